This is an optimization exercise on Yosys and OpenROAD, whose aim is small area and a short achievable clock period, not a production implementation. Function was checked by simulation only, so behaviour that the tests miss may differ from the original. Order is by start time. A run may have started before the one above it ended, and the first run may already hold edits. Not every run is shown, and edits may drop behaviour that the tests do not exercise.

==> flow/design.v <==
package fma_pkg;
  typedef logic [64:0]        fp_operand_t;     
  typedef logic [11:0]        raw_exponent_t;
  typedef logic [52:0]        mantissa_t;       
  typedef logic signed [13:0] exponent_t;
  typedef logic [163:0]       wide_mantissa_t;  
  typedef logic [53:0]        rnd_mantissa_t;
  typedef logic [2:0]         grs_t;
  typedef logic [7:0]         lzc_count_t;
  typedef enum logic [2:0] {
    fmadd,
    fmsub,
    fnmadd,
    fnmsub,
    fadd,
    fsub,
    fmul
  } fma_op_t;
  typedef enum logic [1:0] {
    fmt_double = 2'd0,
    fmt_single = 2'd1
  } fp_fmt_t;
  localparam exponent_t recode_offset = 14'sd2047;
  localparam exponent_t double_bias   = 14'sd1023;
  localparam exponent_t single_bias   = 14'sd127;
  localparam fp_operand_t one_operand = {1'b0, 12'd2047, 52'd0};
  localparam exponent_t special_exponent = 14'sh0FFF;
  localparam int align_left_limit  = 56;   
  localparam int align_right_limit = 108;  
  localparam int subnormal_limit   = 63;
endpackage
module fma_operand_prep (
  input  logic                 in_valid,
  input  fma_pkg::fma_op_t     op,
  input  fma_pkg::fp_fmt_t     fmt,
  input  fma_pkg::fp_operand_t operand_a,
  input  fma_pkg::fp_operand_t operand_b,
  input  fma_pkg::fp_operand_t operand_c,
  output logic                   ops_valid,
  output fma_pkg::fp_fmt_t       ops_fmt,
  output logic                   ops_sign_a,
  output logic                   ops_sign_b,
  output logic                   ops_sign_c,
  output fma_pkg::raw_exponent_t ops_exponent_a,
  output fma_pkg::raw_exponent_t ops_exponent_b,
  output fma_pkg::raw_exponent_t ops_exponent_c,
  output fma_pkg::mantissa_t     ops_mantissa_a,
  output fma_pkg::mantissa_t     ops_mantissa_b,
  output fma_pkg::mantissa_t     ops_mantissa_c,
  output logic                   ops_quiet_a,    
  output logic                   ops_quiet_b,
  output logic                   ops_quiet_c,
  output logic                   ops_sign_mul,
  output logic                   ops_sign_add
);
  fma_pkg::fp_operand_t fused_b;
  fma_pkg::fp_operand_t fused_c;
  logic        neg_add;
  logic        neg_mul;
  function automatic logic [52:0] unpack_mantissa(logic [64:0] value);
    unpack_mantissa = {|value[63:52], value[51:0]};
  endfunction
  always_comb begin
    fused_b = operand_b;
    fused_c = operand_c;
    if (op == fma_pkg::fadd || op == fma_pkg::fsub) begin
      fused_c = operand_b;    
      fused_b = fma_pkg::one_operand;
    end else if (op == fma_pkg::fmul) begin
      fused_c = {operand_a[64] ^ operand_b[64], 64'd0};   
    end
  end
  assign neg_add = (op == fma_pkg::fmsub) || (op == fma_pkg::fnmadd) || (op == fma_pkg::fsub);
  assign neg_mul = (op == fma_pkg::fnmsub) || (op == fma_pkg::fnmadd);
  assign ops_valid      = in_valid;
  assign ops_fmt        = fmt;
  assign ops_sign_a     = operand_a[64];
  assign ops_sign_b     = fused_b[64];
  assign ops_sign_c     = fused_c[64];
  assign ops_exponent_a = operand_a[63:52];
  assign ops_exponent_b = fused_b[63:52];
  assign ops_exponent_c = fused_c[63:52];
  assign ops_mantissa_a = unpack_mantissa(operand_a);
  assign ops_mantissa_b = unpack_mantissa(fused_b);
  assign ops_mantissa_c = unpack_mantissa(fused_c);
  assign ops_quiet_a    = operand_a[51];
  assign ops_quiet_b    = fused_b[51];
  assign ops_quiet_c    = fused_c[51];
  assign ops_sign_mul = operand_a[64] ^ fused_b[64] ^ neg_mul;
  assign ops_sign_add = fused_c[64] ^ neg_add;
endmodule
module fma_special_case (
  input  fma_pkg::raw_exponent_t ops_exponent_a,
  input  fma_pkg::raw_exponent_t ops_exponent_b,
  input  fma_pkg::raw_exponent_t ops_exponent_c,
  input  fma_pkg::mantissa_t     ops_mantissa_a,
  input  fma_pkg::mantissa_t     ops_mantissa_b,
  input  fma_pkg::mantissa_t     ops_mantissa_c,
  input  logic                   ops_quiet_a,
  input  logic                   ops_quiet_b,
  input  logic                   ops_quiet_c,
  input  logic                   ops_sign_mul,
  input  logic                   ops_sign_add,
  output logic                   flag_snan,
  output logic                   flag_qnan,
  output logic                   flag_infs
);
  logic inf_a, snan_a, qnan_a, zero_a;
  logic inf_b, snan_b, qnan_b, zero_b;
  logic inf_c, snan_c, qnan_c;
  function automatic logic [2:0] classify(logic [11:0] exponent, logic [52:0] mantissa,
                                          logic quiet);
    logic max_exponent;
    logic fraction_zero;
    max_exponent  = (exponent == fma_pkg::special_exponent[11:0]);
    fraction_zero = (mantissa[51:0] == '0);
    classify = {max_exponent & fraction_zero, max_exponent & ~fraction_zero & ~quiet,
            max_exponent & ~fraction_zero & quiet};
  endfunction
  function automatic logic is_zero(logic [11:0] exponent, logic [52:0] mantissa);
    is_zero = (exponent == '0) && (mantissa[51:0] == '0);
  endfunction
  assign {inf_a, snan_a, qnan_a} = classify(ops_exponent_a, ops_mantissa_a, ops_quiet_a);
  assign {inf_b, snan_b, qnan_b} = classify(ops_exponent_b, ops_mantissa_b, ops_quiet_b);
  assign {inf_c, snan_c, qnan_c} = classify(ops_exponent_c, ops_mantissa_c, ops_quiet_c);
  assign zero_a = is_zero(ops_exponent_a, ops_mantissa_a);
  assign zero_b = is_zero(ops_exponent_b, ops_mantissa_b);
  always_comb begin
    flag_snan = 1'b0;
    flag_qnan = 1'b0;
    flag_infs = 1'b0;
    if (snan_a | snan_b | snan_c) begin
      flag_snan = 1'b1;
    end else if ((inf_a & zero_b) | (inf_b & zero_a)) begin
      flag_snan = 1'b1;                        
    end else if (qnan_a | qnan_b | qnan_c) begin
      flag_qnan = 1'b1;
    end else if ((inf_a | inf_b) & inf_c & (ops_sign_add != ops_sign_mul)) begin
      flag_snan = 1'b1;                        
    end else if (inf_a | inf_b | inf_c) begin
      flag_infs = 1'b1;
    end
  end
endmodule
module fma_align_stage (
  input  logic                   clock,
  input  logic                   reset,
  input  logic                   clear,
  input  logic                   ops_valid,
  input  fma_pkg::fp_fmt_t       ops_fmt,
  input  fma_pkg::raw_exponent_t ops_exponent_a,
  input  fma_pkg::raw_exponent_t ops_exponent_b,
  input  fma_pkg::raw_exponent_t ops_exponent_c,
  input  fma_pkg::mantissa_t     ops_mantissa_a,
  input  fma_pkg::mantissa_t     ops_mantissa_b,
  input  fma_pkg::mantissa_t     ops_mantissa_c,
  input  logic                   ops_sign_mul,
  input  logic                   ops_sign_add,
  input  logic                   flag_snan,
  input  logic                   flag_qnan,
  input  logic                   flag_infs,
  output logic                    aligned_valid,
  output fma_pkg::fp_fmt_t        aligned_fmt,
  output logic                    aligned_sign_mul,
  output logic                    aligned_sign_add,
  output fma_pkg::exponent_t      aligned_exponent,    
  output logic [105:0]            aligned_product,     
  output logic [5:0]              aligned_shift_mul,   
  output logic [160:0]            aligned_mant_add,    
  output logic                    aligned_flag_snan,
  output logic                    aligned_flag_qnan,
  output logic                    aligned_flag_infs
);
  fma_pkg::exponent_t exponent_add;
  fma_pkg::exponent_t exponent_mul;
  fma_pkg::exponent_t exponent_dif;
  fma_pkg::exponent_t exponent_mac;
  fma_pkg::exponent_t bias;
  logic               exponent_neg;    
  logic [105:0]       product;
  logic [6:0]         shift_add;
  logic [5:0]         shift_mul;
  logic [160:0]       lane_add;
  always_comb begin
    exponent_add = fma_pkg::exponent_t'({2'b00, ops_exponent_c});   
    exponent_mul = fma_pkg::exponent_t'({2'b00, ops_exponent_a})
                 + fma_pkg::exponent_t'({2'b00, ops_exponent_b}) - fma_pkg::recode_offset;
    if (ops_exponent_a == fma_pkg::special_exponent[11:0] ||
        ops_exponent_b == fma_pkg::special_exponent[11:0])
      exponent_mul = fma_pkg::special_exponent;
  end
  fma_mul i_fma_mul (
    .a (ops_mantissa_a),
    .b (ops_mantissa_b),
    .p (product)
  );
  assign exponent_dif = exponent_mul - exponent_add;
  assign exponent_neg = exponent_dif[13];
  always_comb begin
    shift_add = '0;
    shift_mul = '0;
    if (exponent_neg)
      shift_mul = (exponent_dif > -fma_pkg::align_left_limit) ? 6'(-exponent_dif)
                                                               : 6'(fma_pkg::align_left_limit);
    else
      shift_add = (exponent_dif < fma_pkg::align_right_limit) ? 7'(exponent_dif)
                                                               : 7'(fma_pkg::align_right_limit);
  end
  assign lane_add = {ops_mantissa_c, 108'd0} >> shift_add;
  assign exponent_mac = exponent_neg ? exponent_add : exponent_mul;
  assign bias = (ops_fmt == fma_pkg::fmt_single) ? fma_pkg::single_bias : fma_pkg::double_bias;
  always_ff @(posedge clock) begin
    if (!reset)
      aligned_valid <= 1'b0;
    else
      aligned_valid <= ops_valid & ~clear;
  end
  always_ff @(posedge clock) begin
    aligned_fmt       <= ops_fmt;
    aligned_sign_mul  <= ops_sign_mul;
    aligned_sign_add  <= ops_sign_add;
    aligned_exponent  <= exponent_mac - bias;
    aligned_product   <= product;
    aligned_shift_mul <= shift_mul;
    aligned_mant_add  <= lane_add;
    aligned_flag_snan <= flag_snan;
    aligned_flag_qnan <= flag_qnan;
    aligned_flag_infs <= flag_infs;
  end
endmodule
module fma_mul (
  input  logic [52:0]  a,
  input  logic [52:0]  b,
  output logic [105:0] p
);
  logic [55:0] bx;
  logic [26:0] neg, one, two, ns;
  logic [53:0] pp0;
  logic [53:0] pp1;
  logic [53:0] pp2;
  logic [53:0] pp3;
  logic [53:0] pp4;
  logic [53:0] pp5;
  logic [53:0] pp6;
  logic [53:0] pp7;
  logic [53:0] pp8;
  logic [53:0] pp9;
  logic [53:0] pp10;
  logic [53:0] pp11;
  logic [53:0] pp12;
  logic [53:0] pp13;
  logic [53:0] pp14;
  logic [53:0] pp15;
  logic [53:0] pp16;
  logic [53:0] pp17;
  logic [53:0] pp18;
  logic [53:0] pp19;
  logic [53:0] pp20;
  logic [53:0] pp21;
  logic [53:0] pp22;
  logic [53:0] pp23;
  logic [53:0] pp24;
  logic [53:0] pp25;
  logic [53:0] pp26;
  logic [105:0] row_s, row_c;
  logic s1;
  logic c2;
  logic s3;
  logic c4;
  logic s5;
  logic c6;
  logic s7;
  logic c8;
  logic s9;
  logic c10;
  logic s11;
  logic c12;
  logic s13;
  logic c14;
  logic s15;
  logic c16;
  logic s17;
  logic c18;
  logic s19;
  logic c20;
  logic s21;
  logic c22;
  logic s23;
  logic c24;
  logic s25;
  logic c26;
  logic s27;
  logic c28;
  logic s29;
  logic c30;
  logic s31;
  logic c32;
  logic s33;
  logic c34;
  logic s35;
  logic c36;
  logic s37;
  logic c38;
  logic s39;
  logic c40;
  logic s41;
  logic c42;
  logic s43;
  logic c44;
  logic s45;
  logic c46;
  logic s47;
  logic c48;
  logic s49;
  logic c50;
  logic s51;
  logic c52;
  logic s53;
  logic c54;
  logic s55;
  logic c56;
  logic s57;
  logic c58;
  logic s59;
  logic c60;
  logic s61;
  logic c62;
  logic s63;
  logic c64;
  logic s65;
  logic c66;
  logic s67;
  logic c68;
  logic s69;
  logic c70;
  logic s71;
  logic c72;
  logic s73;
  logic c74;
  logic s75;
  logic c76;
  logic s77;
  logic c78;
  logic s79;
  logic c80;
  logic s81;
  logic c82;
  logic s83;
  logic c84;
  logic s85;
  logic c86;
  logic s87;
  logic c88;
  logic s89;
  logic c90;
  logic s91;
  logic c92;
  logic s93;
  logic c94;
  logic s95;
  logic c96;
  logic s97;
  logic c98;
  logic s99;
  logic c100;
  logic s101;
  logic c102;
  logic s103;
  logic c104;
  logic s105;
  logic c106;
  logic s107;
  logic c108;
  logic s109;
  logic c110;
  logic s111;
  logic c112;
  logic s113;
  logic c114;
  logic s115;
  logic c116;
  logic s117;
  logic c118;
  logic s119;
  logic c120;
  logic s121;
  logic c122;
  logic s123;
  logic c124;
  logic s125;
  logic c126;
  logic s127;
  logic c128;
  logic s129;
  logic c130;
  logic s131;
  logic c132;
  logic s133;
  logic c134;
  logic s135;
  logic c136;
  logic s137;
  logic c138;
  logic s139;
  logic c140;
  logic s141;
  logic c142;
  logic s143;
  logic c144;
  logic s145;
  logic c146;
  logic s147;
  logic c148;
  logic s149;
  logic c150;
  logic s151;
  logic c152;
  logic s153;
  logic c154;
  logic s155;
  logic c156;
  logic s157;
  logic c158;
  logic s159;
  logic c160;
  logic s161;
  logic c162;
  logic s163;
  logic c164;
  logic s165;
  logic c166;
  logic s167;
  logic c168;
  logic s169;
  logic c170;
  logic s171;
  logic c172;
  logic s173;
  logic c174;
  logic s175;
  logic c176;
  logic s177;
  logic c178;
  logic s179;
  logic c180;
  logic s181;
  logic c182;
  logic s183;
  logic c184;
  logic s185;
  logic c186;
  logic s187;
  logic c188;
  logic s189;
  logic c190;
  logic s191;
  logic c192;
  logic s193;
  logic c194;
  logic s195;
  logic c196;
  logic s197;
  logic c198;
  logic s199;
  logic c200;
  logic s201;
  logic c202;
  logic s203;
  logic c204;
  logic s205;
  logic c206;
  logic s207;
  logic c208;
  logic s209;
  logic c210;
  logic s211;
  logic c212;
  logic s213;
  logic c214;
  logic s215;
  logic c216;
  logic s217;
  logic c218;
  logic s219;
  logic c220;
  logic s221;
  logic c222;
  logic s223;
  logic c224;
  logic s225;
  logic c226;
  logic s227;
  logic c228;
  logic s229;
  logic c230;
  logic s231;
  logic c232;
  logic s233;
  logic c234;
  logic s235;
  logic c236;
  logic s237;
  logic c238;
  logic s239;
  logic c240;
  logic s241;
  logic c242;
  logic s243;
  logic c244;
  logic s245;
  logic c246;
  logic s247;
  logic c248;
  logic s249;
  logic c250;
  logic s251;
  logic c252;
  logic s253;
  logic c254;
  logic s255;
  logic c256;
  logic s257;
  logic c258;
  logic s259;
  logic c260;
  logic s261;
  logic c262;
  logic s263;
  logic c264;
  logic s265;
  logic c266;
  logic s267;
  logic c268;
  logic s269;
  logic c270;
  logic s271;
  logic c272;
  logic s273;
  logic c274;
  logic s275;
  logic c276;
  logic s277;
  logic c278;
  logic s279;
  logic c280;
  logic s281;
  logic c282;
  logic s283;
  logic c284;
  logic s285;
  logic c286;
  logic s287;
  logic c288;
  logic s289;
  logic c290;
  logic s291;
  logic c292;
  logic s293;
  logic c294;
  logic s295;
  logic c296;
  logic s297;
  logic c298;
  logic s299;
  logic c300;
  logic s301;
  logic c302;
  logic s303;
  logic c304;
  logic s305;
  logic c306;
  logic s307;
  logic c308;
  logic s309;
  logic c310;
  logic s311;
  logic c312;
  logic s313;
  logic c314;
  logic s315;
  logic c316;
  logic s317;
  logic c318;
  logic s319;
  logic c320;
  logic s321;
  logic c322;
  logic s323;
  logic c324;
  logic s325;
  logic c326;
  logic s327;
  logic c328;
  logic s329;
  logic c330;
  logic s331;
  logic c332;
  logic s333;
  logic c334;
  logic s335;
  logic c336;
  logic s337;
  logic c338;
  logic s339;
  logic c340;
  logic s341;
  logic c342;
  logic s343;
  logic c344;
  logic s345;
  logic c346;
  logic s347;
  logic c348;
  logic s349;
  logic c350;
  logic s351;
  logic c352;
  logic s353;
  logic c354;
  logic s355;
  logic c356;
  logic s357;
  logic c358;
  logic s359;
  logic c360;
  logic s361;
  logic c362;
  logic s363;
  logic c364;
  logic s365;
  logic c366;
  logic s367;
  logic c368;
  logic s369;
  logic c370;
  logic s371;
  logic c372;
  logic s373;
  logic c374;
  logic s375;
  logic c376;
  logic s377;
  logic c378;
  logic s379;
  logic c380;
  logic s381;
  logic c382;
  logic s383;
  logic c384;
  logic s385;
  logic c386;
  logic s387;
  logic c388;
  logic s389;
  logic c390;
  logic s391;
  logic c392;
  logic s393;
  logic c394;
  logic s395;
  logic c396;
  logic s397;
  logic c398;
  logic s399;
  logic c400;
  logic s401;
  logic c402;
  logic s403;
  logic c404;
  logic s405;
  logic c406;
  logic s407;
  logic c408;
  logic s409;
  logic c410;
  logic s411;
  logic c412;
  logic s413;
  logic c414;
  logic s415;
  logic c416;
  logic s417;
  logic c418;
  logic s419;
  logic c420;
  logic s421;
  logic c422;
  logic s423;
  logic c424;
  logic s425;
  logic c426;
  logic s427;
  logic c428;
  logic s429;
  logic c430;
  logic s431;
  logic c432;
  logic s433;
  logic c434;
  logic s435;
  logic c436;
  logic s437;
  logic c438;
  logic s439;
  logic c440;
  logic s441;
  logic c442;
  logic s443;
  logic c444;
  logic s445;
  logic c446;
  logic s447;
  logic c448;
  logic s449;
  logic c450;
  logic s451;
  logic c452;
  logic s453;
  logic c454;
  logic s455;
  logic c456;
  logic s457;
  logic c458;
  logic s459;
  logic c460;
  logic s461;
  logic c462;
  logic s463;
  logic c464;
  logic s465;
  logic c466;
  logic s467;
  logic c468;
  logic s469;
  logic c470;
  logic s471;
  logic c472;
  logic s473;
  logic c474;
  logic s475;
  logic c476;
  logic s477;
  logic c478;
  logic s479;
  logic c480;
  logic s481;
  logic c482;
  logic s483;
  logic c484;
  logic s485;
  logic c486;
  logic s487;
  logic c488;
  logic s489;
  logic c490;
  logic s491;
  logic c492;
  logic s493;
  logic c494;
  logic s495;
  logic c496;
  logic s497;
  logic c498;
  logic s499;
  logic c500;
  logic s501;
  logic c502;
  logic s503;
  logic c504;
  logic s505;
  logic c506;
  logic s507;
  logic c508;
  logic s509;
  logic c510;
  logic s511;
  logic c512;
  logic s513;
  logic c514;
  logic s515;
  logic c516;
  logic s517;
  logic c518;
  logic s519;
  logic c520;
  logic s521;
  logic c522;
  logic s523;
  logic c524;
  logic s525;
  logic c526;
  logic s527;
  logic c528;
  logic s529;
  logic c530;
  logic s531;
  logic c532;
  logic s533;
  logic c534;
  logic s535;
  logic c536;
  logic s537;
  logic c538;
  logic s539;
  logic c540;
  logic s541;
  logic c542;
  logic s543;
  logic c544;
  logic s545;
  logic c546;
  logic s547;
  logic c548;
  logic s549;
  logic c550;
  logic s551;
  logic c552;
  logic s553;
  logic c554;
  logic s555;
  logic c556;
  logic s557;
  logic c558;
  logic s559;
  logic c560;
  logic s561;
  logic c562;
  logic s563;
  logic c564;
  logic s565;
  logic c566;
  logic s567;
  logic c568;
  logic s569;
  logic c570;
  logic s571;
  logic c572;
  logic s573;
  logic c574;
  logic s575;
  logic c576;
  logic s577;
  logic c578;
  logic s579;
  logic c580;
  logic s581;
  logic c582;
  logic s583;
  logic c584;
  logic s585;
  logic c586;
  logic s587;
  logic c588;
  logic s589;
  logic c590;
  logic s591;
  logic c592;
  logic s593;
  logic c594;
  logic s595;
  logic c596;
  logic s597;
  logic c598;
  logic s599;
  logic c600;
  logic s601;
  logic c602;
  logic s603;
  logic c604;
  logic s605;
  logic c606;
  logic s607;
  logic c608;
  logic s609;
  logic c610;
  logic s611;
  logic c612;
  logic s613;
  logic c614;
  logic s615;
  logic c616;
  logic s617;
  logic c618;
  logic s619;
  logic c620;
  logic s621;
  logic c622;
  logic s623;
  logic c624;
  logic s625;
  logic c626;
  logic s627;
  logic c628;
  logic s629;
  logic c630;
  logic s631;
  logic c632;
  logic s633;
  logic c634;
  logic s635;
  logic c636;
  logic s637;
  logic c638;
  logic s639;
  logic c640;
  logic s641;
  logic c642;
  logic s643;
  logic c644;
  logic s645;
  logic c646;
  logic s647;
  logic c648;
  logic s649;
  logic c650;
  logic s651;
  logic c652;
  logic s653;
  logic c654;
  logic s655;
  logic c656;
  logic s657;
  logic c658;
  logic s659;
  logic c660;
  logic s661;
  logic c662;
  logic s663;
  logic c664;
  logic s665;
  logic c666;
  logic s667;
  logic c668;
  logic s669;
  logic c670;
  logic s671;
  logic c672;
  logic s673;
  logic c674;
  logic s675;
  logic c676;
  logic s677;
  logic c678;
  logic s679;
  logic c680;
  logic s681;
  logic c682;
  logic s683;
  logic c684;
  logic s685;
  logic c686;
  logic s687;
  logic c688;
  logic s689;
  logic c690;
  logic s691;
  logic c692;
  logic s693;
  logic c694;
  logic s695;
  logic c696;
  logic s697;
  logic c698;
  logic s699;
  logic c700;
  logic s701;
  logic c702;
  logic s703;
  logic c704;
  logic s705;
  logic c706;
  logic s707;
  logic c708;
  logic s709;
  logic c710;
  logic s711;
  logic c712;
  logic s713;
  logic c714;
  logic s715;
  logic c716;
  logic s717;
  logic c718;
  logic s719;
  logic c720;
  logic s721;
  logic c722;
  logic s723;
  logic c724;
  logic s725;
  logic c726;
  logic s727;
  logic c728;
  logic s729;
  logic c730;
  logic s731;
  logic c732;
  logic s733;
  logic c734;
  logic s735;
  logic c736;
  logic s737;
  logic c738;
  logic s739;
  logic c740;
  logic s741;
  logic c742;
  logic s743;
  logic c744;
  logic s745;
  logic c746;
  logic s747;
  logic c748;
  logic s749;
  logic c750;
  logic s751;
  logic c752;
  logic s753;
  logic c754;
  logic s755;
  logic c756;
  logic s757;
  logic c758;
  logic s759;
  logic c760;
  logic s761;
  logic c762;
  logic s763;
  logic c764;
  logic s765;
  logic c766;
  logic s767;
  logic c768;
  logic s769;
  logic c770;
  logic s771;
  logic c772;
  logic s773;
  logic c774;
  logic s775;
  logic c776;
  logic s777;
  logic c778;
  logic s779;
  logic c780;
  logic s781;
  logic c782;
  logic s783;
  logic c784;
  logic s785;
  logic c786;
  logic s787;
  logic c788;
  logic s789;
  logic c790;
  logic s791;
  logic c792;
  logic s793;
  logic c794;
  logic s795;
  logic c796;
  logic s797;
  logic c798;
  logic s799;
  logic c800;
  logic s801;
  logic c802;
  logic s803;
  logic c804;
  logic s805;
  logic c806;
  logic s807;
  logic c808;
  logic s809;
  logic c810;
  logic s811;
  logic c812;
  logic s813;
  logic c814;
  logic s815;
  logic c816;
  logic s817;
  logic c818;
  logic s819;
  logic c820;
  logic s821;
  logic c822;
  logic s823;
  logic c824;
  logic s825;
  logic c826;
  logic s827;
  logic c828;
  logic s829;
  logic c830;
  logic s831;
  logic c832;
  logic s833;
  logic c834;
  logic s835;
  logic c836;
  logic s837;
  logic c838;
  logic s839;
  logic c840;
  logic s841;
  logic c842;
  logic s843;
  logic c844;
  logic s845;
  logic c846;
  logic s847;
  logic c848;
  logic s849;
  logic c850;
  logic s851;
  logic c852;
  logic s853;
  logic c854;
  logic s855;
  logic c856;
  logic s857;
  logic c858;
  logic s859;
  logic c860;
  logic s861;
  logic c862;
  logic s863;
  logic c864;
  logic s865;
  logic c866;
  logic s867;
  logic c868;
  logic s869;
  logic c870;
  logic s871;
  logic c872;
  logic s873;
  logic c874;
  logic s875;
  logic c876;
  logic s877;
  logic c878;
  logic s879;
  logic c880;
  logic s881;
  logic c882;
  logic s883;
  logic c884;
  logic s885;
  logic c886;
  logic s887;
  logic c888;
  logic s889;
  logic c890;
  logic s891;
  logic c892;
  logic s893;
  logic c894;
  logic s895;
  logic c896;
  logic s897;
  logic c898;
  logic s899;
  logic c900;
  logic s901;
  logic c902;
  logic s903;
  logic c904;
  logic s905;
  logic c906;
  logic s907;
  logic c908;
  logic s909;
  logic c910;
  logic s911;
  logic c912;
  logic s913;
  logic c914;
  logic s915;
  logic c916;
  logic s917;
  logic c918;
  logic s919;
  logic c920;
  logic s921;
  logic c922;
  logic s923;
  logic c924;
  logic s925;
  logic c926;
  logic s927;
  logic c928;
  logic s929;
  logic c930;
  logic s931;
  logic c932;
  logic s933;
  logic c934;
  logic s935;
  logic c936;
  logic s937;
  logic c938;
  logic s939;
  logic c940;
  logic s941;
  logic c942;
  logic s943;
  logic c944;
  logic s945;
  logic c946;
  logic s947;
  logic c948;
  logic s949;
  logic c950;
  logic s951;
  logic c952;
  logic s953;
  logic c954;
  logic s955;
  logic c956;
  logic s957;
  logic c958;
  logic s959;
  logic c960;
  logic s961;
  logic c962;
  logic s963;
  logic c964;
  logic s965;
  logic c966;
  logic s967;
  logic c968;
  logic s969;
  logic c970;
  logic s971;
  logic c972;
  logic s973;
  logic c974;
  logic s975;
  logic c976;
  logic s977;
  logic c978;
  logic s979;
  logic c980;
  logic s981;
  logic c982;
  logic s983;
  logic c984;
  logic s985;
  logic c986;
  logic s987;
  logic c988;
  logic s989;
  logic c990;
  logic s991;
  logic c992;
  logic s993;
  logic c994;
  logic s995;
  logic c996;
  logic s997;
  logic c998;
  logic s999;
  logic c1000;
  logic s1001;
  logic c1002;
  logic s1003;
  logic c1004;
  logic s1005;
  logic c1006;
  logic s1007;
  logic c1008;
  logic s1009;
  logic c1010;
  logic s1011;
  logic c1012;
  logic s1013;
  logic c1014;
  logic s1015;
  logic c1016;
  logic s1017;
  logic c1018;
  logic s1019;
  logic c1020;
  logic s1021;
  logic c1022;
  logic s1023;
  logic c1024;
  logic s1025;
  logic c1026;
  logic s1027;
  logic c1028;
  logic s1029;
  logic c1030;
  logic s1031;
  logic c1032;
  logic s1033;
  logic c1034;
  logic s1035;
  logic c1036;
  logic s1037;
  logic c1038;
  logic s1039;
  logic c1040;
  logic s1041;
  logic c1042;
  logic s1043;
  logic c1044;
  logic s1045;
  logic c1046;
  logic s1047;
  logic c1048;
  logic s1049;
  logic c1050;
  logic s1051;
  logic c1052;
  logic s1053;
  logic c1054;
  logic s1055;
  logic c1056;
  logic s1057;
  logic c1058;
  logic s1059;
  logic c1060;
  logic s1061;
  logic c1062;
  logic s1063;
  logic c1064;
  logic s1065;
  logic c1066;
  logic s1067;
  logic c1068;
  logic s1069;
  logic c1070;
  logic s1071;
  logic c1072;
  logic s1073;
  logic c1074;
  logic s1075;
  logic c1076;
  logic s1077;
  logic c1078;
  logic s1079;
  logic c1080;
  logic s1081;
  logic c1082;
  logic s1083;
  logic c1084;
  logic s1085;
  logic c1086;
  logic s1087;
  logic c1088;
  logic s1089;
  logic c1090;
  logic s1091;
  logic c1092;
  logic s1093;
  logic c1094;
  logic s1095;
  logic c1096;
  logic s1097;
  logic c1098;
  logic s1099;
  logic c1100;
  logic s1101;
  logic c1102;
  logic s1103;
  logic c1104;
  logic s1105;
  logic c1106;
  logic s1107;
  logic c1108;
  logic s1109;
  logic c1110;
  logic s1111;
  logic c1112;
  logic s1113;
  logic c1114;
  logic s1115;
  logic c1116;
  logic s1117;
  logic c1118;
  logic s1119;
  logic c1120;
  logic s1121;
  logic c1122;
  logic s1123;
  logic c1124;
  logic s1125;
  logic c1126;
  logic s1127;
  logic c1128;
  logic s1129;
  logic c1130;
  logic s1131;
  logic c1132;
  logic s1133;
  logic c1134;
  logic s1135;
  logic c1136;
  logic s1137;
  logic c1138;
  logic s1139;
  logic c1140;
  logic s1141;
  logic c1142;
  logic s1143;
  logic c1144;
  logic s1145;
  logic c1146;
  logic s1147;
  logic c1148;
  logic s1149;
  logic c1150;
  logic s1151;
  logic c1152;
  logic s1153;
  logic c1154;
  logic s1155;
  logic c1156;
  logic s1157;
  logic c1158;
  logic s1159;
  logic c1160;
  logic s1161;
  logic c1162;
  logic s1163;
  logic c1164;
  logic s1165;
  logic c1166;
  logic s1167;
  logic c1168;
  logic s1169;
  logic c1170;
  logic s1171;
  logic c1172;
  logic s1173;
  logic c1174;
  logic s1175;
  logic c1176;
  logic s1177;
  logic c1178;
  logic s1179;
  logic c1180;
  logic s1181;
  logic c1182;
  logic s1183;
  logic c1184;
  logic s1185;
  logic c1186;
  logic s1187;
  logic c1188;
  logic s1189;
  logic c1190;
  logic s1191;
  logic c1192;
  logic s1193;
  logic c1194;
  logic s1195;
  logic c1196;
  logic s1197;
  logic c1198;
  logic s1199;
  logic c1200;
  logic s1201;
  logic c1202;
  logic s1203;
  logic c1204;
  logic s1205;
  logic c1206;
  logic s1207;
  logic c1208;
  logic s1209;
  logic c1210;
  logic s1211;
  logic c1212;
  logic s1213;
  logic c1214;
  logic s1215;
  logic c1216;
  logic s1217;
  logic c1218;
  logic s1219;
  logic c1220;
  logic s1221;
  logic c1222;
  logic s1223;
  logic c1224;
  logic s1225;
  logic c1226;
  logic s1227;
  logic c1228;
  logic s1229;
  logic c1230;
  logic s1231;
  logic c1232;
  logic s1233;
  logic c1234;
  logic s1235;
  logic c1236;
  logic s1237;
  logic c1238;
  logic s1239;
  logic c1240;
  logic s1241;
  logic c1242;
  logic s1243;
  logic c1244;
  logic s1245;
  logic c1246;
  logic s1247;
  logic c1248;
  logic s1249;
  logic c1250;
  logic s1251;
  logic c1252;
  logic s1253;
  logic c1254;
  logic s1255;
  logic c1256;
  logic s1257;
  logic c1258;
  logic s1259;
  logic c1260;
  logic s1261;
  logic c1262;
  logic s1263;
  logic c1264;
  logic s1265;
  logic c1266;
  logic s1267;
  logic c1268;
  logic s1269;
  logic c1270;
  logic s1271;
  logic c1272;
  logic s1273;
  logic c1274;
  logic s1275;
  logic c1276;
  logic s1277;
  logic c1278;
  logic s1279;
  logic c1280;
  logic s1281;
  logic c1282;
  logic s1283;
  logic c1284;
  logic s1285;
  logic c1286;
  logic s1287;
  logic c1288;
  logic s1289;
  logic c1290;
  logic s1291;
  logic c1292;
  logic s1293;
  logic c1294;
  logic s1295;
  logic c1296;
  logic s1297;
  logic c1298;
  logic s1299;
  logic c1300;
  logic s1301;
  logic c1302;
  logic s1303;
  logic c1304;
  logic s1305;
  logic c1306;
  logic s1307;
  logic c1308;
  logic s1309;
  logic c1310;
  logic s1311;
  logic c1312;
  logic s1313;
  logic c1314;
  logic s1315;
  logic c1316;
  logic s1317;
  logic c1318;
  logic s1319;
  logic c1320;
  logic s1321;
  logic c1322;
  logic s1323;
  logic c1324;
  logic s1325;
  logic c1326;
  logic s1327;
  logic c1328;
  logic s1329;
  logic c1330;
  logic s1331;
  logic c1332;
  logic s1333;
  logic c1334;
  logic s1335;
  logic c1336;
  logic s1337;
  logic c1338;
  logic s1339;
  logic c1340;
  logic s1341;
  logic c1342;
  logic s1343;
  logic c1344;
  logic s1345;
  logic c1346;
  logic s1347;
  logic c1348;
  logic s1349;
  logic c1350;
  logic s1351;
  logic c1352;
  logic s1353;
  logic c1354;
  logic s1355;
  logic c1356;
  logic s1357;
  logic c1358;
  logic s1359;
  logic c1360;
  logic s1361;
  logic c1362;
  logic s1363;
  logic c1364;
  logic s1365;
  logic c1366;
  logic s1367;
  logic c1368;
  logic s1369;
  logic c1370;
  logic s1371;
  logic c1372;
  logic s1373;
  logic c1374;
  logic s1375;
  logic c1376;
  logic s1377;
  logic c1378;
  logic s1379;
  logic c1380;
  logic s1381;
  logic c1382;
  logic s1383;
  logic c1384;
  logic s1385;
  logic c1386;
  logic s1387;
  logic c1388;
  logic s1389;
  logic c1390;
  logic s1391;
  logic c1392;
  logic s1393;
  logic c1394;
  logic s1395;
  logic c1396;
  logic s1397;
  logic c1398;
  logic s1399;
  logic c1400;
  logic s1401;
  logic c1402;
  logic s1403;
  logic c1404;
  logic s1405;
  logic c1406;
  logic s1407;
  logic c1408;
  logic s1409;
  logic c1410;
  logic s1411;
  logic c1412;
  logic s1413;
  logic c1414;
  logic s1415;
  logic c1416;
  logic s1417;
  logic c1418;
  logic s1419;
  logic c1420;
  logic s1421;
  logic c1422;
  logic s1423;
  logic c1424;
  logic s1425;
  logic c1426;
  logic s1427;
  logic c1428;
  logic s1429;
  logic c1430;
  logic s1431;
  logic c1432;
  logic s1433;
  logic c1434;
  logic s1435;
  logic c1436;
  logic s1437;
  logic c1438;
  logic s1439;
  logic c1440;
  logic s1441;
  logic c1442;
  logic s1443;
  logic c1444;
  logic s1445;
  logic c1446;
  logic s1447;
  logic c1448;
  logic s1449;
  logic c1450;
  logic s1451;
  logic c1452;
  logic s1453;
  logic c1454;
  logic s1455;
  logic c1456;
  logic s1457;
  logic c1458;
  logic s1459;
  logic c1460;
  logic s1461;
  logic c1462;
  logic s1463;
  logic c1464;
  logic s1465;
  logic c1466;
  logic s1467;
  logic c1468;
  logic s1469;
  logic c1470;
  logic s1471;
  logic c1472;
  logic s1473;
  logic c1474;
  logic s1475;
  logic c1476;
  logic s1477;
  logic c1478;
  logic s1479;
  logic c1480;
  logic s1481;
  logic c1482;
  logic s1483;
  logic c1484;
  logic s1485;
  logic c1486;
  logic s1487;
  logic c1488;
  logic s1489;
  logic c1490;
  logic s1491;
  logic c1492;
  logic s1493;
  logic c1494;
  logic s1495;
  logic c1496;
  logic s1497;
  logic c1498;
  logic s1499;
  logic c1500;
  logic s1501;
  logic c1502;
  logic s1503;
  logic c1504;
  logic s1505;
  logic c1506;
  logic s1507;
  logic c1508;
  logic s1509;
  logic c1510;
  logic s1511;
  logic c1512;
  logic s1513;
  logic c1514;
  logic s1515;
  logic c1516;
  logic s1517;
  logic c1518;
  logic s1519;
  logic c1520;
  logic s1521;
  logic c1522;
  logic s1523;
  logic c1524;
  logic s1525;
  logic c1526;
  logic s1527;
  logic c1528;
  logic s1529;
  logic c1530;
  logic s1531;
  logic c1532;
  logic s1533;
  logic c1534;
  logic s1535;
  logic c1536;
  logic s1537;
  logic c1538;
  logic s1539;
  logic c1540;
  logic s1541;
  logic c1542;
  logic s1543;
  logic c1544;
  logic s1545;
  logic c1546;
  logic s1547;
  logic c1548;
  logic s1549;
  logic c1550;
  logic s1551;
  logic c1552;
  logic s1553;
  logic c1554;
  logic s1555;
  logic c1556;
  logic s1557;
  logic c1558;
  logic s1559;
  logic c1560;
  logic s1561;
  logic c1562;
  logic s1563;
  logic c1564;
  logic s1565;
  logic c1566;
  logic s1567;
  logic c1568;
  logic s1569;
  logic c1570;
  logic s1571;
  logic c1572;
  logic s1573;
  logic c1574;
  logic s1575;
  logic c1576;
  logic s1577;
  logic c1578;
  logic s1579;
  logic c1580;
  logic s1581;
  logic c1582;
  logic s1583;
  logic c1584;
  logic s1585;
  logic c1586;
  logic s1587;
  logic c1588;
  logic s1589;
  logic c1590;
  logic s1591;
  logic c1592;
  logic s1593;
  logic c1594;
  logic s1595;
  logic c1596;
  logic s1597;
  logic c1598;
  logic s1599;
  logic c1600;
  logic s1601;
  logic c1602;
  logic s1603;
  logic c1604;
  logic s1605;
  logic c1606;
  logic s1607;
  logic c1608;
  logic s1609;
  logic c1610;
  logic s1611;
  logic c1612;
  logic s1613;
  logic c1614;
  logic s1615;
  logic c1616;
  logic s1617;
  logic c1618;
  logic s1619;
  logic c1620;
  logic s1621;
  logic c1622;
  logic s1623;
  logic c1624;
  logic s1625;
  logic c1626;
  logic s1627;
  logic c1628;
  logic s1629;
  logic c1630;
  logic s1631;
  logic c1632;
  logic s1633;
  logic c1634;
  logic s1635;
  logic c1636;
  logic s1637;
  logic c1638;
  logic s1639;
  logic c1640;
  logic s1641;
  logic c1642;
  logic s1643;
  logic c1644;
  logic s1645;
  logic c1646;
  logic s1647;
  logic c1648;
  logic s1649;
  logic c1650;
  logic s1651;
  logic c1652;
  logic s1653;
  logic c1654;
  logic s1655;
  logic c1656;
  logic s1657;
  logic c1658;
  logic s1659;
  logic c1660;
  logic s1661;
  logic c1662;
  logic s1663;
  logic c1664;
  logic s1665;
  logic c1666;
  logic s1667;
  logic c1668;
  logic s1669;
  logic c1670;
  logic s1671;
  logic c1672;
  logic s1673;
  logic c1674;
  logic s1675;
  logic c1676;
  logic s1677;
  logic c1678;
  logic s1679;
  logic c1680;
  logic s1681;
  logic c1682;
  logic s1683;
  logic c1684;
  logic s1685;
  logic c1686;
  logic s1687;
  logic c1688;
  logic s1689;
  logic c1690;
  logic s1691;
  logic c1692;
  logic s1693;
  logic c1694;
  logic s1695;
  logic c1696;
  logic s1697;
  logic c1698;
  logic s1699;
  logic c1700;
  logic s1701;
  logic c1702;
  logic s1703;
  logic c1704;
  logic s1705;
  logic c1706;
  logic s1707;
  logic c1708;
  logic s1709;
  logic c1710;
  logic s1711;
  logic c1712;
  logic s1713;
  logic c1714;
  logic s1715;
  logic c1716;
  logic s1717;
  logic c1718;
  logic s1719;
  logic c1720;
  logic s1721;
  logic c1722;
  logic s1723;
  logic c1724;
  logic s1725;
  logic c1726;
  logic s1727;
  logic c1728;
  logic s1729;
  logic c1730;
  logic s1731;
  logic c1732;
  logic s1733;
  logic c1734;
  logic s1735;
  logic c1736;
  logic s1737;
  logic c1738;
  logic s1739;
  logic c1740;
  logic s1741;
  logic c1742;
  logic s1743;
  logic c1744;
  logic s1745;
  logic c1746;
  logic s1747;
  logic c1748;
  logic s1749;
  logic c1750;
  logic s1751;
  logic c1752;
  logic s1753;
  logic c1754;
  logic s1755;
  logic c1756;
  logic s1757;
  logic c1758;
  logic s1759;
  logic c1760;
  logic s1761;
  logic c1762;
  logic s1763;
  logic c1764;
  logic s1765;
  logic c1766;
  logic s1767;
  logic c1768;
  logic s1769;
  logic c1770;
  logic s1771;
  logic c1772;
  logic s1773;
  logic c1774;
  logic s1775;
  logic c1776;
  logic s1777;
  logic c1778;
  logic s1779;
  logic c1780;
  logic s1781;
  logic c1782;
  logic s1783;
  logic c1784;
  logic s1785;
  logic c1786;
  logic s1787;
  logic c1788;
  logic s1789;
  logic c1790;
  logic s1791;
  logic c1792;
  logic s1793;
  logic c1794;
  logic s1795;
  logic c1796;
  logic s1797;
  logic c1798;
  logic s1799;
  logic c1800;
  logic s1801;
  logic c1802;
  logic s1803;
  logic c1804;
  logic s1805;
  logic c1806;
  logic s1807;
  logic c1808;
  logic s1809;
  logic c1810;
  logic s1811;
  logic c1812;
  logic s1813;
  logic c1814;
  logic s1815;
  logic c1816;
  logic s1817;
  logic c1818;
  logic s1819;
  logic c1820;
  logic s1821;
  logic c1822;
  logic s1823;
  logic c1824;
  logic s1825;
  logic c1826;
  logic s1827;
  logic c1828;
  logic s1829;
  logic c1830;
  logic s1831;
  logic c1832;
  logic s1833;
  logic c1834;
  logic s1835;
  logic c1836;
  logic s1837;
  logic c1838;
  logic s1839;
  logic c1840;
  logic s1841;
  logic c1842;
  logic s1843;
  logic c1844;
  logic s1845;
  logic c1846;
  logic s1847;
  logic c1848;
  logic s1849;
  logic c1850;
  logic s1851;
  logic c1852;
  logic s1853;
  logic c1854;
  logic s1855;
  logic c1856;
  logic s1857;
  logic c1858;
  logic s1859;
  logic c1860;
  logic s1861;
  logic c1862;
  logic s1863;
  logic c1864;
  logic s1865;
  logic c1866;
  logic s1867;
  logic c1868;
  logic s1869;
  logic c1870;
  logic s1871;
  logic c1872;
  logic s1873;
  logic c1874;
  logic s1875;
  logic c1876;
  logic s1877;
  logic c1878;
  logic s1879;
  logic c1880;
  logic s1881;
  logic c1882;
  logic s1883;
  logic c1884;
  logic s1885;
  logic c1886;
  logic s1887;
  logic c1888;
  logic s1889;
  logic c1890;
  logic s1891;
  logic c1892;
  logic s1893;
  logic c1894;
  logic s1895;
  logic c1896;
  logic s1897;
  logic c1898;
  logic s1899;
  logic c1900;
  logic s1901;
  logic c1902;
  logic s1903;
  logic c1904;
  logic s1905;
  logic c1906;
  logic s1907;
  logic c1908;
  logic s1909;
  logic c1910;
  logic s1911;
  logic c1912;
  logic s1913;
  logic c1914;
  logic s1915;
  logic c1916;
  logic s1917;
  logic c1918;
  logic s1919;
  logic c1920;
  logic s1921;
  logic c1922;
  logic s1923;
  logic c1924;
  logic s1925;
  logic c1926;
  logic s1927;
  logic c1928;
  logic s1929;
  logic c1930;
  logic s1931;
  logic c1932;
  logic s1933;
  logic c1934;
  logic s1935;
  logic c1936;
  logic s1937;
  logic c1938;
  logic s1939;
  logic c1940;
  logic s1941;
  logic c1942;
  logic s1943;
  logic c1944;
  logic s1945;
  logic c1946;
  logic s1947;
  logic c1948;
  logic s1949;
  logic c1950;
  logic s1951;
  logic c1952;
  logic s1953;
  logic c1954;
  logic s1955;
  logic c1956;
  logic s1957;
  logic c1958;
  logic s1959;
  logic c1960;
  logic s1961;
  logic c1962;
  logic s1963;
  logic c1964;
  logic s1965;
  logic c1966;
  logic s1967;
  logic c1968;
  logic s1969;
  logic c1970;
  logic s1971;
  logic c1972;
  logic s1973;
  logic c1974;
  logic s1975;
  logic c1976;
  logic s1977;
  logic c1978;
  logic s1979;
  logic c1980;
  logic s1981;
  logic c1982;
  logic s1983;
  logic c1984;
  logic s1985;
  logic c1986;
  logic s1987;
  logic c1988;
  logic s1989;
  logic c1990;
  logic s1991;
  logic c1992;
  logic s1993;
  logic c1994;
  logic s1995;
  logic c1996;
  logic s1997;
  logic c1998;
  logic s1999;
  logic c2000;
  logic s2001;
  logic c2002;
  logic s2003;
  logic c2004;
  logic s2005;
  logic c2006;
  logic s2007;
  logic c2008;
  logic s2009;
  logic c2010;
  logic s2011;
  logic c2012;
  logic s2013;
  logic c2014;
  logic s2015;
  logic c2016;
  logic s2017;
  logic c2018;
  logic s2019;
  logic c2020;
  logic s2021;
  logic c2022;
  logic s2023;
  logic c2024;
  logic s2025;
  logic c2026;
  logic s2027;
  logic c2028;
  logic s2029;
  logic c2030;
  logic s2031;
  logic c2032;
  logic s2033;
  logic c2034;
  logic s2035;
  logic c2036;
  logic s2037;
  logic c2038;
  logic s2039;
  logic c2040;
  logic s2041;
  logic c2042;
  logic s2043;
  logic c2044;
  logic s2045;
  logic c2046;
  logic s2047;
  logic c2048;
  logic s2049;
  logic c2050;
  logic s2051;
  logic c2052;
  logic s2053;
  logic c2054;
  logic s2055;
  logic c2056;
  logic s2057;
  logic c2058;
  logic s2059;
  logic c2060;
  logic s2061;
  logic c2062;
  logic s2063;
  logic c2064;
  logic s2065;
  logic c2066;
  logic s2067;
  logic c2068;
  logic s2069;
  logic c2070;
  logic s2071;
  logic c2072;
  logic s2073;
  logic c2074;
  logic s2075;
  logic c2076;
  logic s2077;
  logic c2078;
  logic s2079;
  logic c2080;
  logic s2081;
  logic c2082;
  logic s2083;
  logic c2084;
  logic s2085;
  logic c2086;
  logic s2087;
  logic c2088;
  logic s2089;
  logic c2090;
  logic s2091;
  logic c2092;
  logic s2093;
  logic c2094;
  logic s2095;
  logic c2096;
  logic s2097;
  logic c2098;
  logic s2099;
  logic c2100;
  logic s2101;
  logic c2102;
  logic s2103;
  logic c2104;
  logic s2105;
  logic c2106;
  logic s2107;
  logic c2108;
  logic s2109;
  logic c2110;
  logic s2111;
  logic c2112;
  logic s2113;
  logic c2114;
  logic s2115;
  logic c2116;
  logic s2117;
  logic c2118;
  logic s2119;
  logic c2120;
  logic s2121;
  logic c2122;
  logic s2123;
  logic c2124;
  logic s2125;
  logic c2126;
  logic s2127;
  logic c2128;
  logic s2129;
  logic c2130;
  logic s2131;
  logic c2132;
  logic s2133;
  logic c2134;
  logic s2135;
  logic c2136;
  logic s2137;
  logic c2138;
  logic s2139;
  logic c2140;
  logic s2141;
  logic c2142;
  logic s2143;
  logic c2144;
  logic s2145;
  logic c2146;
  logic s2147;
  logic c2148;
  logic s2149;
  logic c2150;
  logic s2151;
  logic c2152;
  logic s2153;
  logic c2154;
  logic s2155;
  logic c2156;
  logic s2157;
  logic c2158;
  logic s2159;
  logic c2160;
  logic s2161;
  logic c2162;
  logic s2163;
  logic c2164;
  logic s2165;
  logic c2166;
  logic s2167;
  logic c2168;
  logic s2169;
  logic c2170;
  logic s2171;
  logic c2172;
  logic s2173;
  logic c2174;
  logic s2175;
  logic c2176;
  logic s2177;
  logic c2178;
  logic s2179;
  logic c2180;
  logic s2181;
  logic c2182;
  logic s2183;
  logic c2184;
  logic s2185;
  logic c2186;
  logic s2187;
  logic c2188;
  logic s2189;
  logic c2190;
  logic s2191;
  logic c2192;
  logic s2193;
  logic c2194;
  logic s2195;
  logic c2196;
  logic s2197;
  logic c2198;
  logic s2199;
  logic c2200;
  logic s2201;
  logic c2202;
  logic s2203;
  logic c2204;
  logic s2205;
  logic c2206;
  logic s2207;
  logic c2208;
  logic s2209;
  logic c2210;
  logic s2211;
  logic c2212;
  logic s2213;
  logic c2214;
  logic s2215;
  logic c2216;
  logic s2217;
  logic c2218;
  logic s2219;
  logic c2220;
  logic s2221;
  logic c2222;
  logic s2223;
  logic c2224;
  logic s2225;
  logic c2226;
  logic s2227;
  logic c2228;
  logic s2229;
  logic c2230;
  logic s2231;
  logic c2232;
  logic s2233;
  logic c2234;
  logic s2235;
  logic c2236;
  logic s2237;
  logic c2238;
  logic s2239;
  logic c2240;
  logic s2241;
  logic c2242;
  logic s2243;
  logic c2244;
  logic s2245;
  logic c2246;
  logic s2247;
  logic c2248;
  logic s2249;
  logic c2250;
  logic s2251;
  logic c2252;
  logic s2253;
  logic c2254;
  logic s2255;
  logic c2256;
  logic s2257;
  logic c2258;
  logic s2259;
  logic c2260;
  logic s2261;
  logic c2262;
  logic s2263;
  logic c2264;
  logic s2265;
  logic c2266;
  logic s2267;
  logic c2268;
  logic s2269;
  logic c2270;
  logic s2271;
  logic c2272;
  logic s2273;
  logic c2274;
  logic s2275;
  logic c2276;
  logic s2277;
  logic c2278;
  logic s2279;
  logic c2280;
  logic s2281;
  logic c2282;
  logic s2283;
  logic c2284;
  logic s2285;
  logic c2286;
  logic s2287;
  logic c2288;
  logic s2289;
  logic c2290;
  logic s2291;
  logic c2292;
  logic s2293;
  logic c2294;
  logic s2295;
  logic c2296;
  logic s2297;
  logic c2298;
  logic s2299;
  logic c2300;
  logic s2301;
  logic c2302;
  logic s2303;
  logic c2304;
  logic s2305;
  logic c2306;
  logic s2307;
  logic c2308;
  logic s2309;
  logic c2310;
  logic s2311;
  logic c2312;
  logic s2313;
  logic c2314;
  logic s2315;
  logic c2316;
  logic s2317;
  logic c2318;
  logic s2319;
  logic c2320;
  logic s2321;
  logic c2322;
  logic s2323;
  logic c2324;
  logic s2325;
  logic c2326;
  logic s2327;
  logic c2328;
  logic s2329;
  logic c2330;
  logic s2331;
  logic c2332;
  logic s2333;
  logic c2334;
  logic s2335;
  logic c2336;
  logic s2337;
  logic c2338;
  logic s2339;
  logic c2340;
  logic s2341;
  logic c2342;
  logic s2343;
  logic c2344;
  logic s2345;
  logic c2346;
  logic s2347;
  logic c2348;
  logic s2349;
  logic c2350;
  logic s2351;
  logic c2352;
  logic s2353;
  logic c2354;
  logic s2355;
  logic c2356;
  logic s2357;
  logic c2358;
  logic s2359;
  logic c2360;
  logic s2361;
  logic c2362;
  logic s2363;
  logic c2364;
  logic s2365;
  logic c2366;
  logic s2367;
  logic c2368;
  logic s2369;
  logic c2370;
  logic s2371;
  logic c2372;
  logic s2373;
  logic c2374;
  logic s2375;
  logic c2376;
  logic s2377;
  logic c2378;
  logic s2379;
  logic c2380;
  logic s2381;
  logic c2382;
  logic s2383;
  logic c2384;
  logic s2385;
  logic c2386;
  logic s2387;
  logic c2388;
  logic s2389;
  logic c2390;
  logic s2391;
  logic c2392;
  logic s2393;
  logic c2394;
  logic s2395;
  logic c2396;
  logic s2397;
  logic c2398;
  logic s2399;
  logic c2400;
  logic s2401;
  logic c2402;
  logic s2403;
  logic c2404;
  logic s2405;
  logic c2406;
  logic s2407;
  logic c2408;
  logic s2409;
  logic c2410;
  logic s2411;
  logic c2412;
  logic s2413;
  logic c2414;
  logic s2415;
  logic c2416;
  logic s2417;
  logic c2418;
  logic s2419;
  logic c2420;
  logic s2421;
  logic c2422;
  logic s2423;
  logic c2424;
  logic s2425;
  logic c2426;
  logic s2427;
  logic c2428;
  logic s2429;
  logic c2430;
  logic s2431;
  logic c2432;
  logic s2433;
  logic c2434;
  logic s2435;
  logic c2436;
  logic s2437;
  logic c2438;
  logic s2439;
  logic c2440;
  logic s2441;
  logic c2442;
  logic s2443;
  logic c2444;
  logic s2445;
  logic c2446;
  logic s2447;
  logic c2448;
  logic s2449;
  logic c2450;
  logic s2451;
  logic c2452;
  logic s2453;
  logic c2454;
  logic s2455;
  logic c2456;
  logic s2457;
  logic c2458;
  logic s2459;
  logic c2460;
  logic s2461;
  logic c2462;
  logic s2463;
  logic c2464;
  logic s2465;
  logic c2466;
  logic s2467;
  logic c2468;
  logic s2469;
  logic c2470;
  logic s2471;
  logic c2472;
  logic s2473;
  logic c2474;
  logic s2475;
  logic c2476;
  logic s2477;
  logic c2478;
  logic s2479;
  logic c2480;
  logic s2481;
  logic c2482;
  logic s2483;
  logic c2484;
  logic s2485;
  logic c2486;
  logic s2487;
  logic c2488;
  logic s2489;
  logic c2490;
  logic s2491;
  logic c2492;
  logic s2493;
  logic c2494;
  logic s2495;
  logic c2496;
  logic s2497;
  logic c2498;
  logic s2499;
  logic c2500;
  logic s2501;
  logic c2502;
  logic s2503;
  logic c2504;
  logic s2505;
  logic c2506;
  logic s2507;
  logic c2508;
  logic s2509;
  logic c2510;
  logic s2511;
  logic c2512;
  logic s2513;
  logic c2514;
  logic s2515;
  logic c2516;
  logic s2517;
  logic c2518;
  logic s2519;
  logic c2520;
  logic s2521;
  logic c2522;
  logic s2523;
  logic c2524;
  logic s2525;
  logic c2526;
  logic s2527;
  logic c2528;
  logic s2529;
  logic c2530;
  logic s2531;
  logic c2532;
  logic s2533;
  logic c2534;
  logic s2535;
  logic c2536;
  logic s2537;
  logic c2538;
  logic s2539;
  logic c2540;
  logic s2541;
  logic c2542;
  logic s2543;
  logic c2544;
  logic s2545;
  logic c2546;
  logic s2547;
  logic c2548;
  logic s2549;
  logic c2550;
  logic s2551;
  logic c2552;
  logic s2553;
  logic c2554;
  logic s2555;
  logic c2556;
  logic s2557;
  logic c2558;
  logic s2559;
  logic c2560;
  logic s2561;
  logic c2562;
  logic s2563;
  logic c2564;
  logic s2565;
  logic c2566;
  logic s2567;
  logic c2568;
  logic s2569;
  logic c2570;
  logic s2571;
  logic c2572;
  logic s2573;
  logic c2574;
  logic s2575;
  logic c2576;
  logic s2577;
  logic c2578;
  logic s2579;
  logic c2580;
  logic s2581;
  logic c2582;
  logic s2583;
  logic c2584;
  logic s2585;
  logic c2586;
  logic s2587;
  logic c2588;
  logic s2589;
  logic c2590;
  logic s2591;
  logic c2592;
  logic s2593;
  logic c2594;
  logic s2595;
  logic c2596;
  logic s2597;
  logic c2598;
  logic s2599;
  logic c2600;
  logic s2601;
  logic c2602;
  logic s2603;
  logic c2604;
  logic s2605;
  logic c2606;
  logic s2607;
  logic c2608;
  logic s2609;
  logic c2610;
  logic s2611;
  logic c2612;
  logic s2613;
  logic c2614;
  logic s2615;
  logic c2616;
  logic s2617;
  logic c2618;
  logic s2619;
  logic c2620;
  logic s2621;
  logic c2622;
  logic s2623;
  logic c2624;
  logic s2625;
  logic c2626;
  logic s2627;
  logic c2628;
  logic s2629;
  logic c2630;
  logic s2631;
  logic c2632;
  logic s2633;
  logic c2634;
  logic s2635;
  logic c2636;
  logic s2637;
  logic c2638;
  logic s2639;
  logic c2640;
  logic s2641;
  logic c2642;
  logic s2643;
  logic c2644;
  logic s2645;
  logic c2646;
  logic s2647;
  logic c2648;
  logic s2649;
  logic c2650;
  logic s2651;
  logic c2652;
  logic s2653;
  logic c2654;
  logic s2655;
  logic c2656;
  logic s2657;
  logic c2658;
  logic s2659;
  logic c2660;
  logic s2661;
  logic c2662;
  logic s2663;
  logic c2664;
  logic s2665;
  logic c2666;
  logic s2667;
  logic c2668;
  logic s2669;
  logic c2670;
  logic s2671;
  logic c2672;
  logic s2673;
  logic c2674;
  logic s2675;
  logic c2676;
  logic s2677;
  logic c2678;
  logic s2679;
  logic c2680;
  logic s2681;
  logic c2682;
  logic s2683;
  logic c2684;
  logic s2685;
  logic c2686;
  logic s2687;
  logic c2688;
  logic s2689;
  logic c2690;
  logic s2691;
  logic c2692;
  logic s2693;
  logic c2694;
  logic s2695;
  logic c2696;
  logic s2697;
  logic c2698;
  logic s2699;
  logic c2700;
  logic s2701;
  logic c2702;
  logic s2703;
  logic c2704;
  logic s2705;
  logic c2706;
  logic s2707;
  logic c2708;
  logic s2709;
  logic c2710;
  logic s2711;
  logic c2712;
  logic s2713;
  logic c2714;
  logic s2715;
  logic c2716;
  logic s2717;
  logic c2718;
  logic s2719;
  logic c2720;
  logic s2721;
  logic c2722;
  logic s2723;
  logic c2724;
  logic s2725;
  logic c2726;
  logic s2727;
  logic c2728;
  logic s2729;
  logic c2730;
  logic s2731;
  logic c2732;
  logic s2733;
  logic c2734;
  logic s2735;
  logic c2736;
  logic s2737;
  logic c2738;
  logic s2739;
  logic c2740;
  logic s2741;
  logic c2742;
  logic s2743;
  logic c2744;
  logic s2745;
  logic c2746;
  logic s2747;
  logic c2748;
  logic s2749;
  logic c2750;
  logic s2751;
  logic c2752;
  logic s2753;
  logic c2754;
  logic s2755;
  logic c2756;
  logic s2757;
  logic c2758;
  logic s2759;
  logic c2760;
  logic s2761;
  logic c2762;
  logic s2763;
  logic c2764;
  logic s2765;
  logic c2766;
  logic s2767;
  logic c2768;
  logic s2769;
  logic c2770;
  logic s2771;
  logic c2772;
  logic s2773;
  logic c2774;
  logic s2775;
  logic c2776;
  logic s2777;
  logic c2778;
  logic s2779;
  logic c2780;
  logic s2781;
  logic c2782;
  logic s2783;
  logic c2784;
  logic s2785;
  logic c2786;
  logic s2787;
  logic c2788;
  logic s2789;
  logic c2790;
  logic s2791;
  logic c2792;
  logic s2793;
  logic c2794;
  logic s2795;
  logic c2796;
  logic s2797;
  logic c2798;
  logic s2799;
  logic c2800;
  logic s2801;
  logic c2802;
  logic s2803;
  logic c2804;
  logic s2805;
  logic c2806;
  logic s2807;
  logic c2808;
  logic [26:0][53:0] ppr;
  logic [54:0] ax;
  assign ax = {1'b0, a, 1'b0};   
  assign bx = {2'b00, b, 1'b0};   
  for (genvar j = 0; j < 27; j++) begin : g_booth
    logic b0, b1, b2;
    assign b0 = bx[2*j];
    assign b1 = bx[2*j+1];
    assign b2 = bx[2*j+2];
    assign neg[j] = b2 & ~(b1 & b0);
    assign one[j] = b1 ^ b0;
    assign two[j] = (b2 & ~b1 & ~b0) | (~b2 & b1 & b0);
    assign ns[j]  = ~neg[j];
    for (genvar i = 0; i < 54; i++) begin : g_bit
      assign ppr[j][i] = ((one[j] & ax[i+1]) | (two[j] & ax[i])) ^ neg[j];
    end
  end
  assign pp0 = ppr[0];
  assign pp1 = ppr[1];
  assign pp2 = ppr[2];
  assign pp3 = ppr[3];
  assign pp4 = ppr[4];
  assign pp5 = ppr[5];
  assign pp6 = ppr[6];
  assign pp7 = ppr[7];
  assign pp8 = ppr[8];
  assign pp9 = ppr[9];
  assign pp10 = ppr[10];
  assign pp11 = ppr[11];
  assign pp12 = ppr[12];
  assign pp13 = ppr[13];
  assign pp14 = ppr[14];
  assign pp15 = ppr[15];
  assign pp16 = ppr[16];
  assign pp17 = ppr[17];
  assign pp18 = ppr[18];
  assign pp19 = ppr[19];
  assign pp20 = ppr[20];
  assign pp21 = ppr[21];
  assign pp22 = ppr[22];
  assign pp23 = ppr[23];
  assign pp24 = ppr[24];
  assign pp25 = ppr[25];
  assign pp26 = ppr[26];
  assign s1 = pp0[36] ^ pp1[34];
  assign c2 = pp0[36] & pp1[34];
  assign s3 = pp0[37] ^ pp1[35];
  assign c4 = pp0[37] & pp1[35];
  assign s5 = pp0[38] ^ pp1[36] ^ pp2[34];
  assign c6 = (pp0[38] & pp1[36]) | (pp2[34] & (pp0[38] ^ pp1[36]));
  assign s7 = pp3[32] ^ pp4[30];
  assign c8 = pp3[32] & pp4[30];
  assign s9 = pp0[39] ^ pp1[37] ^ pp2[35];
  assign c10 = (pp0[39] & pp1[37]) | (pp2[35] & (pp0[39] ^ pp1[37]));
  assign s11 = pp3[33] ^ pp4[31];
  assign c12 = pp3[33] & pp4[31];
  assign s13 = pp0[40] ^ pp1[38] ^ pp2[36];
  assign c14 = (pp0[40] & pp1[38]) | (pp2[36] & (pp0[40] ^ pp1[38]));
  assign s15 = pp3[34] ^ pp4[32] ^ pp5[30];
  assign c16 = (pp3[34] & pp4[32]) | (pp5[30] & (pp3[34] ^ pp4[32]));
  assign s17 = pp6[28] ^ pp7[26];
  assign c18 = pp6[28] & pp7[26];
  assign s19 = pp0[41] ^ pp1[39] ^ pp2[37];
  assign c20 = (pp0[41] & pp1[39]) | (pp2[37] & (pp0[41] ^ pp1[39]));
  assign s21 = pp3[35] ^ pp4[33] ^ pp5[31];
  assign c22 = (pp3[35] & pp4[33]) | (pp5[31] & (pp3[35] ^ pp4[33]));
  assign s23 = pp6[29] ^ pp7[27];
  assign c24 = pp6[29] & pp7[27];
  assign s25 = pp0[42] ^ pp1[40] ^ pp2[38];
  assign c26 = (pp0[42] & pp1[40]) | (pp2[38] & (pp0[42] ^ pp1[40]));
  assign s27 = pp3[36] ^ pp4[34] ^ pp5[32];
  assign c28 = (pp3[36] & pp4[34]) | (pp5[32] & (pp3[36] ^ pp4[34]));
  assign s29 = pp6[30] ^ pp7[28] ^ pp8[26];
  assign c30 = (pp6[30] & pp7[28]) | (pp8[26] & (pp6[30] ^ pp7[28]));
  assign s31 = pp9[24] ^ pp10[22];
  assign c32 = pp9[24] & pp10[22];
  assign s33 = pp0[43] ^ pp1[41] ^ pp2[39];
  assign c34 = (pp0[43] & pp1[41]) | (pp2[39] & (pp0[43] ^ pp1[41]));
  assign s35 = pp3[37] ^ pp4[35] ^ pp5[33];
  assign c36 = (pp3[37] & pp4[35]) | (pp5[33] & (pp3[37] ^ pp4[35]));
  assign s37 = pp6[31] ^ pp7[29] ^ pp8[27];
  assign c38 = (pp6[31] & pp7[29]) | (pp8[27] & (pp6[31] ^ pp7[29]));
  assign s39 = pp9[25] ^ pp10[23];
  assign c40 = pp9[25] & pp10[23];
  assign s41 = pp0[44] ^ pp1[42] ^ pp2[40];
  assign c42 = (pp0[44] & pp1[42]) | (pp2[40] & (pp0[44] ^ pp1[42]));
  assign s43 = pp3[38] ^ pp4[36] ^ pp5[34];
  assign c44 = (pp3[38] & pp4[36]) | (pp5[34] & (pp3[38] ^ pp4[36]));
  assign s45 = pp6[32] ^ pp7[30] ^ pp8[28];
  assign c46 = (pp6[32] & pp7[30]) | (pp8[28] & (pp6[32] ^ pp7[30]));
  assign s47 = pp9[26] ^ pp10[24] ^ pp11[22];
  assign c48 = (pp9[26] & pp10[24]) | (pp11[22] & (pp9[26] ^ pp10[24]));
  assign s49 = pp12[20] ^ pp13[18];
  assign c50 = pp12[20] & pp13[18];
  assign s51 = pp0[45] ^ pp1[43] ^ pp2[41];
  assign c52 = (pp0[45] & pp1[43]) | (pp2[41] & (pp0[45] ^ pp1[43]));
  assign s53 = pp3[39] ^ pp4[37] ^ pp5[35];
  assign c54 = (pp3[39] & pp4[37]) | (pp5[35] & (pp3[39] ^ pp4[37]));
  assign s55 = pp6[33] ^ pp7[31] ^ pp8[29];
  assign c56 = (pp6[33] & pp7[31]) | (pp8[29] & (pp6[33] ^ pp7[31]));
  assign s57 = pp9[27] ^ pp10[25] ^ pp11[23];
  assign c58 = (pp9[27] & pp10[25]) | (pp11[23] & (pp9[27] ^ pp10[25]));
  assign s59 = pp12[21] ^ pp13[19];
  assign c60 = pp12[21] & pp13[19];
  assign s61 = pp0[46] ^ pp1[44] ^ pp2[42];
  assign c62 = (pp0[46] & pp1[44]) | (pp2[42] & (pp0[46] ^ pp1[44]));
  assign s63 = pp3[40] ^ pp4[38] ^ pp5[36];
  assign c64 = (pp3[40] & pp4[38]) | (pp5[36] & (pp3[40] ^ pp4[38]));
  assign s65 = pp6[34] ^ pp7[32] ^ pp8[30];
  assign c66 = (pp6[34] & pp7[32]) | (pp8[30] & (pp6[34] ^ pp7[32]));
  assign s67 = pp9[28] ^ pp10[26] ^ pp11[24];
  assign c68 = (pp9[28] & pp10[26]) | (pp11[24] & (pp9[28] ^ pp10[26]));
  assign s69 = pp12[22] ^ pp13[20] ^ pp14[18];
  assign c70 = (pp12[22] & pp13[20]) | (pp14[18] & (pp12[22] ^ pp13[20]));
  assign s71 = pp15[16] ^ pp16[14];
  assign c72 = pp15[16] & pp16[14];
  assign s73 = pp0[47] ^ pp1[45] ^ pp2[43];
  assign c74 = (pp0[47] & pp1[45]) | (pp2[43] & (pp0[47] ^ pp1[45]));
  assign s75 = pp3[41] ^ pp4[39] ^ pp5[37];
  assign c76 = (pp3[41] & pp4[39]) | (pp5[37] & (pp3[41] ^ pp4[39]));
  assign s77 = pp6[35] ^ pp7[33] ^ pp8[31];
  assign c78 = (pp6[35] & pp7[33]) | (pp8[31] & (pp6[35] ^ pp7[33]));
  assign s79 = pp9[29] ^ pp10[27] ^ pp11[25];
  assign c80 = (pp9[29] & pp10[27]) | (pp11[25] & (pp9[29] ^ pp10[27]));
  assign s81 = pp12[23] ^ pp13[21] ^ pp14[19];
  assign c82 = (pp12[23] & pp13[21]) | (pp14[19] & (pp12[23] ^ pp13[21]));
  assign s83 = pp15[17] ^ pp16[15];
  assign c84 = pp15[17] & pp16[15];
  assign s85 = pp0[48] ^ pp1[46] ^ pp2[44];
  assign c86 = (pp0[48] & pp1[46]) | (pp2[44] & (pp0[48] ^ pp1[46]));
  assign s87 = pp3[42] ^ pp4[40] ^ pp5[38];
  assign c88 = (pp3[42] & pp4[40]) | (pp5[38] & (pp3[42] ^ pp4[40]));
  assign s89 = pp6[36] ^ pp7[34] ^ pp8[32];
  assign c90 = (pp6[36] & pp7[34]) | (pp8[32] & (pp6[36] ^ pp7[34]));
  assign s91 = pp9[30] ^ pp10[28] ^ pp11[26];
  assign c92 = (pp9[30] & pp10[28]) | (pp11[26] & (pp9[30] ^ pp10[28]));
  assign s93 = pp12[24] ^ pp13[22] ^ pp14[20];
  assign c94 = (pp12[24] & pp13[22]) | (pp14[20] & (pp12[24] ^ pp13[22]));
  assign s95 = pp15[18] ^ pp16[16] ^ pp17[14];
  assign c96 = (pp15[18] & pp16[16]) | (pp17[14] & (pp15[18] ^ pp16[16]));
  assign s97 = pp18[12] ^ pp19[10];
  assign c98 = pp18[12] & pp19[10];
  assign s99 = pp0[49] ^ pp1[47] ^ pp2[45];
  assign c100 = (pp0[49] & pp1[47]) | (pp2[45] & (pp0[49] ^ pp1[47]));
  assign s101 = pp3[43] ^ pp4[41] ^ pp5[39];
  assign c102 = (pp3[43] & pp4[41]) | (pp5[39] & (pp3[43] ^ pp4[41]));
  assign s103 = pp6[37] ^ pp7[35] ^ pp8[33];
  assign c104 = (pp6[37] & pp7[35]) | (pp8[33] & (pp6[37] ^ pp7[35]));
  assign s105 = pp9[31] ^ pp10[29] ^ pp11[27];
  assign c106 = (pp9[31] & pp10[29]) | (pp11[27] & (pp9[31] ^ pp10[29]));
  assign s107 = pp12[25] ^ pp13[23] ^ pp14[21];
  assign c108 = (pp12[25] & pp13[23]) | (pp14[21] & (pp12[25] ^ pp13[23]));
  assign s109 = pp15[19] ^ pp16[17] ^ pp17[15];
  assign c110 = (pp15[19] & pp16[17]) | (pp17[15] & (pp15[19] ^ pp16[17]));
  assign s111 = pp18[13] ^ pp19[11];
  assign c112 = pp18[13] & pp19[11];
  assign s113 = pp0[50] ^ pp1[48] ^ pp2[46];
  assign c114 = (pp0[50] & pp1[48]) | (pp2[46] & (pp0[50] ^ pp1[48]));
  assign s115 = pp3[44] ^ pp4[42] ^ pp5[40];
  assign c116 = (pp3[44] & pp4[42]) | (pp5[40] & (pp3[44] ^ pp4[42]));
  assign s117 = pp6[38] ^ pp7[36] ^ pp8[34];
  assign c118 = (pp6[38] & pp7[36]) | (pp8[34] & (pp6[38] ^ pp7[36]));
  assign s119 = pp9[32] ^ pp10[30] ^ pp11[28];
  assign c120 = (pp9[32] & pp10[30]) | (pp11[28] & (pp9[32] ^ pp10[30]));
  assign s121 = pp12[26] ^ pp13[24] ^ pp14[22];
  assign c122 = (pp12[26] & pp13[24]) | (pp14[22] & (pp12[26] ^ pp13[24]));
  assign s123 = pp15[20] ^ pp16[18] ^ pp17[16];
  assign c124 = (pp15[20] & pp16[18]) | (pp17[16] & (pp15[20] ^ pp16[18]));
  assign s125 = pp18[14] ^ pp19[12] ^ pp20[10];
  assign c126 = (pp18[14] & pp19[12]) | (pp20[10] & (pp18[14] ^ pp19[12]));
  assign s127 = pp21[8] ^ pp22[6];
  assign c128 = pp21[8] & pp22[6];
  assign s129 = pp0[51] ^ pp1[49] ^ pp2[47];
  assign c130 = (pp0[51] & pp1[49]) | (pp2[47] & (pp0[51] ^ pp1[49]));
  assign s131 = pp3[45] ^ pp4[43] ^ pp5[41];
  assign c132 = (pp3[45] & pp4[43]) | (pp5[41] & (pp3[45] ^ pp4[43]));
  assign s133 = pp6[39] ^ pp7[37] ^ pp8[35];
  assign c134 = (pp6[39] & pp7[37]) | (pp8[35] & (pp6[39] ^ pp7[37]));
  assign s135 = pp9[33] ^ pp10[31] ^ pp11[29];
  assign c136 = (pp9[33] & pp10[31]) | (pp11[29] & (pp9[33] ^ pp10[31]));
  assign s137 = pp12[27] ^ pp13[25] ^ pp14[23];
  assign c138 = (pp12[27] & pp13[25]) | (pp14[23] & (pp12[27] ^ pp13[25]));
  assign s139 = pp15[21] ^ pp16[19] ^ pp17[17];
  assign c140 = (pp15[21] & pp16[19]) | (pp17[17] & (pp15[21] ^ pp16[19]));
  assign s141 = pp18[15] ^ pp19[13] ^ pp20[11];
  assign c142 = (pp18[15] & pp19[13]) | (pp20[11] & (pp18[15] ^ pp19[13]));
  assign s143 = pp21[9] ^ pp22[7];
  assign c144 = pp21[9] & pp22[7];
  assign s145 = pp0[52] ^ pp1[50] ^ pp2[48];
  assign c146 = (pp0[52] & pp1[50]) | (pp2[48] & (pp0[52] ^ pp1[50]));
  assign s147 = pp3[46] ^ pp4[44] ^ pp5[42];
  assign c148 = (pp3[46] & pp4[44]) | (pp5[42] & (pp3[46] ^ pp4[44]));
  assign s149 = pp6[40] ^ pp7[38] ^ pp8[36];
  assign c150 = (pp6[40] & pp7[38]) | (pp8[36] & (pp6[40] ^ pp7[38]));
  assign s151 = pp9[34] ^ pp10[32] ^ pp11[30];
  assign c152 = (pp9[34] & pp10[32]) | (pp11[30] & (pp9[34] ^ pp10[32]));
  assign s153 = pp12[28] ^ pp13[26] ^ pp14[24];
  assign c154 = (pp12[28] & pp13[26]) | (pp14[24] & (pp12[28] ^ pp13[26]));
  assign s155 = pp15[22] ^ pp16[20] ^ pp17[18];
  assign c156 = (pp15[22] & pp16[20]) | (pp17[18] & (pp15[22] ^ pp16[20]));
  assign s157 = pp18[16] ^ pp19[14] ^ pp20[12];
  assign c158 = (pp18[16] & pp19[14]) | (pp20[12] & (pp18[16] ^ pp19[14]));
  assign s159 = pp21[10] ^ pp22[8] ^ pp23[6];
  assign c160 = (pp21[10] & pp22[8]) | (pp23[6] & (pp21[10] ^ pp22[8]));
  assign s161 = pp24[4] ^ pp25[2];
  assign c162 = pp24[4] & pp25[2];
  assign s163 = pp0[53] ^ pp1[51] ^ pp2[49];
  assign c164 = (pp0[53] & pp1[51]) | (pp2[49] & (pp0[53] ^ pp1[51]));
  assign s165 = pp3[47] ^ pp4[45] ^ pp5[43];
  assign c166 = (pp3[47] & pp4[45]) | (pp5[43] & (pp3[47] ^ pp4[45]));
  assign s167 = pp6[41] ^ pp7[39] ^ pp8[37];
  assign c168 = (pp6[41] & pp7[39]) | (pp8[37] & (pp6[41] ^ pp7[39]));
  assign s169 = pp9[35] ^ pp10[33] ^ pp11[31];
  assign c170 = (pp9[35] & pp10[33]) | (pp11[31] & (pp9[35] ^ pp10[33]));
  assign s171 = pp12[29] ^ pp13[27] ^ pp14[25];
  assign c172 = (pp12[29] & pp13[27]) | (pp14[25] & (pp12[29] ^ pp13[27]));
  assign s173 = pp15[23] ^ pp16[21] ^ pp17[19];
  assign c174 = (pp15[23] & pp16[21]) | (pp17[19] & (pp15[23] ^ pp16[21]));
  assign s175 = pp18[17] ^ pp19[15] ^ pp20[13];
  assign c176 = (pp18[17] & pp19[15]) | (pp20[13] & (pp18[17] ^ pp19[15]));
  assign s177 = pp21[11] ^ pp22[9] ^ pp23[7];
  assign c178 = (pp21[11] & pp22[9]) | (pp23[7] & (pp21[11] ^ pp22[9]));
  assign s179 = pp24[5] ^ pp25[3];
  assign c180 = pp24[5] & pp25[3];
  assign s181 = ns[0] ^ pp1[52] ^ pp2[50];
  assign c182 = (ns[0] & pp1[52]) | (pp2[50] & (ns[0] ^ pp1[52]));
  assign s183 = pp3[48] ^ pp4[46] ^ pp5[44];
  assign c184 = (pp3[48] & pp4[46]) | (pp5[44] & (pp3[48] ^ pp4[46]));
  assign s185 = pp6[42] ^ pp7[40] ^ pp8[38];
  assign c186 = (pp6[42] & pp7[40]) | (pp8[38] & (pp6[42] ^ pp7[40]));
  assign s187 = pp9[36] ^ pp10[34] ^ pp11[32];
  assign c188 = (pp9[36] & pp10[34]) | (pp11[32] & (pp9[36] ^ pp10[34]));
  assign s189 = pp12[30] ^ pp13[28] ^ pp14[26];
  assign c190 = (pp12[30] & pp13[28]) | (pp14[26] & (pp12[30] ^ pp13[28]));
  assign s191 = pp15[24] ^ pp16[22] ^ pp17[20];
  assign c192 = (pp15[24] & pp16[22]) | (pp17[20] & (pp15[24] ^ pp16[22]));
  assign s193 = pp18[18] ^ pp19[16] ^ pp20[14];
  assign c194 = (pp18[18] & pp19[16]) | (pp20[14] & (pp18[18] ^ pp19[16]));
  assign s195 = pp21[12] ^ pp22[10] ^ pp23[8];
  assign c196 = (pp21[12] & pp22[10]) | (pp23[8] & (pp21[12] ^ pp22[10]));
  assign s197 = pp24[6] ^ pp25[4] ^ pp26[2];
  assign c198 = (pp24[6] & pp25[4]) | (pp26[2] & (pp24[6] ^ pp25[4]));
  assign s199 = pp1[53] ^ pp2[51] ^ pp3[49];
  assign c200 = (pp1[53] & pp2[51]) | (pp3[49] & (pp1[53] ^ pp2[51]));
  assign s201 = pp4[47] ^ pp5[45] ^ pp6[43];
  assign c202 = (pp4[47] & pp5[45]) | (pp6[43] & (pp4[47] ^ pp5[45]));
  assign s203 = pp7[41] ^ pp8[39] ^ pp9[37];
  assign c204 = (pp7[41] & pp8[39]) | (pp9[37] & (pp7[41] ^ pp8[39]));
  assign s205 = pp10[35] ^ pp11[33] ^ pp12[31];
  assign c206 = (pp10[35] & pp11[33]) | (pp12[31] & (pp10[35] ^ pp11[33]));
  assign s207 = pp13[29] ^ pp14[27] ^ pp15[25];
  assign c208 = (pp13[29] & pp14[27]) | (pp15[25] & (pp13[29] ^ pp14[27]));
  assign s209 = pp16[23] ^ pp17[21] ^ pp18[19];
  assign c210 = (pp16[23] & pp17[21]) | (pp18[19] & (pp16[23] ^ pp17[21]));
  assign s211 = pp19[17] ^ pp20[15] ^ pp21[13];
  assign c212 = (pp19[17] & pp20[15]) | (pp21[13] & (pp19[17] ^ pp20[15]));
  assign s213 = pp22[11] ^ pp23[9] ^ pp24[7];
  assign c214 = (pp22[11] & pp23[9]) | (pp24[7] & (pp22[11] ^ pp23[9]));
  assign s215 = pp25[5] ^ pp26[3];
  assign c216 = pp25[5] & pp26[3];
  assign s217 = ns[1] ^ pp2[52] ^ pp3[50];
  assign c218 = (ns[1] & pp2[52]) | (pp3[50] & (ns[1] ^ pp2[52]));
  assign s219 = pp4[48] ^ pp5[46] ^ pp6[44];
  assign c220 = (pp4[48] & pp5[46]) | (pp6[44] & (pp4[48] ^ pp5[46]));
  assign s221 = pp7[42] ^ pp8[40] ^ pp9[38];
  assign c222 = (pp7[42] & pp8[40]) | (pp9[38] & (pp7[42] ^ pp8[40]));
  assign s223 = pp10[36] ^ pp11[34] ^ pp12[32];
  assign c224 = (pp10[36] & pp11[34]) | (pp12[32] & (pp10[36] ^ pp11[34]));
  assign s225 = pp13[30] ^ pp14[28] ^ pp15[26];
  assign c226 = (pp13[30] & pp14[28]) | (pp15[26] & (pp13[30] ^ pp14[28]));
  assign s227 = pp16[24] ^ pp17[22] ^ pp18[20];
  assign c228 = (pp16[24] & pp17[22]) | (pp18[20] & (pp16[24] ^ pp17[22]));
  assign s229 = pp19[18] ^ pp20[16] ^ pp21[14];
  assign c230 = (pp19[18] & pp20[16]) | (pp21[14] & (pp19[18] ^ pp20[16]));
  assign s231 = pp22[12] ^ pp23[10] ^ pp24[8];
  assign c232 = (pp22[12] & pp23[10]) | (pp24[8] & (pp22[12] ^ pp23[10]));
  assign s233 = pp2[53] ^ pp3[51] ^ pp4[49];
  assign c234 = (pp2[53] & pp3[51]) | (pp4[49] & (pp2[53] ^ pp3[51]));
  assign s235 = pp5[47] ^ pp6[45] ^ pp7[43];
  assign c236 = (pp5[47] & pp6[45]) | (pp7[43] & (pp5[47] ^ pp6[45]));
  assign s237 = pp8[41] ^ pp9[39] ^ pp10[37];
  assign c238 = (pp8[41] & pp9[39]) | (pp10[37] & (pp8[41] ^ pp9[39]));
  assign s239 = pp11[35] ^ pp12[33] ^ pp13[31];
  assign c240 = (pp11[35] & pp12[33]) | (pp13[31] & (pp11[35] ^ pp12[33]));
  assign s241 = pp14[29] ^ pp15[27] ^ pp16[25];
  assign c242 = (pp14[29] & pp15[27]) | (pp16[25] & (pp14[29] ^ pp15[27]));
  assign s243 = pp17[23] ^ pp18[21] ^ pp19[19];
  assign c244 = (pp17[23] & pp18[21]) | (pp19[19] & (pp17[23] ^ pp18[21]));
  assign s245 = pp20[17] ^ pp21[15] ^ pp22[13];
  assign c246 = (pp20[17] & pp21[15]) | (pp22[13] & (pp20[17] ^ pp21[15]));
  assign s247 = pp23[11] ^ pp24[9];
  assign c248 = pp23[11] & pp24[9];
  assign s249 = ns[2] ^ pp3[52] ^ pp4[50];
  assign c250 = (ns[2] & pp3[52]) | (pp4[50] & (ns[2] ^ pp3[52]));
  assign s251 = pp5[48] ^ pp6[46] ^ pp7[44];
  assign c252 = (pp5[48] & pp6[46]) | (pp7[44] & (pp5[48] ^ pp6[46]));
  assign s253 = pp8[42] ^ pp9[40] ^ pp10[38];
  assign c254 = (pp8[42] & pp9[40]) | (pp10[38] & (pp8[42] ^ pp9[40]));
  assign s255 = pp11[36] ^ pp12[34] ^ pp13[32];
  assign c256 = (pp11[36] & pp12[34]) | (pp13[32] & (pp11[36] ^ pp12[34]));
  assign s257 = pp14[30] ^ pp15[28] ^ pp16[26];
  assign c258 = (pp14[30] & pp15[28]) | (pp16[26] & (pp14[30] ^ pp15[28]));
  assign s259 = pp17[24] ^ pp18[22] ^ pp19[20];
  assign c260 = (pp17[24] & pp18[22]) | (pp19[20] & (pp17[24] ^ pp18[22]));
  assign s261 = pp20[18] ^ pp21[16] ^ pp22[14];
  assign c262 = (pp20[18] & pp21[16]) | (pp22[14] & (pp20[18] ^ pp21[16]));
  assign s263 = pp3[53] ^ pp4[51] ^ pp5[49];
  assign c264 = (pp3[53] & pp4[51]) | (pp5[49] & (pp3[53] ^ pp4[51]));
  assign s265 = pp6[47] ^ pp7[45] ^ pp8[43];
  assign c266 = (pp6[47] & pp7[45]) | (pp8[43] & (pp6[47] ^ pp7[45]));
  assign s267 = pp9[41] ^ pp10[39] ^ pp11[37];
  assign c268 = (pp9[41] & pp10[39]) | (pp11[37] & (pp9[41] ^ pp10[39]));
  assign s269 = pp12[35] ^ pp13[33] ^ pp14[31];
  assign c270 = (pp12[35] & pp13[33]) | (pp14[31] & (pp12[35] ^ pp13[33]));
  assign s271 = pp15[29] ^ pp16[27] ^ pp17[25];
  assign c272 = (pp15[29] & pp16[27]) | (pp17[25] & (pp15[29] ^ pp16[27]));
  assign s273 = pp18[23] ^ pp19[21] ^ pp20[19];
  assign c274 = (pp18[23] & pp19[21]) | (pp20[19] & (pp18[23] ^ pp19[21]));
  assign s275 = pp21[17] ^ pp22[15];
  assign c276 = pp21[17] & pp22[15];
  assign s277 = ns[3] ^ pp4[52] ^ pp5[50];
  assign c278 = (ns[3] & pp4[52]) | (pp5[50] & (ns[3] ^ pp4[52]));
  assign s279 = pp6[48] ^ pp7[46] ^ pp8[44];
  assign c280 = (pp6[48] & pp7[46]) | (pp8[44] & (pp6[48] ^ pp7[46]));
  assign s281 = pp9[42] ^ pp10[40] ^ pp11[38];
  assign c282 = (pp9[42] & pp10[40]) | (pp11[38] & (pp9[42] ^ pp10[40]));
  assign s283 = pp12[36] ^ pp13[34] ^ pp14[32];
  assign c284 = (pp12[36] & pp13[34]) | (pp14[32] & (pp12[36] ^ pp13[34]));
  assign s285 = pp15[30] ^ pp16[28] ^ pp17[26];
  assign c286 = (pp15[30] & pp16[28]) | (pp17[26] & (pp15[30] ^ pp16[28]));
  assign s287 = pp18[24] ^ pp19[22] ^ pp20[20];
  assign c288 = (pp18[24] & pp19[22]) | (pp20[20] & (pp18[24] ^ pp19[22]));
  assign s289 = pp4[53] ^ pp5[51] ^ pp6[49];
  assign c290 = (pp4[53] & pp5[51]) | (pp6[49] & (pp4[53] ^ pp5[51]));
  assign s291 = pp7[47] ^ pp8[45] ^ pp9[43];
  assign c292 = (pp7[47] & pp8[45]) | (pp9[43] & (pp7[47] ^ pp8[45]));
  assign s293 = pp10[41] ^ pp11[39] ^ pp12[37];
  assign c294 = (pp10[41] & pp11[39]) | (pp12[37] & (pp10[41] ^ pp11[39]));
  assign s295 = pp13[35] ^ pp14[33] ^ pp15[31];
  assign c296 = (pp13[35] & pp14[33]) | (pp15[31] & (pp13[35] ^ pp14[33]));
  assign s297 = pp16[29] ^ pp17[27] ^ pp18[25];
  assign c298 = (pp16[29] & pp17[27]) | (pp18[25] & (pp16[29] ^ pp17[27]));
  assign s299 = pp19[23] ^ pp20[21];
  assign c300 = pp19[23] & pp20[21];
  assign s301 = ns[4] ^ pp5[52] ^ pp6[50];
  assign c302 = (ns[4] & pp5[52]) | (pp6[50] & (ns[4] ^ pp5[52]));
  assign s303 = pp7[48] ^ pp8[46] ^ pp9[44];
  assign c304 = (pp7[48] & pp8[46]) | (pp9[44] & (pp7[48] ^ pp8[46]));
  assign s305 = pp10[42] ^ pp11[40] ^ pp12[38];
  assign c306 = (pp10[42] & pp11[40]) | (pp12[38] & (pp10[42] ^ pp11[40]));
  assign s307 = pp13[36] ^ pp14[34] ^ pp15[32];
  assign c308 = (pp13[36] & pp14[34]) | (pp15[32] & (pp13[36] ^ pp14[34]));
  assign s309 = pp16[30] ^ pp17[28] ^ pp18[26];
  assign c310 = (pp16[30] & pp17[28]) | (pp18[26] & (pp16[30] ^ pp17[28]));
  assign s311 = pp5[53] ^ pp6[51] ^ pp7[49];
  assign c312 = (pp5[53] & pp6[51]) | (pp7[49] & (pp5[53] ^ pp6[51]));
  assign s313 = pp8[47] ^ pp9[45] ^ pp10[43];
  assign c314 = (pp8[47] & pp9[45]) | (pp10[43] & (pp8[47] ^ pp9[45]));
  assign s315 = pp11[41] ^ pp12[39] ^ pp13[37];
  assign c316 = (pp11[41] & pp12[39]) | (pp13[37] & (pp11[41] ^ pp12[39]));
  assign s317 = pp14[35] ^ pp15[33] ^ pp16[31];
  assign c318 = (pp14[35] & pp15[33]) | (pp16[31] & (pp14[35] ^ pp15[33]));
  assign s319 = pp17[29] ^ pp18[27];
  assign c320 = pp17[29] & pp18[27];
  assign s321 = ns[5] ^ pp6[52] ^ pp7[50];
  assign c322 = (ns[5] & pp6[52]) | (pp7[50] & (ns[5] ^ pp6[52]));
  assign s323 = pp8[48] ^ pp9[46] ^ pp10[44];
  assign c324 = (pp8[48] & pp9[46]) | (pp10[44] & (pp8[48] ^ pp9[46]));
  assign s325 = pp11[42] ^ pp12[40] ^ pp13[38];
  assign c326 = (pp11[42] & pp12[40]) | (pp13[38] & (pp11[42] ^ pp12[40]));
  assign s327 = pp14[36] ^ pp15[34] ^ pp16[32];
  assign c328 = (pp14[36] & pp15[34]) | (pp16[32] & (pp14[36] ^ pp15[34]));
  assign s329 = pp6[53] ^ pp7[51] ^ pp8[49];
  assign c330 = (pp6[53] & pp7[51]) | (pp8[49] & (pp6[53] ^ pp7[51]));
  assign s331 = pp9[47] ^ pp10[45] ^ pp11[43];
  assign c332 = (pp9[47] & pp10[45]) | (pp11[43] & (pp9[47] ^ pp10[45]));
  assign s333 = pp12[41] ^ pp13[39] ^ pp14[37];
  assign c334 = (pp12[41] & pp13[39]) | (pp14[37] & (pp12[41] ^ pp13[39]));
  assign s335 = pp15[35] ^ pp16[33];
  assign c336 = pp15[35] & pp16[33];
  assign s337 = ns[6] ^ pp7[52] ^ pp8[50];
  assign c338 = (ns[6] & pp7[52]) | (pp8[50] & (ns[6] ^ pp7[52]));
  assign s339 = pp9[48] ^ pp10[46] ^ pp11[44];
  assign c340 = (pp9[48] & pp10[46]) | (pp11[44] & (pp9[48] ^ pp10[46]));
  assign s341 = pp12[42] ^ pp13[40] ^ pp14[38];
  assign c342 = (pp12[42] & pp13[40]) | (pp14[38] & (pp12[42] ^ pp13[40]));
  assign s343 = pp7[53] ^ pp8[51] ^ pp9[49];
  assign c344 = (pp7[53] & pp8[51]) | (pp9[49] & (pp7[53] ^ pp8[51]));
  assign s345 = pp10[47] ^ pp11[45] ^ pp12[43];
  assign c346 = (pp10[47] & pp11[45]) | (pp12[43] & (pp10[47] ^ pp11[45]));
  assign s347 = pp13[41] ^ pp14[39];
  assign c348 = pp13[41] & pp14[39];
  assign s349 = ns[7] ^ pp8[52] ^ pp9[50];
  assign c350 = (ns[7] & pp8[52]) | (pp9[50] & (ns[7] ^ pp8[52]));
  assign s351 = pp10[48] ^ pp11[46] ^ pp12[44];
  assign c352 = (pp10[48] & pp11[46]) | (pp12[44] & (pp10[48] ^ pp11[46]));
  assign s353 = pp8[53] ^ pp9[51] ^ pp10[49];
  assign c354 = (pp8[53] & pp9[51]) | (pp10[49] & (pp8[53] ^ pp9[51]));
  assign s355 = pp11[47] ^ pp12[45];
  assign c356 = pp11[47] & pp12[45];
  assign s357 = ns[8] ^ pp9[52] ^ pp10[50];
  assign c358 = (ns[8] & pp9[52]) | (pp10[50] & (ns[8] ^ pp9[52]));
  assign s359 = pp9[53] ^ pp10[51];
  assign c360 = pp9[53] & pp10[51];
  assign s361 = pp0[24] ^ pp1[22];
  assign c362 = pp0[24] & pp1[22];
  assign s363 = pp0[25] ^ pp1[23];
  assign c364 = pp0[25] & pp1[23];
  assign s365 = pp0[26] ^ pp1[24] ^ pp2[22];
  assign c366 = (pp0[26] & pp1[24]) | (pp2[22] & (pp0[26] ^ pp1[24]));
  assign s367 = pp3[20] ^ pp4[18];
  assign c368 = pp3[20] & pp4[18];
  assign s369 = pp0[27] ^ pp1[25] ^ pp2[23];
  assign c370 = (pp0[27] & pp1[25]) | (pp2[23] & (pp0[27] ^ pp1[25]));
  assign s371 = pp3[21] ^ pp4[19];
  assign c372 = pp3[21] & pp4[19];
  assign s373 = pp0[28] ^ pp1[26] ^ pp2[24];
  assign c374 = (pp0[28] & pp1[26]) | (pp2[24] & (pp0[28] ^ pp1[26]));
  assign s375 = pp3[22] ^ pp4[20] ^ pp5[18];
  assign c376 = (pp3[22] & pp4[20]) | (pp5[18] & (pp3[22] ^ pp4[20]));
  assign s377 = pp6[16] ^ pp7[14];
  assign c378 = pp6[16] & pp7[14];
  assign s379 = pp0[29] ^ pp1[27] ^ pp2[25];
  assign c380 = (pp0[29] & pp1[27]) | (pp2[25] & (pp0[29] ^ pp1[27]));
  assign s381 = pp3[23] ^ pp4[21] ^ pp5[19];
  assign c382 = (pp3[23] & pp4[21]) | (pp5[19] & (pp3[23] ^ pp4[21]));
  assign s383 = pp6[17] ^ pp7[15];
  assign c384 = pp6[17] & pp7[15];
  assign s385 = pp0[30] ^ pp1[28] ^ pp2[26];
  assign c386 = (pp0[30] & pp1[28]) | (pp2[26] & (pp0[30] ^ pp1[28]));
  assign s387 = pp3[24] ^ pp4[22] ^ pp5[20];
  assign c388 = (pp3[24] & pp4[22]) | (pp5[20] & (pp3[24] ^ pp4[22]));
  assign s389 = pp6[18] ^ pp7[16] ^ pp8[14];
  assign c390 = (pp6[18] & pp7[16]) | (pp8[14] & (pp6[18] ^ pp7[16]));
  assign s391 = pp9[12] ^ pp10[10];
  assign c392 = pp9[12] & pp10[10];
  assign s393 = pp0[31] ^ pp1[29] ^ pp2[27];
  assign c394 = (pp0[31] & pp1[29]) | (pp2[27] & (pp0[31] ^ pp1[29]));
  assign s395 = pp3[25] ^ pp4[23] ^ pp5[21];
  assign c396 = (pp3[25] & pp4[23]) | (pp5[21] & (pp3[25] ^ pp4[23]));
  assign s397 = pp6[19] ^ pp7[17] ^ pp8[15];
  assign c398 = (pp6[19] & pp7[17]) | (pp8[15] & (pp6[19] ^ pp7[17]));
  assign s399 = pp9[13] ^ pp10[11];
  assign c400 = pp9[13] & pp10[11];
  assign s401 = pp0[32] ^ pp1[30] ^ pp2[28];
  assign c402 = (pp0[32] & pp1[30]) | (pp2[28] & (pp0[32] ^ pp1[30]));
  assign s403 = pp3[26] ^ pp4[24] ^ pp5[22];
  assign c404 = (pp3[26] & pp4[24]) | (pp5[22] & (pp3[26] ^ pp4[24]));
  assign s405 = pp6[20] ^ pp7[18] ^ pp8[16];
  assign c406 = (pp6[20] & pp7[18]) | (pp8[16] & (pp6[20] ^ pp7[18]));
  assign s407 = pp9[14] ^ pp10[12] ^ pp11[10];
  assign c408 = (pp9[14] & pp10[12]) | (pp11[10] & (pp9[14] ^ pp10[12]));
  assign s409 = pp12[8] ^ pp13[6];
  assign c410 = pp12[8] & pp13[6];
  assign s411 = pp0[33] ^ pp1[31] ^ pp2[29];
  assign c412 = (pp0[33] & pp1[31]) | (pp2[29] & (pp0[33] ^ pp1[31]));
  assign s413 = pp3[27] ^ pp4[25] ^ pp5[23];
  assign c414 = (pp3[27] & pp4[25]) | (pp5[23] & (pp3[27] ^ pp4[25]));
  assign s415 = pp6[21] ^ pp7[19] ^ pp8[17];
  assign c416 = (pp6[21] & pp7[19]) | (pp8[17] & (pp6[21] ^ pp7[19]));
  assign s417 = pp9[15] ^ pp10[13] ^ pp11[11];
  assign c418 = (pp9[15] & pp10[13]) | (pp11[11] & (pp9[15] ^ pp10[13]));
  assign s419 = pp12[9] ^ pp13[7];
  assign c420 = pp12[9] & pp13[7];
  assign s421 = pp0[34] ^ pp1[32] ^ pp2[30];
  assign c422 = (pp0[34] & pp1[32]) | (pp2[30] & (pp0[34] ^ pp1[32]));
  assign s423 = pp3[28] ^ pp4[26] ^ pp5[24];
  assign c424 = (pp3[28] & pp4[26]) | (pp5[24] & (pp3[28] ^ pp4[26]));
  assign s425 = pp6[22] ^ pp7[20] ^ pp8[18];
  assign c426 = (pp6[22] & pp7[20]) | (pp8[18] & (pp6[22] ^ pp7[20]));
  assign s427 = pp9[16] ^ pp10[14] ^ pp11[12];
  assign c428 = (pp9[16] & pp10[14]) | (pp11[12] & (pp9[16] ^ pp10[14]));
  assign s429 = pp12[10] ^ pp13[8] ^ pp14[6];
  assign c430 = (pp12[10] & pp13[8]) | (pp14[6] & (pp12[10] ^ pp13[8]));
  assign s431 = pp15[4] ^ pp16[2];
  assign c432 = pp15[4] & pp16[2];
  assign s433 = pp0[35] ^ pp1[33] ^ pp2[31];
  assign c434 = (pp0[35] & pp1[33]) | (pp2[31] & (pp0[35] ^ pp1[33]));
  assign s435 = pp3[29] ^ pp4[27] ^ pp5[25];
  assign c436 = (pp3[29] & pp4[27]) | (pp5[25] & (pp3[29] ^ pp4[27]));
  assign s437 = pp6[23] ^ pp7[21] ^ pp8[19];
  assign c438 = (pp6[23] & pp7[21]) | (pp8[19] & (pp6[23] ^ pp7[21]));
  assign s439 = pp9[17] ^ pp10[15] ^ pp11[13];
  assign c440 = (pp9[17] & pp10[15]) | (pp11[13] & (pp9[17] ^ pp10[15]));
  assign s441 = pp12[11] ^ pp13[9] ^ pp14[7];
  assign c442 = (pp12[11] & pp13[9]) | (pp14[7] & (pp12[11] ^ pp13[9]));
  assign s443 = pp15[5] ^ pp16[3];
  assign c444 = pp15[5] & pp16[3];
  assign s445 = pp2[32] ^ pp3[30] ^ pp4[28];
  assign c446 = (pp2[32] & pp3[30]) | (pp4[28] & (pp2[32] ^ pp3[30]));
  assign s447 = pp5[26] ^ pp6[24] ^ pp7[22];
  assign c448 = (pp5[26] & pp6[24]) | (pp7[22] & (pp5[26] ^ pp6[24]));
  assign s449 = pp8[20] ^ pp9[18] ^ pp10[16];
  assign c450 = (pp8[20] & pp9[18]) | (pp10[16] & (pp8[20] ^ pp9[18]));
  assign s451 = pp11[14] ^ pp12[12] ^ pp13[10];
  assign c452 = (pp11[14] & pp12[12]) | (pp13[10] & (pp11[14] ^ pp12[12]));
  assign s453 = pp14[8] ^ pp15[6] ^ pp16[4];
  assign c454 = (pp14[8] & pp15[6]) | (pp16[4] & (pp14[8] ^ pp15[6]));
  assign s455 = pp17[2] ^ pp18[0] ^ neg[18];
  assign c456 = (pp17[2] & pp18[0]) | (neg[18] & (pp17[2] ^ pp18[0]));
  assign s457 = pp2[33] ^ pp3[31] ^ pp4[29];
  assign c458 = (pp2[33] & pp3[31]) | (pp4[29] & (pp2[33] ^ pp3[31]));
  assign s459 = pp5[27] ^ pp6[25] ^ pp7[23];
  assign c460 = (pp5[27] & pp6[25]) | (pp7[23] & (pp5[27] ^ pp6[25]));
  assign s461 = pp8[21] ^ pp9[19] ^ pp10[17];
  assign c462 = (pp8[21] & pp9[19]) | (pp10[17] & (pp8[21] ^ pp9[19]));
  assign s463 = pp11[15] ^ pp12[13] ^ pp13[11];
  assign c464 = (pp11[15] & pp12[13]) | (pp13[11] & (pp11[15] ^ pp12[13]));
  assign s465 = pp14[9] ^ pp15[7] ^ pp16[5];
  assign c466 = (pp14[9] & pp15[7]) | (pp16[5] & (pp14[9] ^ pp15[7]));
  assign s467 = pp17[3] ^ pp18[1] ^ c2;
  assign c468 = (pp17[3] & pp18[1]) | (c2 & (pp17[3] ^ pp18[1]));
  assign s469 = pp5[28] ^ pp6[26] ^ pp7[24];
  assign c470 = (pp5[28] & pp6[26]) | (pp7[24] & (pp5[28] ^ pp6[26]));
  assign s471 = pp8[22] ^ pp9[20] ^ pp10[18];
  assign c472 = (pp8[22] & pp9[20]) | (pp10[18] & (pp8[22] ^ pp9[20]));
  assign s473 = pp11[16] ^ pp12[14] ^ pp13[12];
  assign c474 = (pp11[16] & pp12[14]) | (pp13[12] & (pp11[16] ^ pp12[14]));
  assign s475 = pp14[10] ^ pp15[8] ^ pp16[6];
  assign c476 = (pp14[10] & pp15[8]) | (pp16[6] & (pp14[10] ^ pp15[8]));
  assign s477 = pp17[4] ^ pp18[2] ^ pp19[0];
  assign c478 = (pp17[4] & pp18[2]) | (pp19[0] & (pp17[4] ^ pp18[2]));
  assign s479 = neg[19] ^ c4 ^ s5;
  assign c480 = (neg[19] & c4) | (s5 & (neg[19] ^ c4));
  assign s481 = pp5[29] ^ pp6[27] ^ pp7[25];
  assign c482 = (pp5[29] & pp6[27]) | (pp7[25] & (pp5[29] ^ pp6[27]));
  assign s483 = pp8[23] ^ pp9[21] ^ pp10[19];
  assign c484 = (pp8[23] & pp9[21]) | (pp10[19] & (pp8[23] ^ pp9[21]));
  assign s485 = pp11[17] ^ pp12[15] ^ pp13[13];
  assign c486 = (pp11[17] & pp12[15]) | (pp13[13] & (pp11[17] ^ pp12[15]));
  assign s487 = pp14[11] ^ pp15[9] ^ pp16[7];
  assign c488 = (pp14[11] & pp15[9]) | (pp16[7] & (pp14[11] ^ pp15[9]));
  assign s489 = pp17[5] ^ pp18[3] ^ pp19[1];
  assign c490 = (pp17[5] & pp18[3]) | (pp19[1] & (pp17[5] ^ pp18[3]));
  assign s491 = c6 ^ c8 ^ s9;
  assign c492 = (c6 & c8) | (s9 & (c6 ^ c8));
  assign s493 = pp8[24] ^ pp9[22] ^ pp10[20];
  assign c494 = (pp8[24] & pp9[22]) | (pp10[20] & (pp8[24] ^ pp9[22]));
  assign s495 = pp11[18] ^ pp12[16] ^ pp13[14];
  assign c496 = (pp11[18] & pp12[16]) | (pp13[14] & (pp11[18] ^ pp12[16]));
  assign s497 = pp14[12] ^ pp15[10] ^ pp16[8];
  assign c498 = (pp14[12] & pp15[10]) | (pp16[8] & (pp14[12] ^ pp15[10]));
  assign s499 = pp17[6] ^ pp18[4] ^ pp19[2];
  assign c500 = (pp17[6] & pp18[4]) | (pp19[2] & (pp17[6] ^ pp18[4]));
  assign s501 = pp20[0] ^ neg[20] ^ c10;
  assign c502 = (pp20[0] & neg[20]) | (c10 & (pp20[0] ^ neg[20]));
  assign s503 = c12 ^ s13 ^ s15;
  assign c504 = (c12 & s13) | (s15 & (c12 ^ s13));
  assign s505 = pp8[25] ^ pp9[23] ^ pp10[21];
  assign c506 = (pp8[25] & pp9[23]) | (pp10[21] & (pp8[25] ^ pp9[23]));
  assign s507 = pp11[19] ^ pp12[17] ^ pp13[15];
  assign c508 = (pp11[19] & pp12[17]) | (pp13[15] & (pp11[19] ^ pp12[17]));
  assign s509 = pp14[13] ^ pp15[11] ^ pp16[9];
  assign c510 = (pp14[13] & pp15[11]) | (pp16[9] & (pp14[13] ^ pp15[11]));
  assign s511 = pp17[7] ^ pp18[5] ^ pp19[3];
  assign c512 = (pp17[7] & pp18[5]) | (pp19[3] & (pp17[7] ^ pp18[5]));
  assign s513 = pp20[1] ^ c14 ^ c16;
  assign c514 = (pp20[1] & c14) | (c16 & (pp20[1] ^ c14));
  assign s515 = c18 ^ s19 ^ s21;
  assign c516 = (c18 & s19) | (s21 & (c18 ^ s19));
  assign s517 = pp11[20] ^ pp12[18] ^ pp13[16];
  assign c518 = (pp11[20] & pp12[18]) | (pp13[16] & (pp11[20] ^ pp12[18]));
  assign s519 = pp14[14] ^ pp15[12] ^ pp16[10];
  assign c520 = (pp14[14] & pp15[12]) | (pp16[10] & (pp14[14] ^ pp15[12]));
  assign s521 = pp17[8] ^ pp18[6] ^ pp19[4];
  assign c522 = (pp17[8] & pp18[6]) | (pp19[4] & (pp17[8] ^ pp18[6]));
  assign s523 = pp20[2] ^ pp21[0] ^ neg[21];
  assign c524 = (pp20[2] & pp21[0]) | (neg[21] & (pp20[2] ^ pp21[0]));
  assign s525 = c20 ^ c22 ^ c24;
  assign c526 = (c20 & c22) | (c24 & (c20 ^ c22));
  assign s527 = s25 ^ s27 ^ s29;
  assign c528 = (s25 & s27) | (s29 & (s25 ^ s27));
  assign s529 = pp11[21] ^ pp12[19] ^ pp13[17];
  assign c530 = (pp11[21] & pp12[19]) | (pp13[17] & (pp11[21] ^ pp12[19]));
  assign s531 = pp14[15] ^ pp15[13] ^ pp16[11];
  assign c532 = (pp14[15] & pp15[13]) | (pp16[11] & (pp14[15] ^ pp15[13]));
  assign s533 = pp17[9] ^ pp18[7] ^ pp19[5];
  assign c534 = (pp17[9] & pp18[7]) | (pp19[5] & (pp17[9] ^ pp18[7]));
  assign s535 = pp20[3] ^ pp21[1] ^ c26;
  assign c536 = (pp20[3] & pp21[1]) | (c26 & (pp20[3] ^ pp21[1]));
  assign s537 = c28 ^ c30 ^ c32;
  assign c538 = (c28 & c30) | (c32 & (c28 ^ c30));
  assign s539 = s33 ^ s35 ^ s37;
  assign c540 = (s33 & s35) | (s37 & (s33 ^ s35));
  assign s541 = pp14[16] ^ pp15[14] ^ pp16[12];
  assign c542 = (pp14[16] & pp15[14]) | (pp16[12] & (pp14[16] ^ pp15[14]));
  assign s543 = pp17[10] ^ pp18[8] ^ pp19[6];
  assign c544 = (pp17[10] & pp18[8]) | (pp19[6] & (pp17[10] ^ pp18[8]));
  assign s545 = pp20[4] ^ pp21[2] ^ pp22[0];
  assign c546 = (pp20[4] & pp21[2]) | (pp22[0] & (pp20[4] ^ pp21[2]));
  assign s547 = neg[22] ^ c34 ^ c36;
  assign c548 = (neg[22] & c34) | (c36 & (neg[22] ^ c34));
  assign s549 = c38 ^ c40 ^ s41;
  assign c550 = (c38 & c40) | (s41 & (c38 ^ c40));
  assign s551 = s43 ^ s45 ^ s47;
  assign c552 = (s43 & s45) | (s47 & (s43 ^ s45));
  assign s553 = pp14[17] ^ pp15[15] ^ pp16[13];
  assign c554 = (pp14[17] & pp15[15]) | (pp16[13] & (pp14[17] ^ pp15[15]));
  assign s555 = pp17[11] ^ pp18[9] ^ pp19[7];
  assign c556 = (pp17[11] & pp18[9]) | (pp19[7] & (pp17[11] ^ pp18[9]));
  assign s557 = pp20[5] ^ pp21[3] ^ pp22[1];
  assign c558 = (pp20[5] & pp21[3]) | (pp22[1] & (pp20[5] ^ pp21[3]));
  assign s559 = c42 ^ c44 ^ c46;
  assign c560 = (c42 & c44) | (c46 & (c42 ^ c44));
  assign s561 = c48 ^ c50 ^ s51;
  assign c562 = (c48 & c50) | (s51 & (c48 ^ c50));
  assign s563 = s53 ^ s55 ^ s57;
  assign c564 = (s53 & s55) | (s57 & (s53 ^ s55));
  assign s565 = pp17[12] ^ pp18[10] ^ pp19[8];
  assign c566 = (pp17[12] & pp18[10]) | (pp19[8] & (pp17[12] ^ pp18[10]));
  assign s567 = pp20[6] ^ pp21[4] ^ pp22[2];
  assign c568 = (pp20[6] & pp21[4]) | (pp22[2] & (pp20[6] ^ pp21[4]));
  assign s569 = pp23[0] ^ neg[23] ^ c52;
  assign c570 = (pp23[0] & neg[23]) | (c52 & (pp23[0] ^ neg[23]));
  assign s571 = c54 ^ c56 ^ c58;
  assign c572 = (c54 & c56) | (c58 & (c54 ^ c56));
  assign s573 = c60 ^ s61 ^ s63;
  assign c574 = (c60 & s61) | (s63 & (c60 ^ s61));
  assign s575 = s65 ^ s67 ^ s69;
  assign c576 = (s65 & s67) | (s69 & (s65 ^ s67));
  assign s577 = pp17[13] ^ pp18[11] ^ pp19[9];
  assign c578 = (pp17[13] & pp18[11]) | (pp19[9] & (pp17[13] ^ pp18[11]));
  assign s579 = pp20[7] ^ pp21[5] ^ pp22[3];
  assign c580 = (pp20[7] & pp21[5]) | (pp22[3] & (pp20[7] ^ pp21[5]));
  assign s581 = pp23[1] ^ c62 ^ c64;
  assign c582 = (pp23[1] & c62) | (c64 & (pp23[1] ^ c62));
  assign s583 = c66 ^ c68 ^ c70;
  assign c584 = (c66 & c68) | (c70 & (c66 ^ c68));
  assign s585 = c72 ^ s73 ^ s75;
  assign c586 = (c72 & s73) | (s75 & (c72 ^ s73));
  assign s587 = s77 ^ s79 ^ s81;
  assign c588 = (s77 & s79) | (s81 & (s77 ^ s79));
  assign s589 = pp20[8] ^ pp21[6] ^ pp22[4];
  assign c590 = (pp20[8] & pp21[6]) | (pp22[4] & (pp20[8] ^ pp21[6]));
  assign s591 = pp23[2] ^ pp24[0] ^ neg[24];
  assign c592 = (pp23[2] & pp24[0]) | (neg[24] & (pp23[2] ^ pp24[0]));
  assign s593 = c74 ^ c76 ^ c78;
  assign c594 = (c74 & c76) | (c78 & (c74 ^ c76));
  assign s595 = c80 ^ c82 ^ c84;
  assign c596 = (c80 & c82) | (c84 & (c80 ^ c82));
  assign s597 = s85 ^ s87 ^ s89;
  assign c598 = (s85 & s87) | (s89 & (s85 ^ s87));
  assign s599 = s91 ^ s93 ^ s95;
  assign c600 = (s91 & s93) | (s95 & (s91 ^ s93));
  assign s601 = pp20[9] ^ pp21[7] ^ pp22[5];
  assign c602 = (pp20[9] & pp21[7]) | (pp22[5] & (pp20[9] ^ pp21[7]));
  assign s603 = pp23[3] ^ pp24[1] ^ c86;
  assign c604 = (pp23[3] & pp24[1]) | (c86 & (pp23[3] ^ pp24[1]));
  assign s605 = c88 ^ c90 ^ c92;
  assign c606 = (c88 & c90) | (c92 & (c88 ^ c90));
  assign s607 = c94 ^ c96 ^ c98;
  assign c608 = (c94 & c96) | (c98 & (c94 ^ c96));
  assign s609 = s99 ^ s101 ^ s103;
  assign c610 = (s99 & s101) | (s103 & (s99 ^ s101));
  assign s611 = s105 ^ s107 ^ s109;
  assign c612 = (s105 & s107) | (s109 & (s105 ^ s107));
  assign s613 = pp23[4] ^ pp24[2] ^ pp25[0];
  assign c614 = (pp23[4] & pp24[2]) | (pp25[0] & (pp23[4] ^ pp24[2]));
  assign s615 = neg[25] ^ c100 ^ c102;
  assign c616 = (neg[25] & c100) | (c102 & (neg[25] ^ c100));
  assign s617 = c104 ^ c106 ^ c108;
  assign c618 = (c104 & c106) | (c108 & (c104 ^ c106));
  assign s619 = c110 ^ c112 ^ s113;
  assign c620 = (c110 & c112) | (s113 & (c110 ^ c112));
  assign s621 = s115 ^ s117 ^ s119;
  assign c622 = (s115 & s117) | (s119 & (s115 ^ s117));
  assign s623 = s121 ^ s123 ^ s125;
  assign c624 = (s121 & s123) | (s125 & (s121 ^ s123));
  assign s625 = pp23[5] ^ pp24[3] ^ pp25[1];
  assign c626 = (pp23[5] & pp24[3]) | (pp25[1] & (pp23[5] ^ pp24[3]));
  assign s627 = c114 ^ c116 ^ c118;
  assign c628 = (c114 & c116) | (c118 & (c114 ^ c116));
  assign s629 = c120 ^ c122 ^ c124;
  assign c630 = (c120 & c122) | (c124 & (c120 ^ c122));
  assign s631 = c126 ^ c128 ^ s129;
  assign c632 = (c126 & c128) | (s129 & (c126 ^ c128));
  assign s633 = s131 ^ s133 ^ s135;
  assign c634 = (s131 & s133) | (s135 & (s131 ^ s133));
  assign s635 = s137 ^ s139 ^ s141;
  assign c636 = (s137 & s139) | (s141 & (s137 ^ s139));
  assign s637 = pp26[0] ^ neg[26] ^ c130;
  assign c638 = (pp26[0] & neg[26]) | (c130 & (pp26[0] ^ neg[26]));
  assign s639 = c132 ^ c134 ^ c136;
  assign c640 = (c132 & c134) | (c136 & (c132 ^ c134));
  assign s641 = c138 ^ c140 ^ c142;
  assign c642 = (c138 & c140) | (c142 & (c138 ^ c140));
  assign s643 = c144 ^ s145 ^ s147;
  assign c644 = (c144 & s145) | (s147 & (c144 ^ s145));
  assign s645 = s149 ^ s151 ^ s153;
  assign c646 = (s149 & s151) | (s153 & (s149 ^ s151));
  assign s647 = s155 ^ s157 ^ s159;
  assign c648 = (s155 & s157) | (s159 & (s155 ^ s157));
  assign s649 = pp26[1] ^ c146 ^ c148;
  assign c650 = (pp26[1] & c146) | (c148 & (pp26[1] ^ c146));
  assign s651 = c150 ^ c152 ^ c154;
  assign c652 = (c150 & c152) | (c154 & (c150 ^ c152));
  assign s653 = c156 ^ c158 ^ c160;
  assign c654 = (c156 & c158) | (c160 & (c156 ^ c158));
  assign s655 = c162 ^ s163 ^ s165;
  assign c656 = (c162 & s163) | (s165 & (c162 ^ s163));
  assign s657 = s167 ^ s169 ^ s171;
  assign c658 = (s167 & s169) | (s171 & (s167 ^ s169));
  assign s659 = s173 ^ s175 ^ s177;
  assign c660 = (s173 & s175) | (s177 & (s173 ^ s175));
  assign s661 = 1'b1 ^ c164 ^ c166;
  assign c662 = (1'b1 & c164) | (c166 & (1'b1 ^ c164));
  assign s663 = c168 ^ c170 ^ c172;
  assign c664 = (c168 & c170) | (c172 & (c168 ^ c170));
  assign s665 = c174 ^ c176 ^ c178;
  assign c666 = (c174 & c176) | (c178 & (c174 ^ c176));
  assign s667 = c180 ^ s181 ^ s183;
  assign c668 = (c180 & s181) | (s183 & (c180 ^ s181));
  assign s669 = s185 ^ s187 ^ s189;
  assign c670 = (s185 & s187) | (s189 & (s185 ^ s187));
  assign s671 = s191 ^ s193 ^ s195;
  assign c672 = (s191 & s193) | (s195 & (s191 ^ s193));
  assign s673 = 1'b1 ^ c182 ^ c184;
  assign c674 = (1'b1 & c182) | (c184 & (1'b1 ^ c182));
  assign s675 = c186 ^ c188 ^ c190;
  assign c676 = (c186 & c188) | (c190 & (c186 ^ c188));
  assign s677 = c192 ^ c194 ^ c196;
  assign c678 = (c192 & c194) | (c196 & (c192 ^ c194));
  assign s679 = c198 ^ s199 ^ s201;
  assign c680 = (c198 & s199) | (s201 & (c198 ^ s199));
  assign s681 = s203 ^ s205 ^ s207;
  assign c682 = (s203 & s205) | (s207 & (s203 ^ s205));
  assign s683 = s209 ^ s211 ^ s213;
  assign c684 = (s209 & s211) | (s213 & (s209 ^ s211));
  assign s685 = pp25[6] ^ pp26[4] ^ c200;
  assign c686 = (pp25[6] & pp26[4]) | (c200 & (pp25[6] ^ pp26[4]));
  assign s687 = c202 ^ c204 ^ c206;
  assign c688 = (c202 & c204) | (c206 & (c202 ^ c204));
  assign s689 = c208 ^ c210 ^ c212;
  assign c690 = (c208 & c210) | (c212 & (c208 ^ c210));
  assign s691 = c214 ^ c216 ^ s217;
  assign c692 = (c214 & c216) | (s217 & (c214 ^ c216));
  assign s693 = s219 ^ s221 ^ s223;
  assign c694 = (s219 & s221) | (s223 & (s219 ^ s221));
  assign s695 = s225 ^ s227 ^ s229;
  assign c696 = (s225 & s227) | (s229 & (s225 ^ s227));
  assign s697 = pp25[7] ^ pp26[5] ^ 1'b1;
  assign c698 = (pp25[7] & pp26[5]) | (1'b1 & (pp25[7] ^ pp26[5]));
  assign s699 = c218 ^ c220 ^ c222;
  assign c700 = (c218 & c220) | (c222 & (c218 ^ c220));
  assign s701 = c224 ^ c226 ^ c228;
  assign c702 = (c224 & c226) | (c228 & (c224 ^ c226));
  assign s703 = c230 ^ c232 ^ s233;
  assign c704 = (c230 & c232) | (s233 & (c230 ^ c232));
  assign s705 = s235 ^ s237 ^ s239;
  assign c706 = (s235 & s237) | (s239 & (s235 ^ s237));
  assign s707 = s241 ^ s243 ^ s245;
  assign c708 = (s241 & s243) | (s245 & (s241 ^ s243));
  assign s709 = pp23[12] ^ pp24[10] ^ pp25[8];
  assign c710 = (pp23[12] & pp24[10]) | (pp25[8] & (pp23[12] ^ pp24[10]));
  assign s711 = pp26[6] ^ c234 ^ c236;
  assign c712 = (pp26[6] & c234) | (c236 & (pp26[6] ^ c234));
  assign s713 = c238 ^ c240 ^ c242;
  assign c714 = (c238 & c240) | (c242 & (c238 ^ c240));
  assign s715 = c244 ^ c246 ^ c248;
  assign c716 = (c244 & c246) | (c248 & (c244 ^ c246));
  assign s717 = s249 ^ s251 ^ s253;
  assign c718 = (s249 & s251) | (s253 & (s249 ^ s251));
  assign s719 = s255 ^ s257 ^ s259;
  assign c720 = (s255 & s257) | (s259 & (s255 ^ s257));
  assign s721 = pp23[13] ^ pp24[11] ^ pp25[9];
  assign c722 = (pp23[13] & pp24[11]) | (pp25[9] & (pp23[13] ^ pp24[11]));
  assign s723 = pp26[7] ^ 1'b1 ^ c250;
  assign c724 = (pp26[7] & 1'b1) | (c250 & (pp26[7] ^ 1'b1));
  assign s725 = c252 ^ c254 ^ c256;
  assign c726 = (c252 & c254) | (c256 & (c252 ^ c254));
  assign s727 = c258 ^ c260 ^ c262;
  assign c728 = (c258 & c260) | (c262 & (c258 ^ c260));
  assign s729 = s263 ^ s265 ^ s267;
  assign c730 = (s263 & s265) | (s267 & (s263 ^ s265));
  assign s731 = s269 ^ s271 ^ s273;
  assign c732 = (s269 & s271) | (s273 & (s269 ^ s271));
  assign s733 = pp21[18] ^ pp22[16] ^ pp23[14];
  assign c734 = (pp21[18] & pp22[16]) | (pp23[14] & (pp21[18] ^ pp22[16]));
  assign s735 = pp24[12] ^ pp25[10] ^ pp26[8];
  assign c736 = (pp24[12] & pp25[10]) | (pp26[8] & (pp24[12] ^ pp25[10]));
  assign s737 = c264 ^ c266 ^ c268;
  assign c738 = (c264 & c266) | (c268 & (c264 ^ c266));
  assign s739 = c270 ^ c272 ^ c274;
  assign c740 = (c270 & c272) | (c274 & (c270 ^ c272));
  assign s741 = c276 ^ s277 ^ s279;
  assign c742 = (c276 & s277) | (s279 & (c276 ^ s277));
  assign s743 = s281 ^ s283 ^ s285;
  assign c744 = (s281 & s283) | (s285 & (s281 ^ s283));
  assign s745 = pp21[19] ^ pp22[17] ^ pp23[15];
  assign c746 = (pp21[19] & pp22[17]) | (pp23[15] & (pp21[19] ^ pp22[17]));
  assign s747 = pp24[13] ^ pp25[11] ^ pp26[9];
  assign c748 = (pp24[13] & pp25[11]) | (pp26[9] & (pp24[13] ^ pp25[11]));
  assign s749 = 1'b1 ^ c278 ^ c280;
  assign c750 = (1'b1 & c278) | (c280 & (1'b1 ^ c278));
  assign s751 = c282 ^ c284 ^ c286;
  assign c752 = (c282 & c284) | (c286 & (c282 ^ c284));
  assign s753 = c288 ^ s289 ^ s291;
  assign c754 = (c288 & s289) | (s291 & (c288 ^ s289));
  assign s755 = s293 ^ s295 ^ s297;
  assign c756 = (s293 & s295) | (s297 & (s293 ^ s295));
  assign s757 = pp19[24] ^ pp20[22] ^ pp21[20];
  assign c758 = (pp19[24] & pp20[22]) | (pp21[20] & (pp19[24] ^ pp20[22]));
  assign s759 = pp22[18] ^ pp23[16] ^ pp24[14];
  assign c760 = (pp22[18] & pp23[16]) | (pp24[14] & (pp22[18] ^ pp23[16]));
  assign s761 = pp25[12] ^ pp26[10] ^ c290;
  assign c762 = (pp25[12] & pp26[10]) | (c290 & (pp25[12] ^ pp26[10]));
  assign s763 = c292 ^ c294 ^ c296;
  assign c764 = (c292 & c294) | (c296 & (c292 ^ c294));
  assign s765 = c298 ^ c300 ^ s301;
  assign c766 = (c298 & c300) | (s301 & (c298 ^ c300));
  assign s767 = s303 ^ s305 ^ s307;
  assign c768 = (s303 & s305) | (s307 & (s303 ^ s305));
  assign s769 = pp19[25] ^ pp20[23] ^ pp21[21];
  assign c770 = (pp19[25] & pp20[23]) | (pp21[21] & (pp19[25] ^ pp20[23]));
  assign s771 = pp22[19] ^ pp23[17] ^ pp24[15];
  assign c772 = (pp22[19] & pp23[17]) | (pp24[15] & (pp22[19] ^ pp23[17]));
  assign s773 = pp25[13] ^ pp26[11] ^ 1'b1;
  assign c774 = (pp25[13] & pp26[11]) | (1'b1 & (pp25[13] ^ pp26[11]));
  assign s775 = c302 ^ c304 ^ c306;
  assign c776 = (c302 & c304) | (c306 & (c302 ^ c304));
  assign s777 = c308 ^ c310 ^ s311;
  assign c778 = (c308 & c310) | (s311 & (c308 ^ c310));
  assign s779 = s313 ^ s315 ^ s317;
  assign c780 = (s313 & s315) | (s317 & (s313 ^ s315));
  assign s781 = pp17[30] ^ pp18[28] ^ pp19[26];
  assign c782 = (pp17[30] & pp18[28]) | (pp19[26] & (pp17[30] ^ pp18[28]));
  assign s783 = pp20[24] ^ pp21[22] ^ pp22[20];
  assign c784 = (pp20[24] & pp21[22]) | (pp22[20] & (pp20[24] ^ pp21[22]));
  assign s785 = pp23[18] ^ pp24[16] ^ pp25[14];
  assign c786 = (pp23[18] & pp24[16]) | (pp25[14] & (pp23[18] ^ pp24[16]));
  assign s787 = pp26[12] ^ c312 ^ c314;
  assign c788 = (pp26[12] & c312) | (c314 & (pp26[12] ^ c312));
  assign s789 = c316 ^ c318 ^ c320;
  assign c790 = (c316 & c318) | (c320 & (c316 ^ c318));
  assign s791 = s321 ^ s323 ^ s325;
  assign c792 = (s321 & s323) | (s325 & (s321 ^ s323));
  assign s793 = pp17[31] ^ pp18[29] ^ pp19[27];
  assign c794 = (pp17[31] & pp18[29]) | (pp19[27] & (pp17[31] ^ pp18[29]));
  assign s795 = pp20[25] ^ pp21[23] ^ pp22[21];
  assign c796 = (pp20[25] & pp21[23]) | (pp22[21] & (pp20[25] ^ pp21[23]));
  assign s797 = pp23[19] ^ pp24[17] ^ pp25[15];
  assign c798 = (pp23[19] & pp24[17]) | (pp25[15] & (pp23[19] ^ pp24[17]));
  assign s799 = pp26[13] ^ 1'b1 ^ c322;
  assign c800 = (pp26[13] & 1'b1) | (c322 & (pp26[13] ^ 1'b1));
  assign s801 = c324 ^ c326 ^ c328;
  assign c802 = (c324 & c326) | (c328 & (c324 ^ c326));
  assign s803 = s329 ^ s331 ^ s333;
  assign c804 = (s329 & s331) | (s333 & (s329 ^ s331));
  assign s805 = pp15[36] ^ pp16[34] ^ pp17[32];
  assign c806 = (pp15[36] & pp16[34]) | (pp17[32] & (pp15[36] ^ pp16[34]));
  assign s807 = pp18[30] ^ pp19[28] ^ pp20[26];
  assign c808 = (pp18[30] & pp19[28]) | (pp20[26] & (pp18[30] ^ pp19[28]));
  assign s809 = pp21[24] ^ pp22[22] ^ pp23[20];
  assign c810 = (pp21[24] & pp22[22]) | (pp23[20] & (pp21[24] ^ pp22[22]));
  assign s811 = pp24[18] ^ pp25[16] ^ pp26[14];
  assign c812 = (pp24[18] & pp25[16]) | (pp26[14] & (pp24[18] ^ pp25[16]));
  assign s813 = c330 ^ c332 ^ c334;
  assign c814 = (c330 & c332) | (c334 & (c330 ^ c332));
  assign s815 = c336 ^ s337 ^ s339;
  assign c816 = (c336 & s337) | (s339 & (c336 ^ s337));
  assign s817 = pp15[37] ^ pp16[35] ^ pp17[33];
  assign c818 = (pp15[37] & pp16[35]) | (pp17[33] & (pp15[37] ^ pp16[35]));
  assign s819 = pp18[31] ^ pp19[29] ^ pp20[27];
  assign c820 = (pp18[31] & pp19[29]) | (pp20[27] & (pp18[31] ^ pp19[29]));
  assign s821 = pp21[25] ^ pp22[23] ^ pp23[21];
  assign c822 = (pp21[25] & pp22[23]) | (pp23[21] & (pp21[25] ^ pp22[23]));
  assign s823 = pp24[19] ^ pp25[17] ^ pp26[15];
  assign c824 = (pp24[19] & pp25[17]) | (pp26[15] & (pp24[19] ^ pp25[17]));
  assign s825 = 1'b1 ^ c338 ^ c340;
  assign c826 = (1'b1 & c338) | (c340 & (1'b1 ^ c338));
  assign s827 = c342 ^ s343 ^ s345;
  assign c828 = (c342 & s343) | (s345 & (c342 ^ s343));
  assign s829 = pp13[42] ^ pp14[40] ^ pp15[38];
  assign c830 = (pp13[42] & pp14[40]) | (pp15[38] & (pp13[42] ^ pp14[40]));
  assign s831 = pp16[36] ^ pp17[34] ^ pp18[32];
  assign c832 = (pp16[36] & pp17[34]) | (pp18[32] & (pp16[36] ^ pp17[34]));
  assign s833 = pp19[30] ^ pp20[28] ^ pp21[26];
  assign c834 = (pp19[30] & pp20[28]) | (pp21[26] & (pp19[30] ^ pp20[28]));
  assign s835 = pp22[24] ^ pp23[22] ^ pp24[20];
  assign c836 = (pp22[24] & pp23[22]) | (pp24[20] & (pp22[24] ^ pp23[22]));
  assign s837 = pp25[18] ^ pp26[16] ^ c344;
  assign c838 = (pp25[18] & pp26[16]) | (c344 & (pp25[18] ^ pp26[16]));
  assign s839 = c346 ^ c348 ^ s349;
  assign c840 = (c346 & c348) | (s349 & (c346 ^ c348));
  assign s841 = pp13[43] ^ pp14[41] ^ pp15[39];
  assign c842 = (pp13[43] & pp14[41]) | (pp15[39] & (pp13[43] ^ pp14[41]));
  assign s843 = pp16[37] ^ pp17[35] ^ pp18[33];
  assign c844 = (pp16[37] & pp17[35]) | (pp18[33] & (pp16[37] ^ pp17[35]));
  assign s845 = pp19[31] ^ pp20[29] ^ pp21[27];
  assign c846 = (pp19[31] & pp20[29]) | (pp21[27] & (pp19[31] ^ pp20[29]));
  assign s847 = pp22[25] ^ pp23[23] ^ pp24[21];
  assign c848 = (pp22[25] & pp23[23]) | (pp24[21] & (pp22[25] ^ pp23[23]));
  assign s849 = pp25[19] ^ pp26[17] ^ 1'b1;
  assign c850 = (pp25[19] & pp26[17]) | (1'b1 & (pp25[19] ^ pp26[17]));
  assign s851 = c350 ^ c352 ^ s353;
  assign c852 = (c350 & c352) | (s353 & (c350 ^ c352));
  assign s853 = pp11[48] ^ pp12[46] ^ pp13[44];
  assign c854 = (pp11[48] & pp12[46]) | (pp13[44] & (pp11[48] ^ pp12[46]));
  assign s855 = pp14[42] ^ pp15[40] ^ pp16[38];
  assign c856 = (pp14[42] & pp15[40]) | (pp16[38] & (pp14[42] ^ pp15[40]));
  assign s857 = pp17[36] ^ pp18[34] ^ pp19[32];
  assign c858 = (pp17[36] & pp18[34]) | (pp19[32] & (pp17[36] ^ pp18[34]));
  assign s859 = pp20[30] ^ pp21[28] ^ pp22[26];
  assign c860 = (pp20[30] & pp21[28]) | (pp22[26] & (pp20[30] ^ pp21[28]));
  assign s861 = pp23[24] ^ pp24[22] ^ pp25[20];
  assign c862 = (pp23[24] & pp24[22]) | (pp25[20] & (pp23[24] ^ pp24[22]));
  assign s863 = pp26[18] ^ c354 ^ c356;
  assign c864 = (pp26[18] & c354) | (c356 & (pp26[18] ^ c354));
  assign s865 = pp11[49] ^ pp12[47] ^ pp13[45];
  assign c866 = (pp11[49] & pp12[47]) | (pp13[45] & (pp11[49] ^ pp12[47]));
  assign s867 = pp14[43] ^ pp15[41] ^ pp16[39];
  assign c868 = (pp14[43] & pp15[41]) | (pp16[39] & (pp14[43] ^ pp15[41]));
  assign s869 = pp17[37] ^ pp18[35] ^ pp19[33];
  assign c870 = (pp17[37] & pp18[35]) | (pp19[33] & (pp17[37] ^ pp18[35]));
  assign s871 = pp20[31] ^ pp21[29] ^ pp22[27];
  assign c872 = (pp20[31] & pp21[29]) | (pp22[27] & (pp20[31] ^ pp21[29]));
  assign s873 = pp23[25] ^ pp24[23] ^ pp25[21];
  assign c874 = (pp23[25] & pp24[23]) | (pp25[21] & (pp23[25] ^ pp24[23]));
  assign s875 = pp26[19] ^ 1'b1 ^ c358;
  assign c876 = (pp26[19] & 1'b1) | (c358 & (pp26[19] ^ 1'b1));
  assign s877 = ns[9] ^ pp10[52] ^ pp11[50];
  assign c878 = (ns[9] & pp10[52]) | (pp11[50] & (ns[9] ^ pp10[52]));
  assign s879 = pp12[48] ^ pp13[46] ^ pp14[44];
  assign c880 = (pp12[48] & pp13[46]) | (pp14[44] & (pp12[48] ^ pp13[46]));
  assign s881 = pp15[42] ^ pp16[40] ^ pp17[38];
  assign c882 = (pp15[42] & pp16[40]) | (pp17[38] & (pp15[42] ^ pp16[40]));
  assign s883 = pp18[36] ^ pp19[34] ^ pp20[32];
  assign c884 = (pp18[36] & pp19[34]) | (pp20[32] & (pp18[36] ^ pp19[34]));
  assign s885 = pp21[30] ^ pp22[28] ^ pp23[26];
  assign c886 = (pp21[30] & pp22[28]) | (pp23[26] & (pp21[30] ^ pp22[28]));
  assign s887 = pp24[24] ^ pp25[22] ^ pp26[20];
  assign c888 = (pp24[24] & pp25[22]) | (pp26[20] & (pp24[24] ^ pp25[22]));
  assign s889 = pp10[53] ^ pp11[51] ^ pp12[49];
  assign c890 = (pp10[53] & pp11[51]) | (pp12[49] & (pp10[53] ^ pp11[51]));
  assign s891 = pp13[47] ^ pp14[45] ^ pp15[43];
  assign c892 = (pp13[47] & pp14[45]) | (pp15[43] & (pp13[47] ^ pp14[45]));
  assign s893 = pp16[41] ^ pp17[39] ^ pp18[37];
  assign c894 = (pp16[41] & pp17[39]) | (pp18[37] & (pp16[41] ^ pp17[39]));
  assign s895 = pp19[35] ^ pp20[33] ^ pp21[31];
  assign c896 = (pp19[35] & pp20[33]) | (pp21[31] & (pp19[35] ^ pp20[33]));
  assign s897 = pp22[29] ^ pp23[27] ^ pp24[25];
  assign c898 = (pp22[29] & pp23[27]) | (pp24[25] & (pp22[29] ^ pp23[27]));
  assign s899 = pp25[23] ^ pp26[21];
  assign c900 = pp25[23] & pp26[21];
  assign s901 = ns[10] ^ pp11[52] ^ pp12[50];
  assign c902 = (ns[10] & pp11[52]) | (pp12[50] & (ns[10] ^ pp11[52]));
  assign s903 = pp13[48] ^ pp14[46] ^ pp15[44];
  assign c904 = (pp13[48] & pp14[46]) | (pp15[44] & (pp13[48] ^ pp14[46]));
  assign s905 = pp16[42] ^ pp17[40] ^ pp18[38];
  assign c906 = (pp16[42] & pp17[40]) | (pp18[38] & (pp16[42] ^ pp17[40]));
  assign s907 = pp19[36] ^ pp20[34] ^ pp21[32];
  assign c908 = (pp19[36] & pp20[34]) | (pp21[32] & (pp19[36] ^ pp20[34]));
  assign s909 = pp22[30] ^ pp23[28] ^ pp24[26];
  assign c910 = (pp22[30] & pp23[28]) | (pp24[26] & (pp22[30] ^ pp23[28]));
  assign s911 = pp11[53] ^ pp12[51] ^ pp13[49];
  assign c912 = (pp11[53] & pp12[51]) | (pp13[49] & (pp11[53] ^ pp12[51]));
  assign s913 = pp14[47] ^ pp15[45] ^ pp16[43];
  assign c914 = (pp14[47] & pp15[45]) | (pp16[43] & (pp14[47] ^ pp15[45]));
  assign s915 = pp17[41] ^ pp18[39] ^ pp19[37];
  assign c916 = (pp17[41] & pp18[39]) | (pp19[37] & (pp17[41] ^ pp18[39]));
  assign s917 = pp20[35] ^ pp21[33] ^ pp22[31];
  assign c918 = (pp20[35] & pp21[33]) | (pp22[31] & (pp20[35] ^ pp21[33]));
  assign s919 = pp23[29] ^ pp24[27];
  assign c920 = pp23[29] & pp24[27];
  assign s921 = ns[11] ^ pp12[52] ^ pp13[50];
  assign c922 = (ns[11] & pp12[52]) | (pp13[50] & (ns[11] ^ pp12[52]));
  assign s923 = pp14[48] ^ pp15[46] ^ pp16[44];
  assign c924 = (pp14[48] & pp15[46]) | (pp16[44] & (pp14[48] ^ pp15[46]));
  assign s925 = pp17[42] ^ pp18[40] ^ pp19[38];
  assign c926 = (pp17[42] & pp18[40]) | (pp19[38] & (pp17[42] ^ pp18[40]));
  assign s927 = pp20[36] ^ pp21[34] ^ pp22[32];
  assign c928 = (pp20[36] & pp21[34]) | (pp22[32] & (pp20[36] ^ pp21[34]));
  assign s929 = pp12[53] ^ pp13[51] ^ pp14[49];
  assign c930 = (pp12[53] & pp13[51]) | (pp14[49] & (pp12[53] ^ pp13[51]));
  assign s931 = pp15[47] ^ pp16[45] ^ pp17[43];
  assign c932 = (pp15[47] & pp16[45]) | (pp17[43] & (pp15[47] ^ pp16[45]));
  assign s933 = pp18[41] ^ pp19[39] ^ pp20[37];
  assign c934 = (pp18[41] & pp19[39]) | (pp20[37] & (pp18[41] ^ pp19[39]));
  assign s935 = pp21[35] ^ pp22[33];
  assign c936 = pp21[35] & pp22[33];
  assign s937 = ns[12] ^ pp13[52] ^ pp14[50];
  assign c938 = (ns[12] & pp13[52]) | (pp14[50] & (ns[12] ^ pp13[52]));
  assign s939 = pp15[48] ^ pp16[46] ^ pp17[44];
  assign c940 = (pp15[48] & pp16[46]) | (pp17[44] & (pp15[48] ^ pp16[46]));
  assign s941 = pp18[42] ^ pp19[40] ^ pp20[38];
  assign c942 = (pp18[42] & pp19[40]) | (pp20[38] & (pp18[42] ^ pp19[40]));
  assign s943 = pp13[53] ^ pp14[51] ^ pp15[49];
  assign c944 = (pp13[53] & pp14[51]) | (pp15[49] & (pp13[53] ^ pp14[51]));
  assign s945 = pp16[47] ^ pp17[45] ^ pp18[43];
  assign c946 = (pp16[47] & pp17[45]) | (pp18[43] & (pp16[47] ^ pp17[45]));
  assign s947 = pp19[41] ^ pp20[39];
  assign c948 = pp19[41] & pp20[39];
  assign s949 = ns[13] ^ pp14[52] ^ pp15[50];
  assign c950 = (ns[13] & pp14[52]) | (pp15[50] & (ns[13] ^ pp14[52]));
  assign s951 = pp16[48] ^ pp17[46] ^ pp18[44];
  assign c952 = (pp16[48] & pp17[46]) | (pp18[44] & (pp16[48] ^ pp17[46]));
  assign s953 = pp14[53] ^ pp15[51] ^ pp16[49];
  assign c954 = (pp14[53] & pp15[51]) | (pp16[49] & (pp14[53] ^ pp15[51]));
  assign s955 = pp17[47] ^ pp18[45];
  assign c956 = pp17[47] & pp18[45];
  assign s957 = ns[14] ^ pp15[52] ^ pp16[50];
  assign c958 = (ns[14] & pp15[52]) | (pp16[50] & (ns[14] ^ pp15[52]));
  assign s959 = pp15[53] ^ pp16[51];
  assign c960 = pp15[53] & pp16[51];
  assign s961 = pp0[16] ^ pp1[14];
  assign c962 = pp0[16] & pp1[14];
  assign s963 = pp0[17] ^ pp1[15];
  assign c964 = pp0[17] & pp1[15];
  assign s965 = pp0[18] ^ pp1[16] ^ pp2[14];
  assign c966 = (pp0[18] & pp1[16]) | (pp2[14] & (pp0[18] ^ pp1[16]));
  assign s967 = pp3[12] ^ pp4[10];
  assign c968 = pp3[12] & pp4[10];
  assign s969 = pp0[19] ^ pp1[17] ^ pp2[15];
  assign c970 = (pp0[19] & pp1[17]) | (pp2[15] & (pp0[19] ^ pp1[17]));
  assign s971 = pp3[13] ^ pp4[11];
  assign c972 = pp3[13] & pp4[11];
  assign s973 = pp0[20] ^ pp1[18] ^ pp2[16];
  assign c974 = (pp0[20] & pp1[18]) | (pp2[16] & (pp0[20] ^ pp1[18]));
  assign s975 = pp3[14] ^ pp4[12] ^ pp5[10];
  assign c976 = (pp3[14] & pp4[12]) | (pp5[10] & (pp3[14] ^ pp4[12]));
  assign s977 = pp6[8] ^ pp7[6];
  assign c978 = pp6[8] & pp7[6];
  assign s979 = pp0[21] ^ pp1[19] ^ pp2[17];
  assign c980 = (pp0[21] & pp1[19]) | (pp2[17] & (pp0[21] ^ pp1[19]));
  assign s981 = pp3[15] ^ pp4[13] ^ pp5[11];
  assign c982 = (pp3[15] & pp4[13]) | (pp5[11] & (pp3[15] ^ pp4[13]));
  assign s983 = pp6[9] ^ pp7[7];
  assign c984 = pp6[9] & pp7[7];
  assign s985 = pp0[22] ^ pp1[20] ^ pp2[18];
  assign c986 = (pp0[22] & pp1[20]) | (pp2[18] & (pp0[22] ^ pp1[20]));
  assign s987 = pp3[16] ^ pp4[14] ^ pp5[12];
  assign c988 = (pp3[16] & pp4[14]) | (pp5[12] & (pp3[16] ^ pp4[14]));
  assign s989 = pp6[10] ^ pp7[8] ^ pp8[6];
  assign c990 = (pp6[10] & pp7[8]) | (pp8[6] & (pp6[10] ^ pp7[8]));
  assign s991 = pp9[4] ^ pp10[2];
  assign c992 = pp9[4] & pp10[2];
  assign s993 = pp0[23] ^ pp1[21] ^ pp2[19];
  assign c994 = (pp0[23] & pp1[21]) | (pp2[19] & (pp0[23] ^ pp1[21]));
  assign s995 = pp3[17] ^ pp4[15] ^ pp5[13];
  assign c996 = (pp3[17] & pp4[15]) | (pp5[13] & (pp3[17] ^ pp4[15]));
  assign s997 = pp6[11] ^ pp7[9] ^ pp8[7];
  assign c998 = (pp6[11] & pp7[9]) | (pp8[7] & (pp6[11] ^ pp7[9]));
  assign s999 = pp9[5] ^ pp10[3];
  assign c1000 = pp9[5] & pp10[3];
  assign s1001 = pp2[20] ^ pp3[18] ^ pp4[16];
  assign c1002 = (pp2[20] & pp3[18]) | (pp4[16] & (pp2[20] ^ pp3[18]));
  assign s1003 = pp5[14] ^ pp6[12] ^ pp7[10];
  assign c1004 = (pp5[14] & pp6[12]) | (pp7[10] & (pp5[14] ^ pp6[12]));
  assign s1005 = pp8[8] ^ pp9[6] ^ pp10[4];
  assign c1006 = (pp8[8] & pp9[6]) | (pp10[4] & (pp8[8] ^ pp9[6]));
  assign s1007 = pp11[2] ^ pp12[0] ^ neg[12];
  assign c1008 = (pp11[2] & pp12[0]) | (neg[12] & (pp11[2] ^ pp12[0]));
  assign s1009 = pp2[21] ^ pp3[19] ^ pp4[17];
  assign c1010 = (pp2[21] & pp3[19]) | (pp4[17] & (pp2[21] ^ pp3[19]));
  assign s1011 = pp5[15] ^ pp6[13] ^ pp7[11];
  assign c1012 = (pp5[15] & pp6[13]) | (pp7[11] & (pp5[15] ^ pp6[13]));
  assign s1013 = pp8[9] ^ pp9[7] ^ pp10[5];
  assign c1014 = (pp8[9] & pp9[7]) | (pp10[5] & (pp8[9] ^ pp9[7]));
  assign s1015 = pp11[3] ^ pp12[1] ^ c362;
  assign c1016 = (pp11[3] & pp12[1]) | (c362 & (pp11[3] ^ pp12[1]));
  assign s1017 = pp5[16] ^ pp6[14] ^ pp7[12];
  assign c1018 = (pp5[16] & pp6[14]) | (pp7[12] & (pp5[16] ^ pp6[14]));
  assign s1019 = pp8[10] ^ pp9[8] ^ pp10[6];
  assign c1020 = (pp8[10] & pp9[8]) | (pp10[6] & (pp8[10] ^ pp9[8]));
  assign s1021 = pp11[4] ^ pp12[2] ^ pp13[0];
  assign c1022 = (pp11[4] & pp12[2]) | (pp13[0] & (pp11[4] ^ pp12[2]));
  assign s1023 = neg[13] ^ c364 ^ s365;
  assign c1024 = (neg[13] & c364) | (s365 & (neg[13] ^ c364));
  assign s1025 = pp5[17] ^ pp6[15] ^ pp7[13];
  assign c1026 = (pp5[17] & pp6[15]) | (pp7[13] & (pp5[17] ^ pp6[15]));
  assign s1027 = pp8[11] ^ pp9[9] ^ pp10[7];
  assign c1028 = (pp8[11] & pp9[9]) | (pp10[7] & (pp8[11] ^ pp9[9]));
  assign s1029 = pp11[5] ^ pp12[3] ^ pp13[1];
  assign c1030 = (pp11[5] & pp12[3]) | (pp13[1] & (pp11[5] ^ pp12[3]));
  assign s1031 = c366 ^ c368 ^ s369;
  assign c1032 = (c366 & c368) | (s369 & (c366 ^ c368));
  assign s1033 = pp8[12] ^ pp9[10] ^ pp10[8];
  assign c1034 = (pp8[12] & pp9[10]) | (pp10[8] & (pp8[12] ^ pp9[10]));
  assign s1035 = pp11[6] ^ pp12[4] ^ pp13[2];
  assign c1036 = (pp11[6] & pp12[4]) | (pp13[2] & (pp11[6] ^ pp12[4]));
  assign s1037 = pp14[0] ^ neg[14] ^ c370;
  assign c1038 = (pp14[0] & neg[14]) | (c370 & (pp14[0] ^ neg[14]));
  assign s1039 = c372 ^ s373 ^ s375;
  assign c1040 = (c372 & s373) | (s375 & (c372 ^ s373));
  assign s1041 = pp8[13] ^ pp9[11] ^ pp10[9];
  assign c1042 = (pp8[13] & pp9[11]) | (pp10[9] & (pp8[13] ^ pp9[11]));
  assign s1043 = pp11[7] ^ pp12[5] ^ pp13[3];
  assign c1044 = (pp11[7] & pp12[5]) | (pp13[3] & (pp11[7] ^ pp12[5]));
  assign s1045 = pp14[1] ^ c374 ^ c376;
  assign c1046 = (pp14[1] & c374) | (c376 & (pp14[1] ^ c374));
  assign s1047 = c378 ^ s379 ^ s381;
  assign c1048 = (c378 & s379) | (s381 & (c378 ^ s379));
  assign s1049 = pp11[8] ^ pp12[6] ^ pp13[4];
  assign c1050 = (pp11[8] & pp12[6]) | (pp13[4] & (pp11[8] ^ pp12[6]));
  assign s1051 = pp14[2] ^ pp15[0] ^ neg[15];
  assign c1052 = (pp14[2] & pp15[0]) | (neg[15] & (pp14[2] ^ pp15[0]));
  assign s1053 = c380 ^ c382 ^ c384;
  assign c1054 = (c380 & c382) | (c384 & (c380 ^ c382));
  assign s1055 = s385 ^ s387 ^ s389;
  assign c1056 = (s385 & s387) | (s389 & (s385 ^ s387));
  assign s1057 = pp11[9] ^ pp12[7] ^ pp13[5];
  assign c1058 = (pp11[9] & pp12[7]) | (pp13[5] & (pp11[9] ^ pp12[7]));
  assign s1059 = pp14[3] ^ pp15[1] ^ c386;
  assign c1060 = (pp14[3] & pp15[1]) | (c386 & (pp14[3] ^ pp15[1]));
  assign s1061 = c388 ^ c390 ^ c392;
  assign c1062 = (c388 & c390) | (c392 & (c388 ^ c390));
  assign s1063 = s393 ^ s395 ^ s397;
  assign c1064 = (s393 & s395) | (s397 & (s393 ^ s395));
  assign s1065 = pp14[4] ^ pp15[2] ^ pp16[0];
  assign c1066 = (pp14[4] & pp15[2]) | (pp16[0] & (pp14[4] ^ pp15[2]));
  assign s1067 = neg[16] ^ c394 ^ c396;
  assign c1068 = (neg[16] & c394) | (c396 & (neg[16] ^ c394));
  assign s1069 = c398 ^ c400 ^ s401;
  assign c1070 = (c398 & c400) | (s401 & (c398 ^ c400));
  assign s1071 = s403 ^ s405 ^ s407;
  assign c1072 = (s403 & s405) | (s407 & (s403 ^ s405));
  assign s1073 = pp14[5] ^ pp15[3] ^ pp16[1];
  assign c1074 = (pp14[5] & pp15[3]) | (pp16[1] & (pp14[5] ^ pp15[3]));
  assign s1075 = c402 ^ c404 ^ c406;
  assign c1076 = (c402 & c404) | (c406 & (c402 ^ c404));
  assign s1077 = c408 ^ c410 ^ s411;
  assign c1078 = (c408 & c410) | (s411 & (c408 ^ c410));
  assign s1079 = s413 ^ s415 ^ s417;
  assign c1080 = (s413 & s415) | (s417 & (s413 ^ s415));
  assign s1081 = pp17[0] ^ neg[17] ^ c412;
  assign c1082 = (pp17[0] & neg[17]) | (c412 & (pp17[0] ^ neg[17]));
  assign s1083 = c414 ^ c416 ^ c418;
  assign c1084 = (c414 & c416) | (c418 & (c414 ^ c416));
  assign s1085 = c420 ^ s421 ^ s423;
  assign c1086 = (c420 & s421) | (s423 & (c420 ^ s421));
  assign s1087 = s425 ^ s427 ^ s429;
  assign c1088 = (s425 & s427) | (s429 & (s425 ^ s427));
  assign s1089 = pp17[1] ^ c422 ^ c424;
  assign c1090 = (pp17[1] & c422) | (c424 & (pp17[1] ^ c422));
  assign s1091 = c426 ^ c428 ^ c430;
  assign c1092 = (c426 & c428) | (c430 & (c426 ^ c428));
  assign s1093 = c432 ^ s433 ^ s435;
  assign c1094 = (c432 & s433) | (s435 & (c432 ^ s433));
  assign s1095 = s437 ^ s439 ^ s441;
  assign c1096 = (s437 & s439) | (s441 & (s437 ^ s439));
  assign s1097 = s1 ^ c434 ^ c436;
  assign c1098 = (s1 & c434) | (c436 & (s1 ^ c434));
  assign s1099 = c438 ^ c440 ^ c442;
  assign c1100 = (c438 & c440) | (c442 & (c438 ^ c440));
  assign s1101 = c444 ^ s445 ^ s447;
  assign c1102 = (c444 & s445) | (s447 & (c444 ^ s445));
  assign s1103 = s449 ^ s451 ^ s453;
  assign c1104 = (s449 & s451) | (s453 & (s449 ^ s451));
  assign s1105 = s3 ^ c446 ^ c448;
  assign c1106 = (s3 & c446) | (c448 & (s3 ^ c446));
  assign s1107 = c450 ^ c452 ^ c454;
  assign c1108 = (c450 & c452) | (c454 & (c450 ^ c452));
  assign s1109 = c456 ^ s457 ^ s459;
  assign c1110 = (c456 & s457) | (s459 & (c456 ^ s457));
  assign s1111 = s461 ^ s463 ^ s465;
  assign c1112 = (s461 & s463) | (s465 & (s461 ^ s463));
  assign s1113 = s7 ^ c458 ^ c460;
  assign c1114 = (s7 & c458) | (c460 & (s7 ^ c458));
  assign s1115 = c462 ^ c464 ^ c466;
  assign c1116 = (c462 & c464) | (c466 & (c462 ^ c464));
  assign s1117 = c468 ^ s469 ^ s471;
  assign c1118 = (c468 & s469) | (s471 & (c468 ^ s469));
  assign s1119 = s473 ^ s475 ^ s477;
  assign c1120 = (s473 & s475) | (s477 & (s473 ^ s475));
  assign s1121 = s11 ^ c470 ^ c472;
  assign c1122 = (s11 & c470) | (c472 & (s11 ^ c470));
  assign s1123 = c474 ^ c476 ^ c478;
  assign c1124 = (c474 & c476) | (c478 & (c474 ^ c476));
  assign s1125 = c480 ^ s481 ^ s483;
  assign c1126 = (c480 & s481) | (s483 & (c480 ^ s481));
  assign s1127 = s485 ^ s487 ^ s489;
  assign c1128 = (s485 & s487) | (s489 & (s485 ^ s487));
  assign s1129 = s17 ^ c482 ^ c484;
  assign c1130 = (s17 & c482) | (c484 & (s17 ^ c482));
  assign s1131 = c486 ^ c488 ^ c490;
  assign c1132 = (c486 & c488) | (c490 & (c486 ^ c488));
  assign s1133 = c492 ^ s493 ^ s495;
  assign c1134 = (c492 & s493) | (s495 & (c492 ^ s493));
  assign s1135 = s497 ^ s499 ^ s501;
  assign c1136 = (s497 & s499) | (s501 & (s497 ^ s499));
  assign s1137 = s23 ^ c494 ^ c496;
  assign c1138 = (s23 & c494) | (c496 & (s23 ^ c494));
  assign s1139 = c498 ^ c500 ^ c502;
  assign c1140 = (c498 & c500) | (c502 & (c498 ^ c500));
  assign s1141 = c504 ^ s505 ^ s507;
  assign c1142 = (c504 & s505) | (s507 & (c504 ^ s505));
  assign s1143 = s509 ^ s511 ^ s513;
  assign c1144 = (s509 & s511) | (s513 & (s509 ^ s511));
  assign s1145 = s31 ^ c506 ^ c508;
  assign c1146 = (s31 & c506) | (c508 & (s31 ^ c506));
  assign s1147 = c510 ^ c512 ^ c514;
  assign c1148 = (c510 & c512) | (c514 & (c510 ^ c512));
  assign s1149 = c516 ^ s517 ^ s519;
  assign c1150 = (c516 & s517) | (s519 & (c516 ^ s517));
  assign s1151 = s521 ^ s523 ^ s525;
  assign c1152 = (s521 & s523) | (s525 & (s521 ^ s523));
  assign s1153 = s39 ^ c518 ^ c520;
  assign c1154 = (s39 & c518) | (c520 & (s39 ^ c518));
  assign s1155 = c522 ^ c524 ^ c526;
  assign c1156 = (c522 & c524) | (c526 & (c522 ^ c524));
  assign s1157 = c528 ^ s529 ^ s531;
  assign c1158 = (c528 & s529) | (s531 & (c528 ^ s529));
  assign s1159 = s533 ^ s535 ^ s537;
  assign c1160 = (s533 & s535) | (s537 & (s533 ^ s535));
  assign s1161 = s49 ^ c530 ^ c532;
  assign c1162 = (s49 & c530) | (c532 & (s49 ^ c530));
  assign s1163 = c534 ^ c536 ^ c538;
  assign c1164 = (c534 & c536) | (c538 & (c534 ^ c536));
  assign s1165 = c540 ^ s541 ^ s543;
  assign c1166 = (c540 & s541) | (s543 & (c540 ^ s541));
  assign s1167 = s545 ^ s547 ^ s549;
  assign c1168 = (s545 & s547) | (s549 & (s545 ^ s547));
  assign s1169 = s59 ^ c542 ^ c544;
  assign c1170 = (s59 & c542) | (c544 & (s59 ^ c542));
  assign s1171 = c546 ^ c548 ^ c550;
  assign c1172 = (c546 & c548) | (c550 & (c546 ^ c548));
  assign s1173 = c552 ^ s553 ^ s555;
  assign c1174 = (c552 & s553) | (s555 & (c552 ^ s553));
  assign s1175 = s557 ^ s559 ^ s561;
  assign c1176 = (s557 & s559) | (s561 & (s557 ^ s559));
  assign s1177 = s71 ^ c554 ^ c556;
  assign c1178 = (s71 & c554) | (c556 & (s71 ^ c554));
  assign s1179 = c558 ^ c560 ^ c562;
  assign c1180 = (c558 & c560) | (c562 & (c558 ^ c560));
  assign s1181 = c564 ^ s565 ^ s567;
  assign c1182 = (c564 & s565) | (s567 & (c564 ^ s565));
  assign s1183 = s569 ^ s571 ^ s573;
  assign c1184 = (s569 & s571) | (s573 & (s569 ^ s571));
  assign s1185 = s83 ^ c566 ^ c568;
  assign c1186 = (s83 & c566) | (c568 & (s83 ^ c566));
  assign s1187 = c570 ^ c572 ^ c574;
  assign c1188 = (c570 & c572) | (c574 & (c570 ^ c572));
  assign s1189 = c576 ^ s577 ^ s579;
  assign c1190 = (c576 & s577) | (s579 & (c576 ^ s577));
  assign s1191 = s581 ^ s583 ^ s585;
  assign c1192 = (s581 & s583) | (s585 & (s581 ^ s583));
  assign s1193 = s97 ^ c578 ^ c580;
  assign c1194 = (s97 & c578) | (c580 & (s97 ^ c578));
  assign s1195 = c582 ^ c584 ^ c586;
  assign c1196 = (c582 & c584) | (c586 & (c582 ^ c584));
  assign s1197 = c588 ^ s589 ^ s591;
  assign c1198 = (c588 & s589) | (s591 & (c588 ^ s589));
  assign s1199 = s593 ^ s595 ^ s597;
  assign c1200 = (s593 & s595) | (s597 & (s593 ^ s595));
  assign s1201 = s111 ^ c590 ^ c592;
  assign c1202 = (s111 & c590) | (c592 & (s111 ^ c590));
  assign s1203 = c594 ^ c596 ^ c598;
  assign c1204 = (c594 & c596) | (c598 & (c594 ^ c596));
  assign s1205 = c600 ^ s601 ^ s603;
  assign c1206 = (c600 & s601) | (s603 & (c600 ^ s601));
  assign s1207 = s605 ^ s607 ^ s609;
  assign c1208 = (s605 & s607) | (s609 & (s605 ^ s607));
  assign s1209 = s127 ^ c602 ^ c604;
  assign c1210 = (s127 & c602) | (c604 & (s127 ^ c602));
  assign s1211 = c606 ^ c608 ^ c610;
  assign c1212 = (c606 & c608) | (c610 & (c606 ^ c608));
  assign s1213 = c612 ^ s613 ^ s615;
  assign c1214 = (c612 & s613) | (s615 & (c612 ^ s613));
  assign s1215 = s617 ^ s619 ^ s621;
  assign c1216 = (s617 & s619) | (s621 & (s617 ^ s619));
  assign s1217 = s143 ^ c614 ^ c616;
  assign c1218 = (s143 & c614) | (c616 & (s143 ^ c614));
  assign s1219 = c618 ^ c620 ^ c622;
  assign c1220 = (c618 & c620) | (c622 & (c618 ^ c620));
  assign s1221 = c624 ^ s625 ^ s627;
  assign c1222 = (c624 & s625) | (s627 & (c624 ^ s625));
  assign s1223 = s629 ^ s631 ^ s633;
  assign c1224 = (s629 & s631) | (s633 & (s629 ^ s631));
  assign s1225 = s161 ^ c626 ^ c628;
  assign c1226 = (s161 & c626) | (c628 & (s161 ^ c626));
  assign s1227 = c630 ^ c632 ^ c634;
  assign c1228 = (c630 & c632) | (c634 & (c630 ^ c632));
  assign s1229 = c636 ^ s637 ^ s639;
  assign c1230 = (c636 & s637) | (s639 & (c636 ^ s637));
  assign s1231 = s641 ^ s643 ^ s645;
  assign c1232 = (s641 & s643) | (s645 & (s641 ^ s643));
  assign s1233 = s179 ^ c638 ^ c640;
  assign c1234 = (s179 & c638) | (c640 & (s179 ^ c638));
  assign s1235 = c642 ^ c644 ^ c646;
  assign c1236 = (c642 & c644) | (c646 & (c642 ^ c644));
  assign s1237 = c648 ^ s649 ^ s651;
  assign c1238 = (c648 & s649) | (s651 & (c648 ^ s649));
  assign s1239 = s653 ^ s655 ^ s657;
  assign c1240 = (s653 & s655) | (s657 & (s653 ^ s655));
  assign s1241 = s197 ^ c650 ^ c652;
  assign c1242 = (s197 & c650) | (c652 & (s197 ^ c650));
  assign s1243 = c654 ^ c656 ^ c658;
  assign c1244 = (c654 & c656) | (c658 & (c654 ^ c656));
  assign s1245 = c660 ^ s661 ^ s663;
  assign c1246 = (c660 & s661) | (s663 & (c660 ^ s661));
  assign s1247 = s665 ^ s667 ^ s669;
  assign c1248 = (s665 & s667) | (s669 & (s665 ^ s667));
  assign s1249 = s215 ^ c662 ^ c664;
  assign c1250 = (s215 & c662) | (c664 & (s215 ^ c662));
  assign s1251 = c666 ^ c668 ^ c670;
  assign c1252 = (c666 & c668) | (c670 & (c666 ^ c668));
  assign s1253 = c672 ^ s673 ^ s675;
  assign c1254 = (c672 & s673) | (s675 & (c672 ^ s673));
  assign s1255 = s677 ^ s679 ^ s681;
  assign c1256 = (s677 & s679) | (s681 & (s677 ^ s679));
  assign s1257 = s231 ^ c674 ^ c676;
  assign c1258 = (s231 & c674) | (c676 & (s231 ^ c674));
  assign s1259 = c678 ^ c680 ^ c682;
  assign c1260 = (c678 & c680) | (c682 & (c678 ^ c680));
  assign s1261 = c684 ^ s685 ^ s687;
  assign c1262 = (c684 & s685) | (s687 & (c684 ^ s685));
  assign s1263 = s689 ^ s691 ^ s693;
  assign c1264 = (s689 & s691) | (s693 & (s689 ^ s691));
  assign s1265 = s247 ^ c686 ^ c688;
  assign c1266 = (s247 & c686) | (c688 & (s247 ^ c686));
  assign s1267 = c690 ^ c692 ^ c694;
  assign c1268 = (c690 & c692) | (c694 & (c690 ^ c692));
  assign s1269 = c696 ^ s697 ^ s699;
  assign c1270 = (c696 & s697) | (s699 & (c696 ^ s697));
  assign s1271 = s701 ^ s703 ^ s705;
  assign c1272 = (s701 & s703) | (s705 & (s701 ^ s703));
  assign s1273 = s261 ^ c698 ^ c700;
  assign c1274 = (s261 & c698) | (c700 & (s261 ^ c698));
  assign s1275 = c702 ^ c704 ^ c706;
  assign c1276 = (c702 & c704) | (c706 & (c702 ^ c704));
  assign s1277 = c708 ^ s709 ^ s711;
  assign c1278 = (c708 & s709) | (s711 & (c708 ^ s709));
  assign s1279 = s713 ^ s715 ^ s717;
  assign c1280 = (s713 & s715) | (s717 & (s713 ^ s715));
  assign s1281 = s275 ^ c710 ^ c712;
  assign c1282 = (s275 & c710) | (c712 & (s275 ^ c710));
  assign s1283 = c714 ^ c716 ^ c718;
  assign c1284 = (c714 & c716) | (c718 & (c714 ^ c716));
  assign s1285 = c720 ^ s721 ^ s723;
  assign c1286 = (c720 & s721) | (s723 & (c720 ^ s721));
  assign s1287 = s725 ^ s727 ^ s729;
  assign c1288 = (s725 & s727) | (s729 & (s725 ^ s727));
  assign s1289 = s287 ^ c722 ^ c724;
  assign c1290 = (s287 & c722) | (c724 & (s287 ^ c722));
  assign s1291 = c726 ^ c728 ^ c730;
  assign c1292 = (c726 & c728) | (c730 & (c726 ^ c728));
  assign s1293 = c732 ^ s733 ^ s735;
  assign c1294 = (c732 & s733) | (s735 & (c732 ^ s733));
  assign s1295 = s737 ^ s739 ^ s741;
  assign c1296 = (s737 & s739) | (s741 & (s737 ^ s739));
  assign s1297 = s299 ^ c734 ^ c736;
  assign c1298 = (s299 & c734) | (c736 & (s299 ^ c734));
  assign s1299 = c738 ^ c740 ^ c742;
  assign c1300 = (c738 & c740) | (c742 & (c738 ^ c740));
  assign s1301 = c744 ^ s745 ^ s747;
  assign c1302 = (c744 & s745) | (s747 & (c744 ^ s745));
  assign s1303 = s749 ^ s751 ^ s753;
  assign c1304 = (s749 & s751) | (s753 & (s749 ^ s751));
  assign s1305 = s309 ^ c746 ^ c748;
  assign c1306 = (s309 & c746) | (c748 & (s309 ^ c746));
  assign s1307 = c750 ^ c752 ^ c754;
  assign c1308 = (c750 & c752) | (c754 & (c750 ^ c752));
  assign s1309 = c756 ^ s757 ^ s759;
  assign c1310 = (c756 & s757) | (s759 & (c756 ^ s757));
  assign s1311 = s761 ^ s763 ^ s765;
  assign c1312 = (s761 & s763) | (s765 & (s761 ^ s763));
  assign s1313 = s319 ^ c758 ^ c760;
  assign c1314 = (s319 & c758) | (c760 & (s319 ^ c758));
  assign s1315 = c762 ^ c764 ^ c766;
  assign c1316 = (c762 & c764) | (c766 & (c762 ^ c764));
  assign s1317 = c768 ^ s769 ^ s771;
  assign c1318 = (c768 & s769) | (s771 & (c768 ^ s769));
  assign s1319 = s773 ^ s775 ^ s777;
  assign c1320 = (s773 & s775) | (s777 & (s773 ^ s775));
  assign s1321 = s327 ^ c770 ^ c772;
  assign c1322 = (s327 & c770) | (c772 & (s327 ^ c770));
  assign s1323 = c774 ^ c776 ^ c778;
  assign c1324 = (c774 & c776) | (c778 & (c774 ^ c776));
  assign s1325 = c780 ^ s781 ^ s783;
  assign c1326 = (c780 & s781) | (s783 & (c780 ^ s781));
  assign s1327 = s785 ^ s787 ^ s789;
  assign c1328 = (s785 & s787) | (s789 & (s785 ^ s787));
  assign s1329 = s335 ^ c782 ^ c784;
  assign c1330 = (s335 & c782) | (c784 & (s335 ^ c782));
  assign s1331 = c786 ^ c788 ^ c790;
  assign c1332 = (c786 & c788) | (c790 & (c786 ^ c788));
  assign s1333 = c792 ^ s793 ^ s795;
  assign c1334 = (c792 & s793) | (s795 & (c792 ^ s793));
  assign s1335 = s797 ^ s799 ^ s801;
  assign c1336 = (s797 & s799) | (s801 & (s797 ^ s799));
  assign s1337 = s341 ^ c794 ^ c796;
  assign c1338 = (s341 & c794) | (c796 & (s341 ^ c794));
  assign s1339 = c798 ^ c800 ^ c802;
  assign c1340 = (c798 & c800) | (c802 & (c798 ^ c800));
  assign s1341 = c804 ^ s805 ^ s807;
  assign c1342 = (c804 & s805) | (s807 & (c804 ^ s805));
  assign s1343 = s809 ^ s811 ^ s813;
  assign c1344 = (s809 & s811) | (s813 & (s809 ^ s811));
  assign s1345 = s347 ^ c806 ^ c808;
  assign c1346 = (s347 & c806) | (c808 & (s347 ^ c806));
  assign s1347 = c810 ^ c812 ^ c814;
  assign c1348 = (c810 & c812) | (c814 & (c810 ^ c812));
  assign s1349 = c816 ^ s817 ^ s819;
  assign c1350 = (c816 & s817) | (s819 & (c816 ^ s817));
  assign s1351 = s821 ^ s823 ^ s825;
  assign c1352 = (s821 & s823) | (s825 & (s821 ^ s823));
  assign s1353 = s351 ^ c818 ^ c820;
  assign c1354 = (s351 & c818) | (c820 & (s351 ^ c818));
  assign s1355 = c822 ^ c824 ^ c826;
  assign c1356 = (c822 & c824) | (c826 & (c822 ^ c824));
  assign s1357 = c828 ^ s829 ^ s831;
  assign c1358 = (c828 & s829) | (s831 & (c828 ^ s829));
  assign s1359 = s833 ^ s835 ^ s837;
  assign c1360 = (s833 & s835) | (s837 & (s833 ^ s835));
  assign s1361 = s355 ^ c830 ^ c832;
  assign c1362 = (s355 & c830) | (c832 & (s355 ^ c830));
  assign s1363 = c834 ^ c836 ^ c838;
  assign c1364 = (c834 & c836) | (c838 & (c834 ^ c836));
  assign s1365 = c840 ^ s841 ^ s843;
  assign c1366 = (c840 & s841) | (s843 & (c840 ^ s841));
  assign s1367 = s845 ^ s847 ^ s849;
  assign c1368 = (s845 & s847) | (s849 & (s845 ^ s847));
  assign s1369 = s357 ^ c842 ^ c844;
  assign c1370 = (s357 & c842) | (c844 & (s357 ^ c842));
  assign s1371 = c846 ^ c848 ^ c850;
  assign c1372 = (c846 & c848) | (c850 & (c846 ^ c848));
  assign s1373 = c852 ^ s853 ^ s855;
  assign c1374 = (c852 & s853) | (s855 & (c852 ^ s853));
  assign s1375 = s857 ^ s859 ^ s861;
  assign c1376 = (s857 & s859) | (s861 & (s857 ^ s859));
  assign s1377 = s359 ^ c854 ^ c856;
  assign c1378 = (s359 & c854) | (c856 & (s359 ^ c854));
  assign s1379 = c858 ^ c860 ^ c862;
  assign c1380 = (c858 & c860) | (c862 & (c858 ^ c860));
  assign s1381 = c864 ^ s865 ^ s867;
  assign c1382 = (c864 & s865) | (s867 & (c864 ^ s865));
  assign s1383 = s869 ^ s871 ^ s873;
  assign c1384 = (s869 & s871) | (s873 & (s869 ^ s871));
  assign s1385 = c360 ^ c866 ^ c868;
  assign c1386 = (c360 & c866) | (c868 & (c360 ^ c866));
  assign s1387 = c870 ^ c872 ^ c874;
  assign c1388 = (c870 & c872) | (c874 & (c870 ^ c872));
  assign s1389 = c876 ^ s877 ^ s879;
  assign c1390 = (c876 & s877) | (s879 & (c876 ^ s877));
  assign s1391 = s881 ^ s883 ^ s885;
  assign c1392 = (s881 & s883) | (s885 & (s881 ^ s883));
  assign s1393 = 1'b1 ^ c878 ^ c880;
  assign c1394 = (1'b1 & c878) | (c880 & (1'b1 ^ c878));
  assign s1395 = c882 ^ c884 ^ c886;
  assign c1396 = (c882 & c884) | (c886 & (c882 ^ c884));
  assign s1397 = c888 ^ s889 ^ s891;
  assign c1398 = (c888 & s889) | (s891 & (c888 ^ s889));
  assign s1399 = s893 ^ s895 ^ s897;
  assign c1400 = (s893 & s895) | (s897 & (s893 ^ s895));
  assign s1401 = pp25[24] ^ pp26[22] ^ c890;
  assign c1402 = (pp25[24] & pp26[22]) | (c890 & (pp25[24] ^ pp26[22]));
  assign s1403 = c892 ^ c894 ^ c896;
  assign c1404 = (c892 & c894) | (c896 & (c892 ^ c894));
  assign s1405 = c898 ^ c900 ^ s901;
  assign c1406 = (c898 & c900) | (s901 & (c898 ^ c900));
  assign s1407 = s903 ^ s905 ^ s907;
  assign c1408 = (s903 & s905) | (s907 & (s903 ^ s905));
  assign s1409 = pp25[25] ^ pp26[23] ^ 1'b1;
  assign c1410 = (pp25[25] & pp26[23]) | (1'b1 & (pp25[25] ^ pp26[23]));
  assign s1411 = c902 ^ c904 ^ c906;
  assign c1412 = (c902 & c904) | (c906 & (c902 ^ c904));
  assign s1413 = c908 ^ c910 ^ s911;
  assign c1414 = (c908 & c910) | (s911 & (c908 ^ c910));
  assign s1415 = s913 ^ s915 ^ s917;
  assign c1416 = (s913 & s915) | (s917 & (s913 ^ s915));
  assign s1417 = pp23[30] ^ pp24[28] ^ pp25[26];
  assign c1418 = (pp23[30] & pp24[28]) | (pp25[26] & (pp23[30] ^ pp24[28]));
  assign s1419 = pp26[24] ^ c912 ^ c914;
  assign c1420 = (pp26[24] & c912) | (c914 & (pp26[24] ^ c912));
  assign s1421 = c916 ^ c918 ^ c920;
  assign c1422 = (c916 & c918) | (c920 & (c916 ^ c918));
  assign s1423 = s921 ^ s923 ^ s925;
  assign c1424 = (s921 & s923) | (s925 & (s921 ^ s923));
  assign s1425 = pp23[31] ^ pp24[29] ^ pp25[27];
  assign c1426 = (pp23[31] & pp24[29]) | (pp25[27] & (pp23[31] ^ pp24[29]));
  assign s1427 = pp26[25] ^ 1'b1 ^ c922;
  assign c1428 = (pp26[25] & 1'b1) | (c922 & (pp26[25] ^ 1'b1));
  assign s1429 = c924 ^ c926 ^ c928;
  assign c1430 = (c924 & c926) | (c928 & (c924 ^ c926));
  assign s1431 = s929 ^ s931 ^ s933;
  assign c1432 = (s929 & s931) | (s933 & (s929 ^ s931));
  assign s1433 = pp21[36] ^ pp22[34] ^ pp23[32];
  assign c1434 = (pp21[36] & pp22[34]) | (pp23[32] & (pp21[36] ^ pp22[34]));
  assign s1435 = pp24[30] ^ pp25[28] ^ pp26[26];
  assign c1436 = (pp24[30] & pp25[28]) | (pp26[26] & (pp24[30] ^ pp25[28]));
  assign s1437 = c930 ^ c932 ^ c934;
  assign c1438 = (c930 & c932) | (c934 & (c930 ^ c932));
  assign s1439 = c936 ^ s937 ^ s939;
  assign c1440 = (c936 & s937) | (s939 & (c936 ^ s937));
  assign s1441 = pp21[37] ^ pp22[35] ^ pp23[33];
  assign c1442 = (pp21[37] & pp22[35]) | (pp23[33] & (pp21[37] ^ pp22[35]));
  assign s1443 = pp24[31] ^ pp25[29] ^ pp26[27];
  assign c1444 = (pp24[31] & pp25[29]) | (pp26[27] & (pp24[31] ^ pp25[29]));
  assign s1445 = 1'b1 ^ c938 ^ c940;
  assign c1446 = (1'b1 & c938) | (c940 & (1'b1 ^ c938));
  assign s1447 = c942 ^ s943 ^ s945;
  assign c1448 = (c942 & s943) | (s945 & (c942 ^ s943));
  assign s1449 = pp19[42] ^ pp20[40] ^ pp21[38];
  assign c1450 = (pp19[42] & pp20[40]) | (pp21[38] & (pp19[42] ^ pp20[40]));
  assign s1451 = pp22[36] ^ pp23[34] ^ pp24[32];
  assign c1452 = (pp22[36] & pp23[34]) | (pp24[32] & (pp22[36] ^ pp23[34]));
  assign s1453 = pp25[30] ^ pp26[28] ^ c944;
  assign c1454 = (pp25[30] & pp26[28]) | (c944 & (pp25[30] ^ pp26[28]));
  assign s1455 = c946 ^ c948 ^ s949;
  assign c1456 = (c946 & c948) | (s949 & (c946 ^ c948));
  assign s1457 = pp19[43] ^ pp20[41] ^ pp21[39];
  assign c1458 = (pp19[43] & pp20[41]) | (pp21[39] & (pp19[43] ^ pp20[41]));
  assign s1459 = pp22[37] ^ pp23[35] ^ pp24[33];
  assign c1460 = (pp22[37] & pp23[35]) | (pp24[33] & (pp22[37] ^ pp23[35]));
  assign s1461 = pp25[31] ^ pp26[29] ^ 1'b1;
  assign c1462 = (pp25[31] & pp26[29]) | (1'b1 & (pp25[31] ^ pp26[29]));
  assign s1463 = c950 ^ c952 ^ s953;
  assign c1464 = (c950 & c952) | (s953 & (c950 ^ c952));
  assign s1465 = pp17[48] ^ pp18[46] ^ pp19[44];
  assign c1466 = (pp17[48] & pp18[46]) | (pp19[44] & (pp17[48] ^ pp18[46]));
  assign s1467 = pp20[42] ^ pp21[40] ^ pp22[38];
  assign c1468 = (pp20[42] & pp21[40]) | (pp22[38] & (pp20[42] ^ pp21[40]));
  assign s1469 = pp23[36] ^ pp24[34] ^ pp25[32];
  assign c1470 = (pp23[36] & pp24[34]) | (pp25[32] & (pp23[36] ^ pp24[34]));
  assign s1471 = pp26[30] ^ c954 ^ c956;
  assign c1472 = (pp26[30] & c954) | (c956 & (pp26[30] ^ c954));
  assign s1473 = pp17[49] ^ pp18[47] ^ pp19[45];
  assign c1474 = (pp17[49] & pp18[47]) | (pp19[45] & (pp17[49] ^ pp18[47]));
  assign s1475 = pp20[43] ^ pp21[41] ^ pp22[39];
  assign c1476 = (pp20[43] & pp21[41]) | (pp22[39] & (pp20[43] ^ pp21[41]));
  assign s1477 = pp23[37] ^ pp24[35] ^ pp25[33];
  assign c1478 = (pp23[37] & pp24[35]) | (pp25[33] & (pp23[37] ^ pp24[35]));
  assign s1479 = pp26[31] ^ 1'b1 ^ c958;
  assign c1480 = (pp26[31] & 1'b1) | (c958 & (pp26[31] ^ 1'b1));
  assign s1481 = ns[15] ^ pp16[52] ^ pp17[50];
  assign c1482 = (ns[15] & pp16[52]) | (pp17[50] & (ns[15] ^ pp16[52]));
  assign s1483 = pp18[48] ^ pp19[46] ^ pp20[44];
  assign c1484 = (pp18[48] & pp19[46]) | (pp20[44] & (pp18[48] ^ pp19[46]));
  assign s1485 = pp21[42] ^ pp22[40] ^ pp23[38];
  assign c1486 = (pp21[42] & pp22[40]) | (pp23[38] & (pp21[42] ^ pp22[40]));
  assign s1487 = pp24[36] ^ pp25[34] ^ pp26[32];
  assign c1488 = (pp24[36] & pp25[34]) | (pp26[32] & (pp24[36] ^ pp25[34]));
  assign s1489 = pp16[53] ^ pp17[51] ^ pp18[49];
  assign c1490 = (pp16[53] & pp17[51]) | (pp18[49] & (pp16[53] ^ pp17[51]));
  assign s1491 = pp19[47] ^ pp20[45] ^ pp21[43];
  assign c1492 = (pp19[47] & pp20[45]) | (pp21[43] & (pp19[47] ^ pp20[45]));
  assign s1493 = pp22[41] ^ pp23[39] ^ pp24[37];
  assign c1494 = (pp22[41] & pp23[39]) | (pp24[37] & (pp22[41] ^ pp23[39]));
  assign s1495 = pp25[35] ^ pp26[33];
  assign c1496 = pp25[35] & pp26[33];
  assign s1497 = ns[16] ^ pp17[52] ^ pp18[50];
  assign c1498 = (ns[16] & pp17[52]) | (pp18[50] & (ns[16] ^ pp17[52]));
  assign s1499 = pp19[48] ^ pp20[46] ^ pp21[44];
  assign c1500 = (pp19[48] & pp20[46]) | (pp21[44] & (pp19[48] ^ pp20[46]));
  assign s1501 = pp22[42] ^ pp23[40] ^ pp24[38];
  assign c1502 = (pp22[42] & pp23[40]) | (pp24[38] & (pp22[42] ^ pp23[40]));
  assign s1503 = pp17[53] ^ pp18[51] ^ pp19[49];
  assign c1504 = (pp17[53] & pp18[51]) | (pp19[49] & (pp17[53] ^ pp18[51]));
  assign s1505 = pp20[47] ^ pp21[45] ^ pp22[43];
  assign c1506 = (pp20[47] & pp21[45]) | (pp22[43] & (pp20[47] ^ pp21[45]));
  assign s1507 = pp23[41] ^ pp24[39];
  assign c1508 = pp23[41] & pp24[39];
  assign s1509 = ns[17] ^ pp18[52] ^ pp19[50];
  assign c1510 = (ns[17] & pp18[52]) | (pp19[50] & (ns[17] ^ pp18[52]));
  assign s1511 = pp20[48] ^ pp21[46] ^ pp22[44];
  assign c1512 = (pp20[48] & pp21[46]) | (pp22[44] & (pp20[48] ^ pp21[46]));
  assign s1513 = pp18[53] ^ pp19[51] ^ pp20[49];
  assign c1514 = (pp18[53] & pp19[51]) | (pp20[49] & (pp18[53] ^ pp19[51]));
  assign s1515 = pp21[47] ^ pp22[45];
  assign c1516 = pp21[47] & pp22[45];
  assign s1517 = ns[18] ^ pp19[52] ^ pp20[50];
  assign c1518 = (ns[18] & pp19[52]) | (pp20[50] & (ns[18] ^ pp19[52]));
  assign s1519 = pp19[53] ^ pp20[51];
  assign c1520 = pp19[53] & pp20[51];
  assign s1521 = pp0[10] ^ pp1[8];
  assign c1522 = pp0[10] & pp1[8];
  assign s1523 = pp0[11] ^ pp1[9];
  assign c1524 = pp0[11] & pp1[9];
  assign s1525 = pp0[12] ^ pp1[10] ^ pp2[8];
  assign c1526 = (pp0[12] & pp1[10]) | (pp2[8] & (pp0[12] ^ pp1[10]));
  assign s1527 = pp3[6] ^ pp4[4];
  assign c1528 = pp3[6] & pp4[4];
  assign s1529 = pp0[13] ^ pp1[11] ^ pp2[9];
  assign c1530 = (pp0[13] & pp1[11]) | (pp2[9] & (pp0[13] ^ pp1[11]));
  assign s1531 = pp3[7] ^ pp4[5];
  assign c1532 = pp3[7] & pp4[5];
  assign s1533 = pp0[14] ^ pp1[12] ^ pp2[10];
  assign c1534 = (pp0[14] & pp1[12]) | (pp2[10] & (pp0[14] ^ pp1[12]));
  assign s1535 = pp3[8] ^ pp4[6] ^ pp5[4];
  assign c1536 = (pp3[8] & pp4[6]) | (pp5[4] & (pp3[8] ^ pp4[6]));
  assign s1537 = pp6[2] ^ pp7[0];
  assign c1538 = pp6[2] & pp7[0];
  assign s1539 = pp0[15] ^ pp1[13] ^ pp2[11];
  assign c1540 = (pp0[15] & pp1[13]) | (pp2[11] & (pp0[15] ^ pp1[13]));
  assign s1541 = pp3[9] ^ pp4[7] ^ pp5[5];
  assign c1542 = (pp3[9] & pp4[7]) | (pp5[5] & (pp3[9] ^ pp4[7]));
  assign s1543 = pp6[3] ^ pp7[1];
  assign c1544 = pp6[3] & pp7[1];
  assign s1545 = pp2[12] ^ pp3[10] ^ pp4[8];
  assign c1546 = (pp2[12] & pp3[10]) | (pp4[8] & (pp2[12] ^ pp3[10]));
  assign s1547 = pp5[6] ^ pp6[4] ^ pp7[2];
  assign c1548 = (pp5[6] & pp6[4]) | (pp7[2] & (pp5[6] ^ pp6[4]));
  assign s1549 = pp8[0] ^ neg[8] ^ s961;
  assign c1550 = (pp8[0] & neg[8]) | (s961 & (pp8[0] ^ neg[8]));
  assign s1551 = pp2[13] ^ pp3[11] ^ pp4[9];
  assign c1552 = (pp2[13] & pp3[11]) | (pp4[9] & (pp2[13] ^ pp3[11]));
  assign s1553 = pp5[7] ^ pp6[5] ^ pp7[3];
  assign c1554 = (pp5[7] & pp6[5]) | (pp7[3] & (pp5[7] ^ pp6[5]));
  assign s1555 = pp8[1] ^ c962 ^ s963;
  assign c1556 = (pp8[1] & c962) | (s963 & (pp8[1] ^ c962));
  assign s1557 = pp5[8] ^ pp6[6] ^ pp7[4];
  assign c1558 = (pp5[8] & pp6[6]) | (pp7[4] & (pp5[8] ^ pp6[6]));
  assign s1559 = pp8[2] ^ pp9[0] ^ neg[9];
  assign c1560 = (pp8[2] & pp9[0]) | (neg[9] & (pp8[2] ^ pp9[0]));
  assign s1561 = c964 ^ s965 ^ s967;
  assign c1562 = (c964 & s965) | (s967 & (c964 ^ s965));
  assign s1563 = pp5[9] ^ pp6[7] ^ pp7[5];
  assign c1564 = (pp5[9] & pp6[7]) | (pp7[5] & (pp5[9] ^ pp6[7]));
  assign s1565 = pp8[3] ^ pp9[1] ^ c966;
  assign c1566 = (pp8[3] & pp9[1]) | (c966 & (pp8[3] ^ pp9[1]));
  assign s1567 = c968 ^ s969 ^ s971;
  assign c1568 = (c968 & s969) | (s971 & (c968 ^ s969));
  assign s1569 = pp8[4] ^ pp9[2] ^ pp10[0];
  assign c1570 = (pp8[4] & pp9[2]) | (pp10[0] & (pp8[4] ^ pp9[2]));
  assign s1571 = neg[10] ^ c970 ^ c972;
  assign c1572 = (neg[10] & c970) | (c972 & (neg[10] ^ c970));
  assign s1573 = s973 ^ s975 ^ s977;
  assign c1574 = (s973 & s975) | (s977 & (s973 ^ s975));
  assign s1575 = pp8[5] ^ pp9[3] ^ pp10[1];
  assign c1576 = (pp8[5] & pp9[3]) | (pp10[1] & (pp8[5] ^ pp9[3]));
  assign s1577 = c974 ^ c976 ^ c978;
  assign c1578 = (c974 & c976) | (c978 & (c974 ^ c976));
  assign s1579 = s979 ^ s981 ^ s983;
  assign c1580 = (s979 & s981) | (s983 & (s979 ^ s981));
  assign s1581 = pp11[0] ^ neg[11] ^ c980;
  assign c1582 = (pp11[0] & neg[11]) | (c980 & (pp11[0] ^ neg[11]));
  assign s1583 = c982 ^ c984 ^ s985;
  assign c1584 = (c982 & c984) | (s985 & (c982 ^ c984));
  assign s1585 = s987 ^ s989 ^ s991;
  assign c1586 = (s987 & s989) | (s991 & (s987 ^ s989));
  assign s1587 = pp11[1] ^ c986 ^ c988;
  assign c1588 = (pp11[1] & c986) | (c988 & (pp11[1] ^ c986));
  assign s1589 = c990 ^ c992 ^ s993;
  assign c1590 = (c990 & c992) | (s993 & (c990 ^ c992));
  assign s1591 = s995 ^ s997 ^ s999;
  assign c1592 = (s995 & s997) | (s999 & (s995 ^ s997));
  assign s1593 = s361 ^ c994 ^ c996;
  assign c1594 = (s361 & c994) | (c996 & (s361 ^ c994));
  assign s1595 = c998 ^ c1000 ^ s1001;
  assign c1596 = (c998 & c1000) | (s1001 & (c998 ^ c1000));
  assign s1597 = s1003 ^ s1005 ^ s1007;
  assign c1598 = (s1003 & s1005) | (s1007 & (s1003 ^ s1005));
  assign s1599 = s363 ^ c1002 ^ c1004;
  assign c1600 = (s363 & c1002) | (c1004 & (s363 ^ c1002));
  assign s1601 = c1006 ^ c1008 ^ s1009;
  assign c1602 = (c1006 & c1008) | (s1009 & (c1006 ^ c1008));
  assign s1603 = s1011 ^ s1013 ^ s1015;
  assign c1604 = (s1011 & s1013) | (s1015 & (s1011 ^ s1013));
  assign s1605 = s367 ^ c1010 ^ c1012;
  assign c1606 = (s367 & c1010) | (c1012 & (s367 ^ c1010));
  assign s1607 = c1014 ^ c1016 ^ s1017;
  assign c1608 = (c1014 & c1016) | (s1017 & (c1014 ^ c1016));
  assign s1609 = s1019 ^ s1021 ^ s1023;
  assign c1610 = (s1019 & s1021) | (s1023 & (s1019 ^ s1021));
  assign s1611 = s371 ^ c1018 ^ c1020;
  assign c1612 = (s371 & c1018) | (c1020 & (s371 ^ c1018));
  assign s1613 = c1022 ^ c1024 ^ s1025;
  assign c1614 = (c1022 & c1024) | (s1025 & (c1022 ^ c1024));
  assign s1615 = s1027 ^ s1029 ^ s1031;
  assign c1616 = (s1027 & s1029) | (s1031 & (s1027 ^ s1029));
  assign s1617 = s377 ^ c1026 ^ c1028;
  assign c1618 = (s377 & c1026) | (c1028 & (s377 ^ c1026));
  assign s1619 = c1030 ^ c1032 ^ s1033;
  assign c1620 = (c1030 & c1032) | (s1033 & (c1030 ^ c1032));
  assign s1621 = s1035 ^ s1037 ^ s1039;
  assign c1622 = (s1035 & s1037) | (s1039 & (s1035 ^ s1037));
  assign s1623 = s383 ^ c1034 ^ c1036;
  assign c1624 = (s383 & c1034) | (c1036 & (s383 ^ c1034));
  assign s1625 = c1038 ^ c1040 ^ s1041;
  assign c1626 = (c1038 & c1040) | (s1041 & (c1038 ^ c1040));
  assign s1627 = s1043 ^ s1045 ^ s1047;
  assign c1628 = (s1043 & s1045) | (s1047 & (s1043 ^ s1045));
  assign s1629 = s391 ^ c1042 ^ c1044;
  assign c1630 = (s391 & c1042) | (c1044 & (s391 ^ c1042));
  assign s1631 = c1046 ^ c1048 ^ s1049;
  assign c1632 = (c1046 & c1048) | (s1049 & (c1046 ^ c1048));
  assign s1633 = s1051 ^ s1053 ^ s1055;
  assign c1634 = (s1051 & s1053) | (s1055 & (s1051 ^ s1053));
  assign s1635 = s399 ^ c1050 ^ c1052;
  assign c1636 = (s399 & c1050) | (c1052 & (s399 ^ c1050));
  assign s1637 = c1054 ^ c1056 ^ s1057;
  assign c1638 = (c1054 & c1056) | (s1057 & (c1054 ^ c1056));
  assign s1639 = s1059 ^ s1061 ^ s1063;
  assign c1640 = (s1059 & s1061) | (s1063 & (s1059 ^ s1061));
  assign s1641 = s409 ^ c1058 ^ c1060;
  assign c1642 = (s409 & c1058) | (c1060 & (s409 ^ c1058));
  assign s1643 = c1062 ^ c1064 ^ s1065;
  assign c1644 = (c1062 & c1064) | (s1065 & (c1062 ^ c1064));
  assign s1645 = s1067 ^ s1069 ^ s1071;
  assign c1646 = (s1067 & s1069) | (s1071 & (s1067 ^ s1069));
  assign s1647 = s419 ^ c1066 ^ c1068;
  assign c1648 = (s419 & c1066) | (c1068 & (s419 ^ c1066));
  assign s1649 = c1070 ^ c1072 ^ s1073;
  assign c1650 = (c1070 & c1072) | (s1073 & (c1070 ^ c1072));
  assign s1651 = s1075 ^ s1077 ^ s1079;
  assign c1652 = (s1075 & s1077) | (s1079 & (s1075 ^ s1077));
  assign s1653 = s431 ^ c1074 ^ c1076;
  assign c1654 = (s431 & c1074) | (c1076 & (s431 ^ c1074));
  assign s1655 = c1078 ^ c1080 ^ s1081;
  assign c1656 = (c1078 & c1080) | (s1081 & (c1078 ^ c1080));
  assign s1657 = s1083 ^ s1085 ^ s1087;
  assign c1658 = (s1083 & s1085) | (s1087 & (s1083 ^ s1085));
  assign s1659 = s443 ^ c1082 ^ c1084;
  assign c1660 = (s443 & c1082) | (c1084 & (s443 ^ c1082));
  assign s1661 = c1086 ^ c1088 ^ s1089;
  assign c1662 = (c1086 & c1088) | (s1089 & (c1086 ^ c1088));
  assign s1663 = s1091 ^ s1093 ^ s1095;
  assign c1664 = (s1091 & s1093) | (s1095 & (s1091 ^ s1093));
  assign s1665 = s455 ^ c1090 ^ c1092;
  assign c1666 = (s455 & c1090) | (c1092 & (s455 ^ c1090));
  assign s1667 = c1094 ^ c1096 ^ s1097;
  assign c1668 = (c1094 & c1096) | (s1097 & (c1094 ^ c1096));
  assign s1669 = s1099 ^ s1101 ^ s1103;
  assign c1670 = (s1099 & s1101) | (s1103 & (s1099 ^ s1101));
  assign s1671 = s467 ^ c1098 ^ c1100;
  assign c1672 = (s467 & c1098) | (c1100 & (s467 ^ c1098));
  assign s1673 = c1102 ^ c1104 ^ s1105;
  assign c1674 = (c1102 & c1104) | (s1105 & (c1102 ^ c1104));
  assign s1675 = s1107 ^ s1109 ^ s1111;
  assign c1676 = (s1107 & s1109) | (s1111 & (s1107 ^ s1109));
  assign s1677 = s479 ^ c1106 ^ c1108;
  assign c1678 = (s479 & c1106) | (c1108 & (s479 ^ c1106));
  assign s1679 = c1110 ^ c1112 ^ s1113;
  assign c1680 = (c1110 & c1112) | (s1113 & (c1110 ^ c1112));
  assign s1681 = s1115 ^ s1117 ^ s1119;
  assign c1682 = (s1115 & s1117) | (s1119 & (s1115 ^ s1117));
  assign s1683 = s491 ^ c1114 ^ c1116;
  assign c1684 = (s491 & c1114) | (c1116 & (s491 ^ c1114));
  assign s1685 = c1118 ^ c1120 ^ s1121;
  assign c1686 = (c1118 & c1120) | (s1121 & (c1118 ^ c1120));
  assign s1687 = s1123 ^ s1125 ^ s1127;
  assign c1688 = (s1123 & s1125) | (s1127 & (s1123 ^ s1125));
  assign s1689 = s503 ^ c1122 ^ c1124;
  assign c1690 = (s503 & c1122) | (c1124 & (s503 ^ c1122));
  assign s1691 = c1126 ^ c1128 ^ s1129;
  assign c1692 = (c1126 & c1128) | (s1129 & (c1126 ^ c1128));
  assign s1693 = s1131 ^ s1133 ^ s1135;
  assign c1694 = (s1131 & s1133) | (s1135 & (s1131 ^ s1133));
  assign s1695 = s515 ^ c1130 ^ c1132;
  assign c1696 = (s515 & c1130) | (c1132 & (s515 ^ c1130));
  assign s1697 = c1134 ^ c1136 ^ s1137;
  assign c1698 = (c1134 & c1136) | (s1137 & (c1134 ^ c1136));
  assign s1699 = s1139 ^ s1141 ^ s1143;
  assign c1700 = (s1139 & s1141) | (s1143 & (s1139 ^ s1141));
  assign s1701 = s527 ^ c1138 ^ c1140;
  assign c1702 = (s527 & c1138) | (c1140 & (s527 ^ c1138));
  assign s1703 = c1142 ^ c1144 ^ s1145;
  assign c1704 = (c1142 & c1144) | (s1145 & (c1142 ^ c1144));
  assign s1705 = s1147 ^ s1149 ^ s1151;
  assign c1706 = (s1147 & s1149) | (s1151 & (s1147 ^ s1149));
  assign s1707 = s539 ^ c1146 ^ c1148;
  assign c1708 = (s539 & c1146) | (c1148 & (s539 ^ c1146));
  assign s1709 = c1150 ^ c1152 ^ s1153;
  assign c1710 = (c1150 & c1152) | (s1153 & (c1150 ^ c1152));
  assign s1711 = s1155 ^ s1157 ^ s1159;
  assign c1712 = (s1155 & s1157) | (s1159 & (s1155 ^ s1157));
  assign s1713 = s551 ^ c1154 ^ c1156;
  assign c1714 = (s551 & c1154) | (c1156 & (s551 ^ c1154));
  assign s1715 = c1158 ^ c1160 ^ s1161;
  assign c1716 = (c1158 & c1160) | (s1161 & (c1158 ^ c1160));
  assign s1717 = s1163 ^ s1165 ^ s1167;
  assign c1718 = (s1163 & s1165) | (s1167 & (s1163 ^ s1165));
  assign s1719 = s563 ^ c1162 ^ c1164;
  assign c1720 = (s563 & c1162) | (c1164 & (s563 ^ c1162));
  assign s1721 = c1166 ^ c1168 ^ s1169;
  assign c1722 = (c1166 & c1168) | (s1169 & (c1166 ^ c1168));
  assign s1723 = s1171 ^ s1173 ^ s1175;
  assign c1724 = (s1171 & s1173) | (s1175 & (s1171 ^ s1173));
  assign s1725 = s575 ^ c1170 ^ c1172;
  assign c1726 = (s575 & c1170) | (c1172 & (s575 ^ c1170));
  assign s1727 = c1174 ^ c1176 ^ s1177;
  assign c1728 = (c1174 & c1176) | (s1177 & (c1174 ^ c1176));
  assign s1729 = s1179 ^ s1181 ^ s1183;
  assign c1730 = (s1179 & s1181) | (s1183 & (s1179 ^ s1181));
  assign s1731 = s587 ^ c1178 ^ c1180;
  assign c1732 = (s587 & c1178) | (c1180 & (s587 ^ c1178));
  assign s1733 = c1182 ^ c1184 ^ s1185;
  assign c1734 = (c1182 & c1184) | (s1185 & (c1182 ^ c1184));
  assign s1735 = s1187 ^ s1189 ^ s1191;
  assign c1736 = (s1187 & s1189) | (s1191 & (s1187 ^ s1189));
  assign s1737 = s599 ^ c1186 ^ c1188;
  assign c1738 = (s599 & c1186) | (c1188 & (s599 ^ c1186));
  assign s1739 = c1190 ^ c1192 ^ s1193;
  assign c1740 = (c1190 & c1192) | (s1193 & (c1190 ^ c1192));
  assign s1741 = s1195 ^ s1197 ^ s1199;
  assign c1742 = (s1195 & s1197) | (s1199 & (s1195 ^ s1197));
  assign s1743 = s611 ^ c1194 ^ c1196;
  assign c1744 = (s611 & c1194) | (c1196 & (s611 ^ c1194));
  assign s1745 = c1198 ^ c1200 ^ s1201;
  assign c1746 = (c1198 & c1200) | (s1201 & (c1198 ^ c1200));
  assign s1747 = s1203 ^ s1205 ^ s1207;
  assign c1748 = (s1203 & s1205) | (s1207 & (s1203 ^ s1205));
  assign s1749 = s623 ^ c1202 ^ c1204;
  assign c1750 = (s623 & c1202) | (c1204 & (s623 ^ c1202));
  assign s1751 = c1206 ^ c1208 ^ s1209;
  assign c1752 = (c1206 & c1208) | (s1209 & (c1206 ^ c1208));
  assign s1753 = s1211 ^ s1213 ^ s1215;
  assign c1754 = (s1211 & s1213) | (s1215 & (s1211 ^ s1213));
  assign s1755 = s635 ^ c1210 ^ c1212;
  assign c1756 = (s635 & c1210) | (c1212 & (s635 ^ c1210));
  assign s1757 = c1214 ^ c1216 ^ s1217;
  assign c1758 = (c1214 & c1216) | (s1217 & (c1214 ^ c1216));
  assign s1759 = s1219 ^ s1221 ^ s1223;
  assign c1760 = (s1219 & s1221) | (s1223 & (s1219 ^ s1221));
  assign s1761 = s647 ^ c1218 ^ c1220;
  assign c1762 = (s647 & c1218) | (c1220 & (s647 ^ c1218));
  assign s1763 = c1222 ^ c1224 ^ s1225;
  assign c1764 = (c1222 & c1224) | (s1225 & (c1222 ^ c1224));
  assign s1765 = s1227 ^ s1229 ^ s1231;
  assign c1766 = (s1227 & s1229) | (s1231 & (s1227 ^ s1229));
  assign s1767 = s659 ^ c1226 ^ c1228;
  assign c1768 = (s659 & c1226) | (c1228 & (s659 ^ c1226));
  assign s1769 = c1230 ^ c1232 ^ s1233;
  assign c1770 = (c1230 & c1232) | (s1233 & (c1230 ^ c1232));
  assign s1771 = s1235 ^ s1237 ^ s1239;
  assign c1772 = (s1235 & s1237) | (s1239 & (s1235 ^ s1237));
  assign s1773 = s671 ^ c1234 ^ c1236;
  assign c1774 = (s671 & c1234) | (c1236 & (s671 ^ c1234));
  assign s1775 = c1238 ^ c1240 ^ s1241;
  assign c1776 = (c1238 & c1240) | (s1241 & (c1238 ^ c1240));
  assign s1777 = s1243 ^ s1245 ^ s1247;
  assign c1778 = (s1243 & s1245) | (s1247 & (s1243 ^ s1245));
  assign s1779 = s683 ^ c1242 ^ c1244;
  assign c1780 = (s683 & c1242) | (c1244 & (s683 ^ c1242));
  assign s1781 = c1246 ^ c1248 ^ s1249;
  assign c1782 = (c1246 & c1248) | (s1249 & (c1246 ^ c1248));
  assign s1783 = s1251 ^ s1253 ^ s1255;
  assign c1784 = (s1251 & s1253) | (s1255 & (s1251 ^ s1253));
  assign s1785 = s695 ^ c1250 ^ c1252;
  assign c1786 = (s695 & c1250) | (c1252 & (s695 ^ c1250));
  assign s1787 = c1254 ^ c1256 ^ s1257;
  assign c1788 = (c1254 & c1256) | (s1257 & (c1254 ^ c1256));
  assign s1789 = s1259 ^ s1261 ^ s1263;
  assign c1790 = (s1259 & s1261) | (s1263 & (s1259 ^ s1261));
  assign s1791 = s707 ^ c1258 ^ c1260;
  assign c1792 = (s707 & c1258) | (c1260 & (s707 ^ c1258));
  assign s1793 = c1262 ^ c1264 ^ s1265;
  assign c1794 = (c1262 & c1264) | (s1265 & (c1262 ^ c1264));
  assign s1795 = s1267 ^ s1269 ^ s1271;
  assign c1796 = (s1267 & s1269) | (s1271 & (s1267 ^ s1269));
  assign s1797 = s719 ^ c1266 ^ c1268;
  assign c1798 = (s719 & c1266) | (c1268 & (s719 ^ c1266));
  assign s1799 = c1270 ^ c1272 ^ s1273;
  assign c1800 = (c1270 & c1272) | (s1273 & (c1270 ^ c1272));
  assign s1801 = s1275 ^ s1277 ^ s1279;
  assign c1802 = (s1275 & s1277) | (s1279 & (s1275 ^ s1277));
  assign s1803 = s731 ^ c1274 ^ c1276;
  assign c1804 = (s731 & c1274) | (c1276 & (s731 ^ c1274));
  assign s1805 = c1278 ^ c1280 ^ s1281;
  assign c1806 = (c1278 & c1280) | (s1281 & (c1278 ^ c1280));
  assign s1807 = s1283 ^ s1285 ^ s1287;
  assign c1808 = (s1283 & s1285) | (s1287 & (s1283 ^ s1285));
  assign s1809 = s743 ^ c1282 ^ c1284;
  assign c1810 = (s743 & c1282) | (c1284 & (s743 ^ c1282));
  assign s1811 = c1286 ^ c1288 ^ s1289;
  assign c1812 = (c1286 & c1288) | (s1289 & (c1286 ^ c1288));
  assign s1813 = s1291 ^ s1293 ^ s1295;
  assign c1814 = (s1291 & s1293) | (s1295 & (s1291 ^ s1293));
  assign s1815 = s755 ^ c1290 ^ c1292;
  assign c1816 = (s755 & c1290) | (c1292 & (s755 ^ c1290));
  assign s1817 = c1294 ^ c1296 ^ s1297;
  assign c1818 = (c1294 & c1296) | (s1297 & (c1294 ^ c1296));
  assign s1819 = s1299 ^ s1301 ^ s1303;
  assign c1820 = (s1299 & s1301) | (s1303 & (s1299 ^ s1301));
  assign s1821 = s767 ^ c1298 ^ c1300;
  assign c1822 = (s767 & c1298) | (c1300 & (s767 ^ c1298));
  assign s1823 = c1302 ^ c1304 ^ s1305;
  assign c1824 = (c1302 & c1304) | (s1305 & (c1302 ^ c1304));
  assign s1825 = s1307 ^ s1309 ^ s1311;
  assign c1826 = (s1307 & s1309) | (s1311 & (s1307 ^ s1309));
  assign s1827 = s779 ^ c1306 ^ c1308;
  assign c1828 = (s779 & c1306) | (c1308 & (s779 ^ c1306));
  assign s1829 = c1310 ^ c1312 ^ s1313;
  assign c1830 = (c1310 & c1312) | (s1313 & (c1310 ^ c1312));
  assign s1831 = s1315 ^ s1317 ^ s1319;
  assign c1832 = (s1315 & s1317) | (s1319 & (s1315 ^ s1317));
  assign s1833 = s791 ^ c1314 ^ c1316;
  assign c1834 = (s791 & c1314) | (c1316 & (s791 ^ c1314));
  assign s1835 = c1318 ^ c1320 ^ s1321;
  assign c1836 = (c1318 & c1320) | (s1321 & (c1318 ^ c1320));
  assign s1837 = s1323 ^ s1325 ^ s1327;
  assign c1838 = (s1323 & s1325) | (s1327 & (s1323 ^ s1325));
  assign s1839 = s803 ^ c1322 ^ c1324;
  assign c1840 = (s803 & c1322) | (c1324 & (s803 ^ c1322));
  assign s1841 = c1326 ^ c1328 ^ s1329;
  assign c1842 = (c1326 & c1328) | (s1329 & (c1326 ^ c1328));
  assign s1843 = s1331 ^ s1333 ^ s1335;
  assign c1844 = (s1331 & s1333) | (s1335 & (s1331 ^ s1333));
  assign s1845 = s815 ^ c1330 ^ c1332;
  assign c1846 = (s815 & c1330) | (c1332 & (s815 ^ c1330));
  assign s1847 = c1334 ^ c1336 ^ s1337;
  assign c1848 = (c1334 & c1336) | (s1337 & (c1334 ^ c1336));
  assign s1849 = s1339 ^ s1341 ^ s1343;
  assign c1850 = (s1339 & s1341) | (s1343 & (s1339 ^ s1341));
  assign s1851 = s827 ^ c1338 ^ c1340;
  assign c1852 = (s827 & c1338) | (c1340 & (s827 ^ c1338));
  assign s1853 = c1342 ^ c1344 ^ s1345;
  assign c1854 = (c1342 & c1344) | (s1345 & (c1342 ^ c1344));
  assign s1855 = s1347 ^ s1349 ^ s1351;
  assign c1856 = (s1347 & s1349) | (s1351 & (s1347 ^ s1349));
  assign s1857 = s839 ^ c1346 ^ c1348;
  assign c1858 = (s839 & c1346) | (c1348 & (s839 ^ c1346));
  assign s1859 = c1350 ^ c1352 ^ s1353;
  assign c1860 = (c1350 & c1352) | (s1353 & (c1350 ^ c1352));
  assign s1861 = s1355 ^ s1357 ^ s1359;
  assign c1862 = (s1355 & s1357) | (s1359 & (s1355 ^ s1357));
  assign s1863 = s851 ^ c1354 ^ c1356;
  assign c1864 = (s851 & c1354) | (c1356 & (s851 ^ c1354));
  assign s1865 = c1358 ^ c1360 ^ s1361;
  assign c1866 = (c1358 & c1360) | (s1361 & (c1358 ^ c1360));
  assign s1867 = s1363 ^ s1365 ^ s1367;
  assign c1868 = (s1363 & s1365) | (s1367 & (s1363 ^ s1365));
  assign s1869 = s863 ^ c1362 ^ c1364;
  assign c1870 = (s863 & c1362) | (c1364 & (s863 ^ c1362));
  assign s1871 = c1366 ^ c1368 ^ s1369;
  assign c1872 = (c1366 & c1368) | (s1369 & (c1366 ^ c1368));
  assign s1873 = s1371 ^ s1373 ^ s1375;
  assign c1874 = (s1371 & s1373) | (s1375 & (s1371 ^ s1373));
  assign s1875 = s875 ^ c1370 ^ c1372;
  assign c1876 = (s875 & c1370) | (c1372 & (s875 ^ c1370));
  assign s1877 = c1374 ^ c1376 ^ s1377;
  assign c1878 = (c1374 & c1376) | (s1377 & (c1374 ^ c1376));
  assign s1879 = s1379 ^ s1381 ^ s1383;
  assign c1880 = (s1379 & s1381) | (s1383 & (s1379 ^ s1381));
  assign s1881 = s887 ^ c1378 ^ c1380;
  assign c1882 = (s887 & c1378) | (c1380 & (s887 ^ c1378));
  assign s1883 = c1382 ^ c1384 ^ s1385;
  assign c1884 = (c1382 & c1384) | (s1385 & (c1382 ^ c1384));
  assign s1885 = s1387 ^ s1389 ^ s1391;
  assign c1886 = (s1387 & s1389) | (s1391 & (s1387 ^ s1389));
  assign s1887 = s899 ^ c1386 ^ c1388;
  assign c1888 = (s899 & c1386) | (c1388 & (s899 ^ c1386));
  assign s1889 = c1390 ^ c1392 ^ s1393;
  assign c1890 = (c1390 & c1392) | (s1393 & (c1390 ^ c1392));
  assign s1891 = s1395 ^ s1397 ^ s1399;
  assign c1892 = (s1395 & s1397) | (s1399 & (s1395 ^ s1397));
  assign s1893 = s909 ^ c1394 ^ c1396;
  assign c1894 = (s909 & c1394) | (c1396 & (s909 ^ c1394));
  assign s1895 = c1398 ^ c1400 ^ s1401;
  assign c1896 = (c1398 & c1400) | (s1401 & (c1398 ^ c1400));
  assign s1897 = s1403 ^ s1405 ^ s1407;
  assign c1898 = (s1403 & s1405) | (s1407 & (s1403 ^ s1405));
  assign s1899 = s919 ^ c1402 ^ c1404;
  assign c1900 = (s919 & c1402) | (c1404 & (s919 ^ c1402));
  assign s1901 = c1406 ^ c1408 ^ s1409;
  assign c1902 = (c1406 & c1408) | (s1409 & (c1406 ^ c1408));
  assign s1903 = s1411 ^ s1413 ^ s1415;
  assign c1904 = (s1411 & s1413) | (s1415 & (s1411 ^ s1413));
  assign s1905 = s927 ^ c1410 ^ c1412;
  assign c1906 = (s927 & c1410) | (c1412 & (s927 ^ c1410));
  assign s1907 = c1414 ^ c1416 ^ s1417;
  assign c1908 = (c1414 & c1416) | (s1417 & (c1414 ^ c1416));
  assign s1909 = s1419 ^ s1421 ^ s1423;
  assign c1910 = (s1419 & s1421) | (s1423 & (s1419 ^ s1421));
  assign s1911 = s935 ^ c1418 ^ c1420;
  assign c1912 = (s935 & c1418) | (c1420 & (s935 ^ c1418));
  assign s1913 = c1422 ^ c1424 ^ s1425;
  assign c1914 = (c1422 & c1424) | (s1425 & (c1422 ^ c1424));
  assign s1915 = s1427 ^ s1429 ^ s1431;
  assign c1916 = (s1427 & s1429) | (s1431 & (s1427 ^ s1429));
  assign s1917 = s941 ^ c1426 ^ c1428;
  assign c1918 = (s941 & c1426) | (c1428 & (s941 ^ c1426));
  assign s1919 = c1430 ^ c1432 ^ s1433;
  assign c1920 = (c1430 & c1432) | (s1433 & (c1430 ^ c1432));
  assign s1921 = s1435 ^ s1437 ^ s1439;
  assign c1922 = (s1435 & s1437) | (s1439 & (s1435 ^ s1437));
  assign s1923 = s947 ^ c1434 ^ c1436;
  assign c1924 = (s947 & c1434) | (c1436 & (s947 ^ c1434));
  assign s1925 = c1438 ^ c1440 ^ s1441;
  assign c1926 = (c1438 & c1440) | (s1441 & (c1438 ^ c1440));
  assign s1927 = s1443 ^ s1445 ^ s1447;
  assign c1928 = (s1443 & s1445) | (s1447 & (s1443 ^ s1445));
  assign s1929 = s951 ^ c1442 ^ c1444;
  assign c1930 = (s951 & c1442) | (c1444 & (s951 ^ c1442));
  assign s1931 = c1446 ^ c1448 ^ s1449;
  assign c1932 = (c1446 & c1448) | (s1449 & (c1446 ^ c1448));
  assign s1933 = s1451 ^ s1453 ^ s1455;
  assign c1934 = (s1451 & s1453) | (s1455 & (s1451 ^ s1453));
  assign s1935 = s955 ^ c1450 ^ c1452;
  assign c1936 = (s955 & c1450) | (c1452 & (s955 ^ c1450));
  assign s1937 = c1454 ^ c1456 ^ s1457;
  assign c1938 = (c1454 & c1456) | (s1457 & (c1454 ^ c1456));
  assign s1939 = s1459 ^ s1461 ^ s1463;
  assign c1940 = (s1459 & s1461) | (s1463 & (s1459 ^ s1461));
  assign s1941 = s957 ^ c1458 ^ c1460;
  assign c1942 = (s957 & c1458) | (c1460 & (s957 ^ c1458));
  assign s1943 = c1462 ^ c1464 ^ s1465;
  assign c1944 = (c1462 & c1464) | (s1465 & (c1462 ^ c1464));
  assign s1945 = s1467 ^ s1469 ^ s1471;
  assign c1946 = (s1467 & s1469) | (s1471 & (s1467 ^ s1469));
  assign s1947 = s959 ^ c1466 ^ c1468;
  assign c1948 = (s959 & c1466) | (c1468 & (s959 ^ c1466));
  assign s1949 = c1470 ^ c1472 ^ s1473;
  assign c1950 = (c1470 & c1472) | (s1473 & (c1470 ^ c1472));
  assign s1951 = s1475 ^ s1477 ^ s1479;
  assign c1952 = (s1475 & s1477) | (s1479 & (s1475 ^ s1477));
  assign s1953 = c960 ^ c1474 ^ c1476;
  assign c1954 = (c960 & c1474) | (c1476 & (c960 ^ c1474));
  assign s1955 = c1478 ^ c1480 ^ s1481;
  assign c1956 = (c1478 & c1480) | (s1481 & (c1478 ^ c1480));
  assign s1957 = s1483 ^ s1485 ^ s1487;
  assign c1958 = (s1483 & s1485) | (s1487 & (s1483 ^ s1485));
  assign s1959 = 1'b1 ^ c1482 ^ c1484;
  assign c1960 = (1'b1 & c1482) | (c1484 & (1'b1 ^ c1482));
  assign s1961 = c1486 ^ c1488 ^ s1489;
  assign c1962 = (c1486 & c1488) | (s1489 & (c1486 ^ c1488));
  assign s1963 = s1491 ^ s1493 ^ s1495;
  assign c1964 = (s1491 & s1493) | (s1495 & (s1491 ^ s1493));
  assign s1965 = pp25[36] ^ pp26[34] ^ c1490;
  assign c1966 = (pp25[36] & pp26[34]) | (c1490 & (pp25[36] ^ pp26[34]));
  assign s1967 = c1492 ^ c1494 ^ c1496;
  assign c1968 = (c1492 & c1494) | (c1496 & (c1492 ^ c1494));
  assign s1969 = s1497 ^ s1499 ^ s1501;
  assign c1970 = (s1497 & s1499) | (s1501 & (s1497 ^ s1499));
  assign s1971 = pp25[37] ^ pp26[35] ^ 1'b1;
  assign c1972 = (pp25[37] & pp26[35]) | (1'b1 & (pp25[37] ^ pp26[35]));
  assign s1973 = c1498 ^ c1500 ^ c1502;
  assign c1974 = (c1498 & c1500) | (c1502 & (c1498 ^ c1500));
  assign s1975 = s1503 ^ s1505 ^ s1507;
  assign c1976 = (s1503 & s1505) | (s1507 & (s1503 ^ s1505));
  assign s1977 = pp23[42] ^ pp24[40] ^ pp25[38];
  assign c1978 = (pp23[42] & pp24[40]) | (pp25[38] & (pp23[42] ^ pp24[40]));
  assign s1979 = pp26[36] ^ c1504 ^ c1506;
  assign c1980 = (pp26[36] & c1504) | (c1506 & (pp26[36] ^ c1504));
  assign s1981 = c1508 ^ s1509 ^ s1511;
  assign c1982 = (c1508 & s1509) | (s1511 & (c1508 ^ s1509));
  assign s1983 = pp23[43] ^ pp24[41] ^ pp25[39];
  assign c1984 = (pp23[43] & pp24[41]) | (pp25[39] & (pp23[43] ^ pp24[41]));
  assign s1985 = pp26[37] ^ 1'b1 ^ c1510;
  assign c1986 = (pp26[37] & 1'b1) | (c1510 & (pp26[37] ^ 1'b1));
  assign s1987 = c1512 ^ s1513 ^ s1515;
  assign c1988 = (c1512 & s1513) | (s1515 & (c1512 ^ s1513));
  assign s1989 = pp21[48] ^ pp22[46] ^ pp23[44];
  assign c1990 = (pp21[48] & pp22[46]) | (pp23[44] & (pp21[48] ^ pp22[46]));
  assign s1991 = pp24[42] ^ pp25[40] ^ pp26[38];
  assign c1992 = (pp24[42] & pp25[40]) | (pp26[38] & (pp24[42] ^ pp25[40]));
  assign s1993 = c1514 ^ c1516 ^ s1517;
  assign c1994 = (c1514 & c1516) | (s1517 & (c1514 ^ c1516));
  assign s1995 = pp21[49] ^ pp22[47] ^ pp23[45];
  assign c1996 = (pp21[49] & pp22[47]) | (pp23[45] & (pp21[49] ^ pp22[47]));
  assign s1997 = pp24[43] ^ pp25[41] ^ pp26[39];
  assign c1998 = (pp24[43] & pp25[41]) | (pp26[39] & (pp24[43] ^ pp25[41]));
  assign s1999 = 1'b1 ^ c1518 ^ s1519;
  assign c2000 = (1'b1 & c1518) | (s1519 & (1'b1 ^ c1518));
  assign s2001 = ns[19] ^ pp20[52] ^ pp21[50];
  assign c2002 = (ns[19] & pp20[52]) | (pp21[50] & (ns[19] ^ pp20[52]));
  assign s2003 = pp22[48] ^ pp23[46] ^ pp24[44];
  assign c2004 = (pp22[48] & pp23[46]) | (pp24[44] & (pp22[48] ^ pp23[46]));
  assign s2005 = pp25[42] ^ pp26[40] ^ c1520;
  assign c2006 = (pp25[42] & pp26[40]) | (c1520 & (pp25[42] ^ pp26[40]));
  assign s2007 = pp20[53] ^ pp21[51] ^ pp22[49];
  assign c2008 = (pp20[53] & pp21[51]) | (pp22[49] & (pp20[53] ^ pp21[51]));
  assign s2009 = pp23[47] ^ pp24[45] ^ pp25[43];
  assign c2010 = (pp23[47] & pp24[45]) | (pp25[43] & (pp23[47] ^ pp24[45]));
  assign s2011 = pp26[41] ^ 1'b1;
  assign c2012 = pp26[41] & 1'b1;
  assign s2013 = ns[20] ^ pp21[52] ^ pp22[50];
  assign c2014 = (ns[20] & pp21[52]) | (pp22[50] & (ns[20] ^ pp21[52]));
  assign s2015 = pp23[48] ^ pp24[46] ^ pp25[44];
  assign c2016 = (pp23[48] & pp24[46]) | (pp25[44] & (pp23[48] ^ pp24[46]));
  assign s2017 = pp21[53] ^ pp22[51] ^ pp23[49];
  assign c2018 = (pp21[53] & pp22[51]) | (pp23[49] & (pp21[53] ^ pp22[51]));
  assign s2019 = pp24[47] ^ pp25[45];
  assign c2020 = pp24[47] & pp25[45];
  assign s2021 = ns[21] ^ pp22[52] ^ pp23[50];
  assign c2022 = (ns[21] & pp22[52]) | (pp23[50] & (ns[21] ^ pp22[52]));
  assign s2023 = pp22[53] ^ pp23[51];
  assign c2024 = pp22[53] & pp23[51];
  assign s2025 = pp0[6] ^ pp1[4];
  assign c2026 = pp0[6] & pp1[4];
  assign s2027 = pp0[7] ^ pp1[5];
  assign c2028 = pp0[7] & pp1[5];
  assign s2029 = pp0[8] ^ pp1[6] ^ pp2[4];
  assign c2030 = (pp0[8] & pp1[6]) | (pp2[4] & (pp0[8] ^ pp1[6]));
  assign s2031 = pp3[2] ^ pp4[0];
  assign c2032 = pp3[2] & pp4[0];
  assign s2033 = pp0[9] ^ pp1[7] ^ pp2[5];
  assign c2034 = (pp0[9] & pp1[7]) | (pp2[5] & (pp0[9] ^ pp1[7]));
  assign s2035 = pp3[3] ^ pp4[1];
  assign c2036 = pp3[3] & pp4[1];
  assign s2037 = pp2[6] ^ pp3[4] ^ pp4[2];
  assign c2038 = (pp2[6] & pp3[4]) | (pp4[2] & (pp2[6] ^ pp3[4]));
  assign s2039 = pp5[0] ^ neg[5] ^ s1521;
  assign c2040 = (pp5[0] & neg[5]) | (s1521 & (pp5[0] ^ neg[5]));
  assign s2041 = pp2[7] ^ pp3[5] ^ pp4[3];
  assign c2042 = (pp2[7] & pp3[5]) | (pp4[3] & (pp2[7] ^ pp3[5]));
  assign s2043 = pp5[1] ^ c1522 ^ s1523;
  assign c2044 = (pp5[1] & c1522) | (s1523 & (pp5[1] ^ c1522));
  assign s2045 = pp5[2] ^ pp6[0] ^ neg[6];
  assign c2046 = (pp5[2] & pp6[0]) | (neg[6] & (pp5[2] ^ pp6[0]));
  assign s2047 = c1524 ^ s1525 ^ s1527;
  assign c2048 = (c1524 & s1525) | (s1527 & (c1524 ^ s1525));
  assign s2049 = pp5[3] ^ pp6[1] ^ c1526;
  assign c2050 = (pp5[3] & pp6[1]) | (c1526 & (pp5[3] ^ pp6[1]));
  assign s2051 = c1528 ^ s1529 ^ s1531;
  assign c2052 = (c1528 & s1529) | (s1531 & (c1528 ^ s1529));
  assign s2053 = neg[7] ^ c1530 ^ c1532;
  assign c2054 = (neg[7] & c1530) | (c1532 & (neg[7] ^ c1530));
  assign s2055 = s1533 ^ s1535 ^ s1537;
  assign c2056 = (s1533 & s1535) | (s1537 & (s1533 ^ s1535));
  assign s2057 = c1534 ^ c1536 ^ c1538;
  assign c2058 = (c1534 & c1536) | (c1538 & (c1534 ^ c1536));
  assign s2059 = s1539 ^ s1541 ^ s1543;
  assign c2060 = (s1539 & s1541) | (s1543 & (s1539 ^ s1541));
  assign s2061 = c1540 ^ c1542 ^ c1544;
  assign c2062 = (c1540 & c1542) | (c1544 & (c1540 ^ c1542));
  assign s2063 = s1545 ^ s1547 ^ s1549;
  assign c2064 = (s1545 & s1547) | (s1549 & (s1545 ^ s1547));
  assign s2065 = c1546 ^ c1548 ^ c1550;
  assign c2066 = (c1546 & c1548) | (c1550 & (c1546 ^ c1548));
  assign s2067 = s1551 ^ s1553 ^ s1555;
  assign c2068 = (s1551 & s1553) | (s1555 & (s1551 ^ s1553));
  assign s2069 = c1552 ^ c1554 ^ c1556;
  assign c2070 = (c1552 & c1554) | (c1556 & (c1552 ^ c1554));
  assign s2071 = s1557 ^ s1559 ^ s1561;
  assign c2072 = (s1557 & s1559) | (s1561 & (s1557 ^ s1559));
  assign s2073 = c1558 ^ c1560 ^ c1562;
  assign c2074 = (c1558 & c1560) | (c1562 & (c1558 ^ c1560));
  assign s2075 = s1563 ^ s1565 ^ s1567;
  assign c2076 = (s1563 & s1565) | (s1567 & (s1563 ^ s1565));
  assign s2077 = c1564 ^ c1566 ^ c1568;
  assign c2078 = (c1564 & c1566) | (c1568 & (c1564 ^ c1566));
  assign s2079 = s1569 ^ s1571 ^ s1573;
  assign c2080 = (s1569 & s1571) | (s1573 & (s1569 ^ s1571));
  assign s2081 = c1570 ^ c1572 ^ c1574;
  assign c2082 = (c1570 & c1572) | (c1574 & (c1570 ^ c1572));
  assign s2083 = s1575 ^ s1577 ^ s1579;
  assign c2084 = (s1575 & s1577) | (s1579 & (s1575 ^ s1577));
  assign s2085 = c1576 ^ c1578 ^ c1580;
  assign c2086 = (c1576 & c1578) | (c1580 & (c1576 ^ c1578));
  assign s2087 = s1581 ^ s1583 ^ s1585;
  assign c2088 = (s1581 & s1583) | (s1585 & (s1581 ^ s1583));
  assign s2089 = c1582 ^ c1584 ^ c1586;
  assign c2090 = (c1582 & c1584) | (c1586 & (c1582 ^ c1584));
  assign s2091 = s1587 ^ s1589 ^ s1591;
  assign c2092 = (s1587 & s1589) | (s1591 & (s1587 ^ s1589));
  assign s2093 = c1588 ^ c1590 ^ c1592;
  assign c2094 = (c1588 & c1590) | (c1592 & (c1588 ^ c1590));
  assign s2095 = s1593 ^ s1595 ^ s1597;
  assign c2096 = (s1593 & s1595) | (s1597 & (s1593 ^ s1595));
  assign s2097 = c1594 ^ c1596 ^ c1598;
  assign c2098 = (c1594 & c1596) | (c1598 & (c1594 ^ c1596));
  assign s2099 = s1599 ^ s1601 ^ s1603;
  assign c2100 = (s1599 & s1601) | (s1603 & (s1599 ^ s1601));
  assign s2101 = c1600 ^ c1602 ^ c1604;
  assign c2102 = (c1600 & c1602) | (c1604 & (c1600 ^ c1602));
  assign s2103 = s1605 ^ s1607 ^ s1609;
  assign c2104 = (s1605 & s1607) | (s1609 & (s1605 ^ s1607));
  assign s2105 = c1606 ^ c1608 ^ c1610;
  assign c2106 = (c1606 & c1608) | (c1610 & (c1606 ^ c1608));
  assign s2107 = s1611 ^ s1613 ^ s1615;
  assign c2108 = (s1611 & s1613) | (s1615 & (s1611 ^ s1613));
  assign s2109 = c1612 ^ c1614 ^ c1616;
  assign c2110 = (c1612 & c1614) | (c1616 & (c1612 ^ c1614));
  assign s2111 = s1617 ^ s1619 ^ s1621;
  assign c2112 = (s1617 & s1619) | (s1621 & (s1617 ^ s1619));
  assign s2113 = c1618 ^ c1620 ^ c1622;
  assign c2114 = (c1618 & c1620) | (c1622 & (c1618 ^ c1620));
  assign s2115 = s1623 ^ s1625 ^ s1627;
  assign c2116 = (s1623 & s1625) | (s1627 & (s1623 ^ s1625));
  assign s2117 = c1624 ^ c1626 ^ c1628;
  assign c2118 = (c1624 & c1626) | (c1628 & (c1624 ^ c1626));
  assign s2119 = s1629 ^ s1631 ^ s1633;
  assign c2120 = (s1629 & s1631) | (s1633 & (s1629 ^ s1631));
  assign s2121 = c1630 ^ c1632 ^ c1634;
  assign c2122 = (c1630 & c1632) | (c1634 & (c1630 ^ c1632));
  assign s2123 = s1635 ^ s1637 ^ s1639;
  assign c2124 = (s1635 & s1637) | (s1639 & (s1635 ^ s1637));
  assign s2125 = c1636 ^ c1638 ^ c1640;
  assign c2126 = (c1636 & c1638) | (c1640 & (c1636 ^ c1638));
  assign s2127 = s1641 ^ s1643 ^ s1645;
  assign c2128 = (s1641 & s1643) | (s1645 & (s1641 ^ s1643));
  assign s2129 = c1642 ^ c1644 ^ c1646;
  assign c2130 = (c1642 & c1644) | (c1646 & (c1642 ^ c1644));
  assign s2131 = s1647 ^ s1649 ^ s1651;
  assign c2132 = (s1647 & s1649) | (s1651 & (s1647 ^ s1649));
  assign s2133 = c1648 ^ c1650 ^ c1652;
  assign c2134 = (c1648 & c1650) | (c1652 & (c1648 ^ c1650));
  assign s2135 = s1653 ^ s1655 ^ s1657;
  assign c2136 = (s1653 & s1655) | (s1657 & (s1653 ^ s1655));
  assign s2137 = c1654 ^ c1656 ^ c1658;
  assign c2138 = (c1654 & c1656) | (c1658 & (c1654 ^ c1656));
  assign s2139 = s1659 ^ s1661 ^ s1663;
  assign c2140 = (s1659 & s1661) | (s1663 & (s1659 ^ s1661));
  assign s2141 = c1660 ^ c1662 ^ c1664;
  assign c2142 = (c1660 & c1662) | (c1664 & (c1660 ^ c1662));
  assign s2143 = s1665 ^ s1667 ^ s1669;
  assign c2144 = (s1665 & s1667) | (s1669 & (s1665 ^ s1667));
  assign s2145 = c1666 ^ c1668 ^ c1670;
  assign c2146 = (c1666 & c1668) | (c1670 & (c1666 ^ c1668));
  assign s2147 = s1671 ^ s1673 ^ s1675;
  assign c2148 = (s1671 & s1673) | (s1675 & (s1671 ^ s1673));
  assign s2149 = c1672 ^ c1674 ^ c1676;
  assign c2150 = (c1672 & c1674) | (c1676 & (c1672 ^ c1674));
  assign s2151 = s1677 ^ s1679 ^ s1681;
  assign c2152 = (s1677 & s1679) | (s1681 & (s1677 ^ s1679));
  assign s2153 = c1678 ^ c1680 ^ c1682;
  assign c2154 = (c1678 & c1680) | (c1682 & (c1678 ^ c1680));
  assign s2155 = s1683 ^ s1685 ^ s1687;
  assign c2156 = (s1683 & s1685) | (s1687 & (s1683 ^ s1685));
  assign s2157 = c1684 ^ c1686 ^ c1688;
  assign c2158 = (c1684 & c1686) | (c1688 & (c1684 ^ c1686));
  assign s2159 = s1689 ^ s1691 ^ s1693;
  assign c2160 = (s1689 & s1691) | (s1693 & (s1689 ^ s1691));
  assign s2161 = c1690 ^ c1692 ^ c1694;
  assign c2162 = (c1690 & c1692) | (c1694 & (c1690 ^ c1692));
  assign s2163 = s1695 ^ s1697 ^ s1699;
  assign c2164 = (s1695 & s1697) | (s1699 & (s1695 ^ s1697));
  assign s2165 = c1696 ^ c1698 ^ c1700;
  assign c2166 = (c1696 & c1698) | (c1700 & (c1696 ^ c1698));
  assign s2167 = s1701 ^ s1703 ^ s1705;
  assign c2168 = (s1701 & s1703) | (s1705 & (s1701 ^ s1703));
  assign s2169 = c1702 ^ c1704 ^ c1706;
  assign c2170 = (c1702 & c1704) | (c1706 & (c1702 ^ c1704));
  assign s2171 = s1707 ^ s1709 ^ s1711;
  assign c2172 = (s1707 & s1709) | (s1711 & (s1707 ^ s1709));
  assign s2173 = c1708 ^ c1710 ^ c1712;
  assign c2174 = (c1708 & c1710) | (c1712 & (c1708 ^ c1710));
  assign s2175 = s1713 ^ s1715 ^ s1717;
  assign c2176 = (s1713 & s1715) | (s1717 & (s1713 ^ s1715));
  assign s2177 = c1714 ^ c1716 ^ c1718;
  assign c2178 = (c1714 & c1716) | (c1718 & (c1714 ^ c1716));
  assign s2179 = s1719 ^ s1721 ^ s1723;
  assign c2180 = (s1719 & s1721) | (s1723 & (s1719 ^ s1721));
  assign s2181 = c1720 ^ c1722 ^ c1724;
  assign c2182 = (c1720 & c1722) | (c1724 & (c1720 ^ c1722));
  assign s2183 = s1725 ^ s1727 ^ s1729;
  assign c2184 = (s1725 & s1727) | (s1729 & (s1725 ^ s1727));
  assign s2185 = c1726 ^ c1728 ^ c1730;
  assign c2186 = (c1726 & c1728) | (c1730 & (c1726 ^ c1728));
  assign s2187 = s1731 ^ s1733 ^ s1735;
  assign c2188 = (s1731 & s1733) | (s1735 & (s1731 ^ s1733));
  assign s2189 = c1732 ^ c1734 ^ c1736;
  assign c2190 = (c1732 & c1734) | (c1736 & (c1732 ^ c1734));
  assign s2191 = s1737 ^ s1739 ^ s1741;
  assign c2192 = (s1737 & s1739) | (s1741 & (s1737 ^ s1739));
  assign s2193 = c1738 ^ c1740 ^ c1742;
  assign c2194 = (c1738 & c1740) | (c1742 & (c1738 ^ c1740));
  assign s2195 = s1743 ^ s1745 ^ s1747;
  assign c2196 = (s1743 & s1745) | (s1747 & (s1743 ^ s1745));
  assign s2197 = c1744 ^ c1746 ^ c1748;
  assign c2198 = (c1744 & c1746) | (c1748 & (c1744 ^ c1746));
  assign s2199 = s1749 ^ s1751 ^ s1753;
  assign c2200 = (s1749 & s1751) | (s1753 & (s1749 ^ s1751));
  assign s2201 = c1750 ^ c1752 ^ c1754;
  assign c2202 = (c1750 & c1752) | (c1754 & (c1750 ^ c1752));
  assign s2203 = s1755 ^ s1757 ^ s1759;
  assign c2204 = (s1755 & s1757) | (s1759 & (s1755 ^ s1757));
  assign s2205 = c1756 ^ c1758 ^ c1760;
  assign c2206 = (c1756 & c1758) | (c1760 & (c1756 ^ c1758));
  assign s2207 = s1761 ^ s1763 ^ s1765;
  assign c2208 = (s1761 & s1763) | (s1765 & (s1761 ^ s1763));
  assign s2209 = c1762 ^ c1764 ^ c1766;
  assign c2210 = (c1762 & c1764) | (c1766 & (c1762 ^ c1764));
  assign s2211 = s1767 ^ s1769 ^ s1771;
  assign c2212 = (s1767 & s1769) | (s1771 & (s1767 ^ s1769));
  assign s2213 = c1768 ^ c1770 ^ c1772;
  assign c2214 = (c1768 & c1770) | (c1772 & (c1768 ^ c1770));
  assign s2215 = s1773 ^ s1775 ^ s1777;
  assign c2216 = (s1773 & s1775) | (s1777 & (s1773 ^ s1775));
  assign s2217 = c1774 ^ c1776 ^ c1778;
  assign c2218 = (c1774 & c1776) | (c1778 & (c1774 ^ c1776));
  assign s2219 = s1779 ^ s1781 ^ s1783;
  assign c2220 = (s1779 & s1781) | (s1783 & (s1779 ^ s1781));
  assign s2221 = c1780 ^ c1782 ^ c1784;
  assign c2222 = (c1780 & c1782) | (c1784 & (c1780 ^ c1782));
  assign s2223 = s1785 ^ s1787 ^ s1789;
  assign c2224 = (s1785 & s1787) | (s1789 & (s1785 ^ s1787));
  assign s2225 = c1786 ^ c1788 ^ c1790;
  assign c2226 = (c1786 & c1788) | (c1790 & (c1786 ^ c1788));
  assign s2227 = s1791 ^ s1793 ^ s1795;
  assign c2228 = (s1791 & s1793) | (s1795 & (s1791 ^ s1793));
  assign s2229 = c1792 ^ c1794 ^ c1796;
  assign c2230 = (c1792 & c1794) | (c1796 & (c1792 ^ c1794));
  assign s2231 = s1797 ^ s1799 ^ s1801;
  assign c2232 = (s1797 & s1799) | (s1801 & (s1797 ^ s1799));
  assign s2233 = c1798 ^ c1800 ^ c1802;
  assign c2234 = (c1798 & c1800) | (c1802 & (c1798 ^ c1800));
  assign s2235 = s1803 ^ s1805 ^ s1807;
  assign c2236 = (s1803 & s1805) | (s1807 & (s1803 ^ s1805));
  assign s2237 = c1804 ^ c1806 ^ c1808;
  assign c2238 = (c1804 & c1806) | (c1808 & (c1804 ^ c1806));
  assign s2239 = s1809 ^ s1811 ^ s1813;
  assign c2240 = (s1809 & s1811) | (s1813 & (s1809 ^ s1811));
  assign s2241 = c1810 ^ c1812 ^ c1814;
  assign c2242 = (c1810 & c1812) | (c1814 & (c1810 ^ c1812));
  assign s2243 = s1815 ^ s1817 ^ s1819;
  assign c2244 = (s1815 & s1817) | (s1819 & (s1815 ^ s1817));
  assign s2245 = c1816 ^ c1818 ^ c1820;
  assign c2246 = (c1816 & c1818) | (c1820 & (c1816 ^ c1818));
  assign s2247 = s1821 ^ s1823 ^ s1825;
  assign c2248 = (s1821 & s1823) | (s1825 & (s1821 ^ s1823));
  assign s2249 = c1822 ^ c1824 ^ c1826;
  assign c2250 = (c1822 & c1824) | (c1826 & (c1822 ^ c1824));
  assign s2251 = s1827 ^ s1829 ^ s1831;
  assign c2252 = (s1827 & s1829) | (s1831 & (s1827 ^ s1829));
  assign s2253 = c1828 ^ c1830 ^ c1832;
  assign c2254 = (c1828 & c1830) | (c1832 & (c1828 ^ c1830));
  assign s2255 = s1833 ^ s1835 ^ s1837;
  assign c2256 = (s1833 & s1835) | (s1837 & (s1833 ^ s1835));
  assign s2257 = c1834 ^ c1836 ^ c1838;
  assign c2258 = (c1834 & c1836) | (c1838 & (c1834 ^ c1836));
  assign s2259 = s1839 ^ s1841 ^ s1843;
  assign c2260 = (s1839 & s1841) | (s1843 & (s1839 ^ s1841));
  assign s2261 = c1840 ^ c1842 ^ c1844;
  assign c2262 = (c1840 & c1842) | (c1844 & (c1840 ^ c1842));
  assign s2263 = s1845 ^ s1847 ^ s1849;
  assign c2264 = (s1845 & s1847) | (s1849 & (s1845 ^ s1847));
  assign s2265 = c1846 ^ c1848 ^ c1850;
  assign c2266 = (c1846 & c1848) | (c1850 & (c1846 ^ c1848));
  assign s2267 = s1851 ^ s1853 ^ s1855;
  assign c2268 = (s1851 & s1853) | (s1855 & (s1851 ^ s1853));
  assign s2269 = c1852 ^ c1854 ^ c1856;
  assign c2270 = (c1852 & c1854) | (c1856 & (c1852 ^ c1854));
  assign s2271 = s1857 ^ s1859 ^ s1861;
  assign c2272 = (s1857 & s1859) | (s1861 & (s1857 ^ s1859));
  assign s2273 = c1858 ^ c1860 ^ c1862;
  assign c2274 = (c1858 & c1860) | (c1862 & (c1858 ^ c1860));
  assign s2275 = s1863 ^ s1865 ^ s1867;
  assign c2276 = (s1863 & s1865) | (s1867 & (s1863 ^ s1865));
  assign s2277 = c1864 ^ c1866 ^ c1868;
  assign c2278 = (c1864 & c1866) | (c1868 & (c1864 ^ c1866));
  assign s2279 = s1869 ^ s1871 ^ s1873;
  assign c2280 = (s1869 & s1871) | (s1873 & (s1869 ^ s1871));
  assign s2281 = c1870 ^ c1872 ^ c1874;
  assign c2282 = (c1870 & c1872) | (c1874 & (c1870 ^ c1872));
  assign s2283 = s1875 ^ s1877 ^ s1879;
  assign c2284 = (s1875 & s1877) | (s1879 & (s1875 ^ s1877));
  assign s2285 = c1876 ^ c1878 ^ c1880;
  assign c2286 = (c1876 & c1878) | (c1880 & (c1876 ^ c1878));
  assign s2287 = s1881 ^ s1883 ^ s1885;
  assign c2288 = (s1881 & s1883) | (s1885 & (s1881 ^ s1883));
  assign s2289 = c1882 ^ c1884 ^ c1886;
  assign c2290 = (c1882 & c1884) | (c1886 & (c1882 ^ c1884));
  assign s2291 = s1887 ^ s1889 ^ s1891;
  assign c2292 = (s1887 & s1889) | (s1891 & (s1887 ^ s1889));
  assign s2293 = c1888 ^ c1890 ^ c1892;
  assign c2294 = (c1888 & c1890) | (c1892 & (c1888 ^ c1890));
  assign s2295 = s1893 ^ s1895 ^ s1897;
  assign c2296 = (s1893 & s1895) | (s1897 & (s1893 ^ s1895));
  assign s2297 = c1894 ^ c1896 ^ c1898;
  assign c2298 = (c1894 & c1896) | (c1898 & (c1894 ^ c1896));
  assign s2299 = s1899 ^ s1901 ^ s1903;
  assign c2300 = (s1899 & s1901) | (s1903 & (s1899 ^ s1901));
  assign s2301 = c1900 ^ c1902 ^ c1904;
  assign c2302 = (c1900 & c1902) | (c1904 & (c1900 ^ c1902));
  assign s2303 = s1905 ^ s1907 ^ s1909;
  assign c2304 = (s1905 & s1907) | (s1909 & (s1905 ^ s1907));
  assign s2305 = c1906 ^ c1908 ^ c1910;
  assign c2306 = (c1906 & c1908) | (c1910 & (c1906 ^ c1908));
  assign s2307 = s1911 ^ s1913 ^ s1915;
  assign c2308 = (s1911 & s1913) | (s1915 & (s1911 ^ s1913));
  assign s2309 = c1912 ^ c1914 ^ c1916;
  assign c2310 = (c1912 & c1914) | (c1916 & (c1912 ^ c1914));
  assign s2311 = s1917 ^ s1919 ^ s1921;
  assign c2312 = (s1917 & s1919) | (s1921 & (s1917 ^ s1919));
  assign s2313 = c1918 ^ c1920 ^ c1922;
  assign c2314 = (c1918 & c1920) | (c1922 & (c1918 ^ c1920));
  assign s2315 = s1923 ^ s1925 ^ s1927;
  assign c2316 = (s1923 & s1925) | (s1927 & (s1923 ^ s1925));
  assign s2317 = c1924 ^ c1926 ^ c1928;
  assign c2318 = (c1924 & c1926) | (c1928 & (c1924 ^ c1926));
  assign s2319 = s1929 ^ s1931 ^ s1933;
  assign c2320 = (s1929 & s1931) | (s1933 & (s1929 ^ s1931));
  assign s2321 = c1930 ^ c1932 ^ c1934;
  assign c2322 = (c1930 & c1932) | (c1934 & (c1930 ^ c1932));
  assign s2323 = s1935 ^ s1937 ^ s1939;
  assign c2324 = (s1935 & s1937) | (s1939 & (s1935 ^ s1937));
  assign s2325 = c1936 ^ c1938 ^ c1940;
  assign c2326 = (c1936 & c1938) | (c1940 & (c1936 ^ c1938));
  assign s2327 = s1941 ^ s1943 ^ s1945;
  assign c2328 = (s1941 & s1943) | (s1945 & (s1941 ^ s1943));
  assign s2329 = c1942 ^ c1944 ^ c1946;
  assign c2330 = (c1942 & c1944) | (c1946 & (c1942 ^ c1944));
  assign s2331 = s1947 ^ s1949 ^ s1951;
  assign c2332 = (s1947 & s1949) | (s1951 & (s1947 ^ s1949));
  assign s2333 = c1948 ^ c1950 ^ c1952;
  assign c2334 = (c1948 & c1950) | (c1952 & (c1948 ^ c1950));
  assign s2335 = s1953 ^ s1955 ^ s1957;
  assign c2336 = (s1953 & s1955) | (s1957 & (s1953 ^ s1955));
  assign s2337 = c1954 ^ c1956 ^ c1958;
  assign c2338 = (c1954 & c1956) | (c1958 & (c1954 ^ c1956));
  assign s2339 = s1959 ^ s1961 ^ s1963;
  assign c2340 = (s1959 & s1961) | (s1963 & (s1959 ^ s1961));
  assign s2341 = c1960 ^ c1962 ^ c1964;
  assign c2342 = (c1960 & c1962) | (c1964 & (c1960 ^ c1962));
  assign s2343 = s1965 ^ s1967 ^ s1969;
  assign c2344 = (s1965 & s1967) | (s1969 & (s1965 ^ s1967));
  assign s2345 = c1966 ^ c1968 ^ c1970;
  assign c2346 = (c1966 & c1968) | (c1970 & (c1966 ^ c1968));
  assign s2347 = s1971 ^ s1973 ^ s1975;
  assign c2348 = (s1971 & s1973) | (s1975 & (s1971 ^ s1973));
  assign s2349 = c1972 ^ c1974 ^ c1976;
  assign c2350 = (c1972 & c1974) | (c1976 & (c1972 ^ c1974));
  assign s2351 = s1977 ^ s1979 ^ s1981;
  assign c2352 = (s1977 & s1979) | (s1981 & (s1977 ^ s1979));
  assign s2353 = c1978 ^ c1980 ^ c1982;
  assign c2354 = (c1978 & c1980) | (c1982 & (c1978 ^ c1980));
  assign s2355 = s1983 ^ s1985 ^ s1987;
  assign c2356 = (s1983 & s1985) | (s1987 & (s1983 ^ s1985));
  assign s2357 = c1984 ^ c1986 ^ c1988;
  assign c2358 = (c1984 & c1986) | (c1988 & (c1984 ^ c1986));
  assign s2359 = s1989 ^ s1991 ^ s1993;
  assign c2360 = (s1989 & s1991) | (s1993 & (s1989 ^ s1991));
  assign s2361 = c1990 ^ c1992 ^ c1994;
  assign c2362 = (c1990 & c1992) | (c1994 & (c1990 ^ c1992));
  assign s2363 = s1995 ^ s1997 ^ s1999;
  assign c2364 = (s1995 & s1997) | (s1999 & (s1995 ^ s1997));
  assign s2365 = c1996 ^ c1998 ^ c2000;
  assign c2366 = (c1996 & c1998) | (c2000 & (c1996 ^ c1998));
  assign s2367 = s2001 ^ s2003 ^ s2005;
  assign c2368 = (s2001 & s2003) | (s2005 & (s2001 ^ s2003));
  assign s2369 = c2002 ^ c2004 ^ c2006;
  assign c2370 = (c2002 & c2004) | (c2006 & (c2002 ^ c2004));
  assign s2371 = s2007 ^ s2009 ^ s2011;
  assign c2372 = (s2007 & s2009) | (s2011 & (s2007 ^ s2009));
  assign s2373 = pp26[42] ^ c2008 ^ c2010;
  assign c2374 = (pp26[42] & c2008) | (c2010 & (pp26[42] ^ c2008));
  assign s2375 = c2012 ^ s2013 ^ s2015;
  assign c2376 = (c2012 & s2013) | (s2015 & (c2012 ^ s2013));
  assign s2377 = pp26[43] ^ 1'b1 ^ c2014;
  assign c2378 = (pp26[43] & 1'b1) | (c2014 & (pp26[43] ^ 1'b1));
  assign s2379 = c2016 ^ s2017 ^ s2019;
  assign c2380 = (c2016 & s2017) | (s2019 & (c2016 ^ s2017));
  assign s2381 = pp24[48] ^ pp25[46] ^ pp26[44];
  assign c2382 = (pp24[48] & pp25[46]) | (pp26[44] & (pp24[48] ^ pp25[46]));
  assign s2383 = c2018 ^ c2020 ^ s2021;
  assign c2384 = (c2018 & c2020) | (s2021 & (c2018 ^ c2020));
  assign s2385 = pp24[49] ^ pp25[47] ^ pp26[45];
  assign c2386 = (pp24[49] & pp25[47]) | (pp26[45] & (pp24[49] ^ pp25[47]));
  assign s2387 = 1'b1 ^ c2022 ^ s2023;
  assign c2388 = (1'b1 & c2022) | (s2023 & (1'b1 ^ c2022));
  assign s2389 = ns[22] ^ pp23[52] ^ pp24[50];
  assign c2390 = (ns[22] & pp23[52]) | (pp24[50] & (ns[22] ^ pp23[52]));
  assign s2391 = pp25[48] ^ pp26[46] ^ c2024;
  assign c2392 = (pp25[48] & pp26[46]) | (c2024 & (pp25[48] ^ pp26[46]));
  assign s2393 = pp23[53] ^ pp24[51] ^ pp25[49];
  assign c2394 = (pp23[53] & pp24[51]) | (pp25[49] & (pp23[53] ^ pp24[51]));
  assign s2395 = pp26[47] ^ 1'b1;
  assign c2396 = pp26[47] & 1'b1;
  assign s2397 = ns[23] ^ pp24[52] ^ pp25[50];
  assign c2398 = (ns[23] & pp24[52]) | (pp25[50] & (ns[23] ^ pp24[52]));
  assign s2399 = pp24[53] ^ pp25[51];
  assign c2400 = pp24[53] & pp25[51];
  assign s2401 = pp0[4] ^ pp1[2];
  assign c2402 = pp0[4] & pp1[2];
  assign s2403 = pp0[5] ^ pp1[3];
  assign c2404 = pp0[5] & pp1[3];
  assign s2405 = pp2[2] ^ pp3[0] ^ neg[3];
  assign c2406 = (pp2[2] & pp3[0]) | (neg[3] & (pp2[2] ^ pp3[0]));
  assign s2407 = pp2[3] ^ pp3[1] ^ c2026;
  assign c2408 = (pp2[3] & pp3[1]) | (c2026 & (pp2[3] ^ pp3[1]));
  assign s2409 = neg[4] ^ c2028 ^ s2029;
  assign c2410 = (neg[4] & c2028) | (s2029 & (neg[4] ^ c2028));
  assign s2411 = c2030 ^ c2032 ^ s2033;
  assign c2412 = (c2030 & c2032) | (s2033 & (c2030 ^ c2032));
  assign s2413 = c2034 ^ c2036 ^ s2037;
  assign c2414 = (c2034 & c2036) | (s2037 & (c2034 ^ c2036));
  assign s2415 = c2038 ^ c2040 ^ s2041;
  assign c2416 = (c2038 & c2040) | (s2041 & (c2038 ^ c2040));
  assign s2417 = c2042 ^ c2044 ^ s2045;
  assign c2418 = (c2042 & c2044) | (s2045 & (c2042 ^ c2044));
  assign s2419 = c2046 ^ c2048 ^ s2049;
  assign c2420 = (c2046 & c2048) | (s2049 & (c2046 ^ c2048));
  assign s2421 = c2050 ^ c2052 ^ s2053;
  assign c2422 = (c2050 & c2052) | (s2053 & (c2050 ^ c2052));
  assign s2423 = c2054 ^ c2056 ^ s2057;
  assign c2424 = (c2054 & c2056) | (s2057 & (c2054 ^ c2056));
  assign s2425 = c2058 ^ c2060 ^ s2061;
  assign c2426 = (c2058 & c2060) | (s2061 & (c2058 ^ c2060));
  assign s2427 = c2062 ^ c2064 ^ s2065;
  assign c2428 = (c2062 & c2064) | (s2065 & (c2062 ^ c2064));
  assign s2429 = c2066 ^ c2068 ^ s2069;
  assign c2430 = (c2066 & c2068) | (s2069 & (c2066 ^ c2068));
  assign s2431 = c2070 ^ c2072 ^ s2073;
  assign c2432 = (c2070 & c2072) | (s2073 & (c2070 ^ c2072));
  assign s2433 = c2074 ^ c2076 ^ s2077;
  assign c2434 = (c2074 & c2076) | (s2077 & (c2074 ^ c2076));
  assign s2435 = c2078 ^ c2080 ^ s2081;
  assign c2436 = (c2078 & c2080) | (s2081 & (c2078 ^ c2080));
  assign s2437 = c2082 ^ c2084 ^ s2085;
  assign c2438 = (c2082 & c2084) | (s2085 & (c2082 ^ c2084));
  assign s2439 = c2086 ^ c2088 ^ s2089;
  assign c2440 = (c2086 & c2088) | (s2089 & (c2086 ^ c2088));
  assign s2441 = c2090 ^ c2092 ^ s2093;
  assign c2442 = (c2090 & c2092) | (s2093 & (c2090 ^ c2092));
  assign s2443 = c2094 ^ c2096 ^ s2097;
  assign c2444 = (c2094 & c2096) | (s2097 & (c2094 ^ c2096));
  assign s2445 = c2098 ^ c2100 ^ s2101;
  assign c2446 = (c2098 & c2100) | (s2101 & (c2098 ^ c2100));
  assign s2447 = c2102 ^ c2104 ^ s2105;
  assign c2448 = (c2102 & c2104) | (s2105 & (c2102 ^ c2104));
  assign s2449 = c2106 ^ c2108 ^ s2109;
  assign c2450 = (c2106 & c2108) | (s2109 & (c2106 ^ c2108));
  assign s2451 = c2110 ^ c2112 ^ s2113;
  assign c2452 = (c2110 & c2112) | (s2113 & (c2110 ^ c2112));
  assign s2453 = c2114 ^ c2116 ^ s2117;
  assign c2454 = (c2114 & c2116) | (s2117 & (c2114 ^ c2116));
  assign s2455 = c2118 ^ c2120 ^ s2121;
  assign c2456 = (c2118 & c2120) | (s2121 & (c2118 ^ c2120));
  assign s2457 = c2122 ^ c2124 ^ s2125;
  assign c2458 = (c2122 & c2124) | (s2125 & (c2122 ^ c2124));
  assign s2459 = c2126 ^ c2128 ^ s2129;
  assign c2460 = (c2126 & c2128) | (s2129 & (c2126 ^ c2128));
  assign s2461 = c2130 ^ c2132 ^ s2133;
  assign c2462 = (c2130 & c2132) | (s2133 & (c2130 ^ c2132));
  assign s2463 = c2134 ^ c2136 ^ s2137;
  assign c2464 = (c2134 & c2136) | (s2137 & (c2134 ^ c2136));
  assign s2465 = c2138 ^ c2140 ^ s2141;
  assign c2466 = (c2138 & c2140) | (s2141 & (c2138 ^ c2140));
  assign s2467 = c2142 ^ c2144 ^ s2145;
  assign c2468 = (c2142 & c2144) | (s2145 & (c2142 ^ c2144));
  assign s2469 = c2146 ^ c2148 ^ s2149;
  assign c2470 = (c2146 & c2148) | (s2149 & (c2146 ^ c2148));
  assign s2471 = c2150 ^ c2152 ^ s2153;
  assign c2472 = (c2150 & c2152) | (s2153 & (c2150 ^ c2152));
  assign s2473 = c2154 ^ c2156 ^ s2157;
  assign c2474 = (c2154 & c2156) | (s2157 & (c2154 ^ c2156));
  assign s2475 = c2158 ^ c2160 ^ s2161;
  assign c2476 = (c2158 & c2160) | (s2161 & (c2158 ^ c2160));
  assign s2477 = c2162 ^ c2164 ^ s2165;
  assign c2478 = (c2162 & c2164) | (s2165 & (c2162 ^ c2164));
  assign s2479 = c2166 ^ c2168 ^ s2169;
  assign c2480 = (c2166 & c2168) | (s2169 & (c2166 ^ c2168));
  assign s2481 = c2170 ^ c2172 ^ s2173;
  assign c2482 = (c2170 & c2172) | (s2173 & (c2170 ^ c2172));
  assign s2483 = c2174 ^ c2176 ^ s2177;
  assign c2484 = (c2174 & c2176) | (s2177 & (c2174 ^ c2176));
  assign s2485 = c2178 ^ c2180 ^ s2181;
  assign c2486 = (c2178 & c2180) | (s2181 & (c2178 ^ c2180));
  assign s2487 = c2182 ^ c2184 ^ s2185;
  assign c2488 = (c2182 & c2184) | (s2185 & (c2182 ^ c2184));
  assign s2489 = c2186 ^ c2188 ^ s2189;
  assign c2490 = (c2186 & c2188) | (s2189 & (c2186 ^ c2188));
  assign s2491 = c2190 ^ c2192 ^ s2193;
  assign c2492 = (c2190 & c2192) | (s2193 & (c2190 ^ c2192));
  assign s2493 = c2194 ^ c2196 ^ s2197;
  assign c2494 = (c2194 & c2196) | (s2197 & (c2194 ^ c2196));
  assign s2495 = c2198 ^ c2200 ^ s2201;
  assign c2496 = (c2198 & c2200) | (s2201 & (c2198 ^ c2200));
  assign s2497 = c2202 ^ c2204 ^ s2205;
  assign c2498 = (c2202 & c2204) | (s2205 & (c2202 ^ c2204));
  assign s2499 = c2206 ^ c2208 ^ s2209;
  assign c2500 = (c2206 & c2208) | (s2209 & (c2206 ^ c2208));
  assign s2501 = c2210 ^ c2212 ^ s2213;
  assign c2502 = (c2210 & c2212) | (s2213 & (c2210 ^ c2212));
  assign s2503 = c2214 ^ c2216 ^ s2217;
  assign c2504 = (c2214 & c2216) | (s2217 & (c2214 ^ c2216));
  assign s2505 = c2218 ^ c2220 ^ s2221;
  assign c2506 = (c2218 & c2220) | (s2221 & (c2218 ^ c2220));
  assign s2507 = c2222 ^ c2224 ^ s2225;
  assign c2508 = (c2222 & c2224) | (s2225 & (c2222 ^ c2224));
  assign s2509 = c2226 ^ c2228 ^ s2229;
  assign c2510 = (c2226 & c2228) | (s2229 & (c2226 ^ c2228));
  assign s2511 = c2230 ^ c2232 ^ s2233;
  assign c2512 = (c2230 & c2232) | (s2233 & (c2230 ^ c2232));
  assign s2513 = c2234 ^ c2236 ^ s2237;
  assign c2514 = (c2234 & c2236) | (s2237 & (c2234 ^ c2236));
  assign s2515 = c2238 ^ c2240 ^ s2241;
  assign c2516 = (c2238 & c2240) | (s2241 & (c2238 ^ c2240));
  assign s2517 = c2242 ^ c2244 ^ s2245;
  assign c2518 = (c2242 & c2244) | (s2245 & (c2242 ^ c2244));
  assign s2519 = c2246 ^ c2248 ^ s2249;
  assign c2520 = (c2246 & c2248) | (s2249 & (c2246 ^ c2248));
  assign s2521 = c2250 ^ c2252 ^ s2253;
  assign c2522 = (c2250 & c2252) | (s2253 & (c2250 ^ c2252));
  assign s2523 = c2254 ^ c2256 ^ s2257;
  assign c2524 = (c2254 & c2256) | (s2257 & (c2254 ^ c2256));
  assign s2525 = c2258 ^ c2260 ^ s2261;
  assign c2526 = (c2258 & c2260) | (s2261 & (c2258 ^ c2260));
  assign s2527 = c2262 ^ c2264 ^ s2265;
  assign c2528 = (c2262 & c2264) | (s2265 & (c2262 ^ c2264));
  assign s2529 = c2266 ^ c2268 ^ s2269;
  assign c2530 = (c2266 & c2268) | (s2269 & (c2266 ^ c2268));
  assign s2531 = c2270 ^ c2272 ^ s2273;
  assign c2532 = (c2270 & c2272) | (s2273 & (c2270 ^ c2272));
  assign s2533 = c2274 ^ c2276 ^ s2277;
  assign c2534 = (c2274 & c2276) | (s2277 & (c2274 ^ c2276));
  assign s2535 = c2278 ^ c2280 ^ s2281;
  assign c2536 = (c2278 & c2280) | (s2281 & (c2278 ^ c2280));
  assign s2537 = c2282 ^ c2284 ^ s2285;
  assign c2538 = (c2282 & c2284) | (s2285 & (c2282 ^ c2284));
  assign s2539 = c2286 ^ c2288 ^ s2289;
  assign c2540 = (c2286 & c2288) | (s2289 & (c2286 ^ c2288));
  assign s2541 = c2290 ^ c2292 ^ s2293;
  assign c2542 = (c2290 & c2292) | (s2293 & (c2290 ^ c2292));
  assign s2543 = c2294 ^ c2296 ^ s2297;
  assign c2544 = (c2294 & c2296) | (s2297 & (c2294 ^ c2296));
  assign s2545 = c2298 ^ c2300 ^ s2301;
  assign c2546 = (c2298 & c2300) | (s2301 & (c2298 ^ c2300));
  assign s2547 = c2302 ^ c2304 ^ s2305;
  assign c2548 = (c2302 & c2304) | (s2305 & (c2302 ^ c2304));
  assign s2549 = c2306 ^ c2308 ^ s2309;
  assign c2550 = (c2306 & c2308) | (s2309 & (c2306 ^ c2308));
  assign s2551 = c2310 ^ c2312 ^ s2313;
  assign c2552 = (c2310 & c2312) | (s2313 & (c2310 ^ c2312));
  assign s2553 = c2314 ^ c2316 ^ s2317;
  assign c2554 = (c2314 & c2316) | (s2317 & (c2314 ^ c2316));
  assign s2555 = c2318 ^ c2320 ^ s2321;
  assign c2556 = (c2318 & c2320) | (s2321 & (c2318 ^ c2320));
  assign s2557 = c2322 ^ c2324 ^ s2325;
  assign c2558 = (c2322 & c2324) | (s2325 & (c2322 ^ c2324));
  assign s2559 = c2326 ^ c2328 ^ s2329;
  assign c2560 = (c2326 & c2328) | (s2329 & (c2326 ^ c2328));
  assign s2561 = c2330 ^ c2332 ^ s2333;
  assign c2562 = (c2330 & c2332) | (s2333 & (c2330 ^ c2332));
  assign s2563 = c2334 ^ c2336 ^ s2337;
  assign c2564 = (c2334 & c2336) | (s2337 & (c2334 ^ c2336));
  assign s2565 = c2338 ^ c2340 ^ s2341;
  assign c2566 = (c2338 & c2340) | (s2341 & (c2338 ^ c2340));
  assign s2567 = c2342 ^ c2344 ^ s2345;
  assign c2568 = (c2342 & c2344) | (s2345 & (c2342 ^ c2344));
  assign s2569 = c2346 ^ c2348 ^ s2349;
  assign c2570 = (c2346 & c2348) | (s2349 & (c2346 ^ c2348));
  assign s2571 = c2350 ^ c2352 ^ s2353;
  assign c2572 = (c2350 & c2352) | (s2353 & (c2350 ^ c2352));
  assign s2573 = c2354 ^ c2356 ^ s2357;
  assign c2574 = (c2354 & c2356) | (s2357 & (c2354 ^ c2356));
  assign s2575 = c2358 ^ c2360 ^ s2361;
  assign c2576 = (c2358 & c2360) | (s2361 & (c2358 ^ c2360));
  assign s2577 = c2362 ^ c2364 ^ s2365;
  assign c2578 = (c2362 & c2364) | (s2365 & (c2362 ^ c2364));
  assign s2579 = c2366 ^ c2368 ^ s2369;
  assign c2580 = (c2366 & c2368) | (s2369 & (c2366 ^ c2368));
  assign s2581 = c2370 ^ c2372 ^ s2373;
  assign c2582 = (c2370 & c2372) | (s2373 & (c2370 ^ c2372));
  assign s2583 = c2374 ^ c2376 ^ s2377;
  assign c2584 = (c2374 & c2376) | (s2377 & (c2374 ^ c2376));
  assign s2585 = c2378 ^ c2380 ^ s2381;
  assign c2586 = (c2378 & c2380) | (s2381 & (c2378 ^ c2380));
  assign s2587 = c2382 ^ c2384 ^ s2385;
  assign c2588 = (c2382 & c2384) | (s2385 & (c2382 ^ c2384));
  assign s2589 = c2386 ^ c2388 ^ s2389;
  assign c2590 = (c2386 & c2388) | (s2389 & (c2386 ^ c2388));
  assign s2591 = c2390 ^ c2392 ^ s2393;
  assign c2592 = (c2390 & c2392) | (s2393 & (c2390 ^ c2392));
  assign s2593 = pp26[48] ^ c2394 ^ c2396;
  assign c2594 = (pp26[48] & c2394) | (c2396 & (pp26[48] ^ c2394));
  assign s2595 = pp26[49] ^ 1'b1 ^ c2398;
  assign c2596 = (pp26[49] & 1'b1) | (c2398 & (pp26[49] ^ 1'b1));
  assign s2597 = ns[24] ^ pp25[52] ^ pp26[50];
  assign c2598 = (ns[24] & pp25[52]) | (pp26[50] & (ns[24] ^ pp25[52]));
  assign s2599 = pp25[53] ^ pp26[51];
  assign c2600 = pp25[53] & pp26[51];
  assign s2601 = pp0[2] ^ pp1[0];
  assign c2602 = pp0[2] & pp1[0];
  assign s2603 = pp0[3] ^ pp1[1];
  assign c2604 = pp0[3] & pp1[1];
  assign s2605 = pp2[0] ^ neg[2] ^ s2401;
  assign c2606 = (pp2[0] & neg[2]) | (s2401 & (pp2[0] ^ neg[2]));
  assign s2607 = pp2[1] ^ c2402 ^ s2403;
  assign c2608 = (pp2[1] & c2402) | (s2403 & (pp2[1] ^ c2402));
  assign s2609 = s2025 ^ c2404 ^ s2405;
  assign c2610 = (s2025 & c2404) | (s2405 & (s2025 ^ c2404));
  assign s2611 = s2027 ^ c2406 ^ s2407;
  assign c2612 = (s2027 & c2406) | (s2407 & (s2027 ^ c2406));
  assign s2613 = s2031 ^ c2408 ^ s2409;
  assign c2614 = (s2031 & c2408) | (s2409 & (s2031 ^ c2408));
  assign s2615 = s2035 ^ c2410 ^ s2411;
  assign c2616 = (s2035 & c2410) | (s2411 & (s2035 ^ c2410));
  assign s2617 = s2039 ^ c2412 ^ s2413;
  assign c2618 = (s2039 & c2412) | (s2413 & (s2039 ^ c2412));
  assign s2619 = s2043 ^ c2414 ^ s2415;
  assign c2620 = (s2043 & c2414) | (s2415 & (s2043 ^ c2414));
  assign s2621 = s2047 ^ c2416 ^ s2417;
  assign c2622 = (s2047 & c2416) | (s2417 & (s2047 ^ c2416));
  assign s2623 = s2051 ^ c2418 ^ s2419;
  assign c2624 = (s2051 & c2418) | (s2419 & (s2051 ^ c2418));
  assign s2625 = s2055 ^ c2420 ^ s2421;
  assign c2626 = (s2055 & c2420) | (s2421 & (s2055 ^ c2420));
  assign s2627 = s2059 ^ c2422 ^ s2423;
  assign c2628 = (s2059 & c2422) | (s2423 & (s2059 ^ c2422));
  assign s2629 = s2063 ^ c2424 ^ s2425;
  assign c2630 = (s2063 & c2424) | (s2425 & (s2063 ^ c2424));
  assign s2631 = s2067 ^ c2426 ^ s2427;
  assign c2632 = (s2067 & c2426) | (s2427 & (s2067 ^ c2426));
  assign s2633 = s2071 ^ c2428 ^ s2429;
  assign c2634 = (s2071 & c2428) | (s2429 & (s2071 ^ c2428));
  assign s2635 = s2075 ^ c2430 ^ s2431;
  assign c2636 = (s2075 & c2430) | (s2431 & (s2075 ^ c2430));
  assign s2637 = s2079 ^ c2432 ^ s2433;
  assign c2638 = (s2079 & c2432) | (s2433 & (s2079 ^ c2432));
  assign s2639 = s2083 ^ c2434 ^ s2435;
  assign c2640 = (s2083 & c2434) | (s2435 & (s2083 ^ c2434));
  assign s2641 = s2087 ^ c2436 ^ s2437;
  assign c2642 = (s2087 & c2436) | (s2437 & (s2087 ^ c2436));
  assign s2643 = s2091 ^ c2438 ^ s2439;
  assign c2644 = (s2091 & c2438) | (s2439 & (s2091 ^ c2438));
  assign s2645 = s2095 ^ c2440 ^ s2441;
  assign c2646 = (s2095 & c2440) | (s2441 & (s2095 ^ c2440));
  assign s2647 = s2099 ^ c2442 ^ s2443;
  assign c2648 = (s2099 & c2442) | (s2443 & (s2099 ^ c2442));
  assign s2649 = s2103 ^ c2444 ^ s2445;
  assign c2650 = (s2103 & c2444) | (s2445 & (s2103 ^ c2444));
  assign s2651 = s2107 ^ c2446 ^ s2447;
  assign c2652 = (s2107 & c2446) | (s2447 & (s2107 ^ c2446));
  assign s2653 = s2111 ^ c2448 ^ s2449;
  assign c2654 = (s2111 & c2448) | (s2449 & (s2111 ^ c2448));
  assign s2655 = s2115 ^ c2450 ^ s2451;
  assign c2656 = (s2115 & c2450) | (s2451 & (s2115 ^ c2450));
  assign s2657 = s2119 ^ c2452 ^ s2453;
  assign c2658 = (s2119 & c2452) | (s2453 & (s2119 ^ c2452));
  assign s2659 = s2123 ^ c2454 ^ s2455;
  assign c2660 = (s2123 & c2454) | (s2455 & (s2123 ^ c2454));
  assign s2661 = s2127 ^ c2456 ^ s2457;
  assign c2662 = (s2127 & c2456) | (s2457 & (s2127 ^ c2456));
  assign s2663 = s2131 ^ c2458 ^ s2459;
  assign c2664 = (s2131 & c2458) | (s2459 & (s2131 ^ c2458));
  assign s2665 = s2135 ^ c2460 ^ s2461;
  assign c2666 = (s2135 & c2460) | (s2461 & (s2135 ^ c2460));
  assign s2667 = s2139 ^ c2462 ^ s2463;
  assign c2668 = (s2139 & c2462) | (s2463 & (s2139 ^ c2462));
  assign s2669 = s2143 ^ c2464 ^ s2465;
  assign c2670 = (s2143 & c2464) | (s2465 & (s2143 ^ c2464));
  assign s2671 = s2147 ^ c2466 ^ s2467;
  assign c2672 = (s2147 & c2466) | (s2467 & (s2147 ^ c2466));
  assign s2673 = s2151 ^ c2468 ^ s2469;
  assign c2674 = (s2151 & c2468) | (s2469 & (s2151 ^ c2468));
  assign s2675 = s2155 ^ c2470 ^ s2471;
  assign c2676 = (s2155 & c2470) | (s2471 & (s2155 ^ c2470));
  assign s2677 = s2159 ^ c2472 ^ s2473;
  assign c2678 = (s2159 & c2472) | (s2473 & (s2159 ^ c2472));
  assign s2679 = s2163 ^ c2474 ^ s2475;
  assign c2680 = (s2163 & c2474) | (s2475 & (s2163 ^ c2474));
  assign s2681 = s2167 ^ c2476 ^ s2477;
  assign c2682 = (s2167 & c2476) | (s2477 & (s2167 ^ c2476));
  assign s2683 = s2171 ^ c2478 ^ s2479;
  assign c2684 = (s2171 & c2478) | (s2479 & (s2171 ^ c2478));
  assign s2685 = s2175 ^ c2480 ^ s2481;
  assign c2686 = (s2175 & c2480) | (s2481 & (s2175 ^ c2480));
  assign s2687 = s2179 ^ c2482 ^ s2483;
  assign c2688 = (s2179 & c2482) | (s2483 & (s2179 ^ c2482));
  assign s2689 = s2183 ^ c2484 ^ s2485;
  assign c2690 = (s2183 & c2484) | (s2485 & (s2183 ^ c2484));
  assign s2691 = s2187 ^ c2486 ^ s2487;
  assign c2692 = (s2187 & c2486) | (s2487 & (s2187 ^ c2486));
  assign s2693 = s2191 ^ c2488 ^ s2489;
  assign c2694 = (s2191 & c2488) | (s2489 & (s2191 ^ c2488));
  assign s2695 = s2195 ^ c2490 ^ s2491;
  assign c2696 = (s2195 & c2490) | (s2491 & (s2195 ^ c2490));
  assign s2697 = s2199 ^ c2492 ^ s2493;
  assign c2698 = (s2199 & c2492) | (s2493 & (s2199 ^ c2492));
  assign s2699 = s2203 ^ c2494 ^ s2495;
  assign c2700 = (s2203 & c2494) | (s2495 & (s2203 ^ c2494));
  assign s2701 = s2207 ^ c2496 ^ s2497;
  assign c2702 = (s2207 & c2496) | (s2497 & (s2207 ^ c2496));
  assign s2703 = s2211 ^ c2498 ^ s2499;
  assign c2704 = (s2211 & c2498) | (s2499 & (s2211 ^ c2498));
  assign s2705 = s2215 ^ c2500 ^ s2501;
  assign c2706 = (s2215 & c2500) | (s2501 & (s2215 ^ c2500));
  assign s2707 = s2219 ^ c2502 ^ s2503;
  assign c2708 = (s2219 & c2502) | (s2503 & (s2219 ^ c2502));
  assign s2709 = s2223 ^ c2504 ^ s2505;
  assign c2710 = (s2223 & c2504) | (s2505 & (s2223 ^ c2504));
  assign s2711 = s2227 ^ c2506 ^ s2507;
  assign c2712 = (s2227 & c2506) | (s2507 & (s2227 ^ c2506));
  assign s2713 = s2231 ^ c2508 ^ s2509;
  assign c2714 = (s2231 & c2508) | (s2509 & (s2231 ^ c2508));
  assign s2715 = s2235 ^ c2510 ^ s2511;
  assign c2716 = (s2235 & c2510) | (s2511 & (s2235 ^ c2510));
  assign s2717 = s2239 ^ c2512 ^ s2513;
  assign c2718 = (s2239 & c2512) | (s2513 & (s2239 ^ c2512));
  assign s2719 = s2243 ^ c2514 ^ s2515;
  assign c2720 = (s2243 & c2514) | (s2515 & (s2243 ^ c2514));
  assign s2721 = s2247 ^ c2516 ^ s2517;
  assign c2722 = (s2247 & c2516) | (s2517 & (s2247 ^ c2516));
  assign s2723 = s2251 ^ c2518 ^ s2519;
  assign c2724 = (s2251 & c2518) | (s2519 & (s2251 ^ c2518));
  assign s2725 = s2255 ^ c2520 ^ s2521;
  assign c2726 = (s2255 & c2520) | (s2521 & (s2255 ^ c2520));
  assign s2727 = s2259 ^ c2522 ^ s2523;
  assign c2728 = (s2259 & c2522) | (s2523 & (s2259 ^ c2522));
  assign s2729 = s2263 ^ c2524 ^ s2525;
  assign c2730 = (s2263 & c2524) | (s2525 & (s2263 ^ c2524));
  assign s2731 = s2267 ^ c2526 ^ s2527;
  assign c2732 = (s2267 & c2526) | (s2527 & (s2267 ^ c2526));
  assign s2733 = s2271 ^ c2528 ^ s2529;
  assign c2734 = (s2271 & c2528) | (s2529 & (s2271 ^ c2528));
  assign s2735 = s2275 ^ c2530 ^ s2531;
  assign c2736 = (s2275 & c2530) | (s2531 & (s2275 ^ c2530));
  assign s2737 = s2279 ^ c2532 ^ s2533;
  assign c2738 = (s2279 & c2532) | (s2533 & (s2279 ^ c2532));
  assign s2739 = s2283 ^ c2534 ^ s2535;
  assign c2740 = (s2283 & c2534) | (s2535 & (s2283 ^ c2534));
  assign s2741 = s2287 ^ c2536 ^ s2537;
  assign c2742 = (s2287 & c2536) | (s2537 & (s2287 ^ c2536));
  assign s2743 = s2291 ^ c2538 ^ s2539;
  assign c2744 = (s2291 & c2538) | (s2539 & (s2291 ^ c2538));
  assign s2745 = s2295 ^ c2540 ^ s2541;
  assign c2746 = (s2295 & c2540) | (s2541 & (s2295 ^ c2540));
  assign s2747 = s2299 ^ c2542 ^ s2543;
  assign c2748 = (s2299 & c2542) | (s2543 & (s2299 ^ c2542));
  assign s2749 = s2303 ^ c2544 ^ s2545;
  assign c2750 = (s2303 & c2544) | (s2545 & (s2303 ^ c2544));
  assign s2751 = s2307 ^ c2546 ^ s2547;
  assign c2752 = (s2307 & c2546) | (s2547 & (s2307 ^ c2546));
  assign s2753 = s2311 ^ c2548 ^ s2549;
  assign c2754 = (s2311 & c2548) | (s2549 & (s2311 ^ c2548));
  assign s2755 = s2315 ^ c2550 ^ s2551;
  assign c2756 = (s2315 & c2550) | (s2551 & (s2315 ^ c2550));
  assign s2757 = s2319 ^ c2552 ^ s2553;
  assign c2758 = (s2319 & c2552) | (s2553 & (s2319 ^ c2552));
  assign s2759 = s2323 ^ c2554 ^ s2555;
  assign c2760 = (s2323 & c2554) | (s2555 & (s2323 ^ c2554));
  assign s2761 = s2327 ^ c2556 ^ s2557;
  assign c2762 = (s2327 & c2556) | (s2557 & (s2327 ^ c2556));
  assign s2763 = s2331 ^ c2558 ^ s2559;
  assign c2764 = (s2331 & c2558) | (s2559 & (s2331 ^ c2558));
  assign s2765 = s2335 ^ c2560 ^ s2561;
  assign c2766 = (s2335 & c2560) | (s2561 & (s2335 ^ c2560));
  assign s2767 = s2339 ^ c2562 ^ s2563;
  assign c2768 = (s2339 & c2562) | (s2563 & (s2339 ^ c2562));
  assign s2769 = s2343 ^ c2564 ^ s2565;
  assign c2770 = (s2343 & c2564) | (s2565 & (s2343 ^ c2564));
  assign s2771 = s2347 ^ c2566 ^ s2567;
  assign c2772 = (s2347 & c2566) | (s2567 & (s2347 ^ c2566));
  assign s2773 = s2351 ^ c2568 ^ s2569;
  assign c2774 = (s2351 & c2568) | (s2569 & (s2351 ^ c2568));
  assign s2775 = s2355 ^ c2570 ^ s2571;
  assign c2776 = (s2355 & c2570) | (s2571 & (s2355 ^ c2570));
  assign s2777 = s2359 ^ c2572 ^ s2573;
  assign c2778 = (s2359 & c2572) | (s2573 & (s2359 ^ c2572));
  assign s2779 = s2363 ^ c2574 ^ s2575;
  assign c2780 = (s2363 & c2574) | (s2575 & (s2363 ^ c2574));
  assign s2781 = s2367 ^ c2576 ^ s2577;
  assign c2782 = (s2367 & c2576) | (s2577 & (s2367 ^ c2576));
  assign s2783 = s2371 ^ c2578 ^ s2579;
  assign c2784 = (s2371 & c2578) | (s2579 & (s2371 ^ c2578));
  assign s2785 = s2375 ^ c2580 ^ s2581;
  assign c2786 = (s2375 & c2580) | (s2581 & (s2375 ^ c2580));
  assign s2787 = s2379 ^ c2582 ^ s2583;
  assign c2788 = (s2379 & c2582) | (s2583 & (s2379 ^ c2582));
  assign s2789 = s2383 ^ c2584 ^ s2585;
  assign c2790 = (s2383 & c2584) | (s2585 & (s2383 ^ c2584));
  assign s2791 = s2387 ^ c2586 ^ s2587;
  assign c2792 = (s2387 & c2586) | (s2587 & (s2387 ^ c2586));
  assign s2793 = s2391 ^ c2588 ^ s2589;
  assign c2794 = (s2391 & c2588) | (s2589 & (s2391 ^ c2588));
  assign s2795 = s2395 ^ c2590 ^ s2591;
  assign c2796 = (s2395 & c2590) | (s2591 & (s2395 ^ c2590));
  assign s2797 = s2397 ^ c2592 ^ s2593;
  assign c2798 = (s2397 & c2592) | (s2593 & (s2397 ^ c2592));
  assign s2799 = s2399 ^ c2594 ^ s2595;
  assign c2800 = (s2399 & c2594) | (s2595 & (s2399 ^ c2594));
  assign s2801 = c2400 ^ c2596 ^ s2597;
  assign c2802 = (c2400 & c2596) | (s2597 & (c2400 ^ c2596));
  assign s2803 = 1'b1 ^ c2598 ^ s2599;
  assign c2804 = (1'b1 & c2598) | (s2599 & (1'b1 ^ c2598));
  assign s2805 = ns[25] ^ pp26[52] ^ c2600;
  assign c2806 = (ns[25] & pp26[52]) | (c2600 & (ns[25] ^ pp26[52]));
  assign s2807 = pp26[53] ^ 1'b1;
  assign c2808 = pp26[53] & 1'b1;
  assign row_s[0] = pp0[0];
  assign row_c[0] = neg[0];
  assign row_s[1] = pp0[1];
  assign row_c[1] = 1'b0;
  assign row_s[2] = neg[1];
  assign row_c[2] = s2601;
  assign row_s[3] = c2602;
  assign row_c[3] = s2603;
  assign row_s[4] = c2604;
  assign row_c[4] = s2605;
  assign row_s[5] = c2606;
  assign row_c[5] = s2607;
  assign row_s[6] = c2608;
  assign row_c[6] = s2609;
  assign row_s[7] = c2610;
  assign row_c[7] = s2611;
  assign row_s[8] = c2612;
  assign row_c[8] = s2613;
  assign row_s[9] = c2614;
  assign row_c[9] = s2615;
  assign row_s[10] = c2616;
  assign row_c[10] = s2617;
  assign row_s[11] = c2618;
  assign row_c[11] = s2619;
  assign row_s[12] = c2620;
  assign row_c[12] = s2621;
  assign row_s[13] = c2622;
  assign row_c[13] = s2623;
  assign row_s[14] = c2624;
  assign row_c[14] = s2625;
  assign row_s[15] = c2626;
  assign row_c[15] = s2627;
  assign row_s[16] = c2628;
  assign row_c[16] = s2629;
  assign row_s[17] = c2630;
  assign row_c[17] = s2631;
  assign row_s[18] = c2632;
  assign row_c[18] = s2633;
  assign row_s[19] = c2634;
  assign row_c[19] = s2635;
  assign row_s[20] = c2636;
  assign row_c[20] = s2637;
  assign row_s[21] = c2638;
  assign row_c[21] = s2639;
  assign row_s[22] = c2640;
  assign row_c[22] = s2641;
  assign row_s[23] = c2642;
  assign row_c[23] = s2643;
  assign row_s[24] = c2644;
  assign row_c[24] = s2645;
  assign row_s[25] = c2646;
  assign row_c[25] = s2647;
  assign row_s[26] = c2648;
  assign row_c[26] = s2649;
  assign row_s[27] = c2650;
  assign row_c[27] = s2651;
  assign row_s[28] = c2652;
  assign row_c[28] = s2653;
  assign row_s[29] = c2654;
  assign row_c[29] = s2655;
  assign row_s[30] = c2656;
  assign row_c[30] = s2657;
  assign row_s[31] = c2658;
  assign row_c[31] = s2659;
  assign row_s[32] = c2660;
  assign row_c[32] = s2661;
  assign row_s[33] = c2662;
  assign row_c[33] = s2663;
  assign row_s[34] = c2664;
  assign row_c[34] = s2665;
  assign row_s[35] = c2666;
  assign row_c[35] = s2667;
  assign row_s[36] = c2668;
  assign row_c[36] = s2669;
  assign row_s[37] = c2670;
  assign row_c[37] = s2671;
  assign row_s[38] = c2672;
  assign row_c[38] = s2673;
  assign row_s[39] = c2674;
  assign row_c[39] = s2675;
  assign row_s[40] = c2676;
  assign row_c[40] = s2677;
  assign row_s[41] = c2678;
  assign row_c[41] = s2679;
  assign row_s[42] = c2680;
  assign row_c[42] = s2681;
  assign row_s[43] = c2682;
  assign row_c[43] = s2683;
  assign row_s[44] = c2684;
  assign row_c[44] = s2685;
  assign row_s[45] = c2686;
  assign row_c[45] = s2687;
  assign row_s[46] = c2688;
  assign row_c[46] = s2689;
  assign row_s[47] = c2690;
  assign row_c[47] = s2691;
  assign row_s[48] = c2692;
  assign row_c[48] = s2693;
  assign row_s[49] = c2694;
  assign row_c[49] = s2695;
  assign row_s[50] = c2696;
  assign row_c[50] = s2697;
  assign row_s[51] = c2698;
  assign row_c[51] = s2699;
  assign row_s[52] = c2700;
  assign row_c[52] = s2701;
  assign row_s[53] = c2702;
  assign row_c[53] = s2703;
  assign row_s[54] = c2704;
  assign row_c[54] = s2705;
  assign row_s[55] = c2706;
  assign row_c[55] = s2707;
  assign row_s[56] = c2708;
  assign row_c[56] = s2709;
  assign row_s[57] = c2710;
  assign row_c[57] = s2711;
  assign row_s[58] = c2712;
  assign row_c[58] = s2713;
  assign row_s[59] = c2714;
  assign row_c[59] = s2715;
  assign row_s[60] = c2716;
  assign row_c[60] = s2717;
  assign row_s[61] = c2718;
  assign row_c[61] = s2719;
  assign row_s[62] = c2720;
  assign row_c[62] = s2721;
  assign row_s[63] = c2722;
  assign row_c[63] = s2723;
  assign row_s[64] = c2724;
  assign row_c[64] = s2725;
  assign row_s[65] = c2726;
  assign row_c[65] = s2727;
  assign row_s[66] = c2728;
  assign row_c[66] = s2729;
  assign row_s[67] = c2730;
  assign row_c[67] = s2731;
  assign row_s[68] = c2732;
  assign row_c[68] = s2733;
  assign row_s[69] = c2734;
  assign row_c[69] = s2735;
  assign row_s[70] = c2736;
  assign row_c[70] = s2737;
  assign row_s[71] = c2738;
  assign row_c[71] = s2739;
  assign row_s[72] = c2740;
  assign row_c[72] = s2741;
  assign row_s[73] = c2742;
  assign row_c[73] = s2743;
  assign row_s[74] = c2744;
  assign row_c[74] = s2745;
  assign row_s[75] = c2746;
  assign row_c[75] = s2747;
  assign row_s[76] = c2748;
  assign row_c[76] = s2749;
  assign row_s[77] = c2750;
  assign row_c[77] = s2751;
  assign row_s[78] = c2752;
  assign row_c[78] = s2753;
  assign row_s[79] = c2754;
  assign row_c[79] = s2755;
  assign row_s[80] = c2756;
  assign row_c[80] = s2757;
  assign row_s[81] = c2758;
  assign row_c[81] = s2759;
  assign row_s[82] = c2760;
  assign row_c[82] = s2761;
  assign row_s[83] = c2762;
  assign row_c[83] = s2763;
  assign row_s[84] = c2764;
  assign row_c[84] = s2765;
  assign row_s[85] = c2766;
  assign row_c[85] = s2767;
  assign row_s[86] = c2768;
  assign row_c[86] = s2769;
  assign row_s[87] = c2770;
  assign row_c[87] = s2771;
  assign row_s[88] = c2772;
  assign row_c[88] = s2773;
  assign row_s[89] = c2774;
  assign row_c[89] = s2775;
  assign row_s[90] = c2776;
  assign row_c[90] = s2777;
  assign row_s[91] = c2778;
  assign row_c[91] = s2779;
  assign row_s[92] = c2780;
  assign row_c[92] = s2781;
  assign row_s[93] = c2782;
  assign row_c[93] = s2783;
  assign row_s[94] = c2784;
  assign row_c[94] = s2785;
  assign row_s[95] = c2786;
  assign row_c[95] = s2787;
  assign row_s[96] = c2788;
  assign row_c[96] = s2789;
  assign row_s[97] = c2790;
  assign row_c[97] = s2791;
  assign row_s[98] = c2792;
  assign row_c[98] = s2793;
  assign row_s[99] = c2794;
  assign row_c[99] = s2795;
  assign row_s[100] = c2796;
  assign row_c[100] = s2797;
  assign row_s[101] = c2798;
  assign row_c[101] = s2799;
  assign row_s[102] = c2800;
  assign row_c[102] = s2801;
  assign row_s[103] = c2802;
  assign row_c[103] = s2803;
  assign row_s[104] = c2804;
  assign row_c[104] = s2805;
  assign row_s[105] = c2806;
  assign row_c[105] = s2807;
  assign p = row_s + row_c;
endmodule
module fma_lzc (
  input  fma_pkg::wide_mantissa_t vector,
  output fma_pkg::lzc_count_t     count
);
  logic [255:0] v;
  assign v = {vector[162:0], 1'b1, 92'd0};
  logic [8:0][255:0]      valid;
  logic [8:0][255:0][7:0] cnt;
  for (genvar b = 0; b < 256; b++) begin : g_leaf
    assign valid[0][b] = v[b];
    assign cnt[0][b]   = 8'd0;
  end
  for (genvar k = 0; k < 8; k++) begin : g_level
    for (genvar b = 0; b < (256 >> (k + 1)); b++) begin : g_block
      assign valid[k+1][b] = valid[k][2*b+1] | valid[k][2*b];
      assign cnt[k+1][b]   = valid[k][2*b+1] ? cnt[k][2*b+1]
                                             : (cnt[k][2*b] | 8'(1 << k));
    end
    for (genvar b = (256 >> (k + 1)); b < 256; b++) begin : g_unused
      assign valid[k+1][b] = 1'b0;
      assign cnt[k+1][b]   = 8'd0;
    end
  end
  assign count = cnt[8][0];
endmodule
module fma_normalize_stage (
  input  logic                    clock,
  input  logic                    reset,
  input  logic                    clear,
  input  logic                    aligned_valid,
  input  fma_pkg::fp_fmt_t        aligned_fmt,
  input  logic                    aligned_sign_mul,
  input  logic                    aligned_sign_add,
  input  fma_pkg::exponent_t      aligned_exponent,
  input  logic [105:0]            aligned_product,
  input  logic [5:0]              aligned_shift_mul,
  input  logic [160:0]            aligned_mant_add,
  input  logic                    aligned_flag_snan,
  input  logic                    aligned_flag_qnan,
  input  logic                    aligned_flag_infs,
  output logic                    out_valid,
  output logic                    result_sign,
  output fma_pkg::exponent_t      result_exponent,
  output fma_pkg::rnd_mantissa_t  result_mantissa,
  output fma_pkg::grs_t           result_grs,
  output logic                    flag_snan,
  output logic                    flag_qnan,
  output logic                    flag_infs,
  output logic                    flag_zero,
  output logic                    flag_diff
);
  logic [161:0]        lane_mul;
  logic [161:0]        lane_add;
  logic                eff_sub;
  logic [162:0]        magnitude;
  logic                carry;         
  logic                sum_zero;
  logic                sign_rnd;
  fma_pkg::lzc_count_t count;
  fma_pkg::exponent_t  exponent_rnd;
  fma_pkg::exponent_t  exponent_sub;
  logic                normal;
  logic [7:0]          shift;         
  logic [217:0]        window;
  logic [54:0]         top;           
  logic                sticky_low;    
  fma_pkg::rnd_mantissa_t mantissa_rnd;
  fma_pkg::grs_t       grs;
  assign lane_mul = {aligned_product, 56'd0} >> aligned_shift_mul;
  assign lane_add = {1'b0, aligned_mant_add};
  assign eff_sub  = aligned_sign_add ^ aligned_sign_mul;
  fma_eac_adder #(.W(163)) i_fma_eac_adder (
    .x    ({1'b0, lane_mul}),
    .y    ({1'b0, lane_add} ^ {163{eff_sub}}),
    .sub  (eff_sub),
    .mag  (magnitude),
    .cout (carry)
  );
  assign sum_zero = (magnitude == '0);
  always_comb begin
    if (!eff_sub)
      sign_rnd = aligned_sign_mul;
    else if (carry)
      sign_rnd = aligned_sign_mul;
    else
      sign_rnd = aligned_sign_add & ~sum_zero;
  end
  fma_lzc i_fma_lzc (
    .vector ({1'b0, magnitude}),
    .count  (count)
  );
  assign exponent_rnd = aligned_exponent - fma_pkg::exponent_t'({6'd0, count});
  assign exponent_sub = 14'sd164 - aligned_exponent;
  assign normal       = (exponent_rnd > 0);
  always_comb begin
    if (normal)
      shift = 8'(163 - count);
    else if (exponent_sub < fma_pkg::exponent_t'(14'd226) - fma_pkg::exponent_t'({6'd0, count}))
      shift = 8'(exponent_sub);
    else
      shift = 8'(226 - count);
  end
  assign window = {magnitude, 55'd0};
  fma_window_shift i_fma_window_shift (
    .window (window),
    .shift  (shift),
    .top    (top)
  );
  always_comb begin
    sticky_low = 1'b0;
    for (int i = 0; i < 163; i++) begin
      if (magnitude[i] && (int'(shift) >= i + 56) && (int'(shift) <= i + 163))
        sticky_low = 1'b1;
    end
  end
  always_comb begin
    if (aligned_fmt == fma_pkg::fmt_single) begin
      mantissa_rnd = {30'd0, top[54:31]};
      grs          = {top[30:29], |top[28:0] | sticky_low};
    end else begin
      mantissa_rnd = {1'b0, top[54:2]};
      grs          = {top[1:0], sticky_low};
    end
  end
  always_ff @(posedge clock) begin
    if (!reset)
      out_valid <= 1'b0;
    else
      out_valid <= aligned_valid & ~clear;
  end
  always_ff @(posedge clock) begin
    flag_snan       <= aligned_flag_snan;
    flag_qnan       <= aligned_flag_qnan;
    flag_infs       <= aligned_flag_infs;
    flag_zero       <= sum_zero;
    flag_diff       <= eff_sub;   
    result_sign     <= sign_rnd;
    result_exponent <= normal ? exponent_rnd : '0;
    result_mantissa <= mantissa_rnd;
    result_grs      <= grs;
  end
endmodule
module fma_eac_adder #(
  parameter int W = 163
) (
  input  logic [W-1:0] x,
  input  logic [W-1:0] y,
  input  logic         sub,
  output logic [W-1:0] mag,
  output logic         cout
);
  localparam int L = 8;   
  logic [L:0][W-1:0] g;
  logic [L:0][W-1:0] p;
  logic [W-1:0]      c;
  logic              cin;
  assign g[0] = x & y;
  assign p[0] = x ^ y;
  for (genvar k = 0; k < L; k++) begin : g_level
    for (genvar i = 0; i < W; i++) begin : g_bit
      if (((i >> k) & 1) == 1) begin : g_node
        localparam int J = ((i >> k) << k) - 1;
        assign g[k+1][i] = g[k][i] | (p[k][i] & g[k][J]);
        assign p[k+1][i] = p[k][i] & p[k][J];
      end else begin : g_pass
        assign g[k+1][i] = g[k][i];
        assign p[k+1][i] = p[k][i];
      end
    end
  end
  assign cout = g[L][W-1];
  assign cin  = sub & cout;
  assign c[0] = cin;
  for (genvar i = 1; i < W; i++) begin : g_carry
    assign c[i] = g[L][i-1] | (p[L][i-1] & cin);
  end
  assign mag = p[0] ^ c ^ {W{sub & ~cout}};
endmodule
module fma_window_shift (
  input  logic [217:0] window,
  input  logic [7:0]   shift,
  output logic [54:0]  top
);
  logic [181:0] s7;   
  logic [117:0] s6;   
  logic [85:0]  s5;
  logic [69:0]  s4;
  logic [61:0]  s3;
  logic [57:0]  s2;
  logic [55:0]  s1;
  logic [345:0] w;
  assign w  = {128'd0, window};
  assign s7 = shift[7] ? w[128 +: 182] : w[0 +: 182];
  assign s6 = shift[6] ? s7[64 +: 118] : s7[0 +: 118];
  assign s5 = shift[5] ? s6[32 +: 86]  : s6[0 +: 86];
  assign s4 = shift[4] ? s5[16 +: 70]  : s5[0 +: 70];
  assign s3 = shift[3] ? s4[8 +: 62]   : s4[0 +: 62];
  assign s2 = shift[2] ? s3[4 +: 58]   : s3[0 +: 58];
  assign s1 = shift[1] ? s2[2 +: 56]   : s2[0 +: 56];
  assign top = shift[0] ? s1[1 +: 55]  : s1[0 +: 55];
endmodule
module fma_unit (
  input  logic        clock,
  input  logic        reset,
  input  logic        clear,
  input  logic        in_valid,
  input  logic [2:0]  op,          
  input  logic [1:0]  fmt,         
  input  logic [64:0] operand_a,
  input  logic [64:0] operand_b,
  input  logic [64:0] operand_c,
  output logic        out_valid,
  output logic        result_sign,
  output logic [13:0] result_exponent,   
  output logic [53:0] result_mantissa,
  output logic [2:0]  result_grs,
  output logic        flag_snan,
  output logic        flag_qnan,
  output logic        flag_infs,
  output logic        flag_zero,
  output logic        flag_diff
);
  logic          ops_valid;
  fma_pkg::fp_fmt_t       ops_fmt;
  logic          ops_sign_a, ops_sign_b, ops_sign_c;
  fma_pkg::raw_exponent_t ops_exponent_a, ops_exponent_b, ops_exponent_c;
  fma_pkg::mantissa_t     ops_mantissa_a, ops_mantissa_b, ops_mantissa_c;
  logic          ops_quiet_a, ops_quiet_b, ops_quiet_c;
  logic          ops_sign_mul;
  logic          ops_sign_add;
  logic           aligned_valid;
  fma_pkg::fp_fmt_t        aligned_fmt;
  logic           aligned_sign_mul;
  logic           aligned_sign_add;
  fma_pkg::exponent_t      aligned_exponent;
  logic [105:0]            aligned_product;
  logic [5:0]              aligned_shift_mul;
  logic [160:0]            aligned_mant_add;
  logic           aligned_flag_snan;
  logic           aligned_flag_qnan;
  logic           aligned_flag_infs;
  logic special_snan;
  logic special_qnan;
  logic special_infs;
  fma_operand_prep i_fma_operand_prep (
    .in_valid       (in_valid),
    .op             (fma_pkg::fma_op_t'(op)),
    .fmt            (fma_pkg::fp_fmt_t'(fmt)),
    .operand_a      (operand_a),
    .operand_b      (operand_b),
    .operand_c      (operand_c),
    .ops_valid      (ops_valid),
    .ops_fmt        (ops_fmt),
    .ops_sign_a     (ops_sign_a),
    .ops_sign_b     (ops_sign_b),
    .ops_sign_c     (ops_sign_c),
    .ops_exponent_a (ops_exponent_a),
    .ops_exponent_b (ops_exponent_b),
    .ops_exponent_c (ops_exponent_c),
    .ops_mantissa_a (ops_mantissa_a),
    .ops_mantissa_b (ops_mantissa_b),
    .ops_mantissa_c (ops_mantissa_c),
    .ops_quiet_a    (ops_quiet_a),
    .ops_quiet_b    (ops_quiet_b),
    .ops_quiet_c    (ops_quiet_c),
    .ops_sign_mul   (ops_sign_mul),
    .ops_sign_add   (ops_sign_add)
  );
  fma_special_case i_fma_special_case (
    .ops_exponent_a (ops_exponent_a),
    .ops_exponent_b (ops_exponent_b),
    .ops_exponent_c (ops_exponent_c),
    .ops_mantissa_a (ops_mantissa_a),
    .ops_mantissa_b (ops_mantissa_b),
    .ops_mantissa_c (ops_mantissa_c),
    .ops_quiet_a    (ops_quiet_a),
    .ops_quiet_b    (ops_quiet_b),
    .ops_quiet_c    (ops_quiet_c),
    .ops_sign_mul   (ops_sign_mul),
    .ops_sign_add   (ops_sign_add),
    .flag_snan      (special_snan),
    .flag_qnan      (special_qnan),
    .flag_infs      (special_infs)
  );
  fma_align_stage i_fma_align_stage (
    .clock                (clock),
    .reset                (reset),
    .clear                (clear),
    .ops_valid            (ops_valid),
    .ops_fmt              (ops_fmt),
    .ops_exponent_a       (ops_exponent_a),
    .ops_exponent_b       (ops_exponent_b),
    .ops_exponent_c       (ops_exponent_c),
    .ops_mantissa_a       (ops_mantissa_a),
    .ops_mantissa_b       (ops_mantissa_b),
    .ops_mantissa_c       (ops_mantissa_c),
    .ops_sign_mul         (ops_sign_mul),
    .ops_sign_add         (ops_sign_add),
    .flag_snan            (special_snan),
    .flag_qnan            (special_qnan),
    .flag_infs            (special_infs),
    .aligned_valid        (aligned_valid),
    .aligned_fmt          (aligned_fmt),
    .aligned_sign_mul     (aligned_sign_mul),
    .aligned_sign_add     (aligned_sign_add),
    .aligned_exponent     (aligned_exponent),
    .aligned_product      (aligned_product),
    .aligned_shift_mul    (aligned_shift_mul),
    .aligned_mant_add     (aligned_mant_add),
    .aligned_flag_snan    (aligned_flag_snan),
    .aligned_flag_qnan    (aligned_flag_qnan),
    .aligned_flag_infs    (aligned_flag_infs)
  );
  fma_normalize_stage i_fma_normalize_stage (
    .clock                (clock),
    .reset                (reset),
    .clear                (clear),
    .aligned_valid        (aligned_valid),
    .aligned_fmt          (aligned_fmt),
    .aligned_sign_mul     (aligned_sign_mul),
    .aligned_sign_add     (aligned_sign_add),
    .aligned_exponent     (aligned_exponent),
    .aligned_product      (aligned_product),
    .aligned_shift_mul    (aligned_shift_mul),
    .aligned_mant_add     (aligned_mant_add),
    .aligned_flag_snan    (aligned_flag_snan),
    .aligned_flag_qnan    (aligned_flag_qnan),
    .aligned_flag_infs    (aligned_flag_infs),
    .out_valid            (out_valid),
    .result_sign          (result_sign),
    .result_exponent      (result_exponent),
    .result_mantissa      (result_mantissa),
    .result_grs           (result_grs),
    .flag_snan            (flag_snan),
    .flag_qnan            (flag_qnan),
    .flag_infs            (flag_infs),
    .flag_zero            (flag_zero),
    .flag_diff            (flag_diff)
  );
endmodule
==> flow/run.sh <==
#!/bin/bash
# synth_recipe.tcl (not shown) runs the flow's synth.tcl, then flattens the netlist and writes it again
# the make line also repeats each setting of config.mk as NAME=value (left out here)
make -C /OpenROAD-flow-scripts/flow DESIGN_CONFIG=/design/flow/config.mk WORK_HOME=/design/flow/orfs CLKGATE_MAP_FILE= SYNTH_SCRIPT=/design/flow/synth_recipe.tcl finish
==> flow/config.mk <==
export PLATFORM = sky130hd
export DESIGN_NAME = fma_unit
export DESIGN_NICKNAME = fma_unit
export VERILOG_FILES = /design/flow/design.v
export SDC_FILE = /design/flow/constraint.sdc
export NUM_CORES = 4
export LEC_CHECK = 0
export CAP_MARGIN = 40
export CORE_MARGIN = 2
export CORE_UTILIZATION = 30
export PLACE_DENSITY = 0.4
export SETUP_SLACK_MARGIN = 0.3
export SLEW_MARGIN = 20
==> flow/constraint.sdc <==
create_clock -name core_clock -period 21.0 [get_ports {clock}]
set_input_delay 4.2000 -clock core_clock [delete_from_list [all_inputs] [get_ports {clock}]]
set_output_delay 4.2000 -clock core_clock [all_outputs]
set_load 0.01 [all_outputs]
==> results of run 1 <==
worst paths after layout:
path | slack (ns) | endpoint | cells after the start
worst max-delay path | 1.78 | i_fma_normalize_stage.result_grs[0] | 58
worst min-delay path | 0.31 | i_fma_normalize_stage.flag_snan | 0
worst max register to register | 1.78 | i_fma_normalize_stage.result_grs[0] | 58
worst min register to register | 0.31 | i_fma_normalize_stage.flag_snan | 0
stage by stage:
step	std cells	utilization [%]	hold slack [ns]	area (sq um)
2_1_floorplan	14600	-	0.310	118000
6_report	19700	33.6	0.311	132000
3_5_place_dp	19500	33.0	0.314	129000
3_3_place_gp	19400	32.6	0.312	128000
5_1_grt	19700	33.6	0.330	132000
4_1_cts	19600	33.5	0.317	131000
area by class of cell:
class,instances,area (sq um),area share [%]
Clock buffer,64,1430,1.08
Inverter,1307,4910,3.73
Antenna cell,63,158,0.120
Multi-Input combinational cell,11600,102000,77.1
Clock inverter,31,469,0.356
Sequential cell,372,7470,5.67
Timing Repair Buffer,1029,9170,6.96
Tap cell,5220,6530,4.96
cells in the mapped netlist, types with 54 or more instances:
cell type / instances / area (sq um)
nor2_1: 1021 / 3830
a22o_1: 59 / 517
nor2b_1: 62 / 388
and3_1: 90 / 563
o21a_1: 65 / 488
mux4_2: 101 / 2270
a21o_1: 144 / 1080
nand2_1: 922 / 3460
o22ai_1: 107 / 669
nor3_1: 198 / 991
nor4_1: 114 / 713
or3_1: 64 / 400
ha_1: 448 / 5610
xnor2_1: 878 / 7690
dfxtp_1: 372 / 7450
o21ai_0: 512 / 2560
a31oi_1: 107 / 669
fa_1: 1288 / 25800
o31ai_1: 54 / 405
nand3_1: 214 / 1070
a22oi_1: 1423 / 10700
nand2b_1: 111 / 694
buf_1: 322 / 1210
a21oi_1: 631 / 3160
clkbuf_1: 878 / 3300
buf_2: 98 / 490
nand4_1: 101 / 632
or2_2: 60 / 375
inv_1: 1299 / 4880
mux2_2: 107 / 1200
and2_1: 156 / 976
xor2_1: 1080 / 9460
a211oi_1: 115 / 863
o211ai_1: 104 / 781
mux2i_1: 453 / 4530
critical path, delay by kind of cell, from the launching register on:
family | cells | cell delay [ns]
AOI/OAI and AO/OA | 22 | 6.92
muxes | 3 | 1.11
xor gates and xnor gates | 2 | 0.96
adders and majority gates | 3 | 1.09
DFF | 1 | 0.77
buffers and inverters | 7 | 1.61
and+or+nand+nor | 21 | 6.43
per-layer routing:
metal | GRT usage [%] | share of wire (%) | vias up | wire, um
li1 | - | - | 50600 | -
met1 | 45.8 | 38 | 61400 | 297000
met2 | 59.5 | 45 | 7393 | 344000
met3 | 7.12 | 7.9 | 2153 | 61100
met4 | 27.7 | 9.0 | 28 | 69800
met5 | 0 | 0.026 | - | 199
sequential cells by signal, summed over array words and instances (netlist names), 2 cells and up:
signal and flops:
i_fma_align_stage.aligned_exponent 14, i_fma_align_stage.aligned_fmt 2, i_fma_align_stage.aligned_mant_add 161, i_fma_align_stage.aligned_product 106, i_fma_align_stage.aligned_shift_mul 6, i_fma_normalize_stage.result_exponent 14, i_fma_normalize_stage.result_grs 3, i_fma_normalize_stage.result_mantissa 53
logic make-up after synthesis:
| family | after synthesis | share of synthesized area, % |
|---|---|---|
| compound gates | 3951 | 23.4 |
| xor+xnor | 1972 | 14.8 |
| fa+ha+maj | 1737 | 26.7 |
| buf+inv | 2643 | 8.71 |
| flops | 372 | 6.32 |
| mux | 661 | 6.80 |
| other cells | 2 | 0.00638 |
| simple gates | 3301 | 13.3 |
==> summary.txt, run 1 <==
Timing
  • Period minus WS final: 19.22 ns
  • Fin. max-slew vios: 0
  • Setup TNS: 0 ns
  • Period utilisation layout: 91.5%
  • Clk_skew: 0.107 ns
  • Setup violations, final: 0
  • RSZ-0062 raised after global routing: no
  • Worst setup margin: 1.78 ns
  • Max_slew headroom: a little under a fifth
  • Final hold vios: 0
  • Slew @ Worst Pin: 1.22 ns
  • Fmax: between 0.05 and 0.06 GHz

Run status
  • Status: complete, no violations

Setup path
  • Crit. End Element: flop
  • Crit Path Category: flop to flop
  • CP arrival: 19.82 ns
  • CP Launch Type: flop
  • RR Startpoint: i_fma_align_stage.aligned_shift_mul[0]
  • Crit path launch: i_fma_align_stage.aligned_shift_mul[0]
  • CP Data Required Time: between 20 and 25 ns
  • Peak fanout along the critical path: 45
  • Critical Path Most Common Cell: a21oi_1
  • Critical Path Max Stage Delay: 0.77 ns
  • Slowest CP cell: dfxtp_4

Placement
  • # port buffers: 280
  • DP HPWL: 586,000 um
  • GPL Wtd Cong: 1.09
  • Worst slack, placed: between 2 and 2.5 ns

Floorplan
  • Die H: 631 um
  • Core Box Area: 392,000 sq um
  • FP Rows: 230
  • Die width: 631 um
  • Die Area: 398,000 sq um
  • Initial core utilization: 30.1%
  • I/O Pins: approximately 280

Synthesis
  • Async SR Flop Fraction: 0%
  • Post-synth cell types: 128
  • Post-synthesis cell count: 14,600
  • Syn Area/Cell: slightly above 8 sq um
  • EDFF count, synth: 0
  • Post-synth top flop: dfxtp_1
  • FF+latch count, synth: ~370
  • Ys Warns: 4
  • Sequential fraction of the synthesis area: ~6.3%
  • Synth Cell Area: 118,000 sq um

Run
  • Max-cap violations: 0

Drt
  • Detailed router's first-iteration violation count: between 15,000 and 20,000
  • # DRC: 0
  • TritonRoute pass-1 iters: 9
  • Vias per Instance: about 6.2
  • Routed WL per cell: ~39 um
  • Post-Route WL: 772,000 um
  • Post-route ant nets: 0
  • Total number of vias: 122,000

Clocking
  • Num CTS Buffers: 51
  • CTS H-tree depth: 2
  • CTS root buf: clkbuf_16
  • Clock Sinks: 372
  • TritonCTS clock tree: done
  • Clk Latency, worst-skew pair: roughly 0.79 ns
  • Post-CTS setup buffer count: 0
  • CTS resizes: 0
  • Post-CTS Hold Fix Bufs: 0
  • Reg clk slew, reported paths: 0.07 ns
  • CTS Buffer Depth: 3

GRT
  • Total global-route track usage: approximately 38%
  • Initial antenna violation count: 72
  • Pin count of the biggest net entering global routing: about 130
  • Vias in the first global route: 119,000
  • Grt total ovfl: 0
  • First-pass GRT wire length: 1,050,000 um

Finish
  • Layout area overhead: 11.8%
  • Commonest non-fill, non-tap cell in the layout: a22oi_1
  • Filler instances: ~42,000
  • Layout cell share with drive strength beyond 1: about a tenth
  • Layout Nets: 16,300
  • Most frequent cells in the layout: 1,419 x a22oi_1, 1,298 x inv_1, 1,288 x fa_1, 1,079 x xor2_1, 1,007 x nor2_1

Hold path
  • HP Class: flop to flop
  • Min-Delay Startpoint: i_fma_align_stage.aligned_flag_snan
Power of run 1 is not shown: default switching activity piles up to over one toggle a cycle in this logic, so the estimate is an artifact.
--- run 2: outline of the changes from run 1 ---
flow/design.v: 6479 -> 6473 lines; modules unchanged: 1
  fma_operand_prep: edited, 60 -> 64 lines
  fma_align_stage: edited, 86 -> 90 lines
  fma_mul: edited, 5909 -> 5860 lines, shown in part
  fma_lzc: edited, 25 -> 25 lines
  fma_normalize_stage: edited, 117 -> 140 lines
  fma_sum: new, 39 lines
  fma_window_shift: edited, 23 -> 27 lines
  fma_unit: edited, 139 -> 144 lines
  removed: fma_eac_adder
==> module fma_operand_prep, changes in run 2 <==
@@ -20,7 +20,9 @@
   output logic                   ops_quiet_b,
   output logic                   ops_quiet_c,
   output logic                   ops_sign_mul,
-  output logic                   ops_sign_add
+  output logic                   ops_sign_add,
+  output fma_pkg::mantissa_t     ops_mantissa_mul,   
+  output logic                   ops_mul_unit        
 );
   fma_pkg::fp_operand_t fused_b;
   fma_pkg::fp_operand_t fused_c;
@@ -55,6 +57,8 @@
   assign ops_quiet_a    = operand_a[51];
   assign ops_quiet_b    = fused_b[51];
   assign ops_quiet_c    = fused_c[51];
+  assign ops_mantissa_mul = unpack_mantissa(operand_b);
+  assign ops_mul_unit     = (op == fma_pkg::fadd) || (op == fma_pkg::fsub);
   assign ops_sign_mul = operand_a[64] ^ fused_b[64] ^ neg_mul;
   assign ops_sign_add = fused_c[64] ^ neg_add;
 endmodule
==> module fma_align_stage as of run 2 <==
module fma_align_stage (
  input  logic                   clock,
  input  logic                   reset,
  input  logic                   clear,
  input  logic                   ops_valid,
  input  fma_pkg::fp_fmt_t       ops_fmt,
  input  fma_pkg::raw_exponent_t ops_exponent_a,
  input  fma_pkg::raw_exponent_t ops_exponent_b,
  input  fma_pkg::raw_exponent_t ops_exponent_c,
  input  fma_pkg::mantissa_t     ops_mantissa_a,
  input  fma_pkg::mantissa_t     ops_mantissa_c,
  input  fma_pkg::mantissa_t     ops_mantissa_mul,   
  input  logic                   ops_mul_unit,       
  input  logic                   ops_sign_mul,
  input  logic                   ops_sign_add,
  input  logic                   flag_snan,
  input  logic                   flag_qnan,
  input  logic                   flag_infs,
  output logic                    aligned_valid,
  output fma_pkg::fp_fmt_t        aligned_fmt,
  output logic                    aligned_sign_mul,
  output logic                    aligned_sign_add,
  output fma_pkg::exponent_t      aligned_exponent,    
  output logic [105:0]            aligned_product,     
  output logic [5:0]              aligned_shift_mul,   
  output logic [216:0]            aligned_mant_add,    
  output logic                    aligned_flag_snan,
  output logic                    aligned_flag_qnan,
  output logic                    aligned_flag_infs
);
  fma_pkg::exponent_t exponent_add;
  fma_pkg::exponent_t exponent_mul;
  fma_pkg::exponent_t exponent_dif;
  fma_pkg::exponent_t exponent_mac;
  fma_pkg::exponent_t bias;
  logic               exponent_neg;    
  logic [105:0]       product;
  logic [7:0]         shift_add;
  logic [5:0]         shift_mul;
  logic [216:0]       lane_add;
  always_comb begin
    exponent_add = fma_pkg::exponent_t'({2'b00, ops_exponent_c});   
    exponent_mul = fma_pkg::exponent_t'({2'b00, ops_exponent_a})
                 + fma_pkg::exponent_t'({2'b00, ops_exponent_b}) - fma_pkg::recode_offset;
    if (ops_exponent_a == fma_pkg::special_exponent[11:0] ||
        ops_exponent_b == fma_pkg::special_exponent[11:0])
      exponent_mul = fma_pkg::special_exponent;
  end
  fma_mul i_fma_mul (
    .a    (ops_mantissa_a),
    .b    (ops_mantissa_mul),
    .unit (ops_mul_unit),
    .p    (product)
  );
  assign exponent_dif = exponent_mul - exponent_add;
  assign exponent_neg = exponent_dif[13];
  always_comb begin
    shift_mul = '0;
    shift_add = 8'd56;
    if (exponent_neg) begin
      shift_mul = (exponent_dif > -fma_pkg::align_left_limit) ? 6'(-exponent_dif)
                                                               : 6'(fma_pkg::align_left_limit);
      shift_add = 8'd56 - 8'(shift_mul);
    end else begin
      shift_add = (exponent_dif < fma_pkg::align_right_limit) ? 8'(exponent_dif) + 8'd56
                                                               : 8'(fma_pkg::align_right_limit + 56);
    end
  end
  assign lane_add = {ops_mantissa_c, 164'd0} >> shift_add;
  assign exponent_mac = exponent_neg ? exponent_add : exponent_mul;
  assign bias = (ops_fmt == fma_pkg::fmt_single) ? fma_pkg::single_bias : fma_pkg::double_bias;
  always_ff @(posedge clock) begin
    if (!reset)
      aligned_valid <= 1'b0;
    else
      aligned_valid <= ops_valid & ~clear;
  end
  always_ff @(posedge clock) begin
    aligned_fmt       <= ops_fmt;
    aligned_sign_mul  <= ops_sign_mul;
    aligned_sign_add  <= ops_sign_add;
    aligned_exponent  <= exponent_mac - bias;
    aligned_product   <= product;
    aligned_shift_mul <= shift_mul;
    aligned_mant_add  <= lane_add;
    aligned_flag_snan <= flag_snan;
    aligned_flag_qnan <= flag_qnan;
    aligned_flag_infs <= flag_infs;
  end
endmodule
==> module fma_mul, changes in run 2, first 68 of 2626 lines <==
@@ -1,38 +1,14 @@
 module fma_mul (
   input  logic [52:0]  a,
   input  logic [52:0]  b,
+  input  logic         unit,    
   output logic [105:0] p
 );
-  logic [55:0] bx;
-  logic [26:0] neg, one, two, ns;
-  logic [53:0] pp0;
-  logic [53:0] pp1;
-  logic [53:0] pp2;
-  logic [53:0] pp3;
-  logic [53:0] pp4;
-  logic [53:0] pp5;
-  logic [53:0] pp6;
-  logic [53:0] pp7;
-  logic [53:0] pp8;
-  logic [53:0] pp9;
-  logic [53:0] pp10;
-  logic [53:0] pp11;
-  logic [53:0] pp12;
-  logic [53:0] pp13;
-  logic [53:0] pp14;
-  logic [53:0] pp15;
-  logic [53:0] pp16;
-  logic [53:0] pp17;
-  logic [53:0] pp18;
-  logic [53:0] pp19;
-  logic [53:0] pp20;
-  logic [53:0] pp21;
-  logic [53:0] pp22;
-  logic [53:0] pp23;
-  logic [53:0] pp24;
-  logic [53:0] pp25;
-  logic [53:0] pp26;
-  logic [105:0] row_s, row_c;
+  logic [54:0]          ax;     
+  logic [55:0]          bx;     
+  logic [26:0]          neg, one, two, ns;
+  logic [26:0][53:0]    pp;
+  logic [105:0]         row_s, row_c;
   logic s1;
   logic c2;
   logic s3;
@@ -2841,642 +2817,617 @@
   logic c2806;
   logic s2807;
   logic c2808;
-  logic [26:0][53:0] ppr;
-  logic [54:0] ax;
-  assign ax = {1'b0, a, 1'b0};   
-  assign bx = {2'b00, b, 1'b0};   
+  assign ax = {1'b0, a, 1'b0};
+  assign bx = {2'b00, b, 1'b0};
   for (genvar j = 0; j < 27; j++) begin : g_booth
     logic b0, b1, b2;
     assign b0 = bx[2*j];
     assign b1 = bx[2*j+1];
     assign b2 = bx[2*j+2];
-    assign neg[j] = b2 & ~(b1 & b0);
-    assign one[j] = b1 ^ b0;
-    assign two[j] = (b2 & ~b1 & ~b0) | (~b2 & b1 & b0);
+    if (j == 26) begin : g_top
+      assign one[j] = unit | (b1 ^ b0);
+    end else begin : g_low
+      assign one[j] = ~unit & (b1 ^ b0);
+    end
==> module fma_lzc, changes in run 2 <==
@@ -1,9 +1,9 @@
 module fma_lzc (
-  input  fma_pkg::wide_mantissa_t vector,
+  input  logic [217:0]            vector,
   output fma_pkg::lzc_count_t     count
 );
   logic [255:0] v;
-  assign v = {vector[162:0], 1'b1, 92'd0};
+  assign v = {vector[217:0], 1'b1, 37'd0};
   logic [8:0][255:0]      valid;
   logic [8:0][255:0][7:0] cnt;
   for (genvar b = 0; b < 256; b++) begin : g_leaf
==> module fma_normalize_stage as of run 2 <==
module fma_normalize_stage (
  input  logic                    clock,
  input  logic                    reset,
  input  logic                    clear,
  input  logic                    aligned_valid,
  input  fma_pkg::fp_fmt_t        aligned_fmt,
  input  logic                    aligned_sign_mul,
  input  logic                    aligned_sign_add,
  input  fma_pkg::exponent_t      aligned_exponent,
  input  logic [105:0]            aligned_product,
  input  logic [5:0]              aligned_shift_mul,
  input  logic [216:0]            aligned_mant_add,
  input  logic                    aligned_flag_snan,
  input  logic                    aligned_flag_qnan,
  input  logic                    aligned_flag_infs,
  output logic                    out_valid,
  output logic                    result_sign,
  output fma_pkg::exponent_t      result_exponent,
  output fma_pkg::rnd_mantissa_t  result_mantissa,
  output fma_pkg::grs_t           result_grs,
  output logic                    flag_snan,
  output logic                    flag_qnan,
  output logic                    flag_infs,
  output logic                    flag_zero,
  output logic                    flag_diff
);
  logic                eff_sub;
  logic [217:0]        magnitude;
  logic                carry;         
  logic                sum_zero;
  logic                sign_rnd;
  fma_pkg::lzc_count_t count;         
  fma_pkg::exponent_t  exponent_lane;
  fma_pkg::exponent_t  count_signed;
  fma_pkg::exponent_t  shift_mul_signed;
  fma_pkg::exponent_t  exponent_rnd;
  fma_pkg::exponent_t  exponent_zero;
  fma_pkg::exponent_t  exponent_cap;
  fma_pkg::exponent_t  shift_sub_full;
  logic [8:0]          shift_sub;
  logic                normal;
  logic                capped;        
  logic [8:0]          shift;         
  logic [54:0]         top;           
  logic [162:0]        below_lead;    
  logic [217:0]        mask_sub;
  logic                sticky_normal;
  logic                sticky_sub;
  logic                sticky_low;    
  fma_pkg::rnd_mantissa_t mantissa_rnd;
  fma_pkg::grs_t       grs;
  assign eff_sub = aligned_sign_add ^ aligned_sign_mul;
  fma_sum i_fma_sum (
    .product (aligned_product),
    .addend  (aligned_mant_add),
    .sub     (eff_sub),
    .mag     (magnitude),
    .cout    (carry)
  );
  assign sum_zero = (magnitude == '0);
  always_comb begin
    if (!eff_sub)
      sign_rnd = aligned_sign_mul;
    else if (carry)
      sign_rnd = aligned_sign_mul;
    else
      sign_rnd = aligned_sign_add & ~sum_zero;
  end
  fma_lzc i_fma_lzc (
    .vector (magnitude),
    .count  (count)
  );
  assign count_signed     = {6'd0, count};
  assign shift_mul_signed = {8'd0, aligned_shift_mul};
  assign exponent_lane  = aligned_exponent + 14'sd55 - shift_mul_signed;
  assign exponent_rnd   = exponent_lane - count_signed;
  assign exponent_zero  = aligned_exponent - 14'sd163;
  assign exponent_cap   = exponent_lane + 14'sd62;
  assign shift_sub_full = 14'sd256 - exponent_lane;
  assign shift_sub      = (shift_sub_full > 14'sd511) ? 9'd511 : 9'(shift_sub_full);
  assign normal         = (exponent_lane > count_signed);
  assign capped         = (exponent_cap < count_signed);
  assign shift          = normal ? {1'b0, ~count} : shift_sub;
  fma_window_shift i_fma_window_shift (
    .magnitude (magnitude),
    .shift  (shift),
    .top    (top)
  );
  for (genvar v = 0; v < 163; v++) begin : g_below_lead
    assign below_lead[v] = (count <= 8'(v));
  end
  for (genvar i = 0; i < 218; i++) begin : g_mask_sub
    localparam logic signed [13:0] LOW  = 14'sd56 - 14'(i);
    localparam logic signed [13:0] HIGH = 14'sd163 - 14'(i);
    assign mask_sub[i] = (exponent_lane >= LOW) && (exponent_lane <= HIGH);
  end
  always_comb begin
    sticky_normal = 1'b0;
    for (int i = 0; i < 163; i++)
      sticky_normal = sticky_normal | (magnitude[i] & below_lead[162 - i]);
  end
  assign sticky_sub = |(magnitude & mask_sub);
  always_comb begin
    if (normal)
      sticky_low = sticky_normal;
    else if (capped)
      sticky_low = ~sum_zero;
    else
      sticky_low = sticky_sub;
  end
  always_comb begin
    if (aligned_fmt == fma_pkg::fmt_single) begin
      mantissa_rnd = {30'd0, top[54:31]};
      grs          = {top[30:29], |top[28:0] | sticky_low};
    end else begin
      mantissa_rnd = {1'b0, top[54:2]};
      grs          = {top[1:0], sticky_low};
    end
  end
  always_ff @(posedge clock) begin
    if (!reset)
      out_valid <= 1'b0;
    else
      out_valid <= aligned_valid & ~clear;
  end
  always_ff @(posedge clock) begin
    flag_snan       <= aligned_flag_snan;
    flag_qnan       <= aligned_flag_qnan;
    flag_infs       <= aligned_flag_infs;
    flag_zero       <= sum_zero;
    flag_diff       <= eff_sub;   
    result_sign     <= sign_rnd;
    if (sum_zero)
      result_exponent <= (exponent_zero > 0) ? exponent_zero : '0;
    else
      result_exponent <= normal ? exponent_rnd : '0;
    result_mantissa <= mantissa_rnd;
    result_grs      <= grs;
  end
endmodule
==> module fma_sum as of run 2 <==
module fma_sum (
  input  logic [105:0] product,
  input  logic [216:0] addend,
  input  logic         sub,
  output logic [217:0] mag,
  output logic         cout
);
  localparam int W = 218;
  localparam int L = 8;   
  logic [W-1:0] x;
  logic [W-1:0] y;
  assign x = {56'd0, product, 56'd0};
  assign y = {1'b0, addend} ^ {W{sub}};
  logic [L:0][W-1:0] g;
  logic [L:0][W-1:0] p;
  logic [W-1:0]      c;
  logic              cin;
  assign g[0] = x & y;
  assign p[0] = x ^ y;
  for (genvar k = 0; k < L; k++) begin : g_level
    for (genvar i = 0; i < W; i++) begin : g_bit
      if (((i >> k) & 1) == 1) begin : g_node
        localparam int J = ((i >> k) << k) - 1;
        assign g[k+1][i] = g[k][i] | (p[k][i] & g[k][J]);
        assign p[k+1][i] = p[k][i] & p[k][J];
      end else begin : g_pass
        assign g[k+1][i] = g[k][i];
        assign p[k+1][i] = p[k][i];
      end
    end
  end
  assign cout = g[L][W-1];
  assign cin  = sub & cout;
  assign c[0] = cin;
  for (genvar i = 1; i < W; i++) begin : g_carry
    assign c[i] = g[L][i-1] | (p[L][i-1] & cin);
  end
  assign mag = p[0] ^ c ^ {W{sub & ~cout}};
endmodule
==> module fma_window_shift as of run 2 <==
module fma_window_shift (
  input  logic [217:0] magnitude,
  input  logic [8:0]   shift,
  output logic [54:0]  top
);
  logic [309:0] window;
  logic [309:0] s8;   
  logic [181:0] s7;   
  logic [117:0] s6;   
  logic [85:0]  s5;
  logic [69:0]  s4;
  logic [61:0]  s3;
  logic [57:0]  s2;
  logic [55:0]  s1;
  logic [565:0] w;
  assign window = {magnitude, 92'd0};
  assign w      = {256'd0, window};
  assign s8 = shift[8] ? w[256 +: 310] : w[0 +: 310];
  assign s7 = shift[7] ? s8[128 +: 182] : s8[0 +: 182];
  assign s6 = shift[6] ? s7[64 +: 118] : s7[0 +: 118];
  assign s5 = shift[5] ? s6[32 +: 86]  : s6[0 +: 86];
  assign s4 = shift[4] ? s5[16 +: 70]  : s5[0 +: 70];
  assign s3 = shift[3] ? s4[8 +: 62]   : s4[0 +: 62];
  assign s2 = shift[2] ? s3[4 +: 58]   : s3[0 +: 58];
  assign s1 = shift[1] ? s2[2 +: 56]   : s2[0 +: 56];
  assign top = shift[0] ? s1[1 +: 55]  : s1[0 +: 55];
endmodule
==> module fma_unit, changes in run 2 <==
@@ -27,6 +27,8 @@
   logic          ops_quiet_a, ops_quiet_b, ops_quiet_c;
   logic          ops_sign_mul;
   logic          ops_sign_add;
+  fma_pkg::mantissa_t     ops_mantissa_mul;
+  logic          ops_mul_unit;
   logic           aligned_valid;
   fma_pkg::fp_fmt_t        aligned_fmt;
   logic           aligned_sign_mul;
@@ -34,7 +36,7 @@
   fma_pkg::exponent_t      aligned_exponent;
   logic [105:0]            aligned_product;
   logic [5:0]              aligned_shift_mul;
-  logic [160:0]            aligned_mant_add;
+  logic [216:0]            aligned_mant_add;
   logic           aligned_flag_snan;
   logic           aligned_flag_qnan;
   logic           aligned_flag_infs;
@@ -63,7 +65,9 @@
     .ops_quiet_b    (ops_quiet_b),
     .ops_quiet_c    (ops_quiet_c),
     .ops_sign_mul   (ops_sign_mul),
-    .ops_sign_add   (ops_sign_add)
+    .ops_sign_add   (ops_sign_add),
+    .ops_mantissa_mul (ops_mantissa_mul),
+    .ops_mul_unit   (ops_mul_unit)
   );
   fma_special_case i_fma_special_case (
     .ops_exponent_a (ops_exponent_a),
@@ -91,8 +95,9 @@
     .ops_exponent_b       (ops_exponent_b),
     .ops_exponent_c       (ops_exponent_c),
     .ops_mantissa_a       (ops_mantissa_a),
-    .ops_mantissa_b       (ops_mantissa_b),
     .ops_mantissa_c       (ops_mantissa_c),
+    .ops_mantissa_mul     (ops_mantissa_mul),
+    .ops_mul_unit         (ops_mul_unit),
     .ops_sign_mul         (ops_sign_mul),
     .ops_sign_add         (ops_sign_add),
     .flag_snan            (special_snan),
--- a/flow/config.mk
+++ b/flow/config.mk
@@ -7,7 +7,8 @@
 export LEC_CHECK = 0
 export CAP_MARGIN = 40
 export CORE_MARGIN = 2
-export CORE_UTILIZATION = 30
-export PLACE_DENSITY = 0.4
-export SETUP_SLACK_MARGIN = 0.3
+export CORE_UTILIZATION = 50
+export PLACE_DENSITY = 0.6
+export SETUP_SLACK_MARGIN = 3
 export SLEW_MARGIN = 20
+export SYNTH_HIERARCHICAL = 1
==> summary.txt, run 2 <==
Run status
  • Status: stopped before the end
  • Last step reached: global routing (5_1_grt)
  • Stop err: [ERROR GRT-0116] Global routing finished with congestion. Check the congestion regions in the DRC Viewer.

Clocking
  • CTS root buf: clkbuf_16
  • CTS Buffer Depth: 3
  • Clock Sinks: 428
  • Num CTS Buffers: 50
  • Post-CTS setup buffer count: 0
  • CTS H-tree depth: 2

Floorplan
  • I/O Pins: 282
  • FP Rows: 182
  • Initial core utilization: 50.2%
  • Die H: about 500 um
  • Die width: 500 um

Synthesis
  • Syn Area/Cell: between 8 and 9 sq um
  • Synth Cell Area: about 120,000 sq um
  • Post-synthesis cell count: around 15,000
  • Ys Warns: 10

Placement
  • GPL Wtd Cong: 1.26
  • DP HPWL: 598,000 um
  • # port buffers: 280

GRT
  • Pin count of the biggest net entering global routing: 115
-- run 2: how the worst max path moves through the flow --
stage	startpoint	to	slack (ns)
2_1_floorplan	i_fma_align_stage.aligned_sign_add	i_fma_normalize_stage.result_grs[0]	6.54
3_3_place_gp	i_fma_align_stage.aligned_sign_mul	i_fma_normalize_stage.result_grs[0]	1.64
3_5_place_dp	i_fma_align_stage.aligned_sign_mul	i_fma_normalize_stage.result_grs[0]	1.81
4_1_cts	i_fma_align_stage.aligned_sign_mul	i_fma_normalize_stage.result_grs[0]	3.02
-- run 2: what timing repair did --
item	4_1_cts
endpoints found under the setup margin	1
hold buffers	0
gates cloned	1
resized for setup	12
-- run 2: stage by stage --
stage	instances	setup WS [ns]	area [sq um]	hold WS (ns)	util (%)
after floorplan	15400	6.54	123000	0.310	-
after global placement	18100	1.64	130000	0.318	53.1
after detailed placement	18200	1.81	132000	0.319	53.6
after CTS	18300	3.02	133000	0.336	54.4

==> re-timing with driven ports <==
The results above use ideal ports. As a check the final layout listed here was re-extracted and re-timed, cells and wires unchanged. Step 1: set_driving_cell puts a clkbuf_16 on clock and a buf_2 on each other input, an assumption about the parent block. Step 2 also shifts input and output timing later by t, the mid clock arrival at the registers, as if the neighbouring blocks saw the same clock. Slacks: no drivers / after step 1 / after step 2; pairs: no drivers / after step 1.
run: run 1
shift t [ns]: 0.838
setup WS [ns]: 1.784 / 1.784 / 1.784
clock arrival spread, ns: 0.109 / 0.109
slew at the worst register clock pin (ns): 0.10 / 0.10
worst slew at a driven data input, ns: 0.19
After both steps setup and hold are still met in run 1. The setup slack of run 1 moves by 0.000 ns with the drivers and by 0.000 ns with both steps.
